Background: an optimization exercise with open tools, aiming at a short achievable clock period and few clock cycles. Do not read the settings as production practice. Where RTL was checked, it was by simulation tests only, not by an equivalence proof against the original. Order is by start time. A run may have started before the one above it ended, and the first run may already hold edits. Not every run is shown, and edits may drop behaviour that the tests do not exercise. No functional check of the RTL was part of runs 5, 8 to 16, 18, 19, 22 to 24, 26 and 29. Power and IR drop assume default switching activity.

===== flow/design.v =====
package cpu_isa_pkg;
  typedef enum logic [3:0] {
    NOP  = 4'h0,
    ADD  = 4'h1,
    SUB  = 4'h2,
    AND  = 4'h3,
    OR   = 4'h4,
    XOR  = 4'h5,
    LDI  = 4'h6,
    JMP  = 4'h7,
    JZ   = 4'h8,
    JNZ  = 4'h9,
    LD   = 4'ha,
    ST   = 4'hb,
    HALT = 4'hf
  } opcode_e;
  typedef enum logic [2:0] {
    ALU_ADD = 3'd0,
    ALU_SUB = 3'd1,
    ALU_AND = 3'd2,
    ALU_OR  = 3'd3,
    ALU_XOR = 3'd4,
    ALU_IMM = 3'd5
  } alu_op_e;
  typedef enum logic {
    SRC_ALU = 1'b0,
    SRC_BUS = 1'b1
  } wb_src_e;
  typedef struct packed {
    opcode_e               opcode;
    logic [4-1:0] rd;
    logic [4-1:0] ra;
    logic [4-1:0] rb;
  } instr_t;
  typedef struct packed {
    logic    reg_we;
    wb_src_e wb_src;
    alu_op_e alu_op;
    logic    flag_load;
    logic    fetch_en;
    logic    branch_take;
    logic    bus_start;
    logic    bus_we;
  } ctrl_t;
endpackage
package cpu_bus_pkg;
  typedef struct packed {
    logic                  cyc;
    logic                  stb;
    logic                  we;
    logic [16-1:0] adr;
    logic [16-1:0] dat;
  } wb_req_t;
  typedef struct packed {
    logic                   ack;
    logic [16-1:0] dat;
  } wb_rsp_t;
endpackage
module cpu_fetch
(
  input  logic                   clk,
  input  logic                   reset,
  input  logic                   fetch_en,
  input  logic                   branch_take,
  input  logic [16-1:0] instr_word,
  output logic [10-1:0]   iaddr,
  output logic [16-1:0] instr_o
);
  cpu_isa_pkg::instr_t instr;
  assign instr_o = instr;
  logic [10-1:0] pc;
  logic [10-1:0] pc_inc;
  logic [10-1:0] pc_target;
  logic [10-1:0] pc_nxt;
  cpu_isa_pkg::instr_t               ir;
  assign pc_inc = pc + 1'b1;
  assign pc_target = ir[10-1:0];
  always_comb
  begin
    pc_nxt = pc;
    if (fetch_en)
      pc_nxt = pc_inc;
    if (branch_take)
      pc_nxt = pc_target;
  end
  always_ff @(posedge clk or posedge reset)
  begin
    if (reset)
    begin
      pc <= '0;
      ir <= '0;
    end
    else
    begin
      pc <= pc_nxt;
      if (fetch_en)
        ir <= cpu_isa_pkg::instr_t'(instr_word);
    end
  end
  assign iaddr = pc;
  assign instr = ir;
endmodule
module cpu_regfile
(
  input  logic                   clk,
  input  logic                   reset,
  input  logic [16-1:0] instr_i,
  input  logic [10-1:0] ctrl_i,
  input  logic [16-1:0] alu_y,
  input  logic [16-1:0] rdata,
  output logic [16-1:0] rd1,
  output logic [16-1:0] rd2
);
  cpu_isa_pkg::instr_t instr;
  cpu_isa_pkg::ctrl_t ctrl;
  assign instr = instr_i;
  assign ctrl = ctrl_i;
  localparam int NREGS = 1 << 4;
  logic [16-1:0] regs [0:NREGS-1];
  logic [16-1:0] wdata;
  assign wdata = (ctrl.wb_src == cpu_isa_pkg::SRC_BUS) ? rdata : alu_y;
  always_ff @(posedge clk or posedge reset)
  begin
    if (reset)
    begin
      for (int i = 0; i < NREGS; i++)
        regs[i] <= '0;
    end
    else if (ctrl.reg_we && instr.rd != '0)
      regs[instr.rd] <= wdata;
  end
  assign rd1 = (instr.ra != '0) ? regs[instr.ra] : '0;
  assign rd2 = (instr.rb != '0) ? regs[instr.rb] : '0;
endmodule
module cpu_alu
(
  input  logic                   clk,
  input  logic                   reset,
  input  logic [16-1:0] instr_i,
  input  logic [10-1:0] ctrl_i,
  input  logic [16-1:0] a,
  input  logic [16-1:0] b,
  output logic [16-1:0] y,
  output logic                   zero
);
  cpu_isa_pkg::instr_t instr;
  cpu_isa_pkg::ctrl_t ctrl;
  assign instr = instr_i;
  assign ctrl = ctrl_i;
  logic [7:0]             imm;
  logic [16-1:0] imm_ext;
  assign imm     = {instr.ra, instr.rb};
  assign imm_ext = {{(16-8){imm[7]}}, imm};
  always_comb
  begin
    unique case (ctrl.alu_op)
      cpu_isa_pkg::ALU_ADD:
        y = a + b;
      cpu_isa_pkg::ALU_SUB:
        y = a - b;
      cpu_isa_pkg::ALU_AND:
        y = a & b;
      cpu_isa_pkg::ALU_OR:
        y = a | b;
      cpu_isa_pkg::ALU_XOR:
        y = a ^ b;
      cpu_isa_pkg::ALU_IMM:
        y = imm_ext;
      default:
        y = '0;
    endcase
  end
  always_ff @(posedge clk or posedge reset)
  begin
    if (reset)
      zero <= 1'b0;
    else if (ctrl.flag_load)
      zero <= (y == '0);
  end
endmodule
module cpu_io_master
(
  input  logic                   clk,
  input  logic                   reset,
  input  logic [10-1:0] ctrl_i,
  input  logic [16-1:0]  adr,
  input  logic [16-1:0] wdata,
  input  logic [(1 + 16)-1:0] wb_rsp_i,
  output logic [(3 + 16 + 16)-1:0] wb_req_o,
  output logic [16-1:0] rdata,
  output logic                   bus_done
);
  cpu_isa_pkg::ctrl_t ctrl;
  cpu_bus_pkg::wb_rsp_t wb_rsp;
  cpu_bus_pkg::wb_req_t wb_req;
  assign ctrl = ctrl_i;
  assign wb_rsp = wb_rsp_i;
  assign wb_req_o = wb_req;
  logic                   cyc_q;
  logic                   stb_q;
  logic                   we_q;
  logic                   done_q;
  logic [16-1:0]  adr_q;
  logic [16-1:0] dat_q;
  logic [16-1:0] rdata_q;
  logic                   ack_seen;
  assign ack_seen = cyc_q && wb_rsp.ack;
  always_ff @(posedge clk or posedge reset)
  begin
    if (reset)
    begin
      cyc_q  <= 1'b0;
      stb_q  <= 1'b0;
      we_q   <= 1'b0;
      done_q <= 1'b0;
    end
    else
    begin
      done_q <= ack_seen;
      if (ctrl.bus_start)
      begin
        cyc_q <= 1'b1;
        stb_q <= 1'b1;
        we_q  <= ctrl.bus_we;
      end
      else if (ack_seen)
      begin
        cyc_q <= 1'b0;
        stb_q <= 1'b0;
        we_q  <= 1'b0;
      end
    end
  end
  always_ff @(posedge clk)
  begin
    if (ctrl.bus_start)
    begin
      adr_q <= adr;
      dat_q <= wdata;
    end
    if (ack_seen && !we_q)
      rdata_q <= wb_rsp.dat;
  end
  assign wb_req = {cyc_q, stb_q, we_q, adr_q, dat_q};
  assign rdata    = rdata_q;
  assign bus_done = done_q;
endmodule
module cpu_control
(
  input  logic                clk,
  input  logic                reset,
  input  logic [16-1:0] instr_i,
  input  logic                zero,
  input  logic                bus_done,
  output logic [10-1:0] ctrl_o,
  output logic                halted
);
  cpu_isa_pkg::instr_t instr;
  cpu_isa_pkg::ctrl_t ctrl;
  assign instr = instr_i;
  assign ctrl_o = ctrl;
  typedef enum logic [1:0] {
    FETCH   = 2'd0,
    EXECUTE = 2'd1,
    BUS     = 2'd2,
    HALTED  = 2'd3
  } state_e;
  state_e  state;
  state_e  state_nxt;
  cpu_isa_pkg::alu_op_e alu_sel;
  always_comb
  begin
    case (instr.opcode)
      cpu_isa_pkg::SUB:
        alu_sel = cpu_isa_pkg::ALU_SUB;
      cpu_isa_pkg::AND:
        alu_sel = cpu_isa_pkg::ALU_AND;
      cpu_isa_pkg::OR:
        alu_sel = cpu_isa_pkg::ALU_OR;
      cpu_isa_pkg::XOR:
        alu_sel = cpu_isa_pkg::ALU_XOR;
      cpu_isa_pkg::LDI:
        alu_sel = cpu_isa_pkg::ALU_IMM;
      default:
        alu_sel = cpu_isa_pkg::ALU_ADD;
    endcase
  end
  always_comb
  begin
    ctrl.reg_we      = 1'b0;
    ctrl.wb_src      = cpu_isa_pkg::SRC_ALU;
    ctrl.alu_op      = alu_sel;
    ctrl.flag_load   = 1'b0;
    ctrl.fetch_en    = 1'b0;
    ctrl.branch_take = 1'b0;
    ctrl.bus_start   = 1'b0;
    ctrl.bus_we      = 1'b0;
    state_nxt        = state;
    case (state)
      FETCH:
      begin
        ctrl.fetch_en = 1'b1;
        state_nxt     = EXECUTE;
      end
      EXECUTE:
      begin
        state_nxt = FETCH;
        case (instr.opcode)
          cpu_isa_pkg::ADD, cpu_isa_pkg::SUB, cpu_isa_pkg::AND, cpu_isa_pkg::OR, cpu_isa_pkg::XOR:
          begin
            ctrl.reg_we    = 1'b1;
            ctrl.flag_load = 1'b1;
          end
          cpu_isa_pkg::LDI:
            ctrl.reg_we = 1'b1;
          cpu_isa_pkg::JMP:
            ctrl.branch_take = 1'b1;
          cpu_isa_pkg::JZ:
            ctrl.branch_take = zero;
          cpu_isa_pkg::JNZ:
            ctrl.branch_take = !zero;
          cpu_isa_pkg::LD:
          begin
            ctrl.bus_start = 1'b1;
            state_nxt      = BUS;
          end
          cpu_isa_pkg::ST:
          begin
            ctrl.bus_start = 1'b1;
            ctrl.bus_we    = 1'b1;
            state_nxt      = BUS;
          end
          cpu_isa_pkg::HALT:
            state_nxt = HALTED;
          default:
            state_nxt = FETCH;
        endcase
      end
      BUS:
      begin
        if (bus_done)
        begin
          state_nxt = FETCH;
          if (instr.opcode == cpu_isa_pkg::LD)
          begin
            ctrl.reg_we = 1'b1;
            ctrl.wb_src = cpu_isa_pkg::SRC_BUS;
          end
        end
      end
      default:
        state_nxt = HALTED;
    endcase
  end
  always_ff @(posedge clk or posedge reset)
  begin
    if (reset)
      state <= FETCH;
    else
      state <= state_nxt;
  end
  assign halted = (state == HALTED);
endmodule
module cpu_top
(
  input  logic                   clk,
  input  logic                   reset,
  input  logic [16-1:0] instr_word,
  output logic [10-1:0]   iaddr,
  input  logic                   wb_ack_i,
  input  logic [16-1:0] wb_dat_i,
  output logic                   wb_cyc_o,
  output logic                   wb_stb_o,
  output logic                   wb_we_o,
  output logic [16-1:0]  wb_adr_o,
  output logic [16-1:0] wb_dat_o,
  output logic                   halted
);
  cpu_isa_pkg::ctrl_t                  ctrl;
  cpu_isa_pkg::instr_t                 instr;
  logic                   zero;
  logic                   bus_done;
  logic [16-1:0] rd1;
  logic [16-1:0] rd2;
  logic [16-1:0] alu_y;
  logic [16-1:0] rdata;
  cpu_bus_pkg::wb_rsp_t   wb_rsp;
  cpu_bus_pkg::wb_req_t   wb_req;
  assign wb_rsp   = {wb_ack_i, wb_dat_i};
  assign wb_cyc_o = wb_req.cyc;
  assign wb_stb_o = wb_req.stb;
  assign wb_we_o  = wb_req.we;
  assign wb_adr_o = wb_req.adr;
  assign wb_dat_o = wb_req.dat;
  cpu_control u_control (
    .clk      (clk),
    .reset    (reset),
    .instr_i  (instr),
    .zero     (zero),
    .bus_done (bus_done),
    .ctrl_o   (ctrl),
    .halted   (halted)
  );
  cpu_fetch u_fetch (
    .clk         (clk),
    .reset       (reset),
    .fetch_en    (ctrl.fetch_en),
    .branch_take (ctrl.branch_take),
    .instr_word  (instr_word),
    .iaddr       (iaddr),
    .instr_o     (instr)
  );
  cpu_regfile u_regfile (
    .clk   (clk),
    .reset (reset),
    .instr_i (instr),
    .ctrl_i (ctrl),
    .alu_y (alu_y),
    .rdata (rdata),
    .rd1   (rd1),
    .rd2   (rd2)
  );
  cpu_alu u_alu (
    .clk   (clk),
    .reset (reset),
    .instr_i (instr),
    .ctrl_i (ctrl),
    .a     (rd1),
    .b     (rd2),
    .y     (alu_y),
    .zero  (zero)
  );
  cpu_io_master u_io_master (
    .clk      (clk),
    .reset    (reset),
    .ctrl_i   (ctrl),
    .adr      (rd2),
    .wdata    (rd1),
    .wb_rsp_i (wb_rsp),
    .wb_req_o (wb_req),
    .rdata    (rdata),
    .bus_done (bus_done)
  );
endmodule

===== flow/run.sh =====
#!/bin/bash
# synth_recipe.tcl (not shown) runs the flow's synth.tcl, then flattens the netlist and writes it again
# the make line also repeats each setting of config.mk as NAME=value (left out here)
make -C /OpenROAD-flow-scripts/flow DESIGN_CONFIG=/design/flow/config.mk WORK_HOME=/design/flow/orfs CLKGATE_MAP_FILE= SYNTH_SCRIPT=/design/flow/synth_recipe.tcl finish

===== flow/config.mk =====
export PLATFORM = sky130hd
export DESIGN_NAME = cpu_top
export DESIGN_NICKNAME = cpu_top
export VERILOG_FILES = /design/flow/design.v
export SDC_FILE = /design/flow/constraint.sdc
export NUM_CORES = 4
export LEC_CHECK = 0
export CAP_MARGIN = 20
export CORE_MARGIN = 2
export CORE_UTILIZATION = 40
export SLEW_MARGIN = 20

===== flow/constraint.sdc =====
create_clock -name core_clock -period 7.0 [get_ports {clk}]
set_input_delay 1.4000 -clock core_clock [delete_from_list [all_inputs] [get_ports {clk}]]
set_output_delay 1.4000 -clock core_clock [all_outputs]
set_load 0.01 [all_outputs]

==> out/summary.md, run 1 <==
• 214.0 um — height of the die
• 1946 — Final nets
• 12080 uW — Pwr Total
• 20560 um2 — design area
• 7410 ps — Data required, critical path
• 0.8590 — post-route clock period utilization
• 320 — clock sink count
• 1002 ps — transition time of the tightest slew-check pin
• 0.008777 uW — Static Leak
• 0 — ANT nets after route
• 15375 — total vias in the final route
• 0.4677 — sequential fraction of the synthesis area
• 0 ps — final-layout setup total negative slack
• dfrtp_1, nand2_1, o21ai_0 — commonest cells after routing, fill and taps aside
• flip-flop — CP Launch Type
• done — clock tree from TritonCTS
• 0.8500 — proportion of synthesized flip-flops having asynchronous set or reset
• 3 — maximum clock path buffer count
• 12.35 ps — Max Clock Skew
• 45790 um2 — die footprint
• 81 — IO Count
• 37 — largest fanout of any net on the critical path
• clkbuf_16 — Root Buffer Master
• 6420 ps — Critical Path AT
• 0.9334 — final weighted congestion in routability-driven placement
• 67.54 mm — total length of routed wires
• 320 — synthesis-stage register bit count
• 38 — total clock buffers created by CTS
• 76 — number of standard-cell rows in the floorplan
• 16.59% — Area Overhead vs Synth
• 6 — Warnings, synthesis
• 0 — pins over their slew limit
• 6.222 — number of vias per cell
• 214.0 um — Die Span X
• 17640 um2 — summed instance area of the synthesized netlist
• 6013 ps — time the worst path needs with I/O delays and setup
• 44.95 mm — Final HPWL DP
• 60 ps — clock input transition at the sequential cells of the worst setup and hold paths
• 986.8 ps — worst setup margin
• 0.4076 — Initial Util
• 8253 um2 — Sequential cell area
• 4054 — FILL cells
• 0 — hold bufs inserted after CTS
• 0.3611 mV — Worst VDD drop
• 570 ps — Worst-Skew Late Latency
• 2402 — placed cell count
• 0 — number of setup buffers added after CTS
• 0 — Max-Cap Viols
• 0 — total global routing overflow
• 48 — number of flops mapped to enable cells by yosys
• 19180 um2 — instance area at placement
• 170 — maximum number of pins on one net before global-route repair
• 0 — post-cts gate resize count
• 80 — IO buf count
• 9.825 um2 — average footprint of a synthesized cell
• 2 — number of antenna violations at the first check in global routing
• dfrtp_1 — Main synth FF type
• flip-flop — CP Capture Type
• 9 — iteration count of the initial detailed-routing pass
• no — RSZ-0062 raised after global routing
• 0.3286 — headroom to the max-slew limit
• 100.9 mm — global-route wire length before repair
• 0 — endpoints failing hold
• 1143 ps — pre-CTS WS
• reg -> reg — classification of the worst-slack hold path
• 2 — number of levels in the clock H-tree
• 0.2934 — overall track demand over capacity in global routing
• reg -> reg — critical path type
• 1884 — number of nets produced by synthesis
• 587.7 nW/um2 — areal power density over the cells
• 27.33 um — routed wirelength normalized by instance count
• 0 — antenna cells
• 0.1490 — ratio of cells with drive above 1 in the final layout
• 8636 um2 — area of combinational cells with multiple inputs
• dfrtp_1 — leading cell type in the layout, fill and taps excluded
• 1795 — Post-Syn Instances
• 0 — drt drc
• 0 — total setup violations reported at the end of the flow
• 92 — Netlist cell types
• 1998 — number of DRC markers after the initial detailed-route iteration
• no timing/DRC/antenna violations — result of the run
• 15188 — via count of the first global-routing pass
• 2471 — Layout Cells excl Fill
• 0.1663 GHz — fmax
• 43270 um2 — Core Region
-- synth_stat cells, drive strengths merged, types with 4 or more instances --
library cell	instances	area (um2)
and2	9	58.81
dfrtp	272	6807
or3	4	30.03
a221oi	14	128.9
nor3b	8	65.06
a22o	16	140.1
a211oi	6	50.05
inv	50	187.7
mux2i	37	370.4
buf	36	289.0
o21a	5	37.54
a21o	5	37.54
and3	10	62.56
xnor2	28	252.8
edfxtp	48	1441
nor2	88	337.8
clkbuf	93	349.1
nor2b	22	140.1
nand4	22	143.9
nand3	37	185.2
a31oi	10	62.56
nand2	263	989.7
a221o	4	40.04
o22ai	11	68.82
xor2	9	78.83
a32oi	6	52.55
nand2b	11	68.82
mux2	94	1059
a22oi	115	863.3
nor3	26	146.4
a222oi	21	210.2
ha	53	663.1
a21oi	57	289.0
nand3b	4	30.03
o31ai	18	185.2
o21ai	228	1141
-- flip-flops by register name, summed over array words and instances, names as in the netlist --
name                 count
u_regfile.regs         240
u_fetch.ir              16
u_io_master.adr_q       16
u_io_master.dat_q       16
u_io_master.rdata_q     16
u_fetch.pc              10
u_control.state          2
u_alu.zero               1
u_io_master.cyc_q        1
u_io_master.done_q       1
u_io_master.we_q         1
-- worst max-delay path, cell delays in order, from the launching register on --
cell,delay [ps]
dfrtp_2,930
nor2b_2,660
a311oi_1,220
o221ai_2,490
inv_1,180
ha_1,310
mux2i_1,100
fa_1,490
a211oi_1,350
o21ai_0,200
a31oi_1,290
o21ai_0,160
xnor2_1,150
a222oi_1,630
nand2_1,100
o21ai_0,140
buf_4,280
o21ai_0,120
-- routing by layer --
metal  track usage  part of all wire  up-vias
met4        0.1706             0.062        0
met2        0.4504              0.44      901
met1        0.3832              0.40     7496
met5             0                 0        -
met3       0.06305             0.094      280
li1              -                 -     6698
-- final timing paths --
path	to	cells past startpoint	slack (ps)	from
worst max-delay path	u_regfile.regs[8][10]$_DFFE_PP0P_	17	990	u_fetch.ir[3]$_DFFE_PP0P_
worst min-delay path	u_regfile.regs[5][1]$_DFFE_PP0P_	2	500	u_regfile.regs[5][1]$_DFFE_PP0P_
worst max register to register	u_regfile.regs[8][10]$_DFFE_PP0P_	17	990	u_fetch.ir[3]$_DFFE_PP0P_
worst min register to register	u_regfile.regs[5][1]$_DFFE_PP0P_	2	500	u_regfile.regs[5][1]$_DFFE_PP0P_
max in group asynchronous	u_fetch.ir[1]$_DFFE_PP0P_	3	4310	reset
min in group asynchronous	u_regfile.regs[8][1]$_DFFE_PP0P_	2	1280	reset
-- metrics by stage --
step	utilization	hold slack, ps
after floorplan	-	462.5
after global placement	0.4430	485.2
after detailed placement	0.4432	492.8
after CTS	0.4750	506.2
after global routing	0.4752	543.6
final	0.4752	500.3
-- power by group --
group	leakage, uW	switching [uW]	internal (uW)	total, uW
Combinational	0.00399	4360	2250	6610
Sequential	0.00411	776	2510	3290
Clock	0.000679	841	1340	2180
-- cells by family (layout without fill, tap and decap cells) --
| logic type | after synthesis | count (layout) | share of synthesized area |
|---|---|---|---|
| compound gates | 550 | 550 | 0.2065 |
| simple gates | 521 | 521 | 0.1366 |
| flops | 320 | 320 | 0.4677 |
| buf+inv | 179 | 270 | 0.04683 |
| mux | 134 | 134 | 0.08485 |
| fa+ha+maj | 54 | 54 | 0.03874 |
| xor+xnor | 37 | 37 | 0.01880 |
-- final cells by class --
class / instances / area share
clock buffers: 51 / 0.05574
clock inverters: 18 / 0.01126
inverters: 50 / 0.009311
multi-input cells: 1296 / 0.4200
flip-flops and latches: 320 / 0.4014
well taps: 585 / 0.03560
repair buffers: 151 / 0.06670
Testbench counts, summed over its fixed seeds: cycles 100,220.
==> run 2, diff against run 1 <==
==> flow/design.v (replaced) <==
package cpu_isa_pkg;
  typedef enum logic [3:0] {
    NOP  = 4'h0,
    ADD  = 4'h1,
    SUB  = 4'h2,
    AND  = 4'h3,
    OR   = 4'h4,
    XOR  = 4'h5,
    LDI  = 4'h6,
    JMP  = 4'h7,
    JZ   = 4'h8,
    JNZ  = 4'h9,
    LD   = 4'ha,
    ST   = 4'hb,
    HALT = 4'hf
  } opcode_e;
  typedef enum logic [2:0] {
    ALU_ADD = 3'd0,
    ALU_SUB = 3'd1,
    ALU_AND = 3'd2,
    ALU_OR  = 3'd3,
    ALU_XOR = 3'd4,
    ALU_IMM = 3'd5
  } alu_op_e;
  typedef enum logic {
    SRC_ALU = 1'b0,
    SRC_BUS = 1'b1
  } wb_src_e;
  typedef struct packed {
    opcode_e               opcode;
    logic [4-1:0] rd;
    logic [4-1:0] ra;
    logic [4-1:0] rb;
  } instr_t;
  typedef struct packed {
    logic    reg_we;
    wb_src_e wb_src;
    alu_op_e alu_op;
    logic    flag_load;
    logic    fetch_en;
    logic    branch_take;
    logic    bus_start;
    logic    bus_we;
  } ctrl_t;
endpackage
package cpu_bus_pkg;
  typedef struct packed {
    logic                  cyc;
    logic                  stb;
    logic                  we;
    logic [16-1:0] adr;
    logic [16-1:0] dat;
  } wb_req_t;
  typedef struct packed {
    logic                   ack;
    logic [16-1:0] dat;
  } wb_rsp_t;
endpackage
module cpu_fetch
(
  input  logic                 clk,
  input  logic                 reset,
  input  logic                 hold,
  input  logic                 redirect,
  input  logic [10-1:0] redirect_pc,
  input  logic                 take,
  input  logic [10-1:0] target,
  output logic [10-1:0] pc,
  output logic [10-1:0] pc_inc
);
  logic [10-1:0] pc_nxt;
  assign pc_inc = pc + 1'b1;
  always_comb
  begin
    if (redirect)
      pc_nxt = redirect_pc;
    else if (take)
      pc_nxt = target;
    else
      pc_nxt = pc_inc;
  end
  always_ff @(posedge clk or posedge reset)
  begin
    if (reset)
      pc <= '0;
    else if (!hold)
      pc <= pc_nxt;
  end
endmodule
module cpu_regfile
(
  input  logic                   clk,
  input  logic                   reset,
  input  logic                   we,
  input  logic [4-1:0]  wa,
  input  logic [16-1:0] wdata,
  input  logic [4-1:0]  ra1,
  input  logic [4-1:0]  ra2,
  output logic [16-1:0] rd1,
  output logic [16-1:0] rd2
);
  localparam int NREGS = 1 << 4;
  logic [16-1:0] regs [1:NREGS-1];
  always_ff @(posedge clk or posedge reset)
  begin
    if (reset)
    begin
      for (int i = 1; i < NREGS; i++)
        regs[i] <= '0;
    end
    else
    begin
      for (int i = 1; i < NREGS; i++)
        if (we && wa == i)
          regs[i] <= wdata;
    end
  end
  always_comb
  begin
    rd1 = '0;
    rd2 = '0;
    for (int i = 1; i < NREGS; i++)
    begin
      if (ra1 == i)
        rd1 = regs[i];
      if (ra2 == i)
        rd2 = regs[i];
    end
  end
endmodule
module cpu_alu
(
  input  logic [4:0]             op,
  input  logic [16-1:0] a,
  input  logic [16-1:0] b,
  output logic [16-1:0] y,
  output logic                   zero
);
  logic                   sub;
  logic [16-1:0] bb;
  logic [16-1:0] sum;
  logic                   z_sum;
  assign sub = op[1];
  assign bb  = sub ? ~b : b;
  assign sum = a + bb + {{(16-1){1'b0}}, sub};
  always_comb
  begin
    if (op[2])
      y = a & b;
    else if (op[3])
      y = a | b;
    else if (op[4])
      y = a ^ b;
    else
      y = sum;
  end
  assign z_sum = ((a ^ bb) == {a[16-2:0] | bb[16-2:0], sub});
  always_comb
  begin
    if (op[2])
      zero = ((a & b) == '0);
    else if (op[3])
      zero = ((a | b) == '0);
    else if (op[4])
      zero = (a == b);
    else
      zero = z_sum;
  end
endmodule
module cpu_io_master
(
  input  logic                   clk,
  input  logic                   reset,
  input  logic                   start,
  input  logic                   start_we,
  input  logic [16-1:0]  adr,
  input  logic [16-1:0] wdata,
  input  logic                   wb_ack_i,
  output logic                   wb_cyc_o,
  output logic                   wb_stb_o,
  output logic                   wb_we_o,
  output logic [16-1:0]  wb_adr_o,
  output logic [16-1:0] wb_dat_o,
  output logic                   stall
);
  logic                   cyc_q;
  logic                   we_q;
  logic [16-1:0]  adr_q;
  logic [16-1:0] dat_q;
  assign stall = cyc_q && !wb_ack_i;
  always_ff @(posedge clk or posedge reset)
  begin
    if (reset)
      cyc_q <= 1'b0;
    else if (!stall)
      cyc_q <= start;
  end
  always_ff @(posedge clk)
  begin
    if (!stall && start)
    begin
      we_q  <= start_we;
      adr_q <= adr;
      dat_q <= wdata;
    end
  end
  assign wb_cyc_o = cyc_q;
  assign wb_stb_o = cyc_q;
  assign wb_we_o  = we_q;
  assign wb_adr_o = adr_q;
  assign wb_dat_o = dat_q;
endmodule
module cpu_control
(
  input  logic                    clk,
  input  logic                    reset,
  input  logic [16-1:0] instr_word,
  input  logic [10-1:0]    pc_inc,
  input  logic                    stall,
  input  logic                    e_zero,
  output logic                    f_take,
  output logic                    redirect,
  output logic [10-1:0]    redirect_pc,
  output logic [16-1:0] ir_o,
  output logic                    d_ldi,
  output logic                    bus_start,
  output logic                    bus_we,
  output logic [4:0]              e_op,
  output logic                    e_we,
  output logic [4-1:0]   e_rd,
  output logic                    e_ld,
  output logic                    halted
);
  cpu_isa_pkg::instr_t f_ins;
  cpu_isa_pkg::instr_t ir;
  assign f_ins = instr_word;
  assign ir_o  = ir;
  logic                 v_d;
  logic                 pred_d;
  logic [10-1:0] pcp1_d;
  logic                 e_sf;
  logic                 flag_q;
  logic                 flag_now;
  logic d_alu;
  logic d_ld;
  logic d_st;
  logic d_halt;
  logic d_jz;
  logic d_jnz;
  logic d_sf;
  logic d_take;
  assign flag_now = e_sf ? e_zero : flag_q;
  assign d_alu  = (ir.opcode == cpu_isa_pkg::ADD) || (ir.opcode == cpu_isa_pkg::SUB) ||
                  (ir.opcode == cpu_isa_pkg::AND) || (ir.opcode == cpu_isa_pkg::OR)  ||
                  (ir.opcode == cpu_isa_pkg::XOR);
  assign d_ldi  = (ir.opcode == cpu_isa_pkg::LDI);
  assign d_ld   = (ir.opcode == cpu_isa_pkg::LD);
  assign d_st   = (ir.opcode == cpu_isa_pkg::ST);
  assign d_halt = (ir.opcode == cpu_isa_pkg::HALT);
  assign d_jz   = (ir.opcode == cpu_isa_pkg::JZ);
  assign d_jnz  = (ir.opcode == cpu_isa_pkg::JNZ);
  assign d_sf   = v_d && d_alu;
  always_comb
  begin
    case (f_ins.opcode)
      cpu_isa_pkg::JMP: f_take = 1'b1;
      cpu_isa_pkg::JZ:  f_take = !d_sf && flag_now;
      cpu_isa_pkg::JNZ: f_take = d_sf || !flag_now;
      default:          f_take = 1'b0;
    endcase
  end
  assign d_take      = d_jz ? flag_now : !flag_now;
  assign redirect    = v_d && (d_jz || d_jnz) && (d_take != pred_d);
  assign redirect_pc = d_take ? ir[10-1:0] : pcp1_d;
  assign bus_start = v_d && (d_ld || d_st);
  assign bus_we    = d_st;
  always_ff @(posedge clk or posedge reset)
  begin
    if (reset)
    begin
      v_d    <= 1'b0;
      ir     <= '0;
      pred_d <= 1'b0;
      pcp1_d <= '0;
      e_op   <= '0;
      e_we   <= 1'b0;
      e_sf   <= 1'b0;
      e_ld   <= 1'b0;
      e_rd   <= '0;
      halted <= 1'b0;
    end
    else if (!stall)
    begin
      v_d    <= !(redirect || (v_d && d_halt) || halted);
      ir     <= f_ins;
      pred_d <= f_take;
      pcp1_d <= pc_inc;
      e_op   <= {ir.opcode == cpu_isa_pkg::XOR, ir.opcode == cpu_isa_pkg::OR,
                 ir.opcode == cpu_isa_pkg::AND, ir.opcode == cpu_isa_pkg::SUB,
                 ir.opcode == cpu_isa_pkg::ADD || d_ldi};
      e_we   <= v_d && (d_alu || d_ldi || d_ld) && (ir.rd != '0);
      e_sf   <= d_sf;
      e_ld   <= v_d && d_ld;
      e_rd   <= ir.rd;
      halted <= halted || (v_d && d_halt);
    end
  end
  always_ff @(posedge clk or posedge reset)
  begin
    if (reset)
      flag_q <= 1'b0;
    else if (e_sf)
      flag_q <= e_zero;
  end
endmodule
module cpu_top
(
  input  logic                   clk,
  input  logic                   reset,
  input  logic [16-1:0] instr_word,
  output logic [10-1:0]   iaddr,
  input  logic                   wb_ack_i,
  input  logic [16-1:0] wb_dat_i,
  output logic                   wb_cyc_o,
  output logic                   wb_stb_o,
  output logic                   wb_we_o,
  output logic [16-1:0]  wb_adr_o,
  output logic [16-1:0] wb_dat_o,
  output logic                   halted
);
  cpu_isa_pkg::instr_t    ir;
  logic [10-1:0]   pc_inc;
  logic                   stall;
  logic                   f_take;
  logic                   redirect;
  logic [10-1:0]   redirect_pc;
  logic                   d_ldi;
  logic                   bus_start;
  logic                   bus_we;
  logic [4:0]             e_op;
  logic                   e_we;
  logic [4-1:0]  e_rd;
  logic                   e_ld;
  logic                   e_zero;
  logic [16-1:0] e_y;
  logic [16-1:0] e_wdata;
  logic [16-1:0] rf_a;
  logic [16-1:0] rf_b;
  logic [16-1:0] fw_a;
  logic [16-1:0] fw_b;
  logic [16-1:0] a_q;
  logic [16-1:0] b_q;
  cpu_fetch u_fetch (
    .clk         (clk),
    .reset       (reset),
    .hold        (stall),
    .redirect    (redirect),
    .redirect_pc (redirect_pc),
    .take        (f_take),
    .target      (instr_word[10-1:0]),
    .pc          (iaddr),
    .pc_inc      (pc_inc)
  );
  cpu_control u_control (
    .clk         (clk),
    .reset       (reset),
    .instr_word  (instr_word),
    .pc_inc      (pc_inc),
    .stall       (stall),
    .e_zero      (e_zero),
    .f_take      (f_take),
    .redirect    (redirect),
    .redirect_pc (redirect_pc),
    .ir_o        (ir),
    .d_ldi       (d_ldi),
    .bus_start   (bus_start),
    .bus_we      (bus_we),
    .e_op        (e_op),
    .e_we        (e_we),
    .e_rd        (e_rd),
    .e_ld        (e_ld),
    .halted      (halted)
  );
  assign e_wdata = e_ld ? wb_dat_i : e_y;
  cpu_regfile u_regfile (
    .clk   (clk),
    .reset (reset),
    .we    (e_we),
    .wa    (e_rd),
    .wdata (e_wdata),
    .ra1   (ir.ra),
    .ra2   (ir.rb),
    .rd1   (rf_a),
    .rd2   (rf_b)
  );
  assign fw_a = (e_we && e_rd == ir.ra) ? e_wdata : rf_a;
  assign fw_b = (e_we && e_rd == ir.rb) ? e_wdata : rf_b;
  always_ff @(posedge clk)
  begin
    a_q <= d_ldi ? '0 : fw_a;
    b_q <= d_ldi ? {{(16-8){ir.ra[3]}}, ir.ra, ir.rb} : fw_b;
  end
  cpu_alu u_alu (
    .op   (e_op),
    .a    (a_q),
    .b    (b_q),
    .y    (e_y),
    .zero (e_zero)
  );
  cpu_io_master u_io_master (
    .clk      (clk),
    .reset    (reset),
    .start    (bus_start),
    .start_we (bus_we),
    .adr      (fw_b),
    .wdata    (fw_a),
    .wb_ack_i (wb_ack_i),
    .wb_cyc_o (wb_cyc_o),
    .wb_stb_o (wb_stb_o),
    .wb_we_o  (wb_we_o),
    .wb_adr_o (wb_adr_o),
    .wb_dat_o (wb_dat_o),
    .stall    (stall)
  );
endmodule
==> run 2 against run 1 <==
- total power is 48% lower
- flip-flop and latch count grew 37
- first-iteration DRC count is 4.1% higher
- still clean
- maximum frequency is 38% higher
- synthesized cell count grew 32%
- sequential power shrank 27%
- register-to-register slack better by 1700 ps
- largest cell class unchanged
- area after synthesis grew 18%
- utilization down 1.8 points
- clock skew is 26 ps higher
==> out/summary.md, run 2 <==
• no timing/DRC/antenna violations — result of the run
• 1173 ps — transition time of the tightest slew-check pin
• clkbuf_16 — Root Buffer Master
• 6.027 — number of vias per cell
• 0.04494 — met3 usage in global routing
• 0 — Max-Cap Viols
• 24.13 um — routed wirelength normalized by instance count
• nand2_1 — leading cell type in the layout, fill and taps excluded
• 2460 — number of nets produced by synthesis
• 0 — total setup violations reported at the end of the flow
• 0.4050 — Initial Util
• dfrtp_1 — Synth area leader
• 81 — IO Count
• 0 — post-cts gate resize count
• 0 — total global routing overflow
• 8.793 um2 — average footprint of a synthesized cell
• 3056 — Layout Cells excl Fill
• 18419 — total vias in the final route
• 3 — maximum clock path buffer count
• 7 — iteration count of the initial detailed-routing pass
• 4800 ps — Critical Path AT
• 17690 — via count of the first global-routing pass
• 38.34 ps — Max Clock Skew
• 4359 ps — time the worst path needs with I/O delays and setup
• 2080 — number of DRC markers after the initial detailed-route iteration
• 0.3737 — met1 track demand over resource
• 0.4344 — global-route met2 utilization
• 0.4302 — sequential fraction of the synthesis area
• 2442 — Final nets
• 19 — largest fanout of any net on the critical path
• flip-flop — CP Capture Type
• 266.2 nW/um2 — areal power density over the cells
• 0.8973 — final weighted congestion in routability-driven placement
• 85 — Netlist cell types
• 0.2740 — overall track demand over capacity in global routing
• 0 — antenna cells
• 2640 ps — register-to-register setup slack
• 51.19 mm — Final HPWL DP
• 0 — endpoints failing hold
• 0 ps — final-layout setup total negative slack
• 7 — Warnings, synthesis
• 112.9 mm — global-route wire length before repair
• 73.74 mm — total length of routed wires
• flip-flop — CP Launch Type
• 41 — total clock buffers created by CTS
• done — clock tree from TritonCTS
• 2 — number of levels in the clock H-tree
• 231.9 um — height of the die
• dfrtp_1, o21ai_0, nand2_1 — largest cells by area after synthesis
• nand2_1, o21ai_0, dfrtp_1 — commonest cells after routing, fill and taps aside
• 0.6227 — post-route clock period utilization
• 20780 um2 — summed instance area of the synthesized netlist
• 0 — ANT nets after route
• 7440 ps — Data required, critical path
• 51300 um2 — Core Region
• 83 — number of standard-cell rows in the floorplan
• 53790 um2 — die footprint
• 357 — synthesis-stage register bit count
• 80 — IO buf count
• dfrtp_1 — Main synth FF type
• 0.01028 uW — Static Leak
• 0 — hold bufs inserted after CTS
• nand2_1, o21ai_0, dfrtp_1 — Synth top cells by count
• 0 — drt drc
• 590 ps — Worst-Skew Late Latency
• reg -> reg — critical path type
• 1 — number of antenna violations at the first check in global routing
• 60 ps — clock input transition at the sequential cells of the worst setup and hold paths
• 0 — pins over their slew limit
• 161 — maximum number of pins on one net before global-route repair
• 357 — clock sink count
• 0.09091 — ratio of cells with drive above 1 in the final layout
• 240 — Largest register FFs
• 0.8179 — proportion of synthesized flip-flops having asynchronous set or reset
• 0.2294 GHz — fmax
• nand2_1 — most common cell in the synthesized netlist
• met2 — busiest grt layer
• 12.81% — Area Overhead vs Synth
• 231.9 um — Die Span X
• 33 — number of flops mapped to enable cells by yosys
• 2982 — placed cell count
• 0.3517 — area share of the largest cell type after synthesis
• u_regfile.regs — register with the most flip-flops
• 0.1511 mV — Worst VDD drop
• no — RSZ-0062 raised after global routing
• 2363 — Post-Syn Instances
• 0 — number of setup buffers added after CTS
• reg -> reg — classification of the worst-slack hold path
• 0.2161 — headroom to the max-slew limit
==> run 2: cell types whose count changed after synthesis, moves of 25 or more <==
cell / change
o21ai_0: +103
nor2_1: +26
a211oi_1: +25
dfxtp_1: +32
xor2_1: +33
a21oi_1: +50
mux2_2: -46
clkbuf_1: +58
nand2_1: +173
a22oi_1: -88
inv_1: +27
==> run 2: metrics by stage <==
| step | setup slack (ps) | instance area [um2] | total power [uW] | utilization | hold WS, ps |
|---|---|---|---|---|---|
| detailed placement | 2708 | 22110 | 4074 | 0.4309 | 459.9 |
| finish | 2641 | 23440 | 6239 | 0.4569 | 475.3 |
| global placement | 2720 | 22100 | 4055 | 0.4307 | 455.9 |
| floorplan | 1725 | 20780 | 3409 | - | 438.5 |
| global route | 2375 | 23440 | 6493 | 0.4569 | 484.5 |
| CTS | 2693 | 23430 | 6240 | 0.4567 | 474.8 |
==> run 2: cells by family after synthesis <==
kind of cell	synth area share
simple gates	0.1640
compound gates	0.2189
flops	0.4302
buf+inv	0.05178
mux	0.06949
fa+ha+maj	0.03769
xor+xnor	0.02800
==> run 2: worst max-delay path, cell delays in order (launching register included) <==
cell and delay, ps:
dfrtp_1 330, buf_4 330, xor2_1 220, inv_1 60, ha_1 360, xnor2_1 150, or4_1 450, nor4_2 360
a311o_2 320, nand2_4 120, xnor3_2 400, nor2_1 690, nor4_1 130, a211o_1 310
==> run 2: power by group <==
group / internal, uW / switching, uW
clock network: 1260 / 905
registers: 2230 / 170
logic: 598 / 1070
==> run 2: cell type report <==
class / instances / area (um2)
Clock buffer: 60 / 1200
Inverter: 74 / 281.5
Timing Repair Buffer: 134 / 1219
Multi-Input combinational cell: 1737 / 10820
Sequential cell: 357 / 8949
Clock inverter: 14 / 122.6
Fill cell: 5004 / 27860
Tap cell: 680 / 850.8
==> run 2: routing by layer <==
metal  vias up  share of wire
li1       8377              -
met1      9113           0.43
met2       782           0.46
met3       147          0.072
met4         0          0.036
met5         -              0
==> run 2: path summary, 6_finish.rpt <==
| path | end | start | depth (start not counted) |
|---|---|---|---|
| max in group asynchronous | u_control.ir[0]$_DFFE_PP0N_ | reset | 4 |
| min in group asynchronous | u_regfile.regs[2][4]$_DFFE_PP0P_ | reset | 2 |
| setup reg to reg | u_fetch.pc[3]$_DFFE_PP0N_ | u_control.e_op[1]$_DFFE_PP0N_ | 13 |
| hold / removal | u_control.pcp1_d[1]$_DFFE_PP0N_ | u_control.pcp1_d[1]$_DFFE_PP0N_ | 2 |
| hold reg to reg | u_control.pcp1_d[1]$_DFFE_PP0N_ | u_control.pcp1_d[1]$_DFFE_PP0N_ | 2 |
| setup / recovery | u_fetch.pc[3]$_DFFE_PP0N_ | u_control.e_op[1]$_DFFE_PP0N_ | 13 |
Testbench counts for the RTL of run 2, summed over its fixed seeds: cycles 41,768.
==> run 3, diff against run 2 <==
--- a/flow/config.mk
+++ b/flow/config.mk
@@ -5,7 +5,10 @@
 export SDC_FILE = /design/flow/constraint.sdc
 export NUM_CORES = 4
 export LEC_CHECK = 0
+export ABC_CLOCK_PERIOD_IN_PS = 2000
 export CAP_MARGIN = 20
 export CORE_MARGIN = 2
 export CORE_UTILIZATION = 40
+export SETUP_SLACK_MARGIN = 5
 export SLEW_MARGIN = 20
+export TNS_END_PERCENT = 100
==> run 3 against run 2 <==
- still clean on timing, DRC and antenna
- clock power up 5%
- worst hold slack worse by 3.9 ps
- total power increased by 24%
- global-route usage rose by 3.5 points
- largest power group is now combinational cells
==> out/summary.md, run 3 <==
• 2631 — Final nets
• 231.9 um — Die Span X
• 0.3517 — area share of the largest cell type after synthesis
• 0.9073 — final weighted congestion in routability-driven placement
• 6.233 — number of vias per cell
• 0 — pins over their slew limit
• 3480 ps — time the worst path needs with I/O delays and setup
• 357 — synthesis-stage register bit count
• nand2_1 — leading cell type in the layout, fill and taps excluded
• 0.4302 — sequential fraction of the synthesis area
• 80 — maximum number of pins on one net before global-route repair
• dfrtp_1 — Main synth FF type
• 610 ps — Worst-Skew Late Latency
• 86.32 mm — total length of routed wires
• 8.793 um2 — average footprint of a synthesized cell
• 2982 — placed cell count
• 1226 ps — transition time of the tightest slew-check pin
• 85 — Netlist cell types
• 20780 um2 — summed instance area of the synthesized netlist
• nand2_1, dfrtp_1, o21ai_2 — commonest cells after routing, fill and taps aside
• 240 — Largest register FFs
• 3 — maximum clock path buffer count
• 41 — total clock buffers created by CTS
• u_regfile.regs — register with the most flip-flops
• 0.2873 GHz — fmax
• 0.4972 — post-route clock period utilization
• 81 — IO Count
• 2363 — Post-Syn Instances
• 2187 — number of DRC markers after the initial detailed-route iteration
• 0 — endpoints failing hold
• no timing/DRC/antenna violations — result of the run
• reg -> reg — critical path type
• 3900 ps — Critical Path AT
• 0 ps — final-layout setup total negative slack
• 38.83 ps — Max Clock Skew
• 0.3624 — net switching share of the total power
• dfrtp_1 — Synth area leader
• 83 — number of standard-cell rows in the floorplan
• 357 — clock sink count
• 0.4050 — Initial Util
• 22420 um2 — instance area at placement
• 80 — IO buf count
• dfrtp_1, o21ai_0, nand2_1 — largest cells by area after synthesis
• 0.1378 mV — Worst VDD drop
• done — clock tree from TritonCTS
• 4947 uW — internal power component
• 0.293 — clock network power share
• 0.04887 — met3 usage in global routing
• clkbuf_16 — Root Buffer Master
• nand2_1 — most common cell in the synthesized netlist
• 0 — ANT nets after route
• 7 — Warnings, synthesis
• 0 — total global routing overflow
• 0.400 — combinational fraction of design power
• 0.01202 uW — Static Leak
• 0.1798 — headroom to the max-slew limit
• 7 — largest fanout of any net on the critical path
• 231.9 um — height of the die
• nand2_1, o21ai_0, dfrtp_1 — Synth top cells by count
• 0.8179 — proportion of synthesized flip-flops having asynchronous set or reset
• 19137 — via count of the first global-routing pass
• 33 — number of flops mapped to enable cells by yosys
• 26.58 um — routed wirelength normalized by instance count
• 276.3 nW/um2 — areal power density over the cells
• 0.4831 — global-route met2 utilization
• 0.3091 — overall track demand over capacity in global routing
• 53.23 mm — Final HPWL DP
• 28080 um2 — design area
• 7420 ps — Data required, critical path
• 35.14% — Area Overhead vs Synth
• 51300 um2 — Core Region
• 0.4147 — met1 track demand over resource
• 6 — iteration count of the initial detailed-routing pass
• 70 ps — clock input transition at the sequential cells of the worst setup and hold paths
• 3248 — Layout Cells excl Fill
• flip-flop — CP Capture Type
• yes — RSZ-0062 raised after global routing
• met2 — busiest grt layer
• 0.3093 — ratio of cells with drive above 1 in the final layout
• flip-flop — CP Launch Type
• 0.5474 — final cell utilization of the core
• 20246 — total vias in the final route
• 0 — Max-Cap Viols
• 125.1 mm — global-route wire length before repair
• 2812 uW — Switch Pwr
• 2460 — number of nets produced by synthesis
• 0 — total setup violations reported at the end of the flow
• reg -> reg — classification of the worst-slack hold path
• 2 — number of levels in the clock H-tree
• 0.308 — proportion of power drawn by flip-flops and latches
• 53790 um2 — die footprint
• 1 — number of antenna violations at the first check in global routing
• 471.4 ps — final-layout worst hold slack
• 0 — drt drc
-- run 3: worst max-delay path: stages, from the launching register on --
cell      delay [ps]
dfrtp_2          500
buf_12           200
xor2_4           190
buf_4            160
ha_4             170
or2_4            250
or3_4            410
o22ai_4          200
buf_6            140
nor3b_4           40
o41ai_4          470
a211oi_4         170
nor2_2           150
nor2_1            70
a31oi_1          180
-- run 3: what timing repair did --
action,4_1_cts,5_1_grt
hold buffers,0,0
setup buffers,106,61
setup endpoints to repair,721,565
pin swaps,45,104
gates cloned,11,11
gates resized for setup,418,332
-- run 3: per-stage QoR --
step	power, uW	worst slack [ps]
6_report	7759	3520
5_1_grt	7982	3439
4_1_cts	6999	3587
3_5_place_dp	4153	2950
3_3_place_gp	4137	2885
2_1_floorplan	3630	1725
-- run 3: cells by family after synthesis --
| logic type | Yosys count | share of synthesized area |
|---|---|---|
| buf+inv | 269 | 0.05178 |
| mux | 116 | 0.06949 |
| simple gates | 771 | 0.1640 |
| xor+xnor | 61 | 0.02800 |
| flops | 357 | 0.4302 |
| fa+ha+maj | 62 | 0.03769 |
| compound gates | 727 | 0.2189 |
-- run 3: worst paths after layout --
kind / from / endpoint / slack [ps] / depth (start not counted)
max reg2reg: u_control.e_op[1]$_DFFE_PP0N_ / u_io_master.dat_q[13]$_DFFE_PP_ / 3520 / 14
min reg2reg: u_control.pcp1_d[1]$_DFFE_PP0N_ / u_control.pcp1_d[1]$_DFFE_PP0N_ / 470 / 2
min in group asynchronous: reset / u_regfile.regs[5][6]$_DFFE_PP0P_ / 1170 / 3
max in group asynchronous: reset / u_fetch.pc[3]$_DFFE_PP0N_ / 5190 / 4
max: u_control.e_op[1]$_DFFE_PP0N_ / u_io_master.dat_q[13]$_DFFE_PP_ / 3520 / 14
min: u_control.pcp1_d[1]$_DFFE_PP0N_ / u_control.pcp1_d[1]$_DFFE_PP0N_ / 470 / 2
-- run 3: cell type report --
type | instances | area [um2]
fillers | 4507 | 23220
multi-input cells | 1737 | 12970
flip-flops and latches | 357 | 8971
repair buffers | 323 | 3600
clock buffers | 52 | 1129
well taps | 680 | 850.8
inverters | 74 | 292.8
clock inverters | 24 | 266.5
diodes | 1 | 2.502
-- run 3: power by group through the flow --
stage	clock network, uW	logic [uW]	registers [uW]
after floorplan	0	1260	2380
after global placement	0	1700	2440
after detailed placement	0	1710	2440
after CTS	2270	2340	2380
after global routing	2360	3220	2400
final	2270	3100	2390
-- run 3: layer usage --
layer  wire, um  part of all wire
met1      34460              0.40
met3       8238             0.095
met5          0                 0
met2      38990              0.45
met4       4635             0.054
==> run 4, diff against run 3 <==
==> flow/config.mk (replaced) <==
export PLATFORM = sky130hd
export DESIGN_NAME = cpu_top
export DESIGN_NICKNAME = cpu_top
export VERILOG_FILES = /design/flow/design.v
export SDC_FILE = /design/flow/constraint.sdc
export NUM_CORES = 4
export LEC_CHECK = 0
export ABC_CLOCK_PERIOD_IN_PS = 1000
export CAP_MARGIN = 20
export CORE_MARGIN = 2
export CORE_UTILIZATION = 55
export PLACE_DENSITY = 0.7
export SETUP_SLACK_MARGIN = 5
export SLEW_MARGIN = 20
export TNS_END_PERCENT = 100
==> run 4 against run 3 <==
- still clean
- combinational power increased by 5%
- global-route usage increased by 11 points
- wire length increased by 0.16%
- register-to-register slack got worse by 70 ps
==> out/summary.md, run 4 <==
• 0.5071 — post-route clock period utilization
• 71 — number of standard-cell rows in the floorplan
• dfrtp_1, o21ai_0, nand2_1 — largest cells by area after synthesis
• 0.02800 — parity-gate share of the synthesized area counting xor and xnor cells
• nand2_1, dfrtp_1, o21ai_2 — commonest cells after routing, fill and taps aside
• 0.7610 — final cell utilization of the core
• 0 — Max-Cap Viols
• 2877 — number of DRC markers after the initial detailed-route iteration
• dfrtp_1 — Main synth FF type
• 0 — total global routing overflow
• 10 — iteration count of the initial detailed-routing pass
• 0.2189 — synthesized-area fraction occupied by ao, oa, aoi and oai cells
• 19973 — via count of the first global-routing pass
• 85 — Netlist cell types
• nand2_1 — leading cell type in the layout, fill and taps excluded
• 8.793 um2 — average footprint of a synthesized cell
• 0 — ANT nets after route
• 7 — Warnings, synthesis
• 3550 ps — time the worst path needs with I/O delays and setup
• 28460 um2 — design area
• 0 ps — final-layout setup total negative slack
• nand2_1, o21ai_0, dfrtp_1 — Synth top cells by count
• 0.2186 mV — Worst VDD drop
• yes — RSZ-0062 raised after global routing
• 2363 — Post-Syn Instances
• done — clock tree from TritonCTS
• 1162 ps — transition time of the tightest slew-check pin
• 97 — maximum number of pins on one net before global-route repair
• 0.3517 — area share of the largest cell type after synthesis
• 0.5556 — Initial Util
• 33 — number of flops mapped to enable cells by yosys
• flip-flop — CP Capture Type
• 0.8179 — proportion of synthesized flip-flops having asynchronous set or reset
• flip-flop — CP Launch Type
• 80 — IO buf count
• 0.1640 — area share of and/or/nand/nor cells after synthesis
• nand2_1 — most common cell in the synthesized netlist
• dfrtp_1 — Synth area leader
• 60 ps — clock input transition at the sequential cells of the worst setup and hold paths
• 0.06949 — mux contribution to synthesized area
• 0.2817 GHz — fmax
• 27.86 um — routed wirelength normalized by instance count
• 2 — number of antenna violations at the first check in global routing
• 0.9662 — final weighted congestion in routability-driven placement
• 357 — synthesis-stage register bit count
• 198.4 um — Die Span X
• 21299 — total vias in the final route
• 22190 um2 — instance area at placement
• 0.3369 — ratio of cells with drive above 1 in the final layout
• 8 — largest fanout of any net on the critical path
• 49.80 mm — Final HPWL DP
• reg -> reg — critical path type
• 491.5 ps — final-layout worst hold slack
• 39350 um2 — die footprint
• 2460 — number of nets produced by synthesis
• 20780 um2 — summed instance area of the synthesized netlist
• 0.4302 — sequential fraction of the synthesis area
• 357 — clock sink count
• 580 ps — Worst-Skew Late Latency
• 40 — total clock buffers created by CTS
• 2813 — placed cell count
• 23.64 ps — Max Clock Skew
• compound AO/OA/AOI/OAI gates — main combinational cell family by area after synthesis
• 0.2253 — headroom to the max-slew limit
• clkbuf_16 — Root Buffer Master
• 6.864 — number of vias per cell
• 123.6 mm — global-route wire length before repair
• 2660 — Final nets
• reg -> reg — classification of the worst-slack hold path
• 272.0 nW/um2 — areal power density over the cells
• u_regfile.regs — register with the most flip-flops
• 3103 — Layout Cells excl Fill
• 0.03769 — adder-cell share of the synthesized area
• 86.46 mm — total length of routed wires
• 2 — number of levels in the clock H-tree
• 3 — maximum clock path buffer count
• 4010 ps — Critical Path AT
• 0 — drt drc
• 2501 — FILL cells
• 7460 ps — Data required, critical path
• 0.01227 uW — Static Leak
• 36.98% — Area Overhead vs Synth
• 240 — Largest register FFs
• no timing/DRC/antenna violations — result of the run
• 0.4218 — overall track demand over capacity in global routing
• 81 — IO Count
• 0 — endpoints failing hold
• 37400 um2 — Core Region
• 0 — pins over their slew limit
• 198.4 um — height of the die
• 0 — total setup violations reported at the end of the flow
-- run 4: cell count changes in the layout (fill, tap and decap cells not counted), sizes merged --
| cell | before | now |
|---|---|---|
| bufinv | 4 | 0 |
| clkinvlp | 10 | 6 |
| dlygate4sd2 | 1 | 0 |
| dlymetal6s2s | 0 | 1 |
| inv | 72 | 69 |
| bufbuf | 7 | 8 |
| buf | 272 | 302 |
| clkinv | 12 | 10 |
| clkbuf | 63 | 69 |
-- run 4: worst paths after layout --
| check | start | depth (start not counted) | end | slack, ps |
|---|---|---|---|---|
| min | u_control.ir[10]$_DFFE_PP0N_ | 2 | u_control.e_rd[2]$_DFFE_PP0N_ | 490 |
| max reg2reg | u_control.e_op[1]$_DFFE_PP0N_ | 14 | u_fetch.pc[2]$_DFFE_PP0N_ | 3450 |
| max in group asynchronous | reset | 5 | u_regfile.regs[14][5]$_DFFE_PP0P_ | 4990 |
| max | u_control.e_op[1]$_DFFE_PP0N_ | 14 | u_fetch.pc[2]$_DFFE_PP0N_ | 3450 |
| min reg2reg | u_control.ir[10]$_DFFE_PP0N_ | 2 | u_control.e_rd[2]$_DFFE_PP0N_ | 490 |
| min in group asynchronous | reset | 2 | u_control.e_op[2]$_DFFE_PP0N_ | 1310 |
-- run 4: report_power, final --
group	total (uW)	internal (uW)	switching, uW
clock	2080	1190	888
combinational	3270	1500	1770
sequential	2390	2240	158
-- run 4: worst max-delay path, stage by stage (launching register included) --
cell	delay [ps]
dfrtp_2	440
buf_12	180
xor2_4	170
inv_2	60
ha_4	220
xnor2_1	120
or4_4	430
nor4_4	330
a311o_2	350
nand2_4	120
xnor2_4	170
buf_6	170
mux2i_2	150
a2111o_1	370
o221a_2	130
-- run 4: per-layer routing --
layer,GRT usage,up-vias,wire (um)
li1,-,8899,-
met1,0.5499,10285,31560
met2,0.6443,1634,37990
met3,0.1221,481,11150
met4,0.2102,0,5763
met5,0,-,0
-- run 4: cells by family after synthesis --
family,after synthesis
simple gates,771
compound gates,727
flops,357
buf+inv,269
mux,116
fa+ha+maj,62
xor+xnor,61
-- run 4: final cells by class --
type | count | area, um2 | area share
antenna | 1 | 2.502 | 0.00008792
clock buffer | 60 | 1209 | 0.04247
clock inverter | 10 | 61.31 | 0.002154
inverter | 74 | 292.8 | 0.01029
multi-input combinational | 1737 | 13190 | 0.4635
sequential | 357 | 8976 | 0.3154
tap | 511 | 639.4 | 0.02246
timing repair buffer | 352 | 4085 | 0.1435
timing repair inverter | 1 | 5.005 | 0.0001758
-- run 4: what timing repair did --
| action | 4_1_cts | 5_1_grt |
|---|---|---|
| resized for setup | 550 | 299 |
| hold buffers | 0 | 0 |
| pin swaps | 75 | 78 |
| gates cloned | 21 | 10 |
| setup buffers | 144 | 44 |
| endpoints found under the setup margin | 684 | 565 |
-- run 4: through the flow --
stage | total power [uW] | setup WS, ps
after floorplan | 3630 | 1725
after detailed placement | 4125 | 3019
after global placement | 4105 | 3151
final | 7742 | 3450
after global routing | 7938 | 3373
after CTS | 7041 | 3534
==> run 5, diff against run 4 <==
--- a/flow/design.v
+++ b/flow/design.v
@@ -131,40 +131,69 @@
 module cpu_alu
 (
   input  logic [4:0]             op,
+  input  logic                   inv,
+  input  logic                   d_inv,
   input  logic [16-1:0] a,
   input  logic [16-1:0] b,
+  input  logic [16-1:0] ld,
   output logic [16-1:0] y,
+  output logic [16-1:0] y_inv,
   output logic                   zero
 );
-  logic                   sub;
-  logic [16-1:0] bb;
-  logic [16-1:0] sum;
-  logic                   z_sum;
-  assign sub = op[1];
-  assign bb  = sub ? ~b : b;
-  assign sum = a + bb + {{(16-1){1'b0}}, sub};
+  localparam int W = 16;
+  logic [W-1:0] p;
+  logic [W-1:0] g;
+  logic [W-1:0] gg [0:4];
+  logic [W-1:0] pp [0:4];
+  logic [W-1:0] c;
+  logic [W-1:0] lg;
+  assign p = a ^ b;
+  assign g = a & b;
+  assign gg[0] = g;
+  assign pp[0] = p;
+  for (genvar l = 0; l < 4; l++)
+  begin : g_lvl
+    for (genvar i = 0; i < W; i++)
+    begin : g_bit
+      if (i >= (1 << l))
+      begin : g_comb
+        assign gg[l+1][i] = gg[l][i] | (pp[l][i] & gg[l][i-(1<<l)]);
+        assign pp[l+1][i] = pp[l][i] & pp[l][i-(1<<l)];
+      end
+      else
+      begin : g_pass
+        assign gg[l+1][i] = gg[l][i];
+        assign pp[l+1][i] = pp[l][i];
+      end
+    end
+  end
+  assign c = {gg[4][W-2:0], 1'b0};
   always_comb
   begin
+    lg = '0;
+    if (op[1])
+      lg = a & b;
     if (op[2])
-      y = a & b;
-    else if (op[3])
-      y = a | b;
-    else if (op[4])
-      y = a ^ b;
-    else
-      y = sum;
+      lg = a | b;
+    if (op[3])
+      lg = p;
+    if (op[4])
+      lg = ld;
   end
-  assign z_sum = ((a ^ bb) == {a[16-2:0] | bb[16-2:0], sub});
+  assign y     = op[0] ? ((p ^ {W{inv}}) ^ c) : lg;
+  assign y_inv = op[0] ? ((p ^ {W{inv ^ d_inv}}) ^ c) : (lg ^ {W{d_inv}});
   always_comb
   begin
-    if (op[2])
+    if (op[1])
       zero = ((a & b) == '0);
-    else if (op[3])
+    else if (op[2])
       zero = ((a | b) == '0);
-    else if (op[4])
-      zero = (a == b);
+    else if (op[3])
+      zero = (p == '0);
+    else if (inv)
+      zero = (p == '1);
     else
-      zero = z_sum;
+      zero = (p == {a[W-2:0] | b[W-2:0], 1'b0});
   end
 endmodule
 module cpu_io_master
@@ -223,9 +252,11 @@
   output logic [10-1:0]    redirect_pc,
   output logic [16-1:0] ir_o,
   output logic                    d_ldi,
+  output logic                    d_sub,
   output logic                    bus_start,
   output logic                    bus_we,
   output logic [4:0]              e_op,
+  output logic                    e_inv,
   output logic                    e_we,
   output logic [4-1:0]   e_rd,
   output logic                    e_ld,
@@ -254,6 +285,7 @@
                   (ir.opcode == cpu_isa_pkg::AND) || (ir.opcode == cpu_isa_pkg::OR)  ||
                   (ir.opcode == cpu_isa_pkg::XOR);
   assign d_ldi  = (ir.opcode == cpu_isa_pkg::LDI);
+  assign d_sub  = (ir.opcode == cpu_isa_pkg::SUB);
   assign d_ld   = (ir.opcode == cpu_isa_pkg::LD);
   assign d_st   = (ir.opcode == cpu_isa_pkg::ST);
   assign d_halt = (ir.opcode == cpu_isa_pkg::HALT);
@@ -282,11 +314,9 @@
       ir     <= '0;
       pred_d <= 1'b0;
       pcp1_d <= '0;
-      e_op   <= '0;
       e_we   <= 1'b0;
       e_sf   <= 1'b0;
       e_ld   <= 1'b0;
-      e_rd   <= '0;
       halted <= 1'b0;
     end
     else if (!stall)
@@ -295,16 +325,23 @@
       ir     <= f_ins;
       pred_d <= f_take;
       pcp1_d <= pc_inc;
-      e_op   <= {ir.opcode == cpu_isa_pkg::XOR, ir.opcode == cpu_isa_pkg::OR,
-                 ir.opcode == cpu_isa_pkg::AND, ir.opcode == cpu_isa_pkg::SUB,
-                 ir.opcode == cpu_isa_pkg::ADD || d_ldi};
       e_we   <= v_d && (d_alu || d_ldi || d_ld) && (ir.rd != '0);
       e_sf   <= d_sf;
       e_ld   <= v_d && d_ld;
-      e_rd   <= ir.rd;
       halted <= halted || (v_d && d_halt);
     end
   end
+  always_ff @(posedge clk)
+  begin
+    if (!stall)
+    begin
+      e_op  <= {d_ld, ir.opcode == cpu_isa_pkg::XOR, ir.opcode == cpu_isa_pkg::OR,
+                ir.opcode == cpu_isa_pkg::AND,
+                ir.opcode == cpu_isa_pkg::ADD || d_sub || d_ldi};
+      e_inv <= d_sub;
+      e_rd  <= ir.rd;
+    end
+  end
   always_ff @(posedge clk or posedge reset)
   begin
     if (reset)
@@ -335,19 +372,28 @@
   logic                   redirect;
   logic [10-1:0]   redirect_pc;
   logic                   d_ldi;
+  logic                   d_sub;
   logic                   bus_start;
   logic                   bus_we;
   logic [4:0]             e_op;
+  logic                   e_inv;
   logic                   e_we;
   logic [4-1:0]  e_rd;
   logic                   e_ld;
   logic                   e_zero;
   logic [16-1:0] e_y;
-  logic [16-1:0] e_wdata;
+  logic [16-1:0] e_y_inv;
+  logic                   w_we;
+  logic [4-1:0]  w_rd;
+  logic [16-1:0] w_y;
   logic [16-1:0] rf_a;
   logic [16-1:0] rf_b;
-  logic [16-1:0] fw_a;
-  logic [16-1:0] fw_b;
+  logic [16-1:0] ea;
+  logic [16-1:0] eb;
+  logic                   fe_a;
+  logic                   fe_b;
+  logic [16-1:0] a_n;
+  logic [16-1:0] b_n;
   logic [16-1:0] a_q;
   logic [16-1:0] b_q;
   cpu_fetch u_fetch (
@@ -373,47 +419,76 @@
     .redirect_pc (redirect_pc),
     .ir_o        (ir),
     .d_ldi       (d_ldi),
+    .d_sub       (d_sub),
     .bus_start   (bus_start),
     .bus_we      (bus_we),
     .e_op        (e_op),
+    .e_inv       (e_inv),
     .e_we        (e_we),
     .e_rd        (e_rd),
     .e_ld        (e_ld),
     .halted      (halted)
   );
-  assign e_wdata = e_ld ? wb_dat_i : e_y;
+  always_ff @(posedge clk or posedge reset)
+  begin
+    if (reset)
+      w_we <= 1'b0;
+    else
+      w_we <= e_we && !stall;
+  end
+  always_ff @(posedge clk)
+  begin
+    w_rd <= e_rd;
+    w_y  <= e_y;
+  end
   cpu_regfile u_regfile (
     .clk   (clk),
     .reset (reset),
-    .we    (e_we),
-    .wa    (e_rd),
-    .wdata (e_wdata),
+    .we    (w_we),
+    .wa    (w_rd),
+    .wdata (w_y),
     .ra1   (ir.ra),
     .ra2   (ir.rb),
     .rd1   (rf_a),
     .rd2   (rf_b)
   );
-  assign fw_a = (e_we && e_rd == ir.ra) ? e_wdata : rf_a;
-  assign fw_b = (e_we && e_rd == ir.rb) ? e_wdata : rf_b;
+  always_comb
+  begin
+    ea = (w_we && w_rd == ir.ra) ? w_y : rf_a;
+    eb = (w_we && w_rd == ir.rb) ? w_y : rf_b;
+    if (d_ldi)
+    begin
+      ea = '0;
+      eb = {{(16-8){ir.ra[3]}}, ir.ra, ir.rb};
+    end
+  end
+  assign fe_a = e_we && (e_rd == ir.ra) && !d_ldi;
+  assign fe_b = e_we && (e_rd == ir.rb) && !d_ldi;
+  assign a_n = fe_a ? e_y_inv : (ea ^ {16{d_sub}});
+  assign b_n = fe_b ? e_y : eb;
   always_ff @(posedge clk)
   begin
-    a_q <= d_ldi ? '0 : fw_a;
-    b_q <= d_ldi ? {{(16-8){ir.ra[3]}}, ir.ra, ir.rb} : fw_b;
+    a_q <= a_n;
+    b_q <= b_n;
   end
   cpu_alu u_alu (
-    .op   (e_op),
-    .a    (a_q),
-    .b    (b_q),
-    .y    (e_y),
-    .zero (e_zero)
+    .op    (e_op),
+    .inv   (e_inv),
+    .d_inv (d_sub),
+    .a     (a_q),
+    .b     (b_q),
+    .ld    (wb_dat_i),
+    .y     (e_y),
+    .y_inv (e_y_inv),
+    .zero  (e_zero)
   );
   cpu_io_master u_io_master (
     .clk      (clk),
     .reset    (reset),
     .start    (bus_start),
     .start_we (bus_we),
-    .adr      (fw_b),
-    .wdata    (fw_a),
+    .adr      (b_n),
+    .wdata    (a_n),
     .wb_ack_i (wb_ack_i),
     .wb_cyc_o (wb_cyc_o),
     .wb_stb_o (wb_stb_o),
==> flow/config.mk (replaced) <==
export PLATFORM = sky130hd
export DESIGN_NAME = cpu_top
export DESIGN_NICKNAME = cpu_top
export VERILOG_FILES = /design/flow/design.v
export SDC_FILE = /design/flow/constraint.sdc
export NUM_CORES = 4
export LEC_CHECK = 0
export ABC_CLOCK_PERIOD_IN_PS = 2000
export CAP_MARGIN = 20
export CORE_MARGIN = 2
export CORE_UTILIZATION = 40
export SETUP_SLACK_MARGIN = 5
export SLEW_MARGIN = 20
export TNS_END_PERCENT = 100
==> run 5 against run 4 <==
- still clean on timing, DRC and antenna
- combinational power up 55%
- synthesized cell count down 10%
- critical path depth is 1 lower
==> out/summary.md, run 5 <==
• no timing/DRC/antenna violations — result of the run
• 440 ps — slowest cell delay on critical path
• 4584 uW — Switch Pwr
• 7450 ps — Data required, critical path
• 3790 ps — Critical Path AT
• 600 ps — Worst-Skew Late Latency
• 449.8 ps — final-layout worst hold slack
• dfrtp_1, mux2_2, edfxtp_1 — largest cells by area after synthesis
• 80 — IO buf count
• 0.2993 GHz — fmax
• 0.444 — combinational fraction of design power
• 0 — total setup violations reported at the end of the flow
• 0 — ANT nets after route
• 9 — Warnings, synthesis
• 234.0 um — height of the die
• 9.972 um2 — average footprint of a synthesized cell
• 2122 — Post-Syn Instances
• 0.3398 — headroom to the max-slew limit
• 9475 um2 — Sequential cell area
• 54760 um2 — die footprint
• 60 ps — clock input transition at the sequential cells of the worst setup and hold paths
• 88.65 mm — total length of routed wires
• 6.502 — number of vias per cell
• 0.3139 — overall track demand over capacity in global routing
• clkbuf_16 — Root Buffer Master
• 0.4004 — net switching share of the total power
• 7 — largest fanout of any net on the critical path
• 2708 — number of DRC markers after the initial detailed-route iteration
• 12680 um2 — area of combinational cells with multiple inputs
• 2 — Crit path buffers/inverters
• 19246 — via count of the first global-routing pass
• flip-flop — CP Launch Type
• dfrtp_1 — Main synth FF type
• 0.348 — proportion of power drawn by flip-flops and latches
• reg -> reg — classification of the worst-slack hold path
• 6864 uW — internal power component
• dfrtp_1 — Synth area leader
• 3 — maximum clock path buffer count
• reg -> reg — critical path type
• flip-flop — CP Capture Type
• 0.01231 uW — Static Leak
• 2440 — Final nets
• 43 — number of flops mapped to enable cells by yosys
• done — clock tree from TritonCTS
• 3 — number of antenna violations at the first check in global routing
• 128.3 mm — global-route wire length before repair
• ha_1 — slowest cell on the critical path
• 0.208 — clock network power share
• 240 — Largest register FFs
• 0.4239 — ratio of cells with drive above 1 in the final layout
• 4334 — FILL cells
• 0 — pins over their slew limit
• 0.9739 — final weighted congestion in routability-driven placement
• 395.9 nW/um2 — areal power density over the cells
• 0.4773 — post-route clock period utilization
• 23.18 ps — Max Clock Skew
• dfrtp_1, mux2_2, buf_4 — commonest cells after routing, fill and taps aside
• 0.7493 — proportion of synthesized flip-flops having asynchronous set or reset
• 3341 ps — time the worst path needs with I/O delays and setup
• inv_1 > ha_1 > xor2_1 > a22o_1 > nor4_2 > o2111a_1 > a31oi_4 > mux2i_2 > or2_4 > buf_8 > mux2i_4 > a2bb2oi_2 > o221ai_2 — sequence of cells on the critical path
• 2 — number of levels in the clock H-tree
• 0.3358 — area share of the largest cell type after synthesis
• 0 ps — final-layout setup total negative slack
• 988.9 ps — transition time of the tightest slew-check pin
• 2190 — number of nets produced by synthesis
• 0 — total global routing overflow
• 0.1811 mV — Worst VDD drop
• yes — RSZ-0062 raised after global routing
• 21160 um2 — summed instance area of the synthesized netlist
• 234.0 um — Die Span X
• compound AO/OA/AOI/OAI gates — family with the most delay on the worst path
• 36.66% — Area Overhead vs Synth
• dfrtp_1 — most common cell in the synthesized netlist
• 81 — IO Count
• 20131 — total vias in the final route
• 71 — maximum number of pins on one net before global-route repair
• 0.4460 — sequential fraction of the synthesis area
• 84 — number of standard-cell rows in the floorplan
• 0 — drt drc
• 11450 uW — Pwr Total
• 0 — endpoints failing hold
• dfrtp_1, mux2_2, nand2_1 — Synth top cells by count
• 379 — clock sink count
• 50.79 mm — Final HPWL DP
• 0 — hold bufs inserted after CTS
• 0.4035 — Initial Util
• 28.64 um — routed wirelength normalized by instance count
• u_regfile.regs — register with the most flip-flops
• 0 — Max-Cap Viols
• dfrtp_1 — leading cell type in the layout, fill and taps excluded
• 80 — Netlist cell types
• 379 — synthesis-stage register bit count
• 46 — total clock buffers created by CTS
• 8 — iteration count of the initial detailed-routing pass
• 52450 um2 — Core Region
run 5: per-stage QoR:
| stage | utilization | setup WS (ps) | area [um2] | cells |
|---|---|---|---|---|
| after global placement | 0.4343 | 2958 | 22780 | 2761 |
| after CTS | 0.5264 | 3753 | 27610 | 3037 |
| after global routing | 0.5513 | 3518 | 28910 | 3094 |
| after detailed placement | 0.4353 | 2929 | 22830 | 2763 |
| final | 0.5514 | 3659 | 28920 | 3096 |
| after floorplan | - | 1837 | 21780 | 2122 |
run 5: layout make-up:
class,instances,area share
Tap cell,688,0.02977
Timing Repair inverter,4,0.001601
Multi-Input combinational cell,1505,0.4386
Sequential cell,379,0.3277
Timing Repair Buffer,373,0.1415
Clock inverter,11,0.003721
Clock buffer,71,0.04699
Antenna cell,2,0.0001731
Inverter,63,0.009951
run 5: final timing paths:
| path | from | end | slack, ps | depth (start not counted) |
|---|---|---|---|---|
| max in group asynchronous | reset | u_regfile.regs[7][13]$_DFFE_PP0P_ | 5380 | 3 |
| hold reg to reg | u_control.e_rd[0]$_DFFE_PN_ | w_rd[0]$_DFF_P_ | 450 | 0 |
| setup reg to reg | b_q[12]$_DFF_P_ | u_fetch.pc[6]$_DFFE_PP0N_ | 3660 | 13 |
| hold / removal | u_control.e_rd[0]$_DFFE_PN_ | w_rd[0]$_DFF_P_ | 450 | 0 |
| setup / recovery | b_q[12]$_DFF_P_ | u_fetch.pc[6]$_DFFE_PP0N_ | 3660 | 13 |
| min in group asynchronous | reset | u_regfile.regs[11][9]$_DFFE_PP0P_ | 1040 | 2 |
run 5: cells by family after synthesis:
kind of cell | share of synthesized area
adders and majority gates | 0.01951
DFF | 0.4460
AOI/OAI and AO/OA | 0.1818
and+or+nand+nor | 0.1062
buffers and inverters | 0.04434
muxes | 0.1739
xor gates and xnor gates | 0.02814
run 5: power by group through the flow:
stage | logic (uW) | registers, uW | clock network (uW)
floorplan | 2820 | 3500 | 0
global placement | 3560 | 3920 | 0
detailed placement | 3600 | 3940 | 0
CTS | 4570 | 3880 | 2400
global route | 5350 | 4040 | 2500
finish | 5080 | 3980 | 2380
run 5: what timing repair did:
action                                  CTS  global route
gates resized for setup                 579           175
pin swaps                               145           101
cloned                                   16             5
endpoints found under the setup margin  496           353
setup buffers                           176            52
run 5: per-layer routing:
layer  wire length (um)  vias to the layer above  GRT usage
li1                   -                     8321          -
met1              34710                     9963     0.4159
met2              38590                     1455     0.4679
met3               9620                      388    0.07454
met4               5714                        4     0.1830
met5                 23                        -          0
==> run 6, diff against run 5 <==
--- a/flow/design.v
+++ b/flow/design.v
@@ -131,8 +131,8 @@
 module cpu_alu
 (
   input  logic [4:0]             op,
+  input  logic                   cin,
   input  logic                   inv,
-  input  logic                   d_inv,
   input  logic [16-1:0] a,
   input  logic [16-1:0] b,
   input  logic [16-1:0] ld,
@@ -145,11 +145,13 @@
   logic [W-1:0] g;
   logic [W-1:0] gg [0:4];
   logic [W-1:0] pp [0:4];
-  logic [W-1:0] c;
+  logic [W:0]   c;
+  logic [W-1:0] sum;
+  logic [W-1:0] sum_inv;
   logic [W-1:0] lg;
   assign p = a ^ b;
   assign g = a & b;
-  assign gg[0] = g;
+  assign gg[0] = {g[W-1:1], g[0] | (p[0] & cin)};
   assign pp[0] = p;
   for (genvar l = 0; l < 4; l++)
   begin : g_lvl
@@ -167,7 +169,9 @@
       end
     end
   end
-  assign c = {gg[4][W-2:0], 1'b0};
+  assign c       = {gg[4], cin};
+  assign sum     = p ^ c[W-1:0];
+  assign sum_inv = (p ^ {W{inv}}) ^ c[W-1:0];
   always_comb
   begin
     lg = '0;
@@ -180,8 +184,8 @@
     if (op[4])
       lg = ld;
   end
-  assign y     = op[0] ? ((p ^ {W{inv}}) ^ c) : lg;
-  assign y_inv = op[0] ? ((p ^ {W{inv ^ d_inv}}) ^ c) : (lg ^ {W{d_inv}});
+  assign y     = op[0] ? sum : lg;
+  assign y_inv = op[0] ? sum_inv : (lg ^ {W{inv}});
   always_comb
   begin
     if (op[1])
@@ -190,10 +194,8 @@
       zero = ((a | b) == '0);
     else if (op[3])
       zero = (p == '0);
-    else if (inv)
-      zero = (p == '1);
     else
-      zero = (p == {a[W-2:0] | b[W-2:0], 1'b0});
+      zero = (p == {a[W-2:0] | b[W-2:0], cin});
   end
 endmodule
 module cpu_io_master
@@ -256,7 +258,7 @@
   output logic                    bus_start,
   output logic                    bus_we,
   output logic [4:0]              e_op,
-  output logic                    e_inv,
+  output logic                    e_cin,
   output logic                    e_we,
   output logic [4-1:0]   e_rd,
   output logic                    e_ld,
@@ -314,9 +316,12 @@
       ir     <= '0;
       pred_d <= 1'b0;
       pcp1_d <= '0;
+      e_op   <= '0;
+      e_cin  <= 1'b0;
       e_we   <= 1'b0;
       e_sf   <= 1'b0;
       e_ld   <= 1'b0;
+      e_rd   <= '0;
       halted <= 1'b0;
     end
     else if (!stall)
@@ -325,23 +330,17 @@
       ir     <= f_ins;
       pred_d <= f_take;
       pcp1_d <= pc_inc;
+      e_op   <= {d_ld, ir.opcode == cpu_isa_pkg::XOR, ir.opcode == cpu_isa_pkg::OR,
+                 ir.opcode == cpu_isa_pkg::AND,
+                 ir.opcode == cpu_isa_pkg::ADD || d_sub || d_ldi};
+      e_cin  <= d_sub;
       e_we   <= v_d && (d_alu || d_ldi || d_ld) && (ir.rd != '0);
       e_sf   <= d_sf;
       e_ld   <= v_d && d_ld;
+      e_rd   <= ir.rd;
       halted <= halted || (v_d && d_halt);
     end
   end
-  always_ff @(posedge clk)
-  begin
-    if (!stall)
-    begin
-      e_op  <= {d_ld, ir.opcode == cpu_isa_pkg::XOR, ir.opcode == cpu_isa_pkg::OR,
-                ir.opcode == cpu_isa_pkg::AND,
-                ir.opcode == cpu_isa_pkg::ADD || d_sub || d_ldi};
-      e_inv <= d_sub;
-      e_rd  <= ir.rd;
-    end
-  end
   always_ff @(posedge clk or posedge reset)
   begin
     if (reset)
@@ -376,7 +375,7 @@
   logic                   bus_start;
   logic                   bus_we;
   logic [4:0]             e_op;
-  logic                   e_inv;
+  logic                   e_cin;
   logic                   e_we;
   logic [4-1:0]  e_rd;
   logic                   e_ld;
@@ -394,6 +393,7 @@
   logic                   fe_b;
   logic [16-1:0] a_n;
   logic [16-1:0] b_n;
+  logic [16-1:0] adr_n;
   logic [16-1:0] a_q;
   logic [16-1:0] b_q;
   cpu_fetch u_fetch (
@@ -423,7 +423,7 @@
     .bus_start   (bus_start),
     .bus_we      (bus_we),
     .e_op        (e_op),
-    .e_inv       (e_inv),
+    .e_cin       (e_cin),
     .e_we        (e_we),
     .e_rd        (e_rd),
     .e_ld        (e_ld),
@@ -464,8 +464,9 @@
   end
   assign fe_a = e_we && (e_rd == ir.ra) && !d_ldi;
   assign fe_b = e_we && (e_rd == ir.rb) && !d_ldi;
-  assign a_n = fe_a ? e_y_inv : (ea ^ {16{d_sub}});
-  assign b_n = fe_b ? e_y : eb;
+  assign a_n   = fe_a ? e_y : ea;
+  assign adr_n = fe_b ? e_y : eb;
+  assign b_n   = fe_b ? e_y_inv : (eb ^ {16{d_sub}});
   always_ff @(posedge clk)
   begin
     a_q <= a_n;
@@ -473,8 +474,8 @@
   end
   cpu_alu u_alu (
     .op    (e_op),
-    .inv   (e_inv),
-    .d_inv (d_sub),
+    .cin   (e_cin),
+    .inv   (d_sub),
     .a     (a_q),
     .b     (b_q),
     .ld    (wb_dat_i),
@@ -487,7 +488,7 @@
     .reset    (reset),
     .start    (bus_start),
     .start_we (bus_we),
-    .adr      (b_n),
+    .adr      (adr_n),
     .wdata    (a_n),
     .wb_ack_i (wb_ack_i),
     .wb_cyc_o (wb_cyc_o),
==> run 6 against run 5 <==
- combinational power down 14%
- sequential share of layout area increased by 0.39 points
- die area increased by 2.0%
- maximum frequency increased by 15%
- critical path depth down 2
- worst hold slack improved by 35 ps
- cell count fell by 1.4%
- utilization down 2.1 points
- count of clock-buffer cells in the layout down 18
- wire length increased by 1.2%
==> out/summary.md, run 6 <==
• yes — RSZ-0062 raised after global routing
• 2200 — number of nets produced by synthesis
• no timing/DRC/antenna violations — result of the run
• 85 — number of standard-cell rows in the floorplan
• 0.4349 — sequential fraction of the synthesis area
• 0 — pins over their slew limit
• 2916 ps — time the worst path needs with I/O delays and setup
• dfrtp_1 — Synth area leader
• 600 ps — Worst-Skew Late Latency
• 4 — largest fanout of any net on the critical path
• dfrtp_1, mux2_2, dfxtp_1 — largest cells by area after synthesis
• 3053 — Layout Cells excl Fill
• 0.3408 — area share of the largest cell type after synthesis
• 236.3 um — height of the die
• 2350 — number of DRC markers after the initial detailed-route iteration
• reg -> reg — critical path type
• 2130 — Post-Syn Instances
• reg -> reg — classification of the worst-slack hold path
• 8 — iteration count of the initial detailed-routing pass
• 6.435 — number of vias per cell
• 3 — number of antenna violations at the first check in global routing
• 98 — Netlist cell types
• 4080 ps — register-to-register setup slack
• 2393 — Final nets
• 0 — drt drc
• 0 — total global routing overflow
• 0 — total setup violations reported at the end of the flow
• 0 — hold bufs inserted after CTS
• 9 — Warnings, synthesis
• 1.045 — final weighted congestion in routability-driven placement
• 33 — number of flops mapped to enable cells by yosys
• 55850 um2 — die footprint
• 10.14 um2 — average footprint of a synthesized cell
• 0.5308 — final cell utilization of the core
• 0.7757 — proportion of synthesized flip-flops having asynchronous set or reset
• 0.4166 — post-route clock period utilization
• 379 — synthesis-stage register bit count
• 2 — number of levels in the clock H-tree
• 823.1 ps — transition time of the tightest slew-check pin
• 0.4028 — Initial Util
• dfrtp_1 — most common cell in the synthesized netlist
• 60 ps — clock input transition at the sequential cells of the worst setup and hold paths
• 236.3 um — Die Span X
• dfrtp_1 — leading cell type in the layout, fill and taps excluded
• 53600 um2 — Core Region
• 89.76 mm — total length of routed wires
• 3445 ps — pre-CTS WS
• 79 — maximum number of pins on one net before global-route repair
• flip-flop — CP Capture Type
• 0 — ANT nets after route
• 29.40 um — routed wirelength normalized by instance count
• 44 — total clock buffers created by CTS
• 0 — endpoints failing hold
• clkbuf_16 — Root Buffer Master
• 0 — number of cells on the worst hold path
• 19256 — via count of the first global-routing pass
• 19645 — total vias in the final route
• 0.07209 — met3 usage in global routing
• 129.6 mm — global-route wire length before repair
• dfrtp_1, mux2_2, nand2_1 — Synth top cells by count
• 379 — clock sink count
• 40.81 ps — Max Clock Skew
• 7320 ps — Data required, critical path
• 0.3429 GHz — fmax
• 0.3095 — overall track demand over capacity in global routing
• dfrtp_1, mux2_2, nand2_1 — commonest cells after routing, fill and taps aside
• 31.78% — Area Overhead vs Synth
• 55.07 mm — Final HPWL DP
• 2789 — placed cell count
• 3240 ps — Critical Path AT
• 0 ps — final-layout setup total negative slack
• 0.3987 — met1 track demand over resource
• 0.4815 — global-route met2 utilization
• 0.4022 — ratio of cells with drive above 1 in the final layout
• 378.0 nW/um2 — areal power density over the cells
• 4084 ps — worst setup margin
• 11 — count of cells along the worst register-to-register path
• flip-flop — CP Launch Type
• met2 — busiest grt layer
• 0 — Max-Cap Viols
• dfrtp_1 — Main synth FF type
• 0.01222 uW — Static Leak
• 80 — IO buf count
• done — clock tree from TritonCTS
• 484.9 ps — final-layout worst hold slack
• 240 — Largest register FFs
• 21590 um2 — summed instance area of the synthesized netlist
• 0 — antenna cells
• 81 — IO Count
• 0.1911 mV — Worst VDD drop
• 3 — maximum clock path buffer count
• 0.4470 — headroom to the max-slew limit
• u_regfile.regs — register with the most flip-flops
## run 6: worst max-delay path, cell delays in order (launching register included)
cell     delay, ps
dfrtp_2        460
inv_2           80
fa_2           220
inv_2           40
fa_2           360
a21o_1         200
a21oi_4        180
o21ai_4        100
a21o_4         250
or3_4          340
a31oi_4        250
o22ai_2        140
## run 6: logic make-up (layout without fill, tap and decap cells)
logic type,count (synthesis),in the layout,share of synthesized area
AO/OA/AOI/OAI,552,553,0.1780
XOR/XNOR,61,61,0.02475
adder cells (fa/ha/maj),35,35,0.02098
buffers and inverters,248,470,0.04990
flip-flops,379,379,0.4349
multiplexers,319,320,0.1718
AND/OR/NAND/NOR,536,539,0.1197
## run 6: layout make-up
cell class / instances / area, um2
Fill cell: 4679 / 25150
Multi-Input combinational cell: 1508 / 13020
Sequential cell: 379 / 9432
Timing Repair Buffer: 314 / 3259
Clock buffer: 53 / 1219
Tap cell: 696 / 870.8
Clock inverter: 27 / 347.8
Inverter: 76 / 307.8
## run 6: metrics by stage
step / power (uW) / area [um2]
3_3_place_gp: 7041 / 23280
3_5_place_dp: 7080 / 23280
2_1_floorplan: 5871 / 22100
4_1_cts: 10190 / 27180
5_1_grt: 11140 / 28450
6_report: 10760 / 28450
## run 6: routing by layer
metal  vias up  share of wire
li1       8258              -
met2      1288           0.45
met3       355           0.10
met5         -        0.00048
met1      9738           0.39
met4         6          0.058
## run 6: where the power goes
part / internal (uW) / leakage, uW / switching [uW]
combinational: 2060 / 0.00681 / 2320
sequential: 2960 / 0.00465 / 908
clock: 1510 / 0.000766 / 1000
total: 6530 / 0.0122 / 4230
## run 6: timing repair
action / CTS / global route
pin swaps: 79 / 84
endpoints found under the setup margin: 491 / 178
gates cloned: 14 / 4
resized for setup: 469 / 167
setup buffers: 116 / 50
## run 6: path summary, 6_finish.rpt
kind,end,start
min reg2reg,w_rd[2]$_DFF_P_,u_control.e_rd[2]$_DFFE_PP0N_
max,u_io_master.dat_q[10]$_DFFE_PP_,u_control.e_cin$_DFFE_PP0N_
max in group asynchronous,u_regfile.regs[10][12]$_DFFE_PP0P_,reset
min in group asynchronous,u_regfile.regs[14][5]$_DFFE_PP0P_,reset
min,w_rd[2]$_DFF_P_,u_control.e_rd[2]$_DFFE_PP0N_
max reg2reg,u_io_master.dat_q[10]$_DFFE_PP_,u_control.e_cin$_DFFE_PP0N_
Testbench counts for the RTL of run 6, summed over its fixed seeds: cycles 41,768.
==> run 7, diff against run 6 <==
--- a/flow/config.mk
+++ b/flow/config.mk
@@ -9,6 +9,6 @@
 export CAP_MARGIN = 20
 export CORE_MARGIN = 2
 export CORE_UTILIZATION = 40
-export SETUP_SLACK_MARGIN = 5
+export SETUP_SLACK_MARGIN = 4.2
 export SLEW_MARGIN = 20
 export TNS_END_PERCENT = 100
==> run 7 against run 6 <==
- critical endpoint is now u_fetch.pc[3]$_DFFE_PP0N_
- total power down 6.4%
- wire length down 7.7%
- sequential share of layout area up 2.7 points
- clock power down 4%
- critical path type unchanged
- highest routed layer unchanged
- flip-flop and latch count unchanged
- first-iteration DRC count down 17%
- largest cell class unchanged
==> out/summary.md, run 7 <==
• clkbuf_16 — Root Buffer Master
• 590 ps — Worst-Skew Late Latency
• 54.58 mm — Final HPWL DP
• dfrtp_1, mux2_2, nand2_1 — commonest cells after routing, fill and taps aside
• 85 — number of standard-cell rows in the floorplan
• 0.7757 — proportion of synthesized flip-flops having asynchronous set or reset
• 898.6 ps — transition time of the tightest slew-check pin
• 0 — antenna cells
• 2 — number of levels in the clock H-tree
• 122.6 mm — global-route wire length before repair
• 3 — maximum clock path buffer count
• 28.03 um — routed wirelength normalized by instance count
• 6.355 — number of vias per cell
• 5 — largest fanout of any net on the critical path
• 379 — synthesis-stage register bit count
• 0 — Max-Cap Viols
• 2 — number of antenna violations at the first check in global routing
• 12090 um2 — area of combinational cells with multiple inputs
• 4909 — FILL cells
• 0 — total global routing overflow
• 81 — IO Count
• no timing/DRC/antenna violations — result of the run
• 0.4131 — post-route clock period utilization
• 1.027 — final weighted congestion in routability-driven placement
• dfrtp_1, mux2_2, dfxtp_1 — largest cells by area after synthesis
• flip-flop — CP Capture Type
• 0.4349 — sequential fraction of the synthesis area
• dfrtp_1 — leading cell type in the layout, fill and taps excluded
• 26250 um2 — design area
• dfrtp_1, mux2_2, nand2_1 — Synth top cells by count
• 0 — ANT nets after route
• 0.3458 GHz — fmax
• 0 — drt drc
• 3360 ps — Critical Path AT
• 0.3408 — area share of the largest cell type after synthesis
• 55850 um2 — die footprint
• 240 — Largest register FFs
• 7470 ps — Data required, critical path
• dfrtp_1 — Main synth FF type
• 383.6 nW/um2 — areal power density over the cells
• 236.3 um — height of the die
• 1960 — number of DRC markers after the initial detailed-route iteration
• dfrtp_1 — most common cell in the synthesized netlist
• 9 — Warnings, synthesis
• 53600 um2 — Core Region
• dfrtp_2 — slowest cell on the critical path
• inv_2 > fa_2 > and2b_1 > nand4_1 > nor4_4 > buf_4 > o21a_2 > o21ai_0 > and4_1 > nor3_1 > a221o_1 — sequence of cells on the critical path
• 21.59% — Area Overhead vs Synth
• 19.08 ps — Max Clock Skew
• flip-flop — CP Launch Type
• 2892 ps — time the worst path needs with I/O delays and setup
• 8 — iteration count of the initial detailed-routing pass
• 33 — number of flops mapped to enable cells by yosys
• 22950 um2 — instance area at placement
• 450 ps — slowest cell delay on critical path
• 0.2976 — ratio of cells with drive above 1 in the final layout
• 0 — pins over their slew limit
• 162 — maximum number of pins on one net before global-route repair
• 9419 um2 — Sequential cell area
• reg -> reg — critical path type
• 21590 um2 — summed instance area of the synthesized netlist
• 82.81 mm — total length of routed wires
• 10070 uW — Pwr Total
• 0.4028 — Initial Util
• u_regfile.regs — register with the most flip-flops
• 10.14 um2 — average footprint of a synthesized cell
• 0.1593 mV — Worst VDD drop
• 236.3 um — Die Span X
• 0.2910 — overall track demand over capacity in global routing
• 2296 — Final nets
• yes — RSZ-0062 raised after global routing
• 18772 — total vias in the final route
• 0 — endpoints failing hold
• 80 — IO buf count
• dfrtp_1 — Synth area leader
• 43 — total clock buffers created by CTS
• 0 ps — final-layout setup total negative slack
• done — clock tree from TritonCTS
• reg -> reg — classification of the worst-slack hold path
• 379 — clock sink count
• 2130 — Post-Syn Instances
• 18311 — via count of the first global-routing pass
• 2200 — number of nets produced by synthesis
• 60 ps — clock input transition at the sequential cells of the worst setup and hold paths
• 98 — Netlist cell types
• 0.01121 uW — Static Leak
• 0 — total setup violations reported at the end of the flow
• 0.4009 — headroom to the max-slew limit
## run 7: cell counts after synthesis
No cell type changed its count.
## run 7: kinds of logic after synthesis
| kind of cell | synth area share |
|---|---|
| simple gates | 0.1197 |
| buf+inv | 0.04990 |
| xor+xnor | 0.02475 |
| mux | 0.1718 |
| compound gates | 0.1780 |
| flops | 0.4349 |
| fa+ha+maj | 0.02098 |
## run 7: per-stage QoR
stage	hold WS [ps]	util	std cells	worst slack [ps]
4_1_cts	457.4	0.4775	2928	4123
3_5_place_dp	439.4	0.4282	2789	3272
3_3_place_gp	438.1	0.4282	2789	3286
6_report	458.9	0.4898	2954	4108
2_1_floorplan	420.5	-	2130	1697
5_1_grt	485.9	0.4898	2954	4026
## run 7: metal layers
layer | track usage | up-vias | wire [um]
met5 | 0 | - | 29
met4 | 0.1323 | 4 | 4210
met3 | 0.06296 | 277 | 7497
met2 | 0.4517 | 1083 | 37030
met1 | 0.3892 | 9370 | 34040
li1 | - | 8038 | -
## run 7: final timing paths
path | start | to | slack (ps) | depth (start not counted)
max reg2reg | u_control.e_cin$_DFFE_PP0N_ | u_fetch.pc[3]$_DFFE_PP0N_ | 4110 | 11
min in group asynchronous | reset | u_regfile.regs[4][15]$_DFFE_PP0P_ | 1210 | 2
max | u_control.e_cin$_DFFE_PP0N_ | u_fetch.pc[3]$_DFFE_PP0N_ | 4110 | 11
min reg2reg | u_control.e_rd[1]$_DFFE_PP0N_ | w_rd[1]$_DFF_P_ | 460 | 0
min | u_control.e_rd[1]$_DFFE_PP0N_ | w_rd[1]$_DFF_P_ | 460 | 0
max in group asynchronous | reset | u_regfile.regs[3][4]$_DFFE_PP0P_ | 4380 | 3
## run 7: layout make-up
class | instances | share of cell area
clock buffers | 56 | 0.04752
clock inverters | 21 | 0.009818
inverters | 76 | 0.01144
multi-input cells | 1506 | 0.4604
flip-flops and latches | 379 | 0.3588
well taps | 696 | 0.03317
repair buffers | 219 | 0.07864
repair inverters | 1 | 0.0001906
## run 7: worst max-delay path: cells and delay by family, from the launching register on
| family | cells | cell delay [ps] |
|---|---|---|
| compound gates | 3 | 910 |
| flops | 1 | 450 |
| simple gates | 5 | 750 |
| buf+inv | 2 | 250 |
| fa+ha+maj | 1 | 420 |
## run 7: timing repair
action                     CTS  global route
gates cloned                 4             2
gates resized for setup    191            82
hold buffers                 0             0
hold endpoints to repair     0             0
setup buffers               58            23
setup endpoints to repair  383            75
pin swaps                   29            40
## run 7: power breakdown
part           switching [uW]  internal [uW]  total, uW
clock                     980           1440       2420
combinational            2050           1760       3820
sequential                880           2950       3830
total                    3910           6160      10100
==> run 8, diff against run 7 <==
--- a/flow/design.v
+++ b/flow/design.v
@@ -61,30 +61,26 @@
   input  logic                 clk,
   input  logic                 reset,
   input  logic                 hold,
-  input  logic                 redirect,
-  input  logic [10-1:0] redirect_pc,
-  input  logic                 take,
+  input  logic                 flag,
+  input  logic [1:0]           redirect,
+  input  logic [10-1:0] redirect_pc0,
+  input  logic [10-1:0] redirect_pc1,
+  input  logic [1:0]           take,
   input  logic [10-1:0] target,
   output logic [10-1:0] pc,
   output logic [10-1:0] pc_inc
 );
-  logic [10-1:0] pc_nxt;
+  logic [10-1:0] pc_nxt0;
+  logic [10-1:0] pc_nxt1;
   assign pc_inc = pc + 1'b1;
-  always_comb
-  begin
-    if (redirect)
-      pc_nxt = redirect_pc;
-    else if (take)
-      pc_nxt = target;
-    else
-      pc_nxt = pc_inc;
-  end
+  assign pc_nxt0 = redirect[0] ? redirect_pc0 : (take[0] ? target : pc_inc);
+  assign pc_nxt1 = redirect[1] ? redirect_pc1 : (take[1] ? target : pc_inc);
   always_ff @(posedge clk or posedge reset)
   begin
     if (reset)
       pc <= '0;
     else if (!hold)
-      pc <= pc_nxt;
+      pc <= flag ? pc_nxt1 : pc_nxt0;
   end
 endmodule
 module cpu_regfile
@@ -131,8 +127,8 @@
 module cpu_alu
 (
   input  logic [4:0]             op,
-  input  logic                   cin,
   input  logic                   inv,
+  input  logic                   d_inv,
   input  logic [16-1:0] a,
   input  logic [16-1:0] b,
   input  logic [16-1:0] ld,
@@ -145,13 +141,11 @@
   logic [W-1:0] g;
   logic [W-1:0] gg [0:4];
   logic [W-1:0] pp [0:4];
-  logic [W:0]   c;
-  logic [W-1:0] sum;
-  logic [W-1:0] sum_inv;
+  logic [W-1:0] c;
   logic [W-1:0] lg;
   assign p = a ^ b;
   assign g = a & b;
-  assign gg[0] = {g[W-1:1], g[0] | (p[0] & cin)};
+  assign gg[0] = g;
   assign pp[0] = p;
   for (genvar l = 0; l < 4; l++)
   begin : g_lvl
@@ -169,9 +163,7 @@
       end
     end
   end
-  assign c       = {gg[4], cin};
-  assign sum     = p ^ c[W-1:0];
-  assign sum_inv = (p ^ {W{inv}}) ^ c[W-1:0];
+  assign c = {gg[4][W-2:0], 1'b0};
   always_comb
   begin
     lg = '0;
@@ -184,19 +176,21 @@
     if (op[4])
       lg = ld;
   end
-  assign y     = op[0] ? sum : lg;
-  assign y_inv = op[0] ? sum_inv : (lg ^ {W{inv}});
+  assign y     = op[0] ? ((p ^ {W{inv}}) ^ c) : lg;
+  assign y_inv = op[0] ? ((p ^ {W{inv ^ d_inv}}) ^ c) : (lg ^ {W{d_inv}});
+  logic [W-1:0] o;
+  logic [W-1:0] zt;
+  assign o = a | b;
   always_comb
   begin
-    if (op[1])
-      zero = ((a & b) == '0);
-    else if (op[2])
-      zero = ((a | b) == '0);
-    else if (op[3])
-      zero = (p == '0);
-    else
-      zero = (p == {a[W-2:0] | b[W-2:0], cin});
+    for (int i = 0; i < W; i++)
+      zt[i] = (op[0] && !inv && (p[i] == ((i == 0) ? 1'b0 : o[i-1]))) ||
+              (op[0] && inv && p[i]) ||
+              (op[1] && !g[i]) ||
+              (op[2] && !o[i]) ||
+              (op[3] && !p[i]);
   end
+  assign zero = &zt;
 endmodule
 module cpu_io_master
 (
@@ -249,16 +243,18 @@
   input  logic [10-1:0]    pc_inc,
   input  logic                    stall,
   input  logic                    e_zero,
-  output logic                    f_take,
-  output logic                    redirect,
-  output logic [10-1:0]    redirect_pc,
+  output logic                    flag_now,
+  output logic [1:0]              f_take,
+  output logic [1:0]              redirect,
+  output logic [10-1:0]    redirect_pc0,
+  output logic [10-1:0]    redirect_pc1,
   output logic [16-1:0] ir_o,
   output logic                    d_ldi,
   output logic                    d_sub,
   output logic                    bus_start,
   output logic                    bus_we,
   output logic [4:0]              e_op,
-  output logic                    e_cin,
+  output logic                    e_inv,
   output logic                    e_we,
   output logic [4-1:0]   e_rd,
   output logic                    e_ld,
@@ -273,7 +269,6 @@
   logic [10-1:0] pcp1_d;
   logic                 e_sf;
   logic                 flag_q;
-  logic                 flag_now;
   logic d_alu;
   logic d_ld;
   logic d_st;
@@ -281,7 +276,6 @@
   logic d_jz;
   logic d_jnz;
   logic d_sf;
-  logic d_take;
   assign flag_now = e_sf ? e_zero : flag_q;
   assign d_alu  = (ir.opcode == cpu_isa_pkg::ADD) || (ir.opcode == cpu_isa_pkg::SUB) ||
                   (ir.opcode == cpu_isa_pkg::AND) || (ir.opcode == cpu_isa_pkg::OR)  ||
@@ -294,18 +288,20 @@
   assign d_jz   = (ir.opcode == cpu_isa_pkg::JZ);
   assign d_jnz  = (ir.opcode == cpu_isa_pkg::JNZ);
   assign d_sf   = v_d && d_alu;
-  always_comb
-  begin
-    case (f_ins.opcode)
-      cpu_isa_pkg::JMP: f_take = 1'b1;
-      cpu_isa_pkg::JZ:  f_take = !d_sf && flag_now;
-      cpu_isa_pkg::JNZ: f_take = d_sf || !flag_now;
-      default:          f_take = 1'b0;
-    endcase
-  end
-  assign d_take      = d_jz ? flag_now : !flag_now;
-  assign redirect    = v_d && (d_jz || d_jnz) && (d_take != pred_d);
-  assign redirect_pc = d_take ? ir[10-1:0] : pcp1_d;
+  logic f_jmp;
+  logic f_jz;
+  logic f_jnz;
+  logic d_cond;
+  assign f_jmp  = (f_ins.opcode == cpu_isa_pkg::JMP);
+  assign f_jz   = (f_ins.opcode == cpu_isa_pkg::JZ);
+  assign f_jnz  = (f_ins.opcode == cpu_isa_pkg::JNZ);
+  assign d_cond = v_d && (d_jz || d_jnz);
+  assign f_take[0] = f_jmp || f_jnz;
+  assign f_take[1] = f_jmp || (f_jz && !d_sf) || (f_jnz && d_sf);
+  assign redirect[0]  = d_cond && (d_jnz != pred_d);
+  assign redirect[1]  = d_cond && (d_jz != pred_d);
+  assign redirect_pc0 = d_jnz ? ir[10-1:0] : pcp1_d;
+  assign redirect_pc1 = d_jz ? ir[10-1:0] : pcp1_d;
   assign bus_start = v_d && (d_ld || d_st);
   assign bus_we    = d_st;
   always_ff @(posedge clk or posedge reset)
@@ -316,31 +312,34 @@
       ir     <= '0;
       pred_d <= 1'b0;
       pcp1_d <= '0;
-      e_op   <= '0;
-      e_cin  <= 1'b0;
       e_we   <= 1'b0;
       e_sf   <= 1'b0;
       e_ld   <= 1'b0;
-      e_rd   <= '0;
       halted <= 1'b0;
     end
     else if (!stall)
     begin
-      v_d    <= !(redirect || (v_d && d_halt) || halted);
+      v_d    <= !((flag_now ? redirect[1] : redirect[0]) || (v_d && d_halt) || halted);
       ir     <= f_ins;
-      pred_d <= f_take;
+      pred_d <= flag_now ? f_take[1] : f_take[0];
       pcp1_d <= pc_inc;
-      e_op   <= {d_ld, ir.opcode == cpu_isa_pkg::XOR, ir.opcode == cpu_isa_pkg::OR,
-                 ir.opcode == cpu_isa_pkg::AND,
-                 ir.opcode == cpu_isa_pkg::ADD || d_sub || d_ldi};
-      e_cin  <= d_sub;
       e_we   <= v_d && (d_alu || d_ldi || d_ld) && (ir.rd != '0);
       e_sf   <= d_sf;
       e_ld   <= v_d && d_ld;
-      e_rd   <= ir.rd;
       halted <= halted || (v_d && d_halt);
     end
   end
+  always_ff @(posedge clk)
+  begin
+    if (!stall)
+    begin
+      e_op  <= {d_ld, ir.opcode == cpu_isa_pkg::XOR, ir.opcode == cpu_isa_pkg::OR,
+                ir.opcode == cpu_isa_pkg::AND,
+                ir.opcode == cpu_isa_pkg::ADD || d_sub || d_ldi};
+      e_inv <= d_sub;
+      e_rd  <= ir.rd;
+    end
+  end
   always_ff @(posedge clk or posedge reset)
   begin
     if (reset)
@@ -367,15 +366,17 @@
   cpu_isa_pkg::instr_t    ir;
   logic [10-1:0]   pc_inc;
   logic                   stall;
-  logic                   f_take;
-  logic                   redirect;
-  logic [10-1:0]   redirect_pc;
+  logic                   flag_now;
+  logic [1:0]             f_take;
+  logic [1:0]             redirect;
+  logic [10-1:0]   redirect_pc0;
+  logic [10-1:0]   redirect_pc1;
   logic                   d_ldi;
   logic                   d_sub;
   logic                   bus_start;
   logic                   bus_we;
   logic [4:0]             e_op;
-  logic                   e_cin;
+  logic                   e_inv;
   logic                   e_we;
   logic [4-1:0]  e_rd;
   logic                   e_ld;
@@ -393,15 +394,16 @@
   logic                   fe_b;
   logic [16-1:0] a_n;
   logic [16-1:0] b_n;
-  logic [16-1:0] adr_n;
   logic [16-1:0] a_q;
   logic [16-1:0] b_q;
   cpu_fetch u_fetch (
     .clk         (clk),
     .reset       (reset),
     .hold        (stall),
+    .flag        (flag_now),
     .redirect    (redirect),
-    .redirect_pc (redirect_pc),
+    .redirect_pc0(redirect_pc0),
+    .redirect_pc1(redirect_pc1),
     .take        (f_take),
     .target      (instr_word[10-1:0]),
     .pc          (iaddr),
@@ -414,16 +416,18 @@
     .pc_inc      (pc_inc),
     .stall       (stall),
     .e_zero      (e_zero),
+    .flag_now    (flag_now),
     .f_take      (f_take),
     .redirect    (redirect),
-    .redirect_pc (redirect_pc),
+    .redirect_pc0(redirect_pc0),
+    .redirect_pc1(redirect_pc1),
     .ir_o        (ir),
     .d_ldi       (d_ldi),
     .d_sub       (d_sub),
     .bus_start   (bus_start),
     .bus_we      (bus_we),
     .e_op        (e_op),
-    .e_cin       (e_cin),
+    .e_inv       (e_inv),
     .e_we        (e_we),
     .e_rd        (e_rd),
     .e_ld        (e_ld),
@@ -464,9 +468,8 @@
   end
   assign fe_a = e_we && (e_rd == ir.ra) && !d_ldi;
   assign fe_b = e_we && (e_rd == ir.rb) && !d_ldi;
-  assign a_n   = fe_a ? e_y : ea;
-  assign adr_n = fe_b ? e_y : eb;
-  assign b_n   = fe_b ? e_y_inv : (eb ^ {16{d_sub}});
+  assign a_n = fe_a ? e_y_inv : (ea ^ {16{d_sub}});
+  assign b_n = fe_b ? e_y : eb;
   always_ff @(posedge clk)
   begin
     a_q <= a_n;
@@ -474,8 +477,8 @@
   end
   cpu_alu u_alu (
     .op    (e_op),
-    .cin   (e_cin),
-    .inv   (d_sub),
+    .inv   (e_inv),
+    .d_inv (d_sub),
     .a     (a_q),
     .b     (b_q),
     .ld    (wb_dat_i),
@@ -488,7 +491,7 @@
     .reset    (reset),
     .start    (bus_start),
     .start_we (bus_we),
-    .adr      (adr_n),
+    .adr      (b_n),
     .wdata    (a_n),
     .wb_ack_i (wb_ack_i),
     .wb_cyc_o (wb_cyc_o),
--- a/flow/config.mk
+++ b/flow/config.mk
@@ -9,6 +9,6 @@
 export CAP_MARGIN = 20
 export CORE_MARGIN = 2
 export CORE_UTILIZATION = 40
-export SETUP_SLACK_MARGIN = 4.2
+export SETUP_SLACK_MARGIN = 5
 export SLEW_MARGIN = 20
 export TNS_END_PERCENT = 100
==> run 8 against run 7 <==
- clock power about the same
- highest routed layer is now met4
- still clean
- area after synthesis rose by 1.5%
- sequential share of layout area shrank 4.4 points
- final area grew 15%
- total power down 36%
- wire length rose by 8.9%
- critical path type unchanged
==> out/summary.md, run 8 <==
• reg -> reg — critical path type
• 1 — number of antenna violations at the first check in global routing
• 0.4454 — ratio of cells with drive above 1 in the final layout
• done — clock tree from TritonCTS
• u_control.e_inv$_DFFE_PN_ — Critical path origin
• 10.01 um2 — average footprint of a synthesized cell
• 0 — drt drc
• 6.463 — number of vias per cell
• 927.5 ps — transition time of the tightest slew-check pin
• dfrtp_1, mux2_2, nand2_1 — commonest cells after routing, fill and taps aside
• 0.4305 — sequential fraction of the synthesis area
• multiplexers — main combinational cell family by area after synthesis
• 28.84 ps — Max Clock Skew
• 2259 — number of nets produced by synthesis
• 43 — number of flops mapped to enable cells by yosys
• 0 — total global routing overflow
• 0 — Max-Cap Viols
• 6 — largest fanout of any net on the critical path
• 56700 um2 — die footprint
• 28.64 um — routed wirelength normalized by instance count
• 80 — IO buf count
• 0.2906 GHz — fmax
• clkbuf_16 — Root Buffer Master
• 131.8 mm — global-route wire length before repair
• 4465 — FILL cells
• 0.3089 — overall track demand over capacity in global routing
• dfrtp_1 — Main synth FF type
• 44 — total clock buffers created by CTS
• 0.4917 — post-route clock period utilization
• 379 — clock sink count
• 0.01297 uW — Static Leak
• 0 — antenna cells
• 0 — hold bufs inserted after CTS
• 0.9708 — final weighted congestion in routability-driven placement
• 0.7493 — proportion of synthesized flip-flops having asynchronous set or reset
• 30110 um2 — design area
• 0 ps — final-layout setup total negative slack
• mux2_2, dfrtp_1, nand2_1 — Synth top cells by count
• reg -> reg — classification of the worst-slack hold path
• 3442 ps — time the worst path needs with I/O delays and setup
• 0.1015 — area share of and/or/nand/nor cells after synthesis
• 213.4 nW/um2 — areal power density over the cells
• u_control.e_inv$_DFFE_PN_ — startpoint of the worst-slack reg-to-reg timing path
• mux2_2 — most common cell in the synthesized netlist
• 0.01883 — adder-cell share of the synthesized area
• 3 — maximum clock path buffer count
• 610 ps — Worst-Skew Late Latency
• 238.1 um — Die Span X
• 23860 um2 — instance area at placement
• 2693 — number of DRC markers after the initial detailed-route iteration
• 19959 — via count of the first global-routing pass
• dfrtp_1 — leading cell type in the layout, fill and taps excluded
• 0 — number of cells on the worst hold path
• flip-flop — CP Launch Type
• flip-flop — CP Capture Type
• no timing/DRC/antenna violations — result of the run
• 6 — iteration count of the initial detailed-routing pass
• 0.4058 — Initial Util
• 2191 — Post-Syn Instances
• 0 — ANT nets after route
• u_control.e_rd[0]$_DFFE_PN_ — worst min-delay path startpoint
• 7460 ps — Data required, critical path
• 90.16 mm — total length of routed wires
• 238.1 um — height of the die
• 2837 — placed cell count
• 0.3808 — headroom to the max-slew limit
• 0.1984 — mux contribution to synthesized area
• dfrtp_1, mux2_2, edfxtp_1 — largest cells by area after synthesis
• 0.1764 — synthesized-area fraction occupied by ao, oa, aoi and oai cells
• 0.1566 mV — Worst VDD drop
• 0.3242 — area share of the largest cell type after synthesis
• dfrtp_1 — Synth area leader
• 20347 — total vias in the final route
• u_regfile.regs — register with the most flip-flops
• 60 ps — clock input transition at the sequential cells of the worst setup and hold paths
• 470.7 ps — final-layout worst hold slack
• 0.03156 — parity-gate share of the synthesized area counting xor and xnor cells
• 37.34% — Area Overhead vs Synth
• 2 — number of levels in the clock H-tree
• w_rd[0]$_DFF_P_ — destination of the worst hold path
• 240 — Largest register FFs
• 3900 ps — Critical Path AT
• 379 — synthesis-stage register bit count
• 3148 — Layout Cells excl Fill
• 82 — Netlist cell types
• 81 — IO Count
• 12 — count of cells along the worst register-to-register path
• yes — RSZ-0062 raised after global routing
• 85 — number of standard-cell rows in the floorplan
• 0.5573 — final cell utilization of the core
• 53.48 mm — Final HPWL DP
• 73 — maximum number of pins on one net before global-route repair
• 0 — endpoints failing hold
• 3560 ps — register-to-register setup slack
• 0 — total setup violations reported at the end of the flow
• 0 — pins over their slew limit
• 21920 um2 — summed instance area of the synthesized netlist
• u_fetch.pc[9]$_DFFE_PP0N_ — endpoint of the worst-slack reg-to-reg timing path
• 54030 um2 — Core Region
• 9 — Warnings, synthesis
• 2488 — Final nets
==> run 8: changes by cell type after synthesis, sizes merged, moves of 13 or more <==
cell    change
clkbuf     +16
nor2       +16
buf        -17
a21oi      +58
mux2       +36
xnor2      +31
mux2i      +29
xor2       -13
==> run 8: layout make-up <==
class / count / area (um2) / share of cell area
inverter: 71 / 311.5 / 0.01035
timing repair buffer: 348 / 3958 / 0.1314
clock inverter: 21 / 247.7 / 0.008228
timing repair inverter: 1 / 8.758 / 0.0002909
sequential: 379 / 9489 / 0.3151
multi-input combinational: 1575 / 14010 / 0.4654
tap: 696 / 870.8 / 0.02892
clock buffer: 57 / 1211 / 0.04022
==> run 8: through the flow <==
| stage | setup slack, ps | total power [uW] |
|---|---|---|
| 3_5_place_dp | 2667 | 3632 |
| 6_report | 3558 | 6425 |
| 4_1_cts | 3695 | 6295 |
| 2_1_floorplan | 1837 | 3267 |
| 5_1_grt | 3486 | 6638 |
| 3_3_place_gp | 2731 | 3621 |
==> run 8: worst max path at each step <==
stage	endpoint	slack (ps)
6_report	u_fetch.pc[9]$_DFFE_PP0N_	3560
5_1_grt	u_fetch.pc[9]$_DFFE_PP0N_	3490
4_1_cts	u_fetch.pc[9]$_DFFE_PP0N_	3700
3_5_place_dp	u_io_master.dat_q[11]$_DFFE_PP_	2670
3_3_place_gp	u_io_master.dat_q[11]$_DFFE_PP_	2730
2_1_floorplan	u_control.e_sf$_DFFE_PP0N_	1840
==> run 8: kinds of logic (layout without fill, tap and decap cells) <==
group	Yosys count	count (layout)
DFF	379	379
buffers and inverters	242	498
xor gates and xnor gates	79	79
AOI/OAI and AO/OA	586	586
and+or+nand+nor	490	495
muxes	382	382
adders and majority gates	33	33
==> run 8: power by group <==
part           switching, uW  leakage [uW]  internal, uW  total (uW)
combinational            805       0.00755           684        1490
clock                    989      0.000724          1410        2390
sequential               188       0.00470          2350        2540
==> run 8: critical path, stage by stage (launching register included) <==
cell,delay (ps)
edfxtp_1,510
buf_12,190
buf_12,120
nand2b_4,140
xnor2_2,170
a21oi_2,70
or4_1,500
o41a_1,580
inv_4,150
mux2_4,350
mux2_4,310
a21oi_2,130
a221oi_2,70
==> run 8: metal layers <==
metal  part of all wire  global-route usage  routed length [um]
met1               0.40              0.4166               36030
met2               0.44              0.4685               39540
met3               0.10             0.06895                9237
met4              0.059              0.1538                5348
met5                  0                   0                   0
==> run 8: repair_timing <==
action	CTS	global route
setup buffers	156	51
cloned	22	4
endpoints found under the setup margin	535	410
pin swaps	135	139
gates resized for setup	614	165
==> run 9, diff against run 8 <==
--- a/flow/design.v
+++ b/flow/design.v
@@ -90,8 +90,8 @@
   input  logic                   we,
   input  logic [4-1:0]  wa,
   input  logic [16-1:0] wdata,
-  input  logic [4-1:0]  ra1,
-  input  logic [4-1:0]  ra2,
+  input  logic [(1 << 4)-1:1]   sel1,
+  input  logic [(1 << 4)-1:1]   sel2,
   output logic [16-1:0] rd1,
   output logic [16-1:0] rd2
 );
@@ -117,10 +117,8 @@
     rd2 = '0;
     for (int i = 1; i < NREGS; i++)
     begin
-      if (ra1 == i)
-        rd1 = regs[i];
-      if (ra2 == i)
-        rd2 = regs[i];
+      rd1 = rd1 | (regs[i] & {16{sel1[i]}});
+      rd2 = rd2 | (regs[i] & {16{sel2[i]}});
     end
   end
 endmodule
@@ -132,6 +130,7 @@
   input  logic [16-1:0] a,
   input  logic [16-1:0] b,
   input  logic [16-1:0] ld,
+  input  logic [16-1:0] zt,
   output logic [16-1:0] y,
   output logic [16-1:0] y_inv,
   output logic                   zero
@@ -178,19 +177,31 @@
   end
   assign y     = op[0] ? ((p ^ {W{inv}}) ^ c) : lg;
   assign y_inv = op[0] ? ((p ^ {W{inv ^ d_inv}}) ^ c) : (lg ^ {W{d_inv}});
+  assign zero = &zt;
+endmodule
+module cpu_flag_terms
+(
+  input  logic [4:0]             op,
+  input  logic [16-1:0] a,
+  input  logic [16-1:0] b,
+  output logic [16-1:0] zt
+);
+  localparam int W = 16;
+  logic [W-1:0] p;
+  logic [W-1:0] g;
   logic [W-1:0] o;
-  logic [W-1:0] zt;
+  assign p = a ^ b;
+  assign g = a & b;
   assign o = a | b;
   always_comb
   begin
     for (int i = 0; i < W; i++)
-      zt[i] = (op[0] && !inv && (p[i] == ((i == 0) ? 1'b0 : o[i-1]))) ||
-              (op[0] && inv && p[i]) ||
-              (op[1] && !g[i]) ||
-              (op[2] && !o[i]) ||
-              (op[3] && !p[i]);
+      zt[i] = (op[0] && (p[i] == ((i == 0) ? 1'b0 : o[i-1]))) ||
+              (op[1] && p[i]) ||
+              (op[2] && !g[i]) ||
+              (op[3] && !o[i]) ||
+              (op[4] && !p[i]);
   end
-  assign zero = &zt;
 endmodule
 module cpu_io_master
 (
@@ -253,6 +264,9 @@
   output logic                    d_sub,
   output logic                    bus_start,
   output logic                    bus_we,
+  output logic [4:0]              d_op,
+  output logic [(1 << 4)-1:1]    d_sa,
+  output logic [(1 << 4)-1:1]    d_sb,
   output logic [4:0]              e_op,
   output logic                    e_inv,
   output logic                    e_we,
@@ -288,6 +302,17 @@
   assign d_jz   = (ir.opcode == cpu_isa_pkg::JZ);
   assign d_jnz  = (ir.opcode == cpu_isa_pkg::JNZ);
   assign d_sf   = v_d && d_alu;
+  assign d_op = {ir.opcode == cpu_isa_pkg::XOR, ir.opcode == cpu_isa_pkg::OR,
+                 ir.opcode == cpu_isa_pkg::AND, d_sub, ir.opcode == cpu_isa_pkg::ADD};
+  always_ff @(posedge clk)
+  begin
+    if (!stall)
+      for (int i = 1; i < (1 << 4); i++)
+      begin
+        d_sa[i] <= (f_ins.ra == i);
+        d_sb[i] <= (f_ins.rb == i);
+      end
+  end
   logic f_jmp;
   logic f_jz;
   logic f_jnz;
@@ -396,6 +421,11 @@
   logic [16-1:0] b_n;
   logic [16-1:0] a_q;
   logic [16-1:0] b_q;
+  logic [4:0]             d_op;
+  logic [(1 << 4)-1:1]   d_sa;
+  logic [(1 << 4)-1:1]   d_sb;
+  logic [16-1:0] zt_n;
+  logic [16-1:0] zt_q;
   cpu_fetch u_fetch (
     .clk         (clk),
     .reset       (reset),
@@ -426,6 +456,9 @@
     .d_sub       (d_sub),
     .bus_start   (bus_start),
     .bus_we      (bus_we),
+    .d_op        (d_op),
+    .d_sa        (d_sa),
+    .d_sb        (d_sb),
     .e_op        (e_op),
     .e_inv       (e_inv),
     .e_we        (e_we),
@@ -451,8 +484,8 @@
     .we    (w_we),
     .wa    (w_rd),
     .wdata (w_y),
-    .ra1   (ir.ra),
-    .ra2   (ir.rb),
+    .sel1  (d_sa),
+    .sel2  (d_sb),
     .rd1   (rf_a),
     .rd2   (rf_b)
   );
@@ -470,10 +503,17 @@
   assign fe_b = e_we && (e_rd == ir.rb) && !d_ldi;
   assign a_n = fe_a ? e_y_inv : (ea ^ {16{d_sub}});
   assign b_n = fe_b ? e_y : eb;
+  cpu_flag_terms u_flag_terms (
+    .op (d_op),
+    .a  (a_n),
+    .b  (b_n),
+    .zt (zt_n)
+  );
   always_ff @(posedge clk)
   begin
-    a_q <= a_n;
-    b_q <= b_n;
+    a_q  <= a_n;
+    b_q  <= b_n;
+    zt_q <= zt_n;
   end
   cpu_alu u_alu (
     .op    (e_op),
@@ -482,6 +522,7 @@
     .a     (a_q),
     .b     (b_q),
     .ld    (wb_dat_i),
+    .zt    (zt_q),
     .y     (e_y),
     .y_inv (e_y_inv),
     .zero  (e_zero)
==> run 9 against run 8 <==
- first-iteration DRC count decreased by 11%
- sequential share of layout area increased by 5.5 points
- clock skew is 6.9 ps higher
- count of clock-buffer cells in the layout is 17 higher
- area after synthesis about the same
- register-to-register slack better by 250 ps
- synthesized cell count decreased by 8.5%
- sequential power rose by 59%
- critical path type unchanged
- largest cell class unchanged
- largest power group unchanged
==> out/summary.md, run 9 <==
• u_regfile.regs — register with the most flip-flops
• flip-flop — CP Capture Type
• 238.2 um — height of the die
• 80 — IO buf count
• 27.21 um — routed wirelength normalized by instance count
• 10.94 um2 — average footprint of a synthesized cell
• 0 — total global routing overflow
• dfrtp_1 — most common cell in the synthesized netlist
• 6761 uW — internal power component
• 0.2229 mV — Worst VDD drop
• 10 — Warnings, synthesis
• 0 — Max-Cap Viols
• dfrtp_1 — Synth area leader
• 0.6682 — proportion of synthesized flip-flops having asynchronous set or reset
• 115 — maximum number of pins on one net before global-route repair
• done — clock tree from TritonCTS
• no timing/DRC/antenna violations — result of the run
• 3 — maximum clock path buffer count
• 447.3 ps — final-layout worst hold slack
• reg -> reg — critical path type
• 5 — largest fanout of any net on the critical path
• 2315 — Final nets
• 18327 — via count of the first global-routing pass
• yes — RSZ-0062 raised after global routing
• 0.379 — proportion of power drawn by flip-flops and latches
• 31.50% — Area Overhead vs Synth
• 76 — Netlist cell types
• 81 — IO Count
• 0.8820 — final weighted congestion in routability-driven placement
• 0.242 — clock network power share
• dfrtp_1, mux2_2, edfxtp_1 — largest cells by area after synthesis
• 0.4859 — sequential fraction of the synthesis area
• 0.2766 — overall track demand over capacity in global routing
• 0 — hold bufs inserted after CTS
• 18553 — total vias in the final route
• 60 ps — clock input transition at the sequential cells of the worst setup and hold paths
• 0 — ANT nets after route
• 0.4061 — Initial Util
• 0.4556 — post-route clock period utilization
• 0 — total setup violations reported at the end of the flow
• 0 — endpoints failing hold
• 2005 — Post-Syn Instances
• 117.6 mm — global-route wire length before repair
• 425 — clock sink count
• 0.3997 — ratio of cells with drive above 1 in the final layout
• 0.01244 uW — Static Leak
• dfrtp_1, mux2_2, clkbuf_1 — Synth top cells by count
• 3810 ps — register-to-register setup slack
• dfrtp_1, mux2_2, buf_4 — commonest cells after routing, fill and taps aside
• 1 — number of antenna violations at the first check in global routing
• 7 — iteration count of the initial detailed-routing pass
• 7460 ps — Data required, critical path
• 73 — number of flops mapped to enable cells by yosys
• 0.3135 GHz — fmax
• 56730 um2 — die footprint
• 240 — Largest register FFs
• 44.11 mm — Final HPWL DP
• 2732 ps — pre-CTS WS
• reg -> reg — classification of the worst-slack hold path
• 6.289 — number of vias per cell
• 0.3659 — net switching share of the total power
• 2950 — Layout Cells excl Fill
• 369.6 nW/um2 — areal power density over the cells
• 3650 ps — Critical Path AT
• 2 — number of levels in the clock H-tree
• 0 — drt drc
• clkbuf_16 — Root Buffer Master
• 85 — number of standard-cell rows in the floorplan
• 0 ps — final-layout setup total negative slack
• 0.3239 — area share of the largest cell type after synthesis
• 2105 — number of nets produced by synthesis
• 828.9 ps — transition time of the tightest slew-check pin
• 47 — total clock buffers created by CTS
• 3189 ps — time the worst path needs with I/O delays and setup
• 0.379 — combinational fraction of design power
• 35.77 ps — Max Clock Skew
• 0 — antenna cells
• 54030 um2 — Core Region
• 620 ps — Worst-Skew Late Latency
• 3811 ps — worst setup margin
• 425 — synthesis-stage register bit count
• 0 — pins over their slew limit
• 3902 uW — Switch Pwr
• 2658 — placed cell count
• 21940 um2 — summed instance area of the synthesized netlist
• dfrtp_1 — leading cell type in the layout, fill and taps excluded
• dfrtp_1 — Main synth FF type
• 0.4466 — headroom to the max-slew limit
• 2389 — number of DRC markers after the initial detailed-route iteration
• 238.2 um — Die Span X
• flip-flop — CP Launch Type
• 80.28 mm — total length of routed wires
[run 9: cell types whose count changed after synthesis, moves of 21 or more]
cell / previous run / this run
o21ai_0: 128 / 28
mux2_2: 293 / 248
edfxtp_1: 43 / 73
a222oi_1: 9 / 33
nand2_1: 179 / 133
ha_1: 33 / 65
a21oi_1: 162 / 63
nand3_1: 26 / 77
mux2i_1: 75 / 29
a22oi_1: 30 / 131
a22o_1: 2 / 35
o22ai_1: 27 / 6
[run 9: critical path: stages (launching register included)]
cell,delay [ps]
dfrtp_1,360
inv_2,60
a222oi_1,380
buf_4,190
or4b_4,600
nand4_1,290
o21ai_2,110
mux2i_1,190
mux2_4,310
ha_4,180
nor2_4,100
nor3_2,50
a21oi_1,140
o211ai_1,100
[run 9: cell type report]
cell class | count | area (um2)
fill | 4527 | 25180
multi-input combinational | 1363 | 12200
sequential | 425 | 10690
timing repair buffer | 314 | 3168
clock buffer | 74 | 1459
tap | 696 | 870.8
inverter | 61 | 270.3
clock inverter | 14 | 145.1
timing repair inverter | 3 | 48.80
[run 9: cell families after synthesis]
family          share of synthesized area
simple gates                      0.09941
compound gates                     0.1628
flops                              0.4859
mux                                0.1422
buf+inv                           0.03981
xor+xnor                          0.03274
fa+ha+maj                         0.03707
[run 9: final timing paths]
| kind | start | endpoint | cells after the start |
|---|---|---|---|
| worst max-delay path | u_control.ir[4]$_DFFE_PP0N_ | zt_q[12]$_DFF_P_ | 13 |
| worst min-delay path | u_control.e_rd[3]$_DFFE_PN_ | w_rd[3]$_DFF_P_ | 0 |
| worst max register to register | u_control.ir[4]$_DFFE_PP0N_ | zt_q[12]$_DFF_P_ | 13 |
| worst min register to register | u_control.e_rd[3]$_DFFE_PN_ | w_rd[3]$_DFF_P_ | 0 |
| max in group asynchronous | reset | u_regfile.regs[2][5]$_DFFE_PP0P_ | 3 |
| min in group asynchronous | reset | u_regfile.regs[8][0]$_DFFE_PP0P_ | 3 |
[run 9: per-layer routing]
metal / vias up / global-route usage / wire length [um]
li1: 7875 / - / -
met1: 9354 / 0.3709 / 32120
met2: 1050 / 0.4230 / 36110
met3: 272 / 0.05680 / 7464
met4: 2 / 0.1447 / 4581
met5: - / 0 / 14
[run 9: power by group through the flow]
stage	clock, uW	sequential [uW]	combinational [uW]
global route	2700	4120	4300
detailed placement	0	4140	2930
global placement	0	4120	2850
finish	2580	4040	4040
floorplan	0	3730	2270
CTS	2600	3990	3670
[run 9: metrics by stage]
step | cell area [um2] | power (uW) | utilization
5_1_grt | 28850 | 11120 | 0.5340
2_1_floorplan | 22570 | 6000 | -
3_5_place_dp | 23850 | 7074 | 0.4415
4_1_cts | 27920 | 10260 | 0.5169
3_3_place_gp | 23840 | 6962 | 0.4412
6_report | 28850 | 10660 | 0.5340
[run 9: what timing repair did]
item                                    4_1_cts  5_1_grt
cloned                                       15        3
gates resized for setup                     420       96
hold endpoints to repair                      0        0
endpoints found under the setup margin      529      370
pin swaps                                    66       45
setup buffers                               139       47
==> run 10, diff against run 9 <==
==> flow/flow/run.sh (new file) <==
#!/bin/bash
# Own flow: the standard layout (standard.sh), with one change made by a
# hook after global placement: the port buffers on the inputs become plain
# buf_4 cells (buffer_ports picks a slow delay-style buffer here).
set -euo pipefail
work="$(cd "$(dirname "$0")/.." && pwd)"
cd "$work"
export POST_GLOBAL_PLACE_TCL="$work/flow/input_buffers.tcl"
bash standard.sh > "$work/standard_flow.log" 2>&1
==> flow/flow/input_buffers.tcl (new file) <==
# Runs at the end of ORFS's global placement (POST_GLOBAL_PLACE hook), after
# buffer_ports: every input port keeps its own buffer, now a buf_4.
set n 0
foreach inst [get_cells input*] {
  if {[get_property $inst ref_name] ne "sky130_fd_sc_hd__buf_4"} {
    replace_cell $inst sky130_fd_sc_hd__buf_4
    incr n
  }
}
puts "input_buffers.tcl: $n input port buffers made buf_4"
==> flow/standard.sh (new file) <==
#!/bin/bash
# synth_recipe.tcl (not shown) runs the flow's synth.tcl, then flattens the netlist and writes it again
# the make line also repeats each setting of config.mk as NAME=value (left out here)
make -C /OpenROAD-flow-scripts/flow DESIGN_CONFIG=/design/flow/config.mk WORK_HOME=/design/flow/orfs CLKGATE_MAP_FILE= SYNTH_SCRIPT=/design/flow/synth_recipe.tcl "${@:-finish}"
removed: flow/run.sh
==> run 10 against run 9 <==
- still clean on timing, DRC and antenna
- combinational power rose by 1%
- clock skew fell by 26 ps
- register-to-register slack improved by 20 ps
- die area did not move
- critical endpoint is now zt_q[14]$_DFF_P_
==> out/summary.md, run 10 <==
• 2105 — number of nets produced by synthesis
• 27.32 um — routed wirelength normalized by instance count
• dfrtp_1, mux2_2, clkbuf_1 — Synth top cells by count
• 0.6682 — proportion of synthesized flip-flops having asynchronous set or reset
• 6.291 — number of vias per cell
• 46 — total clock buffers created by CTS
• 2316 — Final nets
• flip-flop — CP Launch Type
• 372.4 nW/um2 — areal power density over the cells
• 0.2227 mV — Worst VDD drop
• 600 ps — slowest cell delay on critical path
• 238.2 um — height of the die
• dfrtp_1, mux2_2, buf_4 — commonest cells after routing, fill and taps aside
• dfrtp_1 — Main synth FF type
• 6 — iteration count of the initial detailed-routing pass
• 60 ps — clock input transition at the sequential cells of the worst setup and hold paths
• 18545 — total vias in the final route
• dfrtp_1, mux2_2, edfxtp_1 — largest cells by area after synthesis
• 2 — number of levels in the clock H-tree
• 30.93% — Area Overhead vs Synth
• 4595 — FILL cells
• 80.55 mm — total length of routed wires
• 3169 ps — time the worst path needs with I/O delays and setup
• 948.0 ps — transition time of the tightest slew-check pin
• 10700 um2 — Sequential cell area
• reg -> reg — classification of the worst-slack hold path
• 56730 um2 — die footprint
• 80 — IO buf count
• 240 — Largest register FFs
• 81 — IO Count
• 0 ps — final-layout setup total negative slack
• 0 — antenna cells
• reg -> reg — critical path type
• done — clock tree from TritonCTS
• 0.3660 — headroom to the max-slew limit
• inv_2 > a222oi_1 > buf_4 > or4b_4 > mux2_4 > a22oi_2 > nand2_2 > xnor2_2 > ha_4 > nor2_1 > nor3_1 > a21oi_1 > o211ai_1 — sequence of cells on the critical path
• u_regfile.regs — register with the most flip-flops
• 0.01242 uW — Static Leak
• 85 — number of standard-cell rows in the floorplan
• 54030 um2 — Core Region
• 0 — hold bufs inserted after CTS
• no timing/DRC/antenna violations — result of the run
• 425 — clock sink count
• 0 — drt drc
• 600 ps — Worst-Skew Late Latency
• 0 — number of antenna violations at the first check in global routing
• flip-flop — CP Capture Type
• 171 — maximum number of pins on one net before global-route repair
• dfrtp_1 — leading cell type in the layout, fill and taps excluded
• dfrtp_1 — most common cell in the synthesized netlist
• or4b_4 — slowest cell on the critical path
• 3 — maximum clock path buffer count
• 425 — synthesis-stage register bit count
• 0.4121 — ratio of cells with drive above 1 in the final layout
• 0.4528 — post-route clock period utilization
• 2681 — number of DRC markers after the initial detailed-route iteration
• 10 — Warnings, synthesis
• clkbuf_16 — Root Buffer Master
• 10.15 ps — Max Clock Skew
• 18511 — via count of the first global-routing pass
• 0 — total global routing overflow
• 21940 um2 — summed instance area of the synthesized netlist
• 0.4061 — Initial Util
• 0.4859 — sequential fraction of the synthesis area
• 7440 ps — Data required, critical path
• 0 — ANT nets after route
• 0.5317 — final cell utilization of the core
• 73 — number of flops mapped to enable cells by yosys
• 0 — Max-Cap Viols
• 238.2 um — Die Span X
• 0 — endpoints failing hold
• 12150 um2 — area of combinational cells with multiple inputs
• 10.94 um2 — average footprint of a synthesized cell
• 117.6 mm — global-route wire length before repair
• 3610 ps — Critical Path AT
• 0.3155 GHz — fmax
• 5 — largest fanout of any net on the critical path
• 44.14 mm — Final HPWL DP
• 2658 — placed cell count
• 2005 — Post-Syn Instances
• yes — RSZ-0062 raised after global routing
• 0.3239 — area share of the largest cell type after synthesis
• 2948 — Layout Cells excl Fill
• 0.2768 — overall track demand over capacity in global routing
• 0 — pins over their slew limit
• dfrtp_1 — Synth area leader
• 0 — total setup violations reported at the end of the flow
• 76 — Netlist cell types
[run 10: logic make-up after synthesis]
kind of cell,share of synthesized area
AND/OR/NAND/NOR,0.09941
buffers and inverters,0.03981
adder cells (fa/ha/maj),0.03707
XOR/XNOR,0.03274
AO/OA/AOI/OAI,0.1628
multiplexers,0.1422
flip-flops,0.4859
[run 10: layer usage]
layer	wire length, um	share of wire	GRT usage
met4	4498	0.056	0.1494
met2	36330	0.45	0.4251
met3	8079	0.10	0.05796
met1	31650	0.39	0.3670
met5	0	0	0
[run 10: final timing paths]
path                                             startpoint                                 to  slack, ps  depth (start not counted)
worst max-delay path            u_control.ir[4]$_DFFE_PP0N_                   zt_q[14]$_DFF_P_       3830                         13
worst min-delay path            u_control.e_rd[3]$_DFFE_PN_                    w_rd[3]$_DFF_P_        450                          0
worst max register to register  u_control.ir[4]$_DFFE_PP0N_                   zt_q[14]$_DFF_P_       3830                         13
worst min register to register  u_control.e_rd[3]$_DFFE_PN_                    w_rd[3]$_DFF_P_        450                          0
max in group asynchronous                             reset  u_regfile.regs[3][11]$_DFFE_PP0P_       5340                          3
min in group asynchronous                             reset        u_control.ir[2]$_DFFE_PP0N_       1100                          3
[run 10: worst max-delay path, delay by kind of cell, from the launching register on]
family | cells | cell delay [ps]
AND/OR/NAND/NOR | 4 | 890
AO/OA/AOI/OAI | 4 | 820
flip-flops | 1 | 370
multiplexers | 1 | 350
buffers and inverters | 2 | 260
XOR/XNOR | 1 | 170
adder cells (fa/ha/maj) | 1 | 170
[run 10: area by class of cell]
cell class              instances  area share
repair buffers                316      0.1081
multi-input cells            1363      0.4229
flip-flops and latches        425      0.3724
clock buffers                  63     0.04687
inverters                      61    0.009408
well taps                     696     0.03032
clock inverters                21    0.008320
repair inverters                3    0.001699
[run 10: report_power, final]
group,internal [uW],total [uW],switching (uW)
Combinational,2000,4090,2090
Sequential,3270,4030,760
Clock,1530,2570,1050
[run 10: stage by stage]
stage          power, uW  hold slack [ps]  cell area, um2  setup slack (ps)
4_1_cts            10260            445.8           27960              3971
3_5_place_dp        7073            432.0           23770              2961
5_1_grt            11160            467.3           28730              3685
2_1_floorplan       6000            407.7           22570              1837
3_3_place_gp        6962            426.0           23840              2773
6_report           10700            447.5           28730              3831
[run 10: timing repair]
action | CTS | global route
pin swaps | 66 | 57
gates cloned | 14 | 3
resized for setup | 404 | 85
setup buffers | 156 | 33
endpoints found under the setup margin | 335 | 255
==> run 11, diff against run 10 <==
--- a/flow/design.v
+++ b/flow/design.v
@@ -267,6 +267,10 @@
   output logic [4:0]              d_op,
   output logic [(1 << 4)-1:1]    d_sa,
   output logic [(1 << 4)-1:1]    d_sb,
+  output logic                    d_fe_a,
+  output logic                    d_fe_b,
+  output logic                    d_fw_a,
+  output logic                    d_fw_b,
   output logic [4:0]              e_op,
   output logic                    e_inv,
   output logic                    e_we,
@@ -304,14 +308,24 @@
   assign d_sf   = v_d && d_alu;
   assign d_op = {ir.opcode == cpu_isa_pkg::XOR, ir.opcode == cpu_isa_pkg::OR,
                  ir.opcode == cpu_isa_pkg::AND, d_sub, ir.opcode == cpu_isa_pkg::ADD};
+  logic d_we;
+  logic f_ldi;
+  assign d_we  = v_d && (d_alu || d_ldi || d_ld) && (ir.rd != '0);
+  assign f_ldi = (f_ins.opcode == cpu_isa_pkg::LDI);
   always_ff @(posedge clk)
   begin
     if (!stall)
+    begin
       for (int i = 1; i < (1 << 4); i++)
       begin
         d_sa[i] <= (f_ins.ra == i);
         d_sb[i] <= (f_ins.rb == i);
       end
+      d_fe_a <= d_we && (ir.rd == f_ins.ra) && !f_ldi;
+      d_fe_b <= d_we && (ir.rd == f_ins.rb) && !f_ldi;
+      d_fw_a <= e_we && (e_rd == f_ins.ra);
+      d_fw_b <= e_we && (e_rd == f_ins.rb);
+    end
   end
   logic f_jmp;
   logic f_jz;
@@ -348,7 +362,7 @@
       ir     <= f_ins;
       pred_d <= flag_now ? f_take[1] : f_take[0];
       pcp1_d <= pc_inc;
-      e_we   <= v_d && (d_alu || d_ldi || d_ld) && (ir.rd != '0);
+      e_we   <= d_we;
       e_sf   <= d_sf;
       e_ld   <= v_d && d_ld;
       halted <= halted || (v_d && d_halt);
@@ -424,6 +438,10 @@
   logic [4:0]             d_op;
   logic [(1 << 4)-1:1]   d_sa;
   logic [(1 << 4)-1:1]   d_sb;
+  logic                   d_fe_a;
+  logic                   d_fe_b;
+  logic                   d_fw_a;
+  logic                   d_fw_b;
   logic [16-1:0] zt_n;
   logic [16-1:0] zt_q;
   cpu_fetch u_fetch (
@@ -459,6 +477,10 @@
     .d_op        (d_op),
     .d_sa        (d_sa),
     .d_sb        (d_sb),
+    .d_fe_a      (d_fe_a),
+    .d_fe_b      (d_fe_b),
+    .d_fw_a      (d_fw_a),
+    .d_fw_b      (d_fw_b),
     .e_op        (e_op),
     .e_inv       (e_inv),
     .e_we        (e_we),
@@ -491,16 +513,16 @@
   );
   always_comb
   begin
-    ea = (w_we && w_rd == ir.ra) ? w_y : rf_a;
-    eb = (w_we && w_rd == ir.rb) ? w_y : rf_b;
+    ea = (w_we && d_fw_a) ? w_y : rf_a;
+    eb = (w_we && d_fw_b) ? w_y : rf_b;
     if (d_ldi)
     begin
       ea = '0;
       eb = {{(16-8){ir.ra[3]}}, ir.ra, ir.rb};
     end
   end
-  assign fe_a = e_we && (e_rd == ir.ra) && !d_ldi;
-  assign fe_b = e_we && (e_rd == ir.rb) && !d_ldi;
+  assign fe_a = d_fe_a;
+  assign fe_b = d_fe_b;
   assign a_n = fe_a ? e_y_inv : (ea ^ {16{d_sub}});
   assign b_n = fe_b ? e_y : eb;
   cpu_flag_terms u_flag_terms (
==> flow/run.sh (new file) <==
#!/bin/bash
# synth_recipe.tcl (not shown) runs the flow's synth.tcl, then flattens the netlist and writes it again
# the make line also repeats each setting of config.mk as NAME=value (left out here)
make -C /OpenROAD-flow-scripts/flow DESIGN_CONFIG=/design/flow/config.mk WORK_HOME=/design/flow/orfs CLKGATE_MAP_FILE= SYNTH_SCRIPT=/design/flow/synth_recipe.tcl finish
removed: flow/flow/run.sh
removed: flow/flow/input_buffers.tcl
removed: flow/standard.sh
==> run 11 against run 10 <==
- combinational power grew 6.6%
- critical path type unchanged
- utilization down 0.91 points
- die area increased by 1.6%
- synthesized cell count rose by 2.2%
- largest cell class unchanged
- clock skew increased by 20 ps
- sequential power is 5% higher
- non-clock buffer count is 22 lower
- wire length is 1.7% higher
- via count is 2.9% higher
- worst hold slack gained 10 ps
==> out/summary.md, run 11 <==
• 10.88 um2 — average footprint of a synthesized cell
• 0.4836 — sequential fraction of the synthesis area
• 4779 — FILL cells
• 0.1988 mV — Worst VDD drop
• no timing/DRC/antenna violations — result of the run
• 30.19 ps — Max Clock Skew
• 19075 — total vias in the final route
• 2 — largest fanout of any net on the critical path
• 60 ps — clock input transition at the sequential cells of the worst setup and hold paths
• flip-flop — CP Launch Type
• 0 — number of cells on the worst hold path
• 977.5 ps — transition time of the tightest slew-check pin
• 7450 ps — Data required, critical path
• 22290 um2 — summed instance area of the synthesized netlist
• reg -> reg — classification of the worst-slack hold path
• 0.6620 — proportion of synthesized flip-flops having asynchronous set or reset
• 86 — maximum number of pins on one net before global-route repair
• 3022 ps — time the worst path needs with I/O delays and setup
• reg -> reg — critical path type
• dfrtp_1 — most common cell in the synthesized netlist
• 55090 um2 — Core Region
• 0 — drt drc
• 0.8896 — final weighted congestion in routability-driven placement
• 49 — total clock buffers created by CTS
• 620 ps — Worst-Skew Late Latency
• 8.947 mm — met3 wire length
• dfrtp_1 — leading cell type in the layout, fill and taps excluded
• 27.14 um — routed wirelength normalized by instance count
• 392.2 nW/um2 — areal power density over the cells
• 429 — synthesis-stage register bit count
• 0.3188 — area share of the largest cell type after synthesis
• 0 — antenna cells
• 0.4318 — post-route clock period utilization
• 3980 ps — register-to-register setup slack
• 240 — Largest register FFs
• 81.95 mm — total length of routed wires
• 0 — ANT nets after route
• 3470 ps — Critical Path AT
• dfrtp_1, mux2_2, buf_4 — commonest cells after routing, fill and taps aside
• flip-flop — CP Capture Type
• 8 — iteration count of the initial detailed-routing pass
• yes — RSZ-0062 raised after global routing
• dfrtp_1 — Synth area leader
• 0 — endpoints failing hold
• 77 — number of flops mapped to enable cells by yosys
• 3 — maximum clock path buffer count
• 80 — Netlist cell types
• 0.01241 uW — Static Leak
• 2375 — number of DRC markers after the initial detailed-route iteration
• 3020 — Layout Cells excl Fill
• 0.2778 — overall track demand over capacity in global routing
• 86 — number of standard-cell rows in the floorplan
• 0 — total setup violations reported at the end of the flow
• 2 — number of levels in the clock H-tree
• 0 — hold bufs inserted after CTS
• 0 — number of antenna violations at the first check in global routing
• 0 — total global routing overflow
• 240.1 um — height of the die
• met4 — top layer used by detailed routing
• 57630 um2 — die footprint
• 240.1 um — Die Span X
• 2760 — placed cell count
• done — clock tree from TritonCTS
• 0 ps — final-layout setup total negative slack
• 13 — count of cells along the worst register-to-register path
• 6.316 — number of vias per cell
• 0 — pins over their slew limit
• dfrtp_1, mux2_2, nand2_1 — Synth top cells by count
• 429 — clock sink count
• 0.3309 GHz — fmax
• 0 — Max-Cap Viols
• 80 — IO buf count
• 0.4046 — Initial Util
• 36.27 mm — detailed-routed wire length on met2
• 0.3483 — headroom to the max-slew limit
• 81 — IO Count
• 29.15% — Area Overhead vs Synth
• 45.40 mm — Final HPWL DP
• dfrtp_1, mux2_2, edfxtp_1 — largest cells by area after synthesis
• clkbuf_16 — Root Buffer Master
• 2333 — Final nets
• dfrtp_1 — Main synth FF type
• 0.3974 — ratio of cells with drive above 1 in the final layout
• 2049 — Post-Syn Instances
• 32.99 mm — routed length on met1
• 18878 — via count of the first global-routing pass
• 119.5 mm — global-route wire length before repair
• u_regfile.regs — register with the most flip-flops
• 2149 — number of nets produced by synthesis
• 10 — Warnings, synthesis
• 457.9 ps — final-layout worst hold slack
==> run 11: cell type report <==
cell class,count,area (um2),area share
tap,748,935.9,0.03251
sequential,429,10820,0.3759
timing repair inverter,2,20.02,0.0006954
timing repair buffer,294,2908,0.1010
clock inverter,25,299.0,0.01039
clock buffer,65,1386,0.04815
inverter,65,265.3,0.009213
multi-input combinational,1392,12150,0.4222
==> run 11: repair_timing <==
action	CTS	global route
setup buffers	115	44
gates resized for setup	414	117
pin swaps	75	58
endpoints found under the setup margin	575	454
gates cloned	7	4
==> run 11: worst max-delay path: stages, from the launching register on <==
cell and delay, ps:
dfxtp_2 330, inv_2 40, ha_4 230, a21o_1 180, a21o_4 210, a211o_1 250
a31o_1 250, or3_4 420, a31oi_4 230, xnor2_1 100, ha_1 360, nor3_2 50
a21oi_1 130, o211ai_1 110
==> run 11: worst paths after layout <==
kind                                                     to                        start
setup / recovery                           zt_q[15]$_DFF_P_              b_q[10]$_DFF_P_
hold / removal                              w_rd[0]$_DFF_P_  u_control.e_rd[0]$_DFFE_PN_
setup reg to reg                           zt_q[15]$_DFF_P_              b_q[10]$_DFF_P_
hold reg to reg                             w_rd[0]$_DFF_P_  u_control.e_rd[0]$_DFFE_PN_
max in group asynchronous  u_regfile.regs[2][6]$_DFFE_PP0P_                        reset
min in group asynchronous  u_regfile.regs[4][3]$_DFFE_PP0P_                        reset
==> run 11: cells by family after synthesis <==
| family | Yosys count | share of synthesized area |
|---|---|---|
| flip-flops | 429 | 0.4836 |
| AND/OR/NAND/NOR | 469 | 0.1002 |
| adder cells (fa/ha/maj) | 65 | 0.03648 |
| multiplexers | 286 | 0.1431 |
| AO/OA/AOI/OAI | 486 | 0.1642 |
| buffers and inverters | 230 | 0.03946 |
| XOR/XNOR | 84 | 0.03300 |
==> run 11: through the flow <==
stage	utilization	total power (uW)	instance area [um2]	setup slack, ps
2_1_floorplan	-	6434	23040	1837
6_report	0.5226	11290	28790	3978
4_1_cts	0.5045	10860	27800	4048
3_3_place_gp	0.4429	7450	24400	2497
3_5_place_dp	0.4430	7567	24410	2468
5_1_grt	0.5226	11810	28790	3884
==> run 11: power by group <==
| part | internal [uW] | total, uW | switching, uW | leakage [uW] |
|---|---|---|---|---|
| registers | 3380 | 4220 | 836 | 0.00517 |
| logic | 2140 | 4360 | 2230 | 0.00641 |
| clock network | 1620 | 2710 | 1100 | 0.000833 |
| total | 7130 | 11300 | 4160 | 0.0124 |
==> run 11: per-layer routing <==
metal	vias to the layer above	GRT usage
li1	8014	-
met1	9632	0.3753
met2	1167	0.4139
met3	262	0.08025
met4	0	0.1216
met5	-	0
==> run 12, diff against run 11 <==
--- a/flow/design.v
+++ b/flow/design.v
@@ -61,26 +61,30 @@
   input  logic                 clk,
   input  logic                 reset,
   input  logic                 hold,
-  input  logic                 flag,
-  input  logic [1:0]           redirect,
-  input  logic [10-1:0] redirect_pc0,
-  input  logic [10-1:0] redirect_pc1,
-  input  logic [1:0]           take,
+  input  logic                 redirect,
+  input  logic [10-1:0] redirect_pc,
+  input  logic                 take,
   input  logic [10-1:0] target,
   output logic [10-1:0] pc,
   output logic [10-1:0] pc_inc
 );
-  logic [10-1:0] pc_nxt0;
-  logic [10-1:0] pc_nxt1;
+  logic [10-1:0] pc_nxt;
   assign pc_inc = pc + 1'b1;
-  assign pc_nxt0 = redirect[0] ? redirect_pc0 : (take[0] ? target : pc_inc);
-  assign pc_nxt1 = redirect[1] ? redirect_pc1 : (take[1] ? target : pc_inc);
+  always_comb
+  begin
+    if (redirect)
+      pc_nxt = redirect_pc;
+    else if (take)
+      pc_nxt = target;
+    else
+      pc_nxt = pc_inc;
+  end
   always_ff @(posedge clk or posedge reset)
   begin
     if (reset)
       pc <= '0;
     else if (!hold)
-      pc <= flag ? pc_nxt1 : pc_nxt0;
+      pc <= pc_nxt;
   end
 endmodule
 module cpu_regfile
@@ -130,10 +134,8 @@
   input  logic [16-1:0] a,
   input  logic [16-1:0] b,
   input  logic [16-1:0] ld,
-  input  logic [16-1:0] zt,
   output logic [16-1:0] y,
-  output logic [16-1:0] y_inv,
-  output logic                   zero
+  output logic [16-1:0] y_inv
 );
   localparam int W = 16;
   logic [W-1:0] p;
@@ -177,31 +179,6 @@
   end
   assign y     = op[0] ? ((p ^ {W{inv}}) ^ c) : lg;
   assign y_inv = op[0] ? ((p ^ {W{inv ^ d_inv}}) ^ c) : (lg ^ {W{d_inv}});
-  assign zero = &zt;
-endmodule
-module cpu_flag_terms
-(
-  input  logic [4:0]             op,
-  input  logic [16-1:0] a,
-  input  logic [16-1:0] b,
-  output logic [16-1:0] zt
-);
-  localparam int W = 16;
-  logic [W-1:0] p;
-  logic [W-1:0] g;
-  logic [W-1:0] o;
-  assign p = a ^ b;
-  assign g = a & b;
-  assign o = a | b;
-  always_comb
-  begin
-    for (int i = 0; i < W; i++)
-      zt[i] = (op[0] && (p[i] == ((i == 0) ? 1'b0 : o[i-1]))) ||
-              (op[1] && p[i]) ||
-              (op[2] && !g[i]) ||
-              (op[3] && !o[i]) ||
-              (op[4] && !p[i]);
-  end
 endmodule
 module cpu_io_master
 (
@@ -253,29 +230,25 @@
   input  logic [16-1:0] instr_word,
   input  logic [10-1:0]    pc_inc,
   input  logic                    stall,
-  input  logic                    e_zero,
-  output logic                    flag_now,
-  output logic [1:0]              f_take,
-  output logic [1:0]              redirect,
-  output logic [10-1:0]    redirect_pc0,
-  output logic [10-1:0]    redirect_pc1,
+  input  logic                    w_zero,
+  output logic                    f_take,
+  output logic                    redirect,
+  output logic [10-1:0]    redirect_pc,
   output logic [16-1:0] ir_o,
   output logic                    d_ldi,
   output logic                    d_sub,
-  output logic                    bus_start,
-  output logic                    bus_we,
-  output logic [4:0]              d_op,
   output logic [(1 << 4)-1:1]    d_sa,
   output logic [(1 << 4)-1:1]    d_sb,
   output logic                    d_fe_a,
   output logic                    d_fe_b,
   output logic                    d_fw_a,
   output logic                    d_fw_b,
+  output logic                    bus_start,
+  output logic                    bus_we,
   output logic [4:0]              e_op,
   output logic                    e_inv,
   output logic                    e_we,
   output logic [4-1:0]   e_rd,
-  output logic                    e_ld,
   output logic                    halted
 );
   cpu_isa_pkg::instr_t f_ins;
@@ -286,15 +259,35 @@
   logic                 pred_d;
   logic [10-1:0] pcp1_d;
   logic                 e_sf;
+  logic                 e_br;
+  logic                 e_jz;
+  logic                 e_pred;
+  logic [10-1:0] e_tgt;
+  logic [10-1:0] e_pcp1;
+  logic                 w_sf;
   logic                 flag_q;
+  logic                 flag_w;
   logic d_alu;
   logic d_ld;
   logic d_st;
   logic d_halt;
   logic d_jz;
   logic d_jnz;
+  logic d_cond;
   logic d_sf;
-  assign flag_now = e_sf ? e_zero : flag_q;
+  logic d_we;
+  logic d_known;
+  logic d_take;
+  logic red_d;
+  logic e_take;
+  logic red_e;
+  logic d_go;
+  logic f_jmp;
+  logic f_jz;
+  logic f_jnz;
+  logic f_ldi;
+  logic f_known;
+  assign flag_w = w_sf ? w_zero : flag_q;
   assign d_alu  = (ir.opcode == cpu_isa_pkg::ADD) || (ir.opcode == cpu_isa_pkg::SUB) ||
                   (ir.opcode == cpu_isa_pkg::AND) || (ir.opcode == cpu_isa_pkg::OR)  ||
                   (ir.opcode == cpu_isa_pkg::XOR);
@@ -305,13 +298,26 @@
   assign d_halt = (ir.opcode == cpu_isa_pkg::HALT);
   assign d_jz   = (ir.opcode == cpu_isa_pkg::JZ);
   assign d_jnz  = (ir.opcode == cpu_isa_pkg::JNZ);
+  assign d_cond = v_d && (d_jz || d_jnz);
   assign d_sf   = v_d && d_alu;
-  assign d_op = {ir.opcode == cpu_isa_pkg::XOR, ir.opcode == cpu_isa_pkg::OR,
-                 ir.opcode == cpu_isa_pkg::AND, d_sub, ir.opcode == cpu_isa_pkg::ADD};
-  logic d_we;
-  logic f_ldi;
-  assign d_we  = v_d && (d_alu || d_ldi || d_ld) && (ir.rd != '0);
-  assign f_ldi = (f_ins.opcode == cpu_isa_pkg::LDI);
+  assign d_we   = v_d && (d_alu || d_ldi || d_ld) && (ir.rd != '0);
+  assign e_take = e_jz ? flag_w : !flag_w;
+  assign red_e  = e_br && (e_take != e_pred);
+  assign d_known = !e_sf;
+  assign d_take  = d_jz ? flag_w : !flag_w;
+  assign red_d   = d_cond && d_known && (d_take != pred_d);
+  assign d_go    = v_d && !red_e;
+  assign redirect    = red_e || red_d;
+  assign redirect_pc = red_e ? (e_take ? e_tgt : e_pcp1) :
+                       (d_take ? ir[10-1:0] : pcp1_d);
+  assign f_jmp   = (f_ins.opcode == cpu_isa_pkg::JMP);
+  assign f_jz    = (f_ins.opcode == cpu_isa_pkg::JZ);
+  assign f_jnz   = (f_ins.opcode == cpu_isa_pkg::JNZ);
+  assign f_ldi   = (f_ins.opcode == cpu_isa_pkg::LDI);
+  assign f_known = !d_sf && !e_sf;
+  assign f_take  = f_jmp || (f_jz && f_known && flag_w) || (f_jnz && !(f_known && flag_w));
+  assign bus_start = d_go && (d_ld || d_st);
+  assign bus_we    = d_st;
   always_ff @(posedge clk)
   begin
     if (!stall)
@@ -327,22 +333,6 @@
       d_fw_b <= e_we && (e_rd == f_ins.rb);
     end
   end
-  logic f_jmp;
-  logic f_jz;
-  logic f_jnz;
-  logic d_cond;
-  assign f_jmp  = (f_ins.opcode == cpu_isa_pkg::JMP);
-  assign f_jz   = (f_ins.opcode == cpu_isa_pkg::JZ);
-  assign f_jnz  = (f_ins.opcode == cpu_isa_pkg::JNZ);
-  assign d_cond = v_d && (d_jz || d_jnz);
-  assign f_take[0] = f_jmp || f_jnz;
-  assign f_take[1] = f_jmp || (f_jz && !d_sf) || (f_jnz && d_sf);
-  assign redirect[0]  = d_cond && (d_jnz != pred_d);
-  assign redirect[1]  = d_cond && (d_jz != pred_d);
-  assign redirect_pc0 = d_jnz ? ir[10-1:0] : pcp1_d;
-  assign redirect_pc1 = d_jz ? ir[10-1:0] : pcp1_d;
-  assign bus_start = v_d && (d_ld || d_st);
-  assign bus_we    = d_st;
   always_ff @(posedge clk or posedge reset)
   begin
     if (reset)
@@ -353,38 +343,49 @@
       pcp1_d <= '0;
       e_we   <= 1'b0;
       e_sf   <= 1'b0;
-      e_ld   <= 1'b0;
+      e_br   <= 1'b0;
       halted <= 1'b0;
     end
     else if (!stall)
     begin
-      v_d    <= !((flag_now ? redirect[1] : redirect[0]) || (v_d && d_halt) || halted);
+      v_d    <= !(redirect || (v_d && d_halt) || halted);
       ir     <= f_ins;
-      pred_d <= flag_now ? f_take[1] : f_take[0];
+      pred_d <= f_take;
       pcp1_d <= pc_inc;
-      e_we   <= d_we;
-      e_sf   <= d_sf;
-      e_ld   <= v_d && d_ld;
-      halted <= halted || (v_d && d_halt);
+      e_we   <= d_we && !red_e;
+      e_sf   <= d_sf && !red_e;
+      e_br   <= d_cond && !d_known && !red_e;
+      halted <= halted || (d_go && d_halt);
     end
   end
   always_ff @(posedge clk)
   begin
     if (!stall)
     begin
-      e_op  <= {d_ld, ir.opcode == cpu_isa_pkg::XOR, ir.opcode == cpu_isa_pkg::OR,
-                ir.opcode == cpu_isa_pkg::AND,
-                ir.opcode == cpu_isa_pkg::ADD || d_sub || d_ldi};
-      e_inv <= d_sub;
-      e_rd  <= ir.rd;
+      e_op   <= {d_ld, ir.opcode == cpu_isa_pkg::XOR, ir.opcode == cpu_isa_pkg::OR,
+                 ir.opcode == cpu_isa_pkg::AND,
+                 ir.opcode == cpu_isa_pkg::ADD || d_sub || d_ldi};
+      e_inv  <= d_sub;
+      e_rd   <= ir.rd;
+      e_jz   <= d_jz;
+      e_pred <= pred_d;
+      e_tgt  <= ir[10-1:0];
+      e_pcp1 <= pcp1_d;
     end
   end
   always_ff @(posedge clk or posedge reset)
   begin
     if (reset)
+    begin
+      w_sf   <= 1'b0;
       flag_q <= 1'b0;
-    else if (e_sf)
-      flag_q <= e_zero;
+    end
+    else
+    begin
+      w_sf <= e_sf;
+      if (w_sf)
+        flag_q <= w_zero;
+    end
   end
 endmodule
 module cpu_top
@@ -405,11 +406,9 @@
   cpu_isa_pkg::instr_t    ir;
   logic [10-1:0]   pc_inc;
   logic                   stall;
-  logic                   flag_now;
-  logic [1:0]             f_take;
-  logic [1:0]             redirect;
-  logic [10-1:0]   redirect_pc0;
-  logic [10-1:0]   redirect_pc1;
+  logic                   f_take;
+  logic                   redirect;
+  logic [10-1:0]   redirect_pc;
   logic                   d_ldi;
   logic                   d_sub;
   logic                   bus_start;
@@ -418,8 +417,7 @@
   logic                   e_inv;
   logic                   e_we;
   logic [4-1:0]  e_rd;
-  logic                   e_ld;
-  logic                   e_zero;
+  logic                   w_zero;
   logic [16-1:0] e_y;
   logic [16-1:0] e_y_inv;
   logic                   w_we;
@@ -435,23 +433,18 @@
   logic [16-1:0] b_n;
   logic [16-1:0] a_q;
   logic [16-1:0] b_q;
-  logic [4:0]             d_op;
   logic [(1 << 4)-1:1]   d_sa;
   logic [(1 << 4)-1:1]   d_sb;
   logic                   d_fe_a;
   logic                   d_fe_b;
   logic                   d_fw_a;
   logic                   d_fw_b;
-  logic [16-1:0] zt_n;
-  logic [16-1:0] zt_q;
   cpu_fetch u_fetch (
     .clk         (clk),
     .reset       (reset),
     .hold        (stall),
-    .flag        (flag_now),
     .redirect    (redirect),
-    .redirect_pc0(redirect_pc0),
-    .redirect_pc1(redirect_pc1),
+    .redirect_pc (redirect_pc),
     .take        (f_take),
     .target      (instr_word[10-1:0]),
     .pc          (iaddr),
@@ -463,18 +456,15 @@
     .instr_word  (instr_word),
     .pc_inc      (pc_inc),
     .stall       (stall),
-    .e_zero      (e_zero),
-    .flag_now    (flag_now),
+    .w_zero      (w_zero),
     .f_take      (f_take),
     .redirect    (redirect),
-    .redirect_pc0(redirect_pc0),
-    .redirect_pc1(redirect_pc1),
+    .redirect_pc (redirect_pc),
     .ir_o        (ir),
     .d_ldi       (d_ldi),
     .d_sub       (d_sub),
     .bus_start   (bus_start),
     .bus_we      (bus_we),
-    .d_op        (d_op),
     .d_sa        (d_sa),
     .d_sb        (d_sb),
     .d_fe_a      (d_fe_a),
@@ -485,7 +475,6 @@
     .e_inv       (e_inv),
     .e_we        (e_we),
     .e_rd        (e_rd),
-    .e_ld        (e_ld),
     .halted      (halted)
   );
   always_ff @(posedge clk or posedge reset)
@@ -500,6 +489,7 @@
     w_rd <= e_rd;
     w_y  <= e_y;
   end
+  assign w_zero = (w_y == '0);
   cpu_regfile u_regfile (
     .clk   (clk),
     .reset (reset),
@@ -525,17 +515,10 @@
   assign fe_b = d_fe_b;
   assign a_n = fe_a ? e_y_inv : (ea ^ {16{d_sub}});
   assign b_n = fe_b ? e_y : eb;
-  cpu_flag_terms u_flag_terms (
-    .op (d_op),
-    .a  (a_n),
-    .b  (b_n),
-    .zt (zt_n)
-  );
   always_ff @(posedge clk)
   begin
     a_q  <= a_n;
     b_q  <= b_n;
-    zt_q <= zt_n;
   end
   cpu_alu u_alu (
     .op    (e_op),
@@ -544,10 +527,8 @@
     .a     (a_q),
     .b     (b_q),
     .ld    (wb_dat_i),
-    .zt    (zt_q),
     .y     (e_y),
-    .y_inv (e_y_inv),
-    .zero  (e_zero)
+    .y_inv (e_y_inv)
   );
   cpu_io_master u_io_master (
     .clk      (clk),
==> flow/flow/run.sh (new file) <==
#!/bin/bash
# Own flow: the standard layout (standard.sh), with one change made by a
# hook after global placement: the port buffers on the inputs become plain
# buf_4 cells (buffer_ports picks a slow delay-style buffer here).
set -euo pipefail
work="$(cd "$(dirname "$0")/.." && pwd)"
cd "$work"
export POST_GLOBAL_PLACE_TCL="$work/flow/input_buffers.tcl"
bash standard.sh > "$work/standard_flow.log" 2>&1
==> flow/flow/input_buffers.tcl (new file) <==
# Runs at the end of ORFS's global placement (POST_GLOBAL_PLACE hook), after
# buffer_ports: every input port keeps its own buffer, now a buf_4.
set n 0
foreach inst [get_cells input*] {
  if {[get_property $inst ref_name] ne "sky130_fd_sc_hd__buf_4"} {
    replace_cell $inst sky130_fd_sc_hd__buf_4
    incr n
  }
}
puts "input_buffers.tcl: $n input port buffers made buf_4"
==> flow/standard.sh (new file) <==
#!/bin/bash
# synth_recipe.tcl (not shown) runs the flow's synth.tcl, then flattens the netlist and writes it again
# the make line also repeats each setting of config.mk as NAME=value (left out here)
make -C /OpenROAD-flow-scripts/flow DESIGN_CONFIG=/design/flow/config.mk WORK_HOME=/design/flow/orfs CLKGATE_MAP_FILE= SYNTH_SCRIPT=/design/flow/synth_recipe.tcl "${@:-finish}"
removed: flow/run.sh
==> run 12 against run 11 <==
- maximum frequency rose by 6.9%
- still clean on timing, DRC and antenna
- critical endpoint is now u_fetch.pc[7]$_DFFE_PP0N_
- sequential share of layout area increased by 2.8 points
- sequential power grew 6.4%
- area after synthesis shrank 5.4%
==> out/summary.md, run 12 <==
• 0 ps — final-layout setup total negative slack
• 0 — hold bufs inserted after CTS
• 0.4030 — Initial Util
• 0 — ANT nets after route
• 240 — Largest register FFs
• 41.52 mm — Final HPWL DP
• 0 — total setup violations reported at the end of the flow
• 48 — total clock buffers created by CTS
• 110.6 mm — global-route wire length before repair
• 233.6 um — Die Span X
• 0.3393 — area share of the largest cell type after synthesis
• no timing/DRC/antenna violations — result of the run
• 60 ps — clock input transition at the sequential cells of the worst setup and hold paths
• 0 — Max-Cap Viols
• 0.1466 — mux contribution to synthesized area
• 3 — maximum clock path buffer count
• 0.4039 — post-route clock period utilization
• yes — RSZ-0062 raised after global routing
• 17000 — via count of the first global-routing pass
• 2119 — Final nets
• 0.5278 — final cell utilization of the core
• 0.6575 — proportion of synthesized flip-flops having asynchronous set or reset
• dfrtp_1 — Main synth FF type
• dfrtp_1 — Synth area leader
• 9 — iteration count of the initial detailed-routing pass
• u_regfile.regs — register with the most flip-flops
• 2462 — number of DRC markers after the initial detailed-route iteration
• 30.95% — Area Overhead vs Synth
• 787.0 ps — transition time of the tightest slew-check pin
• 0 — number of antenna violations at the first check in global routing
• 0.1536 — synthesized-area fraction occupied by ao, oa, aoi and oai cells
• dfrtp_1 — most common cell in the synthesized netlist
• 2 — number of levels in the clock H-tree
• dfrtp_1, mux2_2, clkbuf_1 — Synth top cells by count
• 0.2521 mV — Worst VDD drop
• 52340 um2 — Core Region
• 3330 ps — Critical Path AT
• 4 — largest fanout of any net on the critical path
• reg -> reg — critical path type
• 11.46 um2 — average footprint of a synthesized cell
• clkbuf_16 — Root Buffer Master
• 9 — Warnings, synthesis
• 21100 um2 — summed instance area of the synthesized netlist
• 0 — total global routing overflow
• 80 — IO buf count
• dfrtp_1, edfxtp_1, mux2_2 — largest cells by area after synthesis
• 54590 um2 — die footprint
• 0.08464 — area share of and/or/nand/nor cells after synthesis
• 97 — number of flops mapped to enable cells by yosys
• 84 — number of standard-cell rows in the floorplan
• 0.2772 — overall track demand over capacity in global routing
• 6.322 — number of vias per cell
• 11320 uW — Pwr Total
• 0.02948 — parity-gate share of the synthesized area counting xor and xnor cells
• compound AO/OA/AOI/OAI gates — main combinational cell family by area after synthesis
• dfrtp_1 — leading cell type in the layout, fill and taps excluded
• 81 — IO Count
• 449.9 ps — final-layout worst hold slack
• 7500 ps — Data required, critical path
• 65 — Netlist cell types
• reg -> reg — classification of the worst-slack hold path
• 233.6 um — height of the die
• 4170 ps — register-to-register setup slack
• 0.01176 uW — Static Leak
• 17570 — total vias in the final route
• 0 — endpoints failing hold
• 0.01957 — adder-cell share of the synthesized area
• 27.46 ps — Max Clock Skew
• 0.4753 — headroom to the max-slew limit
• 1840 — Post-Syn Instances
• 435 — clock sink count
• 2827 ps — time the worst path needs with I/O delays and setup
• done — clock tree from TritonCTS
• 0.4400 — ratio of cells with drive above 1 in the final layout
• 27.87 um — routed wirelength normalized by instance count
• 0 — pins over their slew limit
• 1908 — number of nets produced by synthesis
• 0 — antenna cells
• 4382 — FILL cells
• 0.3537 GHz — fmax
• 0 — drt drc
• flip-flop — CP Launch Type
• 0.5267 — sequential fraction of the synthesis area
• 77.46 mm — total length of routed wires
• flip-flop — CP Capture Type
• 409.7 nW/um2 — areal power density over the cells
• 600 ps — Worst-Skew Late Latency
• 115 — maximum number of pins on one net before global-route repair
• dfrtp_1, mux2_2, buf_4 — commonest cells after routing, fill and taps aside
• 435 — synthesis-stage register bit count
## run 12: cell types whose count changed after synthesis, moves of 16 or more
| cell | previous run | this run |
|---|---|---|
| dfxtp_1 | 68 | 52 |
| edfxtp_1 | 77 | 97 |
| nand3_1 | 56 | 16 |
| ha_1 | 65 | 33 |
| xnor2_1 | 66 | 49 |
| nand2_1 | 154 | 120 |
| o21ai_0 | 62 | 33 |
| a22oi_1 | 95 | 114 |
| o211ai_1 | 31 | 5 |
## run 12: where the power goes
group / internal (uW) / switching (uW)
logic: 2020 / 2100
clock network: 1640 / 1070
registers: 3560 / 928
## run 12: final timing paths
path	end	cells past startpoint	startpoint
max	u_fetch.pc[7]$_DFFE_PP0N_	12	w_y[9]$_DFF_P_
min	w_rd[3]$_DFF_P_	0	u_control.e_rd[3]$_DFFE_PN_
max reg2reg	u_fetch.pc[7]$_DFFE_PP0N_	12	w_y[9]$_DFF_P_
min reg2reg	w_rd[3]$_DFF_P_	0	u_control.e_rd[3]$_DFFE_PN_
max in group asynchronous	u_fetch.pc[3]$_DFFE_PP0N_	3	reset
min in group asynchronous	u_regfile.regs[1][4]$_DFFE_PP0P_	2	reset
## run 12: critical path: stages (launching register included)
cell     delay, ps
dfxtp_4        360
nor4_4         440
nand4_1        230
o41ai_4        250
buf_6          180
xor2_2          80
buf_6          130
mux2i_4        180
buf_4          150
buf_8          120
buf_4          150
o311a_1        330
o22ai_1        130
## run 12: final cells by class
type                    count  area, um2  share of cell area
clock buffers              68       1389             0.05028
clock inverters            22      294.0             0.01064
inverters                  56      245.2            0.008878
multi-input cells        1190      10650              0.3855
flip-flops and latches    435      11170              0.4042
well taps                 688      860.8             0.03116
repair buffers            320       3020              0.1093
## run 12: layer usage
metal	routed length, um	track usage	part of all wire
met1	31330	0.3743	0.40
met2	32680	0.3992	0.42
met3	8629	0.08423	0.11
met4	4825	0.1442	0.062
met5	0	0	0
## run 12: what timing repair did
| action | CTS | global route |
|---|---|---|
| endpoints found under the setup margin | 612 | 311 |
| cloned | 8 | 3 |
| pin swaps | 58 | 95 |
| gates resized for setup | 394 | 108 |
| setup buffers | 141 | 57 |
## run 12: stage by stage
| step | cell area, um2 | worst slack [ps] | std cells |
|---|---|---|---|
| after floorplan | 21740 | 1809 | 1840 |
| after global placement | 22900 | 2926 | 2480 |
| after detailed placement | 22820 | 3183 | 2480 |
| after CTS | 26540 | 4231 | 2719 |
| after global routing | 27620 | 4138 | 2779 |
| final | 27620 | 4173 | 2779 |
## run 12: kinds of logic (layout without fill, tap and decap cells)
family,after synthesis,in the layout
fa+ha+maj,33,33
flops,435,435
mux,277,277
buf+inv,219,466
compound gates,430,431
xor+xnor,71,71
simple gates,375,378
==> run 13, diff against run 12 <==
==> flow/run.sh (new file) <==
#!/bin/bash
# synth_recipe.tcl (not shown) runs the flow's synth.tcl, then flattens the netlist and writes it again
# the make line also repeats each setting of config.mk as NAME=value (left out here)
make -C /OpenROAD-flow-scripts/flow DESIGN_CONFIG=/design/flow/config.mk WORK_HOME=/design/flow/orfs CLKGATE_MAP_FILE= SYNTH_SCRIPT=/design/flow/synth_recipe.tcl finish
removed: flow/flow/run.sh
removed: flow/flow/input_buffers.tcl
removed: flow/standard.sh
==> run 13 against run 12 <==
- still clean on timing, DRC and antenna
- via count is 1.3% higher
- critical path depth fell by 1
- utilization up 0.57 points
- flip-flop and latch count unchanged
- sequential power barely moved
- total power shrank 0.50%
- area after synthesis is the same
- largest cell class unchanged
- largest power group unchanged
==> out/summary.md, run 13 <==
• 32.35% — Area Overhead vs Synth
• 29.62 ps — Max Clock Skew
• 97 — number of flops mapped to enable cells by yosys
• dfrtp_1 — Synth area leader
• 46 — total clock buffers created by CTS
• 0 — hold bufs inserted after CTS
• 435 — clock sink count
• 84 — number of standard-cell rows in the floorplan
• 0.08464 — area share of and/or/nand/nor cells after synthesis
• 0.2434 mV — Worst VDD drop
• 0 — Max-Cap Viols
• 7 — iteration count of the initial detailed-routing pass
• 11.46 um2 — average footprint of a synthesized cell
• 7540 ps — Data required, critical path
• 79.32 mm — total length of routed wires
• clkbuf_16 — Root Buffer Master
• 28.55 um — routed wirelength normalized by instance count
• 22900 um2 — instance area at placement
• 11 — count of cells along the worst register-to-register path
• 3250 ps — Critical Path AT
• 0 — number of cells on the worst hold path
• 1908 — number of nets produced by synthesis
• 1840 — Post-Syn Instances
• 21100 um2 — summed instance area of the synthesized netlist
• 3 — number of antenna violations at the first check in global routing
• 0.4359 — ratio of cells with drive above 1 in the final layout
• 2 — number of levels in the clock H-tree
• 0 ps — final-layout setup total negative slack
• dfrtp_1 — leading cell type in the layout, fill and taps excluded
• flip-flop — CP Capture Type
• reg -> reg — classification of the worst-slack hold path
• 0.4226 — headroom to the max-slew limit
• w_rd[3]$_DFF_P_ — destination of the worst hold path
• dfrtp_1 — most common cell in the synthesized netlist
• 0.4030 — Initial Util
• 0.5267 — sequential fraction of the synthesis area
• 6 — largest fanout of any net on the critical path
• 0.02948 — parity-gate share of the synthesized area counting xor and xnor cells
• 2849 ps — pre-CTS WS
• 0 — total global routing overflow
• 6.407 — number of vias per cell
• 0.3870 — post-route clock period utilization
• 54590 um2 — die footprint
• dfrtp_1 — Main synth FF type
• compound AO/OA/AOI/OAI gates — main combinational cell family by area after synthesis
• 2709 ps — time the worst path needs with I/O delays and setup
• 27920 um2 — design area
• 2121 — Final nets
• u_regfile.regs — register with the most flip-flops
• 0.6575 — proportion of synthesized flip-flops having asynchronous set or reset
• 240 — Largest register FFs
• 233.6 um — height of the die
• 0.3393 — area share of the largest cell type after synthesis
• 0 — antenna cells
• 41.53 mm — Final HPWL DP
• 0.1536 — synthesized-area fraction occupied by ao, oa, aoi and oai cells
• 0 — total setup violations reported at the end of the flow
• 0.01191 uW — Static Leak
• u_control.e_rd[3]$_DFFE_PN_ — worst min-delay path startpoint
• yes — RSZ-0062 raised after global routing
• 0 — endpoints failing hold
• done — clock tree from TritonCTS
• 0 — pins over their slew limit
• 9 — Warnings, synthesis
• 0.3692 GHz — fmax
• 4355 — FILL cells
• 17800 — total vias in the final route
• 866.1 ps — transition time of the tightest slew-check pin
• w_y[9]$_DFF_P_ — startpoint of the worst-slack reg-to-reg timing path
• 80 — IO buf count
• 233.6 um — Die Span X
• 0.1466 — mux contribution to synthesized area
• reg -> reg — critical path type
• dfrtp_1, edfxtp_1, mux2_2 — largest cells by area after synthesis
• 2487 — number of DRC markers after the initial detailed-route iteration
• u_control.v_d$_DFFE_PP0N_ — endpoint of the worst-slack reg-to-reg timing path
• 0.2811 — overall track demand over capacity in global routing
• 0 — drt drc
• 81 — IO Count
• 463.7 ps — final-layout worst hold slack
• flip-flop — CP Launch Type
• 435 — synthesis-stage register bit count
• 0 — ANT nets after route
• 0.8509 — final weighted congestion in routability-driven placement
• 403.3 nW/um2 — areal power density over the cells
• 0.01957 — adder-cell share of the synthesized area
• 4290 ps — register-to-register setup slack
• 4291 ps — worst setup margin
• 60 ps — clock input transition at the sequential cells of the worst setup and hold paths
• dfrtp_1, mux2_2, clkbuf_1 — Synth top cells by count
• 65 — Netlist cell types
• 112.4 mm — global-route wire length before repair
• 3 — maximum clock path buffer count
• 610 ps — Worst-Skew Late Latency
• dfrtp_1, mux2_2, buf_4 — commonest cells after routing, fill and taps aside
• 17340 — via count of the first global-routing pass
• 95 — maximum number of pins on one net before global-route repair
• 52340 um2 — Core Region
• no timing/DRC/antenna violations — result of the run
[run 13: area by class of cell]
cell class	count	area, um2	area share
clock buffer	70	1415	0.05068
clock inverter	15	152.6	0.005467
inverter	56	252.7	0.009052
multi-input combinational	1190	10780	0.3862
sequential	435	11160	0.3999
tap	688	860.8	0.03083
timing repair buffer	323	3276	0.1173
timing repair inverter	1	16.27	0.0005826
[run 13: worst max-delay path by stage]
stage,cells after the start,end,slack (ps),startpoint
after global routing,11,u_control.v_d$_DFFE_PP0N_,4170,w_y[9]$_DFF_P_
after detailed placement,5,u_fetch.pc[6]$_DFFE_PP0N_,2850,wb_ack_i
after CTS,11,u_io_master.adr_q[9]$_DFFE_PP_,4240,w_y[10]$_DFF_P_
after global placement,5,u_fetch.pc[6]$_DFFE_PP0N_,2930,wb_ack_i
after floorplan,1,u_control.e_br$_DFFE_PP0N_,1810,reset
final,11,u_control.v_d$_DFFE_PP0N_,4290,w_y[9]$_DFF_P_
[run 13: report_power, final]
| group | switching, uW | total (uW) | leakage [uW] | internal [uW] |
|---|---|---|---|---|
| Clock | 1080 | 2560 | 0.000783 | 1480 |
| Sequential | 917 | 4470 | 0.00524 | 3560 |
| Combinational | 2180 | 4230 | 0.00588 | 2050 |
| Total | 4170 | 11300 | 0.0119 | 7090 |
[run 13: timing repair]
item,4_1_cts,5_1_grt
endpoints found under the setup margin,649,429
hold endpoints to repair,0,0
pin swaps,63,95
cloned,9,6
gates resized for setup,423,138
setup buffers,145,53
[run 13: kinds of logic after synthesis]
kind of cell	after synthesis
compound gates	430
xor+xnor	71
fa+ha+maj	33
buf+inv	219
flops	435
mux	277
simple gates	375
[run 13: metal layers]
metal / vias to the layer above / GRT usage / part of all wire
li1: 7315 / - / -
met1: 8990 / 0.3725 / 0.40
met2: 1193 / 0.4101 / 0.43
met3: 298 / 0.08618 / 0.12
met4: 4 / 0.1515 / 0.057
met5: - / 0 / 0.00037
[run 13: metrics by stage]
| stage | instances | power, uW | utilization |
|---|---|---|---|
| floorplan | 1840 | 6378 | - |
| global placement | 2480 | 7387 | 0.4376 |
| detailed placement | 2480 | 7483 | 0.4376 |
| CTS | 2719 | 10740 | 0.5107 |
| global route | 2778 | 11700 | 0.5334 |
| finish | 2778 | 11260 | 0.5334 |
[run 13: worst max-delay path: stages (launching register included)]
cell and delay [ps]:
dfxtp_4 360, nor4_4 360, nand4_1 190, o41ai_4 250, buf_6 190, xor2_2 80, buf_6 130, mux2i_4 190
buf_6 140, buf_16 130, or4_4 480, a21oi_2 140
==> run 14, diff against run 13 <==
--- a/flow/design.v
+++ b/flow/design.v
@@ -180,6 +180,30 @@
   assign y     = op[0] ? ((p ^ {W{inv}}) ^ c) : lg;
   assign y_inv = op[0] ? ((p ^ {W{inv ^ d_inv}}) ^ c) : (lg ^ {W{d_inv}});
 endmodule
+module cpu_flag_terms
+(
+  input  logic [4:0]             op,
+  input  logic [16-1:0] a,
+  input  logic [16-1:0] b,
+  output logic [16-1:0] zt
+);
+  localparam int W = 16;
+  logic [W-1:0] p;
+  logic [W-1:0] g;
+  logic [W-1:0] o;
+  assign p = a ^ b;
+  assign g = a & b;
+  assign o = a | b;
+  always_comb
+  begin
+    for (int i = 0; i < W; i++)
+      zt[i] = (op[0] && (p[i] == ((i == 0) ? 1'b0 : o[i-1]))) ||
+              (op[1] && p[i]) ||
+              (op[2] && !g[i]) ||
+              (op[3] && !o[i]) ||
+              (op[4] && !p[i]);
+  end
+endmodule
 module cpu_io_master
 (
   input  logic                   clk,
@@ -231,12 +255,14 @@
   input  logic [10-1:0]    pc_inc,
   input  logic                    stall,
   input  logic                    w_zero,
+  input  logic                    d_pz,
   output logic                    f_take,
   output logic                    redirect,
   output logic [10-1:0]    redirect_pc,
   output logic [16-1:0] ir_o,
   output logic                    d_ldi,
   output logic                    d_sub,
+  output logic [4:0]              d_op,
   output logic [(1 << 4)-1:1]    d_sa,
   output logic [(1 << 4)-1:1]    d_sb,
   output logic                    d_fe_a,
@@ -286,7 +312,6 @@
   logic f_jz;
   logic f_jnz;
   logic f_ldi;
-  logic f_known;
   assign flag_w = w_sf ? w_zero : flag_q;
   assign d_alu  = (ir.opcode == cpu_isa_pkg::ADD) || (ir.opcode == cpu_isa_pkg::SUB) ||
                   (ir.opcode == cpu_isa_pkg::AND) || (ir.opcode == cpu_isa_pkg::OR)  ||
@@ -301,6 +326,8 @@
   assign d_cond = v_d && (d_jz || d_jnz);
   assign d_sf   = v_d && d_alu;
   assign d_we   = v_d && (d_alu || d_ldi || d_ld) && (ir.rd != '0);
+  assign d_op = {ir.opcode == cpu_isa_pkg::XOR, ir.opcode == cpu_isa_pkg::OR,
+                 ir.opcode == cpu_isa_pkg::AND, d_sub, ir.opcode == cpu_isa_pkg::ADD};
   assign e_take = e_jz ? flag_w : !flag_w;
   assign red_e  = e_br && (e_take != e_pred);
   assign d_known = !e_sf;
@@ -314,8 +341,9 @@
   assign f_jz    = (f_ins.opcode == cpu_isa_pkg::JZ);
   assign f_jnz   = (f_ins.opcode == cpu_isa_pkg::JNZ);
   assign f_ldi   = (f_ins.opcode == cpu_isa_pkg::LDI);
-  assign f_known = !d_sf && !e_sf;
-  assign f_take  = f_jmp || (f_jz && f_known && flag_w) || (f_jnz && !(f_known && flag_w));
+  logic f_zero;
+  assign f_zero  = d_sf ? d_pz : (!e_sf && flag_w);
+  assign f_take  = f_jmp || (f_jz && f_zero) || (f_jnz && !f_zero);
   assign bus_start = d_go && (d_ld || d_st);
   assign bus_we    = d_st;
   always_ff @(posedge clk)
@@ -418,6 +446,9 @@
   logic                   e_we;
   logic [4-1:0]  e_rd;
   logic                   w_zero;
+  logic [4:0]             d_op;
+  logic                   d_pz;
+  logic [16-1:0] zt_d;
   logic [16-1:0] e_y;
   logic [16-1:0] e_y_inv;
   logic                   w_we;
@@ -457,12 +488,14 @@
     .pc_inc      (pc_inc),
     .stall       (stall),
     .w_zero      (w_zero),
+    .d_pz        (d_pz),
     .f_take      (f_take),
     .redirect    (redirect),
     .redirect_pc (redirect_pc),
     .ir_o        (ir),
     .d_ldi       (d_ldi),
     .d_sub       (d_sub),
+    .d_op        (d_op),
     .bus_start   (bus_start),
     .bus_we      (bus_we),
     .d_sa        (d_sa),
@@ -513,6 +546,13 @@
   end
   assign fe_a = d_fe_a;
   assign fe_b = d_fe_b;
+  cpu_flag_terms u_flag_terms (
+    .op (d_op),
+    .a  (ea ^ {16{d_sub}}),
+    .b  (eb),
+    .zt (zt_d)
+  );
+  assign d_pz = &zt_d;
   assign a_n = fe_a ? e_y_inv : (ea ^ {16{d_sub}});
   assign b_n = fe_b ? e_y : eb;
   always_ff @(posedge clk)
==> run 14 against run 13 <==
- count of clock-buffer cells in the layout rose by 1
- worst hold slack worse by 13 ps
- setup slack lost 1300 ps
- global-route usage rose by 0.70 points
- clock skew is 14 ps lower
- area after synthesis rose by 9.0%
- register-to-register slack lost 1300 ps
- largest cell class is now multi-input gates
==> out/summary.md, run 14 <==
• 435 — synthesis-stage register bit count
• clkbuf_16 — Root Buffer Master
• 70 ps — clock input transition at the sequential cells of the worst setup and hold paths
• 10 — Warnings, synthesis
• 243.8 um — height of the die
• dfrtp_1 — leading cell type in the layout, fill and taps excluded
• 15.82 ps — Max Clock Skew
• 0.9134 — final weighted congestion in routability-driven placement
• 10.80 um2 — average footprint of a synthesized cell
• 6.309 — number of vias per cell
• 0.368 — proportion of power drawn by flip-flops and latches
• 0 — total global routing overflow
• 3175 — Layout Cells excl Fill
• 0.5798 — post-route clock period utilization
• 0 — pins over their slew limit
• 367.3 nW/um2 — areal power density over the cells
• 0 — hold bufs inserted after CTS
• 2830 — placed cell count
• 7470 ps — Data required, critical path
• 0.2881 — overall track demand over capacity in global routing
• 27.75 um — routed wirelength normalized by instance count
• 0 — endpoints failing hold
• dfrtp_1 — most common cell in the synthesized netlist
• 435 — clock sink count
• 80 — IO buf count
• 49.99 mm — Final HPWL DP
• 38.73 mm — detailed-routed wire length on met2
• 0.01335 uW — Static Leak
• met5 — top layer used by detailed routing
• 2230 — number of nets produced by synthesis
• 240 — Largest register FFs
• 22990 um2 — summed instance area of the synthesized netlist
• dfrtp_1, mux2_2, clkbuf_1 — Synth top cells by count
• 0.4068 — ratio of cells with drive above 1 in the final layout
• 33.33% — Area Overhead vs Synth
• 0.6575 — proportion of synthesized flip-flops having asynchronous set or reset
• 48 — total clock buffers created by CTS
• 6 — largest fanout of any net on the critical path
• yes — RSZ-0062 raised after global routing
• 56600 um2 — Core Region
• 243.8 um — Die Span X
• 3 — maximum clock path buffer count
• 0.2970 — headroom to the max-slew limit
• 0.237 — clock network power share
• 2 — number of levels in the clock H-tree
• 87 — number of standard-cell rows in the floorplan
• dfrtp_1 — Synth area leader
• no timing/DRC/antenna violations — result of the run
• 0.2110 mV — Worst VDD drop
• 35.42 mm — routed length on met1
• 7 — iteration count of the initial detailed-routing pass
• 0.3719 — net switching share of the total power
• 0.2464 GHz — fmax
• 128.6 mm — global-route wire length before repair
• 1051 ps — transition time of the tightest slew-check pin
• 0.4832 — sequential fraction of the synthesis area
• 80 — Netlist cell types
• 4058 ps — time the worst path needs with I/O delays and setup
• 7073 uW — internal power component
• 19585 — via count of the first global-routing pass
• 4530 ps — Critical Path AT
• 2130 — Post-Syn Instances
• 0 — antenna cells
• 9.012 mm — met3 wire length
• 0.4062 — Initial Util
• 20032 — total vias in the final route
• u_regfile.regs — register with the most flip-flops
• reg -> reg — critical path type
• dfrtp_1, mux2_2, buf_4 — commonest cells after routing, fill and taps aside
• flip-flop — CP Launch Type
• 0 — drt drc
• 0.3112 — area share of the largest cell type after synthesis
• dfrtp_1 — Main synth FF type
• 0 — ANT nets after route
• 0 — Max-Cap Viols
• 59420 um2 — die footprint
• 0.395 — combinational fraction of design power
• 0 — total setup violations reported at the end of the flow
• 0 ps — final-layout setup total negative slack
• 2727 — number of DRC markers after the initial detailed-route iteration
• reg -> reg — classification of the worst-slack hold path
• 2482 — Final nets
• 88.10 mm — total length of routed wires
• 1 — number of antenna violations at the first check in global routing
• dfrtp_1, edfxtp_1, mux2_2 — largest cells by area after synthesis
• flip-flop — CP Capture Type
• done — clock tree from TritonCTS
• 125 — maximum number of pins on one net before global-route repair
• 610 ps — Worst-Skew Late Latency
• 451.2 ps — final-layout worst hold slack
• 4188 uW — Switch Pwr
• 81 — IO Count
• 97 — number of flops mapped to enable cells by yosys
run 14: cell count changes after synthesis, sizes merged, moves of 17 or more:
cell / previous run / this run
o31ai: 3 / 20
inv: 54 / 76
nand2: 120 / 144
ha: 33 / 65
nor2: 98 / 133
nand3: 16 / 46
buf: 9 / 31
o21ai: 33 / 55
run 14: path summary, 6_finish.rpt:
kind | cells past startpoint | start | to | slack (ps)
max in group asynchronous | 3 | reset | u_regfile.regs[13][0]$_DFFE_PP0P_ | 5040
hold reg to reg | 0 | u_control.e_rd[2]$_DFFE_PN_ | w_rd[2]$_DFF_P_ | 450
hold / removal | 0 | u_control.e_rd[2]$_DFFE_PN_ | w_rd[2]$_DFF_P_ | 450
min in group asynchronous | 3 | reset | u_control.ir[6]$_DFFE_PP0N_ | 1440
setup / recovery | 18 | u_control.d_sa[12]$_DFFE_PN_ | u_fetch.pc[1]$_DFFE_PP0N_ | 2940
setup reg to reg | 18 | u_control.d_sa[12]$_DFFE_PN_ | u_fetch.pc[1]$_DFFE_PP0N_ | 2940
run 14: cell families (layout without fill, tap and decap cells):
kind of cell / count (synthesis) / count (layout) / share of synthesized area
and+or+nand+nor: 531 / 536 / 0.1132
xor gates and xnor gates: 79 / 79 / 0.03102
muxes: 290 / 290 / 0.1401
AOI/OAI and AO/OA: 464 / 465 / 0.1519
adders and majority gates: 65 / 65 / 0.03537
DFF: 435 / 435 / 0.4832
buffers and inverters: 266 / 549 / 0.04522
run 14: layout make-up:
type / instances / area (um2)
Inverter: 78 / 334.1
Fill cell: 4777 / 25950
Timing Repair Buffer: 380 / 3849
Clock buffer: 71 / 1420
Multi-Input combinational cell: 1435 / 12650
Clock inverter: 16 / 226.5
Timing Repair inverter: 4 / 66.31
Sequential cell: 435 / 11170
Tap cell: 756 / 945.9
run 14: timing repair:
item / CTS / global route
resized for setup: 515 / 135
setup buffers: 182 / 51
pin swaps: 92 / 79
endpoints found under the setup margin: 501 / 498
cloned: 20 / 4
run 14: power by group through the flow:
stage / Sequential [uW] / Combinational, uW / Clock (uW)
2_1_floorplan: 3760 / 2340 / 0
3_3_place_gp: 4220 / 2930 / 0
3_5_place_dp: 4240 / 3000 / 0
4_1_cts: 4130 / 3920 / 2690
5_1_grt: 4220 / 4680 / 2800
6_report: 4150 / 4440 / 2670
run 14: metal layers:
layer | vias to the layer above | global-route usage
met5 | - | 0
met4 | 2 | 0.1449
met3 | 317 | 0.06444
li1 | 8403 | -
met2 | 1277 | 0.4309
met1 | 10033 | 0.3924
run 14: metrics by stage:
stage | util | total power [uW] | setup slack, ps | instance area, um2
6_report | 0.5416 | 11260 | 2942 | 30660
5_1_grt | 0.5416 | 11700 | 2858 | 30660
4_1_cts | 0.5227 | 10740 | 3064 | 29590
3_5_place_dp | 0.4398 | 7244 | 1570 | 24900
3_3_place_gp | 0.4397 | 7151 | 1683 | 24890
2_1_floorplan | - | 6099 | 1809 | 23790
run 14: worst max-delay path: stages (launching register included):
cell and delay (ps):
edfxtp_1 500, buf_6 190, a22o_1 250, a221oi_2 220, nand4_1 210, o22ai_4 250
nand2_1 130, o21ai_2 130, ha_2 250, nor2_1 60, or3_1 400, o2111ai_2 100
o2111ai_2 220, nor4_4 260, buf_6 200, buf_6 130, nor4_4 40, o211ai_1 260
o211ai_1 130
==> run 15, diff against run 14 <==
--- a/flow/design.v
+++ b/flow/design.v
@@ -209,6 +209,7 @@
   input  logic                   clk,
   input  logic                   reset,
   input  logic                   start,
+  input  logic                   load,
   input  logic                   start_we,
   input  logic [16-1:0]  adr,
   input  logic [16-1:0] wdata,
@@ -234,7 +235,7 @@
   end
   always_ff @(posedge clk)
   begin
-    if (!stall && start)
+    if (!stall && load)
     begin
       we_q  <= start_we;
       adr_q <= adr;
@@ -270,6 +271,7 @@
   output logic                    d_fw_a,
   output logic                    d_fw_b,
   output logic                    bus_start,
+  output logic                    bus_load,
   output logic                    bus_we,
   output logic [4:0]              e_op,
   output logic                    e_inv,
@@ -328,7 +330,7 @@
   assign d_we   = v_d && (d_alu || d_ldi || d_ld) && (ir.rd != '0);
   assign d_op = {ir.opcode == cpu_isa_pkg::XOR, ir.opcode == cpu_isa_pkg::OR,
                  ir.opcode == cpu_isa_pkg::AND, d_sub, ir.opcode == cpu_isa_pkg::ADD};
-  assign e_take = e_jz ? flag_w : !flag_w;
+  assign e_take = e_jz ? w_zero : !w_zero;
   assign red_e  = e_br && (e_take != e_pred);
   assign d_known = !e_sf;
   assign d_take  = d_jz ? flag_w : !flag_w;
@@ -345,6 +347,7 @@
   assign f_zero  = d_sf ? d_pz : (!e_sf && flag_w);
   assign f_take  = f_jmp || (f_jz && f_zero) || (f_jnz && !f_zero);
   assign bus_start = d_go && (d_ld || d_st);
+  assign bus_load  = v_d && (d_ld || d_st);
   assign bus_we    = d_st;
   always_ff @(posedge clk)
   begin
@@ -440,6 +443,7 @@
   logic                   d_ldi;
   logic                   d_sub;
   logic                   bus_start;
+  logic                   bus_load;
   logic                   bus_we;
   logic [4:0]             e_op;
   logic                   e_inv;
@@ -497,6 +501,7 @@
     .d_sub       (d_sub),
     .d_op        (d_op),
     .bus_start   (bus_start),
+    .bus_load    (bus_load),
     .bus_we      (bus_we),
     .d_sa        (d_sa),
     .d_sb        (d_sb),
@@ -574,6 +579,7 @@
     .clk      (clk),
     .reset    (reset),
     .start    (bus_start),
+    .load     (bus_load),
     .start_we (bus_we),
     .adr      (b_n),
     .wdata    (a_n),
==> run 15 against run 14 <==
- sequential share of layout area fell by 0.34 points
- combinational power rose by 43%
- largest cell class unchanged
- critical endpoint is now u_fetch.pc[0]$_DFFE_PP0N_
- flip-flop and latch count did not move
- highest routed layer is now met4
- utilization rose by 0.60 points
- final area rose by 0.92%
- cell count fell by 0.25%
- wire length rose by 0.62%
- still clean
- synthesized cell count fell by 2.0%
- clock skew rose by 14 ps
- clock power barely moved
- via count fell by 0.15%
- critical path depth did not move
==> out/summary.md, run 15 <==
• no timing/DRC/antenna violations — result of the run
• 240 — Largest register FFs
• 0.6030 — post-route clock period utilization
• 92 — Netlist cell types
• 0 — endpoints failing hold
• 8 — iteration count of the initial detailed-routing pass
• u_regfile.regs — register with the most flip-flops
• 243.5 um — height of the die
• dfrtp_1 — most common cell in the synthesized netlist
• done — clock tree from TritonCTS
• 2088 — Post-Syn Instances
• 0.2369 GHz — fmax
• dfrtp_1 — leading cell type in the layout, fill and taps excluded
• 620 ps — Worst-Skew Late Latency
• 0.5476 — final cell utilization of the core
• 0.2074 mV — Worst VDD drop
• reg -> reg — classification of the worst-slack hold path
• 0 — total global routing overflow
• 8241 uW — internal power component
• 2 — number of levels in the clock H-tree
• 22940 um2 — summed instance area of the synthesized netlist
• 2471 — Final nets
• 0.4061 — Initial Util
• 7490 ps — Data required, critical path
• 81 — IO Count
• 59290 um2 — die footprint
• reg -> reg — critical path type
• 29.75 ps — Max Clock Skew
• 20002 — total vias in the final route
• 60 ps — clock input transition at the sequential cells of the worst setup and hold paths
• 97 — number of flops mapped to enable cells by yosys
• 10 — Warnings, synthesis
• 34.86% — Area Overhead vs Synth
• flip-flop — CP Launch Type
• 0.9516 — final weighted congestion in routability-driven placement
• 2492 — number of DRC markers after the initial detailed-route iteration
• 0.4340 — ratio of cells with drive above 1 in the final layout
• 1025 ps — transition time of the tightest slew-check pin
• 0.336 — proportion of power drawn by flip-flops and latches
• 2780 ps — register-to-register setup slack
• 2787 — placed cell count
• 0.2888 — overall track demand over capacity in global routing
• 0 — ANT nets after route
• 1 — number of antenna violations at the first check in global routing
• 3 — maximum clock path buffer count
• 128.2 mm — global-route wire length before repair
• 0.3931 — net switching share of the total power
• 0.6575 — proportion of synthesized flip-flops having asynchronous set or reset
• 0.4843 — sequential fraction of the synthesis area
• 6.316 — number of vias per cell
• clkbuf_16 — Root Buffer Master
• 0 — Max-Cap Viols
• 435 — synthesis-stage register bit count
• 4582 — FILL cells
• 87 — number of standard-cell rows in the floorplan
• 48 — total clock buffers created by CTS
• 0.196 — clock network power share
• 0.469 — combinational fraction of design power
• dfrtp_1, mux2_2, edfxtp_1 — largest cells by area after synthesis
• 435 — clock sink count
• 438.9 nW/um2 — areal power density over the cells
• 88.64 mm — total length of routed wires
• 56500 um2 — Core Region
• 243.5 um — Die Span X
• 19411 — via count of the first global-routing pass
• 11160 um2 — Sequential cell area
• 0 — pins over their slew limit
• dfrtp_1 — Synth area leader
• 27.99 um — routed wirelength normalized by instance count
• 0 ps — final-layout setup total negative slack
• yes — RSZ-0062 raised after global routing
• 3167 — Layout Cells excl Fill
• 10.99 um2 — average footprint of a synthesized cell
• 6 — largest fanout of any net on the critical path
• 80 — IO buf count
• 5339 uW — Switch Pwr
• 0 — drt drc
• 0 — total setup violations reported at the end of the flow
• 4710 ps — Critical Path AT
• 0.01343 uW — Static Leak
• 4221 ps — time the worst path needs with I/O delays and setup
• dfrtp_1, mux2_2, buf_4 — commonest cells after routing, fill and taps aside
• 12610 um2 — area of combinational cells with multiple inputs
• 2188 — number of nets produced by synthesis
• 0.3120 — area share of the largest cell type after synthesis
• 0.3107 — headroom to the max-slew limit
• 44 — maximum number of pins on one net before global-route repair
• flip-flop — CP Capture Type
• dfrtp_1, mux2_2, nand2_1 — Synth top cells by count
• dfrtp_1 — Main synth FF type
• 48.62 mm — Final HPWL DP
[run 15: cell types whose count changed after synthesis, moves of 11 or more]
cell	before	now
a21oi_1	38	54
a221oi_1	54	40
a22oi_1	122	144
and3_1	15	3
mux2_2	253	264
nand2_1	144	166
nand3_1	46	21
nor2_1	133	103
nor3_1	37	25
o221ai_1	6	18
o31ai_1	12	1
[run 15: logic make-up after synthesis]
kind of cell	Yosys count	synth area share
fa+ha+maj	65	0.03545
compound gates	472	0.1532
flops	435	0.4843
mux	306	0.1481
simple gates	461	0.09779
xor+xnor	82	0.03338
buf+inv	267	0.04777
[run 15: path summary, 6_finish.rpt]
check / startpoint / end / cells past startpoint
max: u_control.d_sb[2]$_DFFE_PN_ / u_fetch.pc[0]$_DFFE_PP0N_ / 18
min: u_control.e_sf$_DFFE_PP0N_ / u_control.w_sf$_DFF_PP0_ / 0
max reg2reg: u_control.d_sb[2]$_DFFE_PN_ / u_fetch.pc[0]$_DFFE_PP0N_ / 18
min reg2reg: u_control.e_sf$_DFFE_PP0N_ / u_control.w_sf$_DFF_PP0_ / 0
max in group asynchronous: reset / u_control.ir[12]$_DFFE_PP0N_ / 4
min in group asynchronous: reset / u_regfile.regs[15][5]$_DFFE_PP0P_ / 2
[run 15: area by class of cell]
| cell class | count | share of cell area |
|---|---|---|
| Timing Repair inverter | 4 | 0.001456 |
| Antenna cell | 1 | 0.00008088 |
| Clock buffer | 67 | 0.04574 |
| Multi-Input combinational cell | 1390 | 0.4077 |
| Inverter | 82 | 0.01116 |
| Timing Repair Buffer | 410 | 0.1351 |
| Sequential cell | 435 | 0.3608 |
| Tap cell | 756 | 0.03057 |
| Clock inverter | 22 | 0.007441 |
[run 15: power by group through the flow]
stage | Clock, uW | Combinational, uW | Sequential (uW)
after floorplan | 0 | 3200 | 4080
after global placement | 0 | 4150 | 4580
after detailed placement | 0 | 4220 | 4610
after CTS | 2670 | 5610 | 4490
after global routing | 2790 | 6690 | 4650
final | 2660 | 6360 | 4560
[run 15: per-stage QoR]
stage / hold slack [ps] / cell area, um2 / worst slack, ps / total power (uW)
after floorplan: 407.5 / 23680 / 1809 / 7286
after global placement: 445.5 / 24750 / 1754 / 8729
after detailed placement: 437.6 / 24750 / 1638 / 8833
after CTS: 451.1 / 29650 / 2931 / 12770
after global routing: 487.1 / 30940 / 2712 / 14130
final: 467.7 / 30940 / 2779 / 13580
[run 15: critical path, stage by stage, from the launching register on]
cell and delay [ps]:
edfxtp_1 500, buf_6 200, buf_4 160, a22oi_1 240, nand4_1 170, o22ai_2 250
nand2_1 110, o21ai_2 130, inv_2 100, ha_1 330, nor4_2 260, a311oi_1 80
a211o_1 370, nor4_4 290, a21oi_2 110, buf_4 170, o221a_4 130, or2_0 200
a221o_1 300
[run 15: layer usage]
metal | GRT usage | wire [um] | vias up
met5 | 0 | 0 | -
met1 | 0.3824 | 35180 | 10060
met4 | 0.1483 | 5362 | 0
li1 | - | - | 8316
met3 | 0.07325 | 8907 | 354
met2 | 0.4377 | 39190 | 1272
[run 15: timing repair]
action / 4_1_cts / 5_1_grt
endpoints found under the setup margin: 574 / 387
setup buffers: 194 / 75
pin swaps: 100 / 85
hold buffers: 0 / 0
cloned: 16 / 4
resized for setup: 533 / 119
==> run 16, diff against run 15 <==
--- a/flow/design.v
+++ b/flow/design.v
@@ -180,30 +180,6 @@
   assign y     = op[0] ? ((p ^ {W{inv}}) ^ c) : lg;
   assign y_inv = op[0] ? ((p ^ {W{inv ^ d_inv}}) ^ c) : (lg ^ {W{d_inv}});
 endmodule
-module cpu_flag_terms
-(
-  input  logic [4:0]             op,
-  input  logic [16-1:0] a,
-  input  logic [16-1:0] b,
-  output logic [16-1:0] zt
-);
-  localparam int W = 16;
-  logic [W-1:0] p;
-  logic [W-1:0] g;
-  logic [W-1:0] o;
-  assign p = a ^ b;
-  assign g = a & b;
-  assign o = a | b;
-  always_comb
-  begin
-    for (int i = 0; i < W; i++)
-      zt[i] = (op[0] && (p[i] == ((i == 0) ? 1'b0 : o[i-1]))) ||
-              (op[1] && p[i]) ||
-              (op[2] && !g[i]) ||
-              (op[3] && !o[i]) ||
-              (op[4] && !p[i]);
-  end
-endmodule
 module cpu_io_master
 (
   input  logic                   clk,
@@ -256,14 +232,12 @@
   input  logic [10-1:0]    pc_inc,
   input  logic                    stall,
   input  logic                    w_zero,
-  input  logic                    d_pz,
   output logic                    f_take,
   output logic                    redirect,
   output logic [10-1:0]    redirect_pc,
   output logic [16-1:0] ir_o,
   output logic                    d_ldi,
   output logic                    d_sub,
-  output logic [4:0]              d_op,
   output logic [(1 << 4)-1:1]    d_sa,
   output logic [(1 << 4)-1:1]    d_sb,
   output logic                    d_fe_a,
@@ -314,6 +288,7 @@
   logic f_jz;
   logic f_jnz;
   logic f_ldi;
+  logic f_known;
   assign flag_w = w_sf ? w_zero : flag_q;
   assign d_alu  = (ir.opcode == cpu_isa_pkg::ADD) || (ir.opcode == cpu_isa_pkg::SUB) ||
                   (ir.opcode == cpu_isa_pkg::AND) || (ir.opcode == cpu_isa_pkg::OR)  ||
@@ -328,8 +303,6 @@
   assign d_cond = v_d && (d_jz || d_jnz);
   assign d_sf   = v_d && d_alu;
   assign d_we   = v_d && (d_alu || d_ldi || d_ld) && (ir.rd != '0);
-  assign d_op = {ir.opcode == cpu_isa_pkg::XOR, ir.opcode == cpu_isa_pkg::OR,
-                 ir.opcode == cpu_isa_pkg::AND, d_sub, ir.opcode == cpu_isa_pkg::ADD};
   assign e_take = e_jz ? w_zero : !w_zero;
   assign red_e  = e_br && (e_take != e_pred);
   assign d_known = !e_sf;
@@ -343,9 +316,8 @@
   assign f_jz    = (f_ins.opcode == cpu_isa_pkg::JZ);
   assign f_jnz   = (f_ins.opcode == cpu_isa_pkg::JNZ);
   assign f_ldi   = (f_ins.opcode == cpu_isa_pkg::LDI);
-  logic f_zero;
-  assign f_zero  = d_sf ? d_pz : (!e_sf && flag_w);
-  assign f_take  = f_jmp || (f_jz && f_zero) || (f_jnz && !f_zero);
+  assign f_known = !d_sf && !e_sf;
+  assign f_take  = f_jmp || (f_jz && f_known && flag_w) || (f_jnz && !(f_known && flag_w));
   assign bus_start = d_go && (d_ld || d_st);
   assign bus_load  = v_d && (d_ld || d_st);
   assign bus_we    = d_st;
@@ -450,9 +422,6 @@
   logic                   e_we;
   logic [4-1:0]  e_rd;
   logic                   w_zero;
-  logic [4:0]             d_op;
-  logic                   d_pz;
-  logic [16-1:0] zt_d;
   logic [16-1:0] e_y;
   logic [16-1:0] e_y_inv;
   logic                   w_we;
@@ -492,14 +461,12 @@
     .pc_inc      (pc_inc),
     .stall       (stall),
     .w_zero      (w_zero),
-    .d_pz        (d_pz),
     .f_take      (f_take),
     .redirect    (redirect),
     .redirect_pc (redirect_pc),
     .ir_o        (ir),
     .d_ldi       (d_ldi),
     .d_sub       (d_sub),
-    .d_op        (d_op),
     .bus_start   (bus_start),
     .bus_load    (bus_load),
     .bus_we      (bus_we),
@@ -551,13 +518,6 @@
   end
   assign fe_a = d_fe_a;
   assign fe_b = d_fe_b;
-  cpu_flag_terms u_flag_terms (
-    .op (d_op),
-    .a  (ea ^ {16{d_sub}}),
-    .b  (eb),
-    .zt (zt_d)
-  );
-  assign d_pz = &zt_d;
   assign a_n = fe_a ? e_y_inv : (ea ^ {16{d_sub}});
   assign b_n = fe_b ? e_y : eb;
   always_ff @(posedge clk)
==> run 16 against run 15 <==
- final area down 9.0%
- total power down 22%
- combinational power down 42%
- worst hold slack about the same
- global-route usage down 1.1 points
- critical endpoint is now wb_cyc_o
- largest power group is now registers
==> out/summary.md, run 16 <==
• 97 — number of flops mapped to enable cells by yosys
• 18100 — total vias in the final route
• 0 — drt drc
• flip-flop — CP Launch Type
• 52760 um2 — Core Region
• clkbuf_16 — Root Buffer Master
• 0 ps — final-layout setup total negative slack
• 8 — iteration count of the initial detailed-routing pass
• 0 — hold bufs inserted after CTS
• 87 — maximum number of pins on one net before global-route repair
• buf_6 — sequence of cells on the critical path
• dfrtp_1 — most common cell in the synthesized netlist
• 0.3848 GHz — fmax
• 2 — number of levels in the clock H-tree
• 2546 — number of DRC markers after the initial detailed-route iteration
• 0 — ANT nets after route
• 732.6 ps — transition time of the tightest slew-check pin
• 235.3 um — Die Span X
• 2828 — Layout Cells excl Fill
• 0.01207 uW — Static Leak
• 1 — Crit path buffers/inverters
• 49 — total clock buffers created by CTS
• 0 — antenna cells
• 2167 — Final nets
• no timing/DRC/antenna violations — result of the run
• 0 — number of antenna violations at the first check in global routing
• u_regfile.regs — register with the most flip-flops
• 11.41 um2 — average footprint of a synthesized cell
• 0.5190 — sequential fraction of the synthesis area
• 31.58% — Area Overhead vs Synth
• 1200 ps — Critical Path AT
• flip-flops — family with the most delay on the worst path
• 0 — endpoints failing hold
• 0 — total global routing overflow
• 1944 — number of nets produced by synthesis
• 0.2778 — overall track demand over capacity in global routing
• primary output — CP Capture Type
• 8.551 mm — met3 wire length
• 435 — synthesis-stage register bit count
• 376.2 nW/um2 — areal power density over the cells
• 9 — Warnings, synthesis
• 6.400 — number of vias per cell
• 84 — number of standard-cell rows in the floorplan
• 0 — number of cells on the worst hold path
• dfrtp_1, mux2_2, clkbuf_1 — Synth top cells by count
• 435 — clock sink count
• 0.3713 — post-route clock period utilization
• dfrtp_1 — Synth area leader
• dfrtp_2 — slowest cell on the critical path
• 0 — total setup violations reported at the end of the flow
• reg -> out — critical path type
• 23200 um2 — instance area at placement
• 0 — pins over their slew limit
• 32.09 mm — routed length on met1
• 35.89 ps — Max Clock Skew
• 21410 um2 — summed instance area of the synthesized netlist
• 42.24 mm — Final HPWL DP
• 235.3 um — height of the die
• yes — RSZ-0062 raised after global routing
• dfrtp_1, edfxtp_1, mux2_2 — largest cells by area after synthesis
• 55380 um2 — die footprint
• 0 — Max-Cap Viols
• 78 — Netlist cell types
• 115.9 mm — global-route wire length before repair
• reg -> reg — classification of the worst-slack hold path
• met4 — top layer used by detailed routing
• 0.5339 — final cell utilization of the core
• 3 — largest fanout of any net on the critical path
• 0.3343 — area share of the largest cell type after synthesis
• 2599 ps — time the worst path needs with I/O delays and setup
• 0.4057 — Initial Util
• 81 — IO Count
• done — clock tree from TritonCTS
• 28170 um2 — design area
• 60 ps — clock input transition at the sequential cells of the worst setup and hold paths
• 620 ps — Worst-Skew Late Latency
• dfrtp_1 — leading cell type in the layout, fill and taps excluded
• 5600 ps — Data required, critical path
• 1 — CP Depth
• 0.4262 — ratio of cells with drive above 1 in the final layout
• 18055 — via count of the first global-routing pass
• 0.6575 — proportion of synthesized flip-flops having asynchronous set or reset
• 80 — IO buf count
• 1876 — Post-Syn Instances
• 460 ps — slowest cell delay on critical path
• 0.8450 — final weighted congestion in routability-driven placement
• 240 — Largest register FFs
• 0.5076 — headroom to the max-slew limit
• 80.07 mm — total length of routed wires
• 28.31 um — routed wirelength normalized by instance count
• dfrtp_1 — Main synth FF type
• 0.2356 mV — Worst VDD drop
• 10 — count of cells along the worst register-to-register path
• 3 — maximum clock path buffer count
• 35.38 mm — detailed-routed wire length on met2
• 2527 — placed cell count
• dfrtp_1, mux2_2, buf_4 — commonest cells after routing, fill and taps aside
[run 16: cell families after synthesis]
family | after synthesis | share of synthesized area
AOI/OAI and AO/OA | 436 | 0.1541
buffers and inverters | 217 | 0.03945
muxes | 280 | 0.1465
and+or+nand+nor | 407 | 0.09247
DFF | 435 | 0.5190
xor gates and xnor gates | 68 | 0.02922
adders and majority gates | 33 | 0.01929
[run 16: where the power goes]
part	total [uW]	switching (uW)	leakage [uW]	internal, uW
clock	2730	1110	0.000844	1620
sequential	4190	722	0.00528	3470
combinational	3680	1930	0.00594	1750
[run 16: timing repair]
item,in CTS,in global routing
pin swaps,104,76
gates cloned,13,5
setup buffers,130,61
resized for setup,478,115
setup endpoints to repair,588,325
[run 16: final timing paths]
kind	start	to	slack, ps
setup / recovery	u_io_master.cyc_q$_DFFE_PP0N_	wb_cyc_o	4400
hold / removal	u_control.e_rd[2]$_DFFE_PN_	w_rd[2]$_DFF_P_	470
setup reg to reg	b_q[1]$_DFF_P_	u_io_master.dat_q[15]$_DFFE_PP_	4420
hold reg to reg	u_control.e_rd[2]$_DFFE_PN_	w_rd[2]$_DFF_P_	470
max in group asynchronous	reset	u_regfile.regs[11][1]$_DFFE_PP0P_	5110
min in group asynchronous	reset	u_regfile.regs[4][1]$_DFFE_PP0P_	1250
[run 16: cell type report]
cell class | instances | area, um2
Inverter | 55 | 254.0
Clock buffer | 69 | 1434
Tap cell | 688 | 860.8
Clock inverter | 23 | 272.8
Fill cell | 4378 | 24590
Timing Repair Buffer | 327 | 3167
Sequential cell | 435 | 11200
Timing Repair inverter | 3 | 25.02
Multi-Input combinational cell | 1228 | 10950
[run 16: through the flow]
step           hold slack (ps)  total power, uW  setup WS, ps
6_report                 467.3            10600          4401
5_1_grt                  475.0            11020          4378
4_1_cts                  463.6            10190          4385
3_5_place_dp             451.5             6876          3105
3_3_place_gp             445.6             6792          3152
2_1_floorplan            407.5             5913          1809
[run 16: layer usage]
layer | track usage | up-vias
li1 | - | 7513
met1 | 0.3713 | 9167
met2 | 0.4204 | 1169
met3 | 0.07294 | 251
met4 | 0.1328 | 0
met5 | 0.003463 | -
==> run 17, diff against run 16 <==
--- a/flow/design.v
+++ b/flow/design.v
@@ -180,6 +180,30 @@
   assign y     = op[0] ? ((p ^ {W{inv}}) ^ c) : lg;
   assign y_inv = op[0] ? ((p ^ {W{inv ^ d_inv}}) ^ c) : (lg ^ {W{d_inv}});
 endmodule
+module cpu_flag_terms
+(
+  input  logic [4:0]             op,
+  input  logic [16-1:0] a,
+  input  logic [16-1:0] b,
+  output logic [16-1:0] zt
+);
+  localparam int W = 16;
+  logic [W-1:0] p;
+  logic [W-1:0] g;
+  logic [W-1:0] o;
+  assign p = a ^ b;
+  assign g = a & b;
+  assign o = a | b;
+  always_comb
+  begin
+    for (int i = 0; i < W; i++)
+      zt[i] = (op[0] && (p[i] == ((i == 0) ? 1'b0 : o[i-1]))) ||
+              (op[1] && p[i]) ||
+              (op[2] && !g[i]) ||
+              (op[3] && !o[i]) ||
+              (op[4] && !p[i]);
+  end
+endmodule
 module cpu_io_master
 (
   input  logic                   clk,
@@ -232,12 +256,15 @@
   input  logic [10-1:0]    pc_inc,
   input  logic                    stall,
   input  logic                    w_zero,
+  input  logic                    e_zero,
+  input  logic                    e_exact,
   output logic                    f_take,
   output logic                    redirect,
   output logic [10-1:0]    redirect_pc,
   output logic [16-1:0] ir_o,
   output logic                    d_ldi,
   output logic                    d_sub,
+  output logic [4:0]              d_op,
   output logic [(1 << 4)-1:1]    d_sa,
   output logic [(1 << 4)-1:1]    d_sb,
   output logic                    d_fe_a,
@@ -269,6 +296,7 @@
   logic                 w_sf;
   logic                 flag_q;
   logic                 flag_w;
+  logic                 flag_e;
   logic d_alu;
   logic d_ld;
   logic d_st;
@@ -288,7 +316,6 @@
   logic f_jz;
   logic f_jnz;
   logic f_ldi;
-  logic f_known;
   assign flag_w = w_sf ? w_zero : flag_q;
   assign d_alu  = (ir.opcode == cpu_isa_pkg::ADD) || (ir.opcode == cpu_isa_pkg::SUB) ||
                   (ir.opcode == cpu_isa_pkg::AND) || (ir.opcode == cpu_isa_pkg::OR)  ||
@@ -303,10 +330,13 @@
   assign d_cond = v_d && (d_jz || d_jnz);
   assign d_sf   = v_d && d_alu;
   assign d_we   = v_d && (d_alu || d_ldi || d_ld) && (ir.rd != '0);
+  assign d_op = {ir.opcode == cpu_isa_pkg::XOR, ir.opcode == cpu_isa_pkg::OR,
+                 ir.opcode == cpu_isa_pkg::AND, d_sub, ir.opcode == cpu_isa_pkg::ADD};
   assign e_take = e_jz ? w_zero : !w_zero;
   assign red_e  = e_br && (e_take != e_pred);
-  assign d_known = !e_sf;
-  assign d_take  = d_jz ? flag_w : !flag_w;
+  assign flag_e = e_sf ? e_zero : flag_w;
+  assign d_known = !e_sf || e_exact;
+  assign d_take  = d_jz ? flag_e : !flag_e;
   assign red_d   = d_cond && d_known && (d_take != pred_d);
   assign d_go    = v_d && !red_e;
   assign redirect    = red_e || red_d;
@@ -316,8 +346,9 @@
   assign f_jz    = (f_ins.opcode == cpu_isa_pkg::JZ);
   assign f_jnz   = (f_ins.opcode == cpu_isa_pkg::JNZ);
   assign f_ldi   = (f_ins.opcode == cpu_isa_pkg::LDI);
-  assign f_known = !d_sf && !e_sf;
-  assign f_take  = f_jmp || (f_jz && f_known && flag_w) || (f_jnz && !(f_known && flag_w));
+  logic f_zero;
+  assign f_zero  = !d_sf && d_known && flag_e;
+  assign f_take  = f_jmp || (f_jz && f_zero) || (f_jnz && !f_zero);
   assign bus_start = d_go && (d_ld || d_st);
   assign bus_load  = v_d && (d_ld || d_st);
   assign bus_we    = d_st;
@@ -422,6 +453,11 @@
   logic                   e_we;
   logic [4-1:0]  e_rd;
   logic                   w_zero;
+  logic [4:0]             d_op;
+  logic [16-1:0] zt_d;
+  logic [16-1:0] zt_q;
+  logic                   zx_q;
+  logic                   e_zero;
   logic [16-1:0] e_y;
   logic [16-1:0] e_y_inv;
   logic                   w_we;
@@ -461,12 +497,15 @@
     .pc_inc      (pc_inc),
     .stall       (stall),
     .w_zero      (w_zero),
+    .e_zero      (e_zero),
+    .e_exact     (zx_q),
     .f_take      (f_take),
     .redirect    (redirect),
     .redirect_pc (redirect_pc),
     .ir_o        (ir),
     .d_ldi       (d_ldi),
     .d_sub       (d_sub),
+    .d_op        (d_op),
     .bus_start   (bus_start),
     .bus_load    (bus_load),
     .bus_we      (bus_we),
@@ -494,6 +533,7 @@
     w_rd <= e_rd;
     w_y  <= e_y;
   end
+  assign e_zero = &zt_q;
   assign w_zero = (w_y == '0);
   cpu_regfile u_regfile (
     .clk   (clk),
@@ -518,12 +558,20 @@
   end
   assign fe_a = d_fe_a;
   assign fe_b = d_fe_b;
+  cpu_flag_terms u_flag_terms (
+    .op (d_op),
+    .a  (ea ^ {16{d_sub}}),
+    .b  (eb),
+    .zt (zt_d)
+  );
   assign a_n = fe_a ? e_y_inv : (ea ^ {16{d_sub}});
   assign b_n = fe_b ? e_y : eb;
   always_ff @(posedge clk)
   begin
     a_q  <= a_n;
     b_q  <= b_n;
+    zt_q <= zt_d;
+    zx_q <= !(fe_a || fe_b);
   end
   cpu_alu u_alu (
     .op    (e_op),
==> run 17 against run 16 <==
- die area rose by 8.2%
- synthesized cell count is 14% higher
- flip-flop and latch count is 17 higher
- maximum frequency fell by 1.0%
- cell count up 13%
- worst hold slack lost 22 ps
- non-clock buffer count increased by 52
- register-to-register slack worse by 50 ps
- critical path depth grew 11
- via count up 11%
- combinational power increased by 35%
- total power rose by 16%
- highest routed layer unchanged
==> out/summary.md, run 17 <==
• 0.405 — combinational fraction of design power
• 2231 — number of nets produced by synthesis
• 610 ps — Worst-Skew Late Latency
• 11540 um2 — Sequential cell area
• dfrtp_1 — Main synth FF type
• 0.3751 — post-route clock period utilization
• 12 — CP Depth
• 0.4034 — Initial Util
• 445.5 ps — final-layout worst hold slack
• 452 — synthesis-stage register bit count
• 0.3087 — area share of the largest cell type after synthesis
• 0.3845 — headroom to the max-slew limit
• compound AO/OA/AOI/OAI gates — family with the most delay on the worst path
• 130.0 mm — global-route wire length before repair
• 12 — count of cells along the worst register-to-register path
• 80 — IO buf count
• 10.88 um2 — average footprint of a synthesized cell
• 3060 ps — Critical Path AT
• 0.5470 — final cell utilization of the core
• dfrtp_1 — leading cell type in the layout, fill and taps excluded
• 20.84 ps — Max Clock Skew
• no timing/DRC/antenna violations — result of the run
• 88 — number of standard-cell rows in the floorplan
• 0.3722 — net switching share of the total power
• 4571 uW — Switch Pwr
• 75 — maximum number of pins on one net before global-route repair
• 0 — total global routing overflow
• flip-flop — CP Capture Type
• yes — RSZ-0062 raised after global routing
• 50 — total clock buffers created by CTS
• 35.61% — Area Overhead vs Synth
• 0.4485 — ratio of cells with drive above 1 in the final layout
• 0 — ANT nets after route
• 0 — drt drc
• 452 — clock sink count
• 0 — total setup violations reported at the end of the flow
• 0.2790 mV — Worst VDD drop
• 6.307 — number of vias per cell
• 430 ps — slowest cell delay on critical path
• 3 — maximum clock path buffer count
• 2131 — Post-Syn Instances
• 240 — Largest register FFs
• 0.368 — proportion of power drawn by flip-flops and latches
• 390.6 nW/um2 — areal power density over the cells
• buf_12 > a22o_1 > a221oi_2 > nand4_1 > o22ai_2 > mux2i_2 > inv_1 > ha_2 > nor2_2 > nor3_1 > a21oi_1 > o211ai_1 — sequence of cells on the critical path
• 23180 um2 — summed instance area of the synthesized netlist
• 0.226 — clock network power share
• 2626 ps — time the worst path needs with I/O delays and setup
• 6 — iteration count of the initial detailed-routing pass
• 0.01345 uW — Static Leak
• 920.7 ps — transition time of the tightest slew-check pin
• 7711 uW — internal power component
• 0 — endpoints failing hold
• 2798 — number of DRC markers after the initial detailed-route iteration
• dfrtp_1 — Synth area leader
• 0 — antenna cells
• 0.4939 — sequential fraction of the synthesis area
• 59900 um2 — die footprint
• 0.2886 — overall track demand over capacity in global routing
• 10 — Warnings, synthesis
• 0.3808 GHz — fmax
• edfxtp_1 — slowest cell on the critical path
• u_regfile.regs — register with the most flip-flops
• 0 — number of cells on the worst hold path
• 81 — IO Count
• 244.8 um — height of the die
• 0 — hold bufs inserted after CTS
• 0 — pins over their slew limit
• 20131 — via count of the first global-routing pass
• 8 — largest fanout of any net on the critical path
• 20139 — total vias in the final route
• 60 ps — clock input transition at the sequential cells of the worst setup and hold paths
• dfrtp_1 — most common cell in the synthesized netlist
• 0 — number of antenna violations at the first check in global routing
• 0.6327 — proportion of synthesized flip-flops having asynchronous set or reset
• 4370 ps — register-to-register setup slack
• 0 ps — final-layout setup total negative slack
• 4737 — FILL cells
• 7440 ps — Data required, critical path
• dfrtp_1, mux2_2, nand2_1 — Synth top cells by count
• reg -> reg — classification of the worst-slack hold path
• flip-flop — CP Launch Type
• 2 — number of levels in the clock H-tree
• 2489 — Final nets
• done — clock tree from TritonCTS
• 85 — Netlist cell types
• 244.8 um — Die Span X
• 27.71 um — routed wirelength normalized by instance count
• 97 — number of flops mapped to enable cells by yosys
• dfrtp_1, edfxtp_1, mux2_2 — largest cells by area after synthesis
• 2 — Crit path buffers/inverters
• 0.8904 — final weighted congestion in routability-driven placement
• dfrtp_1, mux2_2, buf_4 — commonest cells after routing, fill and taps aside
• reg -> reg — critical path type
• 88.48 mm — total length of routed wires
• 12950 um2 — area of combinational cells with multiple inputs
• clkbuf_16 — Root Buffer Master
• 47.68 mm — Final HPWL DP
• 0 — Max-Cap Viols
• 57480 um2 — Core Region
-- run 17: final cells by class --
cell class / instances / area share
Timing Repair Buffer: 379 / 0.1230
Inverter: 85 / 0.01158
Tap cell: 765 / 0.03044
Clock inverter: 31 / 0.01182
Sequential cell: 452 / 0.3669
Clock buffer: 60 / 0.04290
Timing Repair inverter: 4 / 0.001433
Multi-Input combinational cell: 1417 / 0.4119
-- run 17: power groups by stage --
stage               Sequential [uW]  Clock (uW)  Combinational [uW]
floorplan                      4130           0                2640
CTS                            4510        2800                4940
global route                   4610        2910                5280
detailed placement             4660           0                3640
global placement               4640           0                3540
finish                         4520        2780                4980
-- run 17: what timing repair did --
item,4_1_cts,5_1_grt
endpoints found under the setup margin,639,356
cloned,18,3
pin swaps,149,95
gates resized for setup,576,121
setup buffers,187,52
-- run 17: path summary, 6_finish.rpt --
path,from,endpoint
worst max-delay path,u_control.d_sa[4]$_DFFE_PN_,zt_q[9]$_DFF_P_
worst min-delay path,u_control.e_rd[2]$_DFFE_PN_,w_rd[2]$_DFF_P_
worst max register to register,u_control.d_sa[4]$_DFFE_PN_,zt_q[9]$_DFF_P_
worst min register to register,u_control.e_rd[2]$_DFFE_PN_,w_rd[2]$_DFF_P_
max in group asynchronous,reset,u_regfile.regs[3][9]$_DFFE_PP0P_
min in group asynchronous,reset,u_regfile.regs[13][13]$_DFFE_PP0P_
-- run 17: kinds of logic (layout without fill, tap and decap cells) --
family / after synthesis / after routing / share of synthesized area
buffers and inverters: 267 / 559 / 0.04641
DFF: 452 / 452 / 0.4939
xor gates and xnor gates: 78 / 78 / 0.03087
muxes: 282 / 282 / 0.1352
AOI/OAI and AO/OA: 492 / 492 / 0.1549
and+or+nand+nor: 495 / 500 / 0.1037
adders and majority gates: 65 / 65 / 0.03508
-- run 17: per-stage QoR --
| stage | setup WS, ps | total power [uW] | instance area, um2 | std cells |
|---|---|---|---|---|
| floorplan | 1809 | 6774 | 24290 | 2131 |
| CTS | 4392 | 12250 | 30450 | 3138 |
| global placement | 3175 | 8176 | 25250 | 2841 |
| finish | 4374 | 12280 | 31440 | 3193 |
| detailed placement | 3124 | 8306 | 25270 | 2842 |
| global route | 4302 | 12800 | 31440 | 3193 |
-- run 17: metal layers --
metal  routed length (um)  track usage
met1                34320       0.3776
met2                39200       0.4423
met3                 9793      0.07621
met4                 5171       0.1435
met5                    0            0
Testbench counts for the RTL of run 17, summed over its fixed seeds: cycles 41,800.
==> run 18, diff against run 17 <==
--- a/flow/design.v
+++ b/flow/design.v
@@ -96,8 +96,12 @@
   input  logic [16-1:0] wdata,
   input  logic [(1 << 4)-1:1]   sel1,
   input  logic [(1 << 4)-1:1]   sel2,
+  input  logic [(1 << 4)-1:1]   sel3,
+  input  logic [(1 << 4)-1:1]   sel4,
   output logic [16-1:0] rd1,
-  output logic [16-1:0] rd2
+  output logic [16-1:0] rd2,
+  output logic [16-1:0] rd3,
+  output logic [16-1:0] rd4
 );
   localparam int NREGS = 1 << 4;
   logic [16-1:0] regs [1:NREGS-1];
@@ -119,10 +123,14 @@
   begin
     rd1 = '0;
     rd2 = '0;
+    rd3 = '0;
+    rd4 = '0;
     for (int i = 1; i < NREGS; i++)
     begin
       rd1 = rd1 | (regs[i] & {16{sel1[i]}});
       rd2 = rd2 | (regs[i] & {16{sel2[i]}});
+      rd3 = rd3 | (regs[i] & {16{sel3[i]}});
+      rd4 = rd4 | (regs[i] & {16{sel4[i]}});
     end
   end
 endmodule
@@ -258,6 +266,13 @@
   input  logic                    w_zero,
   input  logic                    e_zero,
   input  logic                    e_exact,
+  input  logic                    d_zero,
+  input  logic                    d_exact,
+  input  logic                    w_we,
+  input  logic [4-1:0]   w_rd,
+  output logic [(1 << 4)-1:1]    f_sa,
+  output logic [(1 << 4)-1:1]    f_sb,
+  output logic                    f_exact,
   output logic                    f_take,
   output logic                    redirect,
   output logic [10-1:0]    redirect_pc,
@@ -305,6 +320,7 @@
   logic d_jnz;
   logic d_cond;
   logic d_sf;
+  logic d_eq;
   logic d_we;
   logic d_known;
   logic d_take;
@@ -329,6 +345,7 @@
   assign d_jnz  = (ir.opcode == cpu_isa_pkg::JNZ);
   assign d_cond = v_d && (d_jz || d_jnz);
   assign d_sf   = v_d && d_alu;
+  assign d_eq   = d_sub || (ir.opcode == cpu_isa_pkg::XOR);
   assign d_we   = v_d && (d_alu || d_ldi || d_ld) && (ir.rd != '0);
   assign d_op = {ir.opcode == cpu_isa_pkg::XOR, ir.opcode == cpu_isa_pkg::OR,
                  ir.opcode == cpu_isa_pkg::AND, d_sub, ir.opcode == cpu_isa_pkg::ADD};
@@ -347,7 +364,18 @@
   assign f_jnz   = (f_ins.opcode == cpu_isa_pkg::JNZ);
   assign f_ldi   = (f_ins.opcode == cpu_isa_pkg::LDI);
   logic f_zero;
-  assign f_zero  = !d_sf && d_known && flag_e;
+  assign f_zero  = d_sf ? (d_exact && d_eq && d_zero) : (d_known && flag_e);
+  always_comb
+  begin
+    for (int i = 1; i < (1 << 4); i++)
+    begin
+      f_sa[i] = (f_ins.ra == i);
+      f_sb[i] = (f_ins.rb == i);
+    end
+  end
+  assign f_exact = !((d_we && (ir.rd == f_ins.ra || ir.rd == f_ins.rb)) ||
+                     (e_we && (e_rd == f_ins.ra || e_rd == f_ins.rb)) ||
+                     (w_we && (w_rd == f_ins.ra || w_rd == f_ins.rb)));
   assign f_take  = f_jmp || (f_jz && f_zero) || (f_jnz && !f_zero);
   assign bus_start = d_go && (d_ld || d_st);
   assign bus_load  = v_d && (d_ld || d_st);
@@ -356,11 +384,8 @@
   begin
     if (!stall)
     begin
-      for (int i = 1; i < (1 << 4); i++)
-      begin
-        d_sa[i] <= (f_ins.ra == i);
-        d_sb[i] <= (f_ins.rb == i);
-      end
+      d_sa   <= f_sa;
+      d_sb   <= f_sb;
       d_fe_a <= d_we && (ir.rd == f_ins.ra) && !f_ldi;
       d_fe_b <= d_we && (ir.rd == f_ins.rb) && !f_ldi;
       d_fw_a <= e_we && (e_rd == f_ins.ra);
@@ -458,6 +483,13 @@
   logic [16-1:0] zt_q;
   logic                   zx_q;
   logic                   e_zero;
+  logic [(1 << 4)-1:1]   f_sa;
+  logic [(1 << 4)-1:1]   f_sb;
+  logic                   f_exact;
+  logic [16-1:0] rf_fa;
+  logic [16-1:0] rf_fb;
+  logic [16-1:0] eq_q;
+  logic                   zx_dq;
   logic [16-1:0] e_y;
   logic [16-1:0] e_y_inv;
   logic                   w_we;
@@ -499,6 +531,13 @@
     .w_zero      (w_zero),
     .e_zero      (e_zero),
     .e_exact     (zx_q),
+    .d_zero      (&eq_q),
+    .d_exact     (zx_dq),
+    .w_we        (w_we),
+    .w_rd        (w_rd),
+    .f_sa        (f_sa),
+    .f_sb        (f_sb),
+    .f_exact     (f_exact),
     .f_take      (f_take),
     .redirect    (redirect),
     .redirect_pc (redirect_pc),
@@ -543,8 +582,12 @@
     .wdata (w_y),
     .sel1  (d_sa),
     .sel2  (d_sb),
+    .sel3  (f_sa),
+    .sel4  (f_sb),
     .rd1   (rf_a),
-    .rd2   (rf_b)
+    .rd2   (rf_b),
+    .rd3   (rf_fa),
+    .rd4   (rf_fb)
   );
   always_comb
   begin
@@ -558,6 +601,14 @@
   end
   assign fe_a = d_fe_a;
   assign fe_b = d_fe_b;
+  always_ff @(posedge clk)
+  begin
+    if (!stall)
+    begin
+      eq_q  <= ~(rf_fa ^ rf_fb);
+      zx_dq <= f_exact;
+    end
+  end
   cpu_flag_terms u_flag_terms (
     .op (d_op),
     .a  (ea ^ {16{d_sub}}),
==> run 18 against run 17 <==
- maximum frequency is 3.3% lower
- cell count is 18% higher
- synthesized cell count increased by 15%
- largest cell class unchanged
- non-clock buffer count grew 182
- flip-flop and latch count rose by 17
- still clean
- setup slack got worse by 88 ps
- largest power group unchanged
- register-to-register slack worse by 90 ps
- total power is 18% higher
- global-route usage grew 7.2 points
- critical path depth is 2 higher
- critical path type unchanged
==> out/summary.md, run 18 <==
• dfrtp_1 — most common cell in the synthesized netlist
• 0.4055 — Initial Util
• 3 — maximum clock path buffer count
• 42.14% — Area Overhead vs Synth
• no timing/DRC/antenna violations — result of the run
• 0 — Max-Cap Viols
• 3170 ps — Critical Path AT
• u_regfile.regs — register with the most flip-flops
• 469 — clock sink count
• 388.3 nW/um2 — areal power density over the cells
• 12050 um2 — Sequential cell area
• 7460 ps — Data required, critical path
• buf_12 > buf_6 > buf_12 > a22o_1 > a221oi_2 > nand3_1 > o221a_4 > xor2_2 > inv_1 > ha_2 > nor2_1 > nor3_1 > a21oi_1 > o211ai_1 — sequence of cells on the critical path
• 829.9 ps — transition time of the tightest slew-check pin
• dfrtp_1 — Main synth FF type
• 469 — synthesis-stage register bit count
• compound AO/OA/AOI/OAI gates — family with the most delay on the worst path
• 64580 um2 — Core Region
• 4286 ps — worst setup margin
• 0 — total global routing overflow
• 10 — Warnings, synthesis
• 2461 — Post-Syn Instances
• w_rd[3]$_DFF_P_ — destination of the worst hold path
• 0 — total setup violations reported at the end of the flow
• 5175 — number of DRC markers after the initial detailed-route iteration
• 240 — Largest register FFs
• 0.4482 — ratio of cells with drive above 1 in the final layout
• 0.2733 — area share of the largest cell type after synthesis
• 70 ps — clock input transition at the sequential cells of the worst setup and hold paths
• dfrtp_1, edfxtp_1, mux2_2 — largest cells by area after synthesis
• 10.64 um2 — average footprint of a synthesized cell
• 6 — largest fanout of any net on the critical path
• done — clock tree from TritonCTS
• 81 — IO Count
• 4290 ps — register-to-register setup slack
• 0.1984 mV — Worst VDD drop
• buf_4 — leading cell type in the layout, fill and taps excluded
• reg -> reg — classification of the worst-slack hold path
• 28550 um2 — instance area at placement
• buf_12 — most numerous cell on the critical path
• 34.11 um — routed wirelength normalized by instance count
• 5174 — FILL cells
• 15760 um2 — area of combinational cells with multiple inputs
• 79 — Netlist cell types
• 114 — number of flops mapped to enable cells by yosys
• 0.4567 — sequential fraction of the synthesis area
• 0.01536 uW — Static Leak
• 0 — ANT nets after route
• yes — RSZ-0062 raised after global routing
• 37220 um2 — design area
• 0.3684 GHz — fmax
• buf_4, dfrtp_1, a22oi_1 — commonest cells after routing, fill and taps aside
• 500 ps — slowest cell delay on critical path
• 0 — hold bufs inserted after CTS
• 0 — endpoints failing hold
• 82 — maximum number of pins on one net before global-route repair
• 12 — iteration count of the initial detailed-routing pass
• 0.3603 — overall track demand over capacity in global routing
• reg -> reg — critical path type
• 0.3877 — post-route clock period utilization
• 6.891 — number of vias per cell
• 2 — number of antenna violations at the first check in global routing
• 259.9 um — Die Span X
• 2614 ps — pre-CTS WS
• 51 — total clock buffers created by CTS
• 93 — number of standard-cell rows in the floorplan
• 14 — count of cells along the worst register-to-register path
• 177.2 mm — global-route wire length before repair
• 0.6098 — proportion of synthesized flip-flops having asynchronous set or reset
• 2 — number of levels in the clock H-tree
• u_control.e_rd[3]$_DFFE_PN_ — worst min-delay path startpoint
• 67.98 mm — Final HPWL DP
• 0 — antenna cells
• dfrtp_1 — Synth area leader
• dfrtp_1, a22oi_1, mux2_2 — Synth top cells by count
• 4 — Crit path buffers/inverters
• 24847 — via count of the first global-routing pass
• 26190 um2 — summed instance area of the synthesized netlist
• 25911 — total vias in the final route
• 0.9740 — final weighted congestion in routability-driven placement
• 0.4467 — headroom to the max-slew limit
• 67540 um2 — die footprint
• 0 — pins over their slew limit
• flip-flop — CP Launch Type
• zt_q[11]$_DFF_P_ — endpoint of the worst-slack reg-to-reg timing path
• clkbuf_16 — Root Buffer Master
• 620 ps — Worst-Skew Late Latency
• 0 — drt drc
• 2714 ps — time the worst path needs with I/O delays and setup
• flip-flop — CP Capture Type
• 2561 — number of nets produced by synthesis
• u_control.d_sa[3]$_DFFE_PN_ — startpoint of the worst-slack reg-to-reg timing path
• edfxtp_1 — slowest cell on the critical path
• 0 — number of cells on the worst hold path
• 259.9 um — height of the die
• 128.3 mm — total length of routed wires
• 29.18 ps — Max Clock Skew
• 2964 — Final nets
• 0 ps — final-layout setup total negative slack
• 80 — IO buf count
## run 18: cell type report
type | instances | share of cell area
clock buffer | 81 | 0.04289
clock inverter | 13 | 0.003731
sequential | 469 | 0.3236
tap | 855 | 0.02874
inverter | 80 | 0.008874
timing repair buffer | 561 | 0.1683
timing repair inverter | 2 | 0.0005378
multi-input combinational | 1699 | 0.4233
## run 18: through the flow
step | total power (uW) | utilization | std cells | hold slack [ps]
floorplan | 7750 | - | 2461 | 407.5
global placement | 9304 | 0.4415 | 3233 | 434.0
detailed placement | 9406 | 0.4421 | 3235 | 433.3
CTS | 13540 | 0.5495 | 3662 | 459.7
global route | 14940 | 0.5764 | 3760 | 482.0
finish | 14460 | 0.5764 | 3760 | 472.1
## run 18: layer usage
metal / GRT usage / share of wire / routed length (um) / up-vias
li1: - / - / - / 10283
met1: 0.4416 / 0.36 / 46100 / 12695
met2: 0.5409 / 0.43 / 55150 / 2217
met3: 0.1315 / 0.13 / 16710 / 709
met4: 0.2174 / 0.079 / 10140 / 7
met5: 0.002137 / 0.0012 / 158 / -
## run 18: worst max-delay path by stage
| stage | from | end | slack [ps] | depth (start not counted) |
|---|---|---|---|---|
| 2_1_floorplan | reset | u_control.e_br$_DFFE_PP0N_ | 1810 | 1 |
| 3_5_place_dp | instr_word[2] | eq_q[4]$_DFFE_PN_ | 2610 | 8 |
| 6_report | u_control.d_sa[3]$_DFFE_PN_ | zt_q[11]$_DFF_P_ | 4290 | 14 |
| 5_1_grt | b_q[7]$_DFF_P_ | u_io_master.dat_q[15]$_DFFE_PP_ | 4190 | 10 |
| 3_3_place_gp | instr_word[2] | eq_q[4]$_DFFE_PN_ | 2430 | 7 |
| 4_1_cts | b_q[1]$_DFF_P_ | u_io_master.dat_q[15]$_DFFE_PP_ | 4290 | 10 |
## run 18: repair_timing
action | 4_1_cts | 5_1_grt
endpoints found under the setup margin | 793 | 343
hold endpoints to repair | 0 | 0
gates resized for setup | 664 | 172
cloned | 15 | 7
setup buffers | 318 | 90
pin swaps | 221 | 129
## run 18: where the power goes
part	switching [uW]	leakage [uW]	internal, uW
sequential	1570	0.00556	3880
clock	1180	0.000852	1640
combinational	3200	0.00895	2980
## run 18: kinds of logic (layout without fill, tap and decap cells)
group | Yosys count | after routing | synth area share
DFF | 469 | 469 | 0.4567
and+or+nand+nor | 535 | 538 | 0.1025
muxes | 300 | 300 | 0.1282
AOI/OAI and AO/OA | 689 | 689 | 0.1998
buffers and inverters | 296 | 737 | 0.04543
adders and majority gates | 65 | 65 | 0.03105
xor gates and xnor gates | 107 | 107 | 0.03631
==> run 19, diff against run 18 <==
--- a/flow/design.v
+++ b/flow/design.v
@@ -188,30 +188,6 @@
   assign y     = op[0] ? ((p ^ {W{inv}}) ^ c) : lg;
   assign y_inv = op[0] ? ((p ^ {W{inv ^ d_inv}}) ^ c) : (lg ^ {W{d_inv}});
 endmodule
-module cpu_flag_terms
-(
-  input  logic [4:0]             op,
-  input  logic [16-1:0] a,
-  input  logic [16-1:0] b,
-  output logic [16-1:0] zt
-);
-  localparam int W = 16;
-  logic [W-1:0] p;
-  logic [W-1:0] g;
-  logic [W-1:0] o;
-  assign p = a ^ b;
-  assign g = a & b;
-  assign o = a | b;
-  always_comb
-  begin
-    for (int i = 0; i < W; i++)
-      zt[i] = (op[0] && (p[i] == ((i == 0) ? 1'b0 : o[i-1]))) ||
-              (op[1] && p[i]) ||
-              (op[2] && !g[i]) ||
-              (op[3] && !o[i]) ||
-              (op[4] && !p[i]);
-  end
-endmodule
 module cpu_io_master
 (
   input  logic                   clk,
@@ -264,8 +240,6 @@
   input  logic [10-1:0]    pc_inc,
   input  logic                    stall,
   input  logic                    w_zero,
-  input  logic                    e_zero,
-  input  logic                    e_exact,
   input  logic                    d_zero,
   input  logic                    d_exact,
   input  logic                    w_we,
@@ -311,7 +285,6 @@
   logic                 w_sf;
   logic                 flag_q;
   logic                 flag_w;
-  logic                 flag_e;
   logic d_alu;
   logic d_ld;
   logic d_st;
@@ -351,9 +324,8 @@
                  ir.opcode == cpu_isa_pkg::AND, d_sub, ir.opcode == cpu_isa_pkg::ADD};
   assign e_take = e_jz ? w_zero : !w_zero;
   assign red_e  = e_br && (e_take != e_pred);
-  assign flag_e = e_sf ? e_zero : flag_w;
-  assign d_known = !e_sf || e_exact;
-  assign d_take  = d_jz ? flag_e : !flag_e;
+  assign d_known = !e_sf;
+  assign d_take  = d_jz ? flag_w : !flag_w;
   assign red_d   = d_cond && d_known && (d_take != pred_d);
   assign d_go    = v_d && !red_e;
   assign redirect    = red_e || red_d;
@@ -364,7 +336,7 @@
   assign f_jnz   = (f_ins.opcode == cpu_isa_pkg::JNZ);
   assign f_ldi   = (f_ins.opcode == cpu_isa_pkg::LDI);
   logic f_zero;
-  assign f_zero  = d_sf ? (d_exact && d_eq && d_zero) : (d_known && flag_e);
+  assign f_zero  = d_sf ? (d_exact && d_eq && d_zero) : (d_known && flag_w);
   always_comb
   begin
     for (int i = 1; i < (1 << 4); i++)
@@ -479,10 +451,6 @@
   logic [4-1:0]  e_rd;
   logic                   w_zero;
   logic [4:0]             d_op;
-  logic [16-1:0] zt_d;
-  logic [16-1:0] zt_q;
-  logic                   zx_q;
-  logic                   e_zero;
   logic [(1 << 4)-1:1]   f_sa;
   logic [(1 << 4)-1:1]   f_sb;
   logic                   f_exact;
@@ -529,8 +497,6 @@
     .pc_inc      (pc_inc),
     .stall       (stall),
     .w_zero      (w_zero),
-    .e_zero      (e_zero),
-    .e_exact     (zx_q),
     .d_zero      (&eq_q),
     .d_exact     (zx_dq),
     .w_we        (w_we),
@@ -572,7 +538,6 @@
     w_rd <= e_rd;
     w_y  <= e_y;
   end
-  assign e_zero = &zt_q;
   assign w_zero = (w_y == '0);
   cpu_regfile u_regfile (
     .clk   (clk),
@@ -609,20 +574,12 @@
       zx_dq <= f_exact;
     end
   end
-  cpu_flag_terms u_flag_terms (
-    .op (d_op),
-    .a  (ea ^ {16{d_sub}}),
-    .b  (eb),
-    .zt (zt_d)
-  );
   assign a_n = fe_a ? e_y_inv : (ea ^ {16{d_sub}});
   assign b_n = fe_b ? e_y : eb;
   always_ff @(posedge clk)
   begin
     a_q  <= a_n;
     b_q  <= b_n;
-    zt_q <= zt_d;
-    zx_q <= !(fe_a || fe_b);
   end
   cpu_alu u_alu (
     .op    (e_op),
==> run 19 against run 18 <==
- still clean on timing, DRC and antenna
- maximum frequency decreased by 2.6%
- first-iteration DRC count down 9.9%
- final area decreased by 9.8%
- combinational power down about 20%
- non-clock buffer count down 106
- critical path depth decreased by 1
- area after synthesis fell by 6.7%
- clock power rose by 3%
- die area is 6.6% lower
- wire length decreased by 6.0%
- register-to-register slack got worse by 70 ps
- utilization decreased by 2.0 points
- critical endpoint is now u_io_master.dat_q[12]$_DFFE_PP_
==> out/summary.md, run 19 <==
• no timing/DRC/antenna violations — result of the run
• 251.1 um — Die Span X
• 0 — drt drc
• 3 — maximum clock path buffer count
• 0.2930 — area share of the largest cell type after synthesis
• 4 — Crit path buffers/inverters
• 240 — Largest register FFs
• 13 — iteration count of the initial detailed-routing pass
• 2467 ps — pre-CTS WS
• 11710 um2 — Sequential cell area
• 114 — number of flops mapped to enable cells by yosys
• flip-flop — CP Capture Type
• flip-flop — CP Launch Type
• 65.83 mm — Final HPWL DP
• compound AO/OA/AOI/OAI gates — family with the most delay on the worst path
• dfrtp_1 — Main synth FF type
• 37.49% — Area Overhead vs Synth
• 0 ps — final-layout setup total negative slack
• 169.0 mm — global-route wire length before repair
• 0.3587 GHz — fmax
• 446.9 ps — final-layout worst hold slack
• dfrtp_1, edfxtp_1, mux2_2 — largest cells by area after synthesis
• 51 — total clock buffers created by CTS
• 0.4326 — ratio of cells with drive above 1 in the final layout
• 4920 — FILL cells
• 2788 ps — time the worst path needs with I/O delays and setup
• 3 — largest fanout of any net on the critical path
• 0.5564 — final cell utilization of the core
• 452 — synthesis-stage register bit count
• 0.4632 — headroom to the max-slew limit
• dfrtp_1 — Synth area leader
• 0.4047 — Initial Util
• 10.93 um2 — average footprint of a synthesized cell
• inv_2 > ha_4 > a211o_1 > a21oi_2 > o211ai_1 > buf_4 > buf_4 > buf_6 > a21oi_4 > o21ai_2 > a221oi_4 > a21oi_2 > xnor2_2 — sequence of cells on the critical path
• dfrtp_1, a22oi_1, mux2_2 — Synth top cells by count
• dfrtp_1 — leading cell type in the layout, fill and taps excluded
• 35.75 um — routed wirelength normalized by instance count
• 0 — hold bufs inserted after CTS
• 63060 um2 — die footprint
• done — clock tree from TritonCTS
• 81 — IO Count
• 805.2 ps — transition time of the tightest slew-check pin
• 0.9806 — final weighted congestion in routability-driven placement
• 251.1 um — height of the die
• clkbuf_16 — Root Buffer Master
• yes — RSZ-0062 raised after global routing
• 12810 uW — Pwr Total
• 0 — endpoints failing hold
• 2 — number of levels in the clock H-tree
• 0.2188 mV — Worst VDD drop
• 13850 um2 — area of combinational cells with multiple inputs
• 24430 um2 — summed instance area of the synthesized netlist
• 84 — maximum number of pins on one net before global-route repair
• 120.6 mm — total length of routed wires
• 16.16 ps — Max Clock Skew
• u_regfile.regs — register with the most flip-flops
• 2303 — number of nets produced by synthesis
• dfxtp_2 — slowest cell on the critical path
• 0.3983 — post-route clock period utilization
• 330 ps — slowest cell delay on critical path
• reg -> reg — classification of the worst-slack hold path
• 9 — Warnings, synthesis
• 0 — ANT nets after route
• 0 — total global routing overflow
• 0.6327 — proportion of synthesized flip-flops having asynchronous set or reset
• 22967 — via count of the first global-routing pass
• 90 — number of standard-cell rows in the floorplan
• 452 — clock sink count
• 610 ps — Worst-Skew Late Latency
• 4662 — number of DRC markers after the initial detailed-route iteration
• 2235 — Post-Syn Instances
• 3130 ps — Critical Path AT
• reg -> reg — critical path type
• 0.01376 uW — Static Leak
• dfrtp_1, mux2_2, a22oi_1 — commonest cells after routing, fill and taps aside
• 2 — number of antenna violations at the first check in global routing
• 4212 ps — worst setup margin
• 7340 ps — Data required, critical path
• 80 — IO buf count
• 0 — Max-Cap Viols
• 23843 — total vias in the final route
• 60 ps — clock input transition at the sequential cells of the worst setup and hold paths
• 381.5 nW/um2 — areal power density over the cells
• 0 — total setup violations reported at the end of the flow
• dfrtp_1 — most common cell in the synthesized netlist
• 0.3704 — overall track demand over capacity in global routing
• 60360 um2 — Core Region
• 74 — Netlist cell types
• 7.067 — number of vias per cell
• 0.4757 — sequential fraction of the synthesis area
• 2616 — Final nets
• 0 — pins over their slew limit
run 19: worst reg2reg max path, cell delays in order, from the launching register on:
cell and delay [ps]:
dfxtp_2 330, inv_2 40, ha_4 240, a211o_1 310, a21oi_2 160, o211ai_1 90, buf_4 170, buf_4 140
buf_6 110, a21oi_4 200, o21ai_2 110, a221oi_4 330, a21oi_2 120, xnor2_2 170
run 19: cells by family (layout without fill, tap and decap cells):
family          Yosys count  after routing  synth area share
fa+ha+maj                33             33           0.01690
mux                     271            271            0.1242
xor+xnor                 97             97           0.03698
buf+inv                 255            603           0.04216
simple gates            468            473           0.09563
compound gates          659            660            0.2084
flops                   452            452            0.4757
other cells               0              3                 0
run 19: metal layers:
layer | vias to the layer above | share of wire | global-route usage
li1 | 9356 | - | -
met1 | 11708 | 0.37 | 0.4597
met2 | 2076 | 0.42 | 0.5464
met3 | 699 | 0.13 | 0.1409
met4 | 4 | 0.081 | 0.2241
met5 | - | 0.0011 | 0
run 19: layout make-up:
| cell class | instances | area share |
|---|---|---|
| antenna | 3 | 0.0002235 |
| clock buffer | 75 | 0.04590 |
| clock inverter | 19 | 0.007451 |
| inverter | 52 | 0.006520 |
| multi-input combinational | 1534 | 0.4123 |
| sequential | 452 | 0.3486 |
| tap | 782 | 0.02913 |
| timing repair buffer | 455 | 0.1493 |
| timing repair inverter | 2 | 0.0005216 |
run 19: repair_timing:
action | 4_1_cts | 5_1_grt
gates cloned | 14 | 5
setup buffers | 249 | 55
gates resized for setup | 573 | 102
pin swaps | 160 | 119
setup endpoints to repair | 805 | 402
run 19: stage by stage:
stage | area (um2) | std cells
5_1_grt | 33580 | 3371
3_3_place_gp | 26800 | 2954
4_1_cts | 32560 | 3311
6_report | 33580 | 3374
2_1_floorplan | 25870 | 2235
3_5_place_dp | 26810 | 2954
run 19: where the power goes:
group,leakage [uW],internal (uW),total [uW],switching [uW]
logic,0.00749,2230,4930,2700
registers,0.00539,3700,4980,1280
clock network,0.000885,1740,2910,1160
run 19: worst paths after layout:
path | startpoint | end | slack (ps) | cells after the start
worst max-delay path | a_q[6]$_DFF_P_ | u_io_master.dat_q[12]$_DFFE_PP_ | 4210 | 13
worst min-delay path | u_control.e_rd[2]$_DFFE_PN_ | w_rd[2]$_DFF_P_ | 450 | 0
worst max register to register | a_q[6]$_DFF_P_ | u_io_master.dat_q[12]$_DFFE_PP_ | 4210 | 13
worst min register to register | u_control.e_rd[2]$_DFFE_PN_ | w_rd[2]$_DFF_P_ | 450 | 0
max in group asynchronous | reset | u_regfile.regs[14][8]$_DFFE_PP0P_ | 5010 | 3
min in group asynchronous | reset | u_regfile.regs[8][0]$_DFFE_PP0P_ | 1150 | 2
==> run 20, diff against run 19 <==
--- a/flow/design.v
+++ b/flow/design.v
@@ -96,12 +96,8 @@
   input  logic [16-1:0] wdata,
   input  logic [(1 << 4)-1:1]   sel1,
   input  logic [(1 << 4)-1:1]   sel2,
-  input  logic [(1 << 4)-1:1]   sel3,
-  input  logic [(1 << 4)-1:1]   sel4,
   output logic [16-1:0] rd1,
-  output logic [16-1:0] rd2,
-  output logic [16-1:0] rd3,
-  output logic [16-1:0] rd4
+  output logic [16-1:0] rd2
 );
   localparam int NREGS = 1 << 4;
   logic [16-1:0] regs [1:NREGS-1];
@@ -123,14 +119,10 @@
   begin
     rd1 = '0;
     rd2 = '0;
-    rd3 = '0;
-    rd4 = '0;
     for (int i = 1; i < NREGS; i++)
     begin
       rd1 = rd1 | (regs[i] & {16{sel1[i]}});
       rd2 = rd2 | (regs[i] & {16{sel2[i]}});
-      rd3 = rd3 | (regs[i] & {16{sel3[i]}});
-      rd4 = rd4 | (regs[i] & {16{sel4[i]}});
     end
   end
 endmodule
@@ -240,13 +232,8 @@
   input  logic [10-1:0]    pc_inc,
   input  logic                    stall,
   input  logic                    w_zero,
-  input  logic                    d_zero,
-  input  logic                    d_exact,
-  input  logic                    w_we,
-  input  logic [4-1:0]   w_rd,
-  output logic [(1 << 4)-1:1]    f_sa,
-  output logic [(1 << 4)-1:1]    f_sb,
-  output logic                    f_exact,
+  input  logic                    e_zero,
+  input  logic                    e_exact,
   output logic                    f_take,
   output logic                    redirect,
   output logic [10-1:0]    redirect_pc,
@@ -254,6 +241,7 @@
   output logic                    d_ldi,
   output logic                    d_sub,
   output logic [4:0]              d_op,
+  output logic                    d_eqz,
   output logic [(1 << 4)-1:1]    d_sa,
   output logic [(1 << 4)-1:1]    d_sb,
   output logic                    d_fe_a,
@@ -285,6 +273,7 @@
   logic                 w_sf;
   logic                 flag_q;
   logic                 flag_w;
+  logic                 flag_e;
   logic d_alu;
   logic d_ld;
   logic d_st;
@@ -293,7 +282,6 @@
   logic d_jnz;
   logic d_cond;
   logic d_sf;
-  logic d_eq;
   logic d_we;
   logic d_known;
   logic d_take;
@@ -318,14 +306,15 @@
   assign d_jnz  = (ir.opcode == cpu_isa_pkg::JNZ);
   assign d_cond = v_d && (d_jz || d_jnz);
   assign d_sf   = v_d && d_alu;
-  assign d_eq   = d_sub || (ir.opcode == cpu_isa_pkg::XOR);
   assign d_we   = v_d && (d_alu || d_ldi || d_ld) && (ir.rd != '0);
+  assign d_eqz = d_sub || (ir.opcode == cpu_isa_pkg::XOR);
   assign d_op = {ir.opcode == cpu_isa_pkg::XOR, ir.opcode == cpu_isa_pkg::OR,
                  ir.opcode == cpu_isa_pkg::AND, d_sub, ir.opcode == cpu_isa_pkg::ADD};
   assign e_take = e_jz ? w_zero : !w_zero;
   assign red_e  = e_br && (e_take != e_pred);
-  assign d_known = !e_sf;
-  assign d_take  = d_jz ? flag_w : !flag_w;
+  assign flag_e = e_sf ? e_zero : flag_w;
+  assign d_known = !e_sf || e_exact;
+  assign d_take  = d_jz ? flag_e : !flag_e;
   assign red_d   = d_cond && d_known && (d_take != pred_d);
   assign d_go    = v_d && !red_e;
   assign redirect    = red_e || red_d;
@@ -336,18 +325,7 @@
   assign f_jnz   = (f_ins.opcode == cpu_isa_pkg::JNZ);
   assign f_ldi   = (f_ins.opcode == cpu_isa_pkg::LDI);
   logic f_zero;
-  assign f_zero  = d_sf ? (d_exact && d_eq && d_zero) : (d_known && flag_w);
-  always_comb
-  begin
-    for (int i = 1; i < (1 << 4); i++)
-    begin
-      f_sa[i] = (f_ins.ra == i);
-      f_sb[i] = (f_ins.rb == i);
-    end
-  end
-  assign f_exact = !((d_we && (ir.rd == f_ins.ra || ir.rd == f_ins.rb)) ||
-                     (e_we && (e_rd == f_ins.ra || e_rd == f_ins.rb)) ||
-                     (w_we && (w_rd == f_ins.ra || w_rd == f_ins.rb)));
+  assign f_zero  = !d_sf && d_known && flag_e;
   assign f_take  = f_jmp || (f_jz && f_zero) || (f_jnz && !f_zero);
   assign bus_start = d_go && (d_ld || d_st);
   assign bus_load  = v_d && (d_ld || d_st);
@@ -356,8 +334,11 @@
   begin
     if (!stall)
     begin
-      d_sa   <= f_sa;
-      d_sb   <= f_sb;
+      for (int i = 1; i < (1 << 4); i++)
+      begin
+        d_sa[i] <= (f_ins.ra == i);
+        d_sb[i] <= (f_ins.rb == i);
+      end
       d_fe_a <= d_we && (ir.rd == f_ins.ra) && !f_ldi;
       d_fe_b <= d_we && (ir.rd == f_ins.rb) && !f_ldi;
       d_fw_a <= e_we && (e_rd == f_ins.ra);
@@ -451,13 +432,11 @@
   logic [4-1:0]  e_rd;
   logic                   w_zero;
   logic [4:0]             d_op;
-  logic [(1 << 4)-1:1]   f_sa;
-  logic [(1 << 4)-1:1]   f_sb;
-  logic                   f_exact;
-  logic [16-1:0] rf_fa;
-  logic [16-1:0] rf_fb;
-  logic [16-1:0] eq_q;
-  logic                   zx_dq;
+  logic [16-1:0] zt_d;
+  logic [16-1:0] zt_q;
+  logic                   zx_q;
+  logic                   e_zero;
+  logic                   d_eqz;
   logic [16-1:0] e_y;
   logic [16-1:0] e_y_inv;
   logic                   w_we;
@@ -497,13 +476,8 @@
     .pc_inc      (pc_inc),
     .stall       (stall),
     .w_zero      (w_zero),
-    .d_zero      (&eq_q),
-    .d_exact     (zx_dq),
-    .w_we        (w_we),
-    .w_rd        (w_rd),
-    .f_sa        (f_sa),
-    .f_sb        (f_sb),
-    .f_exact     (f_exact),
+    .e_zero      (e_zero),
+    .e_exact     (zx_q),
     .f_take      (f_take),
     .redirect    (redirect),
     .redirect_pc (redirect_pc),
@@ -511,6 +485,7 @@
     .d_ldi       (d_ldi),
     .d_sub       (d_sub),
     .d_op        (d_op),
+    .d_eqz       (d_eqz),
     .bus_start   (bus_start),
     .bus_load    (bus_load),
     .bus_we      (bus_we),
@@ -538,6 +513,7 @@
     w_rd <= e_rd;
     w_y  <= e_y;
   end
+  assign e_zero = &zt_q;
   assign w_zero = (w_y == '0);
   cpu_regfile u_regfile (
     .clk   (clk),
@@ -547,12 +523,8 @@
     .wdata (w_y),
     .sel1  (d_sa),
     .sel2  (d_sb),
-    .sel3  (f_sa),
-    .sel4  (f_sb),
     .rd1   (rf_a),
-    .rd2   (rf_b),
-    .rd3   (rf_fa),
-    .rd4   (rf_fb)
+    .rd2   (rf_b)
   );
   always_comb
   begin
@@ -566,20 +538,15 @@
   end
   assign fe_a = d_fe_a;
   assign fe_b = d_fe_b;
-  always_ff @(posedge clk)
-  begin
-    if (!stall)
-    begin
-      eq_q  <= ~(rf_fa ^ rf_fb);
-      zx_dq <= f_exact;
-    end
-  end
+  assign zt_d = ~(ea ^ eb);
   assign a_n = fe_a ? e_y_inv : (ea ^ {16{d_sub}});
   assign b_n = fe_b ? e_y : eb;
   always_ff @(posedge clk)
   begin
     a_q  <= a_n;
     b_q  <= b_n;
+    zt_q <= zt_d;
+    zx_q <= !(fe_a || fe_b) && d_eqz;
   end
   cpu_alu u_alu (
     .op    (e_op),
==> run 20 against run 19 <==
- total power decreased by 7.2%
- utilization decreased by 2.1 points
- clock power decreased by 4%
- area after synthesis decreased by 8.7%
- highest routed layer unchanged
==> out/summary.md, run 20 <==
• reg -> reg — classification of the worst-slack hold path
• 32.30% — Area Overhead vs Synth
• w_y[8]$_DFF_P_ — startpoint of the worst-slack reg-to-reg timing path
• 50 — total clock buffers created by CTS
• 6.309 — number of vias per cell
• 452 — clock sink count
• 0.4047 — Initial Util
• 8 — CP Depth
• 1952 — Post-Syn Instances
• 80 — IO buf count
• 240.1 um — height of the die
• 0 ps — final-layout setup total negative slack
• 2020 — number of nets produced by synthesis
• dfrtp_1 — leading cell type in the layout, fill and taps excluded
• 240 — Largest register FFs
• 11.42 um2 — average footprint of a synthesized cell
• 0.3210 — area share of the largest cell type after synthesis
• 0 — total setup violations reported at the end of the flow
• w_y[8]$_DFF_P_ — Critical path origin
• 403.0 nW/um2 — areal power density over the cells
• 0 — endpoints failing hold
• 0.2741 mV — Worst VDD drop
• and4_4 — slowest cell on the critical path
• 0.8625 — final weighted congestion in routability-driven placement
• 0.4373 — headroom to the max-slew limit
• clkbuf_16 — Root Buffer Master
• reg -> reg — critical path type
• 8 — iteration count of the initial detailed-routing pass
• 91 — maximum number of pins on one net before global-route repair
• nor4_4 > and4_4 > a21boi_4 > a211oi_4 > buf_6 > mux2i_1 > a2111oi_4 > a221o_1 — sequence of cells on the critical path
• 39.89 ps — Max Clock Skew
• dfrtp_1 — most common cell in the synthesized netlist
• flip-flop — CP Capture Type
• flip-flop — CP Launch Type
• 7490 ps — Data required, critical path
• no timing/DRC/antenna violations — result of the run
• dfrtp_1, edfxtp_1, mux2_2 — largest cells by area after synthesis
• 0.6327 — proportion of synthesized flip-flops having asynchronous set or reset
• 0.3846 GHz — fmax
• 118.1 mm — global-route wire length before repair
• 2255 — Final nets
• 57640 um2 — die footprint
• 630 ps — Worst-Skew Late Latency
• 0 — pins over their slew limit
• 27.83 um — routed wirelength normalized by instance count
• 18783 — total vias in the final route
• done — clock tree from TritonCTS
• 82.84 mm — total length of routed wires
• 0 — number of cells on the worst hold path
• 4400 ps — worst setup margin
• 2565 — number of DRC markers after the initial detailed-route iteration
• 240.1 um — Die Span X
• 55090 um2 — Core Region
• 0 — antenna cells
• 466.5 ps — final-layout worst hold slack
• yes — RSZ-0062 raised after global routing
• 7 — largest fanout of any net on the critical path
• u_control.e_rd[3]$_DFFE_PN_ — worst min-delay path startpoint
• 2600 ps — time the worst path needs with I/O delays and setup
• 18364 — via count of the first global-routing pass
• 81 — IO Count
• 1 — number of antenna violations at the first check in global routing
• 60 ps — clock input transition at the sequential cells of the worst setup and hold paths
• dfrtp_1 — Synth area leader
• 4636 — FILL cells
• 1 — Crit path buffers/inverters
• 390 ps — slowest cell delay on critical path
• 0.2770 — overall track demand over capacity in global routing
• 86 — number of standard-cell rows in the floorplan
• dfrtp_1 — Main synth FF type
• 0.5136 — sequential fraction of the synthesis area
• 0.01248 uW — Static Leak
• 0 — hold bufs inserted after CTS
• dfrtp_1, mux2_2, clkbuf_1 — Synth top cells by count
• 0.3714 — post-route clock period utilization
• 0.4446 — ratio of cells with drive above 1 in the final layout
• 0 — total global routing overflow
• 97 — number of flops mapped to enable cells by yosys
• u_regfile.regs — register with the most flip-flops
• 3316 ps — pre-CTS WS
• dfrtp_1, mux2_2, buf_4 — commonest cells after routing, fill and taps aside
• 836.4 ps — transition time of the tightest slew-check pin
• 45.24 mm — Final HPWL DP
• 0 — ANT nets after route
• compound AO/OA/AOI/OAI gates — family with the most delay on the worst path
• 0 — drt drc
• 0 — Max-Cap Viols
• 22290 um2 — summed instance area of the synthesized netlist
• 2 — number of levels in the clock H-tree
• 3090 ps — Critical Path AT
• 9 — Warnings, synthesis
• 3 — maximum clock path buffer count
• 8 — count of cells along the worst register-to-register path
• 452 — synthesis-stage register bit count
• 93 — Netlist cell types
run 20: cell count changes in the layout (fill, tap and decap cells not counted), sizes merged, moves of 20 or more:
cell,before,now
a21oi,66,46
a221oi,92,47
a222oi,39,8
a22o,84,45
a22oi,249,128
and3,42,11
buf,425,309
nand4,84,47
run 20: logic make-up (layout without fill, tap and decap cells):
| kind of cell | Yosys count | in the layout | synth area share |
|---|---|---|---|
| AND/OR/NAND/NOR | 422 | 426 | 0.09451 |
| AO/OA/AOI/OAI | 463 | 463 | 0.1600 |
| multiplexers | 288 | 288 | 0.1435 |
| adder cells (fa/ha/maj) | 33 | 33 | 0.01852 |
| buffers and inverters | 220 | 493 | 0.04013 |
| flip-flops | 452 | 452 | 0.5136 |
| XOR/XNOR | 74 | 74 | 0.02969 |
run 20: worst reg2reg max path, delay by kind of cell, from the launching register on:
kind                   cells  cell delay, ps
AOI/OAI and AO/OA          4             850
and+or+nand+nor            2             770
DFF                        1             360
muxes                      1             300
buffers and inverters      1             190
run 20: final cells by class:
cell class / count / area, um2 / area share
clock buffer: 61 / 1354 / 0.04590
timing repair inverter: 2 / 16.27 / 0.0005515
tap: 748 / 935.9 / 0.03173
multi-input combinational: 1284 / 11650 / 0.3950
sequential: 452 / 11520 / 0.3906
clock inverter: 33 / 372.9 / 0.01264
timing repair buffer: 347 / 3413 / 0.1157
inverter: 50 / 231.5 / 0.007848
run 20: layer usage:
layer,global-route usage,routed length (um),share of wire
met5,0,13,0.00016
met4,0.1508,4743,0.057
met3,0.05982,7836,0.095
met2,0.4194,37030,0.45
met1,0.3705,33220,0.40
run 20: metrics by stage:
| step | power, uW | std cells | instance area (um2) | utilization |
|---|---|---|---|---|
| final | 11890 | 2977 | 29500 | 0.5354 |
| after global routing | 12330 | 2977 | 29500 | 0.5354 |
| after CTS | 11320 | 2898 | 28240 | 0.5126 |
| after detailed placement | 7733 | 2662 | 24150 | 0.4383 |
| after global placement | 7629 | 2661 | 24140 | 0.4381 |
| after floorplan | 6602 | 1952 | 22930 | - |
run 20: worst paths after layout:
check / endpoint / slack [ps]
setup / recovery: u_fetch.pc[4]$_DFFE_PP0N_ / 4400
min in group asynchronous: u_regfile.regs[1][15]$_DFFE_PP0P_ / 1350
hold reg to reg: w_rd[3]$_DFF_P_ / 470
setup reg to reg: u_fetch.pc[4]$_DFFE_PP0N_ / 4400
max in group asynchronous: u_fetch.pc[6]$_DFFE_PP0N_ / 5140
hold / removal: w_rd[3]$_DFF_P_ / 470
run 20: repair_timing:
action                     in CTS  in global routing
setup endpoints to repair     621                457
pin swaps                      94                 92
cloned                         12                  4
setup buffers                 130                 74
gates resized for setup       516                145
run 20: power by group:
part	internal, uW	total (uW)	switching (uW)
logic	2250	4490	2240
clock network	1640	2780	1140
registers	3680	4620	940
Testbench counts for the RTL of run 20, summed over its fixed seeds: cycles 41,896.
==> run 21, diff against run 20 <==
--- a/flow/config.mk
+++ b/flow/config.mk
@@ -8,7 +8,8 @@
 export ABC_CLOCK_PERIOD_IN_PS = 2000
 export CAP_MARGIN = 20
 export CORE_MARGIN = 2
-export CORE_UTILIZATION = 40
+export CORE_UTILIZATION = 55
+export PLACE_DENSITY = 0.7
 export SETUP_SLACK_MARGIN = 5
 export SLEW_MARGIN = 20
 export TNS_END_PERCENT = 100
==> run 21 against run 20 <==
- sequential share of layout area grew 0.25 points
- wire length up 2.0%
- register-to-register slack worse by 120 ps
- die area is 27% lower
- total power up 0.25%
- maximum frequency is 4.3% lower
- sequential power hardly changed
- still clean
- highest routed layer is now met4
- area after synthesis is the same
==> out/summary.md, run 21 <==
• dfrtp_1, edfxtp_1, mux2_2 — largest cells by area after synthesis
• 0 — number of antenna violations at the first check in global routing
• 81 — IO Count
• dfrtp_1 — most common cell in the synthesized netlist
• 2286 — Final nets
• 11920 uW — Pwr Total
• 19376 — via count of the first global-routing pass
• 11.42 um2 — average footprint of a synthesized cell
• dfrtp_1 — leading cell type in the layout, fill and taps excluded
• 0.01260 uW — Static Leak
• 0.4866 — headroom to the max-slew limit
• 0 — drt drc
• 205.3 um — height of the die
• 9 — Warnings, synthesis
• 42.66 mm — Final HPWL DP
• no timing/DRC/antenna violations — result of the run
• 84 — maximum number of pins on one net before global-route repair
• 30.37 um — routed wirelength normalized by instance count
• 0.5136 — sequential fraction of the synthesis area
• 119.8 mm — global-route wire length before repair
• 452.7 ps — final-layout worst hold slack
• 2782 — Layout Cells excl Fill
• clkbuf_16 — Root Buffer Master
• dfrtp_1 — Main synth FF type
• 0 — ANT nets after route
• 2 — number of levels in the clock H-tree
• 0.3881 — post-route clock period utilization
• 48 — total clock buffers created by CTS
• flip-flop — CP Launch Type
• 406.0 nW/um2 — areal power density over the cells
• 0 — pins over their slew limit
• 80 — IO buf count
• 6 — largest fanout of any net on the critical path
• 4280 ps — register-to-register setup slack
• 0 — total global routing overflow
• 0.3210 — area share of the largest cell type after synthesis
• 39910 um2 — Core Region
• 0.3681 GHz — fmax
• 23800 um2 — instance area at placement
• 2717 ps — time the worst path needs with I/O delays and setup
• 0.8887 — final weighted congestion in routability-driven placement
• dfrtp_1, mux2_2, buf_4 — commonest cells after routing, fill and taps aside
• 452 — clock sink count
• 0.6327 — proportion of synthesized flip-flops having asynchronous set or reset
• done — clock tree from TritonCTS
• reg -> reg — critical path type
• 3030 ps — Critical Path AT
• 0.5585 — Initial Util
• 3 — maximum clock path buffer count
• dfrtp_1 — Synth area leader
• 97 — number of flops mapped to enable cells by yosys
• 22290 um2 — summed instance area of the synthesized netlist
• 0.2305 mV — Worst VDD drop
• 2430 — placed cell count
• 73 — number of standard-cell rows in the floorplan
• 60 ps — clock input transition at the sequential cells of the worst setup and hold paths
• reg -> reg — classification of the worst-slack hold path
• 240 — Largest register FFs
• 29360 um2 — design area
• 0 — endpoints failing hold
• 2020 — number of nets produced by synthesis
• 452 — synthesis-stage register bit count
• 19655 — total vias in the final route
• 1952 — Post-Syn Instances
• 0.3871 — overall track demand over capacity in global routing
• 2439 — FILL cells
• 93 — Netlist cell types
• 0 — hold bufs inserted after CTS
• u_regfile.regs — register with the most flip-flops
• 0 — total setup violations reported at the end of the flow
• 84.48 mm — total length of routed wires
• dfrtp_1, mux2_2, clkbuf_1 — Synth top cells by count
• 42160 um2 — die footprint
• yes — RSZ-0062 raised after global routing
• 18.86 ps — Max Clock Skew
• 590 ps — Worst-Skew Late Latency
• 0.4495 — ratio of cells with drive above 1 in the final layout
• 767.3 ps — transition time of the tightest slew-check pin
• 0 ps — final-layout setup total negative slack
• 9 — iteration count of the initial detailed-routing pass
• 7310 ps — Data required, critical path
• 7.065 — number of vias per cell
• flip-flop — CP Capture Type
• 0 — Max-Cap Viols
• 3076 — number of DRC markers after the initial detailed-route iteration
• 31.68% — Area Overhead vs Synth
• 205.3 um — Die Span X
-- run 21: changes by cell type in the layout (fill, tap and decap cells not counted), sizes merged --
| cell | change |
|---|---|
| buf | +32 |
| clkinvlp | -3 |
| bufinv | -3 |
| nor2b | +2 |
| clkdlybuf4s50 | +2 |
| diode | +1 |
| clkinv | -7 |
| clkbuf | +9 |
| inv | -2 |
| clkdlybuf4s18 | -1 |
| dlygate4sd2 | -2 |
-- run 21: layer usage --
| layer | global-route usage | share of wire |
|---|---|---|
| met5 | 0 | 0 |
| met4 | 0.2289 | 0.073 |
| met3 | 0.1139 | 0.13 |
| met2 | 0.5817 | 0.44 |
| met1 | 0.4980 | 0.36 |
-- run 21: cell families (layout without fill, tap and decap cells) --
family / Yosys count / in the layout / share of synthesized area
mux: 288 / 288 / 0.1435
fa+ha+maj: 33 / 33 / 0.01852
other cells: 0 / 1 / 0
flops: 452 / 452 / 0.5136
simple gates: 422 / 428 / 0.09451
buf+inv: 220 / 518 / 0.04013
xor+xnor: 74 / 74 / 0.02969
compound gates: 463 / 463 / 0.1600
-- run 21: area by class of cell --
class                      count  area [um2]  share of cell area
tap                          525       656.9             0.02238
clock inverter                17       182.7            0.006223
antenna                        1       2.502          0.00008524
timing repair buffer         377        3581              0.1220
timing repair inverter         3       46.29            0.001577
clock buffer                  71        1460             0.04974
sequential                   452       11540              0.3931
inverter                      50       237.7            0.008098
multi-input combinational   1286       11650              0.3968
-- run 21: critical path, cell delays in order, from the launching register on --
cell and delay, ps:
dfxtp_2 340, ha_2 320, nor3_2 130, or4b_4 500
o211ai_1 280, buf_4 200, buf_6 110, a41o_1 190
nor3_4 70, mux2_4 310
-- run 21: final timing paths --
path,start,to,cells past startpoint
max in group asynchronous,reset,u_control.ir[10]$_DFFE_PP0N_,5
min in group asynchronous,reset,u_regfile.regs[9][10]$_DFFE_PP0P_,2
min reg2reg,u_control.e_rd[3]$_DFFE_PN_,w_rd[3]$_DFF_P_,0
max reg2reg,a_q[5]$_DFF_P_,u_io_master.adr_q[11]$_DFFE_PP_,9
max,a_q[5]$_DFF_P_,u_io_master.adr_q[11]$_DFFE_PP_,9
min,u_control.e_rd[3]$_DFFE_PN_,w_rd[3]$_DFF_P_,0
-- run 21: power breakdown --
| group | internal (uW) | switching, uW |
|---|---|---|
| Sequential | 3690 | 943 |
| Clock | 1580 | 1070 |
| Combinational | 2250 | 2380 |
| Total | 7520 | 4390 |
-- run 21: metrics by stage --
stage,utilization,worst slack [ps]
floorplan,-,1809
global placement,0.5961,2893
detailed placement,0.5962,2820
CTS,0.7110,4415
global route,0.7354,4251
finish,0.7355,4284
-- run 21: repair_timing --
item | CTS | global route
setup buffers | 198 | 46
endpoints found under the setup margin | 612 | 416
hold endpoints to repair | 0 | 0
pin swaps | 109 | 55
gates cloned | 10 | 7
gates resized for setup | 545 | 115
==> run 22, diff against run 21 <==
--- a/flow/design.v
+++ b/flow/design.v
@@ -232,6 +232,7 @@
   input  logic [10-1:0]    pc_inc,
   input  logic                    stall,
   input  logic                    w_zero,
+  input  logic                    w_eqb,
   input  logic                    e_zero,
   input  logic                    e_exact,
   output logic                    f_take,
@@ -271,6 +272,14 @@
   logic [10-1:0] e_tgt;
   logic [10-1:0] e_pcp1;
   logic                 w_sf;
+  logic [11:0]          e_fld;
+  logic [11:0]          w_fld;
+  logic                 w_sub;
+  logic [(1 << 4)-1:1] lp_v;
+  logic [(1 << 4)-1:1] lp_eq;
+  logic [4-1:0] lp_rb [1:(1 << 4)-1];
+  logic                 lp_hit;
+  logic                 lp_zero;
   logic                 flag_q;
   logic                 flag_w;
   logic                 flag_e;
@@ -325,7 +334,19 @@
   assign f_jnz   = (f_ins.opcode == cpu_isa_pkg::JNZ);
   assign f_ldi   = (f_ins.opcode == cpu_isa_pkg::LDI);
   logic f_zero;
-  assign f_zero  = !d_sf && d_known && flag_e;
+  always_comb
+  begin
+    lp_hit  = 1'b0;
+    lp_zero = 1'b0;
+    for (int i = 1; i < (1 << 4); i++)
+      if (ir.rd == i)
+      begin
+        lp_hit  = lp_v[i] && (lp_rb[i] == ir.rb);
+        lp_zero = lp_eq[i];
+      end
+    lp_hit = lp_hit && d_sub && (ir.ra == ir.rd);
+  end
+  assign f_zero = d_sf ? (lp_hit && lp_zero) : (d_known && flag_e);
   assign f_take  = f_jmp || (f_jz && f_zero) || (f_jnz && !f_zero);
   assign bus_start = d_go && (d_ld || d_st);
   assign bus_load  = v_d && (d_ld || d_st);
@@ -379,22 +400,45 @@
                  ir.opcode == cpu_isa_pkg::ADD || d_sub || d_ldi};
       e_inv  <= d_sub;
       e_rd   <= ir.rd;
+      e_fld  <= ir[11:0];
       e_jz   <= d_jz;
       e_pred <= pred_d;
       e_tgt  <= ir[10-1:0];
       e_pcp1 <= pcp1_d;
     end
   end
+  always_ff @(posedge clk)
+  begin
+    w_fld <= e_fld;
+    if (w_sub && w_fld[7:4] == w_fld[11:8])
+      for (int i = 1; i < (1 << 4); i++)
+        if (w_fld[11:8] == i)
+        begin
+          lp_eq[i] <= w_eqb;
+          lp_rb[i] <= w_fld[3:0];
+        end
+  end
+  always_ff @(posedge clk or posedge reset)
+  begin
+    if (reset)
+      lp_v <= '0;
+    else if (w_sub && w_fld[7:4] == w_fld[11:8])
+      for (int i = 1; i < (1 << 4); i++)
+        if (w_fld[11:8] == i)
+          lp_v[i] <= 1'b1;
+  end
   always_ff @(posedge clk or posedge reset)
   begin
     if (reset)
     begin
       w_sf   <= 1'b0;
       flag_q <= 1'b0;
+      w_sub  <= 1'b0;
     end
     else
     begin
-      w_sf <= e_sf;
+      w_sf  <= e_sf;
+      w_sub <= e_sf && e_inv;
       if (w_sf)
         flag_q <= w_zero;
     end
@@ -442,6 +486,7 @@
   logic                   w_we;
   logic [4-1:0]  w_rd;
   logic [16-1:0] w_y;
+  logic [16-1:0] w_b;
   logic [16-1:0] rf_a;
   logic [16-1:0] rf_b;
   logic [16-1:0] ea;
@@ -476,6 +521,7 @@
     .pc_inc      (pc_inc),
     .stall       (stall),
     .w_zero      (w_zero),
+    .w_eqb       (w_y == w_b),
     .e_zero      (e_zero),
     .e_exact     (zx_q),
     .f_take      (f_take),
@@ -512,6 +558,7 @@
   begin
     w_rd <= e_rd;
     w_y  <= e_y;
+    w_b  <= b_q;
   end
   assign e_zero = &zt_q;
   assign w_zero = (w_y == '0);
--- a/flow/config.mk
+++ b/flow/config.mk
@@ -8,8 +8,7 @@
 export ABC_CLOCK_PERIOD_IN_PS = 2000
 export CAP_MARGIN = 20
 export CORE_MARGIN = 2
-export CORE_UTILIZATION = 55
-export PLACE_DENSITY = 0.7
+export CORE_UTILIZATION = 40
 export SETUP_SLACK_MARGIN = 5
 export SLEW_MARGIN = 20
 export TNS_END_PERCENT = 100
==> run 22 against run 21 <==
- die area is 63% higher
- final area is 17% higher
- sequential power is 13% higher
- synthesized cell count is 16% higher
- area after synthesis is 19% higher
- non-clock buffer count is 28 lower
- critical path depth is 3 higher
- utilization is 21 points lower
- largest cell class is now flip-flops and latches
==> out/summary.md, run 22 <==
• 26590 um2 — summed instance area of the synthesized netlist
• 2649 ps — pre-CTS WS
• 3008 ps — time the worst path needs with I/O delays and setup
• 12 — count of cells along the worst register-to-register path
• 0.3325 GHz — fmax
• 0.3571 — net switching share of the total power
• 6.102 — number of vias per cell
• 94 — number of standard-cell rows in the floorplan
• 5504 — FILL cells
• 12860 um2 — area of combinational cells with multiple inputs
• 65750 um2 — Core Region
• 3990 ps — register-to-register setup slack
• 7560 ps — Data required, critical path
• 10 — Warnings, synthesis
• 261.8 um — Die Span X
• 20782 — total vias in the final route
• no timing/DRC/antenna violations — result of the run
• 0.5238 — final cell utilization of the core
• yes — RSZ-0062 raised after global routing
• u_regfile.regs — register with the most flip-flops
• 51.78 mm — Final HPWL DP
• 8344 uW — internal power component
• 80 — IO buf count
• 570 ps — slowest cell delay on critical path
• 2 — number of levels in the clock H-tree
• 136.4 mm — global-route wire length before repair
• 172 — number of flops mapped to enable cells by yosys
• 261.8 um — height of the die
• 0.4077 — ratio of cells with drive above 1 in the final layout
• 0.5485 — sequential fraction of the synthesis area
• 2563 — Final nets
• 93.16 mm — total length of routed wires
• 81 — IO Count
• 0 — pins over their slew limit
• dfrtp_1 — Main synth FF type
• 376.9 nW/um2 — areal power density over the cells
• a222oi_1 — slowest cell on the critical path
• 14690 um2 — Sequential cell area
• dfrtp_1 — leading cell type in the layout, fill and taps excluded
• dfrtp_1, mux2_2, edfxtp_1 — Synth top cells by count
• reg -> reg — classification of the worst-slack hold path
• 98 — maximum number of pins on one net before global-route repair
• 240 — Largest register FFs
• 3 — Crit path buffers/inverters
• u_control.ir[0]$_DFFE_PP0N_ — startpoint of the worst-slack reg-to-reg timing path
• dfrtp_1, edfxtp_1, mux2_2 — largest cells by area after synthesis
• 58 — total clock buffers created by CTS
• 28640 um2 — instance area at placement
• 68550 um2 — die footprint
• 2806 — number of DRC markers after the initial detailed-route iteration
• b_q[13]$_DFF_P_ — worst min-delay path startpoint
• 14 — largest fanout of any net on the critical path
• 2338 — number of nets produced by synthesis
• 0 ps — final-layout setup total negative slack
• 0 — total global routing overflow
• 20731 — via count of the first global-routing pass
• 73 — Netlist cell types
• 660 ps — Worst-Skew Late Latency
• flip-flop — CP Launch Type
• w_b[13]$_DFF_P_ — destination of the worst hold path
• 567 — clock sink count
• dfrtp_1 — most common cell in the synthesized netlist
• 0 — Max-Cap Viols
• 29.50% — Area Overhead vs Synth
• 11.71 um2 — average footprint of a synthesized cell
• dfrtp_1, mux2_2, edfxtp_1 — commonest cells after routing, fill and taps aside
• 0 — drt drc
• 0.3331 — headroom to the max-slew limit
• 0.350 — combinational fraction of design power
• 12 — CP Depth
• 1000 ps — transition time of the tightest slew-check pin
• 0 — total setup violations reported at the end of the flow
• u_regfile.regs (240), u_control.lp_rb (60) — largest registers
• 34440 um2 — design area
• 3 — maximum clock path buffer count
• 43.07 ps — Max Clock Skew
• 0.8856 — final weighted congestion in routability-driven placement
• 0 — ANT nets after route
• 0.4044 — Initial Util
• reg -> reg — critical path type
• 0.2842 — area share of the largest cell type after synthesis
• 0 — number of cells on the worst hold path
• 0.01414 uW — Static Leak
• 0.2694 — overall track demand over capacity in global routing
• 0.4297 — post-route clock period utilization
• 10 — iteration count of the initial detailed-routing pass
• 2270 — Post-Syn Instances
• 0.2349 mV — Worst VDD drop
• dfrtp_1 — Synth area leader
• 0.403 — proportion of power drawn by flip-flops and latches
• 3570 ps — Critical Path AT
• buf_12 > xnor2_1 > nand3_1 > o32ai_1 > a222oi_1 > a311oi_4 > buf_6 > buf_12 > o21a_4 > nor3_4 > mux2_4 > a211oi_2 — sequence of cells on the critical path
• flip-flop — CP Capture Type
• 0 — endpoints failing hold
• done — clock tree from TritonCTS
• 3992 ps — worst setup margin
• compound AO/OA/AOI/OAI gates — family with the most delay on the worst path
• clkbuf_16 — Root Buffer Master
• buf_12 — most numerous cell on the critical path
• 567 — synthesis-stage register bit count
• 0.246 — clock network power share
• 368.5 ps — final-layout worst hold slack
• 4635 uW — Switch Pwr
• 0.5326 — proportion of synthesized flip-flops having asynchronous set or reset
• 2 — number of antenna violations at the first check in global routing
• u_fetch.pc[9]$_DFFE_PP0N_ — endpoint of the worst-slack reg-to-reg timing path
• 60 ps — clock input transition at the sequential cells of the worst setup and hold paths
• 27.35 um — routed wirelength normalized by instance count
[run 22: cell count changes in the layout (fill, tap and decap cells not counted), moves of 24 or more]
cell,delta
a21oi_1,+24
buf_4,-36
dfxtp_1,+27
edfxtp_1,+75
xnor2_1,+41
xor2_1,+44
[run 22: kinds of logic (layout without fill, tap and decap cells)]
| family | count (synthesis) | count (layout) | share of synthesized area |
|---|---|---|---|
| other cells | 0 | 1 | 0 |
| buf+inv | 236 | 504 | 0.03553 |
| xor+xnor | 166 | 166 | 0.05524 |
| simple gates | 496 | 499 | 0.09209 |
| flops | 567 | 567 | 0.5485 |
| compound gates | 492 | 492 | 0.1353 |
| fa+ha+maj | 33 | 33 | 0.01553 |
| mux | 280 | 280 | 0.1178 |
[run 22: per-layer routing]
metal | part of all wire | up-vias | global-route usage
li1 | - | 8891 | -
met1 | 0.41 | 10493 | 0.3581
met2 | 0.45 | 1092 | 0.4184
met3 | 0.091 | 304 | 0.06510
met4 | 0.047 | 2 | 0.1198
met5 | 0.00017 | - | 0
[run 22: repair_timing]
item	4_1_cts	5_1_grt
hold buffers	0	0
gates cloned	14	2
resized for setup	550	132
endpoints found under the setup margin	847	579
setup buffers	154	51
pin swaps	101	91
[run 22: final cells by class]
class,count,area share
Timing Repair inverter,5,0.001853
Tap cell,864,0.03139
Antenna cell,1,0.00007267
Inverter,44,0.005741
Clock buffer,88,0.04985
Multi-Input combinational cell,1470,0.3733
Timing Repair Buffer,349,0.1040
Sequential cell,567,0.4267
Clock inverter,18,0.007013
[run 22: worst max path at each step]
stage | startpoint | endpoint | slack (ps)
3_3_place_gp | wb_ack_i | u_fetch.pc[0]$_DFFE_PP0N_ | 2650
3_5_place_dp | wb_ack_i | u_fetch.pc[0]$_DFFE_PP0N_ | 2650
4_1_cts | u_control.ir[0]$_DFFE_PP0N_ | u_fetch.pc[9]$_DFFE_PP0N_ | 4010
6_report | u_control.ir[0]$_DFFE_PP0N_ | u_fetch.pc[9]$_DFFE_PP0N_ | 3990
5_1_grt | u_control.ir[3]$_DFFE_PP0N_ | u_fetch.pc[9]$_DFFE_PP0N_ | 3920
2_1_floorplan | reset | u_control.e_br$_DFFE_PP0N_ | 1580
[run 22: power by group through the flow]
stage                     Combinational (uW)  Sequential (uW)  Clock [uW]
after floorplan                         2470             4840           0
after global placement                  3110             5350           0
after detailed placement                3170             5380           0
after CTS                               4110             5180        3230
after global routing                    4810             5310        3370
final                                   4550             5230        3200
[run 22: worst register-to-register path: stages, from the launching register on]
cell	delay, ps
dfrtp_1	420
buf_12	170
xnor2_1	130
nand3_1	80
o32ai_1	100
a222oi_1	570
a311oi_4	160
buf_6	160
buf_12	120
o21a_4	220
nor3_4	280
mux2_4	330
a211oi_2	180
[run 22: through the flow]
step	total power (uW)	cells
after floorplan	7311	2270
after global placement	8452	3077
after global routing	13490	3405
after CTS	12520	3351
final	12980	3406
after detailed placement	8541	3077
==> run 23, diff against run 22 <==
--- a/flow/design.v
+++ b/flow/design.v
@@ -334,17 +334,27 @@
   assign f_jnz   = (f_ins.opcode == cpu_isa_pkg::JNZ);
   assign f_ldi   = (f_ins.opcode == cpu_isa_pkg::LDI);
   logic f_zero;
+  logic f_lp_hit;
+  logic f_lp_zero;
   always_comb
   begin
-    lp_hit  = 1'b0;
-    lp_zero = 1'b0;
+    f_lp_hit  = 1'b0;
+    f_lp_zero = 1'b0;
     for (int i = 1; i < (1 << 4); i++)
-      if (ir.rd == i)
+      if (f_ins.rd == i)
       begin
-        lp_hit  = lp_v[i] && (lp_rb[i] == ir.rb);
-        lp_zero = lp_eq[i];
+        f_lp_hit  = lp_v[i] && (lp_rb[i] == f_ins.rb);
+        f_lp_zero = lp_eq[i];
       end
-    lp_hit = lp_hit && d_sub && (ir.ra == ir.rd);
+    f_lp_hit = f_lp_hit && (f_ins.opcode == cpu_isa_pkg::SUB) && (f_ins.ra == f_ins.rd);
+  end
+  always_ff @(posedge clk)
+  begin
+    if (!stall)
+    begin
+      lp_hit  <= f_lp_hit;
+      lp_zero <= f_lp_zero;
+    end
   end
   assign f_zero = d_sf ? (lp_hit && lp_zero) : (d_known && flag_e);
   assign f_take  = f_jmp || (f_jz && f_zero) || (f_jnz && !f_zero);
==> run 23 against run 22 <==
- critical path type unchanged
- sequential share of layout area shrank 0.32 points
- clock power increased by 6%
- die area grew 0.91%
- first-iteration DRC count down 6.3%
- combinational power is 11% higher
- clock skew rose by 21 ps
- still clean on timing, DRC and antenna
- count of clock-buffer cells in the layout grew 1
- largest cell class unchanged
==> out/summary.md, run 23 <==
• 10 — Warnings, synthesis
• 21181 — via count of the first global-routing pass
• 2629 — number of DRC markers after the initial detailed-route iteration
• 14740 um2 — Sequential cell area
• 0.1925 mV — Worst VDD drop
• dfrtp_1, mux2_2, edfxtp_1 — Synth top cells by count
• 66100 um2 — Core Region
• 0.2673 — overall track demand over capacity in global routing
• 0 — total global routing overflow
• 14050 uW — Pwr Total
• 460 ps — slowest cell delay on critical path
• 21298 — total vias in the final route
• 2573 — Final nets
• 94 — number of standard-cell rows in the floorplan
• 2336 — number of nets produced by synthesis
• 0 — Max-Cap Viols
• 569 — clock sink count
• 29.72% — Area Overhead vs Synth
• yes — RSZ-0062 raised after global routing
• 13140 um2 — area of combinational cells with multiple inputs
• 60 — total clock buffers created by CTS
• 75 — maximum number of pins on one net before global-route repair
• 0.4060 — Initial Util
• 80 — IO buf count
• u_regfile.regs (240), u_control.lp_rb (60) — largest registers
• dfrtp_1, edfxtp_1, mux2_2 — largest cells by area after synthesis
• 0.3536 GHz — fmax
• 0.2816 — area share of the largest cell type after synthesis
• dfrtp_1 — leading cell type in the layout, fill and taps excluded
• 2 — number of levels in the clock H-tree
• 139.6 mm — global-route wire length before repair
• 11.83 um2 — average footprint of a synthesized cell
• 240 — Largest register FFs
• 27.86 um — routed wirelength normalized by instance count
• 26840 um2 — summed instance area of the synthesized netlist
• no timing/DRC/antenna violations — result of the run
• 569 — synthesis-stage register bit count
• 0 — pins over their slew limit
• dfrtp_1 — Synth area leader
• 263.0 um — height of the die
• 263.0 um — Die Span X
• 81 — IO Count
• 8 — iteration count of the initial detailed-routing pass
• reg -> reg — critical path type
• 53.00 mm — Final HPWL DP
• 6 — largest fanout of any net on the critical path
• 7550 ps — Data required, critical path
• 4170 ps — register-to-register setup slack
• 1018 ps — transition time of the tightest slew-check pin
• 373.4 ps — final-layout worst hold slack
• 64.14 ps — Max Clock Skew
• 0.4161 — ratio of cells with drive above 1 in the final layout
• 0.5457 — sequential fraction of the synthesis area
• flip-flop — CP Capture Type
• 403.6 nW/um2 — areal power density over the cells
• 3380 ps — Critical Path AT
• done — clock tree from TritonCTS
• 0.5267 — final cell utilization of the core
• 6.226 — number of vias per cell
• 0 — hold bufs inserted after CTS
• dfrtp_1 — Main synth FF type
• 60 ps — clock input transition at the sequential cells of the worst setup and hold paths
• clkbuf_16 — Root Buffer Master
• 0 — endpoints failing hold
• 0.4040 — post-route clock period utilization
• 0 — drt drc
• 0.3175 — headroom to the max-slew limit
• 2268 — Post-Syn Instances
• 95.31 mm — total length of routed wires
• 0 ps — final-layout setup total negative slack
• dfrtp_1 — most common cell in the synthesized netlist
• 69180 um2 — die footprint
• dfrtp_1, mux2_2, buf_4 — commonest cells after routing, fill and taps aside
• dfrtp_2 — slowest cell on the critical path
• 0.01434 uW — Static Leak
• 5550 — FILL cells
• 0 — antenna cells
• o31ai_4 > or2_4 > mux2_4 > a211oi_4 > buf_4 > mux2_4 > nor2_4 > buf_4 > buf_6 > a211oi_2 > o22a_1 — sequence of cells on the critical path
• 3 — maximum clock path buffer count
• 670 ps — Worst-Skew Late Latency
• 0 — ANT nets after route
• 1 — number of antenna violations at the first check in global routing
• 174 — number of flops mapped to enable cells by yosys
• 0 — total setup violations reported at the end of the flow
• flip-flop — CP Launch Type
• 0.5308 — proportion of synthesized flip-flops having asynchronous set or reset
• 89 — Netlist cell types
• u_regfile.regs — register with the most flip-flops
• reg -> reg — classification of the worst-slack hold path
• 0.8612 — final weighted congestion in routability-driven placement
• 2828 ps — time the worst path needs with I/O delays and setup
-- run 23: layout make-up --
cell class                      instances  share of cell area
Clock buffer                           89             0.04913
Clock inverter                         25             0.01057
Inverter                               53            0.006361
Multi-Input combinational cell       1460              0.3773
Sequential cell                       569              0.4235
Tap cell                              864             0.03105
Timing Repair Buffer                  359              0.1013
Timing Repair inverter                  2           0.0007188
-- run 23: metrics by stage --
stage / worst slack [ps] / cell area, um2 / std cells
after global placement: 3364 / 28810 / 3061
after CTS: 4268 / 33730 / 3364
final: 4172 / 34810 / 3421
after floorplan: 1585 / 27850 / 2268
after detailed placement: 3331 / 28830 / 3062
after global routing: 4115 / 34810 / 3421
-- run 23: path summary, 6_finish.rpt --
| path | startpoint | end | depth (start not counted) |
|---|---|---|---|
| worst max register to register | u_control.ir[14]$_DFFE_PP0N_ | u_fetch.pc[7]$_DFFE_PP0N_ | 11 |
| worst min-delay path | b_q[10]$_DFF_P_ | w_b[10]$_DFF_P_ | 0 |
| max in group asynchronous | reset | u_regfile.regs[12][13]$_DFFE_PP0P_ | 5 |
| worst min register to register | b_q[10]$_DFF_P_ | w_b[10]$_DFF_P_ | 0 |
| min in group asynchronous | reset | u_io_master.cyc_q$_DFFE_PP0N_ | 4 |
| worst max-delay path | u_control.ir[14]$_DFFE_PP0N_ | u_fetch.pc[7]$_DFFE_PP0N_ | 11 |
-- run 23: worst max-delay path, delay by kind of cell, from the launching register on --
kind | cells | cell delay, ps
mux | 2 | 620
buf+inv | 3 | 420
compound gates | 4 | 810
flops | 1 | 460
simple gates | 2 | 400
-- run 23: report_power, final --
group	switching [uW]	internal [uW]
Combinational	2580	2480
Clock	1390	1990
Sequential	1050	4550
Total	5030	9020
-- run 23: what timing repair did --
action                     in CTS  in global routing
cloned                         15                  0
setup endpoints to repair     866                465
gates resized for setup       535                133
setup buffers                 173                 55
pin swaps                      90                 74
-- run 23: logic make-up after synthesis --
logic type	synth area share
AND/OR/NAND/NOR	0.09646
flip-flops	0.5457
AO/OA/AOI/OAI	0.1313
XOR/XNOR	0.05455
multiplexers	0.1192
buffers and inverters	0.03748
adder cells (fa/ha/maj)	0.01539
-- run 23: routing by layer --
metal	routed length (um)	global-route usage
met1	37940	0.3511
met2	43210	0.4182
met3	9481	0.06332
met4	4662	0.1253
met5	13	0
==> run 24, diff against run 23 <==
--- a/flow/design.v
+++ b/flow/design.v
@@ -275,9 +275,7 @@
   logic [11:0]          e_fld;
   logic [11:0]          w_fld;
   logic                 w_sub;
-  logic [(1 << 4)-1:1] lp_v;
   logic [(1 << 4)-1:1] lp_eq;
-  logic [4-1:0] lp_rb [1:(1 << 4)-1];
   logic                 lp_hit;
   logic                 lp_zero;
   logic                 flag_q;
@@ -338,15 +336,11 @@
   logic f_lp_zero;
   always_comb
   begin
-    f_lp_hit  = 1'b0;
     f_lp_zero = 1'b0;
     for (int i = 1; i < (1 << 4); i++)
       if (f_ins.rd == i)
-      begin
-        f_lp_hit  = lp_v[i] && (lp_rb[i] == f_ins.rb);
         f_lp_zero = lp_eq[i];
-      end
-    f_lp_hit = f_lp_hit && (f_ins.opcode == cpu_isa_pkg::SUB) && (f_ins.ra == f_ins.rd);
+    f_lp_hit = (f_ins.opcode == cpu_isa_pkg::SUB) && (f_ins.ra == f_ins.rd);
   end
   always_ff @(posedge clk)
   begin
@@ -418,24 +412,15 @@
     end
   end
   always_ff @(posedge clk)
-  begin
     w_fld <= e_fld;
-    if (w_sub && w_fld[7:4] == w_fld[11:8])
-      for (int i = 1; i < (1 << 4); i++)
-        if (w_fld[11:8] == i)
-        begin
-          lp_eq[i] <= w_eqb;
-          lp_rb[i] <= w_fld[3:0];
-        end
-  end
   always_ff @(posedge clk or posedge reset)
   begin
     if (reset)
-      lp_v <= '0;
+      lp_eq <= '0;
     else if (w_sub && w_fld[7:4] == w_fld[11:8])
       for (int i = 1; i < (1 << 4); i++)
         if (w_fld[11:8] == i)
-          lp_v[i] <= 1'b1;
+          lp_eq[i] <= w_eqb;
   end
   always_ff @(posedge clk or posedge reset)
   begin
==> run 24 against run 23 <==
- combinational power down 11%
- maximum frequency up 6.4%
- largest cell class unchanged
- global-route usage up 1.5 points
- synthesized cell count down 8.2%
- die area down 11%
- count of clock-buffer cells in the layout down 18
- clock power down 13%
- wire length down 7.9%
==> out/summary.md, run 24 <==
• 0 — pins over their slew limit
• 2658 ps — time the worst path needs with I/O delays and setup
• no timing/DRC/antenna violations — result of the run
• dfrtp_1, mux2_2, edfxtp_1 — largest cells by area after synthesis
• 0 — antenna cells
• 31440 um2 — design area
• 0 — ANT nets after route
• 11.43 um2 — average footprint of a synthesized cell
• 490 — synthesis-stage register bit count
• 58910 um2 — Core Region
• 19770 — total vias in the final route
• 0 — Max-Cap Viols
• 3 — largest fanout of any net on the critical path
• 0.01336 uW — Static Leak
• 36.46 ps — Max Clock Skew
• 2081 — Post-Syn Instances
• 0 — number of antenna violations at the first check in global routing
• 0.2819 — overall track demand over capacity in global routing
• 81 — Netlist cell types
• 0.2815 mV — Worst VDD drop
• 2990 ps — Critical Path AT
• 2801 — placed cell count
• 6.274 — number of vias per cell
• 0.6163 — proportion of synthesized flip-flops having asynchronous set or reset
• dfrtp_1, mux2_2, clkbuf_1 — Synth top cells by count
• 3151 — Layout Cells excl Fill
• 32.13% — Area Overhead vs Synth
• 99 — number of flops mapped to enable cells by yosys
• 12060 um2 — area of combinational cells with multiple inputs
• 380 ps — slowest cell delay on critical path
• 2402 — Final nets
• 240 — Largest register FFs
• 388.5 nW/um2 — areal power density over the cells
• 128.9 mm — global-route wire length before repair
• 19943 — via count of the first global-routing pass
• 81 — IO Count
• 80 — IO buf count
• 0 — total global routing overflow
• 7330 ps — Data required, critical path
• 0.8631 — final weighted congestion in routability-driven placement
• reg -> reg — classification of the worst-slack hold path
• 89 — number of standard-cell rows in the floorplan
• clkbuf_16 — Root Buffer Master
• yes — RSZ-0062 raised after global routing
• dfrtp_1 — most common cell in the synthesized netlist
• 0 — hold bufs inserted after CTS
• dfrtp_1 — leading cell type in the layout, fill and taps excluded
• done — clock tree from TritonCTS
• 48.54 mm — Final HPWL DP
• 9 — Warnings, synthesis
• flip-flop — CP Capture Type
• 25530 um2 — instance area at placement
• 27.85 um — routed wirelength normalized by instance count
• 0 ps — final-layout setup total negative slack
• 0.3762 GHz — fmax
• 52 — total clock buffers created by CTS
• 247.9 um — height of the die
• 2441 — number of DRC markers after the initial detailed-route iteration
• a221oi_4 — slowest cell on the critical path
• 12410 um2 — Sequential cell area
• dfrtp_1, mux2_2, buf_4 — commonest cells after routing, fill and taps aside
• 70 ps — clock input transition at the sequential cells of the worst setup and hold paths
• 96 — maximum number of pins on one net before global-route repair
• 728.0 ps — transition time of the tightest slew-check pin
• dfrtp_1 — Main synth FF type
• 247.9 um — Die Span X
• 0.5120 — headroom to the max-slew limit
• 0.4256 — ratio of cells with drive above 1 in the final layout
• dfrtp_1 — Synth area leader
• 2 — number of levels in the clock H-tree
• inv_2 > ha_4 > a21o_1 > a21o_1 > a211o_1 > a221oi_4 > o21ai_2 > a211o_1 > a311o_1 — sequence of cells on the critical path
• 0 — drt drc
• 0.4039 — Initial Util
• 0.3177 — area share of the largest cell type after synthesis
• 0.3797 — post-route clock period utilization
• 0.5175 — sequential fraction of the synthesis area
• 87.76 mm — total length of routed wires
• 620 ps — Worst-Skew Late Latency
• 0 — total setup violations reported at the end of the flow
• 4808 — FILL cells
• reg -> reg — critical path type
• 7 — iteration count of the initial detailed-routing pass
• 23790 um2 — summed instance area of the synthesized netlist
• 61440 um2 — die footprint
• 0.5336 — final cell utilization of the core
• 3 — maximum clock path buffer count
• 490 — clock sink count
• u_regfile.regs — register with the most flip-flops
• 2149 — number of nets produced by synthesis
• 0 — endpoints failing hold
• flip-flop — CP Launch Type
-- run 24: path summary, 6_finish.rpt --
check,depth (start not counted),startpoint,slack (ps),endpoint
setup / recovery,9,b_q[9]$_DFF_P_,4340,u_io_master.dat_q[14]$_DFFE_PP_
hold / removal,0,b_q[4]$_DFF_P_,370,w_b[4]$_DFF_P_
setup reg to reg,9,b_q[9]$_DFF_P_,4340,u_io_master.dat_q[14]$_DFFE_PP_
hold reg to reg,0,b_q[4]$_DFF_P_,370,w_b[4]$_DFF_P_
max in group asynchronous,3,reset,5120,u_regfile.regs[2][11]$_DFFE_PP0P_
min in group asynchronous,3,reset,1360,u_control.ir[13]$_DFFE_PP0N_
-- run 24: cells by family after synthesis --
kind of cell,share of synthesized area
buf+inv,0.04181
mux,0.1380
compound gates,0.1554
xor+xnor,0.03829
simple gates,0.09167
fa+ha+maj,0.01736
flops,0.5175
-- run 24: worst max-delay path, delay by kind of cell (launching register included) --
kind                     cells  cell delay [ps]
adder cells (fa/ha/maj)      1              230
AO/OA/AOI/OAI                7             1740
buffers and inverters        1               50
flip-flops                   1              340
-- run 24: area by class of cell --
cell class / instances / area share
repair buffers: 374 / 0.1230
clock buffers: 71 / 0.04824
inverters: 58 / 0.008279
well taps: 773 / 0.03077
repair inverters: 4 / 0.001712
flip-flops and latches: 490 / 0.3948
clock inverters: 27 / 0.009513
multi-input cells: 1354 / 0.3836
-- run 24: metal layers --
layer  track usage  wire [um]
met5             0          0
met4        0.1291       4510
met3       0.06218       8828
met2        0.4285      38810
met1        0.3839      35610
-- run 24: what timing repair did --
item,4_1_cts,5_1_grt
pin swaps,110,79
setup buffers,178,53
gates cloned,14,6
endpoints found under the setup margin,695,458
resized for setup,563,122
-- run 24: metrics by stage --
step / hold WS (ps) / total power, uW / setup WS (ps)
finish: 374.4 / 12210 / 4342
global route: 386.0 / 12710 / 4271
global placement: 371.9 / 7903 / 3051
detailed placement: 378.5 / 8005 / 2987
CTS: 379.6 / 11740 / 4266
floorplan: 347.8 / 6871 / 1585
-- run 24: report_power, final --
group	internal (uW)	leakage, uW	switching (uW)
registers	3910	0.00581	871
logic	2200	0.00665	2290
clock network	1710	0.000900	1230
==> run 25, diff against run 24 <==
--- a/flow/design.v
+++ b/flow/design.v
@@ -276,7 +276,6 @@
   logic [11:0]          w_fld;
   logic                 w_sub;
   logic [(1 << 4)-1:1] lp_eq;
-  logic                 lp_hit;
   logic                 lp_zero;
   logic                 flag_q;
   logic                 flag_w;
@@ -301,16 +300,10 @@
   logic f_jnz;
   logic f_ldi;
   assign flag_w = w_sf ? w_zero : flag_q;
-  assign d_alu  = (ir.opcode == cpu_isa_pkg::ADD) || (ir.opcode == cpu_isa_pkg::SUB) ||
-                  (ir.opcode == cpu_isa_pkg::AND) || (ir.opcode == cpu_isa_pkg::OR)  ||
-                  (ir.opcode == cpu_isa_pkg::XOR);
   assign d_ldi  = (ir.opcode == cpu_isa_pkg::LDI);
-  assign d_sub  = (ir.opcode == cpu_isa_pkg::SUB);
   assign d_ld   = (ir.opcode == cpu_isa_pkg::LD);
   assign d_st   = (ir.opcode == cpu_isa_pkg::ST);
   assign d_halt = (ir.opcode == cpu_isa_pkg::HALT);
-  assign d_jz   = (ir.opcode == cpu_isa_pkg::JZ);
-  assign d_jnz  = (ir.opcode == cpu_isa_pkg::JNZ);
   assign d_cond = v_d && (d_jz || d_jnz);
   assign d_sf   = v_d && d_alu;
   assign d_we   = v_d && (d_alu || d_ldi || d_ld) && (ir.rd != '0);
@@ -342,15 +335,30 @@
         f_lp_zero = lp_eq[i];
     f_lp_hit = (f_ins.opcode == cpu_isa_pkg::SUB) && (f_ins.ra == f_ins.rd);
   end
-  always_ff @(posedge clk)
+  logic f_alu;
+  assign f_alu = (f_ins.opcode == cpu_isa_pkg::ADD) || (f_ins.opcode == cpu_isa_pkg::SUB) ||
+                 (f_ins.opcode == cpu_isa_pkg::AND) || (f_ins.opcode == cpu_isa_pkg::OR)  ||
+                 (f_ins.opcode == cpu_isa_pkg::XOR);
+  always_ff @(posedge clk or posedge reset)
   begin
-    if (!stall)
+    if (reset)
     begin
-      lp_hit  <= f_lp_hit;
-      lp_zero <= f_lp_zero;
+      d_alu   <= 1'b0;
+      d_sub   <= 1'b0;
+      d_jz    <= 1'b0;
+      d_jnz   <= 1'b0;
+      lp_zero <= 1'b0;
+    end
+    else if (!stall)
+    begin
+      d_alu   <= f_alu;
+      d_sub   <= (f_ins.opcode == cpu_isa_pkg::SUB);
+      d_jz    <= f_jz;
+      d_jnz   <= f_jnz;
+      lp_zero <= f_lp_hit && f_lp_zero;
     end
   end
-  assign f_zero = d_sf ? (lp_hit && lp_zero) : (d_known && flag_e);
+  assign f_zero = d_sf ? lp_zero : (d_known && flag_e);
   assign f_take  = f_jmp || (f_jz && f_zero) || (f_jnz && !f_zero);
   assign bus_start = d_go && (d_ld || d_st);
   assign bus_load  = v_d && (d_ld || d_st);
==> run 25 against run 24 <==
- final area is 4.4% lower
- maximum frequency grew 1.2%
- count of clock-buffer cells in the layout up 3
- synthesized cell count shrank 1.3%
- die area shrank 1.2%
- flip-flop and latch count increased by 3
- wire length fell by 2.9%
- clock skew shrank 11 ps
- worst hold slack worse by 1.4 ps
- register-to-register slack improved by 30 ps
- critical path depth is 2 higher
==> out/summary.md, run 25 <==
• reg -> reg — classification of the worst-slack hold path
• 0.9009 — final weighted congestion in routability-driven placement
• 11 — count of cells along the worst register-to-register path
• 0.3952 — ratio of cells with drive above 1 in the final layout
• 493 — synthesis-stage register bit count
• 57920 um2 — Core Region
• 364.2 nW/um2 — areal power density over the cells
• 0.6227 — proportion of synthesized flip-flops having asynchronous set or reset
• nor4_4 > nand4_1 > buf_4 > nor4_4 > nor3_4 > buf_6 > xnor2_4 > buf_6 > a21oi_4 > o31ai_2 > o21ai_1 — sequence of cells on the critical path
• 6 — iteration count of the initial detailed-routing pass
• 0 — antenna cells
• 0 — total global routing overflow
• 2306 — Final nets
• 5 — largest fanout of any net on the critical path
• 0 — drt drc
• 25.44 ps — Max Clock Skew
• 83 — maximum number of pins on one net before global-route repair
• 0 — number of antenna violations at the first check in global routing
• 2 — number of levels in the clock H-tree
• 9 — Warnings, synthesis
• 69 — Netlist cell types
• 6.240 — number of vias per cell
• reg -> reg — critical path type
• 2249 — number of DRC markers after the initial detailed-route iteration
• 0.3751 — post-route clock period utilization
• 0.3808 GHz — fmax
• 19000 — total vias in the final route
• 88 — number of standard-cell rows in the floorplan
• 0 — number of cells on the worst hold path
• 25300 um2 — instance area at placement
• yes — RSZ-0062 raised after global routing
• 246.4 um — Die Span X
• dfrtp_1 — most common cell in the synthesized netlist
• 0 — Max-Cap Viols
• 33.69 mm — routed length on met1
• dfrtp_1, mux2_2, buf_4 — commonest cells after routing, fill and taps aside
• 80 — IO buf count
• 0.4060 — Initial Util
• met4 — top layer used by detailed routing
• 2626 ps — time the worst path needs with I/O delays and setup
• u_fetch.pc[1]$_DFFE_PP0N_ — endpoint of the worst-slack reg-to-reg timing path
• 0 — ANT nets after route
• dfrtp_1 — Synth area leader
• 9.243 mm — met3 wire length
• 2931 ps — pre-CTS WS
• dfrtp_1, mux2_2, edfxtp_1 — largest cells by area after synthesis
• 0.3595 — headroom to the max-slew limit
• nor4_4 — slowest cell on the critical path
• 960.8 ps — transition time of the tightest slew-check pin
• 3 — Crit path buffers/inverters
• 0 — endpoints failing hold
• 52 — total clock buffers created by CTS
• 4374 ps — worst setup margin
• dfrtp_1 — leading cell type in the layout, fill and taps excluded
• 0.5264 — sequential fraction of the synthesis area
• 11.45 um2 — average footprint of a synthesized cell
• no timing/DRC/antenna violations — result of the run
• 0.2720 — overall track demand over capacity in global routing
• 0.01271 uW — Static Leak
• 81 — IO Count
• 0.5191 — final cell utilization of the core
• 97 — number of flops mapped to enable cells by yosys
• 3120 ps — Critical Path AT
• 38.34 mm — detailed-routed wire length on met2
• 0.2498 mV — Worst VDD drop
• 122.5 mm — global-route wire length before repair
• simple AND/OR/NAND/NOR gates — family with the most delay on the worst path
• dfrtp_1 — Main synth FF type
• 620 ps — Worst-Skew Late Latency
• 60730 um2 — die footprint
• 46.96 mm — Final HPWL DP
• 7490 ps — Data required, critical path
• 2053 — Post-Syn Instances
• 430 ps — slowest cell delay on critical path
• 85.22 mm — total length of routed wires
• u_regfile.regs — register with the most flip-flops
• 60 ps — clock input transition at the sequential cells of the worst setup and hold paths
• 240 — Largest register FFs
• flip-flop — CP Capture Type
• dfrtp_1, mux2_2, clkbuf_1 — Synth top cells by count
• 19000 — via count of the first global-routing pass
• done — clock tree from TritonCTS
• flip-flop — CP Launch Type
• 246.4 um — height of the die
• 0 ps — final-layout setup total negative slack
• 4370 ps — register-to-register setup slack
• 0.3268 — area share of the largest cell type after synthesis
• 23510 um2 — summed instance area of the synthesized netlist
• 27.99 um — routed wirelength normalized by instance count
• clkbuf_16 — Root Buffer Master
• 30060 um2 — design area
• w_y[15]$_DFF_P_ — startpoint of the worst-slack reg-to-reg timing path
• 3 — maximum clock path buffer count
• 0 — total setup violations reported at the end of the flow
• 27.86% — Area Overhead vs Synth
• 0 — pins over their slew limit
• 2121 — number of nets produced by synthesis
• w_b[8]$_DFF_P_ — destination of the worst hold path
• b_q[8]$_DFF_P_ — worst min-delay path startpoint
• 493 — clock sink count
## run 25: changes by cell type after synthesis, moves of 8 or more
cell,change
and3_1,-8
nand2b_1,-9
mux2i_1,+14
a211oi_1,+14
a21oi_1,+12
o21ai_0,+12
a221oi_1,-14
inv_1,-9
a22oi_1,+12
nor2_1,+12
nor3_1,-13
nor2b_1,-11
a22o_1,-13
## run 25: stage by stage
step	instances	power (uW)	hold slack (ps)
final	3045	10950	373.0
after global routing	3045	11390	384.1
after CTS	2997	10600	375.2
after detailed placement	2769	7307	360.4
after global placement	2769	7213	357.9
after floorplan	2053	6317	342.2
## run 25: final cells by class
cell class | count | area, um2
clock buffers | 74 | 1489
clock inverters | 22 | 175.2
fillers | 4915 | 27850
inverters | 47 | 196.4
multi-input cells | 1341 | 11730
flip-flops and latches | 493 | 12460
well taps | 765 | 957.2
repair buffers | 300 | 3030
repair inverters | 3 | 28.78
## run 25: logic make-up after synthesis
family / synth area share
flops: 0.5264
compound gates: 0.1454
simple gates: 0.08759
mux: 0.1499
buf+inv: 0.03890
xor+xnor: 0.03427
fa+ha+maj: 0.01756
## run 25: worst max-delay path by stage
stage                    start                             end  cells after the start  slack (ps)
4_1_cts         a_q[1]$_DFF_P_  u_io_master.dat_q[8]$_DFFE_PP_                     11        4380
6_report       w_y[15]$_DFF_P_       u_fetch.pc[1]$_DFFE_PP0N_                     11        4370
3_5_place_dp          wb_ack_i       u_fetch.pc[4]$_DFFE_PP0N_                      7        2930
5_1_grt         a_q[1]$_DFF_P_  u_io_master.dat_q[8]$_DFFE_PP_                     11        4290
2_1_floorplan            reset     u_control.d_alu$_DFFE_PP0N_                      1        1520
3_3_place_gp          wb_ack_i       u_fetch.pc[4]$_DFFE_PP0N_                      7        2980
## run 25: report_power, final
group	internal (uW)	leakage (uW)	switching, uW
clock	1550	0.000823	1180
sequential	3780	0.00586	809
combinational	1730	0.00602	1900
## run 25: per-layer routing
| metal | vias up | global-route usage |
|---|---|---|
| li1 | 8019 | - |
| met1 | 9554 | 0.3667 |
| met2 | 1153 | 0.4175 |
| met3 | 274 | 0.06296 |
| met4 | 0 | 0.1200 |
| met5 | - | 0 |
## run 25: repair_timing
item,in CTS,in global routing
endpoints found under the setup margin,704,541
pin swaps,115,58
gates resized for setup,486,116
setup buffers,116,41
cloned,16,6
hold endpoints to repair,0,0
hold buffers,0,0
Testbench counts for the RTL of run 25, summed over its fixed seeds: cycles 41,083.
==> run 26, diff against run 25 <==
--- a/flow/design.v
+++ b/flow/design.v
@@ -61,30 +61,26 @@
   input  logic                 clk,
   input  logic                 reset,
   input  logic                 hold,
-  input  logic                 redirect,
-  input  logic [10-1:0] redirect_pc,
-  input  logic                 take,
+  input  logic                 flag,
+  input  logic [1:0]           redirect,
+  input  logic [10-1:0] redirect_pc0,
+  input  logic [10-1:0] redirect_pc1,
+  input  logic [1:0]           take,
   input  logic [10-1:0] target,
   output logic [10-1:0] pc,
   output logic [10-1:0] pc_inc
 );
-  logic [10-1:0] pc_nxt;
+  logic [10-1:0] pc_nxt0;
+  logic [10-1:0] pc_nxt1;
   assign pc_inc = pc + 1'b1;
-  always_comb
-  begin
-    if (redirect)
-      pc_nxt = redirect_pc;
-    else if (take)
-      pc_nxt = target;
-    else
-      pc_nxt = pc_inc;
-  end
+  assign pc_nxt0 = redirect[0] ? redirect_pc0 : (take[0] ? target : pc_inc);
+  assign pc_nxt1 = redirect[1] ? redirect_pc1 : (take[1] ? target : pc_inc);
   always_ff @(posedge clk or posedge reset)
   begin
     if (reset)
       pc <= '0;
     else if (!hold)
-      pc <= pc_nxt;
+      pc <= flag ? pc_nxt1 : pc_nxt0;
   end
 endmodule
 module cpu_regfile
@@ -238,6 +234,10 @@
   output logic                    f_take,
   output logic                    redirect,
   output logic [10-1:0]    redirect_pc,
+  output logic [1:0]              f_take_z,
+  output logic [1:0]              redirect_z,
+  output logic [10-1:0]    redirect_pc0,
+  output logic [10-1:0]    redirect_pc1,
   output logic [16-1:0] ir_o,
   output logic                    d_ldi,
   output logic                    d_sub,
@@ -360,6 +360,34 @@
   end
   assign f_zero = d_sf ? lp_zero : (d_known && flag_e);
   assign f_take  = f_jmp || (f_jz && f_zero) || (f_jnz && !f_zero);
+  logic                 zb;
+  logic                 fw;
+  logic                 fe;
+  logic                 fz;
+  logic                 et;
+  logic                 dt;
+  logic                 re;
+  logic                 rd;
+  logic [10-1:0] rpc [0:1];
+  always_comb
+  begin
+    for (int z = 0; z < 2; z++)
+    begin
+      zb = (z == 1);
+      fw = w_sf ? zb : flag_q;
+      fe = e_sf ? e_zero : fw;
+      et = e_jz ? zb : !zb;
+      re = e_br && (et != e_pred);
+      dt = d_jz ? fe : !fe;
+      rd = d_cond && d_known && (dt != pred_d);
+      fz = d_sf ? lp_zero : (d_known && fe);
+      f_take_z[z]   = f_jmp || (f_jz && fz) || (f_jnz && !fz);
+      redirect_z[z] = re || rd;
+      rpc[z]        = re ? (et ? e_tgt : e_pcp1) : (dt ? ir[10-1:0] : pcp1_d);
+    end
+    redirect_pc0 = rpc[0];
+    redirect_pc1 = rpc[1];
+  end
   assign bus_start = d_go && (d_ld || d_st);
   assign bus_load  = v_d && (d_ld || d_st);
   assign bus_we    = d_st;
@@ -468,6 +496,10 @@
   logic                   f_take;
   logic                   redirect;
   logic [10-1:0]   redirect_pc;
+  logic [1:0]             f_take_z;
+  logic [1:0]             redirect_z;
+  logic [10-1:0]   redirect_pc0;
+  logic [10-1:0]   redirect_pc1;
   logic                   d_ldi;
   logic                   d_sub;
   logic                   bus_start;
@@ -510,9 +542,11 @@
     .clk         (clk),
     .reset       (reset),
     .hold        (stall),
-    .redirect    (redirect),
-    .redirect_pc (redirect_pc),
-    .take        (f_take),
+    .flag        (w_zero),
+    .redirect    (redirect_z),
+    .redirect_pc0(redirect_pc0),
+    .redirect_pc1(redirect_pc1),
+    .take        (f_take_z),
     .target      (instr_word[10-1:0]),
     .pc          (iaddr),
     .pc_inc      (pc_inc)
@@ -530,6 +564,10 @@
     .f_take      (f_take),
     .redirect    (redirect),
     .redirect_pc (redirect_pc),
+    .f_take_z    (f_take_z),
+    .redirect_z  (redirect_z),
+    .redirect_pc0(redirect_pc0),
+    .redirect_pc1(redirect_pc1),
     .ir_o        (ir),
     .d_ldi       (d_ldi),
     .d_sub       (d_sub),
==> run 26 against run 25 <==
- cell count is 6.9% higher
- still clean
- worst hold slack better by 2.0 ps
- critical path depth is 10 lower
- die area is 4.2% higher
- combinational power is 34% higher
- clock skew is 8.2 ps higher
- maximum frequency is 3.9% lower
- count of clock-buffer cells in the layout is 5 higher
- sequential share of layout area is 2.2 points lower
- utilization is 0.65 points higher
- critical path type is now reg -> out
- first-iteration DRC count is 7.2% higher
- clock power hardly changed
==> out/summary.md, run 26 <==
• 0 — total setup violations reported at the end of the flow
• 0.5256 — final cell utilization of the core
• 0 — endpoints failing hold
• dfrtp_1, mux2_2, buf_4 — commonest cells after routing, fill and taps aside
• 33.67 ps — Max Clock Skew
• 131.0 mm — global-route wire length before repair
• 1 — largest fanout of any net on the critical path
• dfrtp_1 — Synth area leader
• 630 ps — Worst-Skew Late Latency
• dfrtp_1, mux2_2, nand2_1 — Synth top cells by count
• 0.3905 — post-route clock period utilization
• 0.1613 — mux contribution to synthesized area
• 4266 ps — worst setup margin
• 63280 um2 — die footprint
• 20745 — total vias in the final route
• 4360 ps — register-to-register setup slack
• 2502 — Final nets
• flip-flops — family with the most delay on the worst path
• 0.01684 — adder-cell share of the synthesized area
• 0.1424 — synthesized-area fraction occupied by ao, oa, aoi and oai cells
• 2275 — number of nets produced by synthesis
• 80 — IO buf count
• primary output — CP Capture Type
• 0 — pins over their slew limit
• 90 — number of standard-cell rows in the floorplan
• flip-flop — CP Launch Type
• 0.2376 mV — Worst VDD drop
• 0 — number of antenna violations at the first check in global routing
• 385.3 nW/um2 — areal power density over the cells
• 72 — Netlist cell types
• done — clock tree from TritonCTS
• 24510 um2 — summed instance area of the synthesized netlist
• 0.4054 — Initial Util
• 1 — Crit path buffers/inverters
• buf_2 — sequence of cells on the critical path
• 12240 uW — Pwr Total
• 2412 — number of DRC markers after the initial detailed-route iteration
• 6.373 — number of vias per cell
• dfrtp_1, mux2_2, edfxtp_1 — largest cells by area after synthesis
• yes — RSZ-0062 raised after global routing
• 0.5456 — headroom to the max-slew limit
• 2 — number of levels in the clock H-tree
• 375.0 ps — final-layout worst hold slack
• 5600 ps — Data required, critical path
• 8 — iteration count of the initial detailed-routing pass
• no timing/DRC/antenna violations — result of the run
• 0.2753 — overall track demand over capacity in global routing
• 2207 — Post-Syn Instances
• edfxtp_1 — slowest cell on the critical path
• dfrtp_1 — leading cell type in the layout, fill and taps excluded
• 0 — drt drc
• dfrtp_1 — most common cell in the synthesized netlist
• reg -> out — critical path type
• 11.11 um2 — average footprint of a synthesized cell
• clkbuf_16 — Root Buffer Master
• 1330 ps — Critical Path AT
• 90.03 mm — total length of routed wires
• 0.5049 — sequential fraction of the synthesis area
• 0 — Max-Cap Viols
• 3 — maximum clock path buffer count
• 97 — number of flops mapped to enable cells by yosys
• 71 — maximum number of pins on one net before global-route repair
• 0.3134 — area share of the largest cell type after synthesis
• 0.8707 — final weighted congestion in routability-driven placement
• 251.6 um — height of the die
• 81 — IO Count
• 0 — total global routing overflow
• 53 — total clock buffers created by CTS
• 681.6 ps — transition time of the tightest slew-check pin
• multiplexers — main combinational cell family by area after synthesis
• 0.01350 uW — Static Leak
• 510 ps — slowest cell delay on critical path
• 0.6227 — proportion of synthesized flip-flops having asynchronous set or reset
• 2994 ps — pre-CTS WS
• 240 — Largest register FFs
• 0.3658 GHz — fmax
• 493 — synthesis-stage register bit count
• 0 ps — final-layout setup total negative slack
• 70 ps — clock input transition at the sequential cells of the worst setup and hold paths
• 27.66 um — routed wirelength normalized by instance count
• 49.93 mm — Final HPWL DP
• 2734 ps — time the worst path needs with I/O delays and setup
• reg -> reg — classification of the worst-slack hold path
• 20498 — via count of the first global-routing pass
• 10 — Warnings, synthesis
• 0 — antenna cells
• 493 — clock sink count
• 0.3967 — ratio of cells with drive above 1 in the final layout
• 29.64% — Area Overhead vs Synth
• dfrtp_1 — Main synth FF type
• 251.6 um — Die Span X
• 0.1040 — area share of and/or/nand/nor cells after synthesis
• 0.03318 — parity-gate share of the synthesized area counting xor and xnor cells
• u_regfile.regs — register with the most flip-flops
• 5046 — FILL cells
• 60470 um2 — Core Region
• 0 — ANT nets after route
run 26: repair_timing:
item | CTS | global route
cloned | 8 | 6
hold buffers | 0 | 0
pin swaps | 88 | 79
gates resized for setup | 544 | 148
endpoints found under the setup margin | 624 | 499
setup buffers | 160 | 52
run 26: area by class of cell:
cell class / count / area, um2 / area share
multi-input cells: 1475 / 12860 / 0.4046
flip-flops and latches: 493 / 12490 / 0.3929
repair buffers: 361 / 3586 / 0.1128
clock buffers: 79 / 1538 / 0.04838
well taps: 782 / 978.4 / 0.03079
inverters: 48 / 212.7 / 0.006693
clock inverters: 15 / 107.6 / 0.003386
repair inverters: 2 / 16.27 / 0.0005118
run 26: power by group:
group          leakage [uW]  internal, uW  switching [uW]
logic               0.00681          2280            2580
registers           0.00588          3890             765
clock network      0.000810          1520            1210
run 26: logic make-up after synthesis:
| family | after synthesis |
|---|---|
| fa+ha+maj | 33 |
| mux | 358 |
| xor+xnor | 92 |
| flops | 493 |
| buf+inv | 239 |
| simple gates | 531 |
| compound gates | 461 |
run 26: worst paths after layout:
path                                                      end                            start  depth (start not counted)
max                                              wb_adr_o[12]  u_io_master.adr_q[12]$_DFFE_PP_                          1
min                                            w_b[9]$_DFF_P_                   b_q[9]$_DFF_P_                          0
max reg2reg                         u_fetch.pc[2]$_DFFE_PP0N_                  zt_q[1]$_DFF_P_                          8
min reg2reg                                    w_b[9]$_DFF_P_                   b_q[9]$_DFF_P_                          0
max in group asynchronous    u_regfile.regs[6][5]$_DFFE_PP0P_                            reset                          4
min in group asynchronous  u_regfile.regs[15][15]$_DFFE_PP0P_                            reset                          3
run 26: per-layer routing:
layer / GRT usage / part of all wire / vias to the layer above
met2: 0.4171 / 0.44 / 1269
met4: 0.1349 / 0.052 / 0
met5: 0 / 0 / -
met3: 0.06634 / 0.10 / 324
li1: - / - / 8662
met1: 0.3694 / 0.41 / 10490
run 26: through the flow:
stage                     area [um2]  instances
final                          31780       3255
after global routing           31780       3255
after CTS                      30650       3197
after detailed placement       26420       2935
after global placement         26420       2935
after floorplan                25150       2207
run 26: worst reg2reg max path, delay by kind of cell, from the launching register on:
kind                   cells  cell delay [ps]
AOI/OAI and AO/OA          4              990
buffers and inverters      1              150
DFF                        1              320
and+or+nand+nor            3             1100
==> run 27, diff against run 26 <==
==> flow/design.v: back to that of run 25 <==
--- a/flow/config.mk
+++ b/flow/config.mk
@@ -8,7 +8,7 @@
 export ABC_CLOCK_PERIOD_IN_PS = 2000
 export CAP_MARGIN = 20
 export CORE_MARGIN = 2
-export CORE_UTILIZATION = 40
+export CORE_UTILIZATION = 35
 export SETUP_SLACK_MARGIN = 5
 export SLEW_MARGIN = 20
 export TNS_END_PERCENT = 100
==> run 27 against run 26 <==
- register-to-register slack worse by 110 ps
- via count down 7.1%
- final area is 3.4% lower
- count of clock-buffer cells in the layout decreased by 11
- cell count shrank 2.5%
- flip-flop and latch count unchanged
- first-iteration DRC count is 0.17% higher
- clock power up 6%
- setup slack worse by 15 ps
- highest routed layer unchanged
- sequential share of layout area grew 1.3 points
- wire length down 5.3%
==> out/summary.md, run 27 <==
• yes — RSZ-0062 raised after global routing
• 13 — count of cells along the worst register-to-register path
• 0.3510 — net switching share of the total power
• dfrtp_1 — leading cell type in the layout, fill and taps excluded
• u_io_master.dat_q[14]$_DFFE_PP_ — endpoint of the worst-slack reg-to-reg timing path
• dfrtp_1, mux2_2, edfxtp_1 — largest cells by area after synthesis
• 95 — number of standard-cell rows in the floorplan
• 0.3268 — area share of the largest cell type after synthesis
• 3174 — Layout Cells excl Fill
• 0.01756 — adder-cell share of the synthesized area
• 0.8557 — final weighted congestion in routability-driven placement
• 81 — IO Count
• u_io_master.dat_q[14]$_DFFE_PP_ — capture point of the critical path
• 70 ps — clock input transition at the sequential cells of the worst setup and hold paths
• 2749 ps — time the worst path needs with I/O delays and setup
• multiplexers — main combinational cell family by area after synthesis
• 2416 — number of DRC markers after the initial detailed-route iteration
• 0 — total global routing overflow
• 11110 uW — Pwr Total
• 4251 ps — worst setup margin
• inv_2 > ha_4 > a21o_1 > nand4_1 > buf_4 > nand4_1 > buf_6 > a31oi_4 > buf_4 > buf_4 > o311a_4 > mux2i_1 > xnor2_1 — sequence of cells on the critical path
• 6 — iteration count of the initial detailed-routing pass
• 350 ps — slowest cell delay on critical path
• 0.1454 — synthesized-area fraction occupied by ao, oa, aoi and oai cells
• 85.23 mm — total length of routed wires
• 610 ps — Worst-Skew Late Latency
• 0 — ANT nets after route
• 0 — number of antenna violations at the first check in global routing
• 0.3638 GHz — fmax
• reg -> reg — critical path type
• u_regfile.regs — register with the most flip-flops
• 7300 ps — Data required, critical path
• 0.416 — proportion of power drawn by flip-flops and latches
• 0.6227 — proportion of synthesized flip-flops having asynchronous set or reset
• 263.2 um — Die Span X
• 0.260 — clock network power share
• 69 — Netlist cell types
• 38.65 mm — detailed-routed wire length on met2
• 69260 um2 — die footprint
• 13 — CP Depth
• 0.2246 mV — Worst VDD drop
• 80 — IO buf count
• 361.9 nW/um2 — areal power density over the cells
• b_q[1]$_DFF_P_ — startpoint of the worst-slack reg-to-reg timing path
• 5945 — FILL cells
• met4 — top layer used by detailed routing
• 240 — Largest register FFs
• 97 — number of flops mapped to enable cells by yosys
• 95 — maximum number of pins on one net before global-route repair
• 0 — Max-Cap Viols
• 0 — pins over their slew limit
• 0.4107 — ratio of cells with drive above 1 in the final layout
• 493 — clock sink count
• buffers and inverters — family with the most delay on the worst path
• clkbuf_16 — Root Buffer Master
• 0 — endpoints failing hold
• 2121 — number of nets produced by synthesis
• 7210 uW — internal power component
• 493 — synthesis-stage register bit count
• dfrtp_1, mux2_2, clkbuf_1 — Synth top cells by count
• 263.2 um — height of the die
• 30.56% — Area Overhead vs Synth
• 1174 ps — transition time of the tightest slew-check pin
• 0.2352 — overall track demand over capacity in global routing
• 2330 — Final nets
• 6.074 — number of vias per cell
• 23510 um2 — summed instance area of the synthesized netlist
• 46.41 mm — Final HPWL DP
• 8.269 mm — met3 wire length
• 3 — maximum clock path buffer count
• 19278 — total vias in the final route
• 0.2176 — headroom to the max-slew limit
• no timing/DRC/antenna violations — result of the run
• 5 — Crit path buffers/inverters
• 4 — largest fanout of any net on the critical path
• 3098 ps — pre-CTS WS
• b_q[1]$_DFF_P_ — Critical path origin
• 19143 — via count of the first global-routing pass
• 2866 — placed cell count
• dfxtp_2 — slowest cell on the critical path
• 2 — number of levels in the clock H-tree
• 0.08760 — area share of and/or/nand/nor cells after synthesis
• 52 — total clock buffers created by CTS
• 0 — total setup violations reported at the end of the flow
• 2053 — Post-Syn Instances
• flip-flop — CP Launch Type
• 0 — hold bufs inserted after CTS
• 0 ps — final-layout setup total negative slack
• 9 — Warnings, synthesis
• reg -> reg — classification of the worst-slack hold path
• 26.85 um — routed wirelength normalized by instance count
• 0 — antenna cells
• 11.45 um2 — average footprint of a synthesized cell
• buf_4 — most numerous cell on the critical path
• flip-flop — CP Capture Type
• dfrtp_1 — most common cell in the synthesized netlist
• 0 — drt drc
• done — clock tree from TritonCTS
• 3050 ps — Critical Path AT
• dfrtp_1, mux2_2, buf_4 — commonest cells after routing, fill and taps aside
• dfrtp_1 — Main synth FF type
• 0.5264 — sequential fraction of the synthesis area
• 18.96 ps — Max Clock Skew
• 3899 uW — Switch Pwr
• 0.01295 uW — Static Leak
• 123.3 mm — global-route wire length before repair
• 0.3520 — Initial Util
• 0.1499 — mux contribution to synthesized area
• 4250 ps — register-to-register setup slack
• 0.03427 — parity-gate share of the synthesized area counting xor and xnor cells
• 0.3927 — post-route clock period utilization
• 66800 um2 — Core Region
• 0.324 — combinational fraction of design power
• 34.60 mm — routed length on met1
• dfrtp_1 — Synth area leader
==> run 27: cell types whose count changed after synthesis, sizes merged, moves of 6 or more <==
cell	change
nor2	-22
o311a	-7
o21ai	+10
clkbuf	-13
nor2b	-21
a211oi	+8
a21oi	+36
nand2	-35
mux2i	-46
a31oi	-6
o2bb2ai	-7
nand2b	-9
==> run 27: timing repair <==
| action | CTS | global route |
|---|---|---|
| setup buffers | 146 | 46 |
| pin swaps | 93 | 90 |
| endpoints found under the setup margin | 776 | 497 |
| gates cloned | 18 | 4 |
| resized for setup | 471 | 142 |
==> run 27: kinds of logic (layout without fill, tap and decap cells) <==
group           after synthesis  count (layout)
compound gates              470             475
xor+xnor                     92              92
fa+ha+maj                    33              33
buf+inv                     228             469
flops                       493             493
mux                         314             314
simple gates                423             425
==> run 27: layer usage <==
| layer | GRT usage | up-vias |
|---|---|---|
| met4 | 0.09637 | 0 |
| met3 | 0.05986 | 255 |
| li1 | - | 8069 |
| met2 | 0.3637 | 1171 |
| met5 | 0 | - |
| met1 | 0.3144 | 9783 |
==> run 27: worst register-to-register path, stage by stage (launching register included) <==
cell,delay [ps]
dfxtp_2,350
inv_2,50
ha_4,250
a21o_1,160
nand4_1,170
buf_4,210
nand4_1,100
buf_6,130
a31oi_4,110
buf_4,160
buf_4,120
o311a_4,320
mux2i_1,170
xnor2_1,140
==> run 27: cell type report <==
cell class | instances | area, um2 | share of cell area
clock inverter | 25 | 259.0 | 0.008438
inverter | 47 | 196.4 | 0.006400
timing repair buffer | 327 | 3417 | 0.1113
multi-input combinational | 1339 | 11750 | 0.3829
tap | 873 | 1092 | 0.03558
timing repair inverter | 2 | 20.02 | 0.0006522
clock buffer | 68 | 1495 | 0.04871
sequential | 493 | 12460 | 0.4060
==> run 27: power groups by stage <==
stage	Combinational (uW)	Clock, uW	Sequential, uW
2_1_floorplan	2120	0	4190
6_report	3600	2890	4620
5_1_grt	3800	3040	4700
4_1_cts	3270	2910	4560
3_5_place_dp	2570	0	4720
3_3_place_gp	2520	0	4680
==> run 27: worst min path at each step <==
stage / startpoint / endpoint / slack [ps] / cells past startpoint
finish: b_q[8]$_DFF_P_ / w_b[8]$_DFF_P_ / 370 / 0
global route: b_q[8]$_DFF_P_ / w_b[8]$_DFF_P_ / 380 / 0
CTS: b_q[8]$_DFF_P_ / w_b[8]$_DFF_P_ / 370 / 0
detailed placement: b_q[8]$_DFF_P_ / w_b[8]$_DFF_P_ / 360 / 0
global placement: b_q[8]$_DFF_P_ / w_b[8]$_DFF_P_ / 360 / 0
floorplan: b_q[8]$_DFF_P_ / w_b[8]$_DFF_P_ / 340 / 0
==> run 27: per-stage QoR <==
stage	area (um2)	util	hold WS (ps)
2_1_floorplan	24070	-	342.2
3_3_place_gp	25360	0.3797	358.2
3_5_place_dp	25360	0.3797	357.8
4_1_cts	29650	0.4439	371.6
5_1_grt	30700	0.4595	378.2
6_report	30700	0.4595	368.8
Testbench counts for the RTL of run 27, summed over its fixed seeds: cycles 41,083.
==> run 28, diff against run 27 <==
--- a/flow/config.mk
+++ b/flow/config.mk
@@ -8,7 +8,7 @@
 export ABC_CLOCK_PERIOD_IN_PS = 2000
 export CAP_MARGIN = 20
 export CORE_MARGIN = 2
-export CORE_UTILIZATION = 35
+export CORE_UTILIZATION = 45
 export SETUP_SLACK_MARGIN = 5
 export SLEW_MARGIN = 20
 export TNS_END_PERCENT = 100
==> run 28 against run 27 <==
- die area shrank 22%
- clock skew grew 25 ps
- wire length shrank 0.66%
- area after synthesis is the same
- register-to-register slack gained 20 ps
- synthesized cell count is the same
- cell count shrank 5.8%
- first-iteration DRC count is essentially flat
- largest power group unchanged
==> out/summary.md, run 28 <==
• 0 ps — final-layout setup total negative slack
• 9 — Warnings, synthesis
• 2121 — number of nets produced by synthesis
• reg -> reg — classification of the worst-slack hold path
• 122.9 mm — global-route wire length before repair
• 44.08 ps — Max Clock Skew
• 0 — drt drc
• 0.2455 mV — Worst VDD drop
• 3 — maximum clock path buffer count
• 7 — iteration count of the initial detailed-routing pass
• dfrtp_1 — Synth area leader
• 630 ps — Worst-Skew Late Latency
• 7300 ps — Data required, critical path
• yes — RSZ-0062 raised after global routing
• 3 — largest fanout of any net on the critical path
• 240 — Largest register FFs
• multiplexers — main combinational cell family by area after synthesis
• inv_2 > ha_4 > a21o_1 > nand4_1 > buf_4 > nand4_1 > buf_6 > a31oi_4 > nor2b_4 > xnor2_2 > a21oi_2 > mux2i_1 > xnor2_1 — sequence of cells on the critical path
• 83 — number of standard-cell rows in the floorplan
• 0.01291 uW — Static Leak
• 0 — antenna cells
• clkbuf_16 — Root Buffer Master
• 25140 um2 — instance area at placement
• 19120 — via count of the first global-routing pass
• 28.32 um — routed wirelength normalized by instance count
• 493 — clock sink count
• dfrtp_1 — leading cell type in the layout, fill and taps excluded
• 0 — total global routing overflow
• 0.1454 — synthesized-area fraction occupied by ao, oa, aoi and oai cells
• 493 — synthesis-stage register bit count
• 69 — Netlist cell types
• 0.2651 — headroom to the max-slew limit
• 97 — number of flops mapped to enable cells by yosys
• 2731 ps — time the worst path needs with I/O delays and setup
• 0 — endpoints failing hold
• 0.4564 — Initial Util
• 30330 um2 — design area
• 232.6 um — Die Span X
• 0.8815 — final weighted congestion in routability-driven placement
• 0.4039 — ratio of cells with drive above 1 in the final layout
• 4269 ps — worst setup margin
• 0.3902 — post-route clock period utilization
• 232.6 um — height of the die
• 51510 um2 — Core Region
• 2415 — number of DRC markers after the initial detailed-route iteration
• no timing/DRC/antenna violations — result of the run
• 0.5887 — final cell utilization of the core
• 46.50 mm — Final HPWL DP
• 0 — Max-Cap Viols
• 79 — maximum number of pins on one net before global-route repair
• 0.1499 — mux contribution to synthesized area
• 11.45 um2 — average footprint of a synthesized cell
• 0 — pins over their slew limit
• 0.6227 — proportion of synthesized flip-flops having asynchronous set or reset
• 81 — IO Count
• 370.8 nW/um2 — areal power density over the cells
• dfrtp_1, mux2_2, edfxtp_1 — largest cells by area after synthesis
• 2335 — Final nets
• 2675 — placed cell count
• done — clock tree from TritonCTS
• 6.454 — number of vias per cell
• 0.3268 — area share of the largest cell type after synthesis
• 19298 — total vias in the final route
• 0.03427 — parity-gate share of the synthesized area counting xor and xnor cells
• reg -> reg — critical path type
• dfrtp_1 — Main synth FF type
• 52 — total clock buffers created by CTS
• dfrtp_1, mux2_2, clkbuf_1 — Synth top cells by count
• flip-flop — CP Capture Type
• 1102 ps — transition time of the tightest slew-check pin
• 80 — IO buf count
• 54090 um2 — die footprint
• 0 — number of antenna violations at the first check in global routing
• 84.67 mm — total length of routed wires
• 2 — number of levels in the clock H-tree
• flip-flop — CP Launch Type
• nand4_1 — most numerous cell on the critical path
• 3030 ps — Critical Path AT
• 0.3661 GHz — fmax
• 0.3066 — overall track demand over capacity in global routing
• dfrtp_1, mux2_2, buf_4 — commonest cells after routing, fill and taps aside
• 2053 — Post-Syn Instances
• u_regfile.regs — register with the most flip-flops
• dfrtp_1 — most common cell in the synthesized netlist
• 0 — ANT nets after route
• 23510 um2 — summed instance area of the synthesized netlist
• 2990 — Layout Cells excl Fill
• 60 ps — clock input transition at the sequential cells of the worst setup and hold paths
• 0 — total setup violations reported at the end of the flow
• 350 ps — slowest cell delay on critical path
• 0.5264 — sequential fraction of the synthesis area
• 0.01756 — adder-cell share of the synthesized area
• 3111 ps — pre-CTS WS
• dfxtp_2 — slowest cell on the critical path
• 0.08760 — area share of and/or/nand/nor cells after synthesis
• 28.98% — Area Overhead vs Synth
## run 28: worst paths after layout
check	slack, ps	start	depth (start not counted)	endpoint
worst min register to register	370	b_q[8]$_DFF_P_	0	w_b[8]$_DFF_P_
worst max-delay path	4270	a_q[1]$_DFF_P_	13	u_io_master.dat_q[13]$_DFFE_PP_
max in group asynchronous	5050	reset	3	u_regfile.regs[10][5]$_DFFE_PP0P_
min in group asynchronous	1530	reset	3	u_regfile.regs[10][15]$_DFFE_PP0P_
worst max register to register	4270	a_q[1]$_DFF_P_	13	u_io_master.dat_q[13]$_DFFE_PP_
worst min-delay path	370	b_q[8]$_DFF_P_	0	w_b[8]$_DFF_P_
## run 28: final cells by class
class	instances	area, um2
flip-flops and latches	493	12460
clock inverters	17	229.0
repair inverters	3	36.28
fillers	4163	21180
well taps	680	850.8
multi-input cells	1340	11670
clock buffers	80	1568
repair buffers	330	3318
inverters	47	196.4
## run 28: critical path, delay by kind of cell, from the launching register on
family | cells | cell delay, ps
AO/OA/AOI/OAI | 3 | 610
AND/OR/NAND/NOR | 3 | 490
flip-flops | 1 | 350
buffers and inverters | 3 | 350
XOR/XNOR | 2 | 260
adder cells (fa/ha/maj) | 1 | 230
multiplexers | 1 | 140
## run 28: cell families after synthesis
kind of cell / after synthesis
XOR/XNOR: 92
AND/OR/NAND/NOR: 423
AO/OA/AOI/OAI: 470
adder cells (fa/ha/maj): 33
buffers and inverters: 228
multiplexers: 314
flip-flops: 493
## run 28: layer usage
layer / up-vias / track usage / wire length (um)
met2: 1221 / 0.4707 / 37780
met5: - / 0 / 0
li1: 8082 / - / -
met4: 0 / 0.1453 / 4872
met1: 9684 / 0.4103 / 33670
met3: 311 / 0.07108 / 8338
## run 28: power by group
part	internal (uW)	leakage [uW]	total (uW)	switching (uW)
Clock	1730	0.000879	2930	1200
Sequential	3780	0.00587	4570	786
Combinational	1800	0.00617	3750	1940
Total	7310	0.0129	11200	3930
## run 28: timing repair
item,4_1_cts,5_1_grt
pin swaps,97,86
setup endpoints to repair,759,284
gates cloned,18,2
hold buffers,0,0
setup buffers,146,50
gates resized for setup,481,120
## run 28: per-stage QoR
stage / hold slack (ps) / total power (uW)
6_report: 368.9 / 11240
2_1_floorplan: 342.2 / 6317
5_1_grt: 378.0 / 11670
3_5_place_dp: 358.1 / 7300
4_1_cts: 371.8 / 10860
3_3_place_gp: 359.4 / 7222
==> run 29, diff against run 28 <==
--- a/flow/design.v
+++ b/flow/design.v
@@ -465,6 +465,7 @@
   cpu_isa_pkg::instr_t    ir;
   logic [10-1:0]   pc_inc;
   logic                   stall;
+  logic [7:0]             w_nz;
   logic                   f_take;
   logic                   redirect;
   logic [10-1:0]   redirect_pc;
@@ -561,10 +562,12 @@
   begin
     w_rd <= e_rd;
     w_y  <= e_y;
+    for (int k = 0; k < 8; k++)
+      w_nz[k] <= e_y[2*k] || e_y[2*k+1];
     w_b  <= b_q;
   end
   assign e_zero = &zt_q;
-  assign w_zero = (w_y == '0);
+  assign w_zero = (w_nz == '0);
   cpu_regfile u_regfile (
     .clk   (clk),
     .reset (reset),
--- a/flow/config.mk
+++ b/flow/config.mk
@@ -8,7 +8,7 @@
 export ABC_CLOCK_PERIOD_IN_PS = 2000
 export CAP_MARGIN = 20
 export CORE_MARGIN = 2
-export CORE_UTILIZATION = 45
+export CORE_UTILIZATION = 40
 export SETUP_SLACK_MARGIN = 5
 export SLEW_MARGIN = 20
 export TNS_END_PERCENT = 100
==> run 29 against run 28 <==
- still clean
- flip-flop and latch count increased by 8
- maximum frequency grew 4.3%
- cell count increased by 4.5%
- total power grew 6.5%
- global-route usage decreased by 3.5 points
- worst hold slack improved by 4.7 ps
- synthesized cell count increased by 1.8%
- area after synthesis up 1.5%
- count of clock-buffer cells in the layout is 2 higher
- setup slack improved by 110 ps
- wire length increased by 0.42%
- critical endpoint is now u_fetch.pc[0]$_DFFE_PP0N_
- highest routed layer is now met5
==> out/summary.md, run 29 <==
• 0.4042 — Initial Util
• 61610 um2 — die footprint
• compound AO/OA/AOI/OAI gates — family with the most delay on the worst path
• 0.8346 — final weighted congestion in routability-driven placement
• 240 — Largest register FFs
• 2090 — Post-Syn Instances
• 79 — Netlist cell types
• 0.2718 — overall track demand over capacity in global routing
• clkbuf_16 — Root Buffer Master
• 5 — largest fanout of any net on the critical path
• u_regfile.regs — register with the most flip-flops
• 0.2306 mV — Worst VDD drop
• 55 — total clock buffers created by CTS
• 19465 — total vias in the final route
• w_nz[3]$_DFF_P_ — startpoint of the worst-slack reg-to-reg timing path
• u_fetch.pc[0]$_DFFE_PP0N_ — endpoint of the worst-slack reg-to-reg timing path
• 2374 — Final nets
• or4_4 — slowest cell on the critical path
• 85.02 mm — total length of routed wires
• 6.227 — number of vias per cell
• 97 — number of flops mapped to enable cells by yosys
• 0.4964 — headroom to the max-slew limit
• 0.4280 — ratio of cells with drive above 1 in the final layout
• 1 — number of antenna violations at the first check in global routing
• met5 — top layer used by detailed routing
• 27.20 um — routed wirelength normalized by instance count
• 10 — CP Depth
• 9 — Warnings, synthesis
• 2691 ps — pre-CTS WS
• 0.3741 — post-route clock period utilization
• yes — RSZ-0062 raised after global routing
• 0 — antenna cells
• 54 — maximum number of pins on one net before global-route repair
• dfrtp_1, mux2_2, edfxtp_1 — largest cells by area after synthesis
• 0 — total global routing overflow
• 30.94 ps — Max Clock Skew
• u_fetch.pc[0]$_DFFE_PP0N_ — capture point of the critical path
• reg -> reg — classification of the worst-slack hold path
• 248.2 um — height of the die
• 8.428 mm — met3 wire length
• 0.3221 — area share of the largest cell type after synthesis
• 0.3818 GHz — fmax
• 0 — ANT nets after route
• 630 ps — Worst-Skew Late Latency
• 89 — number of standard-cell rows in the floorplan
• 124.2 mm — global-route wire length before repair
• no timing/DRC/antenna violations — result of the run
• 0 — endpoints failing hold
• 0.6128 — proportion of synthesized flip-flops having asynchronous set or reset
• 610 ps — slowest cell delay on critical path
• 501 — clock sink count
• 0 — pins over their slew limit
• 46.85 mm — Final HPWL DP
• 0.01335 uW — Static Leak
• dfrtp_1 — most common cell in the synthesized netlist
• 2 — number of levels in the clock H-tree
• 4980 — FILL cells
• flip-flop — CP Capture Type
• 0.5256 — sequential fraction of the synthesis area
• w_nz[3]$_DFF_P_ — Critical path origin
• 382.3 nW/um2 — areal power density over the cells
• 0 — drt drc
• 11970 uW — Pwr Total
• or4_4 > o41ai_4 > buf_4 > a311oi_4 > a2bb2oi_2 > buf_6 > buf_8 > a21oi_2 > a2111oi_4 > a221o_1 — sequence of cells on the critical path
• 0 — total setup violations reported at the end of the flow
• dfrtp_1, mux2_2, nand2_1 — Synth top cells by count
• 2354 — number of DRC markers after the initial detailed-route iteration
• flip-flop — CP Launch Type
• 3 — Crit path buffers/inverters
• 0 ps — final-layout setup total negative slack
• 80 — IO buf count
• 11.41 um2 — average footprint of a synthesized cell
• 4380 ps — register-to-register setup slack
• 755.4 ps — transition time of the tightest slew-check pin
• 38.16 mm — detailed-routed wire length on met2
• 31.25% — Area Overhead vs Synth
• 2619 ps — time the worst path needs with I/O delays and setup
• 59020 um2 — Core Region
• 3120 ps — Critical Path AT
• 3 — maximum clock path buffer count
• done — clock tree from TritonCTS
• dfrtp_1 — leading cell type in the layout, fill and taps excluded
• 34.20 mm — routed length on met1
• 501 — synthesis-stage register bit count
• 19256 — via count of the first global-routing pass
• 60 ps — clock input transition at the sequential cells of the worst setup and hold paths
• reg -> reg — critical path type
• 10 — count of cells along the worst register-to-register path
• 81 — IO Count
• 2158 — number of nets produced by synthesis
• 23850 um2 — summed instance area of the synthesized netlist
• dfrtp_1 — Main synth FF type
• 7500 ps — Data required, critical path
• 4381 ps — worst setup margin
• 248.2 um — Die Span X
• 0 — Max-Cap Viols
• 19 — iteration count of the initial detailed-routing pass
• dfrtp_1 — Synth area leader
• dfrtp_1, mux2_2, buf_4 — commonest cells after routing, fill and taps aside
-- run 29: cell types whose count changed in the layout (fill, tap and decap cells not counted), moves of 11 or more --
cell / before / now
a211oi_1: 19 / 2
dfxtp_2: 12 / 28
ha_1: 26 / 15
mux2_2: 256 / 267
nand2_1: 121 / 145
nor2_1: 79 / 66
-- run 29: cell families (layout without fill, tap and decap cells) --
group	count (synthesis)	count (layout)	share of synthesized area
xor gates and xnor gates	88	88	0.03373
buffers and inverters	233	494	0.03740
and+or+nand+nor	448	450	0.08959
DFF	501	501	0.5256
muxes	312	312	0.1470
AOI/OAI and AO/OA	475	475	0.1494
adders and majority gates	33	33	0.01731
-- run 29: worst min-delay path by stage --
| stage | start | end | slack (ps) | depth (start not counted) |
|---|---|---|---|---|
| global route | b_q[15]$_DFF_P_ | w_b[15]$_DFF_P_ | 380 | 0 |
| floorplan | u_control.e_fld[5]$_DFFE_PN_ | u_control.w_fld[5]$_DFF_P_ | 340 | 0 |
| CTS | b_q[10]$_DFF_P_ | w_b[10]$_DFF_P_ | 370 | 0 |
| global placement | u_control.e_fld[4]$_DFFE_PN_ | u_control.w_fld[4]$_DFF_P_ | 360 | 0 |
| finish | b_q[7]$_DFF_P_ | w_b[7]$_DFF_P_ | 370 | 0 |
| detailed placement | b_q[7]$_DFF_P_ | w_b[7]$_DFF_P_ | 370 | 0 |
-- run 29: area by class of cell --
class	instances	area, um2	share of cell area
multi-input cells	1358	12260	0.3914
clock inverters	22	212.7	0.006794
inverters	49	207.7	0.006634
repair buffers	338	3418	0.1092
well taps	773	967.2	0.03089
clock buffers	82	1619	0.05171
flip-flops and latches	501	12600	0.4024
repair inverters	3	30.03	0.0009591
-- run 29: per-stage QoR --
stage,utilization,area (um2),std cells,hold WS [ps]
global route,0.5305,31310,3126,381.2
detailed placement,0.4382,25860,2806,365.1
CTS,0.5112,30170,3074,372.8
global placement,0.4382,25860,2806,363.6
finish,0.5305,31310,3126,373.7
floorplan,-,24660,2090,342.4
-- run 29: timing repair --
| item | CTS | global route |
|---|---|---|
| hold buffers | 0 | 0 |
| cloned | 12 | 4 |
| gates resized for setup | 489 | 153 |
| setup buffers | 152 | 46 |
| endpoints found under the setup margin | 709 | 404 |
| pin swaps | 74 | 107 |
-- run 29: routing by layer --
metal	vias up	track usage
met2	1217	0.4176
li1	8219	-
met5	-	0
met3	317	0.06141
met4	2	0.1166
met1	9710	0.3694
-- run 29: worst reg2reg max path, delay by kind of cell (launching register included) --
| kind | cells | cell delay [ps] |
|---|---|---|
| AOI/OAI and AO/OA | 6 | 1120 |
| and+or+nand+nor | 1 | 610 |
| buffers and inverters | 3 | 460 |
| DFF | 1 | 310 |
-- run 29: where the power goes --
group	total (uW)	internal [uW]	leakage, uW	switching [uW]
clock	2950	1710	0.000909	1240
combinational	4110	2050	0.00648	2060
sequential	4910	3930	0.00597	977
total	12000	7690	0.0134	4280
==> run 30, diff against run 29 <==
--- a/flow/design.v
+++ b/flow/design.v
@@ -231,6 +231,7 @@
   input  logic [16-1:0] instr_word,
   input  logic [10-1:0]    pc_inc,
   input  logic                    stall,
+  output logic                    hold,
   input  logic                    w_zero,
   input  logic                    w_eqb,
   input  logic                    e_zero,
@@ -349,7 +350,7 @@
       d_jnz   <= 1'b0;
       lp_zero <= 1'b0;
     end
-    else if (!stall)
+    else if (!hold)
     begin
       d_alu   <= f_alu;
       d_sub   <= (f_ins.opcode == cpu_isa_pkg::SUB);
@@ -360,12 +361,15 @@
   end
   assign f_zero = d_sf ? lp_zero : (d_known && flag_e);
   assign f_take  = f_jmp || (f_jz && f_zero) || (f_jnz && !f_zero);
-  assign bus_start = d_go && (d_ld || d_st);
-  assign bus_load  = v_d && (d_ld || d_st);
+  logic dhold;
+  assign dhold = v_d && (d_ld || d_st) && e_sf && ((d_st && d_fe_a) || d_fe_b);
+  assign hold  = stall || dhold;
+  assign bus_start = d_go && (d_ld || d_st) && !dhold;
+  assign bus_load  = v_d && (d_ld || d_st) && !dhold;
   assign bus_we    = d_st;
   always_ff @(posedge clk)
   begin
-    if (!stall)
+    if (!hold)
     begin
       for (int i = 1; i < (1 << 4); i++)
       begin
@@ -377,6 +381,13 @@
       d_fw_a <= e_we && (e_rd == f_ins.ra);
       d_fw_b <= e_we && (e_rd == f_ins.rb);
     end
+    else if (dhold)
+    begin
+      d_fe_a <= 1'b0;
+      d_fe_b <= 1'b0;
+      d_fw_a <= d_fe_a;
+      d_fw_b <= d_fe_b;
+    end
   end
   always_ff @(posedge clk or posedge reset)
   begin
@@ -391,16 +402,22 @@
       e_br   <= 1'b0;
       halted <= 1'b0;
     end
-    else if (!stall)
+    else
     begin
-      v_d    <= !(redirect || (v_d && d_halt) || halted);
-      ir     <= f_ins;
-      pred_d <= f_take;
-      pcp1_d <= pc_inc;
-      e_we   <= d_we && !red_e;
-      e_sf   <= d_sf && !red_e;
-      e_br   <= d_cond && !d_known && !red_e;
-      halted <= halted || (d_go && d_halt);
+      if (!hold)
+      begin
+        v_d    <= !(redirect || (v_d && d_halt) || halted);
+        ir     <= f_ins;
+        pred_d <= f_take;
+        pcp1_d <= pc_inc;
+      end
+      if (!stall)
+      begin
+        e_we   <= d_we && !red_e && !dhold;
+        e_sf   <= d_sf && !red_e;
+        e_br   <= d_cond && !d_known && !red_e;
+        halted <= halted || (d_go && d_halt);
+      end
     end
   end
   always_ff @(posedge clk)
@@ -465,6 +482,10 @@
   cpu_isa_pkg::instr_t    ir;
   logic [10-1:0]   pc_inc;
   logic                   stall;
+  logic                   hold;
+  logic [16-1:0] e_y_bus;
+  logic [16-1:0] dat_n;
+  logic [16-1:0] adr_n;
   logic [7:0]             w_nz;
   logic                   f_take;
   logic                   redirect;
@@ -510,7 +531,7 @@
   cpu_fetch u_fetch (
     .clk         (clk),
     .reset       (reset),
-    .hold        (stall),
+    .hold        (hold),
     .redirect    (redirect),
     .redirect_pc (redirect_pc),
     .take        (f_take),
@@ -524,6 +545,7 @@
     .instr_word  (instr_word),
     .pc_inc      (pc_inc),
     .stall       (stall),
+    .hold        (hold),
     .w_zero      (w_zero),
     .w_eqb       (w_y == w_b),
     .e_zero      (e_zero),
@@ -594,6 +616,9 @@
   assign zt_d = ~(ea ^ eb);
   assign a_n = fe_a ? e_y_inv : (ea ^ {16{d_sub}});
   assign b_n = fe_b ? e_y : eb;
+  assign e_y_bus = e_op[4] ? wb_dat_i : b_q;
+  assign dat_n   = fe_a ? e_y_bus : ea;
+  assign adr_n   = fe_b ? e_y_bus : eb;
   always_ff @(posedge clk)
   begin
     a_q  <= a_n;
@@ -617,8 +642,8 @@
     .start    (bus_start),
     .load     (bus_load),
     .start_we (bus_we),
-    .adr      (b_n),
-    .wdata    (a_n),
+    .adr      (adr_n),
+    .wdata    (dat_n),
     .wb_ack_i (wb_ack_i),
     .wb_cyc_o (wb_cyc_o),
     .wb_stb_o (wb_stb_o),
==> run 30 against run 29 <==
- critical path type is now reg -> out
- sequential share of layout area down 2.5 points
- utilization up 2.1 points
- sequential power fell by 2%
- critical path depth decreased by 9
==> out/summary.md, run 30 <==
• primary output — CP Capture Type
• dfrtp_1 — leading cell type in the layout, fill and taps excluded
• 0.1475 — synthesized-area fraction occupied by ao, oa, aoi and oai cells
• 24470 um2 — summed instance area of the synthesized netlist
• 94.08 mm — total length of routed wires
• 11.22 um2 — average footprint of a synthesized cell
• 54 — total clock buffers created by CTS
• dfrtp_1, mux2_2, nand2_1 — Synth top cells by count
• 0.01687 — adder-cell share of the synthesized area
• 60 ps — clock input transition at the sequential cells of the worst setup and hold paths
• 0.5896 — headroom to the max-slew limit
• 9 — Warnings, synthesis
• 1200 ps — Critical Path AT
• 0 — endpoints failing hold
• 2000 ps — pre-CTS WS
• 0.6128 — proportion of synthesized flip-flops having asynchronous set or reset
• 0 — pins over their slew limit
• 2395 — number of DRC markers after the initial detailed-route iteration
• 0.4712 — ratio of cells with drive above 1 in the final layout
• buf_6 — sequence of cells on the critical path
• 49.17 mm — Final HPWL DP
• 3 — maximum clock path buffer count
• u_regfile.regs — register with the most flip-flops
• clkbuf_16 — Root Buffer Master
• 251.4 um — Die Span X
• dfrtp_1 — Synth area leader
• 0.3715 — post-route clock period utilization
• 0 — number of antenna violations at the first check in global routing
• no timing/DRC/antenna violations — result of the run
• dfrtp_1 — most common cell in the synthesized netlist
• 28.37 um — routed wirelength normalized by instance count
• 2557 — Final nets
• 6.223 — number of vias per cell
• 0 — Max-Cap Viols
• 501 — synthesis-stage register bit count
• 0.03625 — parity-gate share of the synthesized area counting xor and xnor cells
• 29.31 ps — Max Clock Skew
• 2249 — number of nets produced by synthesis
• yes — RSZ-0062 raised after global routing
• 0.2271 mV — Worst VDD drop
• 0 — ANT nets after route
• 251.4 um — height of the die
• 0.01447 uW — Static Leak
• 0.8697 — final weighted congestion in routability-driven placement
• 2 — number of levels in the clock H-tree
• 97 — number of flops mapped to enable cells by yosys
• 36.33% — Area Overhead vs Synth
• 0.3139 — area share of the largest cell type after synthesis
• 0 — drt drc
• 81 — IO Count
• 0.5123 — sequential fraction of the synthesis area
• dfrtp_1 — Main synth FF type
• 440 ps — slowest cell delay on critical path
• 132.5 mm — global-route wire length before repair
• 0.4047 — Initial Util
• 0.2803 — overall track demand over capacity in global routing
• 370.9 nW/um2 — areal power density over the cells
• 0 — total global routing overflow
• dfrtp_2 — slowest cell on the critical path
• 0 — antenna cells
• 78 — Netlist cell types
• 2601 ps — time the worst path needs with I/O delays and setup
• 20316 — via count of the first global-routing pass
• 80 — IO buf count
• flip-flop — CP Launch Type
• multiplexers — main combinational cell family by area after synthesis
• 0 — total setup violations reported at the end of the flow
• dfrtp_1, mux2_2, edfxtp_1 — largest cells by area after synthesis
• 501 — clock sink count
• 0.1521 — mux contribution to synthesized area
• 614.7 ps — transition time of the tightest slew-check pin
• 33360 um2 — design area
• reg -> out — critical path type
• 2 — largest fanout of any net on the critical path
• dfrtp_1, mux2_2, buf_4 — commonest cells after routing, fill and taps aside
• 60470 um2 — Core Region
• flip-flops — family with the most delay on the worst path
• 90 — number of standard-cell rows in the floorplan
• 0.09509 — area share of and/or/nand/nor cells after synthesis
• 1 — Crit path buffers/inverters
• 26590 um2 — instance area at placement
• 4399 ps — worst setup margin
• done — clock tree from TritonCTS
• 0.3845 GHz — fmax
• 240 — Largest register FFs
• 63180 um2 — die footprint
• 2181 — Post-Syn Instances
• reg -> reg — classification of the worst-slack hold path
• 85 — maximum number of pins on one net before global-route repair
• 20635 — total vias in the final route
• 5600 ps — Data required, critical path
• 6 — iteration count of the initial detailed-routing pass
• 0 ps — final-layout setup total negative slack
• 630 ps — Worst-Skew Late Latency
run 30: cell types whose count changed after synthesis, sizes merged, moves of 10 or more:
cell and delta:
a211o -11, a211oi -10, a21oi -43, inv +15
mux2 +14, nand2 +53, nand3 -10, nor2 -17
o21ai +31
run 30: cell type report:
class	count	area, um2
clock buffer	75	1531
clock inverter	26	362.8
fill	4838	27110
inverter	66	300.3
multi-input combinational	1433	13070
sequential	501	12610
tap	782	978.4
timing repair buffer	430	4487
timing repair inverter	3	23.77
run 30: where the power goes:
part | internal (uW) | switching [uW] | total (uW)
sequential | 3860 | 933 | 4800
clock | 1830 | 1260 | 3080
combinational | 2310 | 2180 | 4490
run 30: cells by family after synthesis:
kind of cell / after synthesis
AO/OA/AOI/OAI: 477
XOR/XNOR: 96
adder cells (fa/ha/maj): 33
buffers and inverters: 252
flip-flops: 501
multiplexers: 331
AND/OR/NAND/NOR: 491
run 30: through the flow:
| step | util | hold WS (ps) | power, uW | instances |
|---|---|---|---|---|
| 6_report | 0.5517 | 371.3 | 12370 | 3316 |
| 2_1_floorplan | - | 347.8 | 6656 | 2181 |
| 5_1_grt | 0.5517 | 384.2 | 12820 | 3316 |
| 3_3_place_gp | 0.4398 | 360.2 | 7665 | 2906 |
| 3_5_place_dp | 0.4398 | 364.8 | 7762 | 2906 |
| 4_1_cts | 0.5265 | 369.7 | 11750 | 3222 |
run 30: path summary, 6_finish.rpt:
| path | startpoint | end | slack, ps | cells past startpoint |
|---|---|---|---|---|
| worst max-delay path | u_fetch.pc[3]$_DFFE_PP0N_ | iaddr[3] | 4400 | 1 |
| worst min-delay path | b_q[4]$_DFF_P_ | w_b[4]$_DFF_P_ | 370 | 0 |
| worst max register to register | w_nz[0]$_DFF_P_ | u_fetch.pc[9]$_DFFE_PP0N_ | 4420 | 9 |
| worst min register to register | b_q[4]$_DFF_P_ | w_b[4]$_DFF_P_ | 370 | 0 |
| max in group asynchronous | reset | u_regfile.regs[13][9]$_DFFE_PP0P_ | 5220 | 6 |
| min in group asynchronous | reset | w_we$_DFF_PP0_ | 990 | 3 |
run 30: what timing repair did:
item                                    CTS  global route
cloned                                   13             6
endpoints found under the setup margin  759           494
setup buffers                           202            88
pin swaps                               156           128
hold buffers                              0             0
gates resized for setup                 598           178
run 30: routing by layer:
layer  track usage  part of all wire  vias up
met5             0                 0        -
met4        0.1378             0.055        0
met3       0.07486              0.11      338
met2        0.4256              0.44     1250
met1        0.3704              0.40    10385
li1              -                 -     8662
Testbench counts for the RTL of run 30, summed over its fixed seeds: cycles 41,263.

-- re-timing with driven ports --
Ports are ideal in the flow. The routed layouts listed here were re-timed in OpenROAD.
Step 1: set_driving_cell puts a clkbuf_16 on clk and a buf_2 on each other input, an assumption about the parent block.
Step 2 adds t to the input delays and takes it off the output delays; t is the mean of the earliest and latest rising clock arrival at the registers after step 1. Input paths then give back, and output paths get back, about the clock's delay inside the block.
Slacks: no drivers / after step 1 / after step 2; pairs: no drivers / after step 1.
run | t (ns) | slack for setup (ns) | clock arrival spread, ns
run 1 | 0.625 | 0.987 / 0.987 / 0.987 | 0.014 / 0.013
run 2 | 0.621 | 2.641 / 2.641 / 2.641 | 0.039 / 0.039
run 3 | 0.645 | 3.520 / 3.520 / 3.101 | 0.040 / 0.039
run 4 | 0.629 | 3.450 / 3.450 / 3.380 | 0.024 / 0.025
run 5 | 0.652 | 3.659 / 3.659 / 3.288 | 0.026 / 0.026
run 6 | 0.644 | 4.084 / 4.084 / 3.622 | 0.044 / 0.044
run 7 | 0.638 | 4.108 / 4.108 / 3.553 | 0.020 / 0.020
run 8 | 0.657 | 3.558 / 3.558 / 3.323 | 0.029 / 0.028
run 9 | 0.660 | 3.811 / 3.811 / 3.516 | 0.036 / 0.036
run 10 | 0.651 | 3.831 / 3.831 / 3.831 | 0.011 / 0.011
run 11 | 0.663 | 3.978 / 3.978 / 3.436 | 0.034 / 0.034
run 12 | 0.654 | 4.173 / 4.173 / 4.109 | 0.028 / 0.028
run 13 | 0.649 | 4.291 / 4.291 / 3.834 | 0.031 / 0.031
run 14 | 0.662 | 2.942 / 2.942 / 2.942 | 0.016 / 0.016
run 15 | 0.663 | 2.779 / 2.779 / 2.779 | 0.031 / 0.030
run 16 | 0.660 | 4.401 / 4.342 / 4.033 | 0.037 / 0.036
run 17 | 0.661 | 4.374 / 4.343 / 4.007 | 0.022 / 0.023
run 18 | 0.665 | 4.286 / 4.286 / 3.713 | 0.029 / 0.029
run 19 | 0.669 | 4.212 / 4.212 / 3.719 | 0.020 / 0.019
run 20 | 0.665 | 4.400 / 4.343 / 3.920 | 0.042 / 0.042
run 21 | 0.638 | 4.283 / 4.283 / 3.857 | 0.020 / 0.020
run 22 | 0.700 | 3.992 / 3.992 / 3.591 | 0.047 / 0.047
run 23 | 0.695 | 4.172 / 4.172 / 3.668 | 0.065 / 0.065
run 24 | 0.665 | 4.342 / 4.331 / 3.887 | 0.038 / 0.038
run 25 | 0.668 | 4.374 / 4.346 / 3.784 | 0.026 / 0.026
run 26 | 0.672 | 4.266 / 4.205 / 3.787 | 0.040 / 0.040
run 27 | 0.662 | 4.251 / 4.251 / 3.789 | 0.025 / 0.024
run 28 | 0.672 | 4.269 / 4.269 / 3.725 | 0.044 / 0.044
run 29 | 0.673 | 4.381 / 4.342 / 3.826 | 0.035 / 0.035
run 30 | 0.676 | 4.399 / 4.343 / 3.897 | 0.030 / 0.030
After both steps setup and hold are still met in every run listed. The setup slack of run 25, which loses most, moves by -0.028 ns with the drivers and by -0.590 ns with both steps.
